What follows belongs to an exercise in optimizing a design on an open flow for small area, a short achievable clock period and few clock cycles; a production flow would make more cautious choices.
Where RTL was checked, it was by simulation tests only, not by an equivalence proof against the original.
The runs stand in the order in which they began. Some may have run side by side, so a run need not build on the results above it, and the first need not be the original design.
Some runs may be left out. An edit can pass the tests and still lose a function that they never use.
Only the layout flow was run in runs 2, 4, 7 to 10, 12, 17 to 21, 23, 28 and 32; the RTL was not checked for function there.
Power is estimated from default activity; no workload was simulated.

==> flow/design.v <==
function automatic [3:0] board_index(input [1:0] dir, input integer k, input integer i);
	integer r;
	integer c;
	integer idx;
	begin
		case (dir)
			2'd0: begin
				r = k;
				c = i;
			end
			2'd1: begin
				r = k;
				c = 4 - 1 - i;
			end
			2'd2: begin
				r = i;
				c = k;
			end
			default: begin  
				r = 4 - 1 - i;
				c = k;
			end
		endcase
		idx = r * 4 + c;
		board_index = idx[3:0];
	end
endfunction
module g2048_bus_regs (
	input  logic        clk,
	input  logic        rst_n,
	input  logic        cyc,
	input  logic        stb,
	input  logic        we,
	input  logic [4:0]  adr,
	input  logic [31:0] dat_w,
	output logic [31:0] dat_r,
	output logic        ack,
	output logic        move_valid,
	output logic [1:0]  move_dir,
	output logic [63:0] board,       
	input  logic [63:0] new_board,
	input  logic        done,
	input  logic        win,
	input  logic        lose
);
	logic [63:0] board_q;
	logic [31:0] status;
	logic        busy;
	logic        accept;
	logic        tile_sel;
	logic        wr_tile;
	logic        wr_move;
	logic [31:0] rd_data;
	assign accept   = cyc && stb && !ack && (!we || !busy);
	assign tile_sel = (adr[4] == 1'b0);  
	assign wr_tile  = accept && we && tile_sel;
	assign wr_move  = accept && we && (adr == 5'd16);
	assign status = {29'd0, lose, win, busy};  
	always_ff @(posedge clk) begin
		if (!rst_n) begin
			ack        <= 1'b0;
			busy       <= 1'b0;
			move_valid <= 1'b0;
		end else begin
			ack        <= accept;  
			move_valid <= wr_move;
			if (wr_move)
				busy <= 1'b1;
			else if (done)
				busy <= 1'b0;
		end
	end
	always_ff @(posedge clk) begin
		if (!rst_n) begin
			board_q <= '0;
		end else if (done) begin
			board_q <= new_board;
		end else if (wr_tile) begin
			board_q[4*adr[3:0] +: 4] <= dat_w[4-1:0];
		end
	end
	always_ff @(posedge clk) begin
		if (wr_move)
			move_dir <= dat_w[1:0];
	end
	assign board = board_q;
	always_comb begin
		rd_data = '0;
		if (tile_sel)
			rd_data[4-1:0] = board_q[4*adr[3:0] +: 4];
		else if (adr == 5'd17)
			rd_data = status;
	end
	always_ff @(posedge clk) begin
		if (accept && !we)
			dat_r <= rd_data;  
	end
endmodule
module board_orient (
	input  logic        clk,
	input  logic        rst_n,
	input  logic        in_valid,
	input  logic [1:0]  in_dir,
	input  logic [63:0] board,     
	output logic        out_valid,
	output logic [1:0]  out_dir,
	output logic [63:0] lines      
);
function automatic [3:0] board_index(input [1:0] dir, input integer k, input integer i);
	integer r;
	integer c;
	integer idx;
	begin
		case (dir)
			2'd0: begin
				r = k;
				c = i;
			end
			2'd1: begin
				r = k;
				c = 4 - 1 - i;
			end
			2'd2: begin
				r = i;
				c = k;
			end
			default: begin  
				r = 4 - 1 - i;
				c = k;
			end
		endcase
		idx = r * 4 + c;
		board_index = idx[3:0];
	end
endfunction
	logic [63:0] line_sel;
	logic [63:0] line_q;
	logic [1:0]  dir_q;
	logic        valid_q;
	always_comb begin
		for (int k = 0; k < 4; k++) begin
			for (int i = 0; i < 4; i++) begin
				line_sel[16*k + 4*i +: 4] = board[4*board_index(in_dir, k, i) +: 4];
			end
		end
	end
	always_ff @(posedge clk) begin
		if (!rst_n)
			valid_q <= 1'b0;
		else
			valid_q <= in_valid;
	end
	always_ff @(posedge clk) begin
		if (in_valid) begin
			dir_q  <= in_dir;
			line_q <= line_sel;
		end
	end
	assign out_valid = valid_q;
	assign out_dir   = dir_q;
	assign lines     = line_q;
endmodule
module line_merge (
	input  logic        clk,
	input  logic        rst_n,
	input  logic        in_valid,
	input  logic [15:0] line_in,    
	output logic        out_valid,
	output logic [15:0] result_line,
	output logic        result_changed
);
	logic [15:0] packed_in;
	logic [15:0] merged;
	logic [15:0] line_out;
	function automatic [15:0] pack_line(input [15:0] l);
		logic [15:0] p;
		logic [2:0]  k;
		begin
			p = '0;
			k = '0;
			for (int i = 0; i < 4; i++) begin
				if (l[4*i +: 4] != 4'd0) begin
					p[4*k[1:0] +: 4] = l[4*i +: 4];
					k = k + 3'd1;
				end
			end
			pack_line = p;
		end
	endfunction
	function automatic [15:0] merge_pairs(input [15:0] l);
		logic [15:0] m;
		begin
			m = l;
			for (int i = 0; i < 4 - 1; i++) begin
				if (m[4*i +: 4] != 4'd0 && m[4*i +: 4] == m[4*(i+1) +: 4]) begin
					m[4*i +: 4]     = m[4*i +: 4] + 4'd1;
					m[4*(i+1) +: 4] = 4'd0;  
				end
			end
			merge_pairs = m;
		end
	endfunction
	always_comb begin
		packed_in = pack_line(line_in);
		merged    = merge_pairs(packed_in);
		line_out  = pack_line(merged);
	end
	always_ff @(posedge clk) begin
		if (!rst_n)
			out_valid <= 1'b0;
		else
			out_valid <= in_valid;
	end
	always_ff @(posedge clk) begin
		if (in_valid) begin
			result_line    <= line_out;
			result_changed <= (line_out != line_in);
		end
	end
endmodule
module board_restore (
	input  logic        clk,
	input  logic        rst_n,
	input  logic        in_valid,
	input  logic [1:0]  dir,
	input  logic [63:0] result_lines,   
	input  logic [3:0]  result_changed,
	input  logic [63:0] old_board,
	output logic [63:0] new_board,
	output logic        done,
	output logic        win,
	output logic        lose
);
function automatic [3:0] board_index(input [1:0] dir, input integer k, input integer i);
	integer r;
	integer c;
	integer idx;
	begin
		case (dir)
			2'd0: begin
				r = k;
				c = i;
			end
			2'd1: begin
				r = k;
				c = 4 - 1 - i;
			end
			2'd2: begin
				r = i;
				c = k;
			end
			default: begin  
				r = 4 - 1 - i;
				c = k;
			end
		endcase
		idx = r * 4 + c;
		board_index = idx[3:0];
	end
endfunction
	localparam int CELLS = 4 * 4;
	logic [1:0]  dir_q;
	logic [63:0] assembled;
	logic [63:0] placed;
	logic [3:0]  lfsr;
	logic [3:0]  lfsr_next;
	logic        any_changed;
	logic        has_goal;
	logic        full;
	logic        has_pair;
	function automatic [63:0] place_tile(input [63:0] b, input [3:0] start);
		logic [63:0] r;
		logic [3:0]  idx;
		logic        found;
		begin
			r     = b;
			found = 1'b0;
			for (int off = 0; off < CELLS; off++) begin
				idx = start + off[3:0];
				if (!found && r[4*idx +: 4] == 4'd0) begin
					r[4*idx +: 4] = 4'd1;  
					found         = 1'b1;
				end
			end
			place_tile = r;
		end
	endfunction
	always_ff @(posedge clk) begin
		dir_q <= dir;
	end
	always_comb begin
		assembled   = '0;
		any_changed = |result_changed;
		for (int k = 0; k < 4; k++) begin
			for (int i = 0; i < 4; i++) begin
				assembled[4*board_index(dir_q, k, i) +: 4] = result_lines[16*k + 4*i +: 4];
			end
		end
	end
	assign lfsr_next = {lfsr[2:0], lfsr[3] ^ lfsr[2]};  
	assign placed    = any_changed ? place_tile(assembled, lfsr_next) : assembled;
	always_ff @(posedge clk) begin
		if (!rst_n) begin
			lfsr <= 4'b1001;
			done <= 1'b0;
		end else begin
			done <= in_valid;
			if (in_valid && any_changed)
				lfsr <= lfsr_next;  
		end
	end
	always_ff @(posedge clk) begin
		if (in_valid)
			new_board <= placed;
	end
	always_comb begin
		has_goal = 1'b0;
		full     = 1'b1;
		has_pair = 1'b0;
		for (int q = 0; q < CELLS; q++) begin
			if (old_board[4*q +: 4] == 4'd0)
				full = 1'b0;
			if (old_board[4*q +: 4] == 11)
				has_goal = 1'b1;
		end
		for (int r = 0; r < 4; r++) begin
			for (int c = 0; c < 4 - 1; c++) begin
				if (old_board[4*(r*4 + c) +: 4] == old_board[4*(r*4 + c + 1) +: 4])
					has_pair = 1'b1;  
			end
		end
		for (int r = 0; r < 4 - 1; r++) begin
			for (int c = 0; c < 4; c++) begin
				if (old_board[4*(r*4 + c) +: 4] == old_board[4*((r+1)*4 + c) +: 4])
					has_pair = 1'b1;  
			end
		end
	end
	assign win  = has_goal;
	assign lose = full && !has_pair;
endmodule
module g2048_top (
	input  logic        clk,
	input  logic        rst_n,
	input  logic        cyc,
	input  logic        stb,
	input  logic        we,
	input  logic [4:0]  adr,
	input  logic [31:0] dat_w,
	output logic [31:0] dat_r,
	output logic        ack
);
	logic        move_valid;
	logic [1:0]  move_dir;
	logic [63:0] board;
	logic        lines_valid;
	logic [1:0]  lines_dir;
	logic [63:0] lines;
	logic [63:0] merged_lines;
	logic [3:0]  merged_changed;
	logic [3:0]  merge_valid;
	logic [63:0] new_board;
	logic        done;
	logic        win;
	logic        lose;
	g2048_bus_regs u_bus (
		.clk        (clk),
		.rst_n      (rst_n),
		.cyc        (cyc),
		.stb        (stb),
		.we         (we),
		.adr        (adr),
		.dat_w      (dat_w),
		.dat_r      (dat_r),
		.ack        (ack),
		.move_valid (move_valid),
		.move_dir   (move_dir),
		.board      (board),
		.new_board  (new_board),
		.done       (done),
		.win        (win),
		.lose       (lose)
	);
	board_orient u_orient (
		.clk       (clk),
		.rst_n     (rst_n),
		.in_valid  (move_valid),
		.in_dir    (move_dir),
		.board     (board),
		.out_valid (lines_valid),
		.out_dir   (lines_dir),
		.lines     (lines)
	);
	for (genvar g = 0; g < 4; g++) begin : g_merge
		line_merge u_merge (
			.clk            (clk),
			.rst_n          (rst_n),
			.in_valid       (lines_valid),
			.line_in        (lines[16*g +: 16]),
			.out_valid      (merge_valid[g]),
			.result_line    (merged_lines[16*g +: 16]),
			.result_changed (merged_changed[g])
		);
	end
	board_restore u_restore (
		.clk            (clk),
		.rst_n          (rst_n),
		.in_valid       (&merge_valid),  
		.dir            (lines_dir),
		.result_lines   (merged_lines),
		.result_changed (merged_changed),
		.old_board      (board),
		.new_board      (new_board),
		.done           (done),
		.win            (win),
		.lose           (lose)
	);
endmodule
==> flow/run.sh <==
#!/bin/bash
# synth_recipe.tcl (not shown) runs the flow's synth.tcl, then flattens the netlist and writes it again
# the make line also repeats each setting of config.mk as NAME=value (left out here)
make -C /OpenROAD-flow-scripts/flow DESIGN_CONFIG=/design/flow/config.mk WORK_HOME=/design/flow/orfs CLKGATE_MAP_FILE= SYNTH_SCRIPT=/design/flow/synth_recipe.tcl finish
==> flow/config.mk <==
export PLATFORM = sky130hd
export DESIGN_NAME = g2048_top
export DESIGN_NICKNAME = g2048_top
export VERILOG_FILES = /design/flow/design.v
export SDC_FILE = /design/flow/constraint.sdc
export NUM_CORES = 8
export LEC_CHECK = 0
export CAP_MARGIN = 20
export CORE_MARGIN = 2
export CORE_UTILIZATION = 40
export SLEW_MARGIN = 20
==> flow/constraint.sdc <==
create_clock -name core_clock -period 30.0 [get_ports {clk}]
set_input_delay 6.0000 -clock core_clock [delete_from_list [all_inputs] [get_ports {clk}]]
set_output_delay 6.0000 -clock core_clock [all_outputs]
set_load 0.01 [all_outputs]
==> results of run 1 <==
worst paths after layout:
path                                from                                 to  slack (ns)  cells after the start
max           u_restore.dir_q[1]$_DFF_P_  u_restore.new_board[24]$_DFFE_PP_        1.29                     80
min          u_orient.dir_q[1]$_DFFE_PP_         u_restore.dir_q[1]$_DFF_P_        0.35                      0
max reg2reg   u_restore.dir_q[1]$_DFF_P_  u_restore.new_board[24]$_DFFE_PP_        1.29                     80
min reg2reg  u_orient.dir_q[1]$_DFFE_PP_         u_restore.dir_q[1]$_DFF_P_        0.35                      0
cells in the mapped netlist (76+ instances only):
cell      instances  area (µm²)
o21ai_0         283        1420
nor3_1          202        1010
inv_1           165         619
a31oi_1         139         870
a22oi_1          88         661
nand3_1         242        1210
nand2_1         629        2360
clkbuf_1        351        1320
and3_1           96         601
o211ai_1         83         623
a21oi_1         272        1360
nor4_1          108         676
nor2_1          471        1770
xor2_1           94         823
edfxtp_1        204        6130
xnor2_1         132        1160
dfxtp_1          76        1520
and2_1          176        1100
nand4_1         138         863
ha_1            122        1530
registers in the layout (all words and copies together), names as in the netlist:
name	flops
u_orient.valid_q	1
g_merge.u_merge.result_line	64
u_bus.move_dir	2
u_restore.done	1
u_bus.busy	1
u_restore.new_board	64
u_restore.dir_q	2
u_bus.move_valid	1
u_bus.ack	1
u_restore.lfsr	4
u_orient.dir_q	2
g_merge.u_merge.out_valid	1
g_merge.u_merge.result_changed	4
u_orient.line_q	64
u_bus.board_q	64
u_bus.dat_r	4
layer usage:
| metal | global-route usage [%] | vias to the layer above | share of wire, % |
|---|---|---|---|
| li1 | - | 22000 | - |
| met1 | 61.0 | 26500 | 35 |
| met2 | 71.5 | 5485 | 38 |
| met3 | 28.2 | 1882 | 16 |
| met4 | 43.8 | 22 | 11 |
| met5 | 0.266 | - | 0.051 |
cells by family (layout without fill, tap and decap cells):
logic type | count (synthesis) | count (layout) | synth area share, %
compound gates | 1777 | 1777 | 30.6
buf+inv | 667 | 642 | 6.60
flops | 280 | 280 | 18.2
mux | 120 | 120 | 4.50
simple gates | 2560 | 2560 | 31.7
xor+xnor | 226 | 226 | 4.72
other cells | 1 | 58 | 0.00895
fa+ha+maj | 122 | 122 | 3.64
cells in the final DEF, fill, tap and decap left out, drive strengths merged, types with 34 or more instances in the layout:
master,count
a2111oi,36
a211oi,75
a21o,50
a21oi,277
a22o,56
a22oi,89
a31oi,144
a32oi,49
and2,184
and3,96
buf,400
clkbuf,39
dfxtp,76
edfxtp,204
ha,122
inv,170
mux2i,40
mux4,52
nand2,629
nand2b,66
nand3,244
nand3b,46
nand4,138
nand4b,34
nor2,475
nor2b,67
nor3,205
nor3b,37
nor4,108
o2111ai,36
o211ai,84
o21ai,343
o221ai,38
o22ai,34
o31ai,61
or2,45
or3,56
xnor2,132
xor2,94
per-stage QoR:
step | instance area [µm²] | std cells | hold slack (ns) | worst slack, ns | utilization (%)
after global routing | 46000 | 7135 | 0.352 | 1.81 | 44.3
after CTS | 45900 | 7132 | 0.350 | 3.79 | 44.2
final | 46100 | 7165 | 0.350 | 1.29 | 44.4
after detailed placement | 45100 | 7084 | 0.336 | 3.87 | 43.4
after global placement | 45100 | 7083 | 0.326 | 3.51 | 43.4
after floorplan | 42000 | 5780 | 0.323 | 10.75 | -
worst max-delay path, delay by kind of cell, from the launching register on:
kind	cells	cell delay [ns]
AO/OA/AOI/OAI	45	15.81
AND/OR/NAND/NOR	17	7.25
buffers and inverters	16	3.83
flip-flops	1	0.76
adder cells (fa/ha/maj)	2	0.67
cell type report:
class / instances / area [µm²] / share of cell area, %
multi-input cells: 4833 / 31900 / 69.2
well taps: 1380 / 1730 / 3.75
diodes: 30 / 75.1 / 0.163
flip-flops and latches: 280 / 7660 / 16.6
repair buffers: 419 / 3270 / 7.10
clock buffers: 37 / 734 / 1.59
clock inverters: 11 / 88.8 / 0.193
inverters: 175 / 657 / 1.43
==> impl_metrics.json, run 1 <==
{
  "status": "no timing/DRC/antenna violations",
  "grt_pass1_vias": 50300,
  "seq_area_frac_synth_pct": 18.2,
  "cts_setup_buffers": 0,
  "place_hpwl_um": 219000,
  "fmax_mhz": 34.8,
  "ioPinCount": 75,
  "cts_tree": "done",
  "timing.max_cap.violations": 0,
  "drtPass1Iterations": 14,
  "ys_ff_latch": 280,
  "clockBufferDepth": 3,
  "worstPathArrival_ns": 29.14,
  "root_buffer": "clkbuf_16",
  "grt_pass1_wl_um": 403000,
  "syn_area_per_cell_um2": 7.28,
  "num_vias": 55900,
  "finalSetupTns_ns": 0,
  "fill_cells": 10700,
  "ctsResizeCount": 0,
  "path_class": "reg2reg",
  "worstSetupEndpointType": "register",
  "clkLatencyLatePin_ns": 0.57,
  "nets": 5899,
  "drt.antenna.violating_nets": 0,
  "ctsHoldBuffers": 0,
  "async_reset_ff_share_pct": 0,
  "areaGrowthSynthToFinish_pct": 9.98,
  "synth_edf_count": 204,
  "via_per_inst": 7.80,
  "overflow": 0,
  "path_max_fanout": 47,
  "cts.sinks": 280,
  "routedWlPerCell_um": 41.4,
  "drt_iter0_drc": 10600,
  "initial_core_util_pct": 40.4,
  "antenna_found_initial": 40,
  "finalCritPeriodShare_pct": 95.7,
  "synth_flop_cell": "edfxtp_1",
  "startpoint_type": "register",
  "io_buffers": 18,
  "die_h_um": 328,
  "worst_pin_slew_ns": 1.38,
  "maxSlewViolCount": 0,
  "grt_max_degree": 130,
  "maxSlewHeadroom_pct": 7.78,
  "netlist_instances": 5753,
  "cpPeakStageDelay_ns": 0.95,
  "hold_viol_final": 0,
  "rsz0062_at_grt": "false",
  "die_x_um": 328,
  "core_area_um2": 104000,
  "h-tree-depth": 1,
  "drive_gt1_share_pct": 12.5,
  "rows": 118,
  "die_area_um2": 107000,
  "routed_wl_um": 297000,
  "cts_made_buffers": 26,
  "required_ns": 30.44,
  "ys_types": 130,
  "critPathSlowestCell": "a221oi_1",
  "clk_pin_slew_worst_paths_ns": 0.07,
  "crit_top_cell": "buf_4",
  "remaining_drc_errors": 0,
  "grt_usage_pct": 52.9,
  "hp-class": "reg2reg",
  "setup_violations": 0,
  "clock_skew_ns": 0.0189,
  "fin_crit_ns": 28.71,
  "synth.cell_area_um2": 41900,
  "yosysWarningCount": 4,
  "routabilityCongestion": 1.18
}
Testbench counts, summed over its fixed seeds: cycles 74,912.
Power of run 1 is not shown: the default activity estimate is doubtful for this run.
==> inputs of run 2 (changes only) <==
==> flow/design.v (replaced) <==
function automatic [3:0] board_index(input [1:0] dir, input integer k, input integer i);
	integer r;
	integer c;
	integer idx;
	begin
		case (dir)
			2'd0: begin
				r = k;
				c = i;
			end
			2'd1: begin
				r = k;
				c = 4 - 1 - i;
			end
			2'd2: begin
				r = i;
				c = k;
			end
			default: begin  
				r = 4 - 1 - i;
				c = k;
			end
		endcase
		idx = r * 4 + c;
		board_index = idx[3:0];
	end
endfunction
module line_merge (input [15:0] line_in, output logic [15:0] line_out, output logic changed);
	logic [3:0] a0,a1,a2,a3,p0,p1,p2,p3;
	logic z0,z1,z2,z3;
	logic e01,e12,e23,m0,m1,m2;
	logic [3:0] t0,t1,t2,t3;   
	logic w0,w1,w2;            
	function automatic [3:0] inc(input [3:0] x);
		inc = {x[3]^(x[2]&x[1]&x[0]), x[2]^(x[1]&x[0]), x[1]^x[0], ~x[0]};
	endfunction
	always_comb begin
		{a3,a2,a1,a0} = line_in;
		z0 = a0==0; z1 = a1==0; z2 = a2==0; z3 = a3==0;
		p0 = !z0 ? a0 : !z1 ? a1 : !z2 ? a2 : a3;
		case ({z0,z1})
			2'b00: p1 = a1;
			2'b01, 2'b10: p1 = !z2 ? a2 : a3;
			default: p1 = a3;  
		endcase
		if ({z0,z1} == 2'b11) p1 = (!z2) ? a3 : 4'd0;
		p2 = (!z0 && !z1 && !z2) ? a2 : ((z0 + z1 + z2) == 1 ? a3 : 4'd0);
		if ((z0 + z1 + z2) == 1 && z3) p2 = 0;
		p3 = (!z0 && !z1 && !z2) ? a3 : 4'd0;
		if (!(!z0 && !z1 && !z2 && !z3)) p3 = 0;
		e01 = p0 == p1 && p1 != 0;
		e12 = p1 == p2 && p2 != 0;
		e23 = p2 == p3 && p3 != 0;
		m0 = e01;
		m1 = !m0 && e12;
		m2 = !m1 && e23;
		if (m0) begin
			t0 = inc(p0); w0 = p0 == 15;
			t1 = m2 ? inc(p2) : p2; w1 = m2 && p2 == 15;
			t2 = m2 ? 4'd0 : p3; w2 = 0;
			t3 = 0;
		end else if (m1) begin
			t0 = p0; w0 = 0;
			t1 = inc(p1); w1 = p1 == 15;
			t2 = p3; w2 = 0;
			t3 = 0;
		end else begin
			t0 = p0; w0 = 0;
			t1 = p1; w1 = 0;
			t2 = m2 ? inc(p2) : p2; w2 = m2 && p2 == 15;
			t3 = m2 ? 4'd0 : p3;
		end
		line_out = {t3,t2,t1,t0};
		if (w0 && w1) line_out = {8'd0, t3, t2};
		else if (w0) line_out = {4'd0, t3, t2, t1};
		else if (w1) line_out = {4'd0, t3, t2, t0};
		else if (w2) line_out = {4'd0, t3, t1, t0};
		changed = (z0 && (!z1 || !z2 || !z3)) | (z1 && (!z2 || !z3)) | (z2 && !z3) | m0 | m1 | m2;
	end
endmodule
module g2048_top (
	input  logic        clk,
	input  logic        rst_n,
	input  logic        cyc,
	input  logic        stb,
	input  logic        we,
	input  logic [4:0]  adr,
	input  logic [31:0] dat_w,
	output logic [31:0] dat_r,
	output logic        ack
);
function automatic [3:0] board_index(input [1:0] dir, input integer k, input integer i);
	integer r;
	integer c;
	integer idx;
	begin
		case (dir)
			2'd0: begin
				r = k;
				c = i;
			end
			2'd1: begin
				r = k;
				c = 4 - 1 - i;
			end
			2'd2: begin
				r = i;
				c = k;
			end
			default: begin  
				r = 4 - 1 - i;
				c = k;
			end
		endcase
		idx = r * 4 + c;
		board_index = idx[3:0];
	end
endfunction
	logic [63:0] board;       
	logic [3:0]  lfsr;
	logic        ph1;         
	logic        ph2;         
	logic [1:0]  dir;
	logic        chg;         
	logic [3:0]  rdat;
	logic        busy;
	logic        req;
	logic        wr_move;
	logic [31:0] lines;       
	logic [31:0] merged;
	logic [1:0]  changed;
	logic        any_changed;
	logic [63:0] shifted;
	logic [3:0]  lfsr_next;
	logic [15:0] empty;
	logic [15:0] put;
	logic        win;
	logic        lose;
	logic [3:0]  rd_data;
	assign busy    = ph1 | ph2;
	assign req     = cyc && stb && !ack && !busy;
	assign wr_move = req && we && (adr == 5'd16);
	always_comb begin
		for (int u = 0; u < 2; u++)
			for (int i = 0; i < 4; i++)
				lines[16*u + 4*i +: 4] = board[4*board_index(dir, u, i) +: 4];
	end
	for (genvar g = 0; g < 2; g++) begin : g_line
		line_merge u_merge (
			.line_in  (lines[16*g +: 16]),
			.line_out (merged[16*g +: 16]),
			.changed  (changed[g])
		);
	end
	always_comb begin
		for (int r = 0; r < 4; r++)
			for (int c = 0; c < 4; c++)
				if (!dir[1]) begin
					if (r < 2)
						shifted[4*(4*r + c) +: 4] = board[4*(4*(r + 2) + c) +: 4];
					else if (dir[0])
						shifted[4*(4*r + c) +: 4] = merged[16*(r - 2) + 4*(3 - c) +: 4];
					else
						shifted[4*(4*r + c) +: 4] = merged[16*(r - 2) + 4*c +: 4];
				end else begin
					if (c < 2)
						shifted[4*(4*r + c) +: 4] = board[4*(4*r + c + 2) +: 4];
					else if (dir[0])
						shifted[4*(4*r + c) +: 4] = merged[16*(c - 2) + 4*(3 - r) +: 4];
					else
						shifted[4*(4*r + c) +: 4] = merged[16*(c - 2) + 4*r +: 4];
				end
	end
	assign any_changed = chg | (|changed);
	assign lfsr_next   = {lfsr[2:0], lfsr[3] ^ lfsr[2]};
	always_comb begin
		logic [15:0] upper;
		logic [15:0] pu;
		logic [15:0] pe;
		logic        any_upper;
		for (int j = 0; j < 16; j++) begin
			empty[j] = (shifted[4*j +: 4] == 4'd0);
			upper[j] = empty[j] && (j >= lfsr_next);
		end
		pu[0] = 1'b0;
		pe[0] = 1'b0;
		for (int j = 1; j < 16; j++) begin
			pu[j] = pu[j-1] | upper[j-1];
			pe[j] = pe[j-1] | empty[j-1];
		end
		any_upper = pu[15] | upper[15];
		for (int j = 0; j < 16; j++)
			put[j] = ph2 && any_changed && (any_upper ? (upper[j] && !pu[j]) : (empty[j] && !pe[j]));
	end
	always_comb begin
		logic full;
		logic pair;
		win  = 1'b0;
		full = 1'b1;
		pair = 1'b0;
		for (int q = 0; q < 16; q++) begin
			if (board[4*q +: 4] == 4'd0) full = 1'b0;
			if (board[4*q +: 4] == 11) win = 1'b1;
		end
		for (int r = 0; r < 4; r++)
			for (int c = 0; c < 3; c++)
				if (board[4*(4*r + c) +: 4] == board[4*(4*r + c + 1) +: 4]) pair = 1'b1;
		for (int r = 0; r < 3; r++)
			for (int c = 0; c < 4; c++)
				if (board[4*(4*r + c) +: 4] == board[4*(4*r + c + 4) +: 4]) pair = 1'b1;
		lose = full && !pair;
	end
	always_comb begin
		rd_data = 4'd0;
		if (!adr[4])
			rd_data = board[4*adr[3:0] +: 4];
		else if (adr == 5'd17)
			rd_data = {1'b0, lose, win, busy};
	end
	always_ff @(posedge clk) begin
		if (!rst_n) begin
			ack  <= 1'b0;
			ph1  <= 1'b0;
			ph2  <= 1'b0;
			lfsr <= 4'b1001;
		end else begin
			ack <= req;
			ph1 <= wr_move;
			ph2 <= ph1;
			if (ph2 && any_changed)
				lfsr <= lfsr_next;
		end
	end
	always_ff @(posedge clk) begin
		if (!rst_n) begin
			board <= '0;
		end else if (busy) begin
			board <= shifted;
			for (int j = 0; j < 16; j++)
				if (put[j]) board[4*j] <= 1'b1;
		end else if (req && we && !adr[4]) begin
			board[4*adr[3:0] +: 4] <= dat_w[3:0];
		end
	end
	always_ff @(posedge clk) begin
		if (!ph1)
			dir <= dat_w[1:0];
		chg  <= |changed;
		rdat <= rd_data;
	end
	assign dat_r = {28'd0, rdat};
endmodule
==> flow/flow/run.sh (new file) <==
#!/bin/bash
# Layout flow: the standard ORFS flow, with synthesis changed only in its
# technology mapping: no adder extraction (ADDER_MAP_FILE empty) and an
# area-oriented ABC script for the combinational logic. Registers, their
# names and cell types are as the standard synthesis makes them.
set -euo pipefail
HERE=$(pwd)
FLOW_DIR=$HERE/flow

cat > $HERE/own_synth.tcl <<TCL
proc abc {args} {
  set i [lsearch -exact \$args -script]
  if { \$i >= 0 } { lset args [expr { \$i + 1 }] $FLOW_DIR/abc_area.script }
  yosys abc {*}\$args
}
source $HERE/synth_recipe.tcl
TCL

sed -e "s#SYNTH_SCRIPT=[^ ]*#SYNTH_SCRIPT=$HERE/own_synth.tcl ADDER_MAP_FILE=#" standard.sh > $HERE/own_standard.sh
grep -q "own_synth.tcl" $HERE/own_standard.sh

bash $HERE/own_standard.sh finish > $HERE/make_finish.log 2>&1
==> flow/flow/abc_area.script (new file) <==
strash
&get -n
&fraig -x
&put
scorr
dc2
strash
dch -f
amap
topo
==> flow/standard.sh (new file) <==
#!/bin/bash
# synth_recipe.tcl (not shown) runs the flow's synth.tcl, then flattens the netlist and writes it again
# the make line also repeats each setting of config.mk as NAME=value (left out here)
make -C /OpenROAD-flow-scripts/flow DESIGN_CONFIG=/design/flow/config.mk WORK_HOME=/design/flow/orfs CLKGATE_MAP_FILE= SYNTH_SCRIPT=/design/flow/synth_recipe.tcl "${@:-finish}"
removed: flow/run.sh
==> run 2 against run 1 <==
Effect of this change: register-to-register slack improved by 16 ns; still clean; worst setup slack improved by 16 ns; non-clock buffer count decreased by 377; hold slack improved by 0.15 ns; sequential share of layout area increased by 0.061 points; final cell count decreased by 77%; wire length decreased by 84%; clock skew decreased by 0.0054 ns; fmax increased by 130%; sequential cell count decreased by 202; via count decreased by 78%.
==> impl_metrics.json, run 2 <==
{
  "required_ns": 30.21,
  "regMostFlops": "board",
  "cpPeakStageDelay_ns": 0.84,
  "worstPathArrival_ns": 12.64,
  "netlist_instances": 1323,
  "synth.cell_area_um2": 8570,
  "die_h_um": 150,
  "r2r-start": "dir[0]$_DFFE_PN_",
  "rows": 53,
  "via_per_inst": 7.41,
  "fin_crit_ns": 12.42,
  "power.density_nw_per_um2": 35.8,
  "finalSetupTns_ns": 0,
  "top_layer_used": "met4",
  "clk_pin_slew_worst_paths_ns": 0.06,
  "cts_tree": "done",
  "reg2regPathDepth": 52,
  "fmax_mhz": 80.5,
  "ctsResizeCount": 0,
  "routedWlPerCell_um": 28.5,
  "initial_core_util_pct": 40.8,
  "io_buffers": 18,
  "cts.sinks": 78,
  "path_depth": 52,
  "maxSlewHeadroom_pct": 20.6,
  "routabilityCongestion": 1.06,
  "core_area_um2": 21000,
  "critPathTopFamily": "simple AND/OR/NAND/NOR gates",
  "clkLatencyLatePin_ns": 0.36,
  "clock_skew_ns": 0.0135,
  "synth_flop_cell": "dfxtp_1",
  "root_buffer": "clkbuf_16",
  "final_util_pct": 45.1,
  "synth_area_leaders": "dfxtp_1, o22ai_1, nor2_1, clkinv_1, nor4_1",
  "layout.cells.most_common": "o22ai_1",
  "ys_types": 49,
  "areaGrowthSynthToFinish_pct": 10.6,
  "synth.most_common_cell": "o22ai_1",
  "whs_path_depth": 2,
  "reg_top3": "board x64, lfsr x4, rdat x4",
  "startpoint_type": "register",
  "remaining_drc_errors": 0,
  "grt_usage_pct": 41.1,
  "grt_pass1_wl_um": 68900,
  "place_hpwl_um": 35200,
  "ioPinCount": 75,
  "ctsHoldBuffers": 0,
  "drt_iter0_drc": 2526,
  "final_cell_mix": "o22ai_1, nor2_1, clkinv_1",
  "nets": 1417,
  "yosysWarningCount": 2,
  "yosys-top-cells-count": "o22ai_1, nor2_1, clkinv_1, o21ai_0, nand2_1",
  "dr_wl_met3_um": 6780,
  "syn_area_per_cell_um2": 6.48,
  "drtPass1Iterations": 9,
  "crit_buf_inv": 11,
  "ys_ff_latch": 78,
  "finalCritPeriodShare_pct": 41.4,
  "antenna_found_initial": 2,
  "status": "no timing/DRC/antenna violations",
  "largest_register_ffs": 64,
  "yosysTopAreaCell": "dfxtp_1",
  "cts_made_buffers": 9,
  "setup_violations": 0,
  "hold_ws_ns": 0.500,
  "cts_setup_buffers": 0,
  "num_vias": 12300,
  "timing.rr.end": "board[36]$_SDFFE_PN0P_",
  "peakVddDrop_v": 0.0000243,
  "clockBufferDepth": 2,
  "path_max_fanout": 50,
  "die_area_um2": 22600,
  "critPathSlowestCell": "nor2_1",
  "grt_max_degree": 66,
  "yosysTopAreaCellShare_pct": 17.7,
  "power_w": 0.000340,
  "crit_top_cell": "nand2b_1",
  "overflow": 0,
  "hold_viol_final": 0,
  "seq_area_frac_synth_pct": 18.4,
  "timing.max_cap.violations": 0,
  "maxSlewViolCount": 0,
  "h-tree-depth": 3,
  "hp-class": "reg2reg",
  "r2r_slack_ns": 17.58,
  "rsz0062_at_grt": "false",
  "worst_pin_slew_ns": 1.19,
  "routed_wl_um": 47300,
  "routed-wl-met2_um": 19000,
  "met1_length_um": 18400,
  "grt_pass1_vias": 10600,
  "drt.antenna.violating_nets": 0,
  "min_from": "lfsr[1]$_SDFFE_PN0P_",
  "path_class": "reg2reg",
  "drive_gt1_share_pct": 2.97,
  "die_x_um": 150,
  "hold_path_end": "lfsr[1]$_SDFFE_PN0P_",
  "synth_edf_count": 2,
  "p_leak_nw": 2.74,
  "worstSetupEndpointType": "register",
  "async_reset_ff_share_pct": 0
}
run 2: through the flow:
| step | setup WS, ns | cell area (µm²) | cells |
|---|---|---|---|
| global route | 16.25 | 9480 | 1655 |
| finish | 17.58 | 9480 | 1656 |
| CTS | 18.06 | 9480 | 1655 |
| floorplan | 18.13 | 8680 | 1350 |
| global placement | 18.22 | 9180 | 1639 |
| detailed placement | 18.10 | 9180 | 1639 |
run 2: how the worst max path moves through the flow:
stage                     startpoint                     end  slack [ns]
global route        dir[0]$_DFFE_PN_  board[36]$_SDFFE_PN0P_       16.25
global placement    dir[0]$_DFFE_PN_  board[56]$_SDFFE_PN0P_       18.22
CTS                 dir[0]$_DFFE_PN_  board[36]$_SDFFE_PN0P_       18.06
finish              dir[0]$_DFFE_PN_  board[36]$_SDFFE_PN0P_       17.58
detailed placement  dir[0]$_DFFE_PN_  board[56]$_SDFFE_PN0P_       18.10
floorplan           dir[1]$_DFFE_PN_   board[4]$_SDFFE_PN0P_       18.13
run 2: per-layer routing:
| metal | track usage, % | up-vias |
|---|---|---|
| met2 | 59.3 | 1009 |
| li1 | - | 5360 |
| met5 | 0 | - |
| met1 | 54.4 | 5680 |
| met3 | 12.3 | 226 |
| met4 | 22.5 | 0 |
run 2: worst min-delay path: cells and delay by family (launching register included):
family | cells | cell delay, ns
buffers and inverters | 1 | 0.07
AOI/OAI and AO/OA | 1 | 0.06
DFF | 1 | 0.31
run 2: kinds of logic (layout without fill, tap and decap cells):
| logic type | Yosys count | in the layout | synth area share [%] |
|---|---|---|---|
| other | 1 | 29 | 0.0437 |
| and+or+nand+nor | 481 | 481 | 26.3 |
| buffers and inverters | 195 | 225 | 9.76 |
| DFF | 78 | 78 | 18.4 |
| AOI/OAI and AO/OA | 568 | 568 | 45.5 |
run 2: final cells by class:
cell class	count	area [µm²]
Tap cell	275	344
Timing Repair Buffer	42	360
Clock inverter	5	58.8
Antenna cell	1	2.50
Sequential cell	78	1580
Inverter	167	627
Fill cell	2263	11500
Clock buffer	11	243
Multi-Input combinational cell	1077	6270
run 2: where the power goes:
part	total (W)	switching, W	internal, W	leakage (nW)
sequential	0.000110	0.00000404	0.000106	0.636
combinational	0.000115	0.0000800	0.0000351	1.96
clock	0.000115	0.0000480	0.0000670	0.142
total	0.000340	0.000132	0.000208	2.74
==> inputs of run 3 (changes only) <==
--- a/flow/design.v
+++ b/flow/design.v
@@ -118,68 +118,66 @@
 endfunction
 	logic [63:0] board;       
 	logic [3:0]  lfsr;
-	logic        ph1;         
-	logic        ph2;         
+	logic [3:0]  ph;          
+	logic        pend;        
 	logic [1:0]  dir;
 	logic        chg;         
 	logic [3:0]  rdat;
 	logic        busy;
 	logic        req;
 	logic        wr_move;
-	logic [31:0] lines;       
-	logic [31:0] merged;
-	logic [1:0]  changed;
-	logic        any_changed;
+	logic [15:0] wr_cell;     
+	logic [3:0]  wr_dat;
+	logic [15:0] line;        
+	logic [15:0] merged;
+	logic        changed;
 	logic [63:0] shifted;
 	logic [3:0]  lfsr_next;
-	logic [15:0] empty;
 	logic [15:0] put;
+	logic [63:0] cur;         
 	logic        win;
 	logic        lose;
 	logic [3:0]  rd_data;
-	assign busy    = ph1 | ph2;
+	assign busy    = |ph;
 	assign req     = cyc && stb && !ack && !busy;
 	assign wr_move = req && we && (adr == 5'd16);
 	always_comb begin
-		for (int u = 0; u < 2; u++)
-			for (int i = 0; i < 4; i++)
-				lines[16*u + 4*i +: 4] = board[4*board_index(dir, u, i) +: 4];
-	end
-	for (genvar g = 0; g < 2; g++) begin : g_line
-		line_merge u_merge (
-			.line_in  (lines[16*g +: 16]),
-			.line_out (merged[16*g +: 16]),
-			.changed  (changed[g])
-		);
-	end
+		for (int i = 0; i < 4; i++)
+			line[4*i +: 4] = board[4*board_index(dir, 0, i) +: 4];
+	end
+	line_merge u_merge (
+		.line_in  (line),
+		.line_out (merged),
+		.changed  (changed)
+	);
 	always_comb begin
 		for (int r = 0; r < 4; r++)
 			for (int c = 0; c < 4; c++)
 				if (!dir[1]) begin
-					if (r < 2)
-						shifted[4*(4*r + c) +: 4] = board[4*(4*(r + 2) + c) +: 4];
+					if (r < 3)
+						shifted[4*(4*r + c) +: 4] = board[4*(4*(r + 1) + c) +: 4];
 					else if (dir[0])
-						shifted[4*(4*r + c) +: 4] = merged[16*(r - 2) + 4*(3 - c) +: 4];
+						shifted[4*(4*r + c) +: 4] = merged[4*(3 - c) +: 4];
 					else
-						shifted[4*(4*r + c) +: 4] = merged[16*(r - 2) + 4*c +: 4];
+						shifted[4*(4*r + c) +: 4] = merged[4*c +: 4];
 				end else begin
-					if (c < 2)
-						shifted[4*(4*r + c) +: 4] = board[4*(4*r + c + 2) +: 4];
+					if (c < 3)
+						shifted[4*(4*r + c) +: 4] = board[4*(4*r + c + 1) +: 4];
 					else if (dir[0])
-						shifted[4*(4*r + c) +: 4] = merged[16*(c - 2) + 4*(3 - r) +: 4];
+						shifted[4*(4*r + c) +: 4] = merged[4*(3 - r) +: 4];
 					else
-						shifted[4*(4*r + c) +: 4] = merged[16*(c - 2) + 4*r +: 4];
+						shifted[4*(4*r + c) +: 4] = merged[4*r +: 4];
 				end
 	end
-	assign any_changed = chg | (|changed);
-	assign lfsr_next   = {lfsr[2:0], lfsr[3] ^ lfsr[2]};
-	always_comb begin
+	assign lfsr_next = {lfsr[2:0], lfsr[3] ^ lfsr[2]};
+	always_comb begin
+		logic [15:0] empty;
 		logic [15:0] upper;
 		logic [15:0] pu;
 		logic [15:0] pe;
 		logic        any_upper;
 		for (int j = 0; j < 16; j++) begin
-			empty[j] = (shifted[4*j +: 4] == 4'd0);
+			empty[j] = (board[4*j +: 4] == 4'd0);
 			upper[j] = empty[j] && (j >= lfsr_next);
 		end
 		pu[0] = 1'b0;
@@ -190,7 +188,10 @@
 		end
 		any_upper = pu[15] | upper[15];
 		for (int j = 0; j < 16; j++)
-			put[j] = ph2 && any_changed && (any_upper ? (upper[j] && !pu[j]) : (empty[j] && !pe[j]));
+			put[j] = pend && chg && (any_upper ? (upper[j] && !pu[j]) : (empty[j] && !pe[j]));
+		cur = board;
+		for (int j = 0; j < 16; j++)
+			cur[4*j] = board[4*j] | put[j];
 	end
 	always_comb begin
 		logic full;
@@ -199,53 +200,56 @@
 		full = 1'b1;
 		pair = 1'b0;
 		for (int q = 0; q < 16; q++) begin
-			if (board[4*q +: 4] == 4'd0) full = 1'b0;
-			if (board[4*q +: 4] == 11) win = 1'b1;
+			if (cur[4*q +: 4] == 4'd0) full = 1'b0;
+			if (cur[4*q +: 4] == 11) win = 1'b1;
 		end
 		for (int r = 0; r < 4; r++)
 			for (int c = 0; c < 3; c++)
-				if (board[4*(4*r + c) +: 4] == board[4*(4*r + c + 1) +: 4]) pair = 1'b1;
+				if (cur[4*(4*r + c) +: 4] == cur[4*(4*r + c + 1) +: 4]) pair = 1'b1;
 		for (int r = 0; r < 3; r++)
 			for (int c = 0; c < 4; c++)
-				if (board[4*(4*r + c) +: 4] == board[4*(4*r + c + 4) +: 4]) pair = 1'b1;
+				if (cur[4*(4*r + c) +: 4] == cur[4*(4*r + c + 4) +: 4]) pair = 1'b1;
 		lose = full && !pair;
 	end
 	always_comb begin
 		rd_data = 4'd0;
 		if (!adr[4])
-			rd_data = board[4*adr[3:0] +: 4];
+			rd_data = cur[4*adr[3:0] +: 4];
 		else if (adr == 5'd17)
 			rd_data = {1'b0, lose, win, busy};
+	end
+	always_comb begin
+		for (int j = 0; j < 16; j++)
+			wr_cell[j] = !rst_n || (req && we && (adr == j));
+		wr_dat = rst_n ? dat_w[3:0] : 4'd0;
+	end
+	always_ff @(posedge clk) begin
+		for (int j = 0; j < 16; j++)
+			if (busy && rst_n)
+				board[4*j +: 4] <= shifted[4*j +: 4];
+			else if (wr_cell[j])
+				board[4*j +: 4] <= wr_dat;
+			else
+				board[4*j +: 4] <= cur[4*j +: 4];
 	end
 	always_ff @(posedge clk) begin
 		if (!rst_n) begin
 			ack  <= 1'b0;
-			ph1  <= 1'b0;
-			ph2  <= 1'b0;
+			ph   <= 4'd0;
+			pend <= 1'b0;
 			lfsr <= 4'b1001;
 		end else begin
-			ack <= req;
-			ph1 <= wr_move;
-			ph2 <= ph1;
-			if (ph2 && any_changed)
+			ack  <= req;
+			ph   <= {ph[2:0], wr_move};
+			pend <= ph[3];
+			if (pend && chg)
 				lfsr <= lfsr_next;
 		end
 	end
 	always_ff @(posedge clk) begin
-		if (!rst_n) begin
-			board <= '0;
-		end else if (busy) begin
-			board <= shifted;
-			for (int j = 0; j < 16; j++)
-				if (put[j]) board[4*j] <= 1'b1;
-		end else if (req && we && !adr[4]) begin
-			board[4*adr[3:0] +: 4] <= dat_w[3:0];
-		end
-	end
-	always_ff @(posedge clk) begin
-		if (!ph1)
+		if (!busy)
 			dir <= dat_w[1:0];
-		chg  <= |changed;
+		chg  <= busy && ((!ph[0] && chg) || changed);
 		rdat <= rd_data;
 	end
 	assign dat_r = {28'd0, rdat};
==> flow/flow/abc_area.script (replaced) <==
strash
&get -n
&fraig -x
&put
scorr
dc2
dretime
strash
&get -n
&dch -f
&nf -R 1000
&put
==> run 3 against run 2 <==
Effect of this change: largest cell class unchanged; synthesized cell count is 27% lower; first-iteration DRC count shrank 55%; cell area is 12% lower; critical path depth down 41; sequential power rose by 19%; utilization fell by 0.51 points; global-route usage fell by 12 points.
==> impl_metrics.json, run 3 <==
{
  "die_x_um": 141,
  "root_buffer": "clkbuf_16",
  "synth_edf_count": 50,
  "die_h_um": 141,
  "initial_core_util_pct": 40.5,
  "startpoint_type": "input pin",
  "worstPathCellList": "clkdlybuf4s50_1 -> nor2_1 -> nand3_1 -> a21oi_1 -> o221ai_1 -> nor4_1 -> o41ai_1 -> nor4_1 -> nand4_1 -> nor3_1 -> o2bb2ai_1",
  "cpPeakStageDelay_ns": 0.52,
  "io_buffers": 18,
  "worst_pin_slew_ns": 1.08,
  "grt_pass1_wl_um": 44300,
  "synth.cell_area_um2": 7550,
  "nets": 1042,
  "fmax_mhz": 119,
  "r2r_slack_ns": 23.00,
  "maxSlewHeadroom_pct": 27.6,
  "path_class": "in2reg",
  "routed-wl-met2_um": 12700,
  "routabilityCongestion": 1.02,
  "maxSlewViolCount": 0,
  "status": "no timing/DRC/antenna violations",
  "netlist_instances": 963,
  "cts_setup_buffers": 0,
  "routedWlPerCell_um": 23.4,
  "power.density_nw_per_um2": 40.0,
  "ys_types": 53,
  "ioPinCount": 75,
  "critPathTopFamily": "simple AND/OR/NAND/NOR gates",
  "dp_cells": 1222,
  "hold_ws_ns": 0.478,
  "die_area_um2": 20000,
  "grt_max_degree": 66,
  "peakVddDrop_v": 0.0000268,
  "clock_skew_ns": 0.0119,
  "timing.max_cap.violations": 0,
  "syn_area_per_cell_um2": 7.84,
  "layout.cells.most_common": "nor2_1",
  "drt.antenna.violating_nets": 0,
  "critPathSlowestCell": "clkdlybuf4s50_1",
  "required_ns": 30.29,
  "rows": 50,
  "cts_tree": "done",
  "ctsResizeCount": 0,
  "synth_flop_cell": "edfxtp_1",
  "dr_wl_met3_um": 2960,
  "ys_ff_latch": 81,
  "areaGrowthSynthToFinish_pct": 10.2,
  "antennaDiodeCount": 0,
  "path_max_fanout": 5,
  "hp-class": "reg2reg",
  "min_from": "ph[1]$_SDFF_PN0_",
  "ctsHoldBuffers": 0,
  "core_area_um2": 18600,
  "via_per_inst": 6.65,
  "async_reset_ff_share_pct": 0,
  "clkLatencyLatePin_ns": 0.37,
  "grt_pass1_vias": 7366,
  "remaining_drc_errors": 0,
  "yosysTopAreaCellShare_pct": 19.9,
  "crit_buf_inv": 1,
  "setup_violations": 0,
  "met1_length_um": 12500,
  "yosys-top-cells-count": "nor2_1, nand2_1, o21ai_0, xnor2_1, o22ai_1",
  "clk_pin_slew_worst_paths_ns": 0.07,
  "num_vias": 8245,
  "placedInstanceArea_um2": 7980,
  "rsz0062_at_grt": "false",
  "finalCritPeriodShare_pct": 28.0,
  "r2r-start": "dir[1]$_DFFE_PP_",
  "routed_wl_um": 29000,
  "regMostFlops": "board",
  "grt_usage_pct": 28.9,
  "fin_crit_ns": 8.39,
  "top_layer_used": "met4",
  "critical_path.startpoint": "adr[2]",
  "overflow": 0,
  "crit_top_cell": "nor4_1",
  "p_leak_nw": 2.75,
  "antenna_found_initial": 1,
  "largest_register_ffs": 64,
  "drive_gt1_share_pct": 2.89,
  "synth.most_common_cell": "nor2_1",
  "cts.sinks": 81,
  "clockBufferDepth": 2,
  "worstSetupEndpointType": "register",
  "cts_made_buffers": 9,
  "hold_viol_final": 0,
  "yosysWarningCount": 2,
  "yosysTopAreaCell": "edfxtp_1",
  "stdcell_area_um2": 8320,
  "place_hpwl_um": 20200,
  "finalSetupTns_ns": 0,
  "drtPass1Iterations": 6,
  "seq_area_frac_synth_pct": 28.1,
  "dp_slack_ns": 21.37,
  "worstPathArrival_ns": 8.67,
  "fill_cells": 1946,
  "h-tree-depth": 3,
  "final_cell_mix": "nor2_1, nand2_1, o21ai_0",
  "synth_area_leaders": "edfxtp_1, xnor2_1, dfxtp_1, nor2_1, o22ai_1",
  "setup_ws_ns": 21.61,
  "layoutNonFillerInstCount": 1239,
  "drt_iter0_drc": 1136
}
[run 3: logic make-up after synthesis]
group,count (synthesis),synth area share (%)
AO/OA/AOI/OAI,301,25.3
other,1,0.0497
buffers and inverters,39,3.33
multiplexers,37,4.92
flip-flops,81,28.1
AND/OR/NAND/NOR,399,26.2
XOR/XNOR,105,12.2
[run 3: power by group]
part           total (W)  switching [W]  internal, W
combinational  0.0000841      0.0000538    0.0000303
sequential      0.000131      0.0000102     0.000121
clock           0.000117      0.0000512    0.0000661
[run 3: per-layer routing]
metal | up-vias | track usage [%]
met5 | - | 0
li1 | 3755 | -
met1 | 3903 | 41.4
met2 | 519 | 43.9
met3 | 68 | 5.57
met4 | 0 | 9.53
[run 3: final timing paths]
| kind | end | depth (start not counted) |
|---|---|---|
| worst max register to register | board[31]$_DFFE_PP_ | 23 |
| worst max-delay path | rdat[2]$_DFF_P_ | 11 |
| worst min-delay path | ph[2]$_SDFF_PN0_ | 1 |
| worst min register to register | ph[2]$_SDFF_PN0_ | 1 |
[run 3: layout make-up]
cell class | instances | area (µm²) | share of cell area (%)
Clock inverter | 7 | 83.8 | 1.01
Timing Repair Buffer | 27 | 263 | 3.16
Sequential cell | 81 | 2120 | 25.5
Multi-Input combinational cell | 870 | 5290 | 63.6
Clock buffer | 9 | 225 | 2.71
Tap cell | 234 | 293 | 3.52
Inverter | 11 | 41.3 | 0.496
[run 3: metrics by stage]
step | utilization (%) | power, W
2_1_floorplan | - | 0.000192
3_5_place_dp | 42.8 | 0.000216
3_3_place_gp | 42.8 | 0.000215
5_1_grt | 44.6 | 0.000347
4_1_cts | 44.5 | 0.000332
6_report | 44.6 | 0.000333
Testbench counts for the RTL of run 3, summed over its fixed seeds: cycles 70,720.
==> inputs of run 4 (changes only) <==
--- a/flow/design.v
+++ b/flow/design.v
@@ -212,11 +212,15 @@
 		lose = full && !pair;
 	end
 	always_comb begin
-		rd_data = 4'd0;
-		if (!adr[4])
-			rd_data = cur[4*adr[3:0] +: 4];
-		else if (adr == 5'd17)
-			rd_data = {1'b0, lose, win, busy};
+		logic [3:0] rowv [4];
+		logic [3:0] cellv;
+		logic [3:0] stv;
+		for (int r = 0; r < 4; r++)
+			rowv[r] = adr[1] ? (adr[0] ? cur[4*(4*r + 3) +: 4] : cur[4*(4*r + 2) +: 4])
+			                 : (adr[0] ? cur[4*(4*r + 1) +: 4] : cur[4*(4*r) +: 4]);
+		cellv   = adr[3] ? (adr[2] ? rowv[3] : rowv[2]) : (adr[2] ? rowv[1] : rowv[0]);
+		stv     = (adr[3:0] == 5'd17 - 5'd16) ? {1'b0, lose, win, busy} : 4'd0;
+		rd_data = adr[4] ? stv : cellv;
 	end
 	always_comb begin
 		for (int j = 0; j < 16; j++)
==> flow/flow/run.sh (replaced) <==
#!/bin/bash
# Layout flow: the standard ORFS flow, with synthesis changed only in its
# technology mapping: no adder extraction (ADDER_MAP_FILE empty) and an
# area-oriented ABC script for the combinational logic. Registers, their
# names and cell types are as the standard synthesis makes them. The port
# buffers are buf_2 instead of the flow's pick.
set -euo pipefail
HERE=$(pwd)
FLOW_DIR=$HERE/flow

cat > $HERE/own_synth.tcl <<TCL
proc abc {args} {
  set i [lsearch -exact \$args -script]
  if { \$i >= 0 } { lset args [expr { \$i + 1 }] $FLOW_DIR/abc_area.script }
  yosys abc {*}\$args
}
source $HERE/synth_recipe.tcl
TCL

sed -e "s#SYNTH_SCRIPT=[^ ]*#SYNTH_SCRIPT=$HERE/own_synth.tcl ADDER_MAP_FILE= BUFFER_PORTS_ARGS='-buffer_cell sky130_fd_sc_hd__buf_2'#" standard.sh > $HERE/own_standard.sh
grep -q "own_synth.tcl" $HERE/own_standard.sh

bash $HERE/own_standard.sh finish > $HERE/make_finish.log 2>&1
==> run 4 against run 3 <==
Effect of this change: count of clock-buffer cells in the layout is the same; first-iteration DRC count up 2.6%; die area rose by 0.13%; power shrank 1.4%; combinational power shrank 3.0%; sequential power about the same; hold slack better by 0.0034 ns; largest cell class unchanged; highest routed layer unchanged.
==> impl_metrics.json, run 4 <==
{
  "status": "no timing/DRC/antenna violations",
  "ys_types": 55,
  "clkLatencyLatePin_ns": 0.38,
  "remaining_drc_errors": 0,
  "busiest_layer": "met2",
  "grt_pass1_vias": 7628,
  "finalSetupTns_ns": 0,
  "synth.most_common_cell": "nor2_1",
  "maxSlewViolCount": 0,
  "async_reset_ff_share_pct": 0,
  "required_ns": 30.26,
  "clockBufferDepth": 2,
  "via_per_inst": 6.60,
  "yosysTopAreaCell": "edfxtp_1",
  "die_h_um": 141,
  "syn_area_per_cell_um2": 7.71,
  "hold_viol_final": 0,
  "worstPathArrival_ns": 8.12,
  "fmax_mhz": 127,
  "yosys-top-cells-count": "nor2_1, nand2_1, o21ai_0, o22ai_1, a21oi_1",
  "rows": 50,
  "min_from": "ph[1]$_SDFF_PN0_",
  "regMostFlops": "board",
  "worst_pin_slew_ns": 1.20,
  "antenna_found_initial": 0,
  "synth_flop_cell": "edfxtp_1",
  "ctsResizeCount": 0,
  "hold_path_end": "ph[2]$_SDFF_PN0_",
  "path_class": "in2reg",
  "cts_setup_buffers": 0,
  "die_x_um": 141,
  "drt_iter0_drc": 1165,
  "areaGrowthSynthToFinish_pct": 8.61,
  "cts_made_buffers": 9,
  "startpoint_type": "input pin",
  "drive_gt1_share_pct": 4.59,
  "layout.cells.most_common": "nor2_1",
  "root_buffer": "clkbuf_16",
  "nets": 1061,
  "routed_wl_um": 29300,
  "yosysWarningCount": 3,
  "rsz0062_at_grt": "false",
  "reg2regPathDepth": 25,
  "power_frac_clock_pct": 35.0,
  "setup_violations": 0,
  "initial_core_util_pct": 40.6,
  "switchingPower_w": 0.000120,
  "routabilityCongestion": 1.09,
  "grt_pass1_wl_um": 44800,
  "r2r_slack_ns": 22.69,
  "grt_usage_pct": 29.2,
  "use_met2_pct": 45.8,
  "overflow": 0,
  "seq_area_frac_synth_pct": 28.1,
  "clock_skew_ns": 0.0168,
  "fin_crit_ns": 7.86,
  "use_met3_pct": 4.62,
  "synth_area_leaders": "edfxtp_1, dfxtp_1, xor2_1, nor2_1, o22ai_1",
  "timing.rr.end": "board[55]$_DFFE_PP_",
  "ys_ff_latch": 81,
  "cts_tree": "done",
  "num_vias": 8304,
  "synth.cell_area_um2": 7560,
  "die_area_um2": 20000,
  "power.density_nw_per_um2": 39.9,
  "worstSetupEndpointType": "register",
  "timing.max_cap.violations": 0,
  "cts.sinks": 81,
  "netlist_instances": 981,
  "routedWlPerCell_um": 23.3,
  "internal_power_w": 0.000208,
  "path_max_fanout": 8,
  "clk_pin_slew_worst_paths_ns": 0.07,
  "yosysTopAreaCellShare_pct": 19.9,
  "io_buffers": 18,
  "comb_power_share_pct": 24.9,
  "synth_edf_count": 50,
  "ctsHoldBuffers": 0,
  "p_leak_nw": 2.87,
  "netSwitchingFraction_pct": 36.7,
  "seqPwrFrac_pct": 40.1,
  "antennaDiodeCount": 0,
  "r2r-start": "dir[1]$_DFFE_PN_",
  "peakVddDrop_v": 0.0000281,
  "grt_max_degree": 50,
  "grt_use_met1_pct": 40.4,
  "drt.antenna.violating_nets": 0,
  "finalCritPeriodShare_pct": 26.2,
  "largest_register_ffs": 64,
  "whs_path_depth": 1,
  "drtPass1Iterations": 8,
  "h-tree-depth": 3,
  "place_hpwl_um": 20200,
  "maxSlewHeadroom_pct": 19.9,
  "ioPinCount": 75,
  "core_area_um2": 18600,
  "hp-class": "reg2reg",
  "final_cell_mix": "nor2_1, nand2_1, o21ai_0",
  "power_w": 0.000328
}
run 4: cell count changes in the layout (fill, tap and decap cells not counted), moves of 8 or more:
cell,before,now
clkdlybuf4s50_1,17,0
nand4_1,26,11
nand2_1,95,107
o21ai_0,75,83
xor2_1,32,64
a21oi_1,60,69
xnor2_1,73,38
buf_2,1,18
run 4: power groups by stage:
stage	Clock [W]	Combinational (W)	Sequential [W]
2_1_floorplan	0	0.0000592	0.000131
3_3_place_gp	0	0.0000788	0.000133
3_5_place_dp	0	0.0000796	0.000133
4_1_cts	0.000115	0.0000800	0.000131
5_1_grt	0.000118	0.0000897	0.000131
6_report	0.000115	0.0000816	0.000131
run 4: per-stage QoR:
stage / worst slack, ns / cells / instance area [µm²] / hold WS [ns] / util (%)
floorplan: 22.33 / 1008 / 7660 / 0.436 / -
global placement: 21.85 / 1242 / 7920 / 0.462 / 42.5
detailed placement: 21.85 / 1242 / 7920 / 0.471 / 42.5
CTS: 22.23 / 1258 / 8210 / 0.486 / 44.0
global route: 21.90 / 1258 / 8210 / 0.530 / 44.0
finish: 22.14 / 1258 / 8210 / 0.482 / 44.0
run 4: final cells by class:
class                      count  area [µm²]
fill                        1918       10400
multi-input combinational    890        5310
sequential                    81        2120
tap                          234         293
clock buffer                   9         225
timing repair buffer          28         165
clock inverter                 7        65.1
inverter                       9        33.8
run 4: kinds of logic (layout without fill, tap and decap cells):
family	after synthesis	count (layout)	synth area share [%]
AOI/OAI and AO/OA	326	326	26.9
xor gates and xnor gates	102	102	11.8
buffers and inverters	37	53	3.23
DFF	81	81	28.1
muxes	36	36	4.77
other	1	28	0.0496
and+or+nand+nor	398	398	25.2
run 4: critical path: stages:
cell and delay [ns]:
buf_2 0.14, nor2_1 0.44, nand3_1 0.26, a21oi_1 0.16
o21ai_0 0.10, a21oi_1 0.15, nand4_1 0.14, nor4_1 0.28
nand4_1 0.17, o22ai_1 0.27
run 4: worst max-delay path by stage:
stage	from	end	slack, ns	cells past startpoint
floorplan	dir[1]$_DFFE_PN_	board[13]$_DFFE_PP_	22.33	23
global placement	adr[2]	rdat[2]$_DFF_P_	21.85	10
detailed placement	adr[2]	rdat[2]$_DFF_P_	21.85	10
CTS	adr[2]	rdat[2]$_DFF_P_	22.23	10
global route	dir[1]$_DFFE_PN_	board[55]$_DFFE_PP_	21.90	25
finish	adr[2]	rdat[2]$_DFF_P_	22.14	10
run 4: metal layers:
metal  part of all wire (%)  wire length, µm  up-vias
met4                    3.7             1100        0
met1                     42            12200     3895
met3                    9.6             2810       89
met5                      0                0        -
li1                       -                -     3797
met2                     45            13200      523
==> inputs of run 5 (changes only) <==
--- a/flow/design.v
+++ b/flow/design.v
@@ -123,6 +123,9 @@
 	logic [1:0]  dir;
 	logic        chg;         
 	logic [3:0]  rdat;
+	logic        rst_q;       
+	logic        wr_pend;     
+	logic [3:0]  wr_adr;      
 	logic        busy;
 	logic        req;
 	logic        wr_move;
@@ -139,7 +142,7 @@
 	logic        lose;
 	logic [3:0]  rd_data;
 	assign busy    = |ph;
-	assign req     = cyc && stb && !ack && !busy;
+	assign req     = cyc && stb && !ack && !busy && !rst_q;
 	assign wr_move = req && we && (adr == 5'd16);
 	always_comb begin
 		for (int i = 0; i < 4; i++)
@@ -224,26 +227,33 @@
 	end
 	always_comb begin
 		for (int j = 0; j < 16; j++)
-			wr_cell[j] = !rst_n || (req && we && (adr == j));
-		wr_dat = rst_n ? dat_w[3:0] : 4'd0;
-	end
-	always_ff @(posedge clk) begin
-		for (int j = 0; j < 16; j++)
-			if (busy && rst_n)
+			wr_cell[j] = rst_q || (wr_pend && (wr_adr == j));
+		wr_dat = rst_q ? 4'd0 : dat_w[3:0];
+	end
+	always_ff @(posedge clk) begin
+		for (int j = 0; j < 16; j++)
+			if (wr_cell[j])
+				board[4*j +: 4] <= wr_dat;
+			else if (busy)
 				board[4*j +: 4] <= shifted[4*j +: 4];
-			else if (wr_cell[j])
-				board[4*j +: 4] <= wr_dat;
 			else
 				board[4*j +: 4] <= cur[4*j +: 4];
 	end
 	always_ff @(posedge clk) begin
-		if (!rst_n) begin
-			ack  <= 1'b0;
+		if (!rst_n)
+			ack <= 1'b0;
+		else
+			ack <= req;
+		rst_q   <= !rst_n;
+		wr_pend <= rst_n && req && we && !adr[4];
+		wr_adr  <= adr[3:0];
+	end
+	always_ff @(posedge clk) begin
+		if (rst_q) begin
 			ph   <= 4'd0;
 			pend <= 1'b0;
 			lfsr <= 4'b1001;
 		end else begin
-			ack  <= req;
 			ph   <= {ph[2:0], wr_move};
 			pend <= ph[3];
 			if (pend && chg)
--- a/flow/flow/run.sh
+++ b/flow/flow/run.sh
@@ -8,14 +8,24 @@
 HERE=$(pwd)
 FLOW_DIR=$HERE/flow
 
-cat > $HERE/own_synth.tcl <<TCL
+# The read mux (from the address inputs to the read data register) is mapped
+# on its own for depth first, as the address arrives late in the cycle; the
+# rest of the logic is mapped for area.
+cat > $HERE/own_synth.tcl <<'TCL'
 proc abc {args} {
-  set i [lsearch -exact \$args -script]
-  if { \$i >= 0 } { lset args [expr { \$i + 1 }] $FLOW_DIR/abc_area.script }
-  yosys abc {*}\$args
+  set i [lsearch -exact $args -script]
+  set stop ":-sky130_fd_sc_hd__dfxtp_1:-sky130_fd_sc_hd__edfxtp_1"
+  yosys select -set rdmux i:adr %co*$stop c:rdat* %ci1 %ci*$stop %i {t:$_*} %i
+  yosys tee -q -o $::env(OWN_FLOW_DIR)/../rdmux_cells.txt select -list @rdmux
+  set fast $args
+  lset fast [expr { $i + 1 }] $::env(OWN_FLOW_DIR)/abc_fast.script
+  yosys abc {*}$fast @rdmux
+  lset args [expr { $i + 1 }] $::env(OWN_FLOW_DIR)/abc_area.script
+  yosys abc {*}$args
 }
-source $HERE/synth_recipe.tcl
 TCL
+echo "source $HERE/synth_recipe.tcl" >> $HERE/own_synth.tcl
+export OWN_FLOW_DIR=$FLOW_DIR
 
 sed -e "s#SYNTH_SCRIPT=[^ ]*#SYNTH_SCRIPT=$HERE/own_synth.tcl ADDER_MAP_FILE= BUFFER_PORTS_ARGS='-buffer_cell sky130_fd_sc_hd__buf_2'#" standard.sh > $HERE/own_standard.sh
 grep -q "own_synth.tcl" $HERE/own_standard.sh
==> flow/flow/abc_fast.script (new file) <==
strash
&get -n
&fraig -x
&put
scorr
dc2
strash
&get -n
&dch -f
&if -g -K 6
&synch2
&nf
&put
==> run 5 against run 4 <==
Effect of this change: still clean; utilization rose by 0.30 points; non-clock buffer count unchanged; final cell count up 2.3%; clock power up 3%; synthesized area rose by 5.4%; combinational power is 6.7% higher; global-route usage fell by 2.2 points; cell area up 5.4%; power rose by 5.5%; critical endpoint is now rdat[3]$_SDFF_PP0_; largest power group unchanged.
==> impl_metrics.json, run 5 <==
{
  "status": "no timing/DRC/antenna violations",
  "layout.cells.most_common": "nand2_1",
  "placedInstanceArea_um2": 8350,
  "seq_area_frac_synth_pct": 28.1,
  "root_buffer": "clkbuf_16",
  "synth_area_leaders": "edfxtp_1, dfxtp_1, xnor2_1, mux2i_1, nand2_1",
  "ys_ff_latch": 87,
  "clk_pin_slew_worst_paths_ns": 0.07,
  "io_buffers": 18,
  "worstPathArrival_ns": 7.63,
  "grt_usage_pct": 27.1,
  "async_reset_ff_share_pct": 0,
  "overflow": 0,
  "yosysTopAreaCell": "edfxtp_1",
  "initial_core_util_pct": 40.8,
  "place_hpwl_um": 20300,
  "synth.most_common_cell": "nand2_1",
  "cts.sinks": 87,
  "worstSetupEndpointType": "register",
  "routabilityCongestion": 0.933,
  "power.density_nw_per_um2": 39.9,
  "yosysTopAreaCellShare_pct": 18.8,
  "grt_pass1_wl_um": 44700,
  "antennaDiodeCount": 0,
  "cts_setup_buffers": 0,
  "ioPinCount": 75,
  "drt.antenna.violating_nets": 0,
  "dp_slack_ns": 22.24,
  "clkLatencyLatePin_ns": 0.36,
  "hold_viol_final": 0,
  "path_max_fanout": 22,
  "finalSetupTns_ns": 0,
  "remaining_drc_errors": 0,
  "stdcell_area_um2": 8660,
  "syn_area_per_cell_um2": 8.14,
  "core_area_um2": 19500,
  "ys_types": 56,
  "rows": 51,
  "drive_gt1_share_pct": 5.38,
  "drt_iter0_drc": 984,
  "worst_pin_slew_ns": 1.20,
  "antenna_found_initial": 0,
  "h-tree-depth": 3,
  "peakVddDrop_v": 0.0000376,
  "via_per_inst": 6.46,
  "drtPass1Iterations": 5,
  "largest_register_ffs": 64,
  "yosysWarningCount": 3,
  "final_util_pct": 44.3,
  "synth_flop_cell": "edfxtp_1",
  "die_x_um": 145,
  "routed_wl_um": 28900,
  "areaGrowthSynthToFinish_pct": 8.62,
  "fmax_mhz": 135,
  "rsz0062_at_grt": "false",
  "cts_made_buffers": 9,
  "final_cell_mix": "nand2_1, nor2_1, xnor2_1",
  "setup_ws_ns": 22.58,
  "setup_violations": 0,
  "ctsHoldBuffers": 0,
  "maxSlewHeadroom_pct": 19.6,
  "synth.cell_area_um2": 7970,
  "grt_pass1_vias": 7734,
  "reg2regPathDepth": 22,
  "die_h_um": 145,
  "die_area_um2": 21100,
  "clockBufferDepth": 2,
  "required_ns": 30.21,
  "num_vias": 8317,
  "synth_edf_count": 50,
  "regMostFlops": "board",
  "fin_crit_ns": 7.42,
  "grt_max_degree": 74,
  "p_leak_nw": 2.86,
  "path_class": "in2reg",
  "fill_cells": 1986,
  "yosys-top-cells-count": "nand2_1, nor2_1, xnor2_1, o21ai_0, a21oi_1",
  "routedWlPerCell_um": 22.5,
  "startpoint_type": "input pin",
  "power_w": 0.000346,
  "finalCritPeriodShare_pct": 24.7,
  "maxSlewViolCount": 0,
  "nets": 1059,
  "hp-class": "reg2reg",
  "whs_path_depth": 1,
  "clock_skew_ns": 0.0117,
  "timing.max_cap.violations": 0,
  "netlist_instances": 979,
  "ctsResizeCount": 0,
  "cts_tree": "done"
}
[run 5: cell count changes after synthesis, sizes merged, moves of 9 or more]
cell / delta
nand2b: +12
o22ai: -25
nand4: +12
a21oi: -9
nor2: -36
xnor2: +34
a22oi: -26
mux4: +12
clkinv: +28
nor4: -15
o21ai: -16
o32ai: +34
xor2: -42
[run 5: cell type report]
cell class / instances / area (µm²) / share of cell area [%]
Multi-Input combinational cell: 854 / 5480 / 63.3
Tap cell: 265 / 332 / 3.83
Clock buffer: 9 / 225 / 2.60
Clock inverter: 7 / 76.3 / 0.882
Sequential cell: 87 / 2240 / 25.9
Inverter: 37 / 139 / 1.60
Timing Repair Buffer: 28 / 163 / 1.88
[run 5: final timing paths]
check | start | end | slack, ns
hold reg to reg | ack$_SDFF_PN0_ | ph[0]$_SDFF_PP0_ | 0.45
hold / removal | ack$_SDFF_PN0_ | ph[0]$_SDFF_PP0_ | 0.45
setup / recovery | adr[0] | rdat[3]$_SDFF_PP0_ | 22.58
setup reg to reg | dir[1]$_DFFE_PP_ | board[53]$_DFFE_PP_ | 22.92
[run 5: stage by stage]
| stage | std cells | hold slack (ns) |
|---|---|---|
| 2_1_floorplan | 1006 | 0.429 |
| 3_3_place_gp | 1270 | 0.442 |
| 3_5_place_dp | 1270 | 0.447 |
| 4_1_cts | 1286 | 0.456 |
| 5_1_grt | 1287 | 0.480 |
| 6_report | 1287 | 0.454 |
[run 5: cell families after synthesis]
logic type      count (synthesis)  share of synthesized area (%)
compound gates                291                           23.8
xor+xnor                       94                           10.3
buf+inv                        65                           4.38
flops                          87                           28.1
mux                            54                           8.71
other cells                     1                         0.0471
simple gates                  387                           24.6
[run 5: critical path, stage by stage]
cell and delay [ns]:
buf_2 0.52, mux4_2 0.59, nor2b_1 0.14, a211oi_1 0.22
a211oi_1 0.12
[run 5: per-layer routing]
metal	up-vias	wire length, µm	GRT usage [%]
met5	-	0	0
met4	0	1200	11.6
met3	93	3160	6.45
met2	500	12600	41.3
met1	3913	12000	36.7
li1	3811	-	-
[run 5: where the power goes]
group / switching, W / total [W] / internal [W]
clock network: 0.0000537 / 0.000119 / 0.0000655
registers: 0.0000102 / 0.000140 / 0.000129
logic: 0.0000558 / 0.0000871 / 0.0000313
Testbench counts for the RTL of run 5, summed over its fixed seeds: cycles 70,728.
==> inputs of run 6 (changes only) <==
==> flow/flow/run.sh (replaced) <==
#!/bin/bash
# Layout flow: the standard ORFS flow, with synthesis changed only in its
# technology mapping: no adder extraction (ADDER_MAP_FILE empty) and an
# area-oriented ABC script for the combinational logic. Registers, their
# names and cell types are as the standard synthesis makes them. The port
# buffers are buf_2 instead of the flow's pick.
set -euo pipefail
HERE=$(pwd)
FLOW_DIR=$HERE/flow

cat > $HERE/own_synth.tcl <<TCL
proc abc {args} {
  set i [lsearch -exact \$args -script]
  if { \$i >= 0 } { lset args [expr { \$i + 1 }] $FLOW_DIR/abc_area.script }
  yosys abc {*}\$args
}
source $HERE/synth_recipe.tcl
TCL

sed -e "s#SYNTH_SCRIPT=[^ ]*#SYNTH_SCRIPT=$HERE/own_synth.tcl ADDER_MAP_FILE= BUFFER_PORTS_ARGS='-buffer_cell sky130_fd_sc_hd__buf_2'#" standard.sh > $HERE/own_standard.sh
grep -q "own_synth.tcl" $HERE/own_standard.sh

bash $HERE/own_standard.sh finish > $HERE/make_finish.log 2>&1
removed: flow/flow/abc_fast.script
==> run 6 against run 5 <==
Effect of this change: largest cell class unchanged; sequential power is essentially flat; sequential cell count is the same; clock power is essentially flat; count of clock-buffer cells in the layout grew 1; synthesized cell count grew 2.3%; die area shrank 0.33%; worst setup slack lost 1.5 ns; clock skew is essentially flat; still clean; non-clock buffer count grew 3; power grew 0.27%; utilization grew 0.29 points.
==> impl_metrics.json, run 6 <==
{
  "status": "no timing/DRC/antenna violations",
  "num_vias": 8444,
  "drt_iter0_drc": 1079,
  "grt_usage_pct": 27.3,
  "ctsHoldBuffers": 0,
  "netlist_instances": 1002,
  "seq_area_frac_synth_pct": 28.2,
  "fin_crit_ns": 8.94,
  "rsz0062_at_grt": "false",
  "place_hpwl_um": 21000,
  "clock_skew_ns": 0.0116,
  "clockBufferDepth": 2,
  "ioPinCount": 75,
  "yosysTopAreaCell": "edfxtp_1",
  "antenna_found_initial": 0,
  "final_cell_mix": "nand2_1, nor2_1, o21ai_0",
  "die_area_um2": 21000,
  "grt_max_degree": 54,
  "hp-class": "reg2reg",
  "peakVddDrop_v": 0.0000273,
  "cts_made_buffers": 9,
  "drtPass1Iterations": 5,
  "yosysWarningCount": 3,
  "die_h_um": 145,
  "path_max_fanout": 31,
  "routedWlPerCell_um": 22.4,
  "maxSlewHeadroom_pct": 31.0,
  "syn_area_per_cell_um2": 7.93,
  "ys_types": 54,
  "io_buffers": 18,
  "cts_setup_buffers": 0,
  "synth_area_leaders": "edfxtp_1, dfxtp_1, nand2_1, xor2_1, xnor2_1",
  "overflow": 0,
  "antennaDiodeCount": 0,
  "power.density_nw_per_um2": 39.9,
  "worst_pin_slew_ns": 1.04,
  "root_buffer": "clkbuf_16",
  "ys_ff_latch": 87,
  "async_reset_ff_share_pct": 0,
  "areaGrowthSynthToFinish_pct": 9.36,
  "p_leak_nw": 3.02,
  "core_area_um2": 19500,
  "hold_viol_final": 0,
  "drive_gt1_share_pct": 5.34,
  "required_ns": 30.22,
  "setup_violations": 0,
  "finalSetupTns_ns": 0,
  "remaining_drc_errors": 0,
  "layout.cells.most_common": "nand2_1",
  "clk_pin_slew_worst_paths_ns": 0.08,
  "maxSlewViolCount": 0,
  "startpoint_type": "input pin",
  "fmax_mhz": 112,
  "cts_tree": "done",
  "timing.max_cap.violations": 0,
  "clkLatencyLatePin_ns": 0.37,
  "routed_wl_um": 29400,
  "grt_pass1_wl_um": 45100,
  "yosysTopAreaCellShare_pct": 18.9,
  "rows": 51,
  "drt.antenna.violating_nets": 0,
  "path_class": "in2reg",
  "via_per_inst": 6.43,
  "largest_register_ffs": 64,
  "grt_pass1_vias": 7670,
  "finalCritPeriodShare_pct": 29.8,
  "cts.sinks": 87,
  "h-tree-depth": 3,
  "die_x_um": 145,
  "synth.cell_area_um2": 7940,
  "initial_core_util_pct": 40.8,
  "ctsResizeCount": 0,
  "worstSetupEndpointType": "register",
  "nets": 1085,
  "routabilityCongestion": 0.991,
  "yosys-top-cells-count": "nand2_1, nor2_1, o21ai_0, a21oi_1, xor2_1",
  "regMostFlops": "board",
  "final_util_pct": 44.6,
  "synth_flop_cell": "edfxtp_1",
  "synth_edf_count": 50,
  "worstPathArrival_ns": 9.16,
  "synth.most_common_cell": "nand2_1"
}
==> run 6: worst paths after layout <==
kind                          from                  end  slack (ns)  cells past startpoint
setup / recovery            adr[0]      rdat[2]$_DFF_P_       21.06                      9
hold / removal    ph[3]$_SDFF_PP0_      pend$_SDFF_PP0_        0.46                      1
setup reg to reg  dir[1]$_DFFE_PP_  board[55]$_DFFE_PP_       21.11                     21
hold reg to reg   ph[3]$_SDFF_PP0_      pend$_SDFF_PP0_        0.46                      1
==> run 6: where the power goes <==
part           switching [W]  total [W]  internal, W
Combinational      0.0000563  0.0000865    0.0000303
Sequential         0.0000108   0.000140     0.000129
Clock              0.0000560   0.000120    0.0000641
Total               0.000123   0.000347     0.000224
==> run 6: metrics by stage <==
stage          worst slack [ns]  cell area (µm²)  instances  total power (W)  hold WS, ns
2_1_floorplan             20.63             8040       1029         0.000201        0.429
3_3_place_gp              20.74             8360       1297         0.000226        0.455
3_5_place_dp              20.77             8360       1297         0.000226        0.448
4_1_cts                   21.01             8680       1313         0.000345        0.467
5_1_grt                   20.58             8690       1313         0.000361        0.488
6_report                  21.06             8690       1313         0.000347        0.463
==> run 6: layer usage <==
layer	share of wire [%]	up-vias	track usage [%]
met5	0	-	0
met4	3.3	0	9.75
met3	9.8	64	4.91
met2	44	483	41.9
met1	43	4015	38.5
li1	-	3882	-
==> run 6: layout make-up <==
class	count	area, µm²
Tap cell	265	332
Clock inverter	6	70.1
Sequential cell	87	2240
Fill cell	2010	10800
Clock buffer	10	250
Inverter	20	75.1
Timing Repair Buffer	31	188
Multi-Input combinational cell	894	5530
==> run 6: worst max-delay path, cell delays in order <==
cell,delay (ns)
buf_2,0.50
nor2b_1,0.52
nand3_1,0.25
nor4b_1,0.33
o211ai_1,0.13
nor4_1,0.26
nand4_1,0.17
or4_1,0.52
o32ai_1,0.46
==> run 6: cell families (layout without fill, tap and decap cells) <==
family	Yosys count	after routing	share of synthesized area, %
buffers and inverters	48	67	3.59
DFF	87	87	28.2
muxes	43	43	6.58
AOI/OAI and AO/OA	300	300	24.4
xor gates and xnor gates	101	101	11.1
other	1	28	0.0472
and+or+nand+nor	422	422	26.0
==> inputs of run 7 (changes only) <==
--- a/flow/design.v
+++ b/flow/design.v
@@ -232,10 +232,10 @@
 	end
 	always_ff @(posedge clk) begin
 		for (int j = 0; j < 16; j++)
-			if (wr_cell[j])
+			if (busy && !rst_q)
+				board[4*j +: 4] <= shifted[4*j +: 4];
+			else if (wr_cell[j])
 				board[4*j +: 4] <= wr_dat;
-			else if (busy)
-				board[4*j +: 4] <= shifted[4*j +: 4];
 			else
 				board[4*j +: 4] <= cur[4*j +: 4];
 	end
==> flow/flow/run.sh (replaced) <==
#!/bin/bash
# Layout flow: the standard ORFS flow, with synthesis changed only in its
# technology mapping: no adder extraction (ADDER_MAP_FILE empty) and an
# area-oriented ABC script for the combinational logic. Registers, their
# names and cell types are as the standard synthesis makes them. The port
# buffers are buf_4 instead of the flow's pick.
set -euo pipefail
HERE=$(pwd)
FLOW_DIR=$HERE/flow

# The read mux (from the address inputs to the read data register) is mapped
# on its own for depth first, as the address arrives late in the cycle; the
# rest of the logic is mapped for area.
cat > $HERE/own_synth.tcl <<'TCL'
proc abc {args} {
  set i [lsearch -exact $args -script]
  set stop ":-sky130_fd_sc_hd__dfxtp_1:-sky130_fd_sc_hd__edfxtp_1"
  yosys select -set rdmux i:adr %co*$stop c:rdat* %ci1 %ci*$stop %i {t:$_*} %i
  yosys tee -q -o $::env(OWN_FLOW_DIR)/../rdmux_cells.txt select -list @rdmux
  set fast $args
  lset fast [expr { $i + 1 }] $::env(OWN_FLOW_DIR)/abc_fast.script
  yosys abc {*}$fast @rdmux
  lset args [expr { $i + 1 }] $::env(OWN_FLOW_DIR)/abc_area.script
  yosys abc {*}$args
}
TCL
echo "source $HERE/synth_recipe.tcl" >> $HERE/own_synth.tcl
export OWN_FLOW_DIR=$FLOW_DIR

sed -e "s#SYNTH_SCRIPT=[^ ]*#SYNTH_SCRIPT=$HERE/own_synth.tcl ADDER_MAP_FILE= BUFFER_PORTS_ARGS='-buffer_cell sky130_fd_sc_hd__buf_4'#" standard.sh > $HERE/own_standard.sh
grep -q "own_synth.tcl" $HERE/own_standard.sh

bash $HERE/own_standard.sh finish > $HERE/make_finish.log 2>&1
==> flow/flow/abc_fast.script (new file) <==
strash
&get -n
&fraig -x
&put
scorr
dc2
strash
&get -n
&dch -f
&if -g -K 6
&synch2
&nf
&put
==> run 7 against run 6 <==
Effect of this change: global-route usage rose by 1.7 points; clock power fell by 7%; synthesized area fell by 0.22%; hold slack improved by 0.013 ns; first-iteration DRC count fell by 6.5%; die area fell by 0.22%; clock skew barely moved.
==> impl_metrics.json, run 7 <==
{
  "synth.cell_area_um2": 7930,
  "h-tree-depth": 3,
  "ioPinCount": 75,
  "yosysTopAreaCellShare_pct": 18.9,
  "setup_violations": 0,
  "final_cell_mix": "nand2_1, nor2_1, o22ai_1",
  "nets": 1097,
  "worstSetupEndpointType": "register",
  "drt.antenna.violating_nets": 0,
  "grt_max_degree": 62,
  "drtPass1Iterations": 5,
  "ctsResizeCount": 0,
  "yosysWarningCount": 3,
  "switchingPower_w": 0.000116,
  "path_max_fanout": 35,
  "netSwitchingFraction_pct": 34.3,
  "drive_gt1_share_pct": 6.23,
  "grt_pass1_wl_um": 45500,
  "regMostFlops": "board",
  "clockBufferDepth": 2,
  "power_frac_clock_pct": 33.1,
  "finalSetupTns_ns": 0,
  "fmax_mhz": 133,
  "stdcell_area_um2": 8720,
  "fin_crit_ns": 7.54,
  "synth_edf_count": 50,
  "via_per_inst": 6.35,
  "routabilityCongestion": 0.992,
  "routedWlPerCell_um": 22.4,
  "power.density_nw_per_um2": 38.7,
  "cts_setup_buffers": 0,
  "synth.most_common_cell": "nand2_1",
  "maxSlewHeadroom_pct": 33.1,
  "initial_core_util_pct": 40.7,
  "final_util_pct": 44.8,
  "fill_cells": 1974,
  "synth_area_leaders": "edfxtp_1, dfxtp_1, nand2_1, xnor2_1, xor2_1",
  "ys_ff_latch": 87,
  "startpoint_type": "register",
  "netlist_instances": 1007,
  "clkLatencyLatePin_ns": 0.36,
  "path_class": "reg2reg",
  "routed_wl_um": 29700,
  "clk_pin_slew_worst_paths_ns": 0.07,
  "overflow": 0,
  "grt_pass1_vias": 7684,
  "yosysTopAreaCell": "edfxtp_1",
  "layout.cells.most_common": "nand2_1",
  "io_buffers": 18,
  "drt_iter0_drc": 1009,
  "placedInstanceArea_um2": 8440,
  "hp-class": "reg2reg",
  "async_reset_ff_share_pct": 0,
  "internal_power_w": 0.000222,
  "r2r_slack_ns": 22.46,
  "required_ns": 30.08,
  "dp_slack_ns": 22.38,
  "power_w": 0.000338,
  "remaining_drc_errors": 0,
  "status": "no timing/DRC/antenna violations",
  "yosys-top-cells-count": "nand2_1, nor2_1, o22ai_1, a21oi_1, o21ai_0",
  "seqPwrFrac_pct": 41.2,
  "ctsHoldBuffers": 0,
  "place_hpwl_um": 21000,
  "worstPathArrival_ns": 7.63,
  "die_x_um": 145,
  "antennaDiodeCount": 0,
  "seq_area_frac_synth_pct": 28.3,
  "maxSlewViolCount": 0,
  "num_vias": 8415,
  "peakVddDrop_v": 0.0000241,
  "hold_viol_final": 0,
  "die_h_um": 145,
  "setup_ws_ns": 22.46,
  "worst_pin_slew_ns": 1.00,
  "antenna_found_initial": 0,
  "timing.max_cap.violations": 0,
  "die_area_um2": 21000,
  "p_leak_nw": 3.09,
  "cts_tree": "done",
  "comb_power_share_pct": 25.7,
  "clock_skew_ns": 0.0112,
  "areaGrowthSynthToFinish_pct": 10.1,
  "rsz0062_at_grt": "false",
  "syn_area_per_cell_um2": 7.87,
  "cts.sinks": 87,
  "rows": 51,
  "cts_made_buffers": 9,
  "ys_types": 54,
  "finalCritPeriodShare_pct": 25.1,
  "largest_register_ffs": 64,
  "core_area_um2": 19500,
  "synth_flop_cell": "edfxtp_1",
  "grt_usage_pct": 29.0,
  "root_buffer": "clkbuf_16"
}
## run 7: changes by cell type in the layout (fill, tap and decap cells not counted), sizes merged, moves of 8 or more
cell    before  now
nor2       102  114
nand3       18   30
o32ai       32    1
nor4        31   39
o21ai       83   61
o211ai      16    7
clkinv      22   30
o221ai       8    0
nand2b      26    9
o22ai       37   68
## run 7: final cells by class
| type | instances | area [µm²] | area share (%) |
|---|---|---|---|
| clock buffers | 13 | 262 | 3.00 |
| inverters | 27 | 101 | 1.16 |
| flip-flops and latches | 87 | 2240 | 25.7 |
| clock inverters | 3 | 18.8 | 0.215 |
| well taps | 265 | 332 | 3.80 |
| multi-input cells | 892 | 5480 | 62.9 |
| repair buffers | 38 | 285 | 3.27 |
## run 7: worst paths after layout
kind / startpoint / end / cells past startpoint
max reg2reg: dir[1]$_DFFE_PN_ / board[29]$_DFFE_PP_ / 24
min reg2reg: ph[1]$_SDFF_PP0_ / ph[2]$_SDFF_PP0_ / 1
max: dir[1]$_DFFE_PN_ / board[29]$_DFFE_PP_ / 24
min: ph[1]$_SDFF_PP0_ / ph[2]$_SDFF_PP0_ / 1
## run 7: worst max-delay path, cell delays in order, from the launching register on
cell	delay [ns]
edfxtp_1	0.51
clkinv_1	0.09
buf_4	0.36
nand2_1	0.33
o22ai_1	0.25
nor2_1	0.11
nor4_1	0.66
and2_0	0.35
nor2_1	0.12
a222oi_1	0.79
xnor2_1	0.13
nor4_1	0.46
a21boi_1	0.69
nor2b_1	0.16
nand2b_1	0.29
or2_0	0.30
nor3_1	0.27
a21oi_1	0.15
o21ai_0	0.48
or2_0	0.20
nand2_1	0.06
o21ai_0	0.19
nand2_1	0.10
o211ai_1	0.11
o21ai_0	0.11
## run 7: cell families after synthesis
kind of cell,count (synthesis),share of synthesized area [%]
and+or+nand+nor,442,27.1
AOI/OAI and AO/OA,265,20.5
xor gates and xnor gates,104,11.5
DFF,87,28.3
buffers and inverters,55,3.93
muxes,53,8.64
other,1,0.0473
## run 7: stage by stage
stage	std cells	hold slack [ns]
5_1_grt	1325	0.506
3_3_place_gp	1309	0.461
3_5_place_dp	1309	0.467
6_report	1325	0.476
4_1_cts	1325	0.479
2_1_floorplan	1034	0.438
## run 7: power by group through the flow
| stage | registers [W] | clock network [W] | logic, W |
|---|---|---|---|
| after floorplan | 0.000140 | 0 | 0.0000606 |
| after global placement | 0.000141 | 0 | 0.0000841 |
| after detailed placement | 0.000141 | 0 | 0.0000846 |
| after CTS | 0.000138 | 0.000112 | 0.0000848 |
| after global routing | 0.000139 | 0.000117 | 0.0000955 |
| final | 0.000139 | 0.000112 | 0.0000867 |
## run 7: per-layer routing
layer	up-vias	track usage, %	share of wire [%]
met5	-	0	0
met4	0	12.9	4.3
met2	538	44.2	43
met1	3946	39.8	42
li1	3849	-	-
met3	82	5.53	10
==> inputs of run 8 (changes only) <==
--- a/flow/config.mk
+++ b/flow/config.mk
@@ -8,4 +8,5 @@
 export CAP_MARGIN = 20
 export CORE_MARGIN = 2
 export CORE_UTILIZATION = 40
+export CTS_BUF_LIST = sky130_fd_sc_hd__clkbuf_4 sky130_fd_sc_hd__clkbuf_8
 export SLEW_MARGIN = 20
==> run 8 against run 7 <==
Effect of this change: synthesized area stayed put; sequential power hardly changed; global-route usage hardly changed; critical path depth stayed put; count of clock-buffer cells in the layout is 1 lower; register-to-register slack hardly changed; die area stayed put; clock skew is 0.0015 ns higher; utilization is 0.44 points lower; power is 7.1% lower; critical endpoint unchanged; largest power group unchanged.
==> impl_metrics.json, run 8 <==
{
  "die_h_um": 145,
  "routedWlPerCell_um": 22.4,
  "final_cell_mix": "nand2_1, nor2_1, o22ai_1",
  "clkLatencyLatePin_ns": 0.39,
  "nets": 1097,
  "synth_area_leaders": "edfxtp_1, dfxtp_1, nand2_1, xnor2_1, xor2_1",
  "setup_violations": 0,
  "clk_pin_slew_worst_paths_ns": 0.09,
  "root_buffer": "clkbuf_8",
  "via_per_inst": 6.34,
  "grt_max_degree": 62,
  "num_vias": 8401,
  "largest_register_ffs": 64,
  "io_buffers": 18,
  "async_reset_ff_share_pct": 0,
  "ctsHoldBuffers": 0,
  "overflow": 0,
  "rsz0062_at_grt": "false",
  "regArea_um2": 2240,
  "antennaDiodeCount": 0,
  "syn_area_per_cell_um2": 7.87,
  "drt_iter0_drc": 1126,
  "multiInputGateArea_um2": 5480,
  "synth_edf_count": 50,
  "clock_skew_ns": 0.0127,
  "fill_cells": 1977,
  "startpoint_type": "register",
  "regMostFlops": "board",
  "antenna_found_initial": 0,
  "status": "no timing/DRC/antenna violations",
  "routabilityCongestion": 0.992,
  "hp-class": "reg2reg",
  "dp_cells": 1309,
  "synth.most_common_cell": "nand2_1",
  "p_leak_nw": 3.05,
  "netlist_instances": 1007,
  "finalSetupTns_ns": 0,
  "grt_pass1_wl_um": 45500,
  "peakVddDrop_v": 0.0000181,
  "drive_gt1_share_pct": 6.51,
  "die_x_um": 145,
  "grt_pass1_vias": 7703,
  "hold_viol_final": 0,
  "yosysTopAreaCell": "edfxtp_1",
  "cts_tree": "done",
  "ctsResizeCount": 0,
  "reg2regPathDepth": 24,
  "drt.antenna.violating_nets": 0,
  "power.density_nw_per_um2": 36.3,
  "layoutNonFillerInstCount": 1325,
  "fin_crit_ns": 7.55,
  "timing.max_cap.violations": 0,
  "ioPinCount": 75,
  "initial_core_util_pct": 40.7,
  "core_area_um2": 19500,
  "maxSlewViolCount": 0,
  "ys_ff_latch": 87,
  "clockBufferDepth": 2,
  "areaGrowthSynthToFinish_pct": 9.01,
  "yosysTopAreaCellShare_pct": 18.9,
  "remaining_drc_errors": 0,
  "seq_area_frac_synth_pct": 28.3,
  "worst_pin_slew_ns": 1.01,
  "layout.cells.most_common": "nand2_1",
  "maxSlewHeadroom_pct": 32.6,
  "ys_types": 54,
  "required_ns": 30.11,
  "synth.cell_area_um2": 7930,
  "cts.sinks": 87,
  "path_max_fanout": 35,
  "cts_setup_buffers": 0,
  "whs_path_depth": 1,
  "worstPathArrival_ns": 7.67,
  "path_class": "reg2reg",
  "routed_wl_um": 29700,
  "cts_made_buffers": 9,
  "grt_usage_pct": 29.0,
  "worstSetupEndpointType": "register",
  "fmax_mhz": 132,
  "rows": 51,
  "drtPass1Iterations": 6,
  "synth_flop_cell": "edfxtp_1",
  "yosys-top-cells-count": "nand2_1, nor2_1, o22ai_1, a21oi_1, o21ai_0",
  "die_area_um2": 21000,
  "h-tree-depth": 3,
  "yosysWarningCount": 3,
  "finalCritPeriodShare_pct": 25.2,
  "place_hpwl_um": 21000
}
## run 8: critical path: stages (launching register included)
cell and delay, ns:
edfxtp_1 0.53, clkinv_1 0.09, buf_4 0.35, nand2_1 0.33, o22ai_1 0.25, nor2_1 0.11
nor4_1 0.65, and2_0 0.35, nor2_1 0.12, a222oi_1 0.79, xnor2_1 0.13, nor4_1 0.46
a21boi_1 0.68, nor2b_1 0.16, nand2b_1 0.29, or2_0 0.30, nor3_1 0.26, a21oi_1 0.15
o21ai_0 0.48, or2_0 0.20, nand2_1 0.06, o21ai_0 0.19, nand2_1 0.10, o211ai_1 0.11
o21ai_0 0.11
## run 8: metrics by stage
step | power, W | util (%) | hold WS (ns) | area [µm²] | setup slack, ns
floorplan | 0.000200 | - | 0.438 | 8030 | 21.79
global route | 0.000328 | 44.4 | 0.510 | 8640 | 21.64
global placement | 0.000225 | 43.4 | 0.461 | 8440 | 22.43
detailed placement | 0.000226 | 43.4 | 0.467 | 8440 | 22.38
CTS | 0.000311 | 44.4 | 0.483 | 8640 | 22.35
finish | 0.000314 | 44.4 | 0.480 | 8640 | 22.45
## run 8: area by class of cell
class	instances	share of cell area [%]
Inverter	27	1.17
Sequential cell	87	26.0
Tap cell	265	3.84
Clock buffer	12	1.69
Timing Repair Buffer	38	3.30
Multi-Input combinational cell	892	63.5
Clock inverter	4	0.565
## run 8: worst paths after layout
| kind | start | endpoint | slack, ns |
|---|---|---|---|
| worst min-delay path | ph[1]$_SDFF_PP0_ | ph[2]$_SDFF_PP0_ | 0.48 |
| worst max register to register | dir[1]$_DFFE_PN_ | board[29]$_DFFE_PP_ | 22.45 |
| worst min register to register | ph[1]$_SDFF_PP0_ | ph[2]$_SDFF_PP0_ | 0.48 |
| worst max-delay path | dir[1]$_DFFE_PN_ | board[29]$_DFFE_PP_ | 22.45 |
## run 8: power breakdown
part	internal [W]	leakage (nW)	switching, W
combinational	0.0000312	2.13	0.0000556
clock	0.0000413	0.105	0.0000466
sequential	0.000129	0.818	0.00000962
## run 8: metal layers
layer	vias up	global-route usage (%)	share of wire, %
met2	537	44.1	43
li1	3855	-	-
met1	3931	39.8	42
met5	-	0	0
met4	0	13.2	4.5
met3	78	5.46	10
## run 8: cell families (layout without fill, tap and decap cells)
kind of cell,after synthesis,count (layout),share of synthesized area (%)
xor+xnor,104,104,11.5
buf+inv,55,81,3.93
mux,53,53,8.64
flops,87,87,28.3
compound gates,265,265,20.5
other cells,1,28,0.0473
simple gates,442,442,27.1
==> inputs of run 9 (changes only) <==
--- a/flow/design.v
+++ b/flow/design.v
@@ -121,6 +121,7 @@
 	logic [3:0]  ph;          
 	logic        pend;        
 	logic [1:0]  dir;
+	logic [3:0]  dsel;        
 	logic        chg;         
 	logic [3:0]  rdat;
 	logic        rst_q;       
@@ -146,7 +147,10 @@
 	assign wr_move = req && we && (adr == 5'd16);
 	always_comb begin
 		for (int i = 0; i < 4; i++)
-			line[4*i +: 4] = board[4*board_index(dir, 0, i) +: 4];
+			line[4*i +: 4] = ({4{dsel[0]}} & board[4*board_index(2'd0, 0, i) +: 4])
+			               | ({4{dsel[1]}} & board[4*board_index(2'd1, 0, i) +: 4])
+			               | ({4{dsel[2]}} & board[4*board_index(2'd2, 0, i) +: 4])
+			               | ({4{dsel[3]}} & board[4*board_index(2'd3, 0, i) +: 4]);
 	end
 	line_merge u_merge (
 		.line_in  (line),
@@ -232,10 +236,10 @@
 	end
 	always_ff @(posedge clk) begin
 		for (int j = 0; j < 16; j++)
-			if (busy && !rst_q)
+			if (wr_cell[j])
+				board[4*j +: 4] <= wr_dat;
+			else if (busy)
 				board[4*j +: 4] <= shifted[4*j +: 4];
-			else if (wr_cell[j])
-				board[4*j +: 4] <= wr_dat;
 			else
 				board[4*j +: 4] <= cur[4*j +: 4];
 	end
@@ -261,8 +265,10 @@
 		end
 	end
 	always_ff @(posedge clk) begin
-		if (!busy)
-			dir <= dat_w[1:0];
+		if (!busy) begin
+			dir  <= dat_w[1:0];
+			dsel <= 4'd1 << dat_w[1:0];
+		end
 		chg  <= busy && ((!ph[0] && chg) || changed);
 		rdat <= rd_data;
 	end
--- a/flow/flow/run.sh
+++ b/flow/flow/run.sh
@@ -3,7 +3,7 @@
 # technology mapping: no adder extraction (ADDER_MAP_FILE empty) and an
 # area-oriented ABC script for the combinational logic. Registers, their
 # names and cell types are as the standard synthesis makes them. The port
-# buffers are buf_4 instead of the flow's pick.
+# buffers are buf_2 instead of the flow's pick.
 set -euo pipefail
 HERE=$(pwd)
 FLOW_DIR=$HERE/flow
@@ -27,7 +27,7 @@
 echo "source $HERE/synth_recipe.tcl" >> $HERE/own_synth.tcl
 export OWN_FLOW_DIR=$FLOW_DIR
 
-sed -e "s#SYNTH_SCRIPT=[^ ]*#SYNTH_SCRIPT=$HERE/own_synth.tcl ADDER_MAP_FILE= BUFFER_PORTS_ARGS='-buffer_cell sky130_fd_sc_hd__buf_4'#" standard.sh > $HERE/own_standard.sh
+sed -e "s#SYNTH_SCRIPT=[^ ]*#SYNTH_SCRIPT=$HERE/own_synth.tcl ADDER_MAP_FILE= BUFFER_PORTS_ARGS='-buffer_cell sky130_fd_sc_hd__buf_2'#" standard.sh > $HERE/own_standard.sh
 grep -q "own_synth.tcl" $HERE/own_standard.sh
 
 bash $HERE/own_standard.sh finish > $HERE/make_finish.log 2>&1
--- a/flow/config.mk
+++ b/flow/config.mk
@@ -8,5 +8,4 @@
 export CAP_MARGIN = 20
 export CORE_MARGIN = 2
 export CORE_UTILIZATION = 40
-export CTS_BUF_LIST = sky130_fd_sc_hd__clkbuf_4 sky130_fd_sc_hd__clkbuf_8
 export SLEW_MARGIN = 20
==> run 9 against run 8 <==
Effect of this change: still clean; worst setup slack gained 0.14 ns; synthesized cell count shrank 3.4%; clock skew shrank 0.0060 ns; global-route usage shrank 1.5 points.
==> impl_metrics.json, run 9 <==
{
  "status": "no timing/DRC/antenna violations",
  "regMostFlops": "board",
  "grt_usage_pct": 27.4,
  "drive_gt1_share_pct": 5.50,
  "maxSlewHeadroom_pct": 24.2,
  "worst_pin_slew_ns": 1.11,
  "maxSlewViolCount": 0,
  "path_class": "in2reg",
  "fin_crit_ns": 7.41,
  "die_h_um": 147,
  "hold_viol_final": 0,
  "netlist_instances": 973,
  "path_max_fanout": 22,
  "crit_top_cell": "a211oi_1",
  "rows": 52,
  "largest_register_ffs": 64,
  "setup_violations": 0,
  "drtPass1Iterations": 8,
  "antennaDiodeCount": 0,
  "final_cell_mix": "nand2_1, o21ai_0, nor2_1, xor2_1, edfxtp_1",
  "ioPinCount": 75,
  "async_reset_ff_share_pct": 0,
  "clkLatencyLatePin_ns": 0.36,
  "layoutNonFillerInstCount": 1288,
  "nets": 1055,
  "dp_cells": 1272,
  "power.density_nw_per_um2": 38.7,
  "p_leak_nw": 3.06,
  "seq_area_frac_synth_pct": 29.0,
  "hold_ws_ns": 0.480,
  "place_hpwl_um": 21000,
  "yosysTopAreaCell": "edfxtp_1",
  "syn_area_per_cell_um2": 8.37,
  "core_area_um2": 20100,
  "routedWlPerCell_um": 23.0,
  "root_buffer": "clkbuf_16",
  "drt.antenna.violating_nets": 0,
  "grt_pass1_wl_um": 45700,
  "cts_setup_buffers": 0,
  "via_per_inst": 6.47,
  "areaGrowthSynthToFinish_pct": 8.42,
  "cts_tree": "done",
  "r2r_slack_ns": 23.33,
  "clk_pin_slew_worst_paths_ns": 0.07,
  "ctsHoldBuffers": 0,
  "ctsResizeCount": 0,
  "yosysWarningCount": 3,
  "finalCritPeriodShare_pct": 24.7,
  "cts_made_buffers": 9,
  "ys_ff_latch": 91,
  "drt_iter0_drc": 1029,
  "timing.max_cap.violations": 0,
  "overflow": 0,
  "ys_types": 57,
  "layout.cells.most_common": "nand2_1",
  "yosys-top-cells-count": "nand2_1, o21ai_0, nor2_1, xor2_1, edfxtp_1",
  "startpoint_type": "input pin",
  "synth.most_common_cell": "nand2_1",
  "worstSetupEndpointType": "register",
  "yosysTopAreaCellShare_pct": 19.9,
  "rsz0062_at_grt": "false",
  "crit_buf_inv": 1,
  "peakVddDrop_v": 0.0000272,
  "remaining_drc_errors": 0,
  "antenna_found_initial": 0,
  "grt_pass1_vias": 7745,
  "num_vias": 8339,
  "setup_ws_ns": 22.59,
  "worstPathCellList": "buf_2 -> mux4_2 -> nor2b_1 -> a211oi_1 -> a211oi_1",
  "die_area_um2": 21500,
  "die_x_um": 147,
  "required_ns": 30.22,
  "dp_slack_ns": 22.23,
  "clockBufferDepth": 2,
  "finalSetupTns_ns": 0,
  "synth.cell_area_um2": 8150,
  "initial_core_util_pct": 40.5,
  "io_buffers": 18,
  "grt_max_degree": 67,
  "routabilityCongestion": 0.984,
  "h-tree-depth": 3,
  "critPathSlowestCell": "mux4_2",
  "cpPeakStageDelay_ns": 0.59,
  "routed_wl_um": 29700,
  "critPathTopFamily": "multiplexers",
  "synth_edf_count": 54,
  "fmax_mhz": 135,
  "worstPathArrival_ns": 7.63,
  "cts.sinks": 91,
  "clock_skew_ns": 0.00670,
  "synth_area_leaders": "edfxtp_1, dfxtp_1, xor2_1, mux2i_1, nand2_1",
  "synth_flop_cell": "edfxtp_1",
  "hp-class": "reg2reg"
}
[run 9: cell count changes in the layout (fill, tap and decap cells not counted), moves of 11 or more]
cell,change
nor2_1,-47
o22ai_1,-44
o32ai_1,+33
buf_4,-26
buf_2,+18
nand2_1,-18
xnor2_1,-17
xor2_1,+16
a21oi_1,-15
nand2b_1,+15
o21ai_0,+11
[run 9: area by class of cell]
type,instances,area (µm²)
multi-input cells,847,5550
fillers,2037,11300
inverters,34,128
flip-flops and latches,91,2360
well taps,270,338
clock inverters,5,37.5
clock buffers,11,233
repair buffers,30,180
[run 9: report_power, final]
group	leakage, nW	switching [W]	internal, W
Combinational	2.07	0.0000528	0.0000297
Sequential	0.864	0.0000117	0.000136
Clock	0.128	0.0000549	0.0000568
[run 9: stage by stage]
| stage | total power [W] | utilization [%] | cell area, µm² |
|---|---|---|---|
| 4_1_cts | 0.000339 | 43.9 | 8830 |
| 5_1_grt | 0.000356 | 43.9 | 8830 |
| 2_1_floorplan | 0.000207 | - | 8250 |
| 3_3_place_gp | 0.000230 | 42.6 | 8560 |
| 6_report | 0.000342 | 43.9 | 8830 |
| 3_5_place_dp | 0.000230 | 42.6 | 8560 |
[run 9: routing by layer]
metal  global-route usage [%]  vias up  routed length [µm]
met3                     5.84       79                2980
li1                         -     3801                   -
met5                        0        -                   0
met1                     37.0     3947               12400
met4                     9.90        0                1030
met2                     43.4      512               13300
[run 9: path summary, 6_finish.rpt]
kind	start	cells past startpoint	endpoint
hold reg to reg	ph[2]$_SDFF_PP0_	1	ph[3]$_SDFF_PP0_
setup reg to reg	board[17]$_DFFE_PP_	22	board[29]$_DFFE_PP_
hold / removal	ph[2]$_SDFF_PP0_	1	ph[3]$_SDFF_PP0_
setup / recovery	adr[0]	5	rdat[3]$_SDFF_PP0_
[run 9: cell families after synthesis]
logic type	count (synthesis)	synth area share (%)
simple gates	395	25.1
compound gates	260	21.2
xor+xnor	103	11.1
flops	91	29.0
buf+inv	62	4.15
mux	61	9.42
other cells	1	0.0460
==> inputs of run 10 (changes only) <==
--- a/flow/flow/run.sh
+++ b/flow/flow/run.sh
@@ -1,7 +1,7 @@
 #!/bin/bash
 # Layout flow: the standard ORFS flow, with synthesis changed only in its
 # technology mapping: no adder extraction (ADDER_MAP_FILE empty) and an
-# area-oriented ABC script for the combinational logic. Registers, their
+# area-oriented ABC script for the combinational logic, then ABC gate sizing. Registers, their
 # names and cell types are as the standard synthesis makes them. The port
 # buffers are buf_2 instead of the flow's pick.
 set -euo pipefail
==> flow/flow/abc_area.script (replaced) <==
strash
&get -n
&fraig -x
&put
scorr
dc2
dretime
strash
&get -n
&dch -f
&nf -R 1000
&put
topo
stime -c
upsize -c
dnsize -c
==> run 10 against run 9 <==
Effect of this change: largest power group unchanged; register-to-register slack improved by 0.76 ns; first-iteration DRC count fell by 4.0%; still clean; global-route usage rose by 0.29 points; final cell count fell by 0.31%.
==> impl_metrics.json, run 10 <==
{
  "power.density_nw_per_um2": 39.6,
  "worstPathCellList": "buf_2 -> mux4_2 -> a211oi_1 -> a32oi_1",
  "grt_pass1_wl_um": 46800,
  "place_hpwl_um": 21600,
  "setup_violations": 0,
  "cts_made_buffers": 9,
  "synth.most_common_cell": "nand2_1",
  "maxSlewViolCount": 0,
  "areaGrowthSynthToFinish_pct": 8.22,
  "yosysTopAreaCellShare_pct": 19.5,
  "routedWlPerCell_um": 23.7,
  "die_area_um2": 22000,
  "ioPinCount": 75,
  "critical_path.startpoint": "adr[0]",
  "netSwitchingFraction_pct": 36.2,
  "worstPathArrival_ns": 7.68,
  "routed_wl_um": 30400,
  "path_max_fanout": 22,
  "comb_power_share_pct": 24.8,
  "ctsResizeCount": 0,
  "yosysTopAreaCell": "edfxtp_1",
  "synth_area_leaders": "edfxtp_1, dfxtp_1, xor2_1, mux2i_1, nand2_1",
  "syn_area_per_cell_um2": 8.57,
  "clockBufferDepth": 2,
  "fin_crit_ns": 7.47,
  "num_vias": 8348,
  "maxSlewHeadroom_pct": 22.3,
  "die_x_um": 148,
  "ys_ff_latch": 91,
  "root_buffer": "clkbuf_16",
  "synth.cell_area_um2": 8340,
  "clock_skew_ns": 0.0113,
  "fill_cells": 2086,
  "routabilityCongestion": 0.973,
  "cpPeakStageDelay_ns": 0.61,
  "hold_ws_ns": 0.498,
  "drt_iter0_drc": 988,
  "remaining_drc_errors": 0,
  "overflow": 0,
  "rsz0062_at_grt": "false",
  "internal_power_w": 0.000228,
  "hp-class": "reg2reg",
  "peakVddDrop_v": 0.0000202,
  "drtPass1Iterations": 5,
  "switchingPower_w": 0.000129,
  "initial_core_util_pct": 40.9,
  "yosys-top-cells-count": "nand2_1, xor2_1, nor2_1, o21ai_0, edfxtp_1",
  "critPathSlowestCell": "mux4_2",
  "finalSetupTns_ns": 0,
  "antenna_found_initial": 0,
  "cts.sinks": 91,
  "async_reset_ff_share_pct": 0,
  "ctsHoldBuffers": 0,
  "multiInputGateArea_um2": 5740,
  "synth_edf_count": 54,
  "synth_flop_cell": "edfxtp_1",
  "rows": 52,
  "grt_usage_pct": 27.7,
  "required_ns": 30.21,
  "io_buffers": 18,
  "ys_types": 81,
  "drt.antenna.violating_nets": 0,
  "via_per_inst": 6.50,
  "grt_pass1_vias": 7899,
  "fmax_mhz": 134,
  "grt_max_degree": 68,
  "worstSetupEndpointType": "register",
  "min_from": "ph[1]$_SDFF_PP0_",
  "final_cell_mix": "nand2_1, xor2_1, nor2_1",
  "path_class": "in2reg",
  "h-tree-depth": 3,
  "clk_pin_slew_worst_paths_ns": 0.08,
  "clkLatencyLatePin_ns": 0.37,
  "status": "no timing/DRC/antenna violations",
  "regArea_um2": 2360,
  "largest_register_ffs": 64,
  "p_leak_nw": 3.15,
  "layout.cells.most_common": "nand2_1",
  "drive_gt1_share_pct": 8.38,
  "core_area_um2": 20400,
  "netlist_instances": 973,
  "power_frac_clock_pct": 33.7,
  "nets": 1051,
  "yosysWarningCount": 3,
  "regMostFlops": "board",
  "cts_tree": "done",
  "seqPwrFrac_pct": 41.5,
  "hold_viol_final": 0,
  "worst_pin_slew_ns": 1.16,
  "antennaDiodeCount": 0,
  "seq_area_frac_synth_pct": 28.3,
  "die_h_um": 148,
  "r2r-start": "board[7]$_DFFE_PP_",
  "timing.max_cap.violations": 0,
  "finalCritPeriodShare_pct": 24.9,
  "startpoint_type": "input pin",
  "cts_setup_buffers": 0
}
==> run 10: final timing paths <==
kind,endpoint,slack (ns),depth (start not counted)
worst max register to register,rdat[2]$_DFF_P_,24.09,21
worst min-delay path,ph[2]$_SDFF_PP0_,0.50,1
worst max-delay path,rdat[1]$_DFF_P_,22.53,4
worst min register to register,ph[2]$_SDFF_PP0_,0.50,1
==> run 10: kinds of logic after synthesis <==
| family | share of synthesized area, % |
|---|---|
| and+or+nand+nor | 26.1 |
| AOI/OAI and AO/OA | 21.5 |
| buffers and inverters | 4.05 |
| muxes | 9.20 |
| xor gates and xnor gates | 10.8 |
| other | 0.0450 |
| DFF | 28.3 |
==> run 10: area by class of cell <==
cell class	count	area share, %
Multi-Input combinational cell	847	63.6
Sequential cell	91	26.2
Inverter	34	1.41
Timing Repair Buffer	26	1.66
Tap cell	270	3.74
Clock inverter	7	0.901
Clock buffer	9	2.50
==> run 10: stage by stage <==
| stage | std cells | total power [W] | setup WS [ns] | utilization, % | instance area (µm²) |
|---|---|---|---|---|---|
| finish | 1284 | 0.000357 | 22.53 | 44.3 | 9020 |
| global route | 1284 | 0.000371 | 22.42 | 44.3 | 9020 |
| CTS | 1284 | 0.000355 | 22.52 | 44.3 | 9020 |
| detailed placement | 1268 | 0.000237 | 22.14 | 42.8 | 8720 |
| global placement | 1268 | 0.000236 | 22.14 | 42.8 | 8720 |
| floorplan | 1000 | 0.000213 | 23.00 | - | 8440 |
==> run 10: power groups by stage <==
stage	Combinational (W)	Sequential, W	Clock (W)
after CTS	0.0000868	0.000147	0.000121
after global placement	0.0000860	0.000150	0
after floorplan	0.0000660	0.000147	0
after global routing	0.0000970	0.000149	0.000126
final	0.0000884	0.000148	0.000120
after detailed placement	0.0000865	0.000150	0
==> run 10: per-layer routing <==
metal  wire (µm)  track usage, %  vias up
met5           0               0        -
met3        2730            4.23       67
met2       13700            44.0      454
met1       13000            38.7     4032
met4         896            9.24        0
li1            -               -     3795
==> run 10: critical path: cells and delay by family <==
family / cells / cell delay, ns
compound gates: 2 / 0.51
buf+inv: 1 / 0.54
mux: 1 / 0.61
==> inputs of run 11 (changes only) <==
--- a/flow/design.v
+++ b/flow/design.v
@@ -121,7 +121,6 @@
 	logic [3:0]  ph;          
 	logic        pend;        
 	logic [1:0]  dir;
-	logic [3:0]  dsel;        
 	logic        chg;         
 	logic [3:0]  rdat;
 	logic        rst_q;       
@@ -147,10 +146,7 @@
 	assign wr_move = req && we && (adr == 5'd16);
 	always_comb begin
 		for (int i = 0; i < 4; i++)
-			line[4*i +: 4] = ({4{dsel[0]}} & board[4*board_index(2'd0, 0, i) +: 4])
-			               | ({4{dsel[1]}} & board[4*board_index(2'd1, 0, i) +: 4])
-			               | ({4{dsel[2]}} & board[4*board_index(2'd2, 0, i) +: 4])
-			               | ({4{dsel[3]}} & board[4*board_index(2'd3, 0, i) +: 4]);
+			line[4*i +: 4] = board[4*board_index(dir, 0, i) +: 4];
 	end
 	line_merge u_merge (
 		.line_in  (line),
@@ -265,10 +261,8 @@
 		end
 	end
 	always_ff @(posedge clk) begin
-		if (!busy) begin
-			dir  <= dat_w[1:0];
-			dsel <= 4'd1 << dat_w[1:0];
-		end
+		if (!busy)
+			dir <= dat_w[1:0];
 		chg  <= busy && ((!ph[0] && chg) || changed);
 		rdat <= rd_data;
 	end
--- a/flow/flow/run.sh
+++ b/flow/flow/run.sh
@@ -3,7 +3,7 @@
 # technology mapping: no adder extraction (ADDER_MAP_FILE empty) and an
 # area-oriented ABC script for the combinational logic, then ABC gate sizing. Registers, their
 # names and cell types are as the standard synthesis makes them. The port
-# buffers are buf_2 instead of the flow's pick.
+# buffers are buf_4 instead of the flow's pick.
 set -euo pipefail
 HERE=$(pwd)
 FLOW_DIR=$HERE/flow
@@ -27,7 +27,7 @@
 echo "source $HERE/synth_recipe.tcl" >> $HERE/own_synth.tcl
 export OWN_FLOW_DIR=$FLOW_DIR
 
-sed -e "s#SYNTH_SCRIPT=[^ ]*#SYNTH_SCRIPT=$HERE/own_synth.tcl ADDER_MAP_FILE= BUFFER_PORTS_ARGS='-buffer_cell sky130_fd_sc_hd__buf_2'#" standard.sh > $HERE/own_standard.sh
+sed -e "s#SYNTH_SCRIPT=[^ ]*#SYNTH_SCRIPT=$HERE/own_synth.tcl ADDER_MAP_FILE= BUFFER_PORTS_ARGS='-buffer_cell sky130_fd_sc_hd__buf_4'#" standard.sh > $HERE/own_standard.sh
 grep -q "own_synth.tcl" $HERE/own_standard.sh
 
 bash $HERE/own_standard.sh finish > $HERE/make_finish.log 2>&1
--- a/flow/config.mk
+++ b/flow/config.mk
@@ -8,4 +8,5 @@
 export CAP_MARGIN = 20
 export CORE_MARGIN = 2
 export CORE_UTILIZATION = 40
+export CTS_BUF_LIST = sky130_fd_sc_hd__clkbuf_4 sky130_fd_sc_hd__clkbuf_8
 export SLEW_MARGIN = 20
==> run 11 against run 10 <==
Effect of this change: count of clock-buffer cells in the layout is the same; register-to-register slack worse by 0.19 ns; via count up 0.85%; wire length fell by 2.3%; hold slack got worse by 0.034 ns; sequential power is 5% lower; power shrank 10%; synthesized area decreased by 2.1%; utilization is 0.46 points lower; non-clock buffer count grew 6; critical endpoint is now rdat[3]$_SDFF_PP0_.
==> impl_metrics.json, run 11 <==
{
  "ctsResizeCount": 0,
  "synth.cell_area_um2": 8170,
  "startpoint_type": "input pin",
  "drt_iter0_drc": 1072,
  "initial_core_util_pct": 40.6,
  "hold_ws_ns": 0.464,
  "final_util_pct": 43.8,
  "finalCritPeriodShare_pct": 23.9,
  "path_max_fanout": 22,
  "synth_fa_ha_area_share_pct": 0,
  "drt.antenna.violating_nets": 0,
  "ioPinCount": 75,
  "io_buffers": 18,
  "root_buffer": "clkbuf_8",
  "die_h_um": 147,
  "via_per_inst": 6.50,
  "antenna_found_initial": 0,
  "h-tree-depth": 3,
  "rows": 52,
  "yosys-top-cells-count": "nand2_1, nor2_1, xnor2_1, a21oi_1, o21ai_0",
  "synth_comb_area_leader": "simple AND/OR/NAND/NOR gates",
  "drive_gt1_share_pct": 8.87,
  "clk_pin_slew_worst_paths_ns": 0.10,
  "cts.sinks": 87,
  "dp_slack_ns": 22.42,
  "clkLatencyLatePin_ns": 0.40,
  "die_x_um": 147,
  "fin_crit_ns": 7.16,
  "maxSlewViolCount": 0,
  "setup_violations": 0,
  "p_leak_nw": 2.94,
  "routabilityCongestion": 0.972,
  "regMostFlops": "board",
  "cts_made_buffers": 9,
  "cts_setup_buffers": 0,
  "peakVddDrop_v": 0.0000233,
  "rsz0062_at_grt": "false",
  "path_class": "in2reg",
  "syn_area_per_cell_um2": 8.34,
  "routedWlPerCell_um": 22.9,
  "maxSlewHeadroom_pct": 20.1,
  "synth_area_leaders": "edfxtp_1, dfxtp_1, xnor2_1, mux2i_1, nand2_1",
  "muxShareOfSynthArea_pct": 8.55,
  "grt_max_degree": 53,
  "netlist_instances": 979,
  "yosysTopAreaCellShare_pct": 18.4,
  "synth_simple_gate_area_share_pct": 25.4,
  "synth_xor_area_share_pct": 10.1,
  "cts_tree": "done",
  "final_cell_mix": "nand2_1, nor2_1, xnor2_1",
  "yosysWarningCount": 3,
  "synth_flop_cell": "edfxtp_1",
  "routed_wl_um": 29700,
  "seq_area_frac_synth_pct": 27.5,
  "setup_ws_ns": 22.84,
  "grt_pass1_vias": 7722,
  "power_w": 0.000320,
  "clockBufferDepth": 2,
  "fmax_mhz": 140,
  "power.density_nw_per_um2": 36.3,
  "areaGrowthSynthToFinish_pct": 7.95,
  "timing.max_cap.violations": 0,
  "hold_viol_final": 0,
  "synth.most_common_cell": "nand2_1",
  "layout.cells.most_common": "nand2_1",
  "worstSetupEndpointType": "register",
  "nets": 1063,
  "synth_edf_count": 50,
  "drtPass1Iterations": 5,
  "synth-compound-area-share_pct": 23.9,
  "place_hpwl_um": 20900,
  "ys_ff_latch": 87,
  "overflow": 0,
  "grt_pass1_wl_um": 45400,
  "remaining_drc_errors": 0,
  "fill_cells": 2090,
  "finalSetupTns_ns": 0,
  "num_vias": 8419,
  "ys_types": 78,
  "die_area_um2": 21600,
  "worst_pin_slew_ns": 1.20,
  "worstPathArrival_ns": 7.44,
  "antennaDiodeCount": 0,
  "ctsHoldBuffers": 0,
  "hp-class": "reg2reg",
  "required_ns": 30.27,
  "status": "no timing/DRC/antenna violations",
  "grt_usage_pct": 27.2,
  "largest_register_ffs": 64,
  "yosysTopAreaCell": "edfxtp_1",
  "core_area_um2": 20100,
  "clock_skew_ns": 0.0162,
  "async_reset_ff_share_pct": 0
}
run 11: per-layer routing:
layer / up-vias / track usage (%) / part of all wire [%]
li1: 3831 / - / -
met1: 4011 / 38.4 / 42
met2: 511 / 41.2 / 44
met3: 66 / 5.96 / 11
met4: 0 / 9.47 / 3.0
met5: - / 0 / 0
run 11: area by class of cell:
class | instances | area [µm²] | share of cell area (%)
Clock buffer | 9 | 124 | 1.41
Clock inverter | 7 | 61.3 | 0.696
Inverter | 37 | 165 | 1.87
Multi-Input combinational cell | 854 | 5650 | 64.1
Sequential cell | 87 | 2240 | 25.4
Tap cell | 270 | 338 | 3.83
Timing Repair Buffer | 32 | 235 | 2.67
run 11: worst paths after layout:
check,cells past startpoint,slack (ns),endpoint,startpoint
max,5,22.84,rdat[3]$_SDFF_PP0_,adr[0]
min,1,0.46,ph[0]$_SDFF_PP0_,ack$_SDFF_PN0_
max reg2reg,25,23.90,rdat[2]$_DFF_P_,lfsr[2]$_SDFFE_PP0P_
min reg2reg,1,0.46,ph[0]$_SDFF_PP0_,ack$_SDFF_PN0_
run 11: power by group:
part | total [W] | leakage (nW) | internal [W] | switching, W
Combinational | 0.0000948 | 2.02 | 0.0000357 | 0.0000590
Sequential | 0.000140 | 0.818 | 0.000129 | 0.0000103
Clock | 0.0000855 | 0.0961 | 0.0000321 | 0.0000534
Total | 0.000320 | 2.94 | 0.000197 | 0.000123
run 11: cells by family (layout without fill, tap and decap cells):
logic type,after synthesis,in the layout
XOR/XNOR,94,94
AND/OR/NAND/NOR,387,387
buffers and inverters,65,85
AO/OA/AOI/OAI,291,291
flip-flops,87,87
multiplexers,54,54
other,1,28
run 11: worst max-delay path, cell delays in order:
cell and delay, ns:
buf_4 0.33, mux4_2 0.56, nor2b_1 0.14, a211oi_1 0.27, a211oi_1 0.12
run 11: metrics by stage:
stage | cells | cell area, µm²
after floorplan | 1006 | 8270
after global routing | 1296 | 8810
after CTS | 1294 | 8800
final | 1296 | 8810
after global placement | 1278 | 8620
after detailed placement | 1278 | 8620
Testbench counts for the RTL of run 11, summed over its fixed seeds: cycles 70,728.
==> inputs of run 12 (changes only) <==
--- a/flow/design.v
+++ b/flow/design.v
@@ -118,7 +118,7 @@
 endfunction
 	logic [63:0] board;       
 	logic [3:0]  lfsr;
-	logic [3:0]  ph;          
+	logic [1:0]  ph;          
 	logic        pend;        
 	logic [1:0]  dir;
 	logic        chg;         
@@ -131,9 +131,9 @@
 	logic        wr_move;
 	logic [15:0] wr_cell;     
 	logic [3:0]  wr_dat;
-	logic [15:0] line;        
-	logic [15:0] merged;
-	logic        changed;
+	logic [31:0] lines;       
+	logic [31:0] merged;
+	logic [1:0]  changed;
 	logic [63:0] shifted;
 	logic [3:0]  lfsr_next;
 	logic [15:0] put;
@@ -145,31 +145,34 @@
 	assign req     = cyc && stb && !ack && !busy && !rst_q;
 	assign wr_move = req && we && (adr == 5'd16);
 	always_comb begin
-		for (int i = 0; i < 4; i++)
-			line[4*i +: 4] = board[4*board_index(dir, 0, i) +: 4];
-	end
-	line_merge u_merge (
-		.line_in  (line),
-		.line_out (merged),
-		.changed  (changed)
-	);
+		for (int u = 0; u < 2; u++)
+			for (int i = 0; i < 4; i++)
+				lines[16*u + 4*i +: 4] = board[4*board_index(dir, u, i) +: 4];
+	end
+	for (genvar g = 0; g < 2; g++) begin : g_line
+		line_merge u_merge (
+			.line_in  (lines[16*g +: 16]),
+			.line_out (merged[16*g +: 16]),
+			.changed  (changed[g])
+		);
+	end
 	always_comb begin
 		for (int r = 0; r < 4; r++)
 			for (int c = 0; c < 4; c++)
 				if (!dir[1]) begin
-					if (r < 3)
-						shifted[4*(4*r + c) +: 4] = board[4*(4*(r + 1) + c) +: 4];
+					if (r < 2)
+						shifted[4*(4*r + c) +: 4] = board[4*(4*(r + 2) + c) +: 4];
 					else if (dir[0])
-						shifted[4*(4*r + c) +: 4] = merged[4*(3 - c) +: 4];
+						shifted[4*(4*r + c) +: 4] = merged[16*(r - 2) + 4*(3 - c) +: 4];
 					else
-						shifted[4*(4*r + c) +: 4] = merged[4*c +: 4];
+						shifted[4*(4*r + c) +: 4] = merged[16*(r - 2) + 4*c +: 4];
 				end else begin
-					if (c < 3)
-						shifted[4*(4*r + c) +: 4] = board[4*(4*r + c + 1) +: 4];
+					if (c < 2)
+						shifted[4*(4*r + c) +: 4] = board[4*(4*r + c + 2) +: 4];
 					else if (dir[0])
-						shifted[4*(4*r + c) +: 4] = merged[4*(3 - r) +: 4];
+						shifted[4*(4*r + c) +: 4] = merged[16*(c - 2) + 4*(3 - r) +: 4];
 					else
-						shifted[4*(4*r + c) +: 4] = merged[4*r +: 4];
+						shifted[4*(4*r + c) +: 4] = merged[16*(c - 2) + 4*r +: 4];
 				end
 	end
 	assign lfsr_next = {lfsr[2:0], lfsr[3] ^ lfsr[2]};
@@ -250,12 +253,12 @@
 	end
 	always_ff @(posedge clk) begin
 		if (rst_q) begin
-			ph   <= 4'd0;
+			ph   <= 2'd0;
 			pend <= 1'b0;
 			lfsr <= 4'b1001;
 		end else begin
-			ph   <= {ph[2:0], wr_move};
-			pend <= ph[3];
+			ph   <= {ph[0], wr_move};
+			pend <= ph[1];
 			if (pend && chg)
 				lfsr <= lfsr_next;
 		end
@@ -263,7 +266,7 @@
 	always_ff @(posedge clk) begin
 		if (!busy)
 			dir <= dat_w[1:0];
-		chg  <= busy && ((!ph[0] && chg) || changed);
+		chg  <= busy && ((!ph[0] && chg) || (|changed));
 		rdat <= rd_data;
 	end
 	assign dat_r = {28'd0, rdat};
--- a/flow/flow/run.sh
+++ b/flow/flow/run.sh
@@ -3,7 +3,8 @@
 # technology mapping: no adder extraction (ADDER_MAP_FILE empty) and an
 # area-oriented ABC script for the combinational logic, then ABC gate sizing. Registers, their
 # names and cell types are as the standard synthesis makes them. The port
-# buffers are buf_4 instead of the flow's pick.
+# buffers are buf_4 instead of the flow's pick. One tie cell drives all the
+# constant outputs.
 set -euo pipefail
 HERE=$(pwd)
 FLOW_DIR=$HERE/flow
@@ -27,7 +28,7 @@
 echo "source $HERE/synth_recipe.tcl" >> $HERE/own_synth.tcl
 export OWN_FLOW_DIR=$FLOW_DIR
 
-sed -e "s#SYNTH_SCRIPT=[^ ]*#SYNTH_SCRIPT=$HERE/own_synth.tcl ADDER_MAP_FILE= BUFFER_PORTS_ARGS='-buffer_cell sky130_fd_sc_hd__buf_4'#" standard.sh > $HERE/own_standard.sh
+sed -e "s#SYNTH_SCRIPT=[^ ]*#SYNTH_SCRIPT=$HERE/own_synth.tcl ADDER_MAP_FILE= SKIP_REPAIR_TIE_FANOUT=1 SYNTH_INSBUF=0 BUFFER_PORTS_ARGS='-buffer_cell sky130_fd_sc_hd__buf_4'#" standard.sh > $HERE/own_standard.sh
 grep -q "own_synth.tcl" $HERE/own_standard.sh
 
 bash $HERE/own_standard.sh finish > $HERE/make_finish.log 2>&1
==> run 12 against run 11 <==
Effect of this change: cell area rose by 14%; largest power group is now combinational cells; power rose by 20%; wire length rose by 25%; final cell count rose by 17%; utilization rose by 0.38 points; clock power rose by 15%; synthesized area rose by 13%; combinational power rose by 55%; critical endpoint is now rdat[2]$_DFF_P_; register-to-register slack got worse by 0.51 ns.
==> impl_metrics.json, run 12 <==
{
  "die_h_um": 156,
  "regMostFlops": "board",
  "synth.most_common_cell": "nand2_1",
  "num_vias": 10200,
  "nets": 1268,
  "areaGrowthSynthToFinish_pct": 8.56,
  "via_per_inst": 6.74,
  "clk_pin_slew_worst_paths_ns": 0.10,
  "finalSetupTns_ns": 0,
  "netSwitchingFraction_pct": 40.7,
  "routabilityCongestion": 0.998,
  "fill_cells": 2274,
  "final_cell_mix": "nand2_1, nor2_1, o21ai_0",
  "drive_gt1_share_pct": 7.64,
  "cts_tree": "done",
  "antenna_found_initial": 0,
  "comb_power_share_pct": 38.3,
  "r2r_slack_ns": 23.39,
  "antennaDiodeCount": 0,
  "layout.cells.most_common": "nand2_1",
  "maxSlewViolCount": 0,
  "netlist_instances": 1188,
  "core_area_um2": 22600,
  "maxSlewHeadroom_pct": 25.4,
  "initial_core_util_pct": 40.7,
  "routedWlPerCell_um": 24.4,
  "path_class": "in2reg",
  "power.density_nw_per_um2": 38.3,
  "worstSetupEndpointType": "register",
  "critical_path.startpoint": "adr[0]",
  "fmax_mhz": 139,
  "overflow": 0,
  "power_frac_clock_pct": 25.6,
  "clock_skew_ns": 0.0165,
  "yosysWarningCount": 3,
  "switchingPower_w": 0.000156,
  "ys_ff_latch": 85,
  "required_ns": 30.24,
  "startpoint_type": "input pin",
  "grt_pass1_vias": 9361,
  "r2r-start": "board[6]$_DFFE_PP_",
  "worst_pin_slew_ns": 1.12,
  "min_from": "ph[1]$_SDFF_PP0_",
  "rsz0062_at_grt": "false",
  "clockBufferDepth": 2,
  "seq_area_frac_synth_pct": 23.9,
  "critPathTopFamily": "simple AND/OR/NAND/NOR gates",
  "synth_edf_count": 50,
  "hold_path_end": "pend$_SDFF_PP0_",
  "cpPeakStageDelay_ns": 0.39,
  "synth_flop_cell": "edfxtp_1",
  "clkLatencyLatePin_ns": 0.40,
  "grt_usage_pct": 30.0,
  "grt_pass1_wl_um": 55800,
  "cts_made_buffers": 9,
  "p_leak_nw": 3.28,
  "drtPass1Iterations": 6,
  "grt_max_degree": 91,
  "synth.cell_area_um2": 9220,
  "cts.sinks": 85,
  "syn_area_per_cell_um2": 7.76,
  "async_reset_ff_share_pct": 0,
  "seqPwrFrac_pct": 36.1,
  "internal_power_w": 0.000227,
  "reg2regPathDepth": 23,
  "largest_register_ffs": 64,
  "hold_viol_final": 0,
  "setup_violations": 0,
  "place_hpwl_um": 27300,
  "h-tree-depth": 3,
  "synth_area_leaders": "edfxtp_1, dfxtp_1, xnor2_1, nand2_1, nor2_1",
  "drt_iter0_drc": 1401,
  "fin_crit_ns": 7.22,
  "ctsResizeCount": 0,
  "yosysTopAreaCell": "edfxtp_1",
  "ys_types": 80,
  "die_area_um2": 24300,
  "cts_setup_buffers": 0,
  "rows": 55,
  "routed_wl_um": 37000,
  "finalCritPeriodShare_pct": 24.1,
  "peakVddDrop_v": 0.0000233,
  "whs_path_depth": 1,
  "drt.antenna.violating_nets": 0,
  "yosysTopAreaCellShare_pct": 16.3,
  "crit_buf_inv": 1,
  "timing.max_cap.violations": 0,
  "path_max_fanout": 22,
  "timing.rr.end": "rdat[2]$_DFF_P_",
  "die_x_um": 156,
  "yosys-top-cells-count": "nand2_1, nor2_1, o21ai_0, xnor2_1, a21oi_1",
  "remaining_drc_errors": 0,
  "ioPinCount": 75,
  "root_buffer": "clkbuf_8",
  "critPathSlowestCell": "mux2_1",
  "power_w": 0.000383,
  "hp-class": "reg2reg",
  "io_buffers": 18,
  "worstPathCellList": "buf_4 -> mux2_1 -> and3_1 -> nor4_1 -> a22oi_1",
  "worstPathArrival_ns": 7.46,
  "ctsHoldBuffers": 0,
  "status": "no timing/DRC/antenna violations"
}
## run 12: cell count changes after synthesis, sizes merged, moves of 16 or more
cell,before,now
a21oi,60,76
buf,28,0
nand2,103,143
nor2,83,144
nor3,21,43
o21ai,67,94
o32ai,35,11
xor2,22,39
## run 12: metrics by stage
step                hold WS [ns]  std cells  area, µm²  setup WS, ns  utilization, %
floorplan                  0.430       1188       9220         23.00               -
global placement           0.454       1500       9780         22.37            43.2
detailed placement         0.460       1500       9780         22.40            43.2
CTS                        0.470       1516      10000         22.81            44.2
global route               0.503       1516      10000         22.69            44.2
finish                     0.469       1516      10000         22.78            44.2
## run 12: cells by family after synthesis
kind of cell	share of synthesized area, %
buffers and inverters	2.12
DFF	23.9
AOI/OAI and AO/OA	24.9
xor gates and xnor gates	10.8
other	0.0407
muxes	8.80
and+or+nand+nor	29.5
## run 12: routing by layer
| metal | part of all wire (%) | routed length (µm) | track usage (%) | vias up |
|---|---|---|---|---|
| met1 | 42 | 15600 | 41.9 | 4882 |
| li1 | - | - | - | 4641 |
| met4 | 4.2 | 1550 | 12.2 | 0 |
| met2 | 43 | 16000 | 46.1 | 585 |
| met3 | 10 | 3820 | 4.94 | 103 |
| met5 | 0 | 0 | 0 | - |
## run 12: final cells by class
class / instances / area, µm² / area share (%)
repair buffers: 27 / 203 / 2.02
multi-input cells: 1065 / 6830 / 68.2
flip-flops and latches: 85 / 2200 / 22.0
clock inverters: 6 / 93.8 / 0.937
clock buffers: 10 / 131 / 1.31
inverters: 38 / 195 / 1.95
well taps: 285 / 357 / 3.56
## run 12: how the worst max path moves through the flow
stage	to	slack, ns	cells after the start
3_3_place_gp	rdat[2]$_DFF_P_	22.37	5
2_1_floorplan	rdat[2]$_DFF_P_	23.00	4
4_1_cts	rdat[2]$_DFF_P_	22.81	5
6_report	rdat[2]$_DFF_P_	22.78	5
3_5_place_dp	rdat[2]$_DFF_P_	22.40	5
5_1_grt	rdat[2]$_DFF_P_	22.69	5
## run 12: power by group through the flow
stage,registers [W],clock network [W],logic [W]
2_1_floorplan,0.000138,0,0.000104
5_1_grt,0.000138,0.000102,0.000161
3_3_place_gp,0.000140,0,0.000142
4_1_cts,0.000137,0.0000979,0.000144
6_report,0.000138,0.0000980,0.000147
3_5_place_dp,0.000140,0,0.000143
## run 12: worst register-to-register path: cells and delay by family (launching register included)
kind	cells	cell delay, ns
AND/OR/NAND/NOR	11	2.37
AO/OA/AOI/OAI	8	2.45
XOR/XNOR	1	0.23
flip-flops	1	0.72
buffers and inverters	3	0.70
==> inputs of run 13 (changes only) <==
==> flow/design.v: back to that of run 5 <==
==> run 13 against run 12 <==
Effect of this change: count of clock-buffer cells in the layout down 1; first-iteration DRC count shrank 28%; via count down 18%; non-clock buffer count is 5 higher; critical endpoint is now rdat[1]$_DFF_P_; worst setup slack gained 0.067 ns; hold slack got worse by 0.0056 ns; still clean; synthesized cell count decreased by 20%; fmax grew 0.94%.
==> impl_metrics.json, run 13 <==
{
  "remaining_drc_errors": 0,
  "critPathSlowestCell": "mux4_2",
  "worstPathArrival_ns": 7.40,
  "drt.antenna.violating_nets": 0,
  "startpoint_type": "input pin",
  "die_h_um": 145,
  "finalCritPeriodShare_pct": 23.8,
  "drt_iter0_drc": 1010,
  "peakVddDrop_v": 0.0000265,
  "routabilityCongestion": 0.931,
  "netlist_instances": 951,
  "grt_pass1_wl_um": 45500,
  "synth_area_leaders": "edfxtp_1, dfxtp_1, xnor2_1, mux2i_1, nand2_1",
  "ctsResizeCount": 0,
  "clkLatencyLatePin_ns": 0.41,
  "h-tree-depth": 3,
  "cts_made_buffers": 9,
  "initial_core_util_pct": 40.9,
  "synth.cell_area_um2": 7960,
  "routedWlPerCell_um": 23.5,
  "hold_viol_final": 0,
  "cts.sinks": 87,
  "antenna_found_initial": 0,
  "async_reset_ff_share_pct": 0,
  "p_leak_nw": 2.85,
  "clockBufferDepth": 2,
  "multiInputGateArea_um2": 5550,
  "finalSetupTns_ns": 0,
  "maxSlewHeadroom_pct": 23.2,
  "grt_usage_pct": 27.7,
  "required_ns": 30.25,
  "core_area_um2": 19500,
  "yosys-top-cells-count": "nand2_1, nor2_1, xnor2_1, a21oi_1, o21ai_0",
  "fill_cells": 1994,
  "antennaDiodeCount": 0,
  "rows": 51,
  "cts_setup_buffers": 0,
  "routed_wl_um": 29700,
  "worstSetupEndpointType": "register",
  "regArea_um2": 2240,
  "crit_buf_inv": 1,
  "power.density_nw_per_um2": 36.3,
  "nets": 1036,
  "areaGrowthSynthToFinish_pct": 9.50,
  "path_max_fanout": 22,
  "cpPeakStageDelay_ns": 0.60,
  "hp-class": "reg2reg",
  "setup_violations": 0,
  "grt_max_degree": 62,
  "ctsHoldBuffers": 0,
  "ys_types": 77,
  "critPathTopFamily": "multiplexers",
  "synth_edf_count": 50,
  "root_buffer": "clkbuf_8",
  "yosysTopAreaCell": "edfxtp_1",
  "largest_register_ffs": 64,
  "ys_ff_latch": 87,
  "cts_tree": "done",
  "final_cell_mix": "nand2_1, nor2_1, xnor2_1",
  "path_class": "in2reg",
  "timing.max_cap.violations": 0,
  "die_area_um2": 21000,
  "drtPass1Iterations": 5,
  "die_x_um": 145,
  "worst_pin_slew_ns": 1.15,
  "overflow": 0,
  "drive_gt1_share_pct": 9.21,
  "io_buffers": 18,
  "clock_skew_ns": 0.0251,
  "clk_pin_slew_worst_paths_ns": 0.09,
  "seq_area_frac_synth_pct": 28.2,
  "setup_ws_ns": 22.85,
  "dp_slack_ns": 22.46,
  "yosysWarningCount": 3,
  "fin_crit_ns": 7.15,
  "ioPinCount": 75,
  "status": "no timing/DRC/antenna violations",
  "place_hpwl_um": 20900,
  "maxSlewViolCount": 0,
  "via_per_inst": 6.64,
  "fmax_mhz": 140,
  "syn_area_per_cell_um2": 8.37,
  "synth_flop_cell": "edfxtp_1",
  "rsz0062_at_grt": "false",
  "regMostFlops": "board",
  "grt_pass1_vias": 7699,
  "worstPathCellList": "buf_4 -> mux4_2 -> a211oi_1 -> a31oi_1",
  "synth.most_common_cell": "nand2_1",
  "num_vias": 8393,
  "yosysTopAreaCellShare_pct": 18.9,
  "layout.cells.most_common": "nand2_1"
}
[run 13: routing by layer]
| layer | vias up | track usage [%] | wire (µm) |
|---|---|---|---|
| met5 | - | 0 | 0 |
| met4 | 0 | 11.1 | 1080 |
| met3 | 77 | 5.50 | 3090 |
| met2 | 489 | 42.2 | 13200 |
| met1 | 4023 | 38.4 | 12300 |
| li1 | 3804 | - | - |
[run 13: path summary, 6_finish.rpt]
path	cells after the start	slack, ns	endpoint	start
setup / recovery	4	22.85	rdat[1]$_DFF_P_	adr[0]
hold / removal	1	0.46	pend$_SDFF_PP0_	ph[3]$_SDFF_PP0_
setup reg to reg	24	23.63	rdat[2]$_DFF_P_	lfsr[2]$_SDFFE_PP0P_
hold reg to reg	1	0.46	pend$_SDFF_PP0_	ph[3]$_SDFF_PP0_
[run 13: cell type report]
type | count | share of cell area, %
clock buffer | 9 | 1.42
sequential | 87 | 25.7
inverter | 37 | 1.90
multi-input combinational | 827 | 63.8
tap | 265 | 3.81
clock inverter | 7 | 0.618
timing repair buffer | 32 | 2.76
[run 13: logic make-up (layout without fill, tap and decap cells)]
logic type / count (synthesis) / count (layout) / share of synthesized area [%]
and+or+nand+nor: 387 / 387 / 26.0
AOI/OAI and AO/OA: 291 / 291 / 24.5
xor gates and xnor gates: 94 / 94 / 10.3
DFF: 87 / 87 / 28.2
muxes: 54 / 54 / 8.78
buffers and inverters: 37 / 85 / 2.08
other: 1 / 1 / 0.0471
[run 13: per-stage QoR]
stage | total power, W | area, µm² | util [%] | cells | hold slack, ns
after floorplan | 0.000206 | 7960 | - | 951 | 0.429
after global placement | 0.000234 | 8530 | 43.8 | 1248 | 0.444
after detailed placement | 0.000235 | 8530 | 43.8 | 1248 | 0.447
after CTS | 0.000315 | 8700 | 44.7 | 1264 | 0.465
after global routing | 0.000328 | 8710 | 44.8 | 1264 | 0.479
final | 0.000316 | 8710 | 44.8 | 1264 | 0.463
[run 13: power breakdown]
group | internal [W] | switching (W) | leakage (nW)
clock | 0.0000310 | 0.0000506 | 0.0896
combinational | 0.0000358 | 0.0000583 | 1.94
sequential | 0.000129 | 0.0000112 | 0.818
Testbench counts for the RTL of run 13, summed over its fixed seeds: cycles 70,728.
==> inputs of run 14 (changes only) <==
==> flow/flow/abc_area.script (replaced) <==
strash
&get -n
&fraig -x
&put
scorr
dc2
balance -l
resub -K 6 -l
rewrite -l
resub -K 6 -N 2 -l
refactor -l
resub -K 8 -l
balance -l
resub -K 8 -N 2 -l
rewrite -l
resub -K 10 -l
rewrite -z -l
resub -K 10 -N 2 -l
balance -l
resub -K 12 -l
refactor -z -l
resub -K 12 -N 2 -l
rewrite -z -l
balance -l
strash
dch -f
amap
topo
stime -c
upsize -c
dnsize -c
==> run 14 against run 13 <==
Effect of this change: still clean; sequential power barely moved; final cell count shrank 1.3%; first-iteration DRC count grew 35%; critical path type is now reg2reg; count of clock-buffer cells in the layout is the same; cell area shrank 4.7%; power increased by 0.91%; critical path depth grew 28; fmax shrank 4.0%; clock power is 14% higher; worst setup slack worse by 0.30 ns; via count increased by 8.8%.
==> impl_metrics.json, run 14 <==
{
  "core_area_um2": 18700,
  "drt.antenna.violating_nets": 0,
  "via_per_inst": 7.32,
  "yosysTopAreaCellShare_pct": 19.7,
  "muxShareOfSynthArea_pct": 4.90,
  "syn_area_per_cell_um2": 7.82,
  "num_vias": 9129,
  "cts.sinks": 87,
  "cts_setup_buffers": 0,
  "layout.cells.most_common": "nor2_1",
  "ctsResizeCount": 0,
  "finalCritPeriodShare_pct": 24.8,
  "overflow": 0,
  "fmax_mhz": 134,
  "critPathSlowestCell": "or4_1",
  "yosysWarningCount": 3,
  "cts_tree": "done",
  "hp-class": "reg2reg",
  "synth_fa_ha_area_share_pct": 0,
  "startpoint_type": "register",
  "r2r_slack_ns": 22.55,
  "peakVddDrop_v": 0.0000285,
  "status": "no timing/DRC/antenna violations",
  "synth.cell_area_um2": 7610,
  "synth_flop_cell": "edfxtp_1",
  "h-tree-depth": 3,
  "ioPinCount": 75,
  "setup_violations": 0,
  "synth_comb_area_leader": "compound AO/OA/AOI/OAI gates",
  "clk_pin_slew_worst_paths_ns": 0.10,
  "ys_ff_latch": 87,
  "clock_skew_ns": 0.0175,
  "nets": 1050,
  "fin_crit_ns": 7.45,
  "p_leak_nw": 2.54,
  "ys_types": 61,
  "grt_pass1_wl_um": 51400,
  "antenna_found_initial": 0,
  "seq_area_frac_synth_pct": 29.5,
  "die_area_um2": 20100,
  "remaining_drc_errors": 0,
  "synth_xor_area_share_pct": 0,
  "cpPeakStageDelay_ns": 0.62,
  "maxSlewViolCount": 0,
  "timing.max_cap.violations": 0,
  "path_class": "reg2reg",
  "drive_gt1_share_pct": 8.59,
  "grt_pass1_vias": 8390,
  "yosys-top-cells-count": "nor2_1, clkinv_1, o22ai_1, o21ai_0, edfxtp_1",
  "reg2regPathDepth": 32,
  "whs_path_depth": 2,
  "regMostFlops": "board",
  "finalSetupTns_ns": 0,
  "crit_top_cell": "nor2_1",
  "rsz0062_at_grt": "false",
  "rows": 50,
  "worst_pin_slew_ns": 0.972,
  "die_h_um": 142,
  "final_cell_mix": "nor2_1, clkinv_1, o22ai_1",
  "initial_core_util_pct": 40.7,
  "setup_ws_ns": 22.55,
  "root_buffer": "clkbuf_8",
  "grt_max_degree": 81,
  "grt_usage_pct": 33.7,
  "synth_simple_gate_area_share_pct": 21.4,
  "async_reset_ff_share_pct": 0,
  "synth_edf_count": 50,
  "dp_slack_ns": 22.53,
  "drt_iter0_drc": 1363,
  "synth.most_common_cell": "nor2_1",
  "areaGrowthSynthToFinish_pct": 9.07,
  "place_hpwl_um": 24400,
  "cts_made_buffers": 9,
  "clockBufferDepth": 2,
  "path_max_fanout": 12,
  "routedWlPerCell_um": 27.2,
  "ctsHoldBuffers": 0,
  "synth_area_leaders": "edfxtp_1, dfxtp_1, nor2_1, o22ai_1, clkinv_1",
  "largest_register_ffs": 64,
  "antennaDiodeCount": 0,
  "clkLatencyLatePin_ns": 0.40,
  "routabilityCongestion": 1.01,
  "hold_viol_final": 0,
  "die_x_um": 142,
  "drtPass1Iterations": 7,
  "yosysTopAreaCell": "edfxtp_1",
  "worstPathArrival_ns": 7.75,
  "routed_wl_um": 34000,
  "required_ns": 30.30,
  "worstSetupEndpointType": "register",
  "power.density_nw_per_um2": 38.4,
  "synth-compound-area-share_pct": 36.8,
  "maxSlewHeadroom_pct": 35.2,
  "io_buffers": 18,
  "netlist_instances": 973
}
## run 14: area by class of cell
type | count | area, µm²
fill | 1922 | 10400
multi-input combinational | 744 | 4820
sequential | 87 | 2240
inverter | 142 | 561
tap | 234 | 293
timing repair buffer | 24 | 180
clock buffer | 9 | 124
clock inverter | 7 | 87.6
## run 14: metrics by stage
step | utilization [%] | hold slack, ns | cells | total power (W) | area (µm²)
final | 44.4 | 0.468 | 1247 | 0.000319 | 8300
after global placement | 43.3 | 0.448 | 1231 | 0.000225 | 8090
after floorplan | - | 0.409 | 973 | 0.000196 | 7610
after global routing | 44.4 | 0.492 | 1247 | 0.000330 | 8300
after CTS | 44.4 | 0.472 | 1247 | 0.000315 | 8300
after detailed placement | 43.3 | 0.458 | 1231 | 0.000224 | 8090
## run 14: layer usage
| layer | vias up | part of all wire [%] | routed length, µm | GRT usage, % |
|---|---|---|---|---|
| met5 | - | 0 | 0 | 0 |
| met4 | 0 | 4.6 | 1580 | 14.8 |
| met3 | 116 | 12 | 4170 | 7.87 |
| met2 | 700 | 42 | 14300 | 49.4 |
| met1 | 4298 | 41 | 13900 | 47.3 |
| li1 | 4015 | - | - | - |
## run 14: path summary, 6_finish.rpt
path                      end                  from
max           rdat[2]$_DFF_P_  lfsr[2]$_SDFFE_PP0P_
min          ph[1]$_SDFF_PP0_      ph[0]$_SDFF_PP0_
max reg2reg   rdat[2]$_DFF_P_  lfsr[2]$_SDFFE_PP0P_
min reg2reg  ph[1]$_SDFF_PP0_      ph[0]$_SDFF_PP0_
## run 14: where the power goes
part	leakage, nW	switching (W)	total (W)	internal [W]
logic	1.62	0.0000592	0.0000874	0.0000282
registers	0.818	0.00000934	0.000139	0.000129
clock network	0.109	0.0000523	0.0000930	0.0000407
## run 14: logic make-up after synthesis
logic type,count (synthesis)
AO/OA/AOI/OAI,380
other,1
AND/OR/NAND/NOR,341
multiplexers,22
flip-flops,87
buffers and inverters,142
## run 14: worst max-delay path: cells and delay by family, from the launching register on
kind,cells,cell delay (ns)
flops,1,0.42
buf+inv,5,1.26
simple gates,17,3.88
compound gates,10,1.80
==> inputs of run 15 (changes only) <==
--- a/flow/flow/run.sh
+++ b/flow/flow/run.sh
@@ -20,7 +20,7 @@
   yosys tee -q -o $::env(OWN_FLOW_DIR)/../rdmux_cells.txt select -list @rdmux
   set fast $args
   lset fast [expr { $i + 1 }] $::env(OWN_FLOW_DIR)/abc_fast.script
-  yosys abc {*}$fast @rdmux
+  yosys abc {*}$fast -dont_use sky130_fd_sc_hd__mux4_1 -dont_use sky130_fd_sc_hd__mux4_2 -dont_use sky130_fd_sc_hd__mux4_4 @rdmux
   lset args [expr { $i + 1 }] $::env(OWN_FLOW_DIR)/abc_area.script
   yosys abc {*}$args
 }
==> flow/flow/abc_fast.script (replaced) <==
strash
&get -n
&fraig -x
&put
scorr
dc2
strash
&get -n
&dch -f
&if -g -K 6
&synch2
&nf
&put
topo
stime -c
buffer -c
upsize -c
dnsize -c
==> run 15 against run 14 <==
Effect of this change: highest routed layer is now met5; sequential share of layout area is 0.47 points lower; still clean; global-route usage is 1.6 points lower; wire length is 2.1% lower.
==> impl_metrics.json, run 15 <==
{
  "status": "no timing/DRC/antenna violations",
  "reg2regPathDepth": 32,
  "peakVddDrop_v": 0.0000262,
  "remaining_drc_errors": 0,
  "path_class": "reg2reg",
  "drive_gt1_share_pct": 8.20,
  "stdcell_area_um2": 8450,
  "ioPinCount": 75,
  "r2r_slack_ns": 22.70,
  "internal_power_w": 0.000199,
  "clock_skew_ns": 0.0111,
  "io_buffers": 18,
  "min_from": "ph[2]$_SDFF_PP0_",
  "rows": 51,
  "place_hpwl_um": 24100,
  "num_vias": 9224,
  "rsz0062_at_grt": "false",
  "cts_setup_buffers": 0,
  "grt_pass1_vias": 8264,
  "cpPeakStageDelay_ns": 0.57,
  "antennaDiodeCount": 0,
  "die_x_um": 144,
  "routedWlPerCell_um": 25.5,
  "seqPwrFrac_pct": 43.8,
  "p_leak_nw": 2.63,
  "layout.cells.most_common": "nor2_1",
  "crit_top_cell": "nor2_1",
  "timing.rr.end": "rdat[2]$_DFF_P_",
  "grt_usage_pct": 32.1,
  "yosysWarningCount": 3,
  "placedInstanceArea_um2": 8240,
  "cts.sinks": 87,
  "nets": 1075,
  "netlist_instances": 1006,
  "drtPass1Iterations": 8,
  "fmax_mhz": 137,
  "synth.cell_area_um2": 7820,
  "ys_types": 66,
  "drt_iter0_drc": 1435,
  "drt.antenna.violating_nets": 0,
  "power_frac_clock_pct": 28.9,
  "syn_area_per_cell_um2": 7.77,
  "finalSetupTns_ns": 0,
  "clk_pin_slew_worst_paths_ns": 0.10,
  "h-tree-depth": 3,
  "yosys-top-cells-count": "nor2_1, clkinv_1, o22ai_1, o21ai_0, edfxtp_1",
  "die_h_um": 144,
  "maxSlewViolCount": 0,
  "worstSetupEndpointType": "register",
  "routed_wl_um": 33300,
  "worst_pin_slew_ns": 1.05,
  "synth_area_leaders": "edfxtp_1, dfxtp_1, nor2_1, o22ai_1, clkinv_1",
  "hp-class": "reg2reg",
  "seq_area_frac_synth_pct": 28.7,
  "finalCritPeriodShare_pct": 24.3,
  "cts_made_buffers": 9,
  "yosysTopAreaCell": "edfxtp_1",
  "synth.most_common_cell": "nor2_1",
  "startpoint_type": "register",
  "clkLatencyLatePin_ns": 0.40,
  "grt_pass1_wl_um": 50000,
  "setup_violations": 0,
  "worstPathArrival_ns": 7.63,
  "netSwitchingFraction_pct": 37.2,
  "ys_ff_latch": 87,
  "r2r-start": "lfsr[2]$_SDFFE_PP0P_",
  "critPathSlowestCell": "or4_1",
  "initial_core_util_pct": 40.4,
  "comb_power_share_pct": 27.4,
  "grt_max_degree": 81,
  "core_area_um2": 19300,
  "power.density_nw_per_um2": 37.5,
  "yosysTopAreaCellShare_pct": 19.2,
  "timing.max_cap.violations": 0,
  "synth_flop_cell": "edfxtp_1",
  "die_area_um2": 20700,
  "overflow": 0,
  "hold_viol_final": 0,
  "maxSlewHeadroom_pct": 29.3,
  "switchingPower_w": 0.000118,
  "routabilityCongestion": 1.02,
  "root_buffer": "clkbuf_8",
  "path_max_fanout": 12,
  "required_ns": 30.33,
  "antenna_found_initial": 1,
  "areaGrowthSynthToFinish_pct": 8.10,
  "via_per_inst": 7.08,
  "async_reset_ff_share_pct": 0,
  "fin_crit_ns": 7.30,
  "regMostFlops": "board",
  "largest_register_ffs": 64,
  "final_cell_mix": "nor2_1, clkinv_1, o22ai_1",
  "hold_path_end": "ph[3]$_SDFF_PP0_",
  "synth_edf_count": 50,
  "ctsResizeCount": 0,
  "clockBufferDepth": 2,
  "ctsHoldBuffers": 0,
  "whs_path_depth": 1,
  "cts_tree": "done"
}
## run 15: cell count changes after synthesis, sizes merged, moves of 3 or more
cell	change
mux2i	+26
mux4	-12
o22ai	+3
mux2	+3
buf	+7
## run 15: critical path: cells and delay by family, from the launching register on
kind / cells / cell delay, ns
flip-flops: 1 / 0.41
buffers and inverters: 5 / 1.23
AO/OA/AOI/OAI: 10 / 1.61
AND/OR/NAND/NOR: 17 / 3.97
## run 15: layer usage
metal	global-route usage [%]	wire, µm	vias up
met5	0	17	-
met4	14.7	1600	2
met3	9.26	4070	129
met2	46.1	13700	656
met1	44.2	13800	4340
li1	-	-	4097
## run 15: worst max-delay path by stage
| stage | start | end | slack, ns |
|---|---|---|---|
| after global placement | adr[0] | rdat[2]$_DFF_P_ | 22.68 |
| after global routing | lfsr[2]$_SDFFE_PP0P_ | rdat[2]$_DFF_P_ | 21.98 |
| final | lfsr[2]$_SDFFE_PP0P_ | rdat[2]$_DFF_P_ | 22.70 |
| after detailed placement | adr[0] | rdat[2]$_DFF_P_ | 22.70 |
| after floorplan | adr[0] | rdat[2]$_DFF_P_ | 23.03 |
| after CTS | lfsr[2]$_SDFFE_PP0P_ | rdat[2]$_DFF_P_ | 23.02 |
## run 15: through the flow
stage                     util (%)  power (W)  worst slack (ns)  hold WS [ns]  instances
after global placement        42.6   0.000224             22.68         0.465       1287
after detailed placement      42.6   0.000224             22.70         0.465       1287
final                         43.7   0.000317             22.70         0.482       1302
after CTS                     43.7   0.000313             23.02         0.483       1302
after global routing          43.7   0.000329             21.98         0.500       1302
after floorplan                  -   0.000199             23.03         0.409       1006
## run 15: logic make-up after synthesis
logic type / synth area share, %
AO/OA/AOI/OAI: 36.5
buffers and inverters: 8.32
flip-flops: 28.7
other: 0.0480
multiplexers: 5.12
AND/OR/NAND/NOR: 21.4
## run 15: power by group through the flow
stage	clock (W)	sequential (W)	combinational, W
2_1_floorplan	0	0.000137	0.0000615
3_3_place_gp	0	0.000141	0.0000837
3_5_place_dp	0	0.000141	0.0000836
4_1_cts	0.0000913	0.000138	0.0000840
5_1_grt	0.0000965	0.000139	0.0000939
6_report	0.0000915	0.000139	0.0000867
## run 15: layout make-up
cell class,instances,area (µm²)
inverter,142,561
clock inverter,5,66.3
sequential,87,2240
clock buffer,10,138
timing repair buffer,23,173
fill,2040,10900
multi-input combinational,770,4940
tap,265,332
==> inputs of run 16 (changes only) <==
--- a/flow/flow/run.sh
+++ b/flow/flow/run.sh
@@ -20,7 +20,7 @@
   yosys tee -q -o $::env(OWN_FLOW_DIR)/../rdmux_cells.txt select -list @rdmux
   set fast $args
   lset fast [expr { $i + 1 }] $::env(OWN_FLOW_DIR)/abc_fast.script
-  yosys abc {*}$fast -dont_use sky130_fd_sc_hd__mux4_1 -dont_use sky130_fd_sc_hd__mux4_2 -dont_use sky130_fd_sc_hd__mux4_4 @rdmux
+  yosys abc {*}$fast @rdmux
   lset args [expr { $i + 1 }] $::env(OWN_FLOW_DIR)/abc_area.script
   yosys abc {*}$args
 }
==> flow/flow/abc_fast.script (replaced) <==
strash
&get -n
&fraig -x
&put
scorr
dc2
strash
&get -n
&dch -f
&if -g -K 6
&synch2
&nf
&put
--- a/flow/config.mk
+++ b/flow/config.mk
@@ -7,6 +7,7 @@
 export LEC_CHECK = 0
 export CAP_MARGIN = 20
 export CORE_MARGIN = 2
-export CORE_UTILIZATION = 40
+export CORE_UTILIZATION = 55
 export CTS_BUF_LIST = sky130_fd_sc_hd__clkbuf_4 sky130_fd_sc_hd__clkbuf_8
+export PLACE_DENSITY = 0.7
 export SLEW_MARGIN = 20
==> run 16 against run 15 <==
Effect of this change: still clean; final cell count shrank 8.8%; sequential cell count stayed put; critical path depth unchanged; synthesized area is 2.6% lower; clock skew shrank 0.0015 ns; cell area is 2.9% lower; die area shrank 28%; fmax fell by 2.8%; clock power decreased by 4.8%.
==> impl_metrics.json, run 16 <==
{
  "worstPathArrival_ns": 7.84,
  "setup_violations": 0,
  "fill_cells": 1290,
  "peakVddDrop_v": 0.0000498,
  "routabilityCongestion": 1.05,
  "netSwitchingFraction_pct": 36.7,
  "ctsResizeCount": 0,
  "h-tree-depth": 3,
  "async_reset_ff_share_pct": 0,
  "internal_power_w": 0.000198,
  "regMostFlops": "board",
  "r2r-start": "lfsr[2]$_SDFFE_PP0P_",
  "hold_ws_ns": 0.494,
  "final_cell_mix": "nor2_1, clkinv_1, o22ai_1",
  "power.density_nw_per_um2": 38.1,
  "status": "no timing/DRC/antenna violations",
  "startpoint_type": "register",
  "antennaDiodeCount": 0,
  "antenna_found_initial": 0,
  "synth_comb_area_leader": "compound AO/OA/AOI/OAI gates",
  "ys_ff_latch": 87,
  "overflow": 0,
  "multiInputGateArea_um2": 4820,
  "num_vias": 9100,
  "comb_power_share_pct": 27.9,
  "grt_pass1_wl_um": 47900,
  "via_per_inst": 7.66,
  "initial_core_util_pct": 56.8,
  "whs_path_depth": 1,
  "cpPeakStageDelay_ns": 0.60,
  "timing.max_cap.violations": 0,
  "rows": 42,
  "clockBufferDepth": 2,
  "synth_edf_count": 50,
  "fin_crit_ns": 7.52,
  "reg2regPathDepth": 32,
  "clock_skew_ns": 0.00960,
  "fmax_mhz": 133,
  "worstSetupEndpointType": "register",
  "maxSlewHeadroom_pct": 39.1,
  "routedWlPerCell_um": 26.5,
  "min_from": "ph[1]$_SDFF_PP0_",
  "netlist_instances": 973,
  "required_ns": 30.33,
  "rsz0062_at_grt": "false",
  "yosysTopAreaCell": "edfxtp_1",
  "muxShareOfSynthArea_pct": 4.90,
  "finalSetupTns_ns": 0,
  "cts_made_buffers": 9,
  "regArea_um2": 2240,
  "p_leak_nw": 2.53,
  "cts.sinks": 87,
  "hold_viol_final": 0,
  "yosysWarningCount": 3,
  "crit_top_cell": "nor2_1",
  "drt_iter0_drc": 1779,
  "worst_pin_slew_ns": 0.911,
  "die_h_um": 122,
  "synth_fa_ha_area_share_pct": 0,
  "seq_area_frac_synth_pct": 29.5,
  "ys_types": 61,
  "nets": 1049,
  "remaining_drc_errors": 0,
  "critical_path.endpoint": "rdat[2]$_DFF_P_",
  "io_buffers": 18,
  "drt.antenna.violating_nets": 0,
  "yosys-top-cells-count": "nor2_1, clkinv_1, o22ai_1, o21ai_0, edfxtp_1",
  "power_frac_clock_pct": 27.9,
  "drive_gt1_share_pct": 8.50,
  "routed_wl_um": 31500,
  "hp-class": "reg2reg",
  "path_max_fanout": 12,
  "layout.cells.most_common": "nor2_1",
  "syn_area_per_cell_um2": 7.82,
  "critical_path.startpoint": "lfsr[2]$_SDFFE_PP0P_",
  "path_class": "reg2reg",
  "critPathSlowestCell": "or4_1",
  "ioPinCount": 75,
  "drtPass1Iterations": 7,
  "place_hpwl_um": 22400,
  "switchingPower_w": 0.000115,
  "grt_max_degree": 81,
  "root_buffer": "clkbuf_8",
  "clk_pin_slew_worst_paths_ns": 0.09,
  "clkLatencyLatePin_ns": 0.39,
  "die_x_um": 122,
  "synth_xor_area_share_pct": 0,
  "seqPwrFrac_pct": 44.3,
  "ctsHoldBuffers": 0,
  "r2r_slack_ns": 22.48,
  "largest_register_ffs": 64,
  "synth-compound-area-share_pct": 36.8,
  "grt_pass1_vias": 8215,
  "finalCritPeriodShare_pct": 25.1,
  "synth.cell_area_um2": 7610,
  "yosysTopAreaCellShare_pct": 19.7,
  "cts_tree": "done",
  "synth_simple_gate_area_share_pct": 21.4,
  "grt_usage_pct": 42.8,
  "timing.rr.end": "rdat[2]$_DFF_P_",
  "die_area_um2": 14800,
  "cts_setup_buffers": 0,
  "synth.most_common_cell": "nor2_1",
  "synth_flop_cell": "edfxtp_1",
  "synth_area_leaders": "edfxtp_1, dfxtp_1, nor2_1, o22ai_1, clkinv_1",
  "maxSlewViolCount": 0,
  "core_area_um2": 13400,
  "areaGrowthSynthToFinish_pct": 7.82
}
-- run 16: changes by cell type after synthesis, moves of 3 or more --
cell | before | now
mux4_2 | 0 | 12
buf_6 | 4 | 0
mux2_2 | 4 | 0
o22ai_1 | 90 | 87
mux2i_1 | 34 | 8
-- run 16: metrics by stage --
stage	instance area [µm²]	setup slack, ns	utilization, %	power (W)	std cells
after CTS	8210	22.90	61.3	0.000307	1188
after global placement	8010	22.50	59.8	0.000223	1172
after detailed placement	8010	22.50	59.8	0.000223	1172
after global routing	8210	22.06	61.3	0.000322	1188
final	8210	22.48	61.3	0.000313	1188
after floorplan	7610	23.02	-	0.000196	973
-- run 16: cells by family (layout without fill, tap and decap cells) --
| group | Yosys count | in the layout |
|---|---|---|
| other | 1 | 1 |
| and+or+nand+nor | 341 | 341 |
| DFF | 87 | 87 |
| muxes | 22 | 22 |
| AOI/OAI and AO/OA | 380 | 380 |
| buffers and inverters | 142 | 181 |
-- run 16: how the worst min path moves through the flow --
stage                       end  slack, ns
2_1_floorplan  ph[1]$_SDFF_PP0_       0.41
3_3_place_gp   ph[2]$_SDFF_PP0_       0.47
3_5_place_dp   ph[2]$_SDFF_PP0_       0.48
4_1_cts        ph[2]$_SDFF_PP0_       0.49
5_1_grt        ph[2]$_SDFF_PP0_       0.50
6_report       ph[2]$_SDFF_PP0_       0.49
-- run 16: power by group through the flow --
stage / registers [W] / logic, W / clock network (W)
2_1_floorplan: 0.000137 / 0.0000584 / 0
3_3_place_gp: 0.000140 / 0.0000827 / 0
3_5_place_dp: 0.000140 / 0.0000831 / 0
4_1_cts: 0.000137 / 0.0000835 / 0.0000864
5_1_grt: 0.000138 / 0.0000935 / 0.0000907
6_report: 0.000138 / 0.0000872 / 0.0000871
-- run 16: final cells by class --
| cell class | instances | share of cell area, % |
|---|---|---|
| Clock buffer | 11 | 1.69 |
| Clock inverter | 5 | 0.701 |
| Inverter | 142 | 6.83 |
| Multi-Input combinational cell | 744 | 58.7 |
| Sequential cell | 87 | 27.3 |
| Tap cell | 176 | 2.68 |
| Timing Repair Buffer | 23 | 2.10 |
-- run 16: critical path: cells and delay by family (launching register included) --
kind | cells | cell delay [ns]
AND/OR/NAND/NOR | 17 | 3.96
AO/OA/AOI/OAI | 10 | 1.67
buffers and inverters | 5 | 1.34
flip-flops | 1 | 0.45
-- run 16: routing by layer --
layer  vias to the layer above  global-route usage [%]  part of all wire [%]
met5                         -                       0                     0
met4                         0                    19.3                   5.8
met3                       158                    12.8                    15
met2                       781                    60.8                    40
met1                      4139                    59.9                    39
li1                       4022                       -                     -
==> inputs of run 17 (changes only) <==
--- a/flow/design.v
+++ b/flow/design.v
@@ -176,22 +176,40 @@
 	always_comb begin
 		logic [15:0] empty;
 		logic [15:0] upper;
-		logic [15:0] pu;
-		logic [15:0] pe;
-		logic        any_upper;
-		for (int j = 0; j < 16; j++) begin
-			empty[j] = (board[4*j +: 4] == 4'd0);
-			upper[j] = empty[j] && (j >= lfsr_next);
-		end
-		pu[0] = 1'b0;
-		pe[0] = 1'b0;
-		for (int j = 1; j < 16; j++) begin
-			pu[j] = pu[j-1] | upper[j-1];
-			pe[j] = pe[j-1] | empty[j-1];
-		end
-		any_upper = pu[15] | upper[15];
-		for (int j = 0; j < 16; j++)
-			put[j] = pend && chg && (any_upper ? (upper[j] && !pu[j]) : (empty[j] && !pe[j]));
+		logic [3:0]  ru;          
+		logic [3:0]  re;          
+		logic [15:0] fu;          
+		logic [15:0] fe;
+		logic [3:0]  gu;          
+		logic [3:0]  ge;
+		for (int r = 0; r < 4; r++)
+			for (int c = 0; c < 4; c++) begin
+				empty[4*r + c] = (board[4*(4*r + c) +: 4] == 4'd0);
+				upper[4*r + c] = empty[4*r + c]
+				                 && (r > lfsr_next[3:2] || (r == lfsr_next[3:2] && c >= lfsr_next[1:0]));
+			end
+		for (int r = 0; r < 4; r++) begin
+			ru[r] = |upper[4*r +: 4];
+			re[r] = |empty[4*r +: 4];
+			for (int c = 0; c < 4; c++) begin
+				fu[4*r + c] = upper[4*r + c];
+				fe[4*r + c] = empty[4*r + c];
+				for (int k = 0; k < c; k++) begin
+					if (upper[4*r + k]) fu[4*r + c] = 1'b0;
+					if (empty[4*r + k]) fe[4*r + c] = 1'b0;
+				end
+			end
+		end
+		for (int r = 0; r < 4; r++) begin
+			gu[r] = ru[r];
+			ge[r] = re[r];
+			for (int k = 0; k < r; k++) begin
+				if (ru[k]) gu[r] = 1'b0;
+				if (re[k]) ge[r] = 1'b0;
+			end
+		end
+		for (int j = 0; j < 16; j++)
+			put[j] = pend && chg && ((|ru) ? (gu[j/4] && fu[j]) : (ge[j/4] && fe[j]));
 		cur = board;
 		for (int j = 0; j < 16; j++)
 			cur[4*j] = board[4*j] | put[j];
--- a/flow/config.mk
+++ b/flow/config.mk
@@ -7,7 +7,6 @@
 export LEC_CHECK = 0
 export CAP_MARGIN = 20
 export CORE_MARGIN = 2
-export CORE_UTILIZATION = 55
+export CORE_UTILIZATION = 40
 export CTS_BUF_LIST = sky130_fd_sc_hd__clkbuf_4 sky130_fd_sc_hd__clkbuf_8
-export PLACE_DENSITY = 0.7
 export SLEW_MARGIN = 20
==> run 17 against run 16 <==
Effect of this change: still clean; final cell count rose by 4.6%; cell area rose by 1.4%; combinational power fell by 4.5%; sequential power barely moved; fmax rose by 3.2%; register-to-register slack improved by 0.24 ns; clock skew rose by 0.0018 ns; largest power group unchanged.
==> impl_metrics.json, run 17 <==
{
  "status": "no timing/DRC/antenna violations",
  "ctsResizeCount": 0,
  "fmax_mhz": 137,
  "timing.max_cap.violations": 0,
  "worst_pin_slew_ns": 1.08,
  "worstSetupEndpointType": "register",
  "internal_power_w": 0.000190,
  "hp-class": "reg2reg",
  "yosys-top-cells-count": "nor2_1, clkinv_1, o22ai_1, o21ai_0, nand2_1",
  "startpoint_type": "register",
  "cts.sinks": 87,
  "yosysTopAreaCell": "edfxtp_1",
  "grt_pass1_vias": 8214,
  "seqPwrFrac_pct": 44.7,
  "grt_usage_pct": 32.4,
  "cts_setup_buffers": 0,
  "path_class": "reg2reg",
  "die_h_um": 142,
  "path_max_fanout": 11,
  "grt_pass1_wl_um": 49600,
  "critPathSlowestCell": "nor3_1",
  "stdcell_area_um2": 8320,
  "regMostFlops": "board",
  "ctsHoldBuffers": 0,
  "routed_wl_um": 33000,
  "synth.cell_area_um2": 7640,
  "finalSetupTns_ns": 0,
  "routedWlPerCell_um": 26.6,
  "remaining_drc_errors": 0,
  "areaGrowthSynthToFinish_pct": 8.98,
  "rsz0062_at_grt": "false",
  "maxSlewViolCount": 0,
  "drtPass1Iterations": 8,
  "yosysWarningCount": 3,
  "maxSlewHeadroom_pct": 27.2,
  "grt_max_degree": 81,
  "final_util_pct": 44.5,
  "synth_flop_cell": "edfxtp_1",
  "via_per_inst": 7.29,
  "overflow": 0,
  "netlist_instances": 968,
  "switchingPower_w": 0.000120,
  "worstPathArrival_ns": 7.61,
  "drt.antenna.violating_nets": 0,
  "comb_power_share_pct": 26.8,
  "drive_gt1_share_pct": 9.22,
  "io_buffers": 18,
  "syn_area_per_cell_um2": 7.89,
  "die_x_um": 142,
  "routabilityCongestion": 0.990,
  "cts_tree": "done",
  "ys_ff_latch": 87,
  "crit_top_cell": "nor2_1",
  "nets": 1046,
  "hold_viol_final": 0,
  "synth_edf_count": 50,
  "clkLatencyLatePin_ns": 0.40,
  "netSwitchingFraction_pct": 38.7,
  "core_area_um2": 18700,
  "rows": 50,
  "power.density_nw_per_um2": 37.3,
  "required_ns": 30.33,
  "cpPeakStageDelay_ns": 0.52,
  "initial_core_util_pct": 40.8,
  "finalCritPeriodShare_pct": 24.3,
  "synth.most_common_cell": "nor2_1",
  "fin_crit_ns": 7.28,
  "antennaDiodeCount": 0,
  "seq_area_frac_synth_pct": 29.4,
  "clock_skew_ns": 0.0114,
  "layout.cells.most_common": "nor2_1",
  "h-tree-depth": 3,
  "p_leak_nw": 2.52,
  "cts_made_buffers": 9,
  "die_area_um2": 20200,
  "peakVddDrop_v": 0.0000214,
  "largest_register_ffs": 64,
  "yosysTopAreaCellShare_pct": 19.7,
  "synth_area_leaders": "edfxtp_1, dfxtp_1, o22ai_1, nor2_1, clkinv_1",
  "clk_pin_slew_worst_paths_ns": 0.10,
  "ioPinCount": 75,
  "num_vias": 9064,
  "final_cell_mix": "nor2_1, clkinv_1, o22ai_1",
  "placedInstanceArea_um2": 8120,
  "power_frac_clock_pct": 28.4,
  "async_reset_ff_share_pct": 0,
  "place_hpwl_um": 23700,
  "root_buffer": "clkbuf_8",
  "antenna_found_initial": 0,
  "clockBufferDepth": 2,
  "ys_types": 66,
  "drt_iter0_drc": 1745,
  "setup_violations": 0
}
## run 17: cell types whose count changed in the layout (fill, tap and decap cells not counted), sizes merged, moves of 3 or more
cell / before / now
a41oi: 4 / 1
or2: 7 / 10
inv: 17 / 22
o22a: 10 / 13
nand4: 3 / 0
o21ai: 75 / 80
nor2: 162 / 132
nand2: 52 / 60
nor4: 41 / 52
clkinv: 127 / 121
nand3: 11 / 20
o22ai: 88 / 94
## run 17: kinds of logic (layout without fill, tap and decap cells)
| kind of cell | after synthesis | after routing | share of synthesized area [%] |
|---|---|---|---|
| AOI/OAI and AO/OA | 385 | 385 | 36.7 |
| muxes | 22 | 22 | 4.88 |
| other | 1 | 1 | 0.0491 |
| and+or+nand+nor | 334 | 334 | 21.7 |
| DFF | 87 | 87 | 29.4 |
| buffers and inverters | 139 | 180 | 7.37 |
## run 17: metal layers
| metal | GRT usage, % | share of wire, % | vias to the layer above |
|---|---|---|---|
| met2 | 48.1 | 43 | 683 |
| li1 | - | - | 4005 |
| met4 | 14.5 | 4.4 | 0 |
| met5 | 0 | 0 | - |
| met1 | 44.4 | 41 | 4249 |
| met3 | 8.48 | 12 | 127 |
## run 17: critical path: cells and delay by family, from the launching register on
family / cells / cell delay, ns
AO/OA/AOI/OAI: 10 / 1.78
flip-flops: 1 / 0.42
buffers and inverters: 4 / 0.75
AND/OR/NAND/NOR: 15 / 4.25
## run 17: final timing paths
kind                                      startpoint                to  slack (ns)  cells past startpoint
worst max-delay path            lfsr[2]$_SDFFE_PP0P_   rdat[2]$_DFF_P_       22.72                     29
worst min-delay path                ph[1]$_SDFF_PP0_  ph[2]$_SDFF_PP0_        0.48                      1
worst max register to register  lfsr[2]$_SDFFE_PP0P_   rdat[2]$_DFF_P_       22.72                     29
worst min register to register      ph[1]$_SDFF_PP0_  ph[2]$_SDFF_PP0_        0.48                      1
## run 17: power by group through the flow
stage               registers, W  clock network [W]   logic, W
floorplan               0.000137                  0  0.0000567
global placement        0.000141                  0  0.0000807
detailed placement      0.000141                  0  0.0000807
CTS                     0.000138          0.0000889  0.0000811
global route            0.000139          0.0000930  0.0000900
finish                  0.000139          0.0000883  0.0000833
## run 17: stage by stage
step	instances	power (W)	setup WS, ns	hold slack, ns
6_report	1243	0.000310	22.72	0.478
5_1_grt	1243	0.000322	22.25	0.497
4_1_cts	1243	0.000308	22.92	0.481
3_5_place_dp	1227	0.000222	22.50	0.466
3_3_place_gp	1227	0.000222	22.52	0.464
2_1_floorplan	968	0.000194	23.02	0.412
## run 17: cell type report
class / count / area, µm²
repair buffers: 25 / 188
fillers: 1897 / 10400
inverters: 139 / 563
clock buffers: 9 / 124
multi-input cells: 742 / 4840
clock inverters: 7 / 75.1
flip-flops and latches: 87 / 2240
well taps: 234 / 293
==> inputs of run 18 (changes only) <==
--- a/flow/config.mk
+++ b/flow/config.mk
@@ -5,8 +5,8 @@
 export SDC_FILE = /design/flow/constraint.sdc
 export NUM_CORES = 8
 export LEC_CHECK = 0
-export CAP_MARGIN = 20
+export CAP_MARGIN = 60
 export CORE_MARGIN = 2
 export CORE_UTILIZATION = 40
 export CTS_BUF_LIST = sky130_fd_sc_hd__clkbuf_4 sky130_fd_sc_hd__clkbuf_8
-export SLEW_MARGIN = 20
+export SLEW_MARGIN = 60
==> run 18 against run 17 <==
Effect of this change: sequential share of layout area fell by 0.59 points; register-to-register slack improved by 0.18 ns; utilization up 1.0 points; largest power group unchanged.
==> impl_metrics.json, run 18 <==
{
  "worst_pin_slew_ns": 0.620,
  "synth.most_common_cell": "nor2_1",
  "dp_cells": 1237,
  "grt_usage_pct": 32.3,
  "die_h_um": 142,
  "critPathSlowestCell": "mux4_2",
  "areaGrowthSynthToFinish_pct": 11.4,
  "drt_iter0_drc": 1499,
  "timing.max_cap.violations": 0,
  "ys_ff_latch": 87,
  "clockBufferDepth": 2,
  "cts.sinks": 87,
  "yosys-top-cells-count": "nor2_1, clkinv_1, o22ai_1, o21ai_0, nand2_1",
  "ys_types": 66,
  "async_reset_ff_share_pct": 0,
  "path_max_fanout": 22,
  "peakVddDrop_v": 0.0000221,
  "yosysWarningCount": 3,
  "rsz0062_at_grt": "false",
  "overflow": 0,
  "root_buffer": "clkbuf_8",
  "worstPathCellList": "buf_4 -> mux4_2 -> mux2i_1 -> a211oi_1",
  "clk_pin_slew_worst_paths_ns": 0.10,
  "clock_skew_ns": 0.0161,
  "fill_cells": 1912,
  "cts_setup_buffers": 0,
  "yosysTopAreaCellShare_pct": 19.7,
  "regMostFlops": "board",
  "stdcell_area_um2": 8510,
  "yosysTopAreaCell": "edfxtp_1",
  "drtPass1Iterations": 8,
  "required_ns": 30.27,
  "fin_crit_ns": 7.16,
  "path_class": "in2reg",
  "placedInstanceArea_um2": 8250,
  "worstSetupEndpointType": "register",
  "startpoint_type": "input pin",
  "power_w": 0.000315,
  "final_cell_mix": "nor2_1, clkinv_1, o22ai_1",
  "io_buffers": 18,
  "synth.cell_area_um2": 7640,
  "maxSlewHeadroom_pct": 58.5,
  "maxSlewViolCount": 0,
  "routed_wl_um": 32800,
  "via_per_inst": 7.26,
  "final_util_pct": 45.5,
  "num_vias": 9110,
  "hold_viol_final": 0,
  "layout.cells.most_common": "nor2_1",
  "drive_gt1_share_pct": 11.3,
  "antennaDiodeCount": 0,
  "cts_made_buffers": 9,
  "multiInputGateArea_um2": 4950,
  "h-tree-depth": 3,
  "grt_max_degree": 81,
  "routabilityCongestion": 0.990,
  "clkLatencyLatePin_ns": 0.41,
  "ctsHoldBuffers": 0,
  "status": "no timing/DRC/antenna violations",
  "die_area_um2": 20200,
  "ctsResizeCount": 0,
  "cts_tree": "done",
  "p_leak_nw": 2.58,
  "syn_area_per_cell_um2": 7.89,
  "core_area_um2": 18700,
  "synth_area_leaders": "edfxtp_1, dfxtp_1, o22ai_1, nor2_1, clkinv_1",
  "finalSetupTns_ns": 0,
  "nets": 1058,
  "remaining_drc_errors": 0,
  "hp-class": "reg2reg",
  "cpPeakStageDelay_ns": 0.58,
  "routedWlPerCell_um": 26.2,
  "finalCritPeriodShare_pct": 23.9,
  "fmax_mhz": 140,
  "layoutNonFillerInstCount": 1255,
  "power.density_nw_per_um2": 37.1,
  "netlist_instances": 968,
  "regArea_um2": 2240,
  "largest_register_ffs": 64,
  "grt_pass1_vias": 8245,
  "synth_flop_cell": "edfxtp_1",
  "drt.antenna.violating_nets": 0,
  "synth_edf_count": 50,
  "ioPinCount": 75,
  "rows": 50,
  "place_hpwl_um": 23700,
  "setup_violations": 0,
  "worstPathArrival_ns": 7.43,
  "die_x_um": 142,
  "seq_area_frac_synth_pct": 29.4,
  "grt_pass1_wl_um": 49600,
  "antenna_found_initial": 0,
  "initial_core_util_pct": 40.8
}
run 18: cell families after synthesis:
logic type      after synthesis  synth area share (%)
compound gates              385                  36.7
buf+inv                     139                  7.37
flops                        87                  29.4
mux                          22                  4.88
other cells                   1                0.0491
simple gates                334                  21.7
run 18: final cells by class:
type | count | area share [%]
repair buffers | 37 | 2.97
multi-input cells | 742 | 58.2
clock buffers | 9 | 1.46
inverters | 139 | 6.62
clock inverters | 7 | 0.941
flip-flops and latches | 87 | 26.3
well taps | 234 | 3.44
run 18: worst max-delay path, delay by kind of cell:
family                 cells  cell delay (ns)
AOI/OAI and AO/OA          1             0.14
muxes                      2             0.93
buffers and inverters      1             0.33
run 18: power breakdown:
group / internal [W] / switching (W)
Combinational: 0.0000292 / 0.0000564
Clock: 0.0000397 / 0.0000517
Sequential: 0.000129 / 0.00000924
run 18: path summary, 6_finish.rpt:
kind                                            to  slack, ns            startpoint  depth (start not counted)
worst max-delay path            rdat[3]$_SDFF_PP0_      22.84                adr[0]                          4
worst min-delay path              ph[2]$_SDFF_PP0_       0.48      ph[1]$_SDFF_PP0_                          1
worst max register to register     rdat[2]$_DFF_P_      22.90  lfsr[2]$_SDFFE_PP0P_                         29
worst min register to register    ph[2]$_SDFF_PP0_       0.48      ph[1]$_SDFF_PP0_                          1
run 18: metrics by stage:
stage,worst slack (ns),hold slack [ns]
floorplan,23.02,0.412
global placement,22.52,0.464
detailed placement,22.50,0.466
CTS,22.92,0.480
global route,22.47,0.496
finish,22.84,0.479
run 18: per-layer routing:
layer / vias to the layer above / GRT usage [%] / part of all wire (%)
met2: 671 / 47.2 / 42
met4: 0 / 15.1 / 4.9
met3: 130 / 8.75 / 13
li1: 4033 / - / -
met1: 4276 / 44.4 / 41
met5: - / 0 / 0
==> inputs of run 19 (changes only) <==
--- a/flow/flow/run.sh
+++ b/flow/flow/run.sh
@@ -28,7 +28,7 @@
 echo "source $HERE/synth_recipe.tcl" >> $HERE/own_synth.tcl
 export OWN_FLOW_DIR=$FLOW_DIR
 
-sed -e "s#SYNTH_SCRIPT=[^ ]*#SYNTH_SCRIPT=$HERE/own_synth.tcl ADDER_MAP_FILE= SKIP_REPAIR_TIE_FANOUT=1 SYNTH_INSBUF=0 BUFFER_PORTS_ARGS='-buffer_cell sky130_fd_sc_hd__buf_4'#" standard.sh > $HERE/own_standard.sh
+sed -e "s#SYNTH_SCRIPT=[^ ]*#SYNTH_SCRIPT=$HERE/own_synth.tcl ADDER_MAP_FILE= SETUP_SLACK_MARGIN=23.2 SKIP_REPAIR_TIE_FANOUT=1 SYNTH_INSBUF=0 BUFFER_PORTS_ARGS='-buffer_cell sky130_fd_sc_hd__buf_4'#" standard.sh > $HERE/own_standard.sh
 grep -q "own_synth.tcl" $HERE/own_standard.sh
 
 bash $HERE/own_standard.sh finish > $HERE/make_finish.log 2>&1
--- a/flow/config.mk
+++ b/flow/config.mk
@@ -5,8 +5,8 @@
 export SDC_FILE = /design/flow/constraint.sdc
 export NUM_CORES = 8
 export LEC_CHECK = 0
-export CAP_MARGIN = 60
+export CAP_MARGIN = 20
 export CORE_MARGIN = 2
 export CORE_UTILIZATION = 40
 export CTS_BUF_LIST = sky130_fd_sc_hd__clkbuf_4 sky130_fd_sc_hd__clkbuf_8
-export SLEW_MARGIN = 60
+export SLEW_MARGIN = 20
==> run 19 against run 18 <==
Effect of this change: still clean; combinational power grew 0.9%; die area is the same; count of clock-buffer cells in the layout unchanged; sequential cell count stayed put; sequential share of layout area is 0.13 points lower; utilization is 0.35 points higher; non-clock buffer count shrank 4; hold slack got worse by 0.0039 ns; worst setup slack better by 0.32 ns; fmax increased by 4.6%; sequential power about the same; highest routed layer is now met5.
==> impl_metrics.json, run 19 <==
{
  "grt_max_degree": 81,
  "path_class": "reg2out",
  "p_leak_nw": 2.61,
  "cts_made_buffers": 9,
  "die_h_um": 142,
  "largest_register_ffs": 64,
  "antenna_found_initial": 0,
  "setup_violations": 0,
  "cts_tree": "done",
  "switchingPower_w": 0.000118,
  "fill_cells": 1911,
  "yosysTopAreaCell": "edfxtp_1",
  "fin_crit_ns": 6.85,
  "rsz0062_at_grt": "true",
  "final_util_pct": 45.8,
  "synth.most_common_cell": "nor2_1",
  "path_depth": 1,
  "yosysTopAreaCellShare_pct": 19.7,
  "routed_wl_um": 32700,
  "hp-class": "reg2reg",
  "comb_power_share_pct": 26.6,
  "root_buffer": "clkbuf_8",
  "io_buffers": 18,
  "path_max_fanout": 2,
  "synth_area_leaders": "edfxtp_1, dfxtp_1, o22ai_1, nor2_1, clkinv_1",
  "num_vias": 9191,
  "layout.cells.most_common": "nor2_1",
  "antennaDiodeCount": 0,
  "drt_iter0_drc": 1536,
  "rows": 50,
  "place_hpwl_um": 23600,
  "reg2regPathDepth": 29,
  "finalCritPeriodShare_pct": 22.8,
  "hold_viol_final": 0,
  "crit_buf_inv": 1,
  "internal_power_w": 0.000207,
  "synth.cell_area_um2": 7640,
  "critPathTopFamily": "flip-flops",
  "placedInstanceArea_um2": 8140,
  "clockBufferDepth": 2,
  "ys_ff_latch": 87,
  "drive_gt1_share_pct": 12.2,
  "yosys-top-cells-count": "nor2_1, clkinv_1, o22ai_1, o21ai_0, nand2_1",
  "power.density_nw_per_um2": 37.9,
  "drt.antenna.violating_nets": 0,
  "via_per_inst": 7.35,
  "clk_pin_slew_worst_paths_ns": 0.10,
  "peakVddDrop_v": 0.0000241,
  "ioPinCount": 75,
  "finalSetupTns_ns": 0,
  "required_ns": 24.00,
  "overflow": 0,
  "cpPeakStageDelay_ns": 0.34,
  "ys_types": 66,
  "syn_area_per_cell_um2": 7.89,
  "routedWlPerCell_um": 26.2,
  "remaining_drc_errors": 0,
  "stdcell_area_um2": 8570,
  "status": "no timing/DRC/antenna violations",
  "worstPathArrival_ns": 0.85,
  "netlist_instances": 968,
  "worstPathCellList": "buf_6",
  "critPathSlowestCell": "dfxtp_2",
  "fmax_mhz": 146,
  "cts.sinks": 87,
  "regMostFlops": "board",
  "worstSetupEndpointType": "primary output",
  "grt_pass1_wl_um": 49700,
  "clkLatencyLatePin_ns": 0.40,
  "power_frac_clock_pct": 30.8,
  "worst_pin_slew_ns": 1.25,
  "grt_pass1_vias": 8541,
  "whs_path_depth": 1,
  "seq_area_frac_synth_pct": 29.4,
  "h-tree-depth": 3,
  "core_area_um2": 18700,
  "synth_flop_cell": "edfxtp_1",
  "final_cell_mix": "nor2_1, clkinv_1, o22ai_1",
  "timing.max_cap.violations": 0,
  "seqPwrFrac_pct": 42.7,
  "initial_core_util_pct": 40.8,
  "async_reset_ff_share_pct": 0,
  "maxSlewViolCount": 0,
  "clock_skew_ns": 0.0165,
  "synth_edf_count": 50,
  "netSwitchingFraction_pct": 36.2,
  "nets": 1054,
  "routabilityCongestion": 1.02,
  "startpoint_type": "register",
  "drtPass1Iterations": 6,
  "yosysWarningCount": 3,
  "die_area_um2": 20200,
  "areaGrowthSynthToFinish_pct": 12.3,
  "die_x_um": 142,
  "maxSlewHeadroom_pct": 16.1,
  "grt_usage_pct": 32.0
}
run 19: changes by cell type in the layout (fill, tap and decap cells not counted), moves of 5 or more:
cell     before  now
dfxtp_1      37   32
buf_6         0    6
dfxtp_2       0    5
buf_4        28   23
buf_1         8    0
nor4_1       39   47
nor4_2       10    4
run 19: power by group through the flow:
stage	Combinational [W]	Sequential, W	Clock, W
after floorplan	0.0000570	0.000137	0
after global placement	0.0000813	0.000141	0
after detailed placement	0.0000811	0.000141	0
after CTS	0.0000823	0.000138	0.000100
after global routing	0.0000933	0.000139	0.000104
final	0.0000864	0.000139	0.0000999
run 19: stage by stage:
stage	instances	power (W)	hold WS (ns)	worst slack, ns
finish	1251	0.000325	0.476	23.15
CTS	1243	0.000321	0.479	23.15
detailed placement	1227	0.000222	0.470	22.54
floorplan	968	0.000194	0.412	23.05
global route	1251	0.000336	0.498	23.14
global placement	1227	0.000222	0.459	22.52
run 19: timing repair:
| action | 4_1_cts | 5_1_grt |
|---|---|---|
| pin swaps | 0 | 1 |
| gates resized for setup | 18 | 20 |
| gates cloned | 0 | 1 |
| hold buffers | 0 | 0 |
| setup buffers | 0 | 7 |
| setup endpoints to repair | 24 | 37 |
run 19: cell type report:
class	count	area [µm²]	area share, %
timing repair buffer	33	315	3.68
clock inverter	7	103	1.20
clock buffer	9	124	1.44
multi-input combinational	742	4920	57.4
inverter	139	571	6.65
tap	234	293	3.41
sequential	87	2250	26.2
run 19: cell families after synthesis:
group	count (synthesis)	synth area share, %
AO/OA/AOI/OAI	385	36.7
AND/OR/NAND/NOR	334	21.7
buffers and inverters	139	7.37
flip-flops	87	29.4
multiplexers	22	4.88
other	1	0.0491
run 19: worst paths after layout:
check	from	slack, ns	to
hold reg to reg	ph[2]$_SDFF_PP0_	0.48	ph[3]$_SDFF_PP0_
setup reg to reg	board[6]$_DFFE_PP_	23.50	rdat[2]$_DFF_P_
setup / recovery	ack$_SDFF_PN0_	23.15	ack
hold / removal	ph[2]$_SDFF_PP0_	0.48	ph[3]$_SDFF_PP0_
run 19: per-layer routing:
layer	wire (µm)	track usage (%)
met1	13200	43.2
met2	13600	47.2
met3	4170	8.82
met4	1740	15.5
met5	37	0
run 19: worst register-to-register path: cells and delay by family (launching register included):
family / cells / cell delay [ns]
AOI/OAI and AO/OA: 9 / 1.29
and+or+nand+nor: 16 / 3.68
buffers and inverters: 4 / 0.85
DFF: 1 / 0.60
==> inputs of run 20 (changes only) <==
--- a/flow/design.v
+++ b/flow/design.v
@@ -125,7 +125,6 @@
 	logic [3:0]  rdat;
 	logic        rst_q;       
 	logic        wr_pend;     
-	logic [3:0]  wr_adr;      
 	logic        busy;
 	logic        req;
 	logic        wr_move;
@@ -245,7 +244,7 @@
 	end
 	always_comb begin
 		for (int j = 0; j < 16; j++)
-			wr_cell[j] = rst_q || (wr_pend && (wr_adr == j));
+			wr_cell[j] = rst_q || (wr_pend && (adr[3:0] == j));
 		wr_dat = rst_q ? 4'd0 : dat_w[3:0];
 	end
 	always_ff @(posedge clk) begin
@@ -264,7 +263,6 @@
 			ack <= req;
 		rst_q   <= !rst_n;
 		wr_pend <= rst_n && req && we && !adr[4];
-		wr_adr  <= adr[3:0];
 	end
 	always_ff @(posedge clk) begin
 		if (rst_q) begin
--- a/flow/flow/run.sh
+++ b/flow/flow/run.sh
@@ -28,7 +28,7 @@
 echo "source $HERE/synth_recipe.tcl" >> $HERE/own_synth.tcl
 export OWN_FLOW_DIR=$FLOW_DIR
 
-sed -e "s#SYNTH_SCRIPT=[^ ]*#SYNTH_SCRIPT=$HERE/own_synth.tcl ADDER_MAP_FILE= SETUP_SLACK_MARGIN=23.2 SKIP_REPAIR_TIE_FANOUT=1 SYNTH_INSBUF=0 BUFFER_PORTS_ARGS='-buffer_cell sky130_fd_sc_hd__buf_4'#" standard.sh > $HERE/own_standard.sh
+sed -e "s#SYNTH_SCRIPT=[^ ]*#SYNTH_SCRIPT=$HERE/own_synth.tcl ADDER_MAP_FILE= SKIP_REPAIR_TIE_FANOUT=1 SYNTH_INSBUF=0 BUFFER_PORTS_ARGS='-buffer_cell sky130_fd_sc_hd__buf_4'#" standard.sh > $HERE/own_standard.sh
 grep -q "own_synth.tcl" $HERE/own_standard.sh
 
 bash $HERE/own_standard.sh finish > $HERE/make_finish.log 2>&1
==> run 20 against run 19 <==
Effect of this change: still clean; die area decreased by 0.93%; clock skew decreased by 0.0057 ns; count of clock-buffer cells in the layout unchanged; combinational power about the same; fmax decreased by 11%; non-clock buffer count decreased by 10; worst setup slack got worse by 0.82 ns; wire length decreased by 0.16%; hold slack improved by 0.0042 ns; clock power decreased by 7.3%; largest power group unchanged.
==> impl_metrics.json, run 20 <==
{
  "status": "no timing/DRC/antenna violations",
  "final_util_pct": 44.3,
  "hold_viol_final": 0,
  "power.density_nw_per_um2": 37.7,
  "synth_simple_gate_area_share_pct": 22.5,
  "finalCritPeriodShare_pct": 25.6,
  "synth_edf_count": 50,
  "overflow": 0,
  "ys_ff_latch": 83,
  "place_hpwl_um": 23500,
  "areaGrowthSynthToFinish_pct": 9.15,
  "synth.most_common_cell": "nor2_1",
  "num_vias": 9059,
  "ys_types": 67,
  "setup_violations": 0,
  "clockBufferDepth": 2,
  "die_h_um": 142,
  "hp-class": "reg2reg",
  "rsz0062_at_grt": "false",
  "maxSlewViolCount": 0,
  "cts.sinks": 83,
  "drt.antenna.violating_nets": 0,
  "nets": 1034,
  "regMostFlops": "board",
  "async_reset_ff_share_pct": 0,
  "synth-compound-area-share_pct": 37.4,
  "die_area_um2": 20000,
  "whs_path_depth": 1,
  "yosysWarningCount": 3,
  "largest_register_ffs": 64,
  "layout.cells.most_common": "nor2_1",
  "peakVddDrop_v": 0.0000222,
  "cts_setup_buffers": 0,
  "grt_usage_pct": 32.1,
  "drive_gt1_share_pct": 9.93,
  "seq_area_frac_synth_pct": 28.6,
  "ctsResizeCount": 0,
  "final_cell_mix": "nor2_1, clkinv_1, o22ai_1",
  "p_leak_nw": 2.50,
  "required_ns": 30.20,
  "routed_wl_um": 32700,
  "die_x_um": 142,
  "routedWlPerCell_um": 26.5,
  "yosys-top-cells-count": "nor2_1, clkinv_1, o22ai_1, nand2_1, edfxtp_1",
  "initial_core_util_pct": 40.6,
  "antennaDiodeCount": 0,
  "placedInstanceArea_um2": 8040,
  "core_area_um2": 18600,
  "grt_max_degree": 75,
  "muxShareOfSynthArea_pct": 4.45,
  "stdcell_area_um2": 8260,
  "clk_pin_slew_worst_paths_ns": 0.09,
  "yosysTopAreaCellShare_pct": 19.8,
  "synth_area_leaders": "edfxtp_1, dfxtp_1, o22ai_1, nor2_1, clkinv_1",
  "synth_fa_ha_area_share_pct": 0,
  "netlist_instances": 958,
  "synth_flop_cell": "edfxtp_1",
  "timing.max_cap.violations": 0,
  "syn_area_per_cell_um2": 7.90,
  "rows": 50,
  "worst_pin_slew_ns": 1.02,
  "synth.cell_area_um2": 7560,
  "finalSetupTns_ns": 0,
  "path_class": "in2reg",
  "fill_cells": 1942,
  "cts_tree": "done",
  "clock_skew_ns": 0.0107,
  "maxSlewHeadroom_pct": 31.1,
  "ioPinCount": 75,
  "grt_pass1_wl_um": 48900,
  "fmax_mhz": 130,
  "fin_crit_ns": 7.67,
  "worstPathArrival_ns": 7.87,
  "antenna_found_initial": 0,
  "via_per_inst": 7.36,
  "multiInputGateArea_um2": 4890,
  "drtPass1Iterations": 7,
  "io_buffers": 18,
  "regArea_um2": 2160,
  "path_max_fanout": 26,
  "startpoint_type": "input pin",
  "yosysTopAreaCell": "edfxtp_1",
  "ctsHoldBuffers": 0,
  "drt_iter0_drc": 1496,
  "synth_xor_area_share_pct": 0,
  "hold_ws_ns": 0.480,
  "clkLatencyLatePin_ns": 0.39,
  "remaining_drc_errors": 0,
  "worstSetupEndpointType": "register",
  "routabilityCongestion": 1.07,
  "cts_made_buffers": 9,
  "grt_pass1_vias": 8349,
  "synth_comb_area_leader": "compound AO/OA/AOI/OAI gates",
  "root_buffer": "clkbuf_8",
  "h-tree-depth": 3,
  "reg2regPathDepth": 27
}
==> run 20: cell types whose count changed after synthesis, sizes merged, moves of 5 or more <==
| cell | before | now |
|---|---|---|
| or2 | 10 | 21 |
| a21oi | 22 | 30 |
| o21ai | 80 | 65 |
| or3 | 13 | 5 |
| clkinv | 120 | 111 |
| mux2i | 8 | 1 |
| a2111o | 18 | 13 |
| o2111ai | 0 | 5 |
| o22ai | 94 | 104 |
| nand3 | 20 | 11 |
| nor2 | 132 | 140 |
| nand2b | 1 | 7 |
==> run 20: power breakdown <==
part           internal (W)  total [W]  switching, W
sequential         0.000124   0.000132    0.00000860
clock             0.0000466  0.0000926     0.0000460
combinational     0.0000289  0.0000864     0.0000575
==> run 20: final cells by class <==
type / count / area share [%]
flip-flops and latches: 83 / 26.2
multi-input cells: 742 / 59.2
well taps: 234 / 3.55
clock inverters: 7 / 1.11
clock buffers: 9 / 1.50
repair buffers: 23 / 2.09
inverters: 133 / 6.36
==> run 20: through the flow <==
step,worst slack [ns],cells,total power (W)
floorplan,22.73,958,0.000190
global placement,22.02,1215,0.000217
detailed placement,21.98,1215,0.000217
CTS,22.37,1231,0.000309
global route,22.16,1231,0.000322
finish,22.33,1231,0.000311
==> run 20: path summary, 6_finish.rpt <==
kind              slack (ns)                 start             endpoint
hold reg to reg         0.48      ph[1]$_SDFF_PP0_     ph[2]$_SDFF_PP0_
setup / recovery       22.33                adr[0]  board[41]$_DFFE_PP_
hold / removal          0.48      ph[1]$_SDFF_PP0_     ph[2]$_SDFF_PP0_
setup reg to reg       23.41  lfsr[2]$_SDFFE_PP0P_      rdat[2]$_DFF_P_
==> run 20: per-layer routing <==
layer | routed length [µm] | part of all wire (%) | track usage (%)
met1 | 13000 | 40 | 43.5
met2 | 13900 | 43 | 47.9
met3 | 3890 | 12 | 7.80
met4 | 1830 | 5.6 | 16.0
met5 | 0 | 0 | 0
==> run 20: kinds of logic (layout without fill, tap and decap cells) <==
kind of cell	count (synthesis)	after routing
muxes	17	17
and+or+nand+nor	339	339
buffers and inverters	133	172
AOI/OAI and AO/OA	385	385
other	1	1
DFF	83	83
==> run 20: critical path, stage by stage <==
cell	delay, ns
buf_4	0.35
clkinv_1	0.19
nand3_1	0.41
or2_0	0.32
nand2_1	0.16
a2111o_1	0.34
o21ai_0	0.10
==> inputs of run 21 (changes only) <==
--- a/flow/design.v
+++ b/flow/design.v
@@ -133,7 +133,9 @@
 	logic [15:0] line;        
 	logic [15:0] merged;
 	logic        changed;
-	logic [63:0] shifted;
+	logic [15:0] wrev;        
+	logic        sel_row;     
+	logic        sel_col;     
 	logic [3:0]  lfsr_next;
 	logic [15:0] put;
 	logic [63:0] cur;         
@@ -153,23 +155,8 @@
 		.changed  (changed)
 	);
 	always_comb begin
-		for (int r = 0; r < 4; r++)
-			for (int c = 0; c < 4; c++)
-				if (!dir[1]) begin
-					if (r < 3)
-						shifted[4*(4*r + c) +: 4] = board[4*(4*(r + 1) + c) +: 4];
-					else if (dir[0])
-						shifted[4*(4*r + c) +: 4] = merged[4*(3 - c) +: 4];
-					else
-						shifted[4*(4*r + c) +: 4] = merged[4*c +: 4];
-				end else begin
-					if (c < 3)
-						shifted[4*(4*r + c) +: 4] = board[4*(4*r + c + 1) +: 4];
-					else if (dir[0])
-						shifted[4*(4*r + c) +: 4] = merged[4*(3 - r) +: 4];
-					else
-						shifted[4*(4*r + c) +: 4] = merged[4*r +: 4];
-				end
+		for (int k = 0; k < 4; k++)
+			wrev[4*k +: 4] = dir[0] ? merged[4*(3 - k) +: 4] : merged[4*k +: 4];
 	end
 	assign lfsr_next = {lfsr[2:0], lfsr[3] ^ lfsr[2]};
 	always_comb begin
@@ -247,14 +234,16 @@
 			wr_cell[j] = rst_q || (wr_pend && (adr[3:0] == j));
 		wr_dat = rst_q ? 4'd0 : dat_w[3:0];
 	end
-	always_ff @(posedge clk) begin
-		for (int j = 0; j < 16; j++)
-			if (wr_cell[j])
-				board[4*j +: 4] <= wr_dat;
-			else if (busy)
-				board[4*j +: 4] <= shifted[4*j +: 4];
-			else
-				board[4*j +: 4] <= cur[4*j +: 4];
+	assign sel_row = busy && !dir[1] && !rst_q;
+	assign sel_col = busy && dir[1] && !rst_q;
+	always_ff @(posedge clk) begin
+		for (int r = 0; r < 4; r++)
+			for (int c = 0; c < 4; c++)
+				board[4*(4*r + c) +: 4] <=
+					({4{!busy && !wr_cell[4*r + c]}} & cur[4*(4*r + c) +: 4])
+					| ({4{wr_cell[4*r + c]}} & wr_dat)
+					| ({4{sel_row}} & ((r < 3) ? board[4*(4*(r + 1) + c) +: 4] : wrev[4*c +: 4]))
+					| ({4{sel_col}} & ((c < 3) ? board[4*(4*r + c + 1) +: 4] : wrev[4*r +: 4]));
 	end
 	always_ff @(posedge clk) begin
 		if (!rst_n)
==> run 21 against run 20 <==
Effect of this change: register-to-register slack got worse by 0.02 ns; wire length rose by 0.89%; sequential share of layout area down 5.0 points; final cell count is 2.8% higher; non-clock buffer count is 2 higher; synthesized cell count rose by 4.4%; sequential cell count stayed put; critical path depth rose by 2; hold slack worse by 0.020 ns; power down 9.9%; count of clock-buffer cells in the layout rose by 3; highest routed layer unchanged.
==> impl_metrics.json, run 21 <==
{
  "layout.cells.most_common": "clkinv_1",
  "r2r-start": "board[6]$_DFF_P_",
  "rows": 48,
  "synth_simple_gate_area_share_pct": 24.8,
  "placedInstanceArea_um2": 7660,
  "power.density_nw_per_um2": 35.4,
  "r2r_slack_ns": 23.39,
  "regArea_um2": 1680,
  "netlist_instances": 1000,
  "synth_fa_ha_area_share_pct": 0,
  "syn_area_per_cell_um2": 7.18,
  "fin_crit_ns": 7.43,
  "finalSetupTns_ns": 0,
  "rsz0062_at_grt": "false",
  "antennaDiodeCount": 0,
  "clkLatencyLatePin_ns": 0.40,
  "synth_edf_count": 2,
  "cpPeakStageDelay_ns": 0.31,
  "required_ns": 30.24,
  "h-tree-depth": 3,
  "root_buffer": "clkbuf_8",
  "critPathTopFamily": "simple AND/OR/NAND/NOR gates",
  "synth.cell_area_um2": 7180,
  "cts_tree": "done",
  "synth_xor_area_share_pct": 0,
  "grt_usage_pct": 34.9,
  "stdcell_area_um2": 7920,
  "cts_setup_buffers": 0,
  "drtPass1Iterations": 9,
  "whs_path_depth": 2,
  "die_area_um2": 19000,
  "ys_types": 74,
  "yosys-top-cells-count": "clkinv_1, o22ai_1, nor2_1, dfxtp_1, nand3_1",
  "die_h_um": 138,
  "antenna_found_initial": 0,
  "yosysWarningCount": 3,
  "regMostFlops": "board",
  "yosysTopAreaCellShare_pct": 22.6,
  "p_leak_nw": 2.47,
  "hold_viol_final": 0,
  "synth_area_leaders": "dfxtp_1, o22ai_1, clkinv_1, nor2_1, mux4_2",
  "synth-compound-area-share_pct": 38.5,
  "place_hpwl_um": 23900,
  "clk_pin_slew_worst_paths_ns": 0.09,
  "hold_path_end": "ph[1]$_SDFF_PP0_",
  "worstPathCellList": "buf_4 -> nor2_1 -> clkinv_1 -> nor2_1 -> clkinv_1 -> nand2_1 -> nor2_1 -> a21oi_1 -> o221ai_1",
  "grt_pass1_wl_um": 50100,
  "critPathSlowestCell": "nor2_1",
  "die_x_um": 138,
  "worstPathArrival_ns": 7.67,
  "remaining_drc_errors": 0,
  "fill_cells": 1838,
  "nets": 1078,
  "cts_made_buffers": 9,
  "ctsHoldBuffers": 0,
  "finalCritPeriodShare_pct": 24.8,
  "drt_iter0_drc": 1644,
  "async_reset_ff_share_pct": 0,
  "ctsResizeCount": 0,
  "via_per_inst": 7.41,
  "maxSlewHeadroom_pct": 32.3,
  "multiInputGateArea_um2": 4900,
  "crit_buf_inv": 3,
  "num_vias": 9379,
  "clockBufferDepth": 2,
  "timing.rr.end": "rdat[1]$_DFF_P_",
  "worstSetupEndpointType": "register",
  "hp-class": "reg2reg",
  "min_from": "ph[0]$_SDFF_PP0_",
  "grt_max_degree": 46,
  "clock_skew_ns": 0.0162,
  "status": "no timing/DRC/antenna violations",
  "initial_core_util_pct": 41.2,
  "synth.most_common_cell": "clkinv_1",
  "areaGrowthSynthToFinish_pct": 10.3,
  "synth_flop_cell": "dfxtp_1",
  "maxSlewViolCount": 0,
  "drt.antenna.violating_nets": 0,
  "ys_ff_latch": 83,
  "fmax_mhz": 135,
  "grt_pass1_vias": 8420,
  "routabilityCongestion": 1.04,
  "seq_area_frac_synth_pct": 23.4,
  "routedWlPerCell_um": 26.0,
  "drive_gt1_share_pct": 9.13,
  "setup_violations": 0,
  "muxShareOfSynthArea_pct": 4.69,
  "worst_pin_slew_ns": 1.02,
  "ioPinCount": 75,
  "final_cell_mix": "clkinv_1, o22ai_1, nor2_1",
  "startpoint_type": "input pin",
  "overflow": 0,
  "cts.sinks": 83,
  "peakVddDrop_v": 0.0000285,
  "synth_comb_area_leader": "compound AO/OA/AOI/OAI gates",
  "yosysTopAreaCell": "dfxtp_1",
  "path_class": "in2reg",
  "largest_register_ffs": 64,
  "crit_top_cell": "nor2_1",
  "io_buffers": 18,
  "reg2regPathDepth": 23,
  "timing.max_cap.violations": 0,
  "routed_wl_um": 33000,
  "path_max_fanout": 14,
  "core_area_um2": 17400
}
-- run 21: layout make-up --
type | instances | area share (%)
Sequential cell | 83 | 21.2
Inverter | 153 | 7.73
Multi-Input combinational cell | 764 | 61.8
Tap cell | 225 | 3.55
Clock buffer | 12 | 2.09
Timing Repair Buffer | 25 | 2.37
Clock inverter | 4 | 1.20
-- run 21: cell families after synthesis --
kind of cell           after synthesis
DFF                                 83
AOI/OAI and AO/OA                  395
other                                1
buffers and inverters              153
muxes                               17
and+or+nand+nor                    351
-- run 21: worst max path at each step --
stage	to	slack [ns]	from	cells past startpoint
after global routing	board[12]$_DFF_P_	22.45	adr[2]	9
after CTS	board[12]$_DFF_P_	22.65	adr[2]	9
after detailed placement	board[12]$_DFF_P_	22.24	adr[2]	9
after floorplan	board[12]$_DFF_P_	22.80	adr[3]	8
final	board[12]$_DFF_P_	22.57	adr[2]	9
after global placement	board[55]$_DFF_P_	22.19	adr[0]	6
-- run 21: power by group --
group          internal [W]   total, W  switching [W]
Combinational     0.0000192  0.0000604      0.0000412
Clock             0.0000620   0.000108      0.0000461
Sequential         0.000111   0.000112    0.000000771
Total              0.000192   0.000280      0.0000881
-- run 21: metal layers --
metal  vias up  GRT usage, %  routed length [µm]
li1       4069             -                   -
met1      4367          48.9               13400
met2       766          48.8               13200
met3       177          7.24                4170
met4         0          20.9                2200
met5         -             0                   0
-- run 21: per-stage QoR --
stage               power (W)  utilization, %  instances  setup slack (ns)  hold WS [ns]
floorplan            0.000155               -       1000             22.80         0.417
global placement     0.000173            44.0       1250             22.19         0.438
detailed placement   0.000173            44.0       1250             22.24         0.442
CTS                  0.000279            45.5       1266             22.65         0.456
global route         0.000288            45.5       1266             22.45         0.473
finish               0.000280            45.5       1266             22.57         0.460
-- run 21: tightest hold or removal path, cell delays in order, from the launching register on --
cell	delay, ns
dfxtp_1	0.32
clkinv_1	0.06
nor2_1	0.04
==> inputs of run 22 (changes only) <==
--- a/flow/design.v
+++ b/flow/design.v
@@ -125,6 +125,7 @@
 	logic [3:0]  rdat;
 	logic        rst_q;       
 	logic        wr_pend;     
+	logic [3:0]  wr_adr;      
 	logic        busy;
 	logic        req;
 	logic        wr_move;
@@ -231,7 +232,7 @@
 	end
 	always_comb begin
 		for (int j = 0; j < 16; j++)
-			wr_cell[j] = rst_q || (wr_pend && (adr[3:0] == j));
+			wr_cell[j] = rst_q || (wr_pend && (wr_adr == j));
 		wr_dat = rst_q ? 4'd0 : dat_w[3:0];
 	end
 	assign sel_row = busy && !dir[1] && !rst_q;
@@ -252,6 +253,7 @@
 			ack <= req;
 		rst_q   <= !rst_n;
 		wr_pend <= rst_n && req && we && !adr[4];
+		wr_adr  <= adr[3:0];
 	end
 	always_ff @(posedge clk) begin
 		if (rst_q) begin
==> run 22 against run 21 <==
Effect of this change: still clean; clock power down 19%; sequential power up 5%; first-iteration DRC count down 11%; global-route usage down 0.65 points; sequential cell count up 4; die area up 2.1%; highest routed layer unchanged.
==> impl_metrics.json, run 22 <==
{
  "ctsHoldBuffers": 0,
  "synth_area_leaders": "dfxtp_1, o22ai_1, clkinv_1, nor2_1, nand3_1",
  "yosys-top-cells-count": "clkinv_1, o22ai_1, nor2_1, dfxtp_1, nand3_1",
  "yosysWarningCount": 3,
  "fmax_mhz": 137,
  "power_frac_clock_pct": 33.3,
  "cts.sinks": 87,
  "clkLatencyLatePin_ns": 0.41,
  "status": "no timing/DRC/antenna violations",
  "comb_power_share_pct": 22.2,
  "netlist_instances": 997,
  "power_w": 0.000264,
  "areaGrowthSynthToFinish_pct": 9.35,
  "rows": 49,
  "hold_viol_final": 0,
  "initial_core_util_pct": 40.8,
  "seq_area_frac_synth_pct": 24.0,
  "grt_usage_pct": 34.2,
  "yosysTopAreaCellShare_pct": 23.2,
  "rsz0062_at_grt": "false",
  "die_x_um": 139,
  "drive_gt1_share_pct": 10.1,
  "antennaDiodeCount": 0,
  "die_h_um": 139,
  "power.density_nw_per_um2": 32.9,
  "ctsResizeCount": 0,
  "regArea_um2": 1760,
  "use_met3_pct": 8.12,
  "ioPinCount": 75,
  "use_met2_pct": 50.4,
  "synth_edf_count": 2,
  "finalCritPeriodShare_pct": 24.3,
  "path_max_fanout": 22,
  "maxSlewViolCount": 0,
  "hold_ws_ns": 0.472,
  "routabilityCongestion": 0.994,
  "peakVddDrop_v": 0.0000200,
  "largest_register_ffs": 64,
  "internal_power_w": 0.000168,
  "drt_iter0_drc": 1459,
  "yosysTopAreaCell": "dfxtp_1",
  "grt_max_degree": 47,
  "remaining_drc_errors": 0,
  "cts_made_buffers": 9,
  "placedInstanceArea_um2": 7830,
  "setup_violations": 0,
  "seqPwrFrac_pct": 44.6,
  "synth.most_common_cell": "clkinv_1",
  "regMostFlops": "board",
  "syn_area_per_cell_um2": 7.36,
  "drtPass1Iterations": 9,
  "nets": 1076,
  "required_ns": 30.25,
  "busiest_layer": "met2",
  "fin_crit_ns": 7.28,
  "final_cell_mix": "clkinv_1, o22ai_1, nor2_1",
  "h-tree-depth": 3,
  "routedWlPerCell_um": 26.8,
  "synth.cell_area_um2": 7330,
  "finalSetupTns_ns": 0,
  "ys_ff_latch": 87,
  "core_area_um2": 18000,
  "r2r_slack_ns": 23.26,
  "die_area_um2": 19400,
  "async_reset_ff_share_pct": 0,
  "synth_flop_cell": "dfxtp_1",
  "cts_setup_buffers": 0,
  "worst_pin_slew_ns": 1.03,
  "drt.antenna.violating_nets": 0,
  "netSwitchingFraction_pct": 36.2,
  "grt_pass1_vias": 8370,
  "overflow": 0,
  "grt_use_met1_pct": 48.0,
  "num_vias": 9285,
  "via_per_inst": 7.32,
  "stdcell_area_um2": 8020,
  "maxSlewHeadroom_pct": 30.5,
  "worstSetupEndpointType": "register",
  "timing.max_cap.violations": 0,
  "p_leak_nw": 2.41,
  "clk_pin_slew_worst_paths_ns": 0.10,
  "io_buffers": 18,
  "cts_tree": "done",
  "grt_pass1_wl_um": 51600,
  "fill_cells": 1919,
  "startpoint_type": "input pin",
  "place_hpwl_um": 24500,
  "worstPathArrival_ns": 7.53,
  "layout.cells.most_common": "clkinv_1",
  "multiInputGateArea_um2": 5010,
  "ys_types": 74,
  "clock_skew_ns": 0.0143,
  "clockBufferDepth": 2,
  "hp-class": "reg2reg",
  "antenna_found_initial": 0,
  "routed_wl_um": 34000,
  "root_buffer": "clkbuf_8",
  "switchingPower_w": 0.0000953,
  "path_class": "in2reg"
}
[run 22: changes by cell type in the layout (fill, tap and decap cells not counted), moves of 6 or more]
cell,previous run,this run
or2_0,13,5
mux2i_1,1,8
clkinv_1,133,125
o22ai_1,127,115
nand3_1,53,72
a21oi_1,30,18
o21ai_0,50,44
[run 22: area by class of cell]
type                            count  share of cell area, %
Multi-Input combinational cell    768                   62.4
Sequential cell                    87                   22.0
Inverter                          142                   7.18
Tap cell                          229                   3.57
Timing Repair Buffer               26                   2.43
Clock buffer                        9                   1.54
Clock inverter                      7                  0.874
[run 22: per-layer routing]
layer  share of wire (%)  vias up
met1                  41     4342
li1                    -     4087
met4                 4.9        0
met3                  13      133
met2                  42      723
met5                   0        -
[run 22: power groups by stage]
stage	clock network [W]	registers [W]	logic [W]
3_3_place_gp	0	0.000120	0.0000564
2_1_floorplan	0	0.000121	0.0000388
6_report	0.0000877	0.000118	0.0000584
4_1_cts	0.0000878	0.000118	0.0000566
5_1_grt	0.0000923	0.000118	0.0000624
3_5_place_dp	0	0.000120	0.0000565
[run 22: final timing paths]
| check | from | cells past startpoint | end |
|---|---|---|---|
| worst max-delay path | adr[0] | 4 | rdat[0]$_DFF_P_ |
| worst min-delay path | ph[2]$_SDFF_PP0_ | 1 | ph[3]$_SDFF_PP0_ |
| worst max register to register | lfsr[2]$_SDFFE_PP0P_ | 27 | rdat[2]$_DFF_P_ |
| worst min register to register | ph[2]$_SDFF_PP0_ | 1 | ph[3]$_SDFF_PP0_ |
[run 22: cells by family (layout without fill, tap and decap cells)]
kind of cell	count (synthesis)	count (layout)	synth area share, %
muxes	22	22	5.08
DFF	87	87	24.0
AOI/OAI and AO/OA	384	384	37.9
and+or+nand+nor	361	361	25.1
other	1	1	0.0511
buffers and inverters	142	184	7.85
[run 22: critical path, cell delays in order]
cell	delay, ns
buf_4	0.34
mux4_2	0.59
a211oi_1	0.35
a32oi_1	0.23
[run 22: through the flow]
stage / std cells / utilization (%) / worst slack [ns]
finish: 1268 / 44.6 / 22.72
global route: 1268 / 44.6 / 22.72
detailed placement: 1252 / 43.6 / 22.39
floorplan: 997 / - / 23.00
global placement: 1252 / 43.6 / 22.38
CTS: 1268 / 44.6 / 22.81
Testbench counts for the RTL of run 22, summed over its fixed seeds: cycles 70,728.
==> inputs of run 23 (changes only) <==
--- a/flow/design.v
+++ b/flow/design.v
@@ -118,7 +118,7 @@
 endfunction
 	logic [63:0] board;       
 	logic [3:0]  lfsr;
-	logic [3:0]  ph;          
+	logic [1:0]  ph;          
 	logic        pend;        
 	logic [1:0]  dir;
 	logic        chg;         
@@ -131,10 +131,10 @@
 	logic        wr_move;
 	logic [15:0] wr_cell;     
 	logic [3:0]  wr_dat;
-	logic [15:0] line;        
-	logic [15:0] merged;
-	logic        changed;
-	logic [15:0] wrev;        
+	logic [31:0] lines;       
+	logic [31:0] merged;
+	logic [1:0]  changed;
+	logic [31:0] wrev;        
 	logic        sel_row;     
 	logic        sel_col;     
 	logic [3:0]  lfsr_next;
@@ -147,17 +147,21 @@
 	assign req     = cyc && stb && !ack && !busy && !rst_q;
 	assign wr_move = req && we && (adr == 5'd16);
 	always_comb begin
-		for (int i = 0; i < 4; i++)
-			line[4*i +: 4] = board[4*board_index(dir, 0, i) +: 4];
-	end
-	line_merge u_merge (
-		.line_in  (line),
-		.line_out (merged),
-		.changed  (changed)
-	);
-	always_comb begin
-		for (int k = 0; k < 4; k++)
-			wrev[4*k +: 4] = dir[0] ? merged[4*(3 - k) +: 4] : merged[4*k +: 4];
+		for (int u = 0; u < 2; u++)
+			for (int i = 0; i < 4; i++)
+				lines[16*u + 4*i +: 4] = board[4*board_index(dir, u, i) +: 4];
+	end
+	for (genvar g = 0; g < 2; g++) begin : g_line
+		line_merge u_merge (
+			.line_in  (lines[16*g +: 16]),
+			.line_out (merged[16*g +: 16]),
+			.changed  (changed[g])
+		);
+	end
+	always_comb begin
+		for (int u = 0; u < 2; u++)
+			for (int k = 0; k < 4; k++)
+				wrev[16*u + 4*k +: 4] = dir[0] ? merged[16*u + 4*(3 - k) +: 4] : merged[16*u + 4*k +: 4];
 	end
 	assign lfsr_next = {lfsr[2:0], lfsr[3] ^ lfsr[2]};
 	always_comb begin
@@ -243,8 +247,8 @@
 				board[4*(4*r + c) +: 4] <=
 					({4{!busy && !wr_cell[4*r + c]}} & cur[4*(4*r + c) +: 4])
 					| ({4{wr_cell[4*r + c]}} & wr_dat)
-					| ({4{sel_row}} & ((r < 3) ? board[4*(4*(r + 1) + c) +: 4] : wrev[4*c +: 4]))
-					| ({4{sel_col}} & ((c < 3) ? board[4*(4*r + c + 1) +: 4] : wrev[4*r +: 4]));
+					| ({4{sel_row}} & ((r < 2) ? board[4*(4*(r + 2) + c) +: 4] : wrev[16*(r - 2) + 4*c +: 4]))
+					| ({4{sel_col}} & ((c < 2) ? board[4*(4*r + c + 2) +: 4] : wrev[16*(c - 2) + 4*r +: 4]));
 	end
 	always_ff @(posedge clk) begin
 		if (!rst_n)
@@ -257,12 +261,12 @@
 	end
 	always_ff @(posedge clk) begin
 		if (rst_q) begin
-			ph   <= 4'd0;
+			ph   <= 2'd0;
 			pend <= 1'b0;
 			lfsr <= 4'b1001;
 		end else begin
-			ph   <= {ph[2:0], wr_move};
-			pend <= ph[3];
+			ph   <= {ph[0], wr_move};
+			pend <= ph[1];
 			if (pend && chg)
 				lfsr <= lfsr_next;
 		end
@@ -270,7 +274,7 @@
 	always_ff @(posedge clk) begin
 		if (!busy)
 			dir <= dat_w[1:0];
-		chg  <= busy && ((!ph[0] && chg) || changed);
+		chg  <= busy && ((!ph[0] && chg) || (|changed));
 		rdat <= rd_data;
 	end
 	assign dat_r = {28'd0, rdat};
--- a/flow/flow/run.sh
+++ b/flow/flow/run.sh
@@ -20,7 +20,7 @@
   yosys tee -q -o $::env(OWN_FLOW_DIR)/../rdmux_cells.txt select -list @rdmux
   set fast $args
   lset fast [expr { $i + 1 }] $::env(OWN_FLOW_DIR)/abc_fast.script
-  yosys abc {*}$fast @rdmux
+  yosys abc {*}$fast -dont_use sky130_fd_sc_hd__mux4_1 -dont_use sky130_fd_sc_hd__mux4_2 -dont_use sky130_fd_sc_hd__mux4_4 @rdmux
   lset args [expr { $i + 1 }] $::env(OWN_FLOW_DIR)/abc_area.script
   yosys abc {*}$args
 }
==> flow/flow/abc_area.script (replaced) <==
strash
&get -n
&fraig -x
&put
scorr
dc2
balance
rewrite
refactor
balance
rewrite
rewrite -z
balance
refactor -z
rewrite -z
balance
strash
dch -f
amap
topo
stime -c
upsize -c
dnsize -c
==> flow/flow/abc_fast.script (replaced) <==
strash
&get -n
&fraig -x
&put
scorr
dc2
strash
&get -n
&dch -f
&if -g -K 6
&synch2
&nf
&put
topo
stime -c
buffer -c
upsize -c
dnsize -c
==> run 23 against run 22 <==
Effect of this change: utilization fell by 0.87 points; worst setup slack improved by 0.12 ns; count of clock-buffer cells in the layout did not move; clock power rose by 6.7%; synthesized cell count rose by 21%; via count rose by 19%; cell area rose by 14%; still clean; sequential cell count fell by 2; combinational power rose by 78%; fmax rose by 1.6%; die area rose by 14%; hold slack improved by 0.0018 ns.
==> impl_metrics.json, run 23 <==
{
  "clock_skew_ns": 0.00845,
  "startpoint_type": "input pin",
  "fmax_mhz": 140,
  "synth.most_common_cell": "nor2_1",
  "io_buffers": 18,
  "synth_flop_cell": "dfxtp_1",
  "drtPass1Iterations": 10,
  "crit_buf_inv": 2,
  "root_buffer": "clkbuf_8",
  "cts_setup_buffers": 0,
  "peakVddDrop_v": 0.0000258,
  "finalCritPeriodShare_pct": 23.9,
  "hold_viol_final": 0,
  "yosysTopAreaCellShare_pct": 19.7,
  "setup_violations": 0,
  "areaGrowthSynthToFinish_pct": 8.18,
  "worstPathArrival_ns": 7.43,
  "grt_pass1_wl_um": 60700,
  "critPathTopFamily": "compound AO/OA/AOI/OAI gates",
  "yosysWarningCount": 3,
  "rows": 53,
  "maxSlewViolCount": 0,
  "timing.max_cap.violations": 0,
  "grt_pass1_vias": 10100,
  "core_area_um2": 20800,
  "power_w": 0.000314,
  "drive_gt1_share_pct": 8.47,
  "cts.sinks": 85,
  "syn_area_per_cell_um2": 6.99,
  "use_met2_pct": 52.1,
  "rsz0062_at_grt": "false",
  "ys_ff_latch": 85,
  "busiest_layer": "met2",
  "yosysTopAreaCell": "dfxtp_1",
  "cts_made_buffers": 9,
  "power.density_nw_per_um2": 34.4,
  "synth.cell_area_um2": 8430,
  "ctsResizeCount": 0,
  "die_h_um": 149,
  "initial_core_util_pct": 40.5,
  "path_class": "in2reg",
  "routed_wl_um": 41500,
  "grt_usage_pct": 36.3,
  "drt.antenna.violating_nets": 0,
  "use_met3_pct": 9.33,
  "h-tree-depth": 3,
  "nets": 1277,
  "antennaDiodeCount": 0,
  "synth_edf_count": 2,
  "cpPeakStageDelay_ns": 0.41,
  "regMostFlops": "board",
  "async_reset_ff_share_pct": 0,
  "remaining_drc_errors": 0,
  "synth_area_leaders": "dfxtp_1, o22ai_1, nor2_1, o221ai_1, clkinv_1",
  "path_max_fanout": 10,
  "via_per_inst": 7.27,
  "die_area_um2": 22200,
  "worstPathCellList": "buf_4 -> nand2_1 -> clkinv_1 -> a222oi_1 -> o21ai_1",
  "routedWlPerCell_um": 27.4,
  "layout.cells.most_common": "nor2_1",
  "status": "no timing/DRC/antenna violations",
  "maxSlewHeadroom_pct": 34.3,
  "fin_crit_ns": 7.16,
  "largest_register_ffs": 64,
  "required_ns": 30.27,
  "grt_max_degree": 47,
  "overflow": 0,
  "die_x_um": 149,
  "clockBufferDepth": 2,
  "clk_pin_slew_worst_paths_ns": 0.10,
  "cts_tree": "done",
  "place_hpwl_um": 31100,
  "num_vias": 11000,
  "seq_area_frac_synth_pct": 20.4,
  "final_cell_mix": "nor2_1, clkinv_1, o22ai_1",
  "routabilityCongestion": 1.05,
  "yosys-top-cells-count": "nor2_1, clkinv_1, o22ai_1, dfxtp_1, nand2_1",
  "grt_use_met1_pct": 48.7,
  "ioPinCount": 75,
  "drt_iter0_drc": 1762,
  "finalSetupTns_ns": 0,
  "antenna_found_initial": 0,
  "netlist_instances": 1206,
  "ctsHoldBuffers": 0,
  "ys_types": 73,
  "worst_pin_slew_ns": 0.985,
  "clkLatencyLatePin_ns": 0.41,
  "hold_ws_ns": 0.474,
  "worstSetupEndpointType": "register",
  "hp-class": "reg2reg",
  "p_leak_nw": 2.93,
  "critPathSlowestCell": "nand2_1"
}
run 23: changes by cell type after synthesis, moves of 7 or more:
cell / previous run / this run
nor2_1: 109 / 173
inv_2: 11 / 18
nand3_1: 72 / 31
a222oi_1: 9 / 26
o221ai_1: 27 / 69
a22oi_1: 8 / 17
nand2_1: 45 / 72
mux4_2: 12 / 0
mux2i_1: 8 / 38
a31oi_1: 35 / 13
clkinv_1: 125 / 154
o21ai_0: 44 / 33
nor3_1: 24 / 36
a21oi_1: 18 / 62
run 23: worst register-to-register path, delay by kind of cell, from the launching register on:
family / cells / cell delay (ns)
compound gates: 7 / 1.12
buf+inv: 3 / 0.53
flops: 1 / 0.44
simple gates: 16 / 4.69
run 23: kinds of logic (layout without fill, tap and decap cells):
| family | Yosys count | after routing | synth area share (%) |
|---|---|---|---|
| AND/OR/NAND/NOR | 420 | 420 | 24.3 |
| AO/OA/AOI/OAI | 468 | 468 | 40.8 |
| flip-flops | 85 | 85 | 20.4 |
| buffers and inverters | 191 | 225 | 9.44 |
| other | 1 | 1 | 0.0445 |
| multiplexers | 41 | 41 | 4.96 |
run 23: stage by stage:
step	utilization (%)	std cells	instance area, µm²	worst slack [ns]
after global routing	43.8	1515	9120	22.60
after global placement	42.7	1499	8900	22.50
after CTS	43.8	1515	9120	22.93
after floorplan	-	1206	8430	23.01
final	43.8	1515	9120	22.84
after detailed placement	42.7	1499	8900	22.51
run 23: layout make-up:
cell class	count	area, µm²
fill	2227	11700
tap	275	344
sequential	85	1720
inverter	182	716
multi-input combinational	930	5920
timing repair buffer	27	203
clock inverter	7	91.3
clock buffer	9	124
run 23: final timing paths:
| check | start | end | slack [ns] | cells past startpoint |
|---|---|---|---|---|
| worst max-delay path | dat_w[3] | board[47]$_DFF_P_ | 22.84 | 5 |
| worst min-delay path | ph[1]$_SDFF_PP0_ | pend$_SDFF_PP0_ | 0.47 | 1 |
| worst max register to register | lfsr[2]$_SDFFE_PP0P_ | rdat[2]$_DFF_P_ | 23.15 | 26 |
| worst min register to register | ph[1]$_SDFF_PP0_ | pend$_SDFF_PP0_ | 0.47 | 1 |
run 23: where the power goes:
| part | switching [W] | internal, W |
|---|---|---|
| clock network | 0.0000530 | 0.0000407 |
| logic | 0.0000713 | 0.0000331 |
| registers | 0.00000154 | 0.000114 |
run 23: layer usage:
metal | part of all wire, % | wire length [µm]
met5 | 0 | 0
met4 | 7.1 | 2940
met3 | 12 | 5090
met2 | 41 | 17000
met1 | 40 | 16500
==> inputs of run 24 (changes only) <==
==> flow/design.v: back to that of run 22 <==
==> run 24 against run 23 <==
Effect of this change: via count is 14% lower; wire length decreased by 16%; power decreased by 15%; critical path depth stayed put; cell area decreased by 12%; hold slack better by 0.0020 ns.
==> impl_metrics.json, run 24 <==
{
  "status": "no timing/DRC/antenna violations",
  "startpoint_type": "input pin",
  "cts_setup_buffers": 0,
  "ys_ff_latch": 87,
  "largest_register_ffs": 64,
  "cts.sinks": 87,
  "ctsResizeCount": 0,
  "antenna_found_initial": 0,
  "drt_iter0_drc": 1581,
  "power.density_nw_per_um2": 33.2,
  "worstSetupEndpointType": "register",
  "overflow": 0,
  "cts_tree": "done",
  "hold_viol_final": 0,
  "clk_pin_slew_worst_paths_ns": 0.11,
  "grt_pass1_vias": 8568,
  "areaGrowthSynthToFinish_pct": 8.24,
  "grt_max_degree": 47,
  "critPathSlowestCell": "nor2_1",
  "rsz0062_at_grt": "false",
  "routed_wl_um": 34900,
  "synth.cell_area_um2": 7440,
  "path_class": "in2reg",
  "via_per_inst": 7.28,
  "ys_types": 75,
  "worst_pin_slew_ns": 1.19,
  "cts_made_buffers": 9,
  "rows": 49,
  "maxSlewHeadroom_pct": 20.1,
  "clockBufferDepth": 2,
  "syn_area_per_cell_um2": 7.17,
  "path_max_fanout": 23,
  "finalSetupTns_ns": 0,
  "antennaDiodeCount": 0,
  "worstPathArrival_ns": 7.38,
  "grt_pass1_wl_um": 53000,
  "p_leak_nw": 2.57,
  "fmax_mhz": 141,
  "initial_core_util_pct": 41.2,
  "nets": 1107,
  "io_buffers": 18,
  "async_reset_ff_share_pct": 0,
  "yosys-top-cells-count": "o22ai_1, nor2_1, clkinv_1, dfxtp_1, nand3_1",
  "hp-class": "reg2reg",
  "die_area_um2": 19700,
  "ioPinCount": 75,
  "final_util_pct": 44.6,
  "placedInstanceArea_um2": 7850,
  "regMostFlops": "board",
  "grt_usage_pct": 34.6,
  "drt.antenna.violating_nets": 0,
  "clkLatencyLatePin_ns": 0.40,
  "synth.most_common_cell": "o22ai_1",
  "stdcell_area_um2": 8060,
  "yosysWarningCount": 3,
  "num_vias": 9463,
  "yosysTopAreaCell": "dfxtp_1",
  "routedWlPerCell_um": 26.8,
  "die_x_um": 140,
  "clock_skew_ns": 0.0154,
  "fin_crit_ns": 7.07,
  "worstPathCellList": "buf_4 -> nor2_1 -> inv_1 -> or3_1 -> nor3_1",
  "h-tree-depth": 3,
  "drive_gt1_share_pct": 8.60,
  "ctsHoldBuffers": 0,
  "layout.cells.most_common": "o22ai_1",
  "finalCritPeriodShare_pct": 23.6,
  "setup_violations": 0,
  "place_hpwl_um": 25300,
  "routabilityCongestion": 1.01,
  "root_buffer": "clkbuf_8",
  "die_h_um": 140,
  "r2r_slack_ns": 23.40,
  "drtPass1Iterations": 9,
  "peakVddDrop_v": 0.0000247,
  "netlist_instances": 1038,
  "core_area_um2": 18100,
  "timing.max_cap.violations": 0,
  "maxSlewViolCount": 0,
  "synth_area_leaders": "dfxtp_1, o22ai_1, nor2_1, clkinv_1, mux2i_1",
  "seq_area_frac_synth_pct": 23.7,
  "remaining_drc_errors": 0,
  "required_ns": 30.31,
  "synth_edf_count": 2,
  "fill_cells": 1857,
  "cpPeakStageDelay_ns": 0.49,
  "synth_flop_cell": "dfxtp_1",
  "yosysTopAreaCellShare_pct": 22.9,
  "final_cell_mix": "o22ai_1, clkinv_1, nor2_1"
}
## run 24: cell types whose count changed after synthesis, moves of 9 or more
| cell | previous run | this run |
|---|---|---|
| o21ai_1 | 12 | 3 |
| o221ai_1 | 69 | 26 |
| nor2_1 | 173 | 118 |
| nand2_1 | 72 | 59 |
| a222oi_1 | 26 | 10 |
| o21ai_0 | 33 | 44 |
| clkinv_1 | 154 | 116 |
| nand3_1 | 31 | 61 |
| a21oi_1 | 62 | 28 |
| a31oi_1 | 13 | 34 |
| a221oi_1 | 31 | 18 |
## run 24: routing by layer
layer,wire length (µm),up-vias,track usage [%]
met5,0,-,0
met4,1560,0,14.0
met3,4520,135,10.4
met2,14600,751,51.0
met1,14200,4403,47.2
li1,-,4174,-
## run 24: layout make-up
cell class | count | area (µm²) | share of cell area (%)
tap | 229 | 287 | 3.56
clock inverter | 6 | 75.1 | 0.932
sequential | 87 | 1760 | 21.9
inverter | 144 | 568 | 7.05
clock buffer | 10 | 131 | 1.63
timing repair buffer | 25 | 188 | 2.33
multi-input combinational | 798 | 5050 | 62.6
## run 24: path summary, 6_finish.rpt
kind / startpoint / endpoint / depth (start not counted)
worst max-delay path: adr[2] / ph[0]$_SDFF_PP0_ / 5
worst min-delay path: ph[3]$_SDFF_PP0_ / pend$_SDFF_PP0_ / 1
worst max register to register: lfsr[3]$_SDFFE_PP1P_ / rdat[2]$_DFF_P_ / 22
worst min register to register: ph[3]$_SDFF_PP0_ / pend$_SDFF_PP0_ / 1
## run 24: through the flow
| stage | setup WS (ns) | std cells | hold slack, ns | power (W) |
|---|---|---|---|---|
| finish | 22.93 | 1299 | 0.476 | 0.000268 |
| detailed placement | 22.50 | 1283 | 0.459 | 0.000176 |
| CTS | 22.91 | 1299 | 0.478 | 0.000265 |
| floorplan | 23.01 | 1038 | 0.415 | 0.000161 |
| global route | 22.44 | 1299 | 0.489 | 0.000275 |
| global placement | 22.48 | 1283 | 0.460 | 0.000176 |
## run 24: worst max-delay path: cells and delay by family
kind | cells | cell delay, ns
buf+inv | 2 | 0.30
simple gates | 3 | 1.08
## run 24: where the power goes
group	internal (W)	total [W]	leakage, nW	switching [W]
registers	0.000117	0.000118	0.708	0.00000171
logic	0.0000182	0.0000565	1.76	0.0000383
clock network	0.0000408	0.0000926	0.103	0.0000518
## run 24: kinds of logic after synthesis
logic type / Yosys count / share of synthesized area [%]
other cells: 1 / 0.0504
simple gates: 371 / 24.8
buf+inv: 153 / 8.71
compound gates: 385 / 37.2
mux: 41 / 5.61
flops: 87 / 23.7
Testbench counts for the RTL of run 24, summed over its fixed seeds: cycles 70,728.
==> inputs of run 25 (changes only) <==
--- a/flow/flow/run.sh
+++ b/flow/flow/run.sh
@@ -4,7 +4,7 @@
 # area-oriented ABC script for the combinational logic, then ABC gate sizing. Registers, their
 # names and cell types are as the standard synthesis makes them. The port
 # buffers are buf_4 instead of the flow's pick. One tie cell drives all the
-# constant outputs.
+# constant outputs. Clock tree synthesis adds no dummy loads.
 set -euo pipefail
 HERE=$(pwd)
 FLOW_DIR=$HERE/flow
@@ -28,7 +28,7 @@
 echo "source $HERE/synth_recipe.tcl" >> $HERE/own_synth.tcl
 export OWN_FLOW_DIR=$FLOW_DIR
 
-sed -e "s#SYNTH_SCRIPT=[^ ]*#SYNTH_SCRIPT=$HERE/own_synth.tcl ADDER_MAP_FILE= SKIP_REPAIR_TIE_FANOUT=1 SYNTH_INSBUF=0 BUFFER_PORTS_ARGS='-buffer_cell sky130_fd_sc_hd__buf_4'#" standard.sh > $HERE/own_standard.sh
+sed -e "s#SYNTH_SCRIPT=[^ ]*#SYNTH_SCRIPT=$HERE/own_synth.tcl ADDER_MAP_FILE= SKIP_REPAIR_TIE_FANOUT=1 SYNTH_INSBUF=0 BUFFER_PORTS_ARGS='-buffer_cell sky130_fd_sc_hd__buf_4' CTS_ARGS='-sink_clustering_enable -repair_clock_nets -buf_list {sky130_fd_sc_hd__clkbuf_4 sky130_fd_sc_hd__clkbuf_8} -dont_use_dummy_load'#" standard.sh > $HERE/own_standard.sh
 grep -q "own_synth.tcl" $HERE/own_standard.sh
 
 bash $HERE/own_standard.sh finish > $HERE/make_finish.log 2>&1
--- a/flow/flow/abc_area.script
+++ b/flow/flow/abc_area.script
@@ -19,5 +19,5 @@
 amap
 topo
 stime -c
-upsize -c
-dnsize -c
+upsize -c -D 5000
+dnsize -c -D 5000
==> run 25 against run 24 <==
Effect of this change: combinational power is 9.6% lower; count of clock-buffer cells in the layout down 1; first-iteration DRC count rose by 5.9%; cell area is 2.8% lower; non-clock buffer count fell by 2; synthesized area shrank 1.7%; clock skew increased by 0.028 ns; critical endpoint is now rdat[2]$_DFF_P_; highest routed layer unchanged.
==> impl_metrics.json, run 25 <==
{
  "core_area_um2": 18000,
  "final_cell_mix": "clkinv_1, o22ai_1, nor2_1",
  "muxShareOfSynthArea_pct": 5.71,
  "ioPinCount": 75,
  "place_hpwl_um": 24400,
  "drtPass1Iterations": 9,
  "r2r-start": "lfsr[2]$_SDFFE_PP0P_",
  "ys_types": 67,
  "root_buffer": "clkbuf_8",
  "regArea_um2": 1760,
  "h-tree-depth": 3,
  "clock_skew_ns": 0.0439,
  "path_class": "in2reg",
  "worstPathArrival_ns": 7.36,
  "maxSlewHeadroom_pct": 29.7,
  "synth_simple_gate_area_share_pct": 24.5,
  "antennaDiodeCount": 0,
  "via_per_inst": 7.29,
  "netlist_instances": 1038,
  "num_vias": 9404,
  "ctsHoldBuffers": 0,
  "synth_xor_area_share_pct": 0,
  "fill_cells": 1902,
  "maxSlewViolCount": 0,
  "status": "no timing/DRC/antenna violations",
  "routed_wl_um": 33500,
  "rows": 49,
  "ctsResizeCount": 0,
  "required_ns": 30.23,
  "hp-class": "reg2reg",
  "finalSetupTns_ns": 0,
  "synth.most_common_cell": "clkinv_1",
  "startpoint_type": "input pin",
  "p_leak_nw": 2.41,
  "cts_made_buffers": 9,
  "largest_register_ffs": 64,
  "yosysTopAreaCell": "dfxtp_1",
  "clk_pin_slew_worst_paths_ns": 0.11,
  "die_h_um": 139,
  "routabilityCongestion": 1.06,
  "synth_area_leaders": "dfxtp_1, o22ai_1, clkinv_1, nor2_1, mux2i_1",
  "fmax_mhz": 140,
  "grt_pass1_vias": 8436,
  "layout.cells.most_common": "clkinv_1",
  "areaGrowthSynthToFinish_pct": 7.04,
  "synth_flop_cell": "dfxtp_1",
  "drt.antenna.violating_nets": 0,
  "grt_usage_pct": 33.1,
  "synth-compound-area-share_pct": 37.1,
  "regMostFlops": "board",
  "synth_comb_area_leader": "compound AO/OA/AOI/OAI gates",
  "cts_tree": "done",
  "drive_gt1_share_pct": 5.66,
  "die_area_um2": 19400,
  "worstSetupEndpointType": "register",
  "overflow": 0,
  "synth.cell_area_um2": 7320,
  "multiInputGateArea_um2": 4950,
  "layoutNonFillerInstCount": 1290,
  "grt_pass1_wl_um": 50600,
  "final_util_pct": 43.6,
  "yosysWarningCount": 3,
  "critical_path.startpoint": "adr[0]",
  "worst_pin_slew_ns": 1.03,
  "routedWlPerCell_um": 25.9,
  "initial_core_util_pct": 40.7,
  "io_buffers": 18,
  "die_x_um": 139,
  "cts_setup_buffers": 0,
  "timing.max_cap.violations": 0,
  "min_from": "ph[2]$_SDFF_PP0_",
  "rsz0062_at_grt": "false",
  "cts.sinks": 87,
  "finalCritPeriodShare_pct": 23.8,
  "syn_area_per_cell_um2": 7.05,
  "dp_cells": 1281,
  "fin_crit_ns": 7.13,
  "path_max_fanout": 27,
  "grt_max_degree": 48,
  "peakVddDrop_v": 0.0000270,
  "hold_viol_final": 0,
  "remaining_drc_errors": 0,
  "antenna_found_initial": 0,
  "seq_area_frac_synth_pct": 24.1,
  "nets": 1105,
  "yosys-top-cells-count": "clkinv_1, nor2_1, o22ai_1, dfxtp_1",
  "power_w": 0.000238,
  "ys_ff_latch": 87,
  "yosysTopAreaCellShare_pct": 23.3,
  "synth_fa_ha_area_share_pct": 0,
  "async_reset_ff_share_pct": 0,
  "clkLatencyLatePin_ns": 0.40,
  "synth_edf_count": 2,
  "power.density_nw_per_um2": 30.4,
  "setup_violations": 0,
  "clockBufferDepth": 2,
  "drt_iter0_drc": 1674
}
-- run 25: cell count changes in the layout (fill, tap and decap cells not counted), moves of 3 or more --
cell / change
nor2_1: +4
nor2_4: -3
clkinv_1: +17
o21ai_0: +3
inv_1: -10
o21ai_1: -3
inv_2: -6
-- run 25: metal layers --
metal / GRT usage (%) / vias to the layer above / part of all wire [%] / routed length [µm]
met2: 49.4 / 746 / 42 / 14100
met5: 0 / - / 0 / 0
li1: - / 4185 / - / -
met3: 8.47 / 155 / 13 / 4460
met4: 14.6 / 0 / 5.4 / 1810
met1: 44.9 / 4318 / 39 / 13100
-- run 25: final timing paths --
check / cells past startpoint / slack, ns / to
worst max-delay path: 5 / 22.87 / rdat[2]$_DFF_P_
worst max register to register: 22 / 22.92 / rdat[2]$_DFF_P_
worst min-delay path: 1 / 0.47 / ph[3]$_SDFF_PP0_
worst min register to register: 1 / 0.47 / ph[3]$_SDFF_PP0_
-- run 25: final cells by class --
| cell class | instances | share of cell area [%] |
|---|---|---|
| clock buffers | 9 | 1.58 |
| inverters | 144 | 6.93 |
| multi-input cells | 798 | 63.1 |
| flip-flops and latches | 87 | 22.5 |
| well taps | 229 | 3.66 |
| repair buffers | 23 | 2.20 |
-- run 25: kinds of logic (layout without fill, tap and decap cells) --
group	Yosys count	count (layout)
multiplexers	41	41
AND/OR/NAND/NOR	371	371
AO/OA/AOI/OAI	385	385
other	1	1
flip-flops	87	87
buffers and inverters	153	176
-- run 25: power by group --
group	internal [W]	total, W	switching, W
clock	0.0000270	0.0000688	0.0000418
combinational	0.0000165	0.0000511	0.0000346
sequential	0.000117	0.000119	0.00000181
-- run 25: worst max-delay path: stages --
cell and delay, ns:
buf_4 0.33, mux2i_1 0.39, nor4_2 0.08, nor4_2 0.39, a22oi_1 0.15
-- run 25: stage by stage --
step | instance area (µm²) | hold slack, ns | setup slack [ns]
detailed placement | 7710 | 0.458 | 22.49
finish | 7830 | 0.471 | 22.87
floorplan | 7320 | 0.415 | 23.01
global placement | 7710 | 0.448 | 22.46
global route | 7830 | 0.489 | 22.64
CTS | 7830 | 0.474 | 22.91
==> inputs of run 26 (changes only) <==
--- a/flow/design.v
+++ b/flow/design.v
@@ -130,7 +130,6 @@
 	logic        req;
 	logic        wr_move;
 	logic [15:0] wr_cell;     
-	logic [3:0]  wr_dat;
 	logic [15:0] line;        
 	logic [15:0] merged;
 	logic        changed;
@@ -232,8 +231,7 @@
 	end
 	always_comb begin
 		for (int j = 0; j < 16; j++)
-			wr_cell[j] = rst_q || (wr_pend && (wr_adr == j));
-		wr_dat = rst_q ? 4'd0 : dat_w[3:0];
+			wr_cell[j] = wr_pend && !rst_q && (wr_adr == j);
 	end
 	assign sel_row = busy && !dir[1] && !rst_q;
 	assign sel_col = busy && dir[1] && !rst_q;
@@ -241,8 +239,8 @@
 		for (int r = 0; r < 4; r++)
 			for (int c = 0; c < 4; c++)
 				board[4*(4*r + c) +: 4] <=
-					({4{!busy && !wr_cell[4*r + c]}} & cur[4*(4*r + c) +: 4])
-					| ({4{wr_cell[4*r + c]}} & wr_dat)
+					({4{!busy && !wr_cell[4*r + c] && !rst_q}} & cur[4*(4*r + c) +: 4])
+					| ({4{wr_cell[4*r + c]}} & dat_w[3:0])
 					| ({4{sel_row}} & ((r < 3) ? board[4*(4*(r + 1) + c) +: 4] : wrev[4*c +: 4]))
 					| ({4{sel_col}} & ((c < 3) ? board[4*(4*r + c + 1) +: 4] : wrev[4*r +: 4]));
 	end
--- a/flow/config.mk
+++ b/flow/config.mk
@@ -9,4 +9,4 @@
 export CORE_MARGIN = 2
 export CORE_UTILIZATION = 40
 export CTS_BUF_LIST = sky130_fd_sc_hd__clkbuf_4 sky130_fd_sc_hd__clkbuf_8
-export SLEW_MARGIN = 20
+export SLEW_MARGIN = 45
==> run 26 against run 25 <==
Effect of this change: worst setup slack improved by 0.12 ns; sequential cell count unchanged; fmax rose by 1.7%; register-to-register slack improved by 1.1 ns; non-clock buffer count up 9; count of clock-buffer cells in the layout did not move; synthesized area grew 0.19%; sequential power is essentially flat; cell area increased by 0.97%; combinational power up 13%; synthesized cell count down 0.67%; largest cell class unchanged.
==> impl_metrics.json, run 26 <==
{
  "status": "no timing/DRC/antenna violations",
  "cts_setup_buffers": 0,
  "core_area_um2": 18000,
  "num_vias": 9457,
  "routed_wl_um": 34700,
  "routabilityCongestion": 1.01,
  "worstPathCellList": "buf_4 -> mux2i_1 -> nor4_2 -> nor4_2 -> a22oi_1",
  "ctsResizeCount": 0,
  "startpoint_type": "input pin",
  "yosysWarningCount": 3,
  "initial_core_util_pct": 40.8,
  "hold_viol_final": 0,
  "cts_made_buffers": 9,
  "grt_usage_pct": 34.5,
  "path_class": "in2reg",
  "power.density_nw_per_um2": 30.9,
  "peakVddDrop_v": 0.0000278,
  "areaGrowthSynthToFinish_pct": 7.88,
  "yosysTopAreaCell": "dfxtp_1",
  "cpPeakStageDelay_ns": 0.42,
  "clockBufferDepth": 2,
  "rows": 49,
  "synth.most_common_cell": "clkinv_1",
  "ys_types": 63,
  "remaining_drc_errors": 0,
  "die_area_um2": 19400,
  "clkLatencyLatePin_ns": 0.39,
  "overflow": 0,
  "syn_area_per_cell_um2": 7.11,
  "seq_area_frac_synth_pct": 24.0,
  "die_x_um": 139,
  "ys_ff_latch": 87,
  "drt_iter0_drc": 1834,
  "netlist_instances": 1031,
  "worstPathArrival_ns": 7.29,
  "p_leak_nw": 2.50,
  "hp-class": "reg2reg",
  "ioPinCount": 75,
  "grt_pass1_wl_um": 52300,
  "synth.cell_area_um2": 7330,
  "cts.sinks": 87,
  "yosysTopAreaCellShare_pct": 23.2,
  "setup_violations": 0,
  "root_buffer": "clkbuf_8",
  "final_util_pct": 44.0,
  "final_cell_mix": "clkinv_1, o22ai_1, nor2_1",
  "finalSetupTns_ns": 0,
  "drive_gt1_share_pct": 7.34,
  "antennaDiodeCount": 0,
  "clk_pin_slew_worst_paths_ns": 0.09,
  "fin_crit_ns": 7.01,
  "fmax_mhz": 143,
  "via_per_inst": 7.32,
  "cts_tree": "done",
  "seqPwrFrac_pct": 48.2,
  "drtPass1Iterations": 6,
  "grt_pass1_vias": 8576,
  "fill_cells": 1961,
  "power_frac_clock_pct": 28.3,
  "io_buffers": 18,
  "whs_path_depth": 1,
  "synth_flop_cell": "dfxtp_1",
  "timing.max_cap.violations": 0,
  "comb_power_share_pct": 23.5,
  "nets": 1107,
  "largest_register_ffs": 64,
  "async_reset_ff_share_pct": 0,
  "die_h_um": 139,
  "h-tree-depth": 3,
  "reg2regPathDepth": 24,
  "crit_top_cell": "nor4_2",
  "netSwitchingFraction_pct": 34.0,
  "maxSlewHeadroom_pct": 43.3,
  "worstSetupEndpointType": "register",
  "internal_power_w": 0.000162,
  "maxSlewViolCount": 0,
  "required_ns": 30.28,
  "synth_area_leaders": "dfxtp_1, o22ai_1, clkinv_1, nor2_1, mux2i_1",
  "worst_pin_slew_ns": 0.842,
  "ctsHoldBuffers": 0,
  "grt_max_degree": 40,
  "drt.antenna.violating_nets": 0,
  "routedWlPerCell_um": 26.9,
  "place_hpwl_um": 25300,
  "clock_skew_ns": 0.0265,
  "synth_edf_count": 2,
  "rsz0062_at_grt": "false",
  "antenna_found_initial": 0,
  "layout.cells.most_common": "clkinv_1",
  "switchingPower_w": 0.0000832,
  "regMostFlops": "board",
  "yosys-top-cells-count": "clkinv_1, nor2_1, o22ai_1, dfxtp_1, nand2_1",
  "finalCritPeriodShare_pct": 23.4,
  "path_max_fanout": 27,
  "critPathSlowestCell": "mux2i_1"
}
run 26: cell types whose count changed after synthesis, moves of 6 or more:
cell / change
a31oi_1: -22
nand3_1: -21
a221o_1: +19
nand2_1: +15
a21oi_1: +12
or3_1: -9
nor3_1: +8
nor2_1: -6
o22ai_1: -6
run 26: kinds of logic (layout without fill, tap and decap cells):
kind of cell	after synthesis	count (layout)	share of synthesized area, %
simple gates	366	366	24.4
flops	87	87	24.0
buf+inv	158	190	8.79
mux	41	41	5.70
other cells	1	1	0.0511
compound gates	378	378	37.0
run 26: worst paths after layout:
kind	start	to	slack, ns
hold / removal	ph[2]$_SDFF_PP0_	ph[3]$_SDFF_PP0_	0.48
hold reg to reg	ph[2]$_SDFF_PP0_	ph[3]$_SDFF_PP0_	0.48
setup / recovery	adr[0]	rdat[2]$_DFF_P_	22.99
setup reg to reg	dir[0]$_DFFE_PN_	board[14]$_DFF_P_	23.99
run 26: final cells by class:
cell class / count / area (µm²) / share of cell area (%)
clock buffer: 9 / 124 / 1.57
inverter: 149 / 564 / 7.13
multi-input combinational: 786 / 4940 / 62.5
sequential: 87 / 1760 / 22.3
tap: 229 / 287 / 3.62
timing repair buffer: 32 / 230 / 2.91
run 26: worst max-delay path: cells and delay by family:
family,cells,cell delay [ns]
mux,1,0.42
simple gates,2,0.37
compound gates,1,0.12
buf+inv,1,0.36
run 26: per-layer routing:
layer,up-vias,global-route usage (%),part of all wire [%]
met1,4393,48.1,41
met5,-,0,0
met3,168,7.36,12
met4,0,18.1,6.0
li1,4144,-,-
met2,752,49.9,41
run 26: per-stage QoR:
stage	total power (W)	cell area, µm²	hold slack, ns	setup WS [ns]	std cells
after floorplan	0.000160	7330	0.418	23.01	1031
after global placement	0.000176	7750	0.451	22.58	1279
after detailed placement	0.000176	7770	0.467	22.60	1282
after CTS	0.000243	7900	0.485	23.00	1291
after global routing	0.000253	7910	0.496	22.91	1292
final	0.000245	7910	0.481	22.99	1292
run 26: power by group through the flow:
stage / logic (W) / registers [W] / clock network [W]
after floorplan: 0.0000390 / 0.000121 / 0
after global placement: 0.0000550 / 0.000121 / 0
after detailed placement: 0.0000557 / 0.000120 / 0
after CTS: 0.0000559 / 0.000118 / 0.0000688
after global routing: 0.0000619 / 0.000118 / 0.0000735
final: 0.0000576 / 0.000118 / 0.0000693
Testbench counts for the RTL of run 26, summed over its fixed seeds: cycles 70,728.
==> inputs of run 27 (changes only) <==
--- a/flow/config.mk
+++ b/flow/config.mk
@@ -9,4 +9,4 @@
 export CORE_MARGIN = 2
 export CORE_UTILIZATION = 40
 export CTS_BUF_LIST = sky130_fd_sc_hd__clkbuf_4 sky130_fd_sc_hd__clkbuf_8
-export SLEW_MARGIN = 45
+export SLEW_MARGIN = 20
==> run 27 against run 26 <==
Effect of this change: sequential cell count stayed put; utilization down 0.20 points; register-to-register slack worse by 0.22 ns; combinational power decreased by 1%; die area did not move; largest power group unchanged; count of clock-buffer cells in the layout is the same; clock power fell by 0.9%; synthesized cell count did not move; sequential power about the same; still clean; fmax fell by 0.20%; global-route usage down 0.24 points; power shrank 0.41%.
==> impl_metrics.json, run 27 <==
{
  "routabilityCongestion": 1.01,
  "maxSlewHeadroom_pct": 28.4,
  "worstPathArrival_ns": 7.30,
  "r2r-start": "dir[0]$_DFFE_PN_",
  "die_area_um2": 19400,
  "cpPeakStageDelay_ns": 0.36,
  "synth.cell_area_um2": 7330,
  "critical_path.startpoint": "adr[0]",
  "num_vias": 9294,
  "cts.sinks": 87,
  "setup_violations": 0,
  "hp-class": "reg2reg",
  "peakVddDrop_v": 0.0000262,
  "root_buffer": "clkbuf_8",
  "antenna_found_initial": 0,
  "core_area_um2": 18000,
  "grt_max_degree": 40,
  "ctsResizeCount": 0,
  "fin_crit_ns": 7.03,
  "clockBufferDepth": 2,
  "synth_edf_count": 2,
  "areaGrowthSynthToFinish_pct": 7.41,
  "grt_pass1_wl_um": 51900,
  "rows": 49,
  "regMostFlops": "board",
  "startpoint_type": "input pin",
  "ctsHoldBuffers": 0,
  "cts_made_buffers": 9,
  "syn_area_per_cell_um2": 7.11,
  "antennaDiodeCount": 0,
  "clkLatencyLatePin_ns": 0.40,
  "synth.most_common_cell": "clkinv_1",
  "finalCritPeriodShare_pct": 23.4,
  "clock_skew_ns": 0.0319,
  "grt_pass1_vias": 8577,
  "largest_register_ffs": 64,
  "power.density_nw_per_um2": 31.0,
  "drt.antenna.violating_nets": 0,
  "p_leak_nw": 2.49,
  "path_max_fanout": 27,
  "hold_viol_final": 0,
  "netlist_instances": 1031,
  "path_class": "in2reg",
  "final_cell_mix": "clkinv_1, o22ai_1, nor2_1",
  "h-tree-depth": 3,
  "remaining_drc_errors": 0,
  "hold_ws_ns": 0.469,
  "drtPass1Iterations": 9,
  "final_util_pct": 43.8,
  "drt_iter0_drc": 1534,
  "die_x_um": 139,
  "grt_usage_pct": 34.3,
  "via_per_inst": 7.22,
  "maxSlewViolCount": 0,
  "status": "no timing/DRC/antenna violations",
  "critPathSlowestCell": "buf_4",
  "yosysWarningCount": 3,
  "die_h_um": 139,
  "yosysTopAreaCellShare_pct": 23.2,
  "rsz0062_at_grt": "false",
  "cts_tree": "done",
  "synth_flop_cell": "dfxtp_1",
  "worst_pin_slew_ns": 1.06,
  "synth_area_leaders": "dfxtp_1, o22ai_1, clkinv_1, nor2_1, mux2i_1",
  "io_buffers": 18,
  "required_ns": 30.27,
  "cts_setup_buffers": 0,
  "worstPathCellList": "buf_4 -> mux2_4 -> and3_4 -> nor4_2 -> a22oi_1",
  "drive_gt1_share_pct": 6.89,
  "worstSetupEndpointType": "register",
  "setup_ws_ns": 22.97,
  "initial_core_util_pct": 40.8,
  "async_reset_ff_share_pct": 0,
  "finalSetupTns_ns": 0,
  "nets": 1103,
  "routedWlPerCell_um": 26.7,
  "timing.max_cap.violations": 0,
  "place_hpwl_um": 25100,
  "yosysTopAreaCell": "dfxtp_1",
  "seq_area_frac_synth_pct": 24.0,
  "routed_wl_um": 34400,
  "ioPinCount": 75,
  "overflow": 0,
  "clk_pin_slew_worst_paths_ns": 0.10,
  "min_from": "ph[2]$_SDFF_PP0_",
  "dp_slack_ns": 22.59,
  "layout.cells.most_common": "clkinv_1",
  "ys_types": 63,
  "fmax_mhz": 142,
  "ys_ff_latch": 87,
  "yosys-top-cells-count": "clkinv_1, nor2_1, o22ai_1, dfxtp_1, nand2_1"
}
## run 27: cell families (layout without fill, tap and decap cells)
logic type,Yosys count,count (layout),synth area share (%)
other,1,1,0.0511
and+or+nand+nor,366,366,24.4
muxes,41,41,5.70
buffers and inverters,158,186,8.79
AOI/OAI and AO/OA,378,378,37.0
DFF,87,87,24.0
## run 27: power breakdown
part	switching, W	leakage [nW]	total [W]	internal, W
Clock	0.0000418	0.0647	0.0000687	0.0000269
Combinational	0.0000391	1.71	0.0000568	0.0000177
Sequential	0.00000144	0.708	0.000118	0.000117
Total	0.0000823	2.49	0.000244	0.000161
## run 27: routing by layer
layer / track usage (%) / vias up / part of all wire [%]
li1: - / 4118 / -
met1: 47.4 / 4290 / 41
met2: 48.9 / 718 / 41
met3: 8.16 / 168 / 12
met4: 19.0 / 0 / 6.1
met5: 0 / - / 0
## run 27: critical path, delay by kind of cell
family	cells	cell delay (ns)
buffers and inverters	1	0.36
muxes	1	0.36
and+or+nand+nor	2	0.43
AOI/OAI and AO/OA	1	0.13
## run 27: area by class of cell
cell class / instances / area, µm²
Fill cell: 1922 / 10100
Multi-Input combinational cell: 786 / 4930
Sequential cell: 87 / 1760
Inverter: 149 / 564
Tap cell: 229 / 287
Timing Repair Buffer: 28 / 210
Clock buffer: 9 / 124
## run 27: worst paths after layout
path | endpoint | slack (ns) | cells past startpoint
worst min register to register | ph[3]$_SDFF_PP0_ | 0.47 | 1
worst min-delay path | ph[3]$_SDFF_PP0_ | 0.47 | 1
worst max-delay path | rdat[2]$_DFF_P_ | 22.97 | 5
worst max register to register | board[14]$_DFF_P_ | 23.77 | 24
## run 27: per-stage QoR
| stage | std cells | power (W) | area [µm²] |
|---|---|---|---|
| final | 1288 | 0.000244 | 7880 |
| after global routing | 1288 | 0.000252 | 7880 |
| after detailed placement | 1279 | 0.000176 | 7750 |
| after floorplan | 1031 | 0.000160 | 7330 |
| after CTS | 1288 | 0.000242 | 7880 |
| after global placement | 1279 | 0.000176 | 7750 |
==> inputs of run 28 (changes only) <==
--- a/flow/design.v
+++ b/flow/design.v
@@ -118,7 +118,7 @@
 endfunction
 	logic [63:0] board;       
 	logic [3:0]  lfsr;
-	logic [3:0]  ph;          
+	logic [1:0]  ph;          
 	logic        pend;        
 	logic [1:0]  dir;
 	logic        chg;         
@@ -130,10 +130,10 @@
 	logic        req;
 	logic        wr_move;
 	logic [15:0] wr_cell;     
-	logic [15:0] line;        
-	logic [15:0] merged;
-	logic        changed;
-	logic [15:0] wrev;        
+	logic [31:0] lines;       
+	logic [31:0] merged;
+	logic [1:0]  changed;
+	logic [31:0] wrev;        
 	logic        sel_row;     
 	logic        sel_col;     
 	logic [3:0]  lfsr_next;
@@ -146,17 +146,21 @@
 	assign req     = cyc && stb && !ack && !busy && !rst_q;
 	assign wr_move = req && we && (adr == 5'd16);
 	always_comb begin
-		for (int i = 0; i < 4; i++)
-			line[4*i +: 4] = board[4*board_index(dir, 0, i) +: 4];
-	end
-	line_merge u_merge (
-		.line_in  (line),
-		.line_out (merged),
-		.changed  (changed)
-	);
-	always_comb begin
-		for (int k = 0; k < 4; k++)
-			wrev[4*k +: 4] = dir[0] ? merged[4*(3 - k) +: 4] : merged[4*k +: 4];
+		for (int u = 0; u < 2; u++)
+			for (int i = 0; i < 4; i++)
+				lines[16*u + 4*i +: 4] = board[4*board_index(dir, u, i) +: 4];
+	end
+	for (genvar g = 0; g < 2; g++) begin : g_line
+		line_merge u_merge (
+			.line_in  (lines[16*g +: 16]),
+			.line_out (merged[16*g +: 16]),
+			.changed  (changed[g])
+		);
+	end
+	always_comb begin
+		for (int u = 0; u < 2; u++)
+			for (int k = 0; k < 4; k++)
+				wrev[16*u + 4*k +: 4] = dir[0] ? merged[16*u + 4*(3 - k) +: 4] : merged[16*u + 4*k +: 4];
 	end
 	assign lfsr_next = {lfsr[2:0], lfsr[3] ^ lfsr[2]};
 	always_comb begin
@@ -241,8 +245,8 @@
 				board[4*(4*r + c) +: 4] <=
 					({4{!busy && !wr_cell[4*r + c] && !rst_q}} & cur[4*(4*r + c) +: 4])
 					| ({4{wr_cell[4*r + c]}} & dat_w[3:0])
-					| ({4{sel_row}} & ((r < 3) ? board[4*(4*(r + 1) + c) +: 4] : wrev[4*c +: 4]))
-					| ({4{sel_col}} & ((c < 3) ? board[4*(4*r + c + 1) +: 4] : wrev[4*r +: 4]));
+					| ({4{sel_row}} & ((r < 2) ? board[4*(4*(r + 2) + c) +: 4] : wrev[16*(r - 2) + 4*c +: 4]))
+					| ({4{sel_col}} & ((c < 2) ? board[4*(4*r + c + 2) +: 4] : wrev[16*(c - 2) + 4*r +: 4]));
 	end
 	always_ff @(posedge clk) begin
 		if (!rst_n)
@@ -255,12 +259,12 @@
 	end
 	always_ff @(posedge clk) begin
 		if (rst_q) begin
-			ph   <= 4'd0;
+			ph   <= 2'd0;
 			pend <= 1'b0;
 			lfsr <= 4'b1001;
 		end else begin
-			ph   <= {ph[2:0], wr_move};
-			pend <= ph[3];
+			ph   <= {ph[0], wr_move};
+			pend <= ph[1];
 			if (pend && chg)
 				lfsr <= lfsr_next;
 		end
@@ -268,7 +272,7 @@
 	always_ff @(posedge clk) begin
 		if (!busy)
 			dir <= dat_w[1:0];
-		chg  <= busy && ((!ph[0] && chg) || changed);
+		chg  <= busy && ((!ph[0] && chg) || (|changed));
 		rdat <= rd_data;
 	end
 	assign dat_r = {28'd0, rdat};
==> run 28 against run 27 <==
Effect of this change: cell area grew 14%; worst setup slack gained 0.017 ns; fmax grew 0.25%; clock skew grew 0.0028 ns; largest cell class unchanged; critical path type unchanged; global-route usage grew 1.8 points; die area grew 14%; still clean on timing, DRC and antenna.
==> impl_metrics.json, run 28 <==
{
  "r2r-start": "dir[1]$_DFFE_PP_",
  "grt_pass1_wl_um": 60500,
  "antennaDiodeCount": 0,
  "io_buffers": 18,
  "synth_area_leaders": "dfxtp_1, o22ai_1, nor2_1, clkinv_1, o221ai_1",
  "rsz0062_at_grt": "false",
  "seq_area_frac_synth_pct": 20.5,
  "netSwitchingFraction_pct": 39.7,
  "finalCritPeriodShare_pct": 23.4,
  "path_max_fanout": 27,
  "synth_flop_cell": "dfxtp_1",
  "startpoint_type": "input pin",
  "peakVddDrop_v": 0.0000223,
  "layoutNonFillerInstCount": 1496,
  "synth_edf_count": 2,
  "reg2regPathDepth": 23,
  "via_per_inst": 7.32,
  "remaining_drc_errors": 0,
  "routedWlPerCell_um": 27.3,
  "syn_area_per_cell_um2": 7.05,
  "hp-class": "reg2reg",
  "critPathSlowestCell": "mux2_4",
  "clock_skew_ns": 0.0348,
  "hold_path_end": "pend$_SDFF_PP0_",
  "clockBufferDepth": 2,
  "synth.most_common_cell": "nor2_1",
  "fmax_mhz": 143,
  "finalSetupTns_ns": 0,
  "areaGrowthSynthToFinish_pct": 7.30,
  "grt_usage_pct": 36.1,
  "placedInstanceArea_um2": 8890,
  "netlist_instances": 1192,
  "worst_pin_slew_ns": 1.08,
  "cts_tree": "done",
  "comb_power_share_pct": 36.1,
  "multiInputGateArea_um2": 5910,
  "die_h_um": 149,
  "ys_ff_latch": 85,
  "worstSetupEndpointType": "register",
  "cts_made_buffers": 9,
  "grt_pass1_vias": 9870,
  "ioPinCount": 75,
  "power.density_nw_per_um2": 32.1,
  "p_leak_nw": 2.94,
  "cts_setup_buffers": 0,
  "setup_violations": 0,
  "regMostFlops": "board",
  "place_hpwl_um": 30900,
  "clk_pin_slew_worst_paths_ns": 0.08,
  "root_buffer": "clkbuf_8",
  "timing.rr.end": "board[24]$_DFF_P_",
  "num_vias": 10900,
  "dp_cells": 1487,
  "cpPeakStageDelay_ns": 0.35,
  "power_frac_clock_pct": 24.0,
  "core_area_um2": 20800,
  "regArea_um2": 1720,
  "status": "no timing/DRC/antenna violations",
  "overflow": 0,
  "timing.max_cap.violations": 0,
  "h-tree-depth": 3,
  "path_class": "in2reg",
  "routed_wl_um": 40800,
  "r2r_slack_ns": 23.67,
  "internal_power_w": 0.000175,
  "yosys-top-cells-count": "nor2_1, clkinv_1, o22ai_1, dfxtp_1, nand2_1",
  "routabilityCongestion": 1.07,
  "whs_path_depth": 1,
  "die_x_um": 149,
  "cts.sinks": 85,
  "drive_gt1_share_pct": 8.52,
  "rows": 53,
  "ys_types": 77,
  "hold_viol_final": 0,
  "hold_ws_ns": 0.471,
  "clkLatencyLatePin_ns": 0.40,
  "nets": 1265,
  "ctsResizeCount": 0,
  "yosysTopAreaCellShare_pct": 19.8,
  "yosysTopAreaCell": "dfxtp_1",
  "fin_crit_ns": 7.01,
  "drt_iter0_drc": 2047,
  "seqPwrFrac_pct": 39.9,
  "ctsHoldBuffers": 0,
  "antenna_found_initial": 0,
  "switchingPower_w": 0.000115,
  "drt.antenna.violating_nets": 0,
  "die_area_um2": 22200,
  "yosysWarningCount": 3,
  "maxSlewViolCount": 0,
  "worstPathCellList": "buf_4 -> mux2_4 -> and3_4 -> nor4_2 -> a22oi_1",
  "layout.cells.most_common": "nor2_1",
  "stdcell_area_um2": 9010,
  "maxSlewHeadroom_pct": 27.9,
  "grt_max_degree": 45,
  "worstPathArrival_ns": 7.27,
  "initial_core_util_pct": 40.3,
  "async_reset_ff_share_pct": 0,
  "synth.cell_area_um2": 8400,
  "required_ns": 30.26,
  "min_from": "ph[1]$_SDFF_PP0_",
  "largest_register_ffs": 64,
  "drtPass1Iterations": 14,
  "fill_cells": 2213,
  "final_cell_mix": "nor2_1, clkinv_1, o22ai_1"
}
==> run 28: worst max-delay path by stage <==
| stage | startpoint | end | slack (ns) | depth (start not counted) |
|---|---|---|---|---|
| global placement | adr[0] | rdat[2]$_DFF_P_ | 22.61 | 5 |
| floorplan | adr[0] | rdat[2]$_DFF_P_ | 23.01 | 5 |
| detailed placement | adr[0] | rdat[2]$_DFF_P_ | 22.62 | 5 |
| CTS | adr[0] | rdat[2]$_DFF_P_ | 23.01 | 5 |
| finish | adr[0] | rdat[2]$_DFF_P_ | 22.99 | 5 |
| global route | adr[0] | rdat[2]$_DFF_P_ | 22.93 | 5 |
==> run 28: worst max-delay path, delay by kind of cell <==
| family | cells | cell delay (ns) |
|---|---|---|
| buf+inv | 1 | 0.33 |
| simple gates | 2 | 0.44 |
| mux | 1 | 0.35 |
| compound gates | 1 | 0.13 |
==> run 28: cell type report <==
cell class	instances	area share, %
Tap cell	275	3.82
Timing Repair Buffer	29	2.42
Sequential cell	85	19.1
Inverter	177	7.68
Multi-Input combinational cell	921	65.6
Clock buffer	9	1.37
==> run 28: through the flow <==
step           power [W]  utilization, %  worst slack (ns)
2_1_floorplan   0.000193               -             23.01
3_3_place_gp    0.000219            42.7             22.61
3_5_place_dp    0.000219            42.7             22.62
4_1_cts         0.000287            43.3             23.01
5_1_grt         0.000301            43.3             22.93
6_report        0.000290            43.3             22.99
==> run 28: kinds of logic (layout without fill, tap and decap cells) <==
| kind of cell | after synthesis | after routing | synth area share [%] |
|---|---|---|---|
| AOI/OAI and AO/OA | 473 | 473 | 41.3 |
| and+or+nand+nor | 406 | 406 | 24.0 |
| buffers and inverters | 186 | 215 | 9.19 |
| DFF | 85 | 85 | 20.5 |
| muxes | 41 | 41 | 4.98 |
| other | 1 | 1 | 0.0446 |
==> run 28: power groups by stage <==
stage / registers [W] / clock network, W / logic, W
final: 0.000116 / 0.0000697 / 0.000104
after global routing: 0.000116 / 0.0000732 / 0.000112
after CTS: 0.000115 / 0.0000698 / 0.000101
after detailed placement: 0.000118 / 0 / 0.000101
after global placement: 0.000118 / 0 / 0.000101
after floorplan: 0.000118 / 0 / 0.0000751
==> run 28: per-layer routing <==
metal  part of all wire [%]  global-route usage (%)
met1                     40                    50.0
met4                    6.1                    19.0
met3                     13                    7.86
met2                     41                    52.1
met5                      0                       0
==> inputs of run 29 (changes only) <==
==> flow/design.v: back to that of run 26 <==
--- a/flow/flow/run.sh
+++ b/flow/flow/run.sh
@@ -28,7 +28,7 @@
 echo "source $HERE/synth_recipe.tcl" >> $HERE/own_synth.tcl
 export OWN_FLOW_DIR=$FLOW_DIR
 
-sed -e "s#SYNTH_SCRIPT=[^ ]*#SYNTH_SCRIPT=$HERE/own_synth.tcl ADDER_MAP_FILE= SKIP_REPAIR_TIE_FANOUT=1 SYNTH_INSBUF=0 BUFFER_PORTS_ARGS='-buffer_cell sky130_fd_sc_hd__buf_4' CTS_ARGS='-sink_clustering_enable -repair_clock_nets -buf_list {sky130_fd_sc_hd__clkbuf_4 sky130_fd_sc_hd__clkbuf_8} -dont_use_dummy_load'#" standard.sh > $HERE/own_standard.sh
+sed -e "s#SYNTH_SCRIPT=[^ ]*#SYNTH_SCRIPT=$HERE/own_synth.tcl ADDER_MAP_FILE= SKIP_REPAIR_TIE_FANOUT=1 SYNTH_INSBUF=0 BUFFER_PORTS_ARGS='-buffer_cell sky130_fd_sc_hd__buf_4' CTS_ARGS='-sink_clustering_enable -repair_clock_nets -buf_list {sky130_fd_sc_hd__clkbuf_4 sky130_fd_sc_hd__clkbuf_8} -dont_use_dummy_load -sink_clustering_size 25'#" standard.sh > $HERE/own_standard.sh
 grep -q "own_synth.tcl" $HERE/own_standard.sh
 
 bash $HERE/own_standard.sh finish > $HERE/make_finish.log 2>&1
==> run 29 against run 28 <==
Effect of this change: fmax down 0.25%; synthesized cell count fell by 14%; clock power fell by 1%; die area shrank 12%; critical path depth is the same; power down 16%; combinational power shrank 45%; wire length is 16% lower; cell area decreased by 13%; register-to-register slack improved by 0.10 ns; largest power group unchanged.
==> impl_metrics.json, run 29 <==
{
  "async_reset_ff_share_pct": 0,
  "regArea_um2": 1760,
  "p_leak_nw": 2.49,
  "synth.most_common_cell": "clkinv_1",
  "synth_simple_gate_area_share_pct": 24.4,
  "rsz0062_at_grt": "false",
  "seq_area_frac_synth_pct": 24.0,
  "drt.antenna.violating_nets": 0,
  "syn_area_per_cell_um2": 7.11,
  "cts.sinks": 87,
  "grt_max_degree": 40,
  "required_ns": 30.27,
  "clkLatencyLatePin_ns": 0.40,
  "drtPass1Iterations": 9,
  "timing.max_cap.violations": 0,
  "hp-class": "reg2reg",
  "synth-compound-area-share_pct": 37.0,
  "maxSlewViolCount": 0,
  "peakVddDrop_v": 0.0000262,
  "min_from": "ph[2]$_SDFF_PP0_",
  "power.density_nw_per_um2": 31.0,
  "final_cell_mix": "clkinv_1, o22ai_1, nor2_1",
  "antenna_found_initial": 0,
  "worstPathArrival_ns": 7.30,
  "hold_viol_final": 0,
  "root_buffer": "clkbuf_8",
  "remaining_drc_errors": 0,
  "ioPinCount": 75,
  "areaGrowthSynthToFinish_pct": 7.41,
  "h-tree-depth": 3,
  "largest_register_ffs": 64,
  "muxShareOfSynthArea_pct": 5.70,
  "routedWlPerCell_um": 26.7,
  "num_vias": 9294,
  "ctsHoldBuffers": 0,
  "drt_iter0_drc": 1534,
  "clock_skew_ns": 0.0319,
  "synth_flop_cell": "dfxtp_1",
  "synth_comb_area_leader": "compound AO/OA/AOI/OAI gates",
  "status": "no timing/DRC/antenna violations",
  "overflow": 0,
  "fill_cells": 1922,
  "fin_crit_ns": 7.03,
  "yosysTopAreaCellShare_pct": 23.2,
  "reg2regPathDepth": 24,
  "yosys-top-cells-count": "clkinv_1, nor2_1, o22ai_1, dfxtp_1, nand2_1",
  "yosysWarningCount": 3,
  "whs_path_depth": 1,
  "timing.rr.end": "board[14]$_DFF_P_",
  "synth_xor_area_share_pct": 0,
  "die_h_um": 139,
  "initial_core_util_pct": 40.8,
  "setup_ws_ns": 22.97,
  "clk_pin_slew_worst_paths_ns": 0.10,
  "nets": 1103,
  "finalSetupTns_ns": 0,
  "multiInputGateArea_um2": 4930,
  "die_x_um": 139,
  "r2r_slack_ns": 23.77,
  "ys_types": 63,
  "startpoint_type": "input pin",
  "dp_slack_ns": 22.59,
  "synth_area_leaders": "dfxtp_1, o22ai_1, clkinv_1, nor2_1, mux2i_1",
  "fmax_mhz": 142,
  "place_hpwl_um": 25100,
  "cts_made_buffers": 9,
  "r2r-start": "dir[0]$_DFFE_PN_",
  "routed_wl_um": 34400,
  "routabilityCongestion": 1.01,
  "synth_fa_ha_area_share_pct": 0,
  "cts_setup_buffers": 0,
  "worst_pin_slew_ns": 1.06,
  "cts_tree": "done",
  "path_max_fanout": 27,
  "io_buffers": 18,
  "drive_gt1_share_pct": 6.89,
  "grt_pass1_wl_um": 51900,
  "via_per_inst": 7.22,
  "synth.cell_area_um2": 7330,
  "synth_edf_count": 2,
  "antennaDiodeCount": 0,
  "rows": 49,
  "grt_pass1_vias": 8577,
  "worstSetupEndpointType": "register",
  "hold_path_end": "ph[3]$_SDFF_PP0_",
  "ctsResizeCount": 0,
  "maxSlewHeadroom_pct": 28.4,
  "clockBufferDepth": 2,
  "layout.cells.most_common": "clkinv_1",
  "die_area_um2": 19400,
  "finalCritPeriodShare_pct": 23.4,
  "regMostFlops": "board",
  "netlist_instances": 1031,
  "ys_ff_latch": 87,
  "grt_usage_pct": 34.3,
  "path_class": "in2reg",
  "setup_violations": 0,
  "yosysTopAreaCell": "dfxtp_1",
  "core_area_um2": 18000
}
run 29: cell families after synthesis:
logic type | count (synthesis)
AOI/OAI and AO/OA | 378
and+or+nand+nor | 366
buffers and inverters | 158
DFF | 87
muxes | 41
other | 1
run 29: layout make-up:
cell class | instances | area share, %
multi-input cells | 786 | 62.6
flip-flops and latches | 87 | 22.4
inverters | 149 | 7.17
repair buffers | 28 | 2.67
well taps | 229 | 3.64
clock buffers | 9 | 1.57
run 29: through the flow:
step / cells / power (W) / utilization (%) / area (µm²) / hold slack (ns)
after detailed placement: 1279 / 0.000176 / 43.1 / 7750 / 0.456
after floorplan: 1031 / 0.000160 / - / 7330 / 0.418
after CTS: 1288 / 0.000242 / 43.8 / 7880 / 0.471
after global routing: 1288 / 0.000252 / 43.8 / 7880 / 0.484
after global placement: 1279 / 0.000176 / 43.1 / 7750 / 0.451
final: 1288 / 0.000244 / 43.8 / 7880 / 0.469
run 29: power breakdown:
part | total [W] | switching [W] | internal, W
Clock | 0.0000687 | 0.0000418 | 0.0000269
Sequential | 0.000118 | 0.00000144 | 0.000117
Combinational | 0.0000568 | 0.0000391 | 0.0000177
Total | 0.000244 | 0.0000823 | 0.000161
run 29: layer usage:
| metal | share of wire, % | GRT usage [%] | vias up | wire length (µm) |
|---|---|---|---|---|
| met5 | 0 | 0 | - | 0 |
| met4 | 6.1 | 19.0 | 0 | 2100 |
| met3 | 12 | 8.16 | 168 | 4130 |
| met2 | 41 | 48.9 | 718 | 14200 |
| met1 | 41 | 47.4 | 4290 | 14100 |
| li1 | - | - | 4118 | - |
run 29: worst max-delay path: stages:
cell	delay, ns
buf_4	0.36
mux2_4	0.36
and3_4	0.18
nor4_2	0.25
a22oi_1	0.13
run 29: how the worst max path moves through the flow:
stage	slack, ns	end	cells after the start	from
after floorplan	23.01	rdat[2]$_DFF_P_	5	adr[0]
after global placement	22.58	ph[0]$_SDFF_PP0_	6	adr[2]
after detailed placement	22.59	rdat[2]$_DFF_P_	5	adr[0]
after CTS	22.99	rdat[2]$_DFF_P_	5	adr[0]
after global routing	22.92	rdat[2]$_DFF_P_	5	adr[0]
final	22.97	rdat[2]$_DFF_P_	5	adr[0]
Testbench counts for the RTL of run 29, summed over its fixed seeds: cycles 70,728.
==> inputs of run 30 (changes only) <==
--- a/flow/flow/run.sh
+++ b/flow/flow/run.sh
@@ -28,7 +28,7 @@
 echo "source $HERE/synth_recipe.tcl" >> $HERE/own_synth.tcl
 export OWN_FLOW_DIR=$FLOW_DIR
 
-sed -e "s#SYNTH_SCRIPT=[^ ]*#SYNTH_SCRIPT=$HERE/own_synth.tcl ADDER_MAP_FILE= SKIP_REPAIR_TIE_FANOUT=1 SYNTH_INSBUF=0 BUFFER_PORTS_ARGS='-buffer_cell sky130_fd_sc_hd__buf_4' CTS_ARGS='-sink_clustering_enable -repair_clock_nets -buf_list {sky130_fd_sc_hd__clkbuf_4 sky130_fd_sc_hd__clkbuf_8} -dont_use_dummy_load -sink_clustering_size 25'#" standard.sh > $HERE/own_standard.sh
+sed -e "s#SYNTH_SCRIPT=[^ ]*#SYNTH_SCRIPT=$HERE/own_synth.tcl ADDER_MAP_FILE= SKIP_REPAIR_TIE_FANOUT=1 SYNTH_INSBUF=0 BUFFER_PORTS_ARGS='-buffer_cell sky130_fd_sc_hd__buf_4' CTS_ARGS='-sink_clustering_enable -repair_clock_nets -buf_list {sky130_fd_sc_hd__clkbuf_4 sky130_fd_sc_hd__clkbuf_8} -dont_use_dummy_load -sink_clustering_size 30 -sink_clustering_max_diameter 80'#" standard.sh > $HERE/own_standard.sh
 grep -q "own_synth.tcl" $HERE/own_standard.sh
 
 bash $HERE/own_standard.sh finish > $HERE/make_finish.log 2>&1
==> run 30 against run 29 <==
Effect of this change: fmax unchanged; wire length stayed put; largest power group unchanged; worst setup slack unchanged; clock power about the same; non-clock buffer count is the same; cell area did not move; final cell count unchanged; synthesized cell count did not move.
==> impl_metrics.json, run 30 <==
{
  "hold_viol_final": 0,
  "h-tree-depth": 3,
  "overflow": 0,
  "worst_pin_slew_ns": 1.06,
  "r2r_slack_ns": 23.77,
  "grt_max_degree": 40,
  "rows": 49,
  "die_area_um2": 19400,
  "drtPass1Iterations": 9,
  "routed_wl_um": 34400,
  "die_x_um": 139,
  "ys_ff_latch": 87,
  "hold_ws_ns": 0.469,
  "clk_pin_slew_worst_paths_ns": 0.10,
  "hold_path_end": "ph[3]$_SDFF_PP0_",
  "whs_path_depth": 1,
  "setup_ws_ns": 22.97,
  "power_w": 0.000244,
  "synth.cell_area_um2": 7330,
  "fill_cells": 1922,
  "worstPathArrival_ns": 7.30,
  "reg2regPathDepth": 24,
  "root_buffer": "clkbuf_8",
  "initial_core_util_pct": 40.8,
  "nets": 1103,
  "antennaDiodeCount": 0,
  "synth_edf_count": 2,
  "via_per_inst": 7.22,
  "ys_types": 63,
  "cts.sinks": 87,
  "clock_skew_ns": 0.0319,
  "ctsResizeCount": 0,
  "path_class": "in2reg",
  "grt_usage_pct": 34.3,
  "routedWlPerCell_um": 26.7,
  "timing.rr.end": "board[14]$_DFF_P_",
  "clockBufferDepth": 2,
  "core_area_um2": 18000,
  "power_frac_clock_pct": 28.2,
  "io_buffers": 18,
  "fin_crit_ns": 7.03,
  "synth_flop_cell": "dfxtp_1",
  "ctsHoldBuffers": 0,
  "min_from": "ph[2]$_SDFF_PP0_",
  "r2r-start": "dir[0]$_DFFE_PN_",
  "cts_tree": "done",
  "hp-class": "reg2reg",
  "yosys-top-cells-count": "clkinv_1, nor2_1, o22ai_1, dfxtp_1, nand2_1",
  "grt_pass1_vias": 8577,
  "synth.most_common_cell": "clkinv_1",
  "final_cell_mix": "clkinv_1, o22ai_1, nor2_1",
  "netSwitchingFraction_pct": 33.8,
  "drive_gt1_share_pct": 6.89,
  "grt_pass1_wl_um": 51900,
  "status": "no timing/DRC/antenna violations",
  "dp_slack_ns": 22.59,
  "yosysTopAreaCell": "dfxtp_1",
  "comb_power_share_pct": 23.3,
  "async_reset_ff_share_pct": 0,
  "synth_area_leaders": "dfxtp_1, o22ai_1, clkinv_1, nor2_1, mux2i_1",
  "num_vias": 9294,
  "maxSlewViolCount": 0,
  "cts_made_buffers": 9,
  "routabilityCongestion": 1.01,
  "finalCritPeriodShare_pct": 23.4,
  "finalSetupTns_ns": 0,
  "drt_iter0_drc": 1534,
  "clkLatencyLatePin_ns": 0.40,
  "yosysTopAreaCellShare_pct": 23.2,
  "drt.antenna.violating_nets": 0,
  "dp_cells": 1279,
  "maxSlewHeadroom_pct": 28.4,
  "startpoint_type": "input pin",
  "regMostFlops": "board",
  "areaGrowthSynthToFinish_pct": 7.41,
  "remaining_drc_errors": 0,
  "switchingPower_w": 0.0000823,
  "netlist_instances": 1031,
  "seq_area_frac_synth_pct": 24.0,
  "layout.cells.most_common": "clkinv_1",
  "p_leak_nw": 2.49,
  "die_h_um": 139,
  "required_ns": 30.27,
  "timing.max_cap.violations": 0,
  "fmax_mhz": 142,
  "worstSetupEndpointType": "register",
  "path_max_fanout": 27,
  "antenna_found_initial": 0,
  "peakVddDrop_v": 0.0000262,
  "cts_setup_buffers": 0,
  "setup_violations": 0,
  "layoutNonFillerInstCount": 1288,
  "ioPinCount": 75,
  "syn_area_per_cell_um2": 7.11,
  "largest_register_ffs": 64,
  "seqPwrFrac_pct": 48.5,
  "place_hpwl_um": 25100,
  "yosysWarningCount": 3,
  "internal_power_w": 0.000161,
  "rsz0062_at_grt": "false",
  "power.density_nw_per_um2": 31.0
}
[run 30: cell counts after synthesis]
No cell type changed its count.
[run 30: power groups by stage]
stage	combinational (W)	clock, W	sequential (W)
2_1_floorplan	0.0000390	0	0.000121
3_3_place_gp	0.0000550	0	0.000121
3_5_place_dp	0.0000553	0	0.000121
4_1_cts	0.0000555	0.0000684	0.000118
5_1_grt	0.0000613	0.0000723	0.000118
6_report	0.0000568	0.0000687	0.000118
[run 30: cell type report]
cell class	instances	area, µm²	share of cell area [%]
Clock buffer	9	124	1.57
Inverter	149	564	7.17
Timing Repair Buffer	28	210	2.67
Sequential cell	87	1760	22.4
Tap cell	229	287	3.64
Multi-Input combinational cell	786	4930	62.6
[run 30: how the worst max path moves through the flow]
stage,startpoint,to,cells past startpoint
floorplan,adr[0],rdat[2]$_DFF_P_,5
global placement,adr[2],ph[0]$_SDFF_PP0_,6
detailed placement,adr[0],rdat[2]$_DFF_P_,5
CTS,adr[0],rdat[2]$_DFF_P_,5
global route,adr[0],rdat[2]$_DFF_P_,5
finish,adr[0],rdat[2]$_DFF_P_,5
[run 30: logic make-up after synthesis]
| logic type | Yosys count | share of synthesized area, % |
|---|---|---|
| AO/OA/AOI/OAI | 378 | 37.0 |
| AND/OR/NAND/NOR | 366 | 24.4 |
| buffers and inverters | 158 | 8.79 |
| flip-flops | 87 | 24.0 |
| multiplexers | 41 | 5.70 |
| other | 1 | 0.0511 |
[run 30: critical path, cell delays in order]
cell and delay (ns):
buf_4 0.36, mux2_4 0.36, and3_4 0.18, nor4_2 0.25, a22oi_1 0.13
[run 30: metrics by stage]
step / utilization (%) / area, µm²
after detailed placement: 43.1 / 7750
final: 43.8 / 7880
after global placement: 43.1 / 7750
after CTS: 43.8 / 7880
after global routing: 43.8 / 7880
after floorplan: - / 7330
[run 30: per-layer routing]
metal	share of wire, %	GRT usage, %	wire, µm	vias to the layer above
li1	-	-	-	4118
met4	6.1	19.0	2100	0
met2	41	48.9	14200	718
met1	41	47.4	14100	4290
met3	12	8.16	4130	168
met5	0	0	0	-
==> inputs of run 31 (changes only) <==
--- a/flow/flow/run.sh
+++ b/flow/flow/run.sh
@@ -28,7 +28,7 @@
 echo "source $HERE/synth_recipe.tcl" >> $HERE/own_synth.tcl
 export OWN_FLOW_DIR=$FLOW_DIR
 
-sed -e "s#SYNTH_SCRIPT=[^ ]*#SYNTH_SCRIPT=$HERE/own_synth.tcl ADDER_MAP_FILE= SKIP_REPAIR_TIE_FANOUT=1 SYNTH_INSBUF=0 BUFFER_PORTS_ARGS='-buffer_cell sky130_fd_sc_hd__buf_4' CTS_ARGS='-sink_clustering_enable -repair_clock_nets -buf_list {sky130_fd_sc_hd__clkbuf_4 sky130_fd_sc_hd__clkbuf_8} -dont_use_dummy_load -sink_clustering_size 30 -sink_clustering_max_diameter 80'#" standard.sh > $HERE/own_standard.sh
+sed -e "s#SYNTH_SCRIPT=[^ ]*#SYNTH_SCRIPT=$HERE/own_synth.tcl ADDER_MAP_FILE= SKIP_REPAIR_TIE_FANOUT=1 SYNTH_INSBUF=0 BUFFER_PORTS_ARGS='-buffer_cell sky130_fd_sc_hd__buf_4' CTS_ARGS='-sink_clustering_enable -repair_clock_nets -buf_list {sky130_fd_sc_hd__clkbuf_4 sky130_fd_sc_hd__clkbuf_8} -dont_use_dummy_load'#" standard.sh > $HERE/own_standard.sh
 grep -q "own_synth.tcl" $HERE/own_standard.sh
 
 bash $HERE/own_standard.sh finish > $HERE/make_finish.log 2>&1
--- a/flow/config.mk
+++ b/flow/config.mk
@@ -9,4 +9,5 @@
 export CORE_MARGIN = 2
 export CORE_UTILIZATION = 40
 export CTS_BUF_LIST = sky130_fd_sc_hd__clkbuf_4 sky130_fd_sc_hd__clkbuf_8
+export PLACE_DENSITY = 0.5
 export SLEW_MARGIN = 20
==> run 31 against run 30 <==
Effect of this change: still clean; combinational power rose by 3%; utilization unchanged; power up 1.2%; largest power group unchanged.
==> impl_metrics.json, run 31 <==
{
  "required_ns": 30.26,
  "path_max_fanout": 27,
  "rows": 49,
  "yosysTopAreaCellShare_pct": 23.2,
  "cts_made_buffers": 9,
  "ioPinCount": 75,
  "regArea_um2": 1760,
  "die_area_um2": 19400,
  "regMostFlops": "board",
  "netSwitchingFraction_pct": 34.5,
  "antennaDiodeCount": 0,
  "clk_pin_slew_worst_paths_ns": 0.10,
  "hold_viol_final": 0,
  "startpoint_type": "input pin",
  "routabilityCongestion": 1.01,
  "setup_ws_ns": 22.99,
  "path_class": "in2reg",
  "core_area_um2": 18000,
  "antenna_found_initial": 0,
  "grt_max_degree": 40,
  "netlist_instances": 1031,
  "drtPass1Iterations": 6,
  "hp-class": "reg2reg",
  "worst_pin_slew_ns": 0.949,
  "min_from": "ph[3]$_SDFF_PP0_",
  "reg2regPathDepth": 26,
  "root_buffer": "clkbuf_8",
  "synth_edf_count": 2,
  "nets": 1103,
  "worstPathArrival_ns": 7.27,
  "yosysTopAreaCell": "dfxtp_1",
  "place_hpwl_um": 26400,
  "fmax_mhz": 143,
  "cts.sinks": 87,
  "timing.rr.end": "board[44]$_DFF_P_",
  "num_vias": 9356,
  "multiInputGateArea_um2": 4930,
  "fill_cells": 1932,
  "ys_ff_latch": 87,
  "rsz0062_at_grt": "false",
  "maxSlewHeadroom_pct": 36.7,
  "remaining_drc_errors": 0,
  "ctsResizeCount": 0,
  "r2r_slack_ns": 24.04,
  "ctsHoldBuffers": 0,
  "routed_wl_um": 35900,
  "synth.most_common_cell": "clkinv_1",
  "synth_area_leaders": "dfxtp_1, o22ai_1, clkinv_1, nor2_1, mux2i_1",
  "setup_violations": 0,
  "yosys-top-cells-count": "clkinv_1, nor2_1, o22ai_1, dfxtp_1, nand2_1",
  "cts_setup_buffers": 0,
  "stdcell_area_um2": 7880,
  "drt.antenna.violating_nets": 0,
  "peakVddDrop_v": 0.0000246,
  "overflow": 0,
  "maxSlewViolCount": 0,
  "worstSetupEndpointType": "register",
  "r2r-start": "dir[0]$_DFFE_PN_",
  "yosysWarningCount": 3,
  "initial_core_util_pct": 40.8,
  "io_buffers": 18,
  "layout.cells.most_common": "clkinv_1",
  "h-tree-depth": 3,
  "largest_register_ffs": 64,
  "drt_iter0_drc": 1335,
  "finalCritPeriodShare_pct": 23.4,
  "routedWlPerCell_um": 27.8,
  "seqPwrFrac_pct": 47.7,
  "clock_skew_ns": 0.0323,
  "synth_flop_cell": "dfxtp_1",
  "die_x_um": 139,
  "die_h_um": 139,
  "timing.max_cap.violations": 0,
  "dp_slack_ns": 22.62,
  "grt_usage_pct": 35.9,
  "drive_gt1_share_pct": 6.89,
  "areaGrowthSynthToFinish_pct": 7.41,
  "comb_power_share_pct": 23.8,
  "seq_area_frac_synth_pct": 24.0,
  "finalSetupTns_ns": 0,
  "clockBufferDepth": 2,
  "power_frac_clock_pct": 28.6,
  "internal_power_w": 0.000162,
  "critical_path.startpoint": "adr[0]",
  "syn_area_per_cell_um2": 7.11,
  "cts_tree": "done",
  "async_reset_ff_share_pct": 0,
  "clkLatencyLatePin_ns": 0.40,
  "critical_path.endpoint": "rdat[2]$_DFF_P_",
  "p_leak_nw": 2.48,
  "final_cell_mix": "clkinv_1, o22ai_1, nor2_1",
  "status": "no timing/DRC/antenna violations",
  "grt_pass1_wl_um": 53400,
  "hold_ws_ns": 0.468,
  "power.density_nw_per_um2": 31.3,
  "switchingPower_w": 0.0000852,
  "via_per_inst": 7.26,
  "placedInstanceArea_um2": 7750,
  "fin_crit_ns": 7.01,
  "synth.cell_area_um2": 7330,
  "grt_pass1_vias": 8478,
  "ys_types": 63
}
[run 31: area by class of cell]
| cell class | instances | area share [%] |
|---|---|---|
| multi-input combinational | 786 | 62.6 |
| sequential | 87 | 22.4 |
| inverter | 149 | 7.17 |
| tap | 229 | 3.64 |
| timing repair buffer | 28 | 2.67 |
| clock buffer | 9 | 1.57 |
[run 31: cells by family (layout without fill, tap and decap cells)]
logic type / count (synthesis) / count (layout) / synth area share, %
AOI/OAI and AO/OA: 378 / 378 / 37.0
other: 1 / 1 / 0.0511
muxes: 41 / 41 / 5.70
and+or+nand+nor: 366 / 366 / 24.4
DFF: 87 / 87 / 24.0
buffers and inverters: 158 / 186 / 8.79
[run 31: critical path, stage by stage]
cell     delay, ns
buf_4         0.36
mux2_4        0.36
and3_4        0.18
nor4_2        0.22
a22oi_1       0.13
[run 31: worst min-delay path by stage]
stage,end,cells after the start,slack [ns]
6_report,pend$_SDFF_PP0_,1,0.47
2_1_floorplan,ph[1]$_SDFF_PP0_,2,0.42
3_3_place_gp,ph[3]$_SDFF_PP0_,1,0.46
3_5_place_dp,ph[3]$_SDFF_PP0_,1,0.46
4_1_cts,ph[3]$_SDFF_PP0_,1,0.47
5_1_grt,ph[3]$_SDFF_PP0_,1,0.49
[run 31: through the flow]
| step | util [%] | total power, W | std cells |
|---|---|---|---|
| finish | 43.8 | 0.000247 | 1288 |
| global route | 43.8 | 0.000256 | 1288 |
| CTS | 43.8 | 0.000246 | 1288 |
| detailed placement | 43.1 | 0.000177 | 1279 |
| global placement | 43.1 | 0.000177 | 1279 |
| floorplan | - | 0.000160 | 1031 |
[run 31: power groups by stage]
| stage | Sequential (W) | Combinational, W | Clock (W) |
|---|---|---|---|
| after detailed placement | 0.000120 | 0.0000567 | 0 |
| after global placement | 0.000120 | 0.0000569 | 0 |
| final | 0.000118 | 0.0000587 | 0.0000705 |
| after floorplan | 0.000121 | 0.0000390 | 0 |
| after CTS | 0.000118 | 0.0000570 | 0.0000716 |
| after global routing | 0.000118 | 0.0000635 | 0.0000749 |
[run 31: routing by layer]
layer	vias to the layer above	track usage (%)	wire length, µm
met3	163	6.71	3700
met5	-	0	0
met2	664	50.2	14400
li1	4136	-	-
met1	4393	51.2	15300
met4	0	20.8	2390
==> inputs of run 32 (changes only) <==
--- a/flow/design.v
+++ b/flow/design.v
@@ -219,15 +219,20 @@
 		lose = full && !pair;
 	end
 	always_comb begin
-		logic [3:0] rowv [4];
+		logic [3:0] row_hit;
+		logic [3:0] col_hit;
 		logic [3:0] cellv;
 		logic [3:0] stv;
-		for (int r = 0; r < 4; r++)
-			rowv[r] = adr[1] ? (adr[0] ? cur[4*(4*r + 3) +: 4] : cur[4*(4*r + 2) +: 4])
-			                 : (adr[0] ? cur[4*(4*r + 1) +: 4] : cur[4*(4*r) +: 4]);
-		cellv   = adr[3] ? (adr[2] ? rowv[3] : rowv[2]) : (adr[2] ? rowv[1] : rowv[0]);
-		stv     = (adr[3:0] == 5'd17 - 5'd16) ? {1'b0, lose, win, busy} : 4'd0;
-		rd_data = adr[4] ? stv : cellv;
+		for (int k = 0; k < 4; k++) begin
+			row_hit[k] = (adr[3:2] == k) && !adr[4];
+			col_hit[k] = (adr[1:0] == k);
+		end
+		cellv = 4'd0;
+		for (int r = 0; r < 4; r++)
+			for (int c = 0; c < 4; c++)
+				cellv = cellv | ({4{row_hit[r] && col_hit[c]}} & cur[4*(4*r + c) +: 4]);
+		stv     = (adr == 5'd17) ? {1'b0, lose, win, busy} : 4'd0;
+		rd_data = cellv | stv;
 	end
 	always_comb begin
 		for (int j = 0; j < 16; j++)
--- a/flow/config.mk
+++ b/flow/config.mk
@@ -9,5 +9,4 @@
 export CORE_MARGIN = 2
 export CORE_UTILIZATION = 40
 export CTS_BUF_LIST = sky130_fd_sc_hd__clkbuf_4 sky130_fd_sc_hd__clkbuf_8
-export PLACE_DENSITY = 0.5
 export SLEW_MARGIN = 20
==> run 32 against run 31 <==
Effect of this change: utilization is 0.088 points lower; wire length is 2.3% lower; sequential power hardly changed; first-iteration DRC count is 42% higher; via count is 3.1% higher; non-clock buffer count is 2 lower; clock skew is 0.0032 ns higher; hold slack better by 0.015 ns; count of clock-buffer cells in the layout stayed put; clock power hardly changed; critical path type unchanged; largest cell class unchanged; highest routed layer unchanged.
==> impl_metrics.json, run 32 <==
{
  "drtPass1Iterations": 8,
  "fmax_mhz": 142,
  "hold_viol_final": 0,
  "seq_area_frac_synth_pct": 24.2,
  "ys_ff_latch": 87,
  "use_met3_pct": 11.3,
  "reg2regPathDepth": 28,
  "netSwitchingFraction_pct": 34.8,
  "worstPathArrival_ns": 7.30,
  "setup_violations": 0,
  "cts_setup_buffers": 0,
  "clkLatencyLatePin_ns": 0.41,
  "ctsResizeCount": 0,
  "worstSetupEndpointType": "register",
  "clk_pin_slew_worst_paths_ns": 0.09,
  "clockBufferDepth": 2,
  "rsz0062_at_grt": "false",
  "areaGrowthSynthToFinish_pct": 7.58,
  "layout.cells.most_common": "nor2_1",
  "use_met2_pct": 50.4,
  "die_h_um": 139,
  "crit_buf_inv": 1,
  "synth.most_common_cell": "nor2_1",
  "antennaDiodeCount": 0,
  "routabilityCongestion": 1.08,
  "busiest_layer": "met2",
  "final_cell_mix": "nor2_1, clkinv_1, o22ai_1",
  "timing.max_cap.violations": 0,
  "num_vias": 9647,
  "switchingPower_w": 0.0000867,
  "drive_gt1_share_pct": 6.86,
  "p_leak_nw": 2.36,
  "internal_power_w": 0.000162,
  "path_depth": 6,
  "fin_crit_ns": 7.02,
  "netlist_instances": 1065,
  "required_ns": 30.28,
  "cts_tree": "done",
  "yosysWarningCount": 2,
  "startpoint_type": "input pin",
  "cts_made_buffers": 9,
  "nets": 1137,
  "grt_pass1_vias": 8745,
  "antenna_found_initial": 0,
  "place_hpwl_um": 26100,
  "ys_types": 66,
  "status": "no timing/DRC/antenna violations",
  "critPathSlowestCell": "or3_1",
  "ctsHoldBuffers": 0,
  "grt_usage_pct": 35.0,
  "peakVddDrop_v": 0.0000184,
  "h-tree-depth": 3,
  "yosysTopAreaCell": "dfxtp_1",
  "maxSlewHeadroom_pct": 36.5,
  "path_max_fanout": 11,
  "whs_path_depth": 1,
  "drt_iter0_drc": 1899,
  "yosys-top-cells-count": "nor2_1, clkinv_1, o22ai_1, dfxtp_1, nand2_1",
  "maxSlewViolCount": 0,
  "initial_core_util_pct": 40.7,
  "critPathTopFamily": "simple AND/OR/NAND/NOR gates",
  "hp-class": "reg2reg",
  "die_area_um2": 19300,
  "synth_flop_cell": "dfxtp_1",
  "routed_wl_um": 35000,
  "grt_pass1_wl_um": 52700,
  "synth_area_leaders": "dfxtp_1, o22ai_1, nor2_1, clkinv_1, o221ai_1",
  "power.density_nw_per_um2": 31.8,
  "worstPathCellList": "buf_4 -> or3b_1 -> nor2_2 -> a22oi_1 -> nand4_1 -> or3_1",
  "routedWlPerCell_um": 26.5,
  "io_buffers": 18,
  "core_area_um2": 17900,
  "rows": 49,
  "finalSetupTns_ns": 0,
  "cts.sinks": 87,
  "remaining_drc_errors": 0,
  "largest_register_ffs": 64,
  "via_per_inst": 7.30,
  "synth_edf_count": 2,
  "root_buffer": "clkbuf_8",
  "ioPinCount": 75,
  "async_reset_ff_share_pct": 0,
  "drt.antenna.violating_nets": 0,
  "syn_area_per_cell_um2": 6.84,
  "finalCritPeriodShare_pct": 23.4,
  "synth.cell_area_um2": 7280,
  "yosysTopAreaCellShare_pct": 23.4,
  "overflow": 0,
  "cpPeakStageDelay_ns": 0.40,
  "seqPwrFrac_pct": 47.3,
  "power_w": 0.000249,
  "clock_skew_ns": 0.0355,
  "comb_power_share_pct": 24.3,
  "regMostFlops": "board",
  "grt_max_degree": 44,
  "grt_use_met1_pct": 46.5,
  "die_x_um": 139,
  "worst_pin_slew_ns": 0.944,
  "path_class": "in2reg",
  "power_frac_clock_pct": 28.4
}
run 32: cells by family after synthesis:
kind of cell,count (synthesis),share of synthesized area (%)
buffers and inverters,167,9.40
other,1,0.0515
AOI/OAI and AO/OA,392,38.4
and+or+nand+nor,418,27.9
DFF,87,24.2
run 32: final cells by class:
class                   count  area (µm²)
flip-flops and latches     87        1760
well taps                 229         287
repair buffers             26         195
multi-input cells         811        4850
clock buffers               9         124
inverters                 160         619
fillers                  1969       10100
run 32: stage by stage:
step                instance area [µm²]  setup slack (ns)  utilization [%]  hold slack [ns]  instances
floorplan                          7280             22.82                -            0.411       1065
global placement                   7710             22.57             43.1            0.465       1313
detailed placement                 7710             22.58             43.1            0.474       1313
CTS                                7830             22.99             43.8            0.488       1322
global route                       7830             22.57             43.8            0.494       1322
finish                             7830             22.98             43.8            0.483       1322
run 32: worst paths after layout:
check / from / to / slack [ns]
worst max-delay path: adr[0] / rdat[3]$_DFF_P_ / 22.98
worst min-delay path: ph[1]$_SDFF_PP0_ / ph[2]$_SDFF_PP0_ / 0.48
worst max register to register: lfsr[2]$_SDFFE_PP0P_ / rdat[2]$_DFF_P_ / 23.00
worst min register to register: ph[1]$_SDFF_PP0_ / ph[2]$_SDFF_PP0_ / 0.48
run 32: per-layer routing:
metal / wire length (µm) / part of all wire (%)
met1: 13800 / 39
met2: 14200 / 41
met3: 4790 / 14
met4: 2260 / 6.4
met5: 0 / 0
run 32: power by group through the flow:
stage	Clock [W]	Sequential [W]	Combinational, W
after CTS	0.0000701	0.000118	0.0000587
after detailed placement	0	0.000120	0.0000585
after floorplan	0	0.000120	0.0000422
after global placement	0	0.000120	0.0000583
after global routing	0.0000746	0.000118	0.0000655
final	0.0000707	0.000118	0.0000605
==> inputs of run 33 (changes only) <==
--- a/flow/design.v
+++ b/flow/design.v
@@ -219,20 +219,15 @@
 		lose = full && !pair;
 	end
 	always_comb begin
-		logic [3:0] row_hit;
-		logic [3:0] col_hit;
+		logic [3:0] rowv [4];
 		logic [3:0] cellv;
 		logic [3:0] stv;
-		for (int k = 0; k < 4; k++) begin
-			row_hit[k] = (adr[3:2] == k) && !adr[4];
-			col_hit[k] = (adr[1:0] == k);
-		end
-		cellv = 4'd0;
-		for (int r = 0; r < 4; r++)
-			for (int c = 0; c < 4; c++)
-				cellv = cellv | ({4{row_hit[r] && col_hit[c]}} & cur[4*(4*r + c) +: 4]);
-		stv     = (adr == 5'd17) ? {1'b0, lose, win, busy} : 4'd0;
-		rd_data = cellv | stv;
+		for (int r = 0; r < 4; r++)
+			rowv[r] = adr[1] ? (adr[0] ? cur[4*(4*r + 3) +: 4] : cur[4*(4*r + 2) +: 4])
+			                 : (adr[0] ? cur[4*(4*r + 1) +: 4] : cur[4*(4*r) +: 4]);
+		cellv   = adr[3] ? (adr[2] ? rowv[3] : rowv[2]) : (adr[2] ? rowv[1] : rowv[0]);
+		stv     = (adr[3:0] == 5'd17 - 5'd16) ? {1'b0, lose, win, busy} : 4'd0;
+		rd_data = adr[4] ? stv : cellv;
 	end
 	always_comb begin
 		for (int j = 0; j < 16; j++)
--- a/flow/config.mk
+++ b/flow/config.mk
@@ -9,4 +9,5 @@
 export CORE_MARGIN = 2
 export CORE_UTILIZATION = 40
 export CTS_BUF_LIST = sky130_fd_sc_hd__clkbuf_4 sky130_fd_sc_hd__clkbuf_8
+export PLACE_DENSITY = 0.75
 export SLEW_MARGIN = 20
==> run 33 against run 32 <==
Effect of this change: still clean on timing, DRC and antenna; combinational power decreased by about 10%; sequential cell count stayed put; final cell count is 2.7% lower; synthesized cell count is 3.2% lower; hold slack lost 0.011 ns; fmax is 0.47% higher; clock power fell by 4.2%; critical path depth shrank 1; non-clock buffer count did not move; sequential power hardly changed; critical path type unchanged; largest cell class unchanged; highest routed layer unchanged.
==> impl_metrics.json, run 33 <==
{
  "regMostFlops": "board",
  "overflow": 0,
  "die_x_um": 139,
  "ys_types": 63,
  "die_area_um2": 19400,
  "yosys-top-cells-count": "clkinv_1, nor2_1, o22ai_1, dfxtp_1, nand2_1",
  "final_util_pct": 43.8,
  "status": "no timing/DRC/antenna violations",
  "clk_pin_slew_worst_paths_ns": 0.11,
  "place_hpwl_um": 23900,
  "routedWlPerCell_um": 25.2,
  "nets": 1101,
  "fill_cells": 1865,
  "rsz0062_at_grt": "false",
  "drive_gt1_share_pct": 6.72,
  "initial_core_util_pct": 40.8,
  "muxShareOfSynthArea_pct": 5.70,
  "ctsHoldBuffers": 0,
  "grt_usage_pct": 32.2,
  "regArea_um2": 1760,
  "required_ns": 30.27,
  "synth_fa_ha_area_share_pct": 0,
  "grt_pass1_vias": 8571,
  "setup_violations": 0,
  "power_frac_clock_pct": 28.1,
  "routabilityCongestion": 1.09,
  "core_area_um2": 18000,
  "cts_tree": "done",
  "cts.sinks": 87,
  "yosysWarningCount": 3,
  "routed_wl_um": 32400,
  "synth.cell_area_um2": 7330,
  "worstSetupEndpointType": "register",
  "grt_max_degree": 40,
  "switchingPower_w": 0.0000794,
  "finalSetupTns_ns": 0,
  "comb_power_share_pct": 22.6,
  "synth_flop_cell": "dfxtp_1",
  "fin_crit_ns": 6.99,
  "synth_xor_area_share_pct": 0,
  "maxSlewViolCount": 0,
  "cpPeakStageDelay_ns": 0.35,
  "stdcell_area_um2": 7860,
  "antennaDiodeCount": 0,
  "final_cell_mix": "clkinv_1, o22ai_1, nor2_1",
  "layout.cells.most_common": "clkinv_1",
  "antenna_found_initial": 0,
  "drtPass1Iterations": 8,
  "maxSlewHeadroom_pct": 37.4,
  "clockBufferDepth": 2,
  "power.density_nw_per_um2": 30.6,
  "yosysTopAreaCellShare_pct": 23.2,
  "hp-class": "reg2reg",
  "path_class": "in2reg",
  "ctsResizeCount": 0,
  "fmax_mhz": 143,
  "netSwitchingFraction_pct": 33.0,
  "num_vias": 9394,
  "internal_power_w": 0.000161,
  "worstPathCellList": "buf_4 -> mux2_4 -> and3_4 -> nor4_2 -> a22oi_1",
  "p_leak_nw": 2.47,
  "seq_area_frac_synth_pct": 24.0,
  "finalCritPeriodShare_pct": 23.3,
  "remaining_drc_errors": 0,
  "hold_ws_ns": 0.472,
  "die_h_um": 139,
  "io_buffers": 18,
  "worstPathArrival_ns": 7.26,
  "drt_iter0_drc": 2005,
  "syn_area_per_cell_um2": 7.11,
  "areaGrowthSynthToFinish_pct": 7.20,
  "multiInputGateArea_um2": 4930,
  "synth_area_leaders": "dfxtp_1, o22ai_1, clkinv_1, nor2_1, mux2i_1",
  "rows": 49,
  "ys_ff_latch": 87,
  "power_w": 0.000241,
  "via_per_inst": 7.30,
  "netlist_instances": 1031,
  "clkLatencyLatePin_ns": 0.41,
  "synth.most_common_cell": "clkinv_1",
  "timing.max_cap.violations": 0,
  "root_buffer": "clkbuf_8",
  "synth-compound-area-share_pct": 37.0,
  "cts_setup_buffers": 0,
  "path_max_fanout": 27,
  "r2r_slack_ns": 23.93,
  "largest_register_ffs": 64,
  "yosysTopAreaCell": "dfxtp_1",
  "placedInstanceArea_um2": 7740,
  "synth_simple_gate_area_share_pct": 24.4,
  "drt.antenna.violating_nets": 0,
  "async_reset_ff_share_pct": 0,
  "synth_comb_area_leader": "compound AO/OA/AOI/OAI gates",
  "seqPwrFrac_pct": 49.3,
  "hold_viol_final": 0,
  "h-tree-depth": 3,
  "cts_made_buffers": 9,
  "ioPinCount": 75,
  "clock_skew_ns": 0.0487,
  "grt_pass1_wl_um": 49500,
  "synth_edf_count": 2,
  "worst_pin_slew_ns": 0.931,
  "startpoint_type": "input pin",
  "peakVddDrop_v": 0.0000391,
  "critPathSlowestCell": "mux2_4"
}
[run 33: cell families (layout without fill, tap and decap cells)]
group,Yosys count,in the layout
muxes,41,41
DFF,87,87
buffers and inverters,158,184
AOI/OAI and AO/OA,378,378
and+or+nand+nor,366,366
other,1,1
[run 33: worst max-delay path, delay by kind of cell]
family,cells,cell delay (ns)
and+or+nand+nor,2,0.43
muxes,1,0.35
buffers and inverters,1,0.34
AOI/OAI and AO/OA,1,0.13
[run 33: path summary, 6_finish.rpt]
check | start | end | depth (start not counted)
max | adr[0] | rdat[2]$_DFF_P_ | 5
min | ph[2]$_SDFF_PP0_ | ph[3]$_SDFF_PP0_ | 1
max reg2reg | dir[1]$_DFFE_PN_ | board[62]$_DFF_P_ | 25
min reg2reg | ph[2]$_SDFF_PP0_ | ph[3]$_SDFF_PP0_ | 1
[run 33: layer usage]
| metal | track usage [%] | wire [µm] |
|---|---|---|
| met2 | 47.4 | 13200 |
| met5 | 0.501 | 0 |
| met1 | 42.5 | 12500 |
| met4 | 17.5 | 2300 |
| met3 | 9.02 | 4490 |
[run 33: cell type report]
cell class	count	area share (%)
Multi-Input combinational cell	786	62.7
Sequential cell	87	22.4
Inverter	149	7.18
Tap cell	229	3.65
Timing Repair Buffer	26	2.48
Clock buffer	9	1.58
[run 33: stage by stage]
stage          cells  setup slack, ns
2_1_floorplan   1031            23.01
3_3_place_gp    1277            22.64
3_5_place_dp    1277            22.63
4_1_cts         1286            23.03
5_1_grt         1286            22.96
6_report        1286            23.01
[run 33: power by group through the flow]
stage	combinational [W]	sequential [W]	clock, W
floorplan	0.0000390	0.000121	0
global route	0.0000588	0.000119	0.0000711
CTS	0.0000527	0.000119	0.0000668
finish	0.0000544	0.000119	0.0000677
global placement	0.0000518	0.000121	0
detailed placement	0.0000524	0.000121	0
Testbench counts for the RTL of run 33, summed over its fixed seeds: cycles 70,728.
==> inputs of run 34 (changes only) <==
--- a/flow/flow/abc_area.script
+++ b/flow/flow/abc_area.script
@@ -19,5 +19,5 @@
 amap
 topo
 stime -c
-upsize -c -D 5000
-dnsize -c -D 5000
+upsize -c -D 5500
+dnsize -c -D 5500
==> run 34 against run 33 <==
Effect of this change: still clean; utilization about the same; critical path depth stayed put; synthesized cell count unchanged; synthesized area is 0.56% lower; register-to-register slack worse by 0.72 ns; die area decreased by 0.55%; non-clock buffer count up 1; count of clock-buffer cells in the layout unchanged; wire length is 0.55% higher; clock power up 3.4%; critical path type unchanged; largest cell class unchanged.
==> impl_metrics.json, run 34 <==
{
  "startpoint_type": "input pin",
  "power.density_nw_per_um2": 31.0,
  "remaining_drc_errors": 0,
  "synth_flop_cell": "dfxtp_1",
  "synth.cell_area_um2": 7290,
  "grt_pass1_vias": 8584,
  "areaGrowthSynthToFinish_pct": 7.35,
  "antenna_found_initial": 0,
  "clockBufferDepth": 2,
  "ctsResizeCount": 0,
  "rows": 49,
  "seq_area_frac_synth_pct": 24.2,
  "rsz0062_at_grt": "false",
  "clock_skew_ns": 0.0339,
  "timing.max_cap.violations": 0,
  "largest_register_ffs": 64,
  "hp-class": "reg2reg",
  "syn_area_per_cell_um2": 7.07,
  "h-tree-depth": 3,
  "ctsHoldBuffers": 0,
  "yosysWarningCount": 3,
  "drt.antenna.violating_nets": 0,
  "worstSetupEndpointType": "register",
  "cts_setup_buffers": 0,
  "finalCritPeriodShare_pct": 23.6,
  "root_buffer": "clkbuf_8",
  "setup_ws_ns": 22.93,
  "routabilityCongestion": 1.05,
  "num_vias": 9406,
  "ioPinCount": 75,
  "path_class": "in2reg",
  "async_reset_ff_share_pct": 0,
  "drtPass1Iterations": 9,
  "grt_usage_pct": 32.5,
  "ys_ff_latch": 87,
  "place_hpwl_um": 23900,
  "routed_wl_um": 32600,
  "grt_pass1_wl_um": 49600,
  "die_area_um2": 19300,
  "layout.cells.most_common": "clkinv_1",
  "yosysTopAreaCellShare_pct": 23.3,
  "clk_pin_slew_worst_paths_ns": 0.11,
  "comb_power_share_pct": 22.4,
  "clkLatencyLatePin_ns": 0.41,
  "regMostFlops": "board",
  "final_cell_mix": "clkinv_1, nor2_1, o22ai_1",
  "die_h_um": 139,
  "synth_edf_count": 2,
  "drive_gt1_share_pct": 5.20,
  "worstPathArrival_ns": 7.34,
  "cts.sinks": 87,
  "hold_viol_final": 0,
  "muxShareOfSynthArea_pct": 5.73,
  "yosys-top-cells-count": "clkinv_1, nor2_1, o22ai_1, dfxtp_1, nand2_1",
  "multiInputGateArea_um2": 4890,
  "synth_comb_area_leader": "compound AO/OA/AOI/OAI gates",
  "antennaDiodeCount": 0,
  "netlist_instances": 1031,
  "required_ns": 30.27,
  "grt_max_degree": 38,
  "maxSlewViolCount": 0,
  "setup_violations": 0,
  "seqPwrFrac_pct": 48.7,
  "overflow": 0,
  "worst_pin_slew_ns": 0.962,
  "netSwitchingFraction_pct": 33.6,
  "synth_xor_area_share_pct": 0,
  "peakVddDrop_v": 0.0000246,
  "fill_cells": 1889,
  "power_frac_clock_pct": 28.9,
  "core_area_um2": 17900,
  "fin_crit_ns": 7.07,
  "yosysTopAreaCell": "dfxtp_1",
  "die_x_um": 139,
  "layoutNonFillerInstCount": 1287,
  "cts_made_buffers": 9,
  "via_per_inst": 7.31,
  "nets": 1102,
  "finalSetupTns_ns": 0,
  "path_max_fanout": 27,
  "synth-compound-area-share_pct": 37.1,
  "initial_core_util_pct": 40.7,
  "switchingPower_w": 0.0000814,
  "maxSlewHeadroom_pct": 35.9,
  "regArea_um2": 1760,
  "status": "no timing/DRC/antenna violations",
  "synth_fa_ha_area_share_pct": 0,
  "synth_area_leaders": "dfxtp_1, o22ai_1, clkinv_1, nor2_1, mux2i_1",
  "drt_iter0_drc": 1752,
  "ys_types": 62,
  "fmax_mhz": 141,
  "synth.most_common_cell": "clkinv_1",
  "p_leak_nw": 2.46,
  "routedWlPerCell_um": 25.3,
  "hold_ws_ns": 0.476,
  "io_buffers": 18,
  "cts_tree": "done",
  "dp_slack_ns": 22.57,
  "synth_simple_gate_area_share_pct": 24.1,
  "dp_cells": 1278,
  "internal_power_w": 0.000161
}
[run 34: critical path, cell delays in order]
cell and delay (ns):
buf_4 0.36, mux2i_1 0.43, nor4_2 0.07, nor4_2 0.31, a22oi_1 0.14
[run 34: cells by family (layout without fill, tap and decap cells)]
group | after synthesis | count (layout)
other | 1 | 1
multiplexers | 41 | 41
AND/OR/NAND/NOR | 366 | 366
buffers and inverters | 158 | 185
flip-flops | 87 | 87
AO/OA/AOI/OAI | 378 | 378
[run 34: per-layer routing]
layer | global-route usage [%] | vias up | wire length (µm)
met5 | 0.752 | - | 0
met4 | 14.5 | 0 | 1710
met3 | 9.84 | 181 | 4660
met2 | 48.3 | 798 | 13600
met1 | 43.5 | 4294 | 12700
li1 | - | 4133 | -
[run 34: cell type report]
class,instances,area share (%)
Clock buffer,9,1.58
Timing Repair Buffer,27,2.59
Inverter,149,7.21
Multi-Input combinational cell,786,62.4
Tap cell,229,3.66
Sequential cell,87,22.5
[run 34: stage by stage]
stage | instance area (µm²) | util (%) | power [W]
2_1_floorplan | 7290 | - | 0.000159
3_3_place_gp | 7700 | 43.0 | 0.000173
3_5_place_dp | 7700 | 43.0 | 0.000173
4_1_cts | 7830 | 43.7 | 0.000240
5_1_grt | 7830 | 43.7 | 0.000249
6_report | 7830 | 43.7 | 0.000242
[run 34: final timing paths]
kind                    start  cells past startpoint  slack [ns]                end
max reg2reg  dir[0]$_DFFE_PN_                     24       23.21  board[62]$_DFF_P_
max                    adr[0]                      5       22.93    rdat[2]$_DFF_P_
min reg2reg  ph[2]$_SDFF_PP0_                      1        0.48   ph[3]$_SDFF_PP0_
min          ph[2]$_SDFF_PP0_                      1        0.48   ph[3]$_SDFF_PP0_
[run 34: power by group through the flow]
stage	Combinational (W)	Clock (W)	Sequential (W)
final	0.0000544	0.0000700	0.000118
after global routing	0.0000587	0.0000716	0.000118
after CTS	0.0000526	0.0000689	0.000118
after detailed placement	0.0000525	0	0.000121
after global placement	0.0000521	0	0.000121
after floorplan	0.0000381	0	0.000121

==> afterwards: timing with drivers on the ports <==
The results above use ideal ports. As a check the final layouts listed here were re-extracted and re-timed, cells and wires unchanged.
Step 1, drivers: a clkbuf_16 drives clk and a buf_2 each remaining input, both assumed.
Step 2 adds t to the input delays and takes it off the output delays; t is the mean of the earliest and latest rising clock arrival at the registers after step 1. Input paths then give back, and output paths get back, about the clock's delay inside the block.
Three values: ideal, step 1, step 2; two values: the first two.
run | t (ns) | setup slack, ns | clock arrival spread, ns
run 1 | 0.617 | 1.294 / 1.294 / 1.294 | 0.021 / 0.021
run 2 | 0.391 | 17.580 / 17.580 / 17.580 | 0.013 / 0.013
run 3 | 0.406 | 21.612 / 21.636 / 21.230 | 0.012 / 0.012
run 4 | 0.414 | 22.141 / 22.161 / 21.747 | 0.017 / 0.017
run 5 | 0.401 | 22.584 / 22.600 / 22.200 | 0.012 / 0.011
run 6 | 0.410 | 21.055 / 21.074 / 20.664 | 0.012 / 0.012
run 7 | 0.402 | 22.456 / 22.456 / 22.409 | 0.012 / 0.011
run 8 | 0.426 | 22.446 / 22.446 / 22.389 | 0.013 / 0.013
run 9 | 0.402 | 22.590 / 22.609 / 22.207 | 0.007 / 0.006
run 10 | 0.408 | 22.530 / 22.555 / 22.147 | 0.012 / 0.012
run 11 | 0.435 | 22.836 / 22.844 / 22.409 | 0.016 / 0.016
run 12 | 0.430 | 22.782 / 22.789 / 22.359 | 0.016 / 0.016
run 13 | 0.433 | 22.849 / 22.861 / 22.427 | 0.025 / 0.025
run 14 | 0.432 | 22.548 / 22.548 / 22.481 | 0.018 / 0.017
run 15 | 0.432 | 22.698 / 22.698 / 22.659 | 0.011 / 0.011
run 16 | 0.422 | 22.484 / 22.484 / 22.483 | 0.010 / 0.010
run 17 | 0.443 | 22.720 / 22.720 / 22.458 | 0.011 / 0.011
run 18 | 0.445 | 22.839 / 22.854 / 22.410 | 0.016 / 0.017
run 19 | 0.435 | 23.155 / 23.114 / 22.706 | 0.016 / 0.017
run 20 | 0.420 | 22.332 / 22.347 / 21.927 | 0.011 / 0.011
run 21 | 0.440 | 22.574 / 22.594 / 22.154 | 0.017 / 0.016
run 22 | 0.450 | 22.724 / 22.745 / 22.296 | 0.014 / 0.015
run 23 | 0.443 | 22.840 / 22.857 / 22.414 | 0.009 / 0.008
run 24 | 0.432 | 22.928 / 22.948 / 22.516 | 0.015 / 0.016
run 25 | 0.424 | 22.869 / 22.889 / 22.465 | 0.043 / 0.044
run 26 | 0.426 | 22.987 / 23.009 / 22.582 | 0.026 / 0.027
run 27 | 0.425 | 22.973 / 22.988 / 22.563 | 0.032 / 0.032
run 28 | 0.422 | 22.990 / 23.005 / 22.582 | 0.035 / 0.035
run 29 | 0.425 | 22.973 / 22.988 / 22.563 | 0.032 / 0.032
run 30 | 0.425 | 22.973 / 22.988 / 22.563 | 0.032 / 0.032
run 31 | 0.427 | 22.993 / 23.012 / 22.584 | 0.032 / 0.033
run 32 | 0.433 | 22.978 / 22.995 / 22.566 | 0.036 / 0.035
run 33 | 0.418 | 23.011 / 23.016 / 22.597 | 0.048 / 0.049
run 34 | 0.427 | 22.926 / 22.933 / 22.506 | 0.033 / 0.034
After both steps every run listed still meets setup and hold. The setup slack of run 19, which loses most, moves by -0.041 ns with the drivers and by -0.449 ns with both steps.
